Source: an optimization exercise on an open RTL-to-GDS flow (aim: small area and a short achievable clock period). Production flows keep margins and buffers that such runs may drop. RTL that was checked went through simulation tests only; none was proved equivalent to the original. Runs are listed by start time; runs that overlapped did not see each other's results, and the first one shown may already differ from the original design. Not every run is shown, and edits may drop behaviour that the tests do not exercise. The RTL of runs 2 to 5, 16 and 29 to 31 was laid out without a check of its function. The clock cells of runs 6 to 31 come from the design's own scripts or RTL, not from TritonCTS. The clock input has no modelled driver; a real chip could not lean on it and would need a root buffer or a full tree. Power is estimated from default activity; no workload was simulated.

### design.v
package wallace_pkg;
    localparam int OP_W   = 16;
    localparam int PROD_W = 2 * OP_W;
    localparam int PP_ROWS  = OP_W;
    localparam int MID_ROWS = 6;
    localparam int SUM_ROWS = 2;
    localparam int PIPE_DEPTH = 4;
    typedef logic [OP_W-1:0]   operand_t;
    typedef logic [PROD_W-1:0] row_t;
endpackage
import wallace_pkg::*;
module pipe_ctrl (
    input  logic clk,
    input  logic arst_n,
    input  logic in_valid,
    output logic load_pp,
    output logic load_mid,
    output logic load_sum,
    output logic load_out,
    output logic out_valid,
    output logic busy
);
    logic [PIPE_DEPTH-1:0] valid_q;
    always_ff @(posedge clk or negedge arst_n) begin
        if (!arst_n) begin
            valid_q <= '0;
        end else begin
            valid_q <= {valid_q[PIPE_DEPTH-2:0], in_valid};
        end
    end
    assign load_pp  = in_valid;
    assign load_mid = valid_q[0];
    assign load_sum = valid_q[1];
    assign load_out = valid_q[2];
    assign out_valid = valid_q[PIPE_DEPTH-1];
    assign busy      = |valid_q;
endmodule
import wallace_pkg::*;
module pp_gen (
    input  logic                        clk,
    input  logic                        arst_n,
    input  logic                        load_pp,
    input  wallace_pkg::operand_t       a,
    input  wallace_pkg::operand_t       b,
    output logic [PP_ROWS*PROD_W-1:0]   pp_rows
);
    logic [PP_ROWS*PROD_W-1:0] pp_d;
    always_comb begin
        for (int i = 0; i < PP_ROWS; i++) begin
            pp_d[i*PROD_W +: PROD_W] = {{(PROD_W - OP_W){1'b0}}, a & {OP_W{b[i]}}} << i;
        end
    end
    always_ff @(posedge clk or negedge arst_n) begin
        if (!arst_n) begin
            pp_rows <= '0;
        end else if (load_pp) begin
            pp_rows <= pp_d;
        end
    end
endmodule
import wallace_pkg::*;
module csa_reduce #(
    parameter int IN_ROWS  = wallace_pkg::PP_ROWS,
    parameter int OUT_ROWS = wallace_pkg::SUM_ROWS
) (
    input  logic                        clk,
    input  logic                        arst_n,
    input  logic                        load,
    input  logic [IN_ROWS*PROD_W-1:0]   rows_in,
    output logic [OUT_ROWS*PROD_W-1:0]  rows_out
);
    function automatic int rows_after(input int n);
        rows_after = 2 * (n / 3) + n % 3;
    endfunction
    function automatic int level_count(input int n_in, input int n_out);
        int n;
        int cnt;
        n   = n_in;
        cnt = 0;
        while (n > n_out) begin
            n   = rows_after(n);
            cnt = cnt + 1;
        end
        level_count = cnt;
    endfunction
    function automatic int rows_at(input int n_in, input int l);
        int n;
        n = n_in;
        for (int k = 0; k < l; k++) begin
            n = rows_after(n);
        end
        rows_at = n;
    endfunction
    localparam int NUM_LEVELS = level_count(IN_ROWS, OUT_ROWS);
    localparam int W          = IN_ROWS * PROD_W;
    logic [NUM_LEVELS:0][W-1:0] work;
    assign work[0] = rows_in;
    for (genvar l = 0; l < NUM_LEVELS; l++) begin : g_level
        localparam int N      = rows_at(IN_ROWS, l);
        localparam int GROUPS = N / 3;
        localparam int LEFT   = N % 3;
        for (genvar g = 0; g < GROUPS; g++) begin : g_fa
            logic [PROD_W-1:0] x;
            logic [PROD_W-1:0] y;
            logic [PROD_W-1:0] z;
            logic [PROD_W-1:0] s;
            logic [PROD_W-1:0] c;
            assign x = work[l][(3*g)*PROD_W   +: PROD_W];
            assign y = work[l][(3*g+1)*PROD_W +: PROD_W];
            assign z = work[l][(3*g+2)*PROD_W +: PROD_W];
            assign s = x ^ y ^ z;
            assign c = (x & y) | ((x ^ y) & z);
            assign work[l+1][(2*g)*PROD_W   +: PROD_W] = s;
            assign work[l+1][(2*g+1)*PROD_W +: PROD_W] = {c[PROD_W-2:0], 1'b0};
        end
        if (LEFT > 0) begin : g_left
            assign work[l+1][(2*GROUPS)*PROD_W +: LEFT*PROD_W] =
                work[l][(3*GROUPS)*PROD_W +: LEFT*PROD_W];
        end
        if (2*GROUPS + LEFT < IN_ROWS) begin : g_zero
            assign work[l+1][W-1:(2*GROUPS+LEFT)*PROD_W] = '0;
        end
    end
    always_ff @(posedge clk or negedge arst_n) begin
        if (!arst_n) begin
            rows_out <= '0;
        end else if (load) begin
            rows_out <= work[NUM_LEVELS][OUT_ROWS*PROD_W-1:0];
        end
    end
endmodule
import wallace_pkg::*;
module final_adder (
    input  logic                       clk,
    input  logic                       arst_n,
    input  logic                       load_out,
    input  logic [SUM_ROWS*PROD_W-1:0] rows_in,
    output wallace_pkg::row_t          product
);
    wallace_pkg::row_t             sum;
    logic [PROD_W:0]  c;
    always_comb begin : ripple
        c[0] = 1'b0;
        for (int i = 0; i < PROD_W; i++) begin
            sum[i]  = rows_in[i] ^ rows_in[PROD_W+i] ^ c[i];
            c[i+1]  = (rows_in[i] & rows_in[PROD_W+i]) | (c[i] & (rows_in[i] ^ rows_in[PROD_W+i]));
        end
    end
    always_ff @(posedge clk or negedge arst_n) begin
        if (!arst_n) begin
            product <= '0;
        end else if (load_out) begin
            product <= sum;
        end
    end
endmodule
import wallace_pkg::*;
module wallace_mult_top (
    input  logic                clk,
    input  logic                arst_n,
    input  logic                in_valid,
    input  wallace_pkg::operand_t a,
    input  wallace_pkg::operand_t b,
    output logic                out_valid,
    output wallace_pkg::row_t   product,
    output logic                busy
);
    logic load_pp;
    logic load_mid;
    logic load_sum;
    logic load_out;
    logic [PP_ROWS*PROD_W-1:0]  pp_rows;
    logic [MID_ROWS*PROD_W-1:0] mid_rows;
    logic [SUM_ROWS*PROD_W-1:0] sum_rows;
    pipe_ctrl u_pipe_ctrl (
        .clk       (clk),
        .arst_n    (arst_n),
        .in_valid  (in_valid),
        .load_pp   (load_pp),
        .load_mid  (load_mid),
        .load_sum  (load_sum),
        .load_out  (load_out),
        .out_valid (out_valid),
        .busy      (busy)
    );
    pp_gen u_pp_gen (
        .clk     (clk),
        .arst_n  (arst_n),
        .load_pp (load_pp),
        .a       (a),
        .b       (b),
        .pp_rows (pp_rows)
    );
    csa_reduce #(
        .IN_ROWS  (PP_ROWS),
        .OUT_ROWS (MID_ROWS)
    ) u_reduce_hi (
        .clk      (clk),
        .arst_n   (arst_n),
        .load     (load_mid),
        .rows_in  (pp_rows),
        .rows_out (mid_rows)
    );
    csa_reduce #(
        .IN_ROWS  (MID_ROWS),
        .OUT_ROWS (SUM_ROWS)
    ) u_reduce_lo (
        .clk      (clk),
        .arst_n   (arst_n),
        .load     (load_sum),
        .rows_in  (mid_rows),
        .rows_out (sum_rows)
    );
    final_adder u_final_adder (
        .clk      (clk),
        .arst_n   (arst_n),
        .load_out (load_out),
        .rows_in  (sum_rows),
        .product  (product)
    );
endmodule
### run.sh
#!/bin/bash
# synth_recipe.tcl (not shown) runs the flow's synth.tcl, then flattens the netlist and writes it again
# the make line also repeats each setting of config.mk as NAME=value (left out here)
make -C /OpenROAD-flow-scripts/flow DESIGN_CONFIG=/design/flow/config.mk WORK_HOME=/design/flow/orfs CLKGATE_MAP_FILE= SYNTH_SCRIPT=/design/flow/synth_recipe.tcl finish
### config.mk
export PLATFORM = sky130hd
export DESIGN_NAME = wallace_mult_top
export DESIGN_NICKNAME = wallace_mult_top
export VERILOG_FILES = /design/flow/design.v
export SDC_FILE = /design/flow/constraint.sdc
export NUM_CORES = 4
export LEC_CHECK = 0
export CAP_MARGIN = 20
export CORE_MARGIN = 2
export CORE_UTILIZATION = 40
export SLEW_MARGIN = 20
### constraint.sdc
create_clock -name core_clock -period 11.0 [get_ports {clk}]
set_input_delay 2.2000 -clock core_clock [delete_from_list [all_inputs] [get_ports {clk}]]
set_output_delay 2.2000 -clock core_clock [all_outputs]
set_load 0.01 [all_outputs]
==> impl_metrics.json, run 1 <==
{
  "post_cts_buffers": 0,
  "seq_area_frac_synth_pct": 47.96,
  "clk_root_buffer_cell": "clkbuf_16",
  "final-setup-viol-count": 0,
  "ys_ff_latch": 464,
  "period_share_pct": 92.33,
  "mostFrequentLayoutCells": "inv_1 (504), dfrtp_1 (462), nand3_1 (256), o21ai_0 (229), fa_1 (223)",
  "vias": 14300,
  "globalplace.congestion": 0.7753,
  "cts_made_buffers": 49,
  "startpoint_type": "flip-flop",
  "met2_length_um": 24620,
  "drive_gt1_share_pct": 10.33,
  "syn_avg_cell_area_um2": 11.47,
  "cp_data_arrival_time_ns": 10.66,
  "cp-endpoint": "u_final_adder.product[30]",
  "slew-limit-headroom_pct": 22.82,
  "die-height_um": 250.0,
  "top_layer": "met4",
  "die_x_um": 250.0,
  "startpoint": "u_reduce_lo.rows_out[7]",
  "grt_pass1_vias": 15290,
  "hpwl_um": 35320,
  "antenna_found_initial": 2,
  "cp_common_cell": "fa_1",
  "hold_buffers": 0,
  "cap_violations": 0,
  "p_leak_nw": 12.70,
  "m1WireLength_um": 25510,
  "path_max_fanout": 2,
  "max_freq_ghz": 0.09846,
  "ys_warn_count": 5,
  "io_buffer_count": 68,
  "worst-path-buf-inv": 1,
  "crit_required_ns": 11.50,
  "utilization_pct": 44.57,
  "worstMarginPinSlew_ns": 1.154,
  "clock_skew_ns": 0.02102,
  "pin_count": 69,
  "wl_um": 54060,
  "critical-path-top-delay-family": "adder cells",
  "met3_length_um": 3009,
  "final_common_cell": "inv_1",
  "drtPass1Iterations": 6,
  "routedWlPerCell_um": 18.50,
  "start_util_pct": 40.26,
  "clk_pin_slew_ns": 0.06,
  "ant_nets": 0,
  "drt_iter0_drc": 1179,
  "synthToLayoutAreaGrowth_pct": 10.69,
  "grt_start_max_net_pins": 193,
  "hold_violations": 0,
  "clockBufferDepth": 3,
  "irDropWorstVdd_mv": 0.1068,
  "fillers": 5575,
  "status": "no timing/DRC/antenna violations",
  "tritoncts": "done",
  "cts_max_level": 2,
  "crit_path_end_kind": "flip-flop",
  "grt_overflow": 0,
  "fp.coreArea_um2": 60130,
  "vias_per_cell": 4.894,
  "crit_slowest_cell": "fa_1",
  "nets": 2415,
  "reg2regPathDepth": 26,
  "rows": 90,
  "rrSetupSlack_ns": 0.84,
  "powerDensity_nw_per_um2": 221.6,
  "drc": 0,
  "cts_resized": 0,
  "rsz0062_at_grt": "false",
  "synth_cell_type_count": 19,
  "track_usage_pct": 17.92,
  "min_path_type": "reg -> reg",
  "tns_ns": 0,
  "whs_path_depth": 1,
  "critPathKind": "reg -> reg",
  "cp.depth": 26,
  "grt_pass1_wl_um": 87580,
  "fin_crit_ns": 10.16,
  "diodes": 0,
  "clk_latency_ns": 0.59,
  "netlist_area_um2": 24210,
  "drv_slew": 0,
  "cts_num_sinks": 464,
  "netlist_instances": 2111,
  "r2r-end": "u_final_adder.product[30]",
  "reg2reg_from": "u_reduce_lo.rows_out[7]",
  "dieArea_um2": 62520,
  "cpPeakStageDelay_ns": 0.43
}
[worst reg2reg max path, cell delays in order (launching register included)]
cell     delay [ns]
dfrtp_1        0.39
ha_1           0.21
fa_1           0.37
fa_1           0.40
fa_1           0.40
fa_1           0.39
fa_1           0.41
fa_1           0.41
fa_1           0.42
fa_1           0.41
fa_1           0.43
fa_1           0.40
fa_1           0.39
fa_1           0.39
fa_1           0.39
fa_1           0.40
fa_1           0.40
fa_1           0.40
fa_1           0.41
fa_1           0.39
fa_1           0.40
fa_1           0.42
fa_1           0.41
fa_1           0.38
inv_1          0.09
fa_1           0.41
mux2i_1        0.14
[cells by family after synthesis]
| logic type | count (synthesis) | synth area share [%] |
|---|---|---|
| and+or+nand+nor | 261 | 5.400 |
| adders and majority gates | 277 | 21.23 |
| muxes | 200 | 8.987 |
| buffers and inverters | 648 | 11.02 |
| AOI/OAI and AO/OA | 260 | 5.374 |
| xor gates and xnor gates | 1 | 0.03618 |
| DFF | 464 | 47.96 |
[area by class of cell]
class                           instances  area, µm²  share of cell area [%]
Multi-Input combinational cell        999       9933                   37.07
Inverter                              504       1892                   7.059
Timing Repair Buffer                   85      814.5                   3.039
Tap cell                              782      978.4                   3.651
Clock inverter                          9      73.82                  0.2755
Sequential cell                       464      11620                   43.34
Clock buffer                           79       1491                   5.565
[layer usage]
metal  vias up  global-route usage, %
met5         -                      0
met4         0                  4.003
li1       6539                      -
met3        69                  3.411
met2       312                  27.78
met1      7379                  26.25
[flip-flops by register name, summed over array words and instances, names as in the netlist]
register	cells
u_final_adder.product	32
u_pipe_ctrl.valid_q	4
u_pp_gen.pp_rows	256
u_reduce_hi.rows_out	116
u_reduce_lo.rows_out	56
[per-stage QoR]
| stage | power, mW | setup WS [ns] | cell area, µm² | hold slack (ns) | std cells |
|---|---|---|---|---|---|
| 4_1_cts | 6.030 | 0.7547 | 26790 | 0.4814 | 2922 |
| 2_1_floorplan | 3.599 | 1.459 | 24210 | 0.3487 | 2111 |
| 5_1_grt | 6.413 | 0.5497 | 26800 | 0.5157 | 2922 |
| 3_5_place_dp | 4.387 | 0.8082 | 25220 | 0.4684 | 2834 |
| 6_report | 5.938 | 0.8437 | 26800 | 0.4786 | 2922 |
| 3_3_place_gp | 4.314 | 0.8644 | 25240 | 0.4634 | 2834 |
[how the worst min path moves through the flow]
| stage | from | endpoint | slack (ns) |
|---|---|---|---|
| 3_3_place_gp | u_reduce_lo.rows_out[0] | u_reduce_lo.rows_out[0] | 0.46 |
| 4_1_cts | u_reduce_lo.rows_out[0] | u_reduce_lo.rows_out[0] | 0.48 |
| 5_1_grt | u_final_adder.product[10] | u_final_adder.product[10] | 0.52 |
| 6_report | u_reduce_lo.rows_out[0] | u_reduce_lo.rows_out[0] | 0.48 |
| 2_1_floorplan | u_pipe_ctrl.valid_q[1] | u_pipe_ctrl.valid_q[2] | 0.35 |
| 3_5_place_dp | u_reduce_lo.rows_out[0] | u_reduce_lo.rows_out[0] | 0.47 |
[cells in the mapped netlist]
| library cell | instances | area, µm² |
|---|---|---|
| buf_1 | 4 | 15.01 |
| buf_2 | 63 | 315.3 |
| buf_4 | 15 | 112.6 |
| buf_6 | 13 | 146.4 |
| clkbuf_1 | 47 | 176.4 |
| clkbuf_2 | 2 | 10.01 |
| dfrtp_1 | 464 | 11610 |
| fa_1 | 223 | 4464 |
| ha_1 | 54 | 675.7 |
| inv_1 | 504 | 1892 |
| mux2_1 | 14 | 157.7 |
| mux2_2 | 125 | 1408 |
| mux2i_1 | 61 | 610.6 |
| nand2_1 | 4 | 15.01 |
| nand3_1 | 256 | 1281 |
| o21ai_0 | 229 | 1146 |
| o21ai_1 | 31 | 155.2 |
| or4_4 | 1 | 11.26 |
| xnor2_1 | 1 | 8.760 |
[power breakdown]
group | switching [mW] | internal (mW)
clock network | 0.677 | 0.946
logic | 1.02 | 0.968
registers | 0.250 | 2.08
==> run 2, diff against run 1 <==
==> design.v (replaced) <==
module wallace_mult_top (
    input  logic        clk,
    input  logic        arst_n,
    input  logic        in_valid,
    input  logic [15:0] a,
    input  logic [15:0] b,
    output logic        out_valid,
    output logic [31:0] product,
    output logic        busy
);
    logic [2:0] vld_q;
    always_ff @(posedge clk or negedge arst_n) begin
        if (!arst_n) vld_q <= '0;
        else         vld_q <= {vld_q[1:0], in_valid};
    end
    assign out_valid = vld_q[2];
    assign busy      = |vld_q;
    logic [15:0] a_q, b_q;
    logic [31:0] opa, opb, prod_d;
    logic pp1;
    logic pp2;
    logic pp3;
    logic pp4;
    logic pp5;
    logic pp6;
    logic pp7;
    logic pp8;
    logic pp9;
    logic pp10;
    logic pp11;
    logic pp12;
    logic pp13;
    logic pp14;
    logic pp15;
    logic pp16;
    logic pp17;
    logic pp18;
    logic pp19;
    logic pp20;
    logic pp21;
    logic pp22;
    logic pp23;
    logic pp24;
    logic pp25;
    logic pp26;
    logic pp27;
    logic pp28;
    logic pp29;
    logic pp30;
    logic pp31;
    logic pp32;
    logic pp33;
    logic pp34;
    logic pp35;
    logic pp36;
    logic pp37;
    logic pp38;
    logic pp39;
    logic pp40;
    logic pp41;
    logic pp42;
    logic pp43;
    logic pp44;
    logic pp45;
    logic pp46;
    logic pp47;
    logic pp48;
    logic pp49;
    logic pp50;
    logic pp51;
    logic pp52;
    logic pp53;
    logic pp54;
    logic pp55;
    logic pp56;
    logic pp57;
    logic pp58;
    logic pp59;
    logic pp60;
    logic pp61;
    logic pp62;
    logic pp63;
    logic pp64;
    logic pp65;
    logic pp66;
    logic pp67;
    logic pp68;
    logic pp69;
    logic pp70;
    logic pp71;
    logic pp72;
    logic pp73;
    logic pp74;
    logic pp75;
    logic pp76;
    logic pp77;
    logic pp78;
    logic pp79;
    logic pp80;
    logic pp81;
    logic pp82;
    logic pp83;
    logic pp84;
    logic pp85;
    logic pp86;
    logic pp87;
    logic pp88;
    logic pp89;
    logic pp90;
    logic pp91;
    logic pp92;
    logic pp93;
    logic pp94;
    logic pp95;
    logic pp96;
    logic pp97;
    logic pp98;
    logic pp99;
    logic pp100;
    logic pp101;
    logic pp102;
    logic pp103;
    logic pp104;
    logic pp105;
    logic pp106;
    logic pp107;
    logic pp108;
    logic pp109;
    logic pp110;
    logic pp111;
    logic pp112;
    logic pp113;
    logic pp114;
    logic pp115;
    logic pp116;
    logic pp117;
    logic pp118;
    logic pp119;
    logic pp120;
    logic pp121;
    logic pp122;
    logic pp123;
    logic pp124;
    logic pp125;
    logic pp126;
    logic pp127;
    logic pp128;
    logic pp129;
    logic pp130;
    logic pp131;
    logic pp132;
    logic pp133;
    logic pp134;
    logic pp135;
    logic pp136;
    logic pp137;
    logic pp138;
    logic pp139;
    logic pp140;
    logic pp141;
    logic pp142;
    logic pp143;
    logic pp144;
    logic pp145;
    logic pp146;
    logic pp147;
    logic pp148;
    logic pp149;
    logic pp150;
    logic pp151;
    logic pp152;
    logic pp153;
    logic pp154;
    logic pp155;
    logic pp156;
    logic pp157;
    logic pp158;
    logic pp159;
    logic pp160;
    logic pp161;
    logic pp162;
    logic pp163;
    logic pp164;
    logic pp165;
    logic pp166;
    logic pp167;
    logic pp168;
    logic pp169;
    logic pp170;
    logic pp171;
    logic pp172;
    logic pp173;
    logic pp174;
    logic pp175;
    logic pp176;
    logic pp177;
    logic pp178;
    logic pp179;
    logic pp180;
    logic pp181;
    logic pp182;
    logic pp183;
    logic pp184;
    logic pp185;
    logic pp186;
    logic pp187;
    logic pp188;
    logic pp189;
    logic pp190;
    logic pp191;
    logic pp192;
    logic pp193;
    logic pp194;
    logic pp195;
    logic pp196;
    logic pp197;
    logic pp198;
    logic pp199;
    logic pp200;
    logic pp201;
    logic pp202;
    logic pp203;
    logic pp204;
    logic pp205;
    logic pp206;
    logic pp207;
    logic pp208;
    logic pp209;
    logic pp210;
    logic pp211;
    logic pp212;
    logic pp213;
    logic pp214;
    logic pp215;
    logic pp216;
    logic pp217;
    logic pp218;
    logic pp219;
    logic pp220;
    logic pp221;
    logic pp222;
    logic pp223;
    logic pp224;
    logic pp225;
    logic pp226;
    logic pp227;
    logic pp228;
    logic pp229;
    logic pp230;
    logic pp231;
    logic pp232;
    logic pp233;
    logic pp234;
    logic pp235;
    logic pp236;
    logic pp237;
    logic pp238;
    logic pp239;
    logic pp240;
    logic pp241;
    logic pp242;
    logic pp243;
    logic pp244;
    logic pp245;
    logic pp246;
    logic pp247;
    logic pp248;
    logic pp249;
    logic pp250;
    logic pp251;
    logic pp252;
    logic pp253;
    logic pp254;
    logic pp255;
    logic pp256;
    logic s257;
    logic c258;
    logic s259;
    logic c260;
    logic s261;
    logic c262;
    logic s263;
    logic c264;
    logic s265;
    logic c266;
    logic s267;
    logic c268;
    logic s269;
    logic c270;
    logic s271;
    logic c272;
    logic s273;
    logic c274;
    logic s275;
    logic c276;
    logic s277;
    logic c278;
    logic s279;
    logic c280;
    logic s281;
    logic c282;
    logic s283;
    logic c284;
    logic s285;
    logic c286;
    logic s287;
    logic c288;
    logic s289;
    logic c290;
    logic s291;
    logic c292;
    logic s293;
    logic c294;
    logic s295;
    logic c296;
    logic s297;
    logic c298;
    logic s299;
    logic c300;
    logic s301;
    logic c302;
    logic s303;
    logic c304;
    logic s305;
    logic c306;
    logic s307;
    logic c308;
    logic s309;
    logic c310;
    logic s311;
    logic c312;
    logic s313;
    logic c314;
    logic s315;
    logic c316;
    logic s317;
    logic c318;
    logic s319;
    logic c320;
    logic s321;
    logic c322;
    logic s323;
    logic c324;
    logic s325;
    logic c326;
    logic s327;
    logic c328;
    logic s329;
    logic c330;
    logic s331;
    logic c332;
    logic s333;
    logic c334;
    logic s335;
    logic c336;
    logic s337;
    logic c338;
    logic s339;
    logic c340;
    logic s341;
    logic c342;
    logic s343;
    logic c344;
    logic s345;
    logic c346;
    logic s347;
    logic c348;
    logic s349;
    logic c350;
    logic s351;
    logic c352;
    logic s353;
    logic c354;
    logic s355;
    logic c356;
    logic s357;
    logic c358;
    logic s359;
    logic c360;
    logic s361;
    logic c362;
    logic s363;
    logic c364;
    logic s365;
    logic c366;
    logic s367;
    logic c368;
    logic s369;
    logic c370;
    logic s371;
    logic c372;
    logic s373;
    logic c374;
    logic s375;
    logic c376;
    logic s377;
    logic c378;
    logic s379;
    logic c380;
    logic s381;
    logic c382;
    logic s383;
    logic c384;
    logic s385;
    logic c386;
    logic s387;
    logic c388;
    logic s389;
    logic c390;
    logic s391;
    logic c392;
    logic s393;
    logic c394;
    logic s395;
    logic c396;
    logic s397;
    logic c398;
    logic s399;
    logic c400;
    logic s401;
    logic c402;
    logic s403;
    logic c404;
    logic s405;
    logic c406;
    logic s407;
    logic c408;
    logic s409;
    logic c410;
    logic s411;
    logic c412;
    logic s413;
    logic c414;
    logic s415;
    logic c416;
    logic s417;
    logic c418;
    logic s419;
    logic c420;
    logic s421;
    logic c422;
    logic s423;
    logic c424;
    logic s425;
    logic c426;
    logic s427;
    logic c428;
    logic s429;
    logic c430;
    logic s431;
    logic c432;
    logic s433;
    logic c434;
    logic s435;
    logic c436;
    logic s437;
    logic c438;
    logic s439;
    logic c440;
    logic s441;
    logic c442;
    logic s443;
    logic c444;
    logic s445;
    logic c446;
    logic s447;
    logic c448;
    logic s449;
    logic c450;
    logic s451;
    logic c452;
    logic s453;
    logic c454;
    logic s455;
    logic c456;
    logic s457;
    logic c458;
    logic s459;
    logic c460;
    logic s461;
    logic c462;
    logic s463;
    logic c464;
    logic s465;
    logic c466;
    logic s467;
    logic c468;
    logic s469;
    logic c470;
    logic s471;
    logic c472;
    logic s473;
    logic c474;
    logic s475;
    logic c476;
    logic s477;
    logic c478;
    logic s479;
    logic c480;
    logic s481;
    logic c482;
    logic s483;
    logic c484;
    logic s485;
    logic c486;
    logic s487;
    logic c488;
    logic s489;
    logic c490;
    logic s491;
    logic c492;
    logic s493;
    logic c494;
    logic s495;
    logic c496;
    logic s497;
    logic c498;
    logic s499;
    logic c500;
    logic s501;
    logic c502;
    logic s503;
    logic c504;
    logic s505;
    logic c506;
    logic s507;
    logic c508;
    logic s509;
    logic c510;
    logic s511;
    logic c512;
    logic s513;
    logic c514;
    logic s515;
    logic c516;
    logic s517;
    logic c518;
    logic s519;
    logic c520;
    logic s521;
    logic c522;
    logic s523;
    logic c524;
    logic s525;
    logic c526;
    logic s527;
    logic c528;
    logic s529;
    logic c530;
    logic s531;
    logic c532;
    logic s533;
    logic c534;
    logic s535;
    logic c536;
    logic s537;
    logic c538;
    logic s539;
    logic c540;
    logic s541;
    logic c542;
    logic s543;
    logic c544;
    logic s545;
    logic c546;
    logic s547;
    logic c548;
    logic s549;
    logic c550;
    logic s551;
    logic c552;
    logic s553;
    logic c554;
    logic s555;
    logic c556;
    logic s557;
    logic c558;
    logic s559;
    logic c560;
    logic s561;
    logic c562;
    logic s563;
    logic c564;
    logic s565;
    logic c566;
    logic s567;
    logic c568;
    logic s569;
    logic c570;
    logic s571;
    logic c572;
    logic s573;
    logic c574;
    logic s575;
    logic c576;
    logic s577;
    logic c578;
    logic s579;
    logic c580;
    logic s581;
    logic c582;
    logic s583;
    logic c584;
    logic s585;
    logic c586;
    logic s587;
    logic c588;
    logic s589;
    logic c590;
    logic s591;
    logic c592;
    logic s593;
    logic c594;
    logic s595;
    logic c596;
    logic s597;
    logic c598;
    logic s599;
    logic c600;
    logic s601;
    logic c602;
    logic s603;
    logic c604;
    logic s605;
    logic c606;
    logic s607;
    logic c608;
    logic s609;
    logic c610;
    logic s611;
    logic c612;
    logic s613;
    logic c614;
    logic s615;
    logic c616;
    logic s617;
    logic c618;
    logic s619;
    logic c620;
    logic s621;
    logic c622;
    logic s623;
    logic c624;
    logic s625;
    logic c626;
    logic s627;
    logic c628;
    logic s629;
    logic c630;
    logic s631;
    logic c632;
    logic s633;
    logic c634;
    logic s635;
    logic c636;
    logic s637;
    logic c638;
    logic s639;
    logic c640;
    logic s641;
    logic c642;
    logic s643;
    logic c644;
    logic s645;
    logic c646;
    logic s647;
    logic c648;
    logic s649;
    logic c650;
    logic s651;
    logic c652;
    logic s653;
    logic c654;
    logic s655;
    logic c656;
    logic s657;
    logic c658;
    logic s659;
    logic c660;
    logic s661;
    logic c662;
    logic s663;
    logic c664;
    logic s665;
    logic c666;
    logic s667;
    logic c668;
    logic s669;
    logic c670;
    logic s671;
    logic c672;
    logic s673;
    logic c674;
    logic s675;
    logic c676;
    logic s677;
    logic c678;
    logic s679;
    logic c680;
    logic s681;
    logic c682;
    logic s683;
    logic c684;
    logic s685;
    logic c686;
    logic s687;
    logic c688;
    logic s689;
    logic c690;
    logic s691;
    logic c692;
    logic s693;
    logic c694;
    logic s695;
    logic c696;
    logic s697;
    logic c698;
    logic s699;
    logic c700;
    logic s701;
    logic c702;
    logic s703;
    logic c704;
    logic s705;
    logic c706;
    logic s707;
    logic c708;
    logic s709;
    logic c710;
    logic s711;
    logic c712;
    logic s713;
    logic c714;
    logic r0_c0_0;
    logic r0_c1_0;
    logic r0_c2_0;
    logic r0_c3_0;
    logic r0_c4_0;
    logic r0_c5_0;
    logic r0_c6_0;
    logic r0_c6_1;
    logic r0_c6_2;
    logic r0_c6_3;
    logic r0_c7_0;
    logic r0_c7_1;
    logic r0_c8_0;
    logic r0_c8_1;
    logic r0_c9_0;
    logic r0_c9_1;
    logic r0_c10_0;
    logic r0_c10_1;
    logic r0_c11_0;
    logic r0_c11_1;
    logic r0_c11_2;
    logic r0_c11_3;
    logic r0_c12_0;
    logic r0_c12_1;
    logic r0_c12_2;
    logic r0_c13_0;
    logic r0_c13_1;
    logic r0_c13_2;
    logic r0_c14_0;
    logic r0_c14_1;
    logic r0_c14_2;
    logic r0_c15_0;
    logic r0_c15_1;
    logic r0_c15_2;
    logic r0_c16_0;
    logic r0_c16_1;
    logic r0_c16_2;
    logic r0_c16_3;
    logic r0_c16_4;
    logic r0_c17_0;
    logic r0_c17_1;
    logic r0_c17_2;
    logic r0_c18_0;
    logic r0_c18_1;
    logic r0_c18_2;
    logic r0_c18_3;
    logic r0_c19_0;
    logic r0_c19_1;
    logic r0_c19_2;
    logic r0_c19_3;
    logic r0_c20_0;
    logic r0_c20_1;
    logic r0_c20_2;
    logic r0_c20_3;
    logic r0_c21_0;
    logic r0_c21_1;
    logic r0_c22_0;
    logic r0_c22_1;
    logic r0_c22_2;
    logic r0_c23_0;
    logic r0_c23_1;
    logic r0_c23_2;
    logic r0_c24_0;
    logic r0_c24_1;
    logic r0_c24_2;
    logic r0_c25_0;
    logic r0_c25_1;
    logic r0_c25_2;
    logic r0_c26_0;
    logic r0_c27_0;
    logic r0_c27_1;
    logic r0_c28_0;
    logic r0_c28_1;
    logic r0_c29_0;
    logic r0_c29_1;
    logic r0_c30_0;
    logic r0_c30_1;
    assign pp1 = a_q[0] & b_q[0];
    assign pp2 = a_q[0] & b_q[1];
    assign pp3 = a_q[0] & b_q[2];
    assign pp4 = a_q[0] & b_q[3];
    assign pp5 = a_q[0] & b_q[4];
    assign pp6 = a_q[0] & b_q[5];
    assign pp7 = a_q[0] & b_q[6];
    assign pp8 = a_q[0] & b_q[7];
    assign pp9 = a_q[0] & b_q[8];
    assign pp10 = a_q[0] & b_q[9];
    assign pp11 = a_q[0] & b_q[10];
    assign pp12 = a_q[0] & b_q[11];
    assign pp13 = a_q[0] & b_q[12];
    assign pp14 = a_q[0] & b_q[13];
    assign pp15 = a_q[0] & b_q[14];
    assign pp16 = a_q[0] & b_q[15];
    assign pp17 = a_q[1] & b_q[0];
    assign pp18 = a_q[1] & b_q[1];
    assign pp19 = a_q[1] & b_q[2];
    assign pp20 = a_q[1] & b_q[3];
    assign pp21 = a_q[1] & b_q[4];
    assign pp22 = a_q[1] & b_q[5];
    assign pp23 = a_q[1] & b_q[6];
    assign pp24 = a_q[1] & b_q[7];
    assign pp25 = a_q[1] & b_q[8];
    assign pp26 = a_q[1] & b_q[9];
    assign pp27 = a_q[1] & b_q[10];
    assign pp28 = a_q[1] & b_q[11];
    assign pp29 = a_q[1] & b_q[12];
    assign pp30 = a_q[1] & b_q[13];
    assign pp31 = a_q[1] & b_q[14];
    assign pp32 = a_q[1] & b_q[15];
    assign pp33 = a_q[2] & b_q[0];
    assign pp34 = a_q[2] & b_q[1];
    assign pp35 = a_q[2] & b_q[2];
    assign pp36 = a_q[2] & b_q[3];
    assign pp37 = a_q[2] & b_q[4];
    assign pp38 = a_q[2] & b_q[5];
    assign pp39 = a_q[2] & b_q[6];
    assign pp40 = a_q[2] & b_q[7];
    assign pp41 = a_q[2] & b_q[8];
    assign pp42 = a_q[2] & b_q[9];
    assign pp43 = a_q[2] & b_q[10];
    assign pp44 = a_q[2] & b_q[11];
    assign pp45 = a_q[2] & b_q[12];
    assign pp46 = a_q[2] & b_q[13];
    assign pp47 = a_q[2] & b_q[14];
    assign pp48 = a_q[2] & b_q[15];
    assign pp49 = a_q[3] & b_q[0];
    assign pp50 = a_q[3] & b_q[1];
    assign pp51 = a_q[3] & b_q[2];
    assign pp52 = a_q[3] & b_q[3];
    assign pp53 = a_q[3] & b_q[4];
    assign pp54 = a_q[3] & b_q[5];
    assign pp55 = a_q[3] & b_q[6];
    assign pp56 = a_q[3] & b_q[7];
    assign pp57 = a_q[3] & b_q[8];
    assign pp58 = a_q[3] & b_q[9];
    assign pp59 = a_q[3] & b_q[10];
    assign pp60 = a_q[3] & b_q[11];
    assign pp61 = a_q[3] & b_q[12];
    assign pp62 = a_q[3] & b_q[13];
    assign pp63 = a_q[3] & b_q[14];
    assign pp64 = a_q[3] & b_q[15];
    assign pp65 = a_q[4] & b_q[0];
    assign pp66 = a_q[4] & b_q[1];
    assign pp67 = a_q[4] & b_q[2];
    assign pp68 = a_q[4] & b_q[3];
    assign pp69 = a_q[4] & b_q[4];
    assign pp70 = a_q[4] & b_q[5];
    assign pp71 = a_q[4] & b_q[6];
    assign pp72 = a_q[4] & b_q[7];
    assign pp73 = a_q[4] & b_q[8];
    assign pp74 = a_q[4] & b_q[9];
    assign pp75 = a_q[4] & b_q[10];
    assign pp76 = a_q[4] & b_q[11];
    assign pp77 = a_q[4] & b_q[12];
    assign pp78 = a_q[4] & b_q[13];
    assign pp79 = a_q[4] & b_q[14];
    assign pp80 = a_q[4] & b_q[15];
    assign pp81 = a_q[5] & b_q[0];
    assign pp82 = a_q[5] & b_q[1];
    assign pp83 = a_q[5] & b_q[2];
    assign pp84 = a_q[5] & b_q[3];
    assign pp85 = a_q[5] & b_q[4];
    assign pp86 = a_q[5] & b_q[5];
    assign pp87 = a_q[5] & b_q[6];
    assign pp88 = a_q[5] & b_q[7];
    assign pp89 = a_q[5] & b_q[8];
    assign pp90 = a_q[5] & b_q[9];
    assign pp91 = a_q[5] & b_q[10];
    assign pp92 = a_q[5] & b_q[11];
    assign pp93 = a_q[5] & b_q[12];
    assign pp94 = a_q[5] & b_q[13];
    assign pp95 = a_q[5] & b_q[14];
    assign pp96 = a_q[5] & b_q[15];
    assign pp97 = a_q[6] & b_q[0];
    assign pp98 = a_q[6] & b_q[1];
    assign pp99 = a_q[6] & b_q[2];
    assign pp100 = a_q[6] & b_q[3];
    assign pp101 = a_q[6] & b_q[4];
    assign pp102 = a_q[6] & b_q[5];
    assign pp103 = a_q[6] & b_q[6];
    assign pp104 = a_q[6] & b_q[7];
    assign pp105 = a_q[6] & b_q[8];
    assign pp106 = a_q[6] & b_q[9];
    assign pp107 = a_q[6] & b_q[10];
    assign pp108 = a_q[6] & b_q[11];
    assign pp109 = a_q[6] & b_q[12];
    assign pp110 = a_q[6] & b_q[13];
    assign pp111 = a_q[6] & b_q[14];
    assign pp112 = a_q[6] & b_q[15];
    assign pp113 = a_q[7] & b_q[0];
    assign pp114 = a_q[7] & b_q[1];
    assign pp115 = a_q[7] & b_q[2];
    assign pp116 = a_q[7] & b_q[3];
    assign pp117 = a_q[7] & b_q[4];
    assign pp118 = a_q[7] & b_q[5];
    assign pp119 = a_q[7] & b_q[6];
    assign pp120 = a_q[7] & b_q[7];
    assign pp121 = a_q[7] & b_q[8];
    assign pp122 = a_q[7] & b_q[9];
    assign pp123 = a_q[7] & b_q[10];
    assign pp124 = a_q[7] & b_q[11];
    assign pp125 = a_q[7] & b_q[12];
    assign pp126 = a_q[7] & b_q[13];
    assign pp127 = a_q[7] & b_q[14];
    assign pp128 = a_q[7] & b_q[15];
    assign pp129 = a_q[8] & b_q[0];
    assign pp130 = a_q[8] & b_q[1];
    assign pp131 = a_q[8] & b_q[2];
    assign pp132 = a_q[8] & b_q[3];
    assign pp133 = a_q[8] & b_q[4];
    assign pp134 = a_q[8] & b_q[5];
    assign pp135 = a_q[8] & b_q[6];
    assign pp136 = a_q[8] & b_q[7];
    assign pp137 = a_q[8] & b_q[8];
    assign pp138 = a_q[8] & b_q[9];
    assign pp139 = a_q[8] & b_q[10];
    assign pp140 = a_q[8] & b_q[11];
    assign pp141 = a_q[8] & b_q[12];
    assign pp142 = a_q[8] & b_q[13];
    assign pp143 = a_q[8] & b_q[14];
    assign pp144 = a_q[8] & b_q[15];
    assign pp145 = a_q[9] & b_q[0];
    assign pp146 = a_q[9] & b_q[1];
    assign pp147 = a_q[9] & b_q[2];
    assign pp148 = a_q[9] & b_q[3];
    assign pp149 = a_q[9] & b_q[4];
    assign pp150 = a_q[9] & b_q[5];
    assign pp151 = a_q[9] & b_q[6];
    assign pp152 = a_q[9] & b_q[7];
    assign pp153 = a_q[9] & b_q[8];
    assign pp154 = a_q[9] & b_q[9];
    assign pp155 = a_q[9] & b_q[10];
    assign pp156 = a_q[9] & b_q[11];
    assign pp157 = a_q[9] & b_q[12];
    assign pp158 = a_q[9] & b_q[13];
    assign pp159 = a_q[9] & b_q[14];
    assign pp160 = a_q[9] & b_q[15];
    assign pp161 = a_q[10] & b_q[0];
    assign pp162 = a_q[10] & b_q[1];
    assign pp163 = a_q[10] & b_q[2];
    assign pp164 = a_q[10] & b_q[3];
    assign pp165 = a_q[10] & b_q[4];
    assign pp166 = a_q[10] & b_q[5];
    assign pp167 = a_q[10] & b_q[6];
    assign pp168 = a_q[10] & b_q[7];
    assign pp169 = a_q[10] & b_q[8];
    assign pp170 = a_q[10] & b_q[9];
    assign pp171 = a_q[10] & b_q[10];
    assign pp172 = a_q[10] & b_q[11];
    assign pp173 = a_q[10] & b_q[12];
    assign pp174 = a_q[10] & b_q[13];
    assign pp175 = a_q[10] & b_q[14];
    assign pp176 = a_q[10] & b_q[15];
    assign pp177 = a_q[11] & b_q[0];
    assign pp178 = a_q[11] & b_q[1];
    assign pp179 = a_q[11] & b_q[2];
    assign pp180 = a_q[11] & b_q[3];
    assign pp181 = a_q[11] & b_q[4];
    assign pp182 = a_q[11] & b_q[5];
    assign pp183 = a_q[11] & b_q[6];
    assign pp184 = a_q[11] & b_q[7];
    assign pp185 = a_q[11] & b_q[8];
    assign pp186 = a_q[11] & b_q[9];
    assign pp187 = a_q[11] & b_q[10];
    assign pp188 = a_q[11] & b_q[11];
    assign pp189 = a_q[11] & b_q[12];
    assign pp190 = a_q[11] & b_q[13];
    assign pp191 = a_q[11] & b_q[14];
    assign pp192 = a_q[11] & b_q[15];
    assign pp193 = a_q[12] & b_q[0];
    assign pp194 = a_q[12] & b_q[1];
    assign pp195 = a_q[12] & b_q[2];
    assign pp196 = a_q[12] & b_q[3];
    assign pp197 = a_q[12] & b_q[4];
    assign pp198 = a_q[12] & b_q[5];
    assign pp199 = a_q[12] & b_q[6];
    assign pp200 = a_q[12] & b_q[7];
    assign pp201 = a_q[12] & b_q[8];
    assign pp202 = a_q[12] & b_q[9];
    assign pp203 = a_q[12] & b_q[10];
    assign pp204 = a_q[12] & b_q[11];
    assign pp205 = a_q[12] & b_q[12];
    assign pp206 = a_q[12] & b_q[13];
    assign pp207 = a_q[12] & b_q[14];
    assign pp208 = a_q[12] & b_q[15];
    assign pp209 = a_q[13] & b_q[0];
    assign pp210 = a_q[13] & b_q[1];
    assign pp211 = a_q[13] & b_q[2];
    assign pp212 = a_q[13] & b_q[3];
    assign pp213 = a_q[13] & b_q[4];
    assign pp214 = a_q[13] & b_q[5];
    assign pp215 = a_q[13] & b_q[6];
    assign pp216 = a_q[13] & b_q[7];
    assign pp217 = a_q[13] & b_q[8];
    assign pp218 = a_q[13] & b_q[9];
    assign pp219 = a_q[13] & b_q[10];
    assign pp220 = a_q[13] & b_q[11];
    assign pp221 = a_q[13] & b_q[12];
    assign pp222 = a_q[13] & b_q[13];
    assign pp223 = a_q[13] & b_q[14];
    assign pp224 = a_q[13] & b_q[15];
    assign pp225 = a_q[14] & b_q[0];
    assign pp226 = a_q[14] & b_q[1];
    assign pp227 = a_q[14] & b_q[2];
    assign pp228 = a_q[14] & b_q[3];
    assign pp229 = a_q[14] & b_q[4];
    assign pp230 = a_q[14] & b_q[5];
    assign pp231 = a_q[14] & b_q[6];
    assign pp232 = a_q[14] & b_q[7];
    assign pp233 = a_q[14] & b_q[8];
    assign pp234 = a_q[14] & b_q[9];
    assign pp235 = a_q[14] & b_q[10];
    assign pp236 = a_q[14] & b_q[11];
    assign pp237 = a_q[14] & b_q[12];
    assign pp238 = a_q[14] & b_q[13];
    assign pp239 = a_q[14] & b_q[14];
    assign pp240 = a_q[14] & b_q[15];
    assign pp241 = a_q[15] & b_q[0];
    assign pp242 = a_q[15] & b_q[1];
    assign pp243 = a_q[15] & b_q[2];
    assign pp244 = a_q[15] & b_q[3];
    assign pp245 = a_q[15] & b_q[4];
    assign pp246 = a_q[15] & b_q[5];
    assign pp247 = a_q[15] & b_q[6];
    assign pp248 = a_q[15] & b_q[7];
    assign pp249 = a_q[15] & b_q[8];
    assign pp250 = a_q[15] & b_q[9];
    assign pp251 = a_q[15] & b_q[10];
    assign pp252 = a_q[15] & b_q[11];
    assign pp253 = a_q[15] & b_q[12];
    assign pp254 = a_q[15] & b_q[13];
    assign pp255 = a_q[15] & b_q[14];
    assign pp256 = a_q[15] & b_q[15];
    mha u_ha0 (.x(pp17), .y(pp2), .s(s257), .c(c258));
    mfa u_fa0 (.x(pp18), .y(pp3), .z(pp33), .s(s259), .c(c260));
    mha u_ha1 (.x(c258), .y(s259), .s(s261), .c(c262));
    mfa u_fa1 (.x(pp19), .y(pp34), .z(pp4), .s(s263), .c(c264));
    mfa u_fa2 (.x(pp49), .y(c260), .z(s263), .s(s265), .c(c266));
    mha u_ha2 (.x(c262), .y(s265), .s(s267), .c(c268));
    mfa u_fa3 (.x(pp20), .y(pp35), .z(pp5), .s(s269), .c(c270));
    mfa u_fa4 (.x(pp50), .y(pp65), .z(c264), .s(s271), .c(c272));
    mfa u_fa5 (.x(s269), .y(c266), .z(s271), .s(s273), .c(c274));
    mha u_ha3 (.x(c268), .y(s273), .s(s275), .c(c276));
    mfa u_fa6 (.x(pp21), .y(pp36), .z(pp51), .s(s277), .c(c278));
    mfa u_fa7 (.x(pp6), .y(pp66), .z(pp81), .s(s279), .c(c280));
    mfa u_fa8 (.x(c270), .y(s277), .z(s279), .s(s281), .c(c282));
    mfa u_fa9 (.x(c272), .y(s281), .z(c274), .s(s283), .c(c284));
    mha u_ha4 (.x(c276), .y(s283), .s(s285), .c(c286));
    mfa u_fa10 (.x(pp22), .y(pp37), .z(pp52), .s(s287), .c(c288));
    mfa u_fa11 (.x(pp67), .y(pp7), .z(pp82), .s(s289), .c(c290));
    mfa u_fa12 (.x(pp97), .y(c278), .z(c280), .s(s291), .c(c292));
    mfa u_fa13 (.x(s287), .y(s289), .z(c282), .s(s293), .c(c294));
    mfa u_fa14 (.x(pp113), .y(pp23), .z(pp38), .s(s295), .c(c296));
    mfa u_fa15 (.x(pp53), .y(pp68), .z(pp8), .s(s297), .c(c298));
    mfa u_fa16 (.x(pp83), .y(pp98), .z(c288), .s(s299), .c(c300));
    mfa u_fa17 (.x(c290), .y(s295), .z(s297), .s(s301), .c(c302));
    mfa u_fa18 (.x(c292), .y(s299), .z(s301), .s(s303), .c(c304));
    mfa u_fa19 (.x(pp114), .y(pp129), .z(pp24), .s(s305), .c(c306));
    mfa u_fa20 (.x(pp39), .y(pp54), .z(pp69), .s(s307), .c(c308));
    mfa u_fa21 (.x(pp84), .y(pp9), .z(pp99), .s(s309), .c(c310));
    mfa u_fa22 (.x(c296), .y(c298), .z(s305), .s(s311), .c(c312));
    mfa u_fa23 (.x(s307), .y(s309), .z(c300), .s(s313), .c(c314));
    mfa u_fa24 (.x(c302), .y(s311), .z(s313), .s(s315), .c(c316));
    mfa u_fa25 (.x(pp10), .y(pp100), .z(pp115), .s(s317), .c(c318));
    mfa u_fa26 (.x(pp130), .y(pp145), .z(pp25), .s(s319), .c(c320));
    mfa u_fa27 (.x(pp40), .y(pp55), .z(pp70), .s(s321), .c(c322));
    mfa u_fa28 (.x(pp85), .y(c306), .z(c308), .s(s323), .c(c324));
    mfa u_fa29 (.x(c310), .y(s317), .z(s319), .s(s325), .c(c326));
    mfa u_fa30 (.x(s321), .y(c312), .z(s323), .s(s327), .c(c328));
    mfa u_fa31 (.x(s325), .y(c314), .z(s327), .s(s329), .c(c330));
    mfa u_fa32 (.x(pp101), .y(pp11), .z(pp116), .s(s331), .c(c332));
    mfa u_fa33 (.x(pp131), .y(pp146), .z(pp161), .s(s333), .c(c334));
    mfa u_fa34 (.x(pp26), .y(pp41), .z(pp56), .s(s335), .c(c336));
    mfa u_fa35 (.x(pp71), .y(pp86), .z(c318), .s(s337), .c(c338));
    mfa u_fa36 (.x(c320), .y(c322), .z(s331), .s(s339), .c(c340));
    mfa u_fa37 (.x(s333), .y(s335), .z(c324), .s(s341), .c(c342));
    mfa u_fa38 (.x(c326), .y(s337), .z(s339), .s(s343), .c(c344));
    mfa u_fa39 (.x(c328), .y(s341), .z(s343), .s(s345), .c(c346));
    mfa u_fa40 (.x(pp102), .y(pp117), .z(pp12), .s(s347), .c(c348));
    mfa u_fa41 (.x(pp132), .y(pp147), .z(pp162), .s(s349), .c(c350));
    mfa u_fa42 (.x(pp177), .y(pp27), .z(pp42), .s(s351), .c(c352));
    mfa u_fa43 (.x(pp57), .y(pp72), .z(pp87), .s(s353), .c(c354));
    mfa u_fa44 (.x(c332), .y(c334), .z(c336), .s(s355), .c(c356));
    mfa u_fa45 (.x(s347), .y(s349), .z(s351), .s(s357), .c(c358));
    mfa u_fa46 (.x(s353), .y(c338), .z(c340), .s(s359), .c(c360));
    mfa u_fa47 (.x(s355), .y(s357), .z(c342), .s(s361), .c(c362));
    mfa u_fa48 (.x(pp103), .y(pp118), .z(pp13), .s(s363), .c(c364));
    mfa u_fa49 (.x(pp133), .y(pp148), .z(pp163), .s(s365), .c(c366));
    mfa u_fa50 (.x(pp178), .y(pp193), .z(pp28), .s(s367), .c(c368));
    mfa u_fa51 (.x(pp43), .y(pp58), .z(pp73), .s(s369), .c(c370));
    mfa u_fa52 (.x(pp88), .y(c348), .z(c350), .s(s371), .c(c372));
    mfa u_fa53 (.x(c352), .y(c354), .z(s363), .s(s373), .c(c374));
    mfa u_fa54 (.x(s365), .y(s367), .z(s369), .s(s375), .c(c376));
    mfa u_fa55 (.x(c356), .y(c358), .z(s371), .s(s377), .c(c378));
    mfa u_fa56 (.x(s373), .y(s375), .z(c360), .s(s379), .c(c380));
    mfa u_fa57 (.x(pp104), .y(pp119), .z(pp134), .s(s381), .c(c382));
    mfa u_fa58 (.x(pp14), .y(pp149), .z(pp164), .s(s383), .c(c384));
    mfa u_fa59 (.x(pp179), .y(pp194), .z(pp209), .s(s385), .c(c386));
    mfa u_fa60 (.x(pp29), .y(pp44), .z(pp59), .s(s387), .c(c388));
    mfa u_fa61 (.x(pp74), .y(pp89), .z(c364), .s(s389), .c(c390));
    mfa u_fa62 (.x(c366), .y(c368), .z(c370), .s(s391), .c(c392));
    mfa u_fa63 (.x(s381), .y(s383), .z(s385), .s(s393), .c(c394));
    mfa u_fa64 (.x(s387), .y(c372), .z(c374), .s(s395), .c(c396));
    mfa u_fa65 (.x(c376), .y(s389), .z(s391), .s(s397), .c(c398));
    mfa u_fa66 (.x(s393), .y(c378), .z(s395), .s(s399), .c(c400));
    mfa u_fa67 (.x(pp105), .y(pp120), .z(pp135), .s(s401), .c(c402));
    mfa u_fa68 (.x(pp15), .y(pp150), .z(pp165), .s(s403), .c(c404));
    mfa u_fa69 (.x(pp180), .y(pp195), .z(pp210), .s(s405), .c(c406));
    mfa u_fa70 (.x(pp225), .y(pp30), .z(pp45), .s(s407), .c(c408));
    mfa u_fa71 (.x(pp60), .y(pp75), .z(pp90), .s(s409), .c(c410));
    mfa u_fa72 (.x(c382), .y(c384), .z(c386), .s(s411), .c(c412));
    mfa u_fa73 (.x(c388), .y(s401), .z(s403), .s(s413), .c(c414));
    mfa u_fa74 (.x(s405), .y(s407), .z(s409), .s(s415), .c(c416));
    mfa u_fa75 (.x(c390), .y(c392), .z(c394), .s(s417), .c(c418));
    mfa u_fa76 (.x(s411), .y(s413), .z(s415), .s(s419), .c(c420));
    mfa u_fa77 (.x(c396), .y(c398), .z(s417), .s(s421), .c(c422));
    mfa u_fa78 (.x(pp106), .y(pp121), .z(pp136), .s(s423), .c(c424));
    mfa u_fa79 (.x(pp151), .y(pp16), .z(pp166), .s(s425), .c(c426));
    mfa u_fa80 (.x(pp181), .y(pp196), .z(pp211), .s(s427), .c(c428));
    mfa u_fa81 (.x(pp226), .y(pp241), .z(pp31), .s(s429), .c(c430));
    mfa u_fa82 (.x(pp46), .y(pp61), .z(pp76), .s(s431), .c(c432));
    mfa u_fa83 (.x(pp91), .y(c402), .z(c404), .s(s433), .c(c434));
    mfa u_fa84 (.x(c406), .y(c408), .z(c410), .s(s435), .c(c436));
    mfa u_fa85 (.x(s423), .y(s425), .z(s427), .s(s437), .c(c438));
    mfa u_fa86 (.x(s429), .y(s431), .z(c412), .s(s439), .c(c440));
    mfa u_fa87 (.x(c414), .y(c416), .z(s433), .s(s441), .c(c442));
    mfa u_fa88 (.x(s435), .y(s437), .z(c418), .s(s443), .c(c444));
    mfa u_fa89 (.x(s439), .y(c420), .z(s441), .s(s445), .c(c446));
    mfa u_fa90 (.x(pp107), .y(pp122), .z(pp137), .s(s447), .c(c448));
    mfa u_fa91 (.x(pp152), .y(pp167), .z(pp182), .s(s449), .c(c450));
    mfa u_fa92 (.x(pp197), .y(pp212), .z(pp227), .s(s451), .c(c452));
    mfa u_fa93 (.x(pp242), .y(pp32), .z(pp47), .s(s453), .c(c454));
    mfa u_fa94 (.x(pp62), .y(pp77), .z(pp92), .s(s455), .c(c456));
    mfa u_fa95 (.x(c424), .y(c426), .z(c428), .s(s457), .c(c458));
    mfa u_fa96 (.x(c430), .y(c432), .z(s447), .s(s459), .c(c460));
    mfa u_fa97 (.x(s449), .y(s451), .z(s453), .s(s461), .c(c462));
    mfa u_fa98 (.x(s455), .y(c434), .z(c436), .s(s463), .c(c464));
    mfa u_fa99 (.x(c438), .y(s457), .z(s459), .s(s465), .c(c466));
    mfa u_fa100 (.x(s461), .y(c440), .z(c442), .s(s467), .c(c468));
    mfa u_fa101 (.x(pp108), .y(pp123), .z(pp138), .s(s469), .c(c470));
    mfa u_fa102 (.x(pp153), .y(pp168), .z(pp183), .s(s471), .c(c472));
    mfa u_fa103 (.x(pp198), .y(pp213), .z(pp228), .s(s473), .c(c474));
    mfa u_fa104 (.x(pp243), .y(pp48), .z(pp63), .s(s475), .c(c476));
    mfa u_fa105 (.x(pp78), .y(pp93), .z(c448), .s(s477), .c(c478));
    mfa u_fa106 (.x(c450), .y(c452), .z(c454), .s(s479), .c(c480));
    mfa u_fa107 (.x(c456), .y(s469), .z(s471), .s(s481), .c(c482));
    mfa u_fa108 (.x(s473), .y(s475), .z(c458), .s(s483), .c(c484));
    mfa u_fa109 (.x(c460), .y(c462), .z(s477), .s(s485), .c(c486));
    mfa u_fa110 (.x(s479), .y(s481), .z(c464), .s(s487), .c(c488));
    mfa u_fa111 (.x(s483), .y(c466), .z(s485), .s(s489), .c(c490));
    mfa u_fa112 (.x(pp109), .y(pp124), .z(pp139), .s(s491), .c(c492));
    mfa u_fa113 (.x(pp154), .y(pp169), .z(pp184), .s(s493), .c(c494));
    mfa u_fa114 (.x(pp199), .y(pp214), .z(pp229), .s(s495), .c(c496));
    mfa u_fa115 (.x(pp244), .y(pp64), .z(pp79), .s(s497), .c(c498));
    mfa u_fa116 (.x(pp94), .y(c470), .z(c472), .s(s499), .c(c500));
    mfa u_fa117 (.x(c474), .y(c476), .z(s491), .s(s501), .c(c502));
    mfa u_fa118 (.x(s493), .y(s495), .z(s497), .s(s503), .c(c504));
    mfa u_fa119 (.x(c478), .y(c480), .z(c482), .s(s505), .c(c506));
    mfa u_fa120 (.x(s499), .y(s501), .z(s503), .s(s507), .c(c508));
    mfa u_fa121 (.x(c484), .y(c486), .z(s505), .s(s509), .c(c510));
    mfa u_fa122 (.x(pp110), .y(pp125), .z(pp140), .s(s511), .c(c512));
    mfa u_fa123 (.x(pp155), .y(pp170), .z(pp185), .s(s513), .c(c514));
    mfa u_fa124 (.x(pp200), .y(pp215), .z(pp230), .s(s515), .c(c516));
    mfa u_fa125 (.x(pp245), .y(pp80), .z(pp95), .s(s517), .c(c518));
    mfa u_fa126 (.x(c492), .y(c494), .z(c496), .s(s519), .c(c520));
    mfa u_fa127 (.x(c498), .y(s511), .z(s513), .s(s521), .c(c522));
    mfa u_fa128 (.x(s515), .y(s517), .z(c500), .s(s523), .c(c524));
    mfa u_fa129 (.x(c502), .y(c504), .z(s519), .s(s525), .c(c526));
    mfa u_fa130 (.x(s521), .y(c506), .z(s523), .s(s527), .c(c528));
    mfa u_fa131 (.x(pp111), .y(pp126), .z(pp141), .s(s529), .c(c530));
    mfa u_fa132 (.x(pp156), .y(pp171), .z(pp186), .s(s531), .c(c532));
    mfa u_fa133 (.x(pp201), .y(pp216), .z(pp231), .s(s533), .c(c534));
    mfa u_fa134 (.x(pp246), .y(pp96), .z(c512), .s(s535), .c(c536));
    mfa u_fa135 (.x(c514), .y(c516), .z(c518), .s(s537), .c(c538));
    mfa u_fa136 (.x(s529), .y(s531), .z(s533), .s(s539), .c(c540));
    mfa u_fa137 (.x(c520), .y(c522), .z(s535), .s(s541), .c(c542));
    mfa u_fa138 (.x(s537), .y(s539), .z(c524), .s(s543), .c(c544));
    mfa u_fa139 (.x(pp112), .y(pp127), .z(pp142), .s(s545), .c(c546));
    mfa u_fa140 (.x(pp157), .y(pp172), .z(pp187), .s(s547), .c(c548));
    mfa u_fa141 (.x(pp202), .y(pp217), .z(pp232), .s(s549), .c(c550));
    mfa u_fa142 (.x(pp247), .y(c530), .z(c532), .s(s551), .c(c552));
    mfa u_fa143 (.x(c534), .y(s545), .z(s547), .s(s553), .c(c554));
    mfa u_fa144 (.x(s549), .y(c536), .z(c538), .s(s555), .c(c556));
    mfa u_fa145 (.x(c540), .y(s551), .z(s553), .s(s557), .c(c558));
    mfa u_fa146 (.x(c542), .y(s555), .z(s557), .s(s559), .c(c560));
    mfa u_fa147 (.x(pp128), .y(pp143), .z(pp158), .s(s561), .c(c562));
    mfa u_fa148 (.x(pp173), .y(pp188), .z(pp203), .s(s563), .c(c564));
    mfa u_fa149 (.x(pp218), .y(pp233), .z(pp248), .s(s565), .c(c566));
    mfa u_fa150 (.x(c546), .y(c548), .z(c550), .s(s567), .c(c568));
    mfa u_fa151 (.x(s561), .y(s563), .z(s565), .s(s569), .c(c570));
    mfa u_fa152 (.x(c552), .y(c554), .z(s567), .s(s571), .c(c572));
    mfa u_fa153 (.x(s569), .y(c556), .z(c558), .s(s573), .c(c574));
    mfa u_fa154 (.x(pp144), .y(pp159), .z(pp174), .s(s575), .c(c576));
    mfa u_fa155 (.x(pp189), .y(pp204), .z(pp219), .s(s577), .c(c578));
    mfa u_fa156 (.x(pp234), .y(pp249), .z(c562), .s(s579), .c(c580));
    mfa u_fa157 (.x(c564), .y(c566), .z(s575), .s(s581), .c(c582));
    mfa u_fa158 (.x(s577), .y(c568), .z(c570), .s(s583), .c(c584));
    mfa u_fa159 (.x(s579), .y(s581), .z(c572), .s(s585), .c(c586));
    mfa u_fa160 (.x(pp160), .y(pp175), .z(pp190), .s(s587), .c(c588));
    mfa u_fa161 (.x(pp205), .y(pp220), .z(pp235), .s(s589), .c(c590));
    mfa u_fa162 (.x(pp250), .y(c576), .z(c578), .s(s591), .c(c592));
    mfa u_fa163 (.x(s587), .y(s589), .z(c580), .s(s593), .c(c594));
    mfa u_fa164 (.x(c582), .y(s591), .z(c584), .s(s595), .c(c596));
    mfa u_fa165 (.x(pp176), .y(pp191), .z(pp206), .s(s597), .c(c598));
    mfa u_fa166 (.x(pp221), .y(pp236), .z(pp251), .s(s599), .c(c600));
    mfa u_fa167 (.x(c588), .y(c590), .z(s597), .s(s601), .c(c602));
    mfa u_fa168 (.x(s599), .y(c592), .z(s601), .s(s603), .c(c604));
    mfa u_fa169 (.x(pp192), .y(pp207), .z(pp222), .s(s605), .c(c606));
    mfa u_fa170 (.x(pp237), .y(pp252), .z(c598), .s(s607), .c(c608));
    mfa u_fa171 (.x(c600), .y(s605), .z(c602), .s(s609), .c(c610));
    mfa u_fa172 (.x(s607), .y(c604), .z(s609), .s(s611), .c(c612));
    mfa u_fa173 (.x(pp208), .y(pp223), .z(pp238), .s(s613), .c(c614));
    mfa u_fa174 (.x(pp253), .y(c606), .z(s613), .s(s615), .c(c616));
    mfa u_fa175 (.x(c608), .y(s615), .z(c610), .s(s617), .c(c618));
    mfa u_fa176 (.x(pp224), .y(pp239), .z(pp254), .s(s619), .c(c620));
    mfa u_fa177 (.x(c614), .y(s619), .z(c616), .s(s621), .c(c622));
    mfa u_fa178 (.x(pp240), .y(pp255), .z(c620), .s(s623), .c(c624));
    mfa u_fa179 (.x(r0_c6_0), .y(r0_c6_1), .z(r0_c6_2), .s(s625), .c(c626));
    mha u_ha5 (.x(r0_c7_0), .y(r0_c7_1), .s(s627), .c(c628));
    mha u_ha6 (.x(r0_c8_0), .y(r0_c8_1), .s(s629), .c(c630));
    mha u_ha7 (.x(r0_c9_0), .y(r0_c9_1), .s(s631), .c(c632));
    mha u_ha8 (.x(r0_c10_0), .y(r0_c10_1), .s(s633), .c(c634));
    mfa u_fa180 (.x(r0_c11_0), .y(r0_c11_1), .z(r0_c11_2), .s(s635), .c(c636));
    mha u_ha9 (.x(r0_c11_3), .y(c634), .s(s637), .c(c638));
    mfa u_fa181 (.x(r0_c12_0), .y(r0_c12_1), .z(r0_c12_2), .s(s639), .c(c640));
    mha u_ha10 (.x(c636), .y(c638), .s(s641), .c(c642));
    mfa u_fa182 (.x(r0_c13_0), .y(r0_c13_1), .z(r0_c13_2), .s(s643), .c(c644));
    mha u_ha11 (.x(c640), .y(s643), .s(s645), .c(c646));
    mfa u_fa183 (.x(r0_c14_0), .y(r0_c14_1), .z(r0_c14_2), .s(s647), .c(c648));
    mha u_ha12 (.x(c644), .y(s647), .s(s649), .c(c650));
    mfa u_fa184 (.x(r0_c15_0), .y(r0_c15_1), .z(r0_c15_2), .s(s651), .c(c652));
    mha u_ha13 (.x(c648), .y(s651), .s(s653), .c(c654));
    mfa u_fa185 (.x(r0_c16_0), .y(r0_c16_1), .z(r0_c16_2), .s(s655), .c(c656));
    mfa u_fa186 (.x(r0_c16_3), .y(r0_c16_4), .z(c652), .s(s657), .c(c658));
    mha u_ha14 (.x(s655), .y(c654), .s(s659), .c(c660));
    mfa u_fa187 (.x(r0_c17_0), .y(r0_c17_1), .z(r0_c17_2), .s(s661), .c(c662));
    mha u_ha15 (.x(c656), .y(s661), .s(s663), .c(c664));
    mha u_ha16 (.x(s663), .y(c658), .s(s665), .c(c666));
    mfa u_fa188 (.x(r0_c18_0), .y(r0_c18_1), .z(r0_c18_2), .s(s667), .c(c668));
    mfa u_fa189 (.x(r0_c18_3), .y(c662), .z(s667), .s(s669), .c(c670));
    mha u_ha17 (.x(c664), .y(s669), .s(s671), .c(c672));
    mfa u_fa190 (.x(r0_c19_0), .y(r0_c19_1), .z(r0_c19_2), .s(s673), .c(c674));
    mfa u_fa191 (.x(r0_c19_3), .y(c668), .z(s673), .s(s675), .c(c676));
    mha u_ha18 (.x(c670), .y(s675), .s(s677), .c(c678));
    mfa u_fa192 (.x(r0_c20_0), .y(r0_c20_1), .z(r0_c20_2), .s(s679), .c(c680));
    mfa u_fa193 (.x(r0_c20_3), .y(c674), .z(s679), .s(s681), .c(c682));
    mha u_ha19 (.x(c676), .y(s681), .s(s683), .c(c684));
    mfa u_fa194 (.x(r0_c21_0), .y(r0_c21_1), .z(c680), .s(s685), .c(c686));
    mha u_ha20 (.x(c682), .y(s685), .s(s687), .c(c688));
    mfa u_fa195 (.x(r0_c22_0), .y(r0_c22_1), .z(r0_c22_2), .s(s689), .c(c690));
    mha u_ha21 (.x(s689), .y(c686), .s(s691), .c(c692));
    mfa u_fa196 (.x(r0_c23_0), .y(r0_c23_1), .z(r0_c23_2), .s(s693), .c(c694));
    mha u_ha22 (.x(c690), .y(s693), .s(s695), .c(c696));
    mfa u_fa197 (.x(r0_c24_0), .y(r0_c24_1), .z(r0_c24_2), .s(s697), .c(c698));
    mha u_ha23 (.x(c694), .y(s697), .s(s699), .c(c700));
    mfa u_fa198 (.x(r0_c25_0), .y(r0_c25_1), .z(r0_c25_2), .s(s701), .c(c702));
    mha u_ha24 (.x(c698), .y(s701), .s(s703), .c(c704));
    mha u_ha25 (.x(r0_c26_0), .y(c702), .s(s705), .c(c706));
    mha u_ha26 (.x(r0_c27_0), .y(r0_c27_1), .s(s707), .c(c708));
    mha u_ha27 (.x(r0_c28_0), .y(r0_c28_1), .s(s709), .c(c710));
    mha u_ha28 (.x(r0_c29_0), .y(r0_c29_1), .s(s711), .c(c712));
    mha u_ha29 (.x(r0_c30_0), .y(r0_c30_1), .s(s713), .c(c714));
    assign opa = {c714, c712, c710, c708, c706, c704, c700, c696, c692, c688, c684, c678, c672, c666, c660, s657, c650, c646, c642, s639, s635, c632, c630, c628, c626, r0_c6_3, r0_c5_0, r0_c4_0, r0_c3_0, r0_c2_0, r0_c1_0, r0_c0_0};
    assign opb = {1'b0, s713, s711, s709, s707, s705, s703, s699, s695, s691, s687, s683, s677, s671, s665, s659, s653, s649, s645, s641, s637, s633, s631, s629, s627, s625, 1'b0, 1'b0, 1'b0, 1'b0, 1'b0, 1'b0};
    assign prod_d = opa + opb;
    always_ff @(posedge clk) begin
        a_q <= a;
        b_q <= b;
        r0_c0_0 <= pp1;
        r0_c1_0 <= s257;
        r0_c2_0 <= s261;
        r0_c3_0 <= s267;
        r0_c4_0 <= s275;
        r0_c5_0 <= s285;
        r0_c6_0 <= s291;
        r0_c6_1 <= s293;
        r0_c6_2 <= c284;
        r0_c6_3 <= c286;
        r0_c7_0 <= c294;
        r0_c7_1 <= s303;
        r0_c8_0 <= c304;
        r0_c8_1 <= s315;
        r0_c9_0 <= c316;
        r0_c9_1 <= s329;
        r0_c10_0 <= c330;
        r0_c10_1 <= s345;
        r0_c11_0 <= c344;
        r0_c11_1 <= s359;
        r0_c11_2 <= s361;
        r0_c11_3 <= c346;
        r0_c12_0 <= s377;
        r0_c12_1 <= c362;
        r0_c12_2 <= s379;
        r0_c13_0 <= s397;
        r0_c13_1 <= c380;
        r0_c13_2 <= s399;
        r0_c14_0 <= s419;
        r0_c14_1 <= c400;
        r0_c14_2 <= s421;
        r0_c15_0 <= c422;
        r0_c15_1 <= s443;
        r0_c15_2 <= s445;
        r0_c16_0 <= s463;
        r0_c16_1 <= s465;
        r0_c16_2 <= c444;
        r0_c16_3 <= c446;
        r0_c16_4 <= s467;
        r0_c17_0 <= s487;
        r0_c17_1 <= c468;
        r0_c17_2 <= s489;
        r0_c18_0 <= s507;
        r0_c18_1 <= c488;
        r0_c18_2 <= c490;
        r0_c18_3 <= s509;
        r0_c19_0 <= c508;
        r0_c19_1 <= s525;
        r0_c19_2 <= c510;
        r0_c19_3 <= s527;
        r0_c20_0 <= c526;
        r0_c20_1 <= s541;
        r0_c20_2 <= s543;
        r0_c20_3 <= c528;
        r0_c21_0 <= c544;
        r0_c21_1 <= s559;
        r0_c22_0 <= s571;
        r0_c22_1 <= s573;
        r0_c22_2 <= c560;
        r0_c23_0 <= s583;
        r0_c23_1 <= c574;
        r0_c23_2 <= s585;
        r0_c24_0 <= s593;
        r0_c24_1 <= c586;
        r0_c24_2 <= s595;
        r0_c25_0 <= c594;
        r0_c25_1 <= s603;
        r0_c25_2 <= c596;
        r0_c26_0 <= s611;
        r0_c27_0 <= c612;
        r0_c27_1 <= s617;
        r0_c28_0 <= s621;
        r0_c28_1 <= c618;
        r0_c29_0 <= s623;
        r0_c29_1 <= c622;
        r0_c30_0 <= pp256;
        r0_c30_1 <= c624;
        product <= prod_d;
    end
endmodule
module mfa (input logic x, input logic y, input logic z, output logic s, output logic c);
    assign s = x ^ y ^ z;
    assign c = (x & y) | (x & z) | (y & z);
endmodule
module mha (input logic x, input logic y, output logic s, output logic c);
    assign s = x ^ y;
    assign c = x & y;
endmodule
--- a/config.mk
+++ b/config.mk
@@ -10,2 +10,4 @@
 export CORE_UTILIZATION = 40
 export SLEW_MARGIN = 20
+export SYNTH_HIERARCHICAL = 1
+export SYNTH_MINIMUM_KEEP_SIZE = 0
==> run 2 against run 1 <==
Non-clock buffer count decreased by 17. Count of clock-buffer cells in the layout shrank 59. Setup slack improved by 6.3 ns.
==> impl_metrics.json, run 2 <==
{
  "clk_latency_ns": 0.43,
  "reg2regPathDepth": 10,
  "r2r-end": "product[31]",
  "grt-busiest-layer": "met2",
  "synth_mux_area_share_pct": 0.09576,
  "synth-async-reset-ratio_pct": 2.083,
  "seq_area_frac_synth_pct": 27.72,
  "status": "no timing/DRC/antenna violations",
  "ant_nets": 0,
  "critical-path-top-delay-family": "buffers and inverters",
  "fp.coreArea_um2": 25840,
  "reg2reg_from": "r0_c19_1",
  "largest_register_ffs": 32,
  "hold_buffers": 0,
  "crit_slowest_cell": "clkdlybuf4s50_1",
  "synth_comb_area_leader": "adder cells",
  "worstMarginPinSlew_ns": 0.7981,
  "diodes": 0,
  "rows": 59,
  "cpPeakStageDelay_ns": 0.48,
  "grt.met2_usage_pct": 27.10,
  "crit_required_ns": 8.80,
  "die-height_um": 165.7,
  "cts_resized": 0,
  "ys_ff_latch": 144,
  "gr-usage-met3_pct": 3.178,
  "cts_num_sinks": 144,
  "drtPass1Iterations": 5,
  "met1_usage_pct": 27.09,
  "fin_cells": 1244,
  "nets": 1186,
  "tritoncts": "done",
  "clockBufferDepth": 2,
  "utilization_pct": 46.37,
  "synthToLayoutAreaGrowth_pct": 14.62,
  "synth-edff-count": 0,
  "critical_path.cell_chain": "or3_1, clkdlybuf4s50_1",
  "grt_overflow": 0,
  "ys.flop_type": "dfxtp_1",
  "cp_data_arrival_time_ns": 1.65,
  "clk_root_buffer_cell": "clkbuf_16",
  "synth_top_area_cell": "fa_1",
  "die_x_um": 165.7,
  "vias_per_cell": 5.033,
  "wl_um": 23600,
  "yosysMostFrequentCell": "and2_1",
  "cap_violations": 0,
  "synth_cell_type_count": 57,
  "drt_iter0_drc": 313,
  "slew-limit-headroom_pct": 46.72,
  "ys_top_cells_by_area": "fa_1 (38%), dfxtp_1 (27%), and2_1 (15%)",
  "synth_top_area_share_pct": 38.31,
  "grt_pass1_vias": 7086,
  "routedWlPerCell_um": 18.97,
  "path_max_fanout": 2,
  "final_common_cell": "and2_1",
  "dp_cells": 1212,
  "io_buffer_count": 68,
  "syn_avg_cell_area_um2": 12.34,
  "critPathKind": "reg -> out",
  "clk_pin_slew_ns": 0.07,
  "final-setup-viol-count": 0,
  "multiInputGateArea_um2": 7352,
  "cts_made_buffers": 17,
  "grt_start_max_net_pins": 17,
  "worst-path-buf-inv": 1,
  "period_share_pct": 35.02,
  "fin_hold_ws_ns": 0.3226,
  "fin_crit_ns": 3.852,
  "ff_latch_area_um2": 2898,
  "track_usage_pct": 18.17,
  "netlist_instances": 847,
  "startpoint": "vld_q[1]",
  "start_util_pct": 40.46,
  "synthSimpleGateAreaFrac_pct": 18.14,
  "drive_gt1_share_pct": 5.501,
  "largest_registers": "product: 32 flops, a_q: 16 flops, b_q: 16 flops",
  "globalplace.congestion": 0.8468,
  "rrSetupSlack_ns": 7.70,
  "synth.top_cells.by_count": "and2_1 (258), fa_1 (200), dfxtp_1 (141)",
  "cts_max_level": 4,
  "max_freq_ghz": 0.2596,
  "synth_compound_area_share_pct": 5.291,
  "rsz0062_at_grt": "false",
  "antenna_found_initial": 0,
  "clock_skew_ns": 0.01058,
  "netlist_area_um2": 10450,
  "hold_violations": 0,
  "drc": 0,
  "post_synth_fa_ha_maj_area_fraction_pct": 44.89,
  "tns_ns": 0,
  "cp.depth": 2,
  "vias": 6261,
  "synth_xor_xnor_area_share_pct": 1.927,
  "min_path_type": "reg -> reg",
  "fillers": 2383,
  "mostFrequentLayoutCells": "and2_1 (258), fa_1 (200), dfxtp_1 (141), clkdlybuf4s50_1 (68), ha_1 (55)",
  "pin_count": 69,
  "ys_warn_count": 7,
  "hpwl_um": 16790,
  "crit_path_end_kind": "primary output",
  "drv_slew": 0,
  "startpoint_type": "flip-flop",
  "grt_pass1_wl_um": 38890,
  "cp-endpoint": "busy",
  "dieArea_um2": 27440,
  "post_cts_buffers": 0,
  "regMostFlops": "product"
}
==> run 2: cell types whose count changed in the layout (fill, tap and decap cells not counted), sizes merged, moves of 141 or more <==
| cell | previous run | this run |
|---|---|---|
| o21ai | 260 | 11 |
| and2 | 0 | 258 |
| inv | 505 | 13 |
| nand3 | 256 | 3 |
| dfrtp | 464 | 3 |
| dfxtp | 0 | 141 |
==> run 2: metal layers <==
metal / routed length, µm / vias up / part of all wire, %
met5: 0 / - / 0
met3: 1311 / 28 / 5.6
met4: 384 / 0 / 1.6
met1: 11560 / 3233 / 49
li1: - / 2818 / -
met2: 10340 / 182 / 44
==> run 2: cell families after synthesis <==
| family | Yosys count |
|---|---|
| and+or+nand+nor | 304 |
| adders and majority gates | 255 |
| DFF | 144 |
| AOI/OAI and AO/OA | 75 |
| buffers and inverters | 45 |
| xor gates and xnor gates | 23 |
| muxes | 1 |
==> run 2: cell type report <==
type	count	share of cell area, %
clock buffer	20	3.812
tap	335	3.499
sequential	144	24.19
multi-input combinational	658	61.37
timing repair buffer	68	5.681
inverter	7	0.2193
clock inverter	12	1.232
==> run 2: worst min path at each step <==
stage,slack [ns],startpoint,to,cells after the start
2_1_floorplan,0.31,r0_c0_0,product[0],0
3_3_place_gp,0.31,r0_c3_0,product[3],0
3_5_place_dp,0.31,r0_c3_0,product[3],0
4_1_cts,0.33,r0_c2_0,product[2],0
5_1_grt,0.34,r0_c3_0,product[3],0
6_report,0.32,r0_c2_0,product[2],0
==> run 2: per-module statistics from Yosys, one instance, submodules excluded <==
module / flip-flops and latches / cell area, µm² / cells
wallace_mult_top: 144 / 6093 / 618
mfa: 0 / 20.02 / 1
mha: 0 / 12.51 / 1
==> run 2: stage by stage <==
step                cell area [µm²]  worst slack [ns]
floorplan                     10450             7.936
global placement              11380             7.600
detailed placement            11380             7.589
CTS                           11980             7.117
global route                  11980             7.075
finish                        11980             7.148
Power of run 2 is not shown: the default activity estimate is doubtful for this run.
--- run 3: outline of the changes from run 2 ---
design.v: 1389 -> 1351 lines; modules unchanged: 2
  wallace_mult_top: edited, 1381 -> 1343 lines, shown in part
==> module wallace_mult_top, changes in run 3, first 78 of 1173 lines <==
@@ -10,12 +10,19 @@
 );
     logic [2:0] vld_q;
+    logic       busy_q;
     always_ff @(posedge clk or negedge arst_n) begin
-        if (!arst_n) vld_q <= '0;
-        else         vld_q <= {vld_q[1:0], in_valid};
+        if (!arst_n) begin
+            vld_q  <= '0;
+            busy_q <= 1'b0;
+        end else begin
+            vld_q  <= {vld_q[1:0], in_valid};
+            busy_q <= in_valid | (|vld_q[1:0]);
+        end
     end
     assign out_valid = vld_q[2];
-    assign busy      = |vld_q;
-    logic [15:0] a_q, b_q;
-    logic [31:0] opa, opb, prod_d;
+    assign busy      = busy_q;
+    logic [15:0] a_q;
+    logic [15:0] b_q;
+    logic [31:0] opa_n, opb_n, prod_d;
     logic pp1;
     logic pp2;
@@ -702,34 +709,4 @@
     logic s683;
     logic c684;
-    logic s685;
-    logic c686;
-    logic s687;
-    logic c688;
-    logic s689;
-    logic c690;
-    logic s691;
-    logic c692;
-    logic s693;
-    logic c694;
-    logic s695;
-    logic c696;
-    logic s697;
-    logic c698;
-    logic s699;
-    logic c700;
-    logic s701;
-    logic c702;
-    logic s703;
-    logic c704;
-    logic s705;
-    logic c706;
-    logic s707;
-    logic c708;
-    logic s709;
-    logic c710;
-    logic s711;
-    logic c712;
-    logic s713;
-    logic c714;
     logic r0_c0_0;
     logic r0_c1_0;
@@ -738,8 +715,8 @@
     logic r0_c4_0;
     logic r0_c5_0;
+    logic r0_c5_1;
     logic r0_c6_0;
     logic r0_c6_1;
     logic r0_c6_2;
-    logic r0_c6_3;
     logic r0_c7_0;
     logic r0_c7_1;
@@ -809,492 +786,477 @@
     logic r0_c30_0;
     logic r0_c30_1;
-    assign pp1 = a_q[0] & b_q[0];
-    assign pp2 = a_q[0] & b_q[1];
-    assign pp3 = a_q[0] & b_q[2];
-    assign pp4 = a_q[0] & b_q[3];
-    assign pp5 = a_q[0] & b_q[4];
removed: run.sh
==> flow/run.sh (new file) <==
#!/bin/bash
# Standard ORFS layout with two changes: ports are buffered with buf_2 instead of the
# default delay buffer, and repair_timing aims for extra setup slack.
set -euo pipefail
export BUFFER_PORTS_ARGS="-buffer_cell sky130_fd_sc_hd__buf_2"
export SETUP_SLACK_MARGIN=8.1
bash standard.sh > standard_flow.log 2>&1
==> standard.sh (new file) <==
#!/bin/bash
# synth_recipe.tcl (not shown) runs the flow's synth.tcl, then flattens the netlist and writes it again
# the make line also repeats each setting of config.mk as NAME=value (left out here)
make -C /OpenROAD-flow-scripts/flow DESIGN_CONFIG=/design/flow/config.mk WORK_HOME=/design/flow/orfs CLKGATE_MAP_FILE= SYNTH_SCRIPT=/design/flow/synth_recipe.tcl "${@:-finish}"
==> run 3 against run 2 <==
Core utilization up 1.2 points. Die area down 8.6%. Synthesized area fell by 8.8%. Via count decreased by 3.2%. Setup slack better by 0.66 ns. Sequential share of layout area grew 3.2 points. Register-to-register slack improved by 0.11 ns. Clock skew down 0.0013 ns. Highest routed layer unchanged.
==> impl_metrics.json, run 3 <==
{
  "status": "no timing/DRC/antenna violations",
  "cts_made_buffers": 17,
  "r2r-end": "product[28]",
  "fp.coreArea_um2": 23470,
  "clockBufferDepth": 2,
  "cp_data_arrival_time_ns": 3.55,
  "synth_cell_type_count": 49,
  "die_x_um": 158.4,
  "vias_per_cell": 5.041,
  "regMostFlops": "product",
  "grt_pass1_wl_um": 35360,
  "hold_violations": 0,
  "drv_slew": 0,
  "multiInputGateArea_um2": 6507,
  "hpwl_um": 15760,
  "netlist_instances": 829,
  "reg2regPathDepth": 10,
  "start_util_pct": 40.63,
  "clock_skew_ns": 0.009292,
  "fin_crit_ns": 3.193,
  "grt_overflow": 0,
  "whs_endpoint": "product[2]",
  "hold_start": "r0_c2_0",
  "drive_gt1_share_pct": 22.42,
  "rows": 56,
  "ant_nets": 0,
  "ys_ff_latch": 145,
  "cap_violations": 0,
  "synth-edff-count": 0,
  "pin_count": 69,
  "drc": 0,
  "whs_path_depth": 1,
  "io_buffer_count": 68,
  "period_share_pct": 29.03,
  "crit_required_ns": 11.35,
  "track_usage_pct": 18.98,
  "min_path_type": "reg -> reg",
  "nets": 1140,
  "diodes": 0,
  "seq_area_frac_synth_pct": 30.65,
  "rrSetupSlack_ns": 7.81,
  "post_synth_fa_ha_maj_area_fraction_pct": 47.55,
  "reg2reg_from": "r0_c15_0",
  "rsz0062_at_grt": "true",
  "clk_pin_slew_ns": 0.06,
  "wl_um": 22320,
  "synth_xor_xnor_area_share_pct": 2.020,
  "ys_top_cells_by_area": "fa_1 (45%), dfxtp_1 (30%), nand2_1 (10%)",
  "netlist_area_um2": 9537,
  "ys.flop_type": "dfxtp_1",
  "tns_ns": 0,
  "synthSimpleGateAreaFrac_pct": 12.56,
  "synth_top_area_cell": "fa_1",
  "antenna_found_initial": 0,
  "globalplace.congestion": 0.8326,
  "cts_max_level": 4,
  "ff_latch_area_um2": 3055,
  "die-height_um": 158.4,
  "final_common_cell": "nand2_1",
  "tritoncts": "done",
  "clk_root_buffer_cell": "clkbuf_16",
  "largest_register_ffs": 32,
  "synth_compound_area_share_pct": 3.988,
  "mostFrequentLayoutCells": "nand2_1 (262), fa_1 (201), dfxtp_1 (95), buf_2 (54), dfxtp_4 (30)",
  "slew-limit-headroom_pct": 67.89,
  "syn_avg_cell_area_um2": 11.50,
  "synth_mux_area_share_pct": 0,
  "critPathKind": "reg -> reg",
  "yosysMostFrequentCell": "nand2_1",
  "fillers": 2111,
  "routedWlPerCell_um": 18.57,
  "grt_start_max_net_pins": 17,
  "drt_iter0_drc": 461,
  "dieArea_um2": 25090,
  "drtPass1Iterations": 5,
  "crit_path_end_kind": "flip-flop",
  "ys_warn_count": 7,
  "worstMarginPinSlew_ns": 0.4696,
  "vias": 6059,
  "fin_cells": 1202,
  "cts_num_sinks": 145,
  "synth_comb_area_leader": "adder cells",
  "startpoint_type": "flip-flop",
  "synth.top_cells.by_count": "nand2_1 (263), fa_1 (214), dfxtp_1 (141)",
  "synth_top_area_share_pct": 44.92,
  "synth-async-reset-ratio_pct": 2.759,
  "grt_pass1_vias": 6492,
  "final-setup-viol-count": 0,
  "path_max_fanout": 3,
  "max_freq_ghz": 0.3132,
  "dp_cells": 1158,
  "largest_registers": "product: 32 flops, a_q: 16 flops, b_q: 16 flops",
  "clk_latency_ns": 0.43,
  "synthToLayoutAreaGrowth_pct": 17.02
}
[run 3: cell count changes after synthesis, moves of 10 or more]
cell	before	now
a21o_1	11	1
and2_1	258	1
clkbuf_1	33	64
fa_1	200	214
ha_1	55	20
nand2_1	10	263
[run 3: worst max-delay path by stage]
| stage | startpoint | endpoint | slack (ns) | cells after the start |
|---|---|---|---|---|
| 2_1_floorplan | r0_c15_0 | product[31] | 8.08 | 10 |
| 3_3_place_gp | r0_c9_1 | product[30] | 7.79 | 9 |
| 3_5_place_dp | r0_c15_2 | product[31] | 7.76 | 10 |
| 4_1_cts | r0_c15_0 | product[31] | 7.80 | 10 |
| 5_1_grt | r0_c15_0 | product[29] | 7.69 | 10 |
| 6_report | r0_c15_0 | product[28] | 7.81 | 10 |
[run 3: stage by stage]
stage               utilization (%)  area [µm²]  worst slack, ns  hold slack [ns]
floorplan                         -        9688            8.084           0.3379
global placement              43.26       10150            7.792           0.3392
detailed placement            43.26       10150            7.755           0.3440
CTS                           46.45       10900            7.797           0.3580
global route                  47.54       11160            7.690           0.3633
finish                        47.54       11160            7.807           0.3568
[run 3: metal layers]
metal  vias up  part of all wire (%)  global-route usage, %
li1       2635                     -                      -
met1      3106                    46                  28.18
met4         0                   1.2                  6.306
met5         -                     0                      0
met3        24                   8.3                  4.409
met2       294                    44                  27.45
[run 3: repair_timing]
item	CTS	global route
setup buffers	4	9
hold buffers	0	0
setup endpoints to repair	94	67
gates resized for setup	48	59
pin swaps	18	13
cloned	0	0
[run 3: critical path: stages, from the launching register on]
cell and delay [ns]:
dfxtp_2 0.32, fa_2 0.38, fa_2 0.43, fa_1 0.60, ha_4 0.22, and3b_2 0.21
nor3b_2 0.15, a211o_1 0.35, a21oi_2 0.20, buf_4 0.14, xor2_1 0.11
[run 3: final cells by class]
type | count | area share (%)
clock buffers | 19 | 4.160
multi-input cells | 610 | 58.31
clock inverters | 12 | 1.289
flip-flops and latches | 145 | 27.38
repair buffers | 81 | 4.743
inverters | 16 | 0.5382
well taps | 319 | 3.577
[run 3: cell families (layout without fill, tap and decap cells)]
family                     Yosys count  count (layout)
and+or+nand+nor                    296             296
adders and majority gates          234             234
DFF                                145             145
buffers and inverters               81             128
AOI/OAI and AO/OA                   50              50
xor gates and xnor gates            22              22
other                                1               8
[run 3: modules after synthesis (local to each module, per instance)]
module / times used / cells
mfa: 214 / 1
wallace_mult_top: 1 / 615
Power of run 3 is not shown: the default activity estimate is doubtful for this run.
==> run 4, diff against run 3 <==
==> flow/run.sh (replaced) <==
#!/bin/bash
# Standard ORFS layout (standard.sh, unchanged synthesis) with two changes: ports are
# buffered with sky130_fd_sc_hd__buf_2 instead of the default delay buffer, and repair_timing aims for
# extra setup slack.
set -euo pipefail
export BUFFER_PORTS_ARGS="-buffer_cell sky130_fd_sc_hd__buf_2"
export SETUP_SLACK_MARGIN=8.1
bash standard.sh > standard_flow.log 2>&1
--- a/config.mk
+++ b/config.mk
@@ -9,4 +9,7 @@
 export CORE_MARGIN = 2
 export CORE_UTILIZATION = 40
+export CTS_BUF_LIST = sky130_fd_sc_hd__clkbuf_8
+export CTS_CLUSTER_DIAMETER = 100
+export CTS_CLUSTER_SIZE = 30
 export SLEW_MARGIN = 20
 export SYNTH_HIERARCHICAL = 1
==> run 4 against run 3 <==
Critical endpoint unchanged. First-iteration DRC count is 6.9% lower. Hold slack improved by 0.0046 ns. Still clean on timing, DRC and antenna. Non-clock buffer count is 2 lower. Register-to-register slack hardly changed. Critical path depth unchanged. Core utilization down 0.81 points.
==> impl_metrics.json, run 4 <==
{
  "ys.flop_type": "dfxtp_1",
  "netlist_area_um2": 9537,
  "worstMarginPinSlew_ns": 0.4762,
  "status": "no timing/DRC/antenna violations",
  "fin_hold_ws_ns": 0.3614,
  "utilization_pct": 46.73,
  "drv_slew": 0,
  "synthSimpleGateAreaFrac_pct": 12.56,
  "worst-path-buf-inv": 1,
  "met1_usage_pct": 27.85,
  "track_usage_pct": 18.84,
  "synth-async-reset-ratio_pct": 2.759,
  "cts_num_sinks": 145,
  "seq_area_frac_synth_pct": 30.65,
  "largest_register_ffs": 32,
  "dieArea_um2": 25090,
  "multiInputGateArea_um2": 6519,
  "grt_start_max_net_pins": 17,
  "ant_nets": 0,
  "globalplace.congestion": 0.8326,
  "die-height_um": 158.4,
  "mostFrequentLayoutCells": "nand2_1 (262), fa_1 (201), dfxtp_1 (95), buf_2 (54), dfxtp_4 (30)",
  "regMostFlops": "product",
  "drive_gt1_share_pct": 22.36,
  "startpoint_type": "flip-flop",
  "vias": 6058,
  "hold_violations": 0,
  "rows": 56,
  "grt_overflow": 0,
  "grt_pass1_vias": 6498,
  "final-setup-viol-count": 0,
  "tns_ns": 0,
  "synth_top_area_share_pct": 44.92,
  "io_buffer_count": 68,
  "clk_root_buffer_cell": "clkbuf_8",
  "cp_data_arrival_time_ns": 3.58,
  "grt-busiest-layer": "met1",
  "pin_count": 69,
  "hpwl_um": 15760,
  "largest_registers": "product: 32 flops, a_q: 16 flops, b_q: 16 flops",
  "synth_mux_area_share_pct": 0,
  "clk_latency_ns": 0.46,
  "cap_violations": 0,
  "ys_warn_count": 7,
  "dp_worst_setup_slack_ns": 7.755,
  "rsz0062_at_grt": "true",
  "vias_per_cell": 5.048,
  "grt_pass1_wl_um": 35070,
  "critical_path.cell_chain": "fa_2, fa_2, fa_1, ha_4, and3b_2, nor3b_2, a211o_1, a21oi_2, buf_4, xor2_1",
  "synth_compound_area_share_pct": 3.988,
  "synth_xor_xnor_area_share_pct": 2.020,
  "drt_iter0_drc": 429,
  "crit_slowest_cell": "fa_1",
  "ys_ff_latch": 145,
  "drc": 0,
  "clk_pin_slew_ns": 0.08,
  "fp.coreArea_um2": 23470,
  "fin_crit_ns": 3.195,
  "antenna_found_initial": 0,
  "cpPeakStageDelay_ns": 0.60,
  "cts_max_level": 4,
  "gr-usage-met3_pct": 4.818,
  "cp_common_cell": "fa_2",
  "critical-path-top-delay-family": "adder cells",
  "start_util_pct": 40.63,
  "crit_required_ns": 11.38,
  "post_synth_fa_ha_maj_area_fraction_pct": 47.55,
  "drtPass1Iterations": 6,
  "die_x_um": 158.4,
  "yosysMostFrequentCell": "nand2_1",
  "final_common_cell": "nand2_1",
  "ys_top_cells_by_area": "fa_1 (45%), dfxtp_1 (30%), nand2_1 (10%)",
  "synth-edff-count": 0,
  "crit_path_end_kind": "flip-flop",
  "synth_cell_type_count": 49,
  "tritoncts": "done",
  "synthToLayoutAreaGrowth_pct": 15.02,
  "fillers": 2152,
  "clock_skew_ns": 0.01671,
  "wl_um": 22060,
  "timing.final.ws_setup_ns": 7.805,
  "nets": 1138,
  "routedWlPerCell_um": 18.38,
  "synth_top_area_cell": "fa_1",
  "max_freq_ghz": 0.3130,
  "cts_made_buffers": 17,
  "syn_avg_cell_area_um2": 11.50,
  "diodes": 0,
  "netlist_instances": 829,
  "period_share_pct": 29.04,
  "synth.top_cells.by_count": "nand2_1 (263), fa_1 (214), dfxtp_1 (141)",
  "path_max_fanout": 3,
  "slew-limit-headroom_pct": 67.43,
  "synth_comb_area_leader": "adder cells",
  "clockBufferDepth": 2,
  "critPathKind": "reg -> reg",
  "min_path_type": "reg -> reg",
  "grt.met2_usage_pct": 27.00,
  "ff_latch_area_um2": 3055
}
## run 4: timing repair
| item | 4_1_cts | 5_1_grt |
|---|---|---|
| pin swaps | 20 | 8 |
| setup buffers | 6 | 5 |
| setup endpoints to repair | 94 | 70 |
| hold buffers | 0 | 0 |
| resized for setup | 50 | 59 |
## run 4: worst paths after layout
check | from | end | slack (ns) | cells after the start
hold / removal | r0_c2_0 | product[2] | 0.36 | 1
hold reg to reg | r0_c2_0 | product[2] | 0.36 | 1
setup / recovery | r0_c15_2 | product[28] | 7.81 | 10
max in group asynchronous | arst_n | vld_q[0] | 9.36 | 1
min in group asynchronous | arst_n | busy_q | 1.53 | 1
setup reg to reg | r0_c15_2 | product[28] | 7.81 | 10
## run 4: per-layer routing
layer / up-vias / part of all wire (%)
li1: 2628 / -
met1: 3082 / 46
met2: 309 / 43
met3: 39 / 8.8
met4: 0 / 1.9
met5: - / 0
## run 4: stage by stage
step	cells	instance area (µm²)
finish	1200	10970
global route	1200	10970
CTS	1195	10750
detailed placement	1158	10150
global placement	1158	10150
floorplan	836	9688
## run 4: final cells by class
type / count / share of cell area, %
inverter: 16 / 0.5475
clock buffer: 18 / 2.258
tap: 319 / 3.639
sequential: 145 / 27.85
multi-input combinational: 610 / 59.43
timing repair buffer: 79 / 4.688
clock inverter: 13 / 1.585
## run 4: logic make-up (layout without fill, tap and decap cells)
group,Yosys count,after routing
buffers and inverters,81,126
adders and majority gates,234,234
DFF,145,145
xor gates and xnor gates,22,22
and+or+nand+nor,296,296
AOI/OAI and AO/OA,50,50
other,1,8
## run 4: modules after synthesis, one instance, submodules excluded
module            flip-flops and latches  copies in the design
mfa                                    0                   214
wallace_mult_top                     145                     1
Power of run 4 is not shown: the default activity estimate is doubtful for this run.
==> run 5, diff against run 4 <==
--- a/config.mk
+++ b/config.mk
@@ -9,7 +9,7 @@
 export CORE_MARGIN = 2
 export CORE_UTILIZATION = 40
-export CTS_BUF_LIST = sky130_fd_sc_hd__clkbuf_8
-export CTS_CLUSTER_DIAMETER = 100
-export CTS_CLUSTER_SIZE = 30
+export CTS_BUF_LIST = sky130_fd_sc_hd__clkbuf_4 sky130_fd_sc_hd__clkbuf_8 sky130_fd_sc_hd__clkbuf_16
+export CTS_CLUSTER_DIAMETER = 150
+export CTS_CLUSTER_SIZE = 40
 export SLEW_MARGIN = 20
 export SYNTH_HIERARCHICAL = 1
==> run 5 against run 4 <==
Still clean. Global-route usage grew 0.14 points. Sequential share of layout area down 0.47 points. Non-clock buffer count rose by 2. Sequential cell count unchanged. First-iteration DRC count is 7.5% higher. Die area stayed put. Clock skew decreased by 0.0074 ns.
==> impl_metrics.json, run 5 <==
{
  "status": "no timing/DRC/antenna violations",
  "regMostFlops": "product",
  "crit_path_end_kind": "flip-flop",
  "drive_gt1_share_pct": 22.42,
  "vias": 6059,
  "die-height_um": 158.4,
  "pin_count": 69,
  "final-setup-viol-count": 0,
  "synth_xor_xnor_area_share_pct": 2.020,
  "synth_compound_area_share_pct": 3.988,
  "ys_top_cells_by_area": "fa_1 (45%), dfxtp_1 (30%), nand2_1 (10%)",
  "synth_comb_area_leader": "adder cells",
  "drt_iter0_drc": 461,
  "hold_violations": 0,
  "hold_buffers": 0,
  "drv_slew": 0,
  "ys_ff_latch": 145,
  "yosysMostFrequentCell": "nand2_1",
  "rsz0062_at_grt": "true",
  "post_synth_fa_ha_maj_area_fraction_pct": 47.55,
  "top_layer": "met4",
  "drc": 0,
  "synth-async-reset-ratio_pct": 2.759,
  "final_common_cell": "nand2_1",
  "tritoncts": "done",
  "clk_latency_ns": 0.43,
  "dieArea_um2": 25090,
  "antenna_found_initial": 0,
  "vias_per_cell": 5.041,
  "start_util_pct": 40.63,
  "track_usage_pct": 18.98,
  "grt_pass1_vias": 6492,
  "worstMarginPinSlew_ns": 0.4696,
  "path_max_fanout": 3,
  "drtPass1Iterations": 5,
  "clockBufferDepth": 2,
  "cap_violations": 0,
  "mostFrequentLayoutCells": "nand2_1 (262), fa_1 (201), dfxtp_1 (95), buf_2 (54), dfxtp_4 (30)",
  "ant_nets": 0,
  "seq_area_frac_synth_pct": 30.65,
  "cts_made_buffers": 17,
  "ys.flop_type": "dfxtp_1",
  "synth.top_cells.by_count": "nand2_1 (263), fa_1 (214), dfxtp_1 (141)",
  "largest_register_ffs": 32,
  "largest_registers": "product: 32 flops, a_q: 16 flops, b_q: 16 flops",
  "period_share_pct": 29.03,
  "m1WireLength_um": 10340,
  "netlist_instances": 829,
  "synth_top_area_share_pct": 44.92,
  "routedWlPerCell_um": 18.57,
  "synth_mux_area_share_pct": 0,
  "synth_cell_type_count": 49,
  "slew-limit-headroom_pct": 67.89,
  "clk_root_buffer_cell": "clkbuf_16",
  "met3_length_um": 1848,
  "clock_skew_ns": 0.009292,
  "rows": 56,
  "fin_crit_ns": 3.193,
  "cts_max_level": 4,
  "hpwl_um": 15760,
  "critPathKind": "reg -> reg",
  "io_buffer_count": 68,
  "grt_overflow": 0,
  "ys_warn_count": 7,
  "cts_num_sinks": 145,
  "crit_required_ns": 11.35,
  "cp_data_arrival_time_ns": 3.55,
  "diodes": 0,
  "synthSimpleGateAreaFrac_pct": 12.56,
  "utilization_pct": 47.54,
  "min_path_type": "reg -> reg",
  "grt_start_max_net_pins": 17,
  "max_freq_ghz": 0.3132,
  "tns_ns": 0,
  "startpoint_type": "flip-flop",
  "synthToLayoutAreaGrowth_pct": 17.02,
  "globalplace.congestion": 0.8326,
  "synth_top_area_cell": "fa_1",
  "netlist_area_um2": 9537,
  "fp.coreArea_um2": 23470,
  "met2_length_um": 9866,
  "wl_um": 22320,
  "grt_pass1_wl_um": 35360,
  "clk_pin_slew_ns": 0.06,
  "nets": 1140,
  "synth-edff-count": 0,
  "die_x_um": 158.4,
  "syn_avg_cell_area_um2": 11.50
}
-- run 5: timing repair --
action                     CTS  global route
setup endpoints to repair   94            67
gates resized for setup     48            59
pin swaps                   18            13
setup buffers                4             9
-- run 5: modules after synthesis (local to each module, per instance) --
| module | times used | flip-flops and latches | cells inside |
|---|---|---|---|
| mfa | 214 | 0 | 1 |
| wallace_mult_top | 1 | 145 | 615 |
-- run 5: area by class of cell --
cell class | count | area, µm²
Timing Repair Buffer | 81 | 529.3
Fill cell | 2111 | 12310
Tap cell | 319 | 399.1
Sequential cell | 145 | 3055
Clock buffer | 19 | 464.2
Clock inverter | 12 | 143.9
Multi-Input combinational cell | 610 | 6507
Inverter | 16 | 60.06
-- run 5: path summary, 6_finish.rpt --
path,end,slack [ns],depth (start not counted),from
worst max-delay path,product[28],7.81,10,r0_c15_0
worst min-delay path,product[2],0.36,1,r0_c2_0
worst max register to register,product[28],7.81,10,r0_c15_0
worst min register to register,product[2],0.36,1,r0_c2_0
max in group asynchronous,vld_q[2],9.33,1,arst_n
min in group asynchronous,busy_q,1.56,1,arst_n
-- run 5: critical path: stages (launching register included) --
cell,delay (ns)
dfxtp_2,0.32
fa_2,0.38
fa_2,0.43
fa_1,0.60
ha_4,0.22
and3b_2,0.21
nor3b_2,0.15
a211o_1,0.35
a21oi_2,0.20
buf_4,0.14
xor2_1,0.11
-- run 5: through the flow --
stage / cells / setup slack, ns / hold WS, ns / area (µm²)
after floorplan: 836 / 8.084 / 0.3379 / 9688
after global placement: 1158 / 7.792 / 0.3392 / 10150
after detailed placement: 1158 / 7.755 / 0.3440 / 10150
after CTS: 1193 / 7.797 / 0.3580 / 10900
after global routing: 1202 / 7.690 / 0.3633 / 11160
final: 1202 / 7.807 / 0.3568 / 11160
-- run 5: kinds of logic after synthesis --
kind of cell	after synthesis
AO/OA/AOI/OAI	50
adder cells (fa/ha/maj)	234
AND/OR/NAND/NOR	296
XOR/XNOR	22
buffers and inverters	81
other	1
flip-flops	145
-- run 5: layer usage --
layer / vias to the layer above / global-route usage (%)
met2: 294 / 27.45
li1: 2635 / -
met1: 3106 / 28.18
met4: 0 / 6.306
met3: 24 / 4.409
met5: - / 0
Power of run 5 is not shown: the default activity estimate is doubtful for this run.
==> run 6, diff against run 5 <==
--- a/design.v
+++ b/design.v
@@ -747,8 +747,8 @@
     logic r0_c16_2;
     logic r0_c16_3;
-    logic r0_c16_4;
     logic r0_c17_0;
     logic r0_c17_1;
     logic r0_c17_2;
+    logic r0_c17_3;
     logic r0_c18_0;
     logic r0_c18_1;
@@ -1147,115 +1147,115 @@
     mfa u_fa99 (.x(c436), .y(s455), .z(s457), .s(s463), .c(c464));
     mfa u_fa100 (.x(s459), .y(c438), .z(c440), .s(s465), .c(c466));
-    mfa u_fa101 (.x(pp108), .y(pp123), .z(pp138), .s(s467), .c(c468));
-    mfa u_fa102 (.x(pp153), .y(pp168), .z(pp183), .s(s469), .c(c470));
-    mfa u_fa103 (.x(pp198), .y(pp213), .z(pp228), .s(s471), .c(c472));
-    mfa u_fa104 (.x(pp243), .y(pp48), .z(pp63), .s(s473), .c(c474));
-    mfa u_fa105 (.x(pp78), .y(pp93), .z(c446), .s(s475), .c(c476));
-    mfa u_fa106 (.x(c448), .y(c450), .z(c452), .s(s477), .c(c478));
-    mfa u_fa107 (.x(c454), .y(s467), .z(s469), .s(s479), .c(c480));
-    mfa u_fa108 (.x(s471), .y(s473), .z(c456), .s(s481), .c(c482));
-    mfa u_fa109 (.x(c458), .y(c460), .z(s475), .s(s483), .c(c484));
-    mfa u_fa110 (.x(s477), .y(s479), .z(c462), .s(s485), .c(c486));
-    mfa u_fa111 (.x(s481), .y(c464), .z(s483), .s(s487), .c(c488));
-    mfa u_fa112 (.x(pp109), .y(pp124), .z(pp139), .s(s489), .c(c490));
-    mfa u_fa113 (.x(pp154), .y(pp169), .z(pp184), .s(s491), .c(c492));
-    mfa u_fa114 (.x(pp199), .y(pp214), .z(pp229), .s(s493), .c(c494));
-    mfa u_fa115 (.x(pp244), .y(pp64), .z(pp79), .s(s495), .c(c496));
-    mfa u_fa116 (.x(pp94), .y(c468), .z(c470), .s(s497), .c(c498));
-    mfa u_fa117 (.x(c472), .y(c474), .z(s489), .s(s499), .c(c500));
-    mfa u_fa118 (.x(s491), .y(s493), .z(s495), .s(s501), .c(c502));
-    mfa u_fa119 (.x(c476), .y(c478), .z(c480), .s(s503), .c(c504));
-    mfa u_fa120 (.x(s497), .y(s499), .z(s501), .s(s505), .c(c506));
-    mfa u_fa121 (.x(c482), .y(c484), .z(s503), .s(s507), .c(c508));
-    mfa u_fa122 (.x(pp110), .y(pp125), .z(pp140), .s(s509), .c(c510));
-    mfa u_fa123 (.x(pp155), .y(pp170), .z(pp185), .s(s511), .c(c512));
-    mfa u_fa124 (.x(pp200), .y(pp215), .z(pp230), .s(s513), .c(c514));
-    mfa u_fa125 (.x(pp245), .y(pp80), .z(pp95), .s(s515), .c(c516));
-    mfa u_fa126 (.x(c490), .y(c492), .z(c494), .s(s517), .c(c518));
-    mfa u_fa127 (.x(c496), .y(s509), .z(s511), .s(s519), .c(c520));
-    mfa u_fa128 (.x(s513), .y(s515), .z(c498), .s(s521), .c(c522));
-    mfa u_fa129 (.x(c500), .y(c502), .z(s517), .s(s523), .c(c524));
-    mfa u_fa130 (.x(s519), .y(c504), .z(s521), .s(s525), .c(c526));
-    mfa u_fa131 (.x(pp111), .y(pp126), .z(pp141), .s(s527), .c(c528));
-    mfa u_fa132 (.x(pp156), .y(pp171), .z(pp186), .s(s529), .c(c530));
-    mfa u_fa133 (.x(pp201), .y(pp216), .z(pp231), .s(s531), .c(c532));
-    mfa u_fa134 (.x(pp246), .y(pp96), .z(c510), .s(s533), .c(c534));
-    mfa u_fa135 (.x(c512), .y(c514), .z(c516), .s(s535), .c(c536));
-    mfa u_fa136 (.x(s527), .y(s529), .z(s531), .s(s537), .c(c538));
-    mfa u_fa137 (.x(c518), .y(c520), .z(s533), .s(s539), .c(c540));
-    mfa u_fa138 (.x(s535), .y(s537), .z(c522), .s(s541), .c(c542));
-    mfa u_fa139 (.x(pp112), .y(pp127), .z(pp142), .s(s543), .c(c544));
-    mfa u_fa140 (.x(pp157), .y(pp172), .z(pp187), .s(s545), .c(c546));
-    mfa u_fa141 (.x(pp202), .y(pp217), .z(pp232), .s(s547), .c(c548));
-    mfa u_fa142 (.x(pp247), .y(c528), .z(c530), .s(s549), .c(c550));
-    mfa u_fa143 (.x(c532), .y(s543), .z(s545), .s(s551), .c(c552));
-    mfa u_fa144 (.x(s547), .y(c534), .z(c536), .s(s553), .c(c554));
-    mfa u_fa145 (.x(c538), .y(s549), .z(s551), .s(s555), .c(c556));
-    mfa u_fa146 (.x(c540), .y(s553), .z(s555), .s(s557), .c(c558));
-    mfa u_fa147 (.x(pp128), .y(pp143), .z(pp158), .s(s559), .c(c560));
-    mfa u_fa148 (.x(pp173), .y(pp188), .z(pp203), .s(s561), .c(c562));
-    mfa u_fa149 (.x(pp218), .y(pp233), .z(pp248), .s(s563), .c(c564));
-    mfa u_fa150 (.x(c544), .y(c546), .z(c548), .s(s565), .c(c566));
-    mfa u_fa151 (.x(s559), .y(s561), .z(s563), .s(s567), .c(c568));
-    mfa u_fa152 (.x(c550), .y(c552), .z(s565), .s(s569), .c(c570));
-    mfa u_fa153 (.x(s567), .y(c554), .z(c556), .s(s571), .c(c572));
-    mfa u_fa154 (.x(pp144), .y(pp159), .z(pp174), .s(s573), .c(c574));
-    mfa u_fa155 (.x(pp189), .y(pp204), .z(pp219), .s(s575), .c(c576));
-    mfa u_fa156 (.x(pp234), .y(pp249), .z(c560), .s(s577), .c(c578));
-    mfa u_fa157 (.x(c562), .y(c564), .z(s573), .s(s579), .c(c580));
-    mfa u_fa158 (.x(s575), .y(c566), .z(c568), .s(s581), .c(c582));
-    mfa u_fa159 (.x(s577), .y(s579), .z(c570), .s(s583), .c(c584));
-    mfa u_fa160 (.x(pp160), .y(pp175), .z(pp190), .s(s585), .c(c586));
-    mfa u_fa161 (.x(pp205), .y(pp220), .z(pp235), .s(s587), .c(c588));
-    mfa u_fa162 (.x(pp250), .y(c574), .z(c576), .s(s589), .c(c590));
-    mfa u_fa163 (.x(s585), .y(s587), .z(c578), .s(s591), .c(c592));
-    mfa u_fa164 (.x(c580), .y(s589), .z(c582), .s(s593), .c(c594));
-    mfa u_fa165 (.x(pp176), .y(pp191), .z(pp206), .s(s595), .c(c596));
-    mfa u_fa166 (.x(pp221), .y(pp236), .z(pp251), .s(s597), .c(c598));
-    mfa u_fa167 (.x(c586), .y(c588), .z(s595), .s(s599), .c(c600));
-    mfa u_fa168 (.x(s597), .y(c590), .z(s599), .s(s601), .c(c602));
-    mfa u_fa169 (.x(pp192), .y(pp207), .z(pp222), .s(s603), .c(c604));
-    mfa u_fa170 (.x(pp237), .y(pp252), .z(c596), .s(s605), .c(c606));
-    mfa u_fa171 (.x(c598), .y(s603), .z(c600), .s(s607), .c(c608));
-    mfa u_fa172 (.x(s605), .y(c602), .z(s607), .s(s609), .c(c610));
-    mfa u_fa173 (.x(pp208), .y(pp223), .z(pp238), .s(s611), .c(c612));
-    mfa u_fa174 (.x(pp253), .y(c604), .z(s611), .s(s613), .c(c614));
-    mfa u_fa175 (.x(c606), .y(s613), .z(c608), .s(s615), .c(c616));
-    mfa u_fa176 (.x(pp224), .y(pp239), .z(pp254), .s(s617), .c(c618));
-    mfa u_fa177 (.x(c612), .y(s617), .z(c614), .s(s619), .c(c620));
-    mfa u_fa178 (.x(pp240), .y(pp255), .z(c618), .s(s621), .c(c622));
-    mfa u_fa179 (.x(r0_c6_0), .y(r0_c6_1), .z(r0_c6_2), .s(s623), .c(c624));
-    mfa u_fa180 (.x(r0_c7_0), .y(r0_c7_1), .z(c624), .s(s625), .c(c626));
-    mfa u_fa181 (.x(r0_c8_0), .y(r0_c8_1), .z(c626), .s(s627), .c(c628));
-    mfa u_ha4 (.x(r0_c9_0), .y(r0_c9_1), .z(1'b1), .s(s629), .c(c630));
-    mfa u_fa182 (.x(r0_c10_0), .y(r0_c10_1), .z(c630), .s(s631), .c(c632));
-    mfa u_fa183 (.x(r0_c11_0), .y(r0_c11_1), .z(r0_c11_2), .s(s633), .c(c634));
-    mfa u_fa184 (.x(r0_c11_3), .y(s633), .z(c632), .s(s635), .c(c636));
-    mfa u_fa185 (.x(r0_c12_0), .y(r0_c12_1), .z(r0_c12_2), .s(s637), .c(c638));
-    mfa u_ha5 (.x(c634), .y(s637), .z(1'b1), .s(s639), .c(c640));
-    mfa u_fa186 (.x(r0_c13_0), .y(r0_c13_1), .z(r0_c13_2), .s(s641), .c(c642));
-    mfa u_fa187 (.x(c638), .y(s641), .z(c640), .s(s643), .c(c644));
-    mfa u_fa188 (.x(r0_c14_0), .y(r0_c14_1), .z(r0_c14_2), .s(s645), .c(c646));
-    mfa u_ha6 (.x(c642), .y(s645), .z(1'b1), .s(s647), .c(c648));
-    mfa u_fa189 (.x(r0_c15_0), .y(r0_c15_1), .z(r0_c15_2), .s(s649), .c(c650));
-    mfa u_fa190 (.x(c646), .y(s649), .z(c648), .s(s651), .c(c652));
-    mfa u_fa191 (.x(r0_c16_0), .y(r0_c16_1), .z(r0_c16_2), .s(s653), .c(c654));
-    mfa u_fa192 (.x(r0_c16_3), .y(r0_c16_4), .z(c650), .s(s655), .c(c656));
-    mfa u_ha7 (.x(s653), .y(s655), .z(1'b1), .s(s657), .c(c658));
-    mfa u_fa193 (.x(r0_c17_0), .y(r0_c17_1), .z(r0_c17_2), .s(s659), .c(c660));
-    mfa u_fa194 (.x(c654), .y(s659), .z(c656), .s(s661), .c(c662));
-    mfa u_fa195 (.x(r0_c18_0), .y(r0_c18_1), .z(r0_c18_2), .s(s663), .c(c664));
-    mfa u_fa196 (.x(r0_c18_3), .y(c660), .z(s663), .s(s665), .c(c666));
-    mfa u_fa197 (.x(r0_c19_0), .y(r0_c19_1), .z(r0_c19_2), .s(s667), .c(c668));
-    mfa u_fa198 (.x(r0_c19_3), .y(c664), .z(s667), .s(s669), .c(c670));
-    mfa u_fa199 (.x(r0_c20_0), .y(r0_c20_1), .z(r0_c20_2), .s(s671), .c(c672));
-    mfa u_fa200 (.x(r0_c20_3), .y(c668), .z(s671), .s(s673), .c(c674));
-    mfa u_fa201 (.x(r0_c21_0), .y(r0_c21_1), .z(c672), .s(s675), .c(c676));
-    mfa u_fa202 (.x(r0_c22_0), .y(r0_c22_1), .z(r0_c22_2), .s(s677), .c(c678));
-    mfa u_fa203 (.x(r0_c23_0), .y(r0_c23_1), .z(r0_c23_2), .s(s679), .c(c680));
-    mfa u_fa204 (.x(r0_c24_0), .y(r0_c24_1), .z(r0_c24_2), .s(s681), .c(c682));
-    mfa u_fa205 (.x(r0_c25_0), .y(r0_c25_1), .z(r0_c25_2), .s(s683), .c(c684));
-    assign opa_n = {1'b1, r0_c30_0, r0_c29_0, r0_c28_0, r0_c27_0, r0_c26_0, c682, c680, c678, c676, c674, c670, c666, c662, c658, c652, s651, c644, s643, c636, s635, s631, c628, s627, s625, s623, r0_c5_0, r0_c4_0, r0_c3_0, r0_c2_0, r0_c1_0, r0_c0_0};
-    assign opb_n = {1'b1, r0_c30_1, r0_c29_1, r0_c28_1, r0_c27_1, c684, s683, s681, s679, s677, s675, s673, s669, s665, s661, s657, 1'b1, s647, 1'b1, s639, 1'b1, 1'b1, s629, 1'b1, 1'b1, 1'b1, r0_c5_1, 1'b1, 1'b1, 1'b1, 1'b1, 1'b1};
+    mfa u_ha4 (.x(s461), .y(s463), .z(1'b1), .s(s467), .c(c468));
+    mfa u_fa101 (.x(pp108), .y(pp123), .z(pp138), .s(s469), .c(c470));
+    mfa u_fa102 (.x(pp153), .y(pp168), .z(pp183), .s(s471), .c(c472));
+    mfa u_fa103 (.x(pp198), .y(pp213), .z(pp228), .s(s473), .c(c474));
+    mfa u_fa104 (.x(pp243), .y(pp48), .z(pp63), .s(s475), .c(c476));
+    mfa u_fa105 (.x(pp78), .y(pp93), .z(c446), .s(s477), .c(c478));
+    mfa u_fa106 (.x(c448), .y(c450), .z(c452), .s(s479), .c(c480));
+    mfa u_fa107 (.x(c454), .y(s469), .z(s471), .s(s481), .c(c482));
+    mfa u_fa108 (.x(s473), .y(s475), .z(c456), .s(s483), .c(c484));
+    mfa u_fa109 (.x(c458), .y(c460), .z(s477), .s(s485), .c(c486));
+    mfa u_fa110 (.x(s479), .y(s481), .z(c462), .s(s487), .c(c488));
+    mfa u_fa111 (.x(s483), .y(c464), .z(s485), .s(s489), .c(c490));
+    mfa u_fa112 (.x(pp109), .y(pp124), .z(pp139), .s(s491), .c(c492));
+    mfa u_fa113 (.x(pp154), .y(pp169), .z(pp184), .s(s493), .c(c494));
+    mfa u_fa114 (.x(pp199), .y(pp214), .z(pp229), .s(s495), .c(c496));
+    mfa u_fa115 (.x(pp244), .y(pp64), .z(pp79), .s(s497), .c(c498));
+    mfa u_fa116 (.x(pp94), .y(c470), .z(c472), .s(s499), .c(c500));
+    mfa u_fa117 (.x(c474), .y(c476), .z(s491), .s(s501), .c(c502));
+    mfa u_fa118 (.x(s493), .y(s495), .z(s497), .s(s503), .c(c504));
+    mfa u_fa119 (.x(c478), .y(c480), .z(c482), .s(s505), .c(c506));
+    mfa u_fa120 (.x(s499), .y(s501), .z(s503), .s(s507), .c(c508));
+    mfa u_fa121 (.x(c484), .y(c486), .z(s505), .s(s509), .c(c510));
+    mfa u_fa122 (.x(pp110), .y(pp125), .z(pp140), .s(s511), .c(c512));
+    mfa u_fa123 (.x(pp155), .y(pp170), .z(pp185), .s(s513), .c(c514));
+    mfa u_fa124 (.x(pp200), .y(pp215), .z(pp230), .s(s515), .c(c516));
+    mfa u_fa125 (.x(pp245), .y(pp80), .z(pp95), .s(s517), .c(c518));
+    mfa u_fa126 (.x(c492), .y(c494), .z(c496), .s(s519), .c(c520));
+    mfa u_fa127 (.x(c498), .y(s511), .z(s513), .s(s521), .c(c522));
+    mfa u_fa128 (.x(s515), .y(s517), .z(c500), .s(s523), .c(c524));
+    mfa u_fa129 (.x(c502), .y(c504), .z(s519), .s(s525), .c(c526));
+    mfa u_fa130 (.x(s521), .y(c506), .z(s523), .s(s527), .c(c528));
+    mfa u_fa131 (.x(pp111), .y(pp126), .z(pp141), .s(s529), .c(c530));
+    mfa u_fa132 (.x(pp156), .y(pp171), .z(pp186), .s(s531), .c(c532));
+    mfa u_fa133 (.x(pp201), .y(pp216), .z(pp231), .s(s533), .c(c534));
+    mfa u_fa134 (.x(pp246), .y(pp96), .z(c512), .s(s535), .c(c536));
+    mfa u_fa135 (.x(c514), .y(c516), .z(c518), .s(s537), .c(c538));
+    mfa u_fa136 (.x(s529), .y(s531), .z(s533), .s(s539), .c(c540));
+    mfa u_fa137 (.x(c520), .y(c522), .z(s535), .s(s541), .c(c542));
+    mfa u_fa138 (.x(s537), .y(s539), .z(c524), .s(s543), .c(c544));
+    mfa u_fa139 (.x(pp112), .y(pp127), .z(pp142), .s(s545), .c(c546));
+    mfa u_fa140 (.x(pp157), .y(pp172), .z(pp187), .s(s547), .c(c548));
+    mfa u_fa141 (.x(pp202), .y(pp217), .z(pp232), .s(s549), .c(c550));
+    mfa u_fa142 (.x(pp247), .y(c530), .z(c532), .s(s551), .c(c552));
+    mfa u_fa143 (.x(c534), .y(s545), .z(s547), .s(s553), .c(c554));
+    mfa u_fa144 (.x(s549), .y(c536), .z(c538), .s(s555), .c(c556));
+    mfa u_fa145 (.x(c540), .y(s551), .z(s553), .s(s557), .c(c558));
+    mfa u_fa146 (.x(c542), .y(s555), .z(s557), .s(s559), .c(c560));
+    mfa u_fa147 (.x(pp128), .y(pp143), .z(pp158), .s(s561), .c(c562));
+    mfa u_fa148 (.x(pp173), .y(pp188), .z(pp203), .s(s563), .c(c564));
+    mfa u_fa149 (.x(pp218), .y(pp233), .z(pp248), .s(s565), .c(c566));
+    mfa u_fa150 (.x(c546), .y(c548), .z(c550), .s(s567), .c(c568));
+    mfa u_fa151 (.x(s561), .y(s563), .z(s565), .s(s569), .c(c570));
+    mfa u_fa152 (.x(c552), .y(c554), .z(s567), .s(s571), .c(c572));
+    mfa u_fa153 (.x(s569), .y(c556), .z(c558), .s(s573), .c(c574));
+    mfa u_fa154 (.x(pp144), .y(pp159), .z(pp174), .s(s575), .c(c576));
+    mfa u_fa155 (.x(pp189), .y(pp204), .z(pp219), .s(s577), .c(c578));
+    mfa u_fa156 (.x(pp234), .y(pp249), .z(c562), .s(s579), .c(c580));
+    mfa u_fa157 (.x(c564), .y(c566), .z(s575), .s(s581), .c(c582));
+    mfa u_fa158 (.x(s577), .y(c568), .z(c570), .s(s583), .c(c584));
+    mfa u_fa159 (.x(s579), .y(s581), .z(c572), .s(s585), .c(c586));
+    mfa u_fa160 (.x(pp160), .y(pp175), .z(pp190), .s(s587), .c(c588));
+    mfa u_fa161 (.x(pp205), .y(pp220), .z(pp235), .s(s589), .c(c590));
+    mfa u_fa162 (.x(pp250), .y(c576), .z(c578), .s(s591), .c(c592));
+    mfa u_fa163 (.x(s587), .y(s589), .z(c580), .s(s593), .c(c594));
+    mfa u_fa164 (.x(c582), .y(s591), .z(c584), .s(s595), .c(c596));
+    mfa u_fa165 (.x(pp176), .y(pp191), .z(pp206), .s(s597), .c(c598));
+    mfa u_fa166 (.x(pp221), .y(pp236), .z(pp251), .s(s599), .c(c600));
+    mfa u_fa167 (.x(c588), .y(c590), .z(s597), .s(s601), .c(c602));
+    mfa u_fa168 (.x(s599), .y(c592), .z(s601), .s(s603), .c(c604));
+    mfa u_fa169 (.x(pp192), .y(pp207), .z(pp222), .s(s605), .c(c606));
+    mfa u_fa170 (.x(pp237), .y(pp252), .z(c598), .s(s607), .c(c608));
+    mfa u_fa171 (.x(c600), .y(s605), .z(c602), .s(s609), .c(c610));
+    mfa u_fa172 (.x(s607), .y(c604), .z(s609), .s(s611), .c(c612));
+    mfa u_fa173 (.x(pp208), .y(pp223), .z(pp238), .s(s613), .c(c614));
+    mfa u_fa174 (.x(pp253), .y(c606), .z(s613), .s(s615), .c(c616));
+    mfa u_fa175 (.x(c608), .y(s615), .z(c610), .s(s617), .c(c618));
+    mfa u_fa176 (.x(pp224), .y(pp239), .z(pp254), .s(s619), .c(c620));
+    mfa u_fa177 (.x(c614), .y(s619), .z(c616), .s(s621), .c(c622));
+    mfa u_fa178 (.x(pp240), .y(pp255), .z(c620), .s(s623), .c(c624));
+    mfa u_fa179 (.x(r0_c6_0), .y(r0_c6_1), .z(r0_c6_2), .s(s625), .c(c626));
+    mfa u_fa180 (.x(r0_c7_0), .y(r0_c7_1), .z(c626), .s(s627), .c(c628));
+    mfa u_ha5 (.x(r0_c8_0), .y(r0_c8_1), .z(1'b1), .s(s629), .c(c630));
+    mfa u_fa181 (.x(r0_c9_0), .y(r0_c9_1), .z(c630), .s(s631), .c(c632));
+    mfa u_ha6 (.x(r0_c10_0), .y(r0_c10_1), .z(1'b1), .s(s633), .c(c634));
+    mfa u_fa182 (.x(r0_c11_0), .y(r0_c11_1), .z(r0_c11_2), .s(s635), .c(c636));
+    mfa u_fa183 (.x(r0_c11_3), .y(c634), .z(s635), .s(s637), .c(c638));
+    mfa u_fa184 (.x(r0_c12_0), .y(r0_c12_1), .z(r0_c12_2), .s(s639), .c(c640));
+    mfa u_ha7 (.x(c636), .y(s639), .z(1'b1), .s(s641), .c(c642));
+    mfa u_fa185 (.x(r0_c13_0), .y(r0_c13_1), .z(r0_c13_2), .s(s643), .c(c644));
+    mfa u_ha8 (.x(c640), .y(s643), .z(1'b1), .s(s645), .c(c646));
+    mfa u_fa186 (.x(r0_c14_0), .y(r0_c14_1), .z(r0_c14_2), .s(s647), .c(c648));
+    mfa u_ha9 (.x(c644), .y(s647), .z(1'b1), .s(s649), .c(c650));
+    mfa u_fa187 (.x(r0_c15_0), .y(r0_c15_1), .z(r0_c15_2), .s(s651), .c(c652));
+    mfa u_ha10 (.x(c648), .y(s651), .z(1'b1), .s(s653), .c(c654));
+    mfa u_fa188 (.x(r0_c16_0), .y(r0_c16_1), .z(r0_c16_2), .s(s655), .c(c656));
+    mfa u_fa189 (.x(r0_c16_3), .y(c652), .z(s655), .s(s657), .c(c658));
+    mfa u_fa190 (.x(r0_c17_0), .y(r0_c17_1), .z(r0_c17_2), .s(s659), .c(c660));
+    mfa u_fa191 (.x(r0_c17_3), .y(c656), .z(s659), .s(s661), .c(c662));
+    mfa u_fa192 (.x(r0_c18_0), .y(r0_c18_1), .z(r0_c18_2), .s(s663), .c(c664));
+    mfa u_fa193 (.x(r0_c18_3), .y(c660), .z(s663), .s(s665), .c(c666));
+    mfa u_fa194 (.x(r0_c19_0), .y(r0_c19_1), .z(r0_c19_2), .s(s667), .c(c668));
+    mfa u_fa195 (.x(r0_c19_3), .y(c664), .z(s667), .s(s669), .c(c670));
+    mfa u_fa196 (.x(r0_c20_0), .y(r0_c20_1), .z(r0_c20_2), .s(s671), .c(c672));
+    mfa u_fa197 (.x(r0_c20_3), .y(c668), .z(s671), .s(s673), .c(c674));
+    mfa u_fa198 (.x(r0_c21_0), .y(r0_c21_1), .z(c672), .s(s675), .c(c676));
+    mfa u_fa199 (.x(r0_c22_0), .y(r0_c22_1), .z(r0_c22_2), .s(s677), .c(c678));
+    mfa u_fa200 (.x(r0_c23_0), .y(r0_c23_1), .z(r0_c23_2), .s(s679), .c(c680));
+    mfa u_fa201 (.x(r0_c24_0), .y(r0_c24_1), .z(r0_c24_2), .s(s681), .c(c682));
+    mfa u_fa202 (.x(r0_c25_0), .y(r0_c25_1), .z(r0_c25_2), .s(s683), .c(c684));
+    assign opa_n = {1'b1, r0_c30_0, r0_c29_0, r0_c28_0, r0_c27_0, r0_c26_0, c682, c680, c678, c676, c674, c670, c666, c662, c658, c654, c650, c646, c642, c638, s637, c632, s631, c628, s627, s625, r0_c5_0, r0_c4_0, r0_c3_0, r0_c2_0, r0_c1_0, r0_c0_0};
+    assign opb_n = {1'b1, r0_c30_1, r0_c29_1, r0_c28_1, r0_c27_1, c684, s683, s681, s679, s677, s675, s673, s669, s665, s661, s657, s653, s649, s645, s641, 1'b1, s633, 1'b1, s629, 1'b1, 1'b1, r0_c5_1, 1'b1, 1'b1, 1'b1, 1'b1, 1'b1};
     assign prod_d = ~(opa_n + opb_n + 32'd1);
     always_ff @(posedge clk) begin
@@ -1296,47 +1296,47 @@
         r0_c15_1 <= s441;
         r0_c15_2 <= s443;
-        r0_c16_0 <= s461;
-        r0_c16_1 <= s463;
-        r0_c16_2 <= c442;
-        r0_c16_3 <= c444;
-        r0_c16_4 <= s465;
-        r0_c17_0 <= s485;
+        r0_c16_0 <= c442;
+        r0_c16_1 <= c444;
+        r0_c16_2 <= s465;
+        r0_c16_3 <= s467;
+        r0_c17_0 <= s487;
         r0_c17_1 <= c466;
-        r0_c17_2 <= s487;
-        r0_c18_0 <= s505;
-        r0_c18_1 <= c486;
-        r0_c18_2 <= c488;
-        r0_c18_3 <= s507;
-        r0_c19_0 <= c506;
-        r0_c19_1 <= s523;
-        r0_c19_2 <= c508;
-        r0_c19_3 <= s525;
-        r0_c20_0 <= c524;
-        r0_c20_1 <= s539;
-        r0_c20_2 <= s541;
-        r0_c20_3 <= c526;
-        r0_c21_0 <= c542;
-        r0_c21_1 <= s557;
-        r0_c22_0 <= s569;
-        r0_c22_1 <= s571;
-        r0_c22_2 <= c558;
-        r0_c23_0 <= s581;
-        r0_c23_1 <= c572;
-        r0_c23_2 <= s583;
-        r0_c24_0 <= s591;
-        r0_c24_1 <= c584;
-        r0_c24_2 <= s593;
-        r0_c25_0 <= c592;
-        r0_c25_1 <= s601;
-        r0_c25_2 <= c594;
-        r0_c26_0 <= s609;
-        r0_c27_0 <= c610;
-        r0_c27_1 <= s615;
-        r0_c28_0 <= s619;
-        r0_c28_1 <= c616;
-        r0_c29_0 <= s621;
-        r0_c29_1 <= c620;
+        r0_c17_2 <= s489;
+        r0_c17_3 <= c468;
+        r0_c18_0 <= s507;
+        r0_c18_1 <= c488;
+        r0_c18_2 <= c490;
+        r0_c18_3 <= s509;
+        r0_c19_0 <= c508;
+        r0_c19_1 <= s525;
+        r0_c19_2 <= c510;
+        r0_c19_3 <= s527;
+        r0_c20_0 <= c526;
+        r0_c20_1 <= s541;
+        r0_c20_2 <= s543;
+        r0_c20_3 <= c528;
+        r0_c21_0 <= c544;
+        r0_c21_1 <= s559;
+        r0_c22_0 <= s571;
+        r0_c22_1 <= s573;
+        r0_c22_2 <= c560;
+        r0_c23_0 <= s583;
+        r0_c23_1 <= c574;
+        r0_c23_2 <= s585;
+        r0_c24_0 <= s593;
+        r0_c24_1 <= c586;
+        r0_c24_2 <= s595;
+        r0_c25_0 <= c594;
+        r0_c25_1 <= s603;
+        r0_c25_2 <= c596;
+        r0_c26_0 <= s611;
+        r0_c27_0 <= c612;
+        r0_c27_1 <= s617;
+        r0_c28_0 <= s621;
+        r0_c28_1 <= c618;
+        r0_c29_0 <= s623;
+        r0_c29_1 <= c622;
         r0_c30_0 <= pp256;
-        r0_c30_1 <= c622;
+        r0_c30_1 <= c624;
         product <= prod_d;
     end
==> flow/run.sh (replaced) <==
#!/bin/bash
# Standard ORFS layout (standard.sh, unchanged synthesis) with three changes: ports are
# buffered with sky130_fd_sc_hd__buf_2 instead of the default delay buffer; the clock tree is one level of
# clkbuf_16 buffers placed by flow/cts_pre.tcl instead of TritonCTS; and repair_timing
# aims for extra setup slack. The make output goes to standard_flow.log; each ORFS step
# keeps its own log under orfs/logs.
set -euo pipefail
export BUFFER_PORTS_ARGS="-buffer_cell sky130_fd_sc_hd__buf_2"
export SETUP_SLACK_MARGIN=8.1
export PRE_CTS_TCL="$(pwd)/flow/cts_pre.tcl"
export CLK_NLEAF=8
export CLK_NL1=4
bash standard.sh > standard_flow.log 2>&1
==> flow/cts_pre.tcl (new file) <==
proc env_or { name dflt } {
  if { [info exists ::env($name)] && $::env($name) ne "" } { return $::env($name) }
  return $dflt
}
set nleaf [env_or CLK_NLEAF 8]
set nl1 [env_or CLK_NL1 2]
set leafcell [env_or CLK_LEAF_CELL sky130_fd_sc_hd__clkbuf_16]
set l1cell [env_or CLK_L1_CELL sky130_fd_sc_hd__clkbuf_16]

# Balanced k-means: pts is a list of {x y}; returns {assignment centres}
proc kmeans { pts k } {
  set n [llength $pts]
  set cx 0; set cy 0
  foreach p $pts { set cx [expr {$cx + [lindex $p 0]}]; set cy [expr {$cy + [lindex $p 1]}] }
  set cx [expr {$cx / $n}]; set cy [expr {$cy / $n}]
  set order {}
  for {set i 0} {$i < $n} {incr i} {
    set p [lindex $pts $i]
    lappend order [list $i [expr {atan2([lindex $p 1]-$cy, [lindex $p 0]-$cx)}]]
  }
  set order [lsort -real -index 1 $order]
  set cent {}
  for {set c 0} {$c < $k} {incr c} {
    set sx 0; set sy 0; set m 0
    for {set j [expr {$c * $n / $k}]} {$j < ($c + 1) * $n / $k} {incr j} {
      set p [lindex $pts [lindex [lindex $order $j] 0]]
      set sx [expr {$sx + [lindex $p 0]}]; set sy [expr {$sy + [lindex $p 1]}]; incr m
    }
    if {$m == 0} { lappend cent [list $cx $cy] } else { lappend cent [list [expr {$sx / $m}] [expr {$sy / $m}]] }
  }
  set cap [expr {int(ceil(double($n) / $k)) + 1}]
  for {set iter 0} {$iter < 40} {incr iter} {
    set cnt [lrepeat $k 0]
    set assign [lrepeat $n -1]
    set cand {}
    for {set i 0} {$i < $n} {incr i} {
      set p [lindex $pts $i]
      set best 1e18
      for {set c 0} {$c < $k} {incr c} {
        set d [expr {abs([lindex $p 0]-[lindex $cent $c 0]) + abs([lindex $p 1]-[lindex $cent $c 1])}]
        if {$d < $best} { set best $d }
      }
      lappend cand [list $i $best]
    }
    foreach ib [lsort -real -decreasing -index 1 $cand] {
      set i [lindex $ib 0]; set p [lindex $pts $i]
      set bk -1; set best 1e18
      for {set c 0} {$c < $k} {incr c} {
        if {[lindex $cnt $c] >= $cap} continue
        set d [expr {abs([lindex $p 0]-[lindex $cent $c 0]) + abs([lindex $p 1]-[lindex $cent $c 1])}]
        if {$d < $best} { set best $d; set bk $c }
      }
      lset assign $i $bk
      lset cnt $bk [expr {[lindex $cnt $bk] + 1}]
    }
    set newc {}
    for {set c 0} {$c < $k} {incr c} {
      set sx 0; set sy 0; set m 0
      for {set i 0} {$i < $n} {incr i} {
        if {[lindex $assign $i] == $c} {
          set sx [expr {$sx + [lindex $pts $i 0]}]; set sy [expr {$sy + [lindex $pts $i 1]}]; incr m
        }
      }
      if {$m > 0} { lappend newc [list [expr {$sx / $m}] [expr {$sy / $m}]] } else { lappend newc [lindex $cent $c] }
    }
    set cent $newc
  }
  return [list $assign $cent]
}

proc add_buffer { block master name in_net x y } {
  set inst [odb::dbInst_create $block $master $name]
  set net [odb::dbNet_create $block "${name}_net"]
  $net setSigType CLOCK
  [$inst findITerm A] connect $in_net
  [$inst findITerm X] connect $net
  $inst setLocation [expr {int($x)}] [expr {int($y)}]
  $inst setPlacementStatus PLACED
  return $net
}

set block [ord::get_db_block]
set db [ord::get_db]
set clk_net [$block findNet clk]
set sinks {}
foreach it [$clk_net getITerms] {
  if { [$it isInputSignal] } { lappend sinks $it }
}
set pts {}
foreach it $sinks {
  set bb [[$it getInst] getBBox]
  lappend pts [list [expr {([$bb xMin] + [$bb xMax]) / 2.0}] [expr {([$bb yMin] + [$bb yMax]) / 2.0}]]
}
puts "manual clock tree: [llength $sinks] sinks, $nleaf leaf buffers, $nl1 first-level buffers"
lassign [kmeans $pts $nleaf] leaf_of leaf_cent
if { $nl1 > 0 } {
  lassign [kmeans $leaf_cent $nl1] l1_of l1_cent
  for {set g 0} {$g < $nl1} {incr g} {
    set l1net($g) [add_buffer $block [$db findMaster $l1cell] "clkbuf_l1_$g" $clk_net {*}[lindex $l1_cent $g]]
  }
}
for {set c 0} {$c < $nleaf} {incr c} {
  set src $clk_net
  if { $nl1 > 0 } { set src $l1net([lindex $l1_of $c]) }
  set leafnet($c) [add_buffer $block [$db findMaster $leafcell] "clkbuf_leaf_$c" $src {*}[lindex $leaf_cent $c]]
}
for {set i 0} {$i < [llength $sinks]} {incr i} {
  set it [lindex $sinks $i]
  $it disconnect
  $it connect $leafnet([lindex $leaf_of $i])
}
# TritonCTS is not run: the buffers above are the whole tree.
proc clock_tree_synthesis { args } {
  puts "clock_tree_synthesis skipped: clock buffers were placed by cts_pre.tcl"
  set_propagated_clock [all_clocks]
}
--- a/config.mk
+++ b/config.mk
@@ -8,8 +8,5 @@
 export CAP_MARGIN = 20
 export CORE_MARGIN = 2
-export CORE_UTILIZATION = 40
-export CTS_BUF_LIST = sky130_fd_sc_hd__clkbuf_4 sky130_fd_sc_hd__clkbuf_8 sky130_fd_sc_hd__clkbuf_16
-export CTS_CLUSTER_DIAMETER = 150
-export CTS_CLUSTER_SIZE = 40
+export CORE_UTILIZATION = 60
 export SLEW_MARGIN = 20
 export SYNTH_HIERARCHICAL = 1
==> run 6 against run 5 <==
Via count increased by 1.1%. Wire length is 1.4% lower. First-iteration DRC count shrank 18%. Still clean. Global-route usage grew 8.2 points. Critical path depth fell by 1. Final cell count down 9.9%. Clock skew up 0.027 ns. Sequential share of layout area grew 0.93 points. Synthesized area about the same. Final area fell by 3.1%. Sequential cell count unchanged. Hold slack improved by 0.0015 ns.
==> impl_metrics.json, run 6 <==
{
  "io_buffer_count": 68,
  "synth-async-reset-ratio_pct": 2.759,
  "crit_required_ns": 11.20,
  "synth_top_area_share_pct": 44.88,
  "critPathKind": "reg -> reg",
  "clock_skew_ns": 0.03629,
  "track_usage_pct": 27.13,
  "final-setup-viol-count": 0,
  "grt_pass1_wl_um": 35110,
  "final_common_cell": "nand2_1",
  "drtPass1Iterations": 5,
  "drt_iter0_drc": 379,
  "synth.top_cells.by_count": "nand2_1 (268), fa_1 (214), dfxtp_1 (141)",
  "ys_warn_count": 7,
  "synth_cell_type_count": 40,
  "r2r-end": "product[29]",
  "reg2regPathDepth": 9,
  "drv_slew": 0,
  "vias_per_cell": 5.658,
  "fillers": 1191,
  "reg2reg_from": "r0_c12_0",
  "antenna_found_initial": 0,
  "drc": 0,
  "path_max_fanout": 3,
  "routedWlPerCell_um": 20.32,
  "globalplace.congestion": 0.9096,
  "synthSimpleGateAreaFrac_pct": 12.30,
  "multiInputGateArea_um2": 6609,
  "rsz0062_at_grt": "true",
  "pin_count": 69,
  "wl_um": 22000,
  "synth_comb_area_leader": "adder cells",
  "diodes": 0,
  "netlist_instances": 830,
  "synth-edff-count": 0,
  "synthToLayoutAreaGrowth_pct": 13.29,
  "nets": 1141,
  "netlist_area_um2": 9545,
  "grt_pass1_vias": 6648,
  "hold_start": "r0_c1_0",
  "max_freq_ghz": 0.3385,
  "dieArea_um2": 16930,
  "clk_latency_ns": 0.29,
  "die_x_um": 130.1,
  "hold_violations": 0,
  "rows": 46,
  "cp_data_arrival_time_ns": 3.15,
  "syn_avg_cell_area_um2": 11.50,
  "mostFrequentLayoutCells": "nand2_1 (267), fa_1 (205), dfxtp_1 (86), buf_2 (53), dfxtp_4 (28)",
  "cap_violations": 0,
  "vias": 6128,
  "synth_compound_area_share_pct": 3.959,
  "regMostFlops": "product",
  "ys.flop_type": "dfxtp_1",
  "crit_path_end_kind": "flip-flop",
  "synth_mux_area_share_pct": 0,
  "start_util_pct": 60.75,
  "tns_ns": 0,
  "whs_endpoint": "product[1]",
  "rrSetupSlack_ns": 8.05,
  "period_share_pct": 26.85,
  "grt_start_max_net_pins": 21,
  "status": "no timing/DRC/antenna violations",
  "clk_pin_slew_ns": 0.08,
  "hpwl_um": 15630,
  "startpoint_type": "flip-flop",
  "die-height_um": 130.1,
  "whs_path_depth": 1,
  "hold_buffers": 0,
  "largest_register_ffs": 32,
  "seq_area_frac_synth_pct": 30.62,
  "synth_top_area_cell": "fa_1",
  "ant_nets": 0,
  "post_synth_fa_ha_maj_area_fraction_pct": 47.90,
  "largest_registers": "product: 32 flops, a_q: 16 flops, b_q: 16 flops",
  "ys_top_cells_by_area": "fa_1 (45%), dfxtp_1 (30%), nand2_1 (11%)",
  "ys_ff_latch": 145,
  "grt_overflow": 0,
  "ff_latch_area_um2": 3062,
  "fp.coreArea_um2": 15710,
  "yosysMostFrequentCell": "nand2_1",
  "min_path_type": "reg -> reg",
  "drive_gt1_share_pct": 22.15,
  "synth_xor_xnor_area_share_pct": 2.202,
  "fin_crit_ns": 2.954
}
run 6: changes by cell type in the layout (fill, tap and decap cells not counted), moves of 5 or more:
| cell | before | now |
|---|---|---|
| inv_1 | 16 | 10 |
| inv_6 | 5 | 0 |
| a21o_1 | 1 | 9 |
| dfxtp_1 | 95 | 86 |
| clkbuf_16 | 18 | 12 |
| xnor2_1 | 15 | 9 |
| dfxtp_2 | 16 | 27 |
| xor2_1 | 6 | 14 |
| nand2_1 | 262 | 267 |
run 6: layout make-up:
class,count,area share (%)
Buffer,12,2.777
Inverter,10,0.3471
Multi-Input combinational cell,619,61.11
Sequential cell,145,28.31
Tap cell,216,2.499
Timing Repair Buffer,81,4.952
run 6: kinds of logic (layout without fill, tap and decap cells):
| logic type | count (synthesis) | count (layout) |
|---|---|---|
| buffers and inverters | 76 | 103 |
| AO/OA/AOI/OAI | 50 | 50 |
| AND/OR/NAND/NOR | 297 | 297 |
| flip-flops | 145 | 145 |
| adder cells (fa/ha/maj) | 237 | 237 |
| XOR/XNOR | 24 | 24 |
| other | 1 | 11 |
run 6: worst max-delay path by stage:
stage                   from           to  slack (ns)  depth (start not counted)
CTS                 r0_c18_0  product[27]        8.01                         10
finish              r0_c12_0  product[29]        8.05                          9
global route        r0_c12_0  product[29]        7.93                          9
detailed placement    a_q[2]      r0_c4_0        7.78                          5
floorplan            a_q[12]     r0_c16_3        8.08                          7
global placement     b_q[10]     r0_c10_1        7.82                          5
run 6: timing repair:
action,CTS,global route
setup buffers,3,10
setup endpoints to repair,71,71
pin swaps,18,19
resized for setup,67,76
run 6: per-module statistics from Yosys (local to each module, per instance):
module	area (µm²)	flip-flops and latches	cells	times used
wallace_mult_top	5261	145	616	1
mfa	20.02	0	1	214
run 6: layer usage:
| layer | global-route usage (%) | routed length, µm |
|---|---|---|
| met1 | 39.44 | 9200 |
| met2 | 41.58 | 10020 |
| met3 | 7.462 | 2350 |
| met4 | 5.946 | 433 |
| met5 | 0 | 0 |
run 6: stage by stage:
stage / util (%) / area, µm² / worst slack, ns / instances / hold WS [ns]
finish: 68.82 / 10810 / 8.046 / 1083 / 0.3584
global route: 68.82 / 10810 / 7.930 / 1083 / 0.3846
CTS: 66.68 / 10480 / 8.005 / 1073 / 0.3608
detailed placement: 63.32 / 9950 / 7.785 / 1058 / 0.3434
global placement: 63.32 / 9950 / 7.822 / 1058 / 0.3390
floorplan: - / 9618 / 8.079 / 840 / 0.3379
run 6: critical path: stages (launching register included):
cell	delay [ns]
dfxtp_2	0.33
fa_1	0.55
fa_1	0.46
ha_4	0.31
or2_4	0.12
nand4_1	0.18
o311a_4	0.39
o31a_1	0.28
o21ai_2	0.13
xnor2_1	0.12
Power of run 6 is not shown: the default activity estimate is doubtful for this run.
==> run 7, diff against run 6 <==
--- a/config.mk
+++ b/config.mk
@@ -8,5 +8,5 @@
 export CAP_MARGIN = 20
 export CORE_MARGIN = 2
-export CORE_UTILIZATION = 60
+export CORE_UTILIZATION = 40
 export SLEW_MARGIN = 20
 export SYNTH_HIERARCHICAL = 1
==> run 7 against run 6 <==
Sequential cell count stayed put. Synthesized area did not move. Critical path depth unchanged. Critical path type unchanged. Critical endpoint is now product[30].
==> impl_metrics.json, run 7 <==
{
  "synthToLayoutAreaGrowth_pct": 13.89,
  "largest_register_ffs": 32,
  "dieArea_um2": 25120,
  "startpoint_type": "flip-flop",
  "hold_violations": 0,
  "vias": 5905,
  "wl_um": 21000,
  "regMostFlops": "product",
  "antenna_found_initial": 0,
  "cp_data_arrival_time_ns": 3.19,
  "vias_per_cell": 4.996,
  "fin_crit_ns": 2.978,
  "netlist_instances": 830,
  "crit_required_ns": 11.21,
  "synth-edff-count": 0,
  "track_usage_pct": 17.76,
  "synth.top_cells.by_count": "nand2_1 (268), fa_1 (214), dfxtp_1 (141)",
  "reg2regPathDepth": 9,
  "ant_nets": 0,
  "whs_path_depth": 1,
  "drtPass1Iterations": 5,
  "yosysMostFrequentCell": "nand2_1",
  "hold_start": "r0_c4_0",
  "startpoint": "r0_c13_0",
  "ys_warn_count": 7,
  "mostFrequentLayoutCells": "nand2_1 (267), fa_1 (209), dfxtp_1 (94), buf_2 (54), dfxtp_2 (24)",
  "drt_iter0_drc": 238,
  "die-height_um": 158.5,
  "grt_overflow": 0,
  "min_path_type": "reg -> reg",
  "reg2reg_from": "r0_c13_0",
  "drv_slew": 0,
  "routedWlPerCell_um": 17.76,
  "syn_avg_cell_area_um2": 11.50,
  "fp.coreArea_um2": 23470,
  "hold_buffers": 0,
  "rrSetupSlack_ns": 8.02,
  "start_util_pct": 40.67,
  "grt_start_max_net_pins": 21,
  "drive_gt1_share_pct": 20.16,
  "die_x_um": 158.5,
  "synth_cell_type_count": 40,
  "rows": 56,
  "synth-async-reset-ratio_pct": 2.759,
  "clock_skew_ns": 0.01871,
  "critPathKind": "reg -> reg",
  "crit_path_end_kind": "flip-flop",
  "status": "no timing/DRC/antenna violations",
  "hpwl_um": 15170,
  "clk_latency_ns": 0.28,
  "globalplace.congestion": 0.8383,
  "netlist_area_um2": 9545,
  "ys.flop_type": "dfxtp_1",
  "fillers": 2149,
  "seq_area_frac_synth_pct": 30.62,
  "tns_ns": 0,
  "synth_top_area_share_pct": 44.88,
  "pin_count": 69,
  "path_max_fanout": 3,
  "synth_top_area_cell": "fa_1",
  "drc": 0,
  "period_share_pct": 27.07,
  "max_freq_ghz": 0.3358,
  "io_buffer_count": 68,
  "grt_pass1_vias": 6591,
  "final_common_cell": "nand2_1",
  "nets": 1137,
  "final-setup-viol-count": 0,
  "ys_top_cells_by_area": "fa_1 (45%), dfxtp_1 (30%), nand2_1 (11%)",
  "clk_pin_slew_ns": 0.08,
  "ys_ff_latch": 145,
  "grt_pass1_wl_um": 34610,
  "largest_registers": "product: 32 flops, a_q: 16 flops, b_q: 16 flops",
  "diodes": 0,
  "cap_violations": 0,
  "rsz0062_at_grt": "true"
}
==> run 7: what timing repair did <==
action | in CTS | in global routing
endpoints found under the setup margin | 88 | 62
pin swaps | 22 | 23
gates resized for setup | 58 | 64
setup buffers | 4 | 5
==> run 7: modules after synthesis (local to each module, per instance) <==
module | cell area [µm²] | copies in the design | cells inside
wallace_mult_top | 5261 | 1 | 616
mfa | 20.02 | 214 | 1
==> run 7: kinds of logic after synthesis <==
group / share of synthesized area, %
adder cells (fa/ha/maj): 47.90
XOR/XNOR: 2.202
AND/OR/NAND/NOR: 12.30
buffers and inverters: 2.989
flip-flops: 30.62
AO/OA/AOI/OAI: 3.959
other: 0.03929
==> run 7: area by class of cell <==
cell class	count	area, µm²	area share, %
multi-input cells	619	6593	60.64
flip-flops and latches	145	3039	27.95
repair buffers	77	503.0	4.627
well taps	319	399.1	3.671
plain buffers	12	300.3	2.762
inverters	10	37.54	0.3453
==> run 7: critical path, cell delays in order (launching register included) <==
cell	delay, ns
dfxtp_2	0.33
fa_1	0.49
fa_1	0.58
ha_4	0.22
a21o_1	0.16
a31o_4	0.23
a221oi_4	0.37
o211ai_2	0.17
a31oi_2	0.22
xor2_1	0.15
==> run 7: metrics by stage <==
stage | util (%) | cells | setup WS (ns) | hold WS (ns) | cell area [µm²]
floorplan | - | 840 | 8.079 | 0.3379 | 9618
global placement | 42.94 | 1161 | 7.773 | 0.3396 | 10080
detailed placement | 42.94 | 1161 | 7.735 | 0.3444 | 10080
CTS | 45.17 | 1177 | 8.000 | 0.3624 | 10600
global route | 46.32 | 1182 | 7.880 | 0.3764 | 10870
finish | 46.32 | 1182 | 8.022 | 0.3603 | 10870
==> run 7: metal layers <==
metal | up-vias | track usage [%] | share of wire (%)
met2 | 221 | 31.30 | 50
met4 | 0 | 5.105 | 3.5
li1 | 2588 | - | -
met1 | 3046 | 23.45 | 41
met5 | - | 0 | 0
met3 | 50 | 1.742 | 5.9
==> run 7: final timing paths <==
path,end
min,product[4]
max in group asynchronous,busy_q
min in group asynchronous,vld_q[1]
max,product[30]
min reg2reg,product[4]
max reg2reg,product[30]
Power of run 7 is not shown: the default activity estimate is doubtful for this run.
==> run 8, diff against run 7 <==
--- a/flow/run.sh
+++ b/flow/run.sh
@@ -11,3 +11,5 @@
 export CLK_NLEAF=8
 export CLK_NL1=4
+export CLK_LEAF_CELL=sky130_fd_sc_hd__clkinv_8
+export CLK_L1_CELL=sky130_fd_sc_hd__clkinv_8
 bash standard.sh > standard_flow.log 2>&1
--- a/flow/cts_pre.tcl
+++ b/flow/cts_pre.tcl
@@ -9,5 +9,5 @@
 
 # Balanced k-means: pts is a list of {x y}; returns {assignment centres}
-proc kmeans { pts k } {
+proc kmeans { pts k {slack 1} } {
   set n [llength $pts]
   set cx 0; set cy 0
@@ -29,5 +29,5 @@
     if {$m == 0} { lappend cent [list $cx $cy] } else { lappend cent [list [expr {$sx / $m}] [expr {$sy / $m}]] }
   }
-  set cap [expr {int(ceil(double($n) / $k)) + 1}]
+  set cap [expr {int(ceil(double($n) / $k)) + $slack}]
   for {set iter 0} {$iter < 40} {incr iter} {
     set cnt [lrepeat $k 0]
@@ -74,5 +74,7 @@
   $net setSigType CLOCK
   [$inst findITerm A] connect $in_net
-  [$inst findITerm X] connect $net
+  set out [$inst findITerm X]
+  if { $out eq "NULL" } { set out [$inst findITerm Y] }
+  $out connect $net
   $inst setLocation [expr {int($x)}] [expr {int($y)}]
   $inst setPlacementStatus PLACED
@@ -95,5 +97,5 @@
 lassign [kmeans $pts $nleaf] leaf_of leaf_cent
 if { $nl1 > 0 } {
-  lassign [kmeans $leaf_cent $nl1] l1_of l1_cent
+  lassign [kmeans $leaf_cent $nl1 0] l1_of l1_cent
   for {set g 0} {$g < $nl1} {incr g} {
     set l1net($g) [add_buffer $block [$db findMaster $l1cell] "clkbuf_l1_$g" $clk_net {*}[lindex $l1_cent $g]]
@@ -115,2 +117,7 @@
   set_propagated_clock [all_clocks]
 }
+# cts.tcl clones clock inverters next to their loads after this hook; the inverter pairs
+# above are already placed by their loads, so that step is skipped as well.
+proc repair_clock_inverters { args } {
+  puts "repair_clock_inverters skipped: clock tree built by cts_pre.tcl"
+}
==> run 8 against run 7 <==
Clock skew shrank 0.0013 ns. Critical endpoint unchanged. Via count unchanged. Highest routed layer unchanged. Wire length shrank 0.30%. Sequential cell count is the same. Global-route usage hardly changed.
==> impl_metrics.json, run 8 <==
{
  "status": "no timing/DRC/antenna violations",
  "yosysMostFrequentCell": "nand2_1",
  "critPathKind": "reg -> reg",
  "largest_register_ffs": 32,
  "critical-path-top-delay-family": "adder cells",
  "cp_common_cell": "fa_1",
  "ys.flop_type": "dfxtp_1",
  "clock_skew_ns": 0.01737,
  "dp_cells": 1161,
  "dieArea_um2": 25120,
  "crit_slowest_cell": "fa_1",
  "hpwl_um": 15170,
  "post_synth_fa_ha_maj_area_fraction_pct": 47.90,
  "fin_crit_ns": 2.979,
  "timing.final.ws_setup_ns": 8.022,
  "synth-async-reset-ratio_pct": 2.759,
  "antenna_found_initial": 0,
  "drive_gt1_share_pct": 18.23,
  "seq_area_frac_synth_pct": 30.62,
  "synth_cell_type_count": 40,
  "synth_compound_area_share_pct": 3.959,
  "cpPeakStageDelay_ns": 0.58,
  "grt_pass1_vias": 6603,
  "final_common_cell": "nand2_1",
  "path_max_fanout": 3,
  "drc": 0,
  "tns_ns": 0,
  "ys_top_cells_by_area": "fa_1 (45%), dfxtp_1 (30%), nand2_1 (11%)",
  "clk_latency_ns": 0.15,
  "rrSetupSlack_ns": 8.02,
  "io_buffer_count": 68,
  "cp.depth": 9,
  "vias_per_cell": 5.004,
  "period_share_pct": 27.08,
  "worst-path-buf-inv": 0,
  "mostFrequentLayoutCells": "nand2_1 (266), fa_1 (211), dfxtp_1 (107), buf_2 (68), dfxtp_4 (22)",
  "fp.coreArea_um2": 23470,
  "drv_slew": 0,
  "ys_ff_latch": 145,
  "netlist_instances": 830,
  "start_util_pct": 40.67,
  "synth_mux_area_share_pct": 0,
  "nets": 1135,
  "fin_cells": 1180,
  "fillers": 2180,
  "synth_top_area_cell": "fa_1",
  "synth_comb_area_leader": "adder cells",
  "routedWlPerCell_um": 17.74,
  "vias": 5905,
  "netlist_area_um2": 9545,
  "synth_top_area_share_pct": 44.88,
  "synth.top_cells.by_count": "nand2_1 (268), fa_1 (214), dfxtp_1 (141)",
  "syn_avg_cell_area_um2": 11.50,
  "drt_iter0_drc": 290,
  "grt_pass1_wl_um": 34720,
  "crit_required_ns": 11.07,
  "reg2regPathDepth": 9,
  "hold_buffers": 0,
  "clk_pin_slew_ns": 0.07,
  "die-height_um": 158.5,
  "wl_um": 20940,
  "diodes": 0,
  "track_usage_pct": 17.81,
  "globalplace.congestion": 0.8383,
  "startpoint_type": "flip-flop",
  "pin_count": 69,
  "critical_path.cell_chain": "fa_1, fa_1, ha_4, a21o_1, a31o_4, a221oi_4, o211ai_2, a31oi_2, xor2_1",
  "rsz0062_at_grt": "true",
  "min_path_type": "reg -> reg",
  "cp_data_arrival_time_ns": 3.05,
  "max_freq_ghz": 0.3357,
  "ys_warn_count": 7,
  "grt_start_max_net_pins": 21,
  "drtPass1Iterations": 5,
  "largest_registers": "product: 32 flops, a_q: 16 flops, b_q: 16 flops",
  "grt_overflow": 0,
  "synthSimpleGateAreaFrac_pct": 12.30,
  "hold_violations": 0,
  "synth-edff-count": 0,
  "whs_path_depth": 1,
  "ant_nets": 0,
  "dp_worst_setup_slack_ns": 7.735,
  "crit_path_end_kind": "flip-flop",
  "synth_xor_xnor_area_share_pct": 2.202,
  "final-setup-viol-count": 0,
  "regMostFlops": "product",
  "synthToLayoutAreaGrowth_pct": 11.36,
  "rows": 56,
  "cap_violations": 0,
  "die_x_um": 158.5
}
-- run 8: cell counts after synthesis --
Identical to the previous run, type by type.
-- run 8: worst paths after layout --
kind                           from          end
max in group asynchronous    arst_n     vld_q[0]
hold reg to reg             r0_c4_0   product[4]
min in group asynchronous    arst_n     vld_q[2]
hold / removal              r0_c4_0   product[4]
setup reg to reg           r0_c13_0  product[30]
setup / recovery           r0_c13_0  product[30]
-- run 8: cells by family (layout without fill, tap and decap cells) --
| logic type | after synthesis | count (layout) |
|---|---|---|
| adder cells (fa/ha/maj) | 237 | 237 |
| AO/OA/AOI/OAI | 50 | 50 |
| AND/OR/NAND/NOR | 297 | 297 |
| XOR/XNOR | 24 | 24 |
| flip-flops | 145 | 145 |
| buffers and inverters | 76 | 97 |
| other | 1 | 11 |
-- run 8: final cells by class --
cell class              instances  area (µm²)  share of cell area [%]
well taps                     319       399.1                   3.755
flip-flops and latches        145        3020                   28.41
multi-input cells             619        6585                   61.95
inverters                      22       232.7                   2.189
repair buffers                 75       392.9                   3.696
-- run 8: per-stage QoR --
| step | utilization, % | cell area, µm² | hold WS (ns) |
|---|---|---|---|
| final | 45.29 | 10630 | 0.3582 |
| after global routing | 45.29 | 10630 | 0.3755 |
| after CTS | 44.87 | 10530 | 0.3608 |
| after detailed placement | 42.94 | 10080 | 0.3444 |
| after global placement | 42.94 | 10080 | 0.3396 |
| after floorplan | - | 9618 | 0.3379 |
-- run 8: per-module statistics from Yosys, one instance, submodules excluded --
module	cells	copies in the design	flops+latches	area (µm²)
wallace_mult_top	616	1	145	5261
mfa	1	214	0	20.02
-- run 8: layer usage --
metal | track usage, % | vias up | routed length (µm)
met1 | 23.57 | 3072 | 8630
met4 | 5.234 | 0 | 694
met2 | 31.24 | 206 | 10450
met5 | 0 | - | 0
li1 | - | 2585 | -
met3 | 1.742 | 42 | 1156
-- run 8: repair_timing --
item | CTS | global route
gates cloned | 0 | 0
pin swaps | 28 | 5
setup buffers | 4 | 3
gates resized for setup | 64 | 26
endpoints found under the setup margin | 61 | 28
Power of run 8 is not shown: the default activity estimate is doubtful for this run.
==> run 9, diff against run 8 <==
--- a/flow/run.sh
+++ b/flow/run.sh
@@ -7,5 +7,5 @@
 set -euo pipefail
 export BUFFER_PORTS_ARGS="-buffer_cell sky130_fd_sc_hd__buf_2"
-export SETUP_SLACK_MARGIN=8.1
+export SETUP_SLACK_MARGIN=8.3
 export PRE_CTS_TCL="$(pwd)/flow/cts_pre.tcl"
 export CLK_NLEAF=8
==> run 9 against run 8 <==
Clock skew grew 0.0085 ns. Via count grew 12%. Die area stayed put. Synthesized cell count unchanged. First-iteration DRC count increased by 43%. Core utilization increased by 6.2 points. Critical path depth unchanged. Sequential cell count unchanged. Wire length is 19% higher. Global-route usage increased by 1.0 points. Largest cell class unchanged.
==> impl_metrics.json, run 9 <==
{
  "status": "no timing/DRC/antenna violations",
  "grt_pass1_wl_um": 36070,
  "crit_path_end_kind": "flip-flop",
  "r2r-end": "product[29]",
  "fillers": 2032,
  "multiInputGateArea_um2": 6699,
  "mostFrequentLayoutCells": "nand2_1 (262), fa_1 (183), dfxtp_1 (95), buf_4 (92), buf_2 (57)",
  "die-height_um": 158.5,
  "grt_overflow": 0,
  "rsz0062_at_grt": "true",
  "seq_area_frac_synth_pct": 30.62,
  "synth_top_area_cell": "fa_1",
  "regMostFlops": "product",
  "netlist_instances": 830,
  "netlist_area_um2": 9545,
  "synthToLayoutAreaGrowth_pct": 26.54,
  "drtPass1Iterations": 5,
  "ant_nets": 0,
  "drt_iter0_drc": 414,
  "yosysMostFrequentCell": "nand2_1",
  "final-setup-viol-count": 0,
  "tns_ns": 0,
  "clk_pin_slew_ns": 0.07,
  "grt_pass1_vias": 6789,
  "dieArea_um2": 25120,
  "largest_register_ffs": 32,
  "max_freq_ghz": 0.3305,
  "drv_slew": 0,
  "vias": 6604,
  "nets": 1258,
  "die_x_um": 158.5,
  "synth-edff-count": 0,
  "synth_cell_type_count": 40,
  "vias_per_cell": 5.068,
  "critPathKind": "reg -> reg",
  "startpoint_type": "flip-flop",
  "ys_ff_latch": 145,
  "diodes": 0,
  "io_buffer_count": 68,
  "fp.coreArea_um2": 23470,
  "ys_top_cells_by_area": "fa_1 (45%), dfxtp_1 (30%), nand2_1 (11%)",
  "dp_cells": 1161,
  "synth.top_cells.by_count": "nand2_1 (268), fa_1 (214), dfxtp_1 (141)",
  "largest_registers": "product: 32 flops, a_q: 16 flops, b_q: 16 flops",
  "antenna_found_initial": 0,
  "ff_latch_area_um2": 3060,
  "synth_top_area_share_pct": 44.88,
  "cp_data_arrival_time_ns": 3.09,
  "track_usage_pct": 18.80,
  "fin_crit_ns": 3.026,
  "crit_required_ns": 11.06,
  "grt_start_max_net_pins": 21,
  "drive_gt1_share_pct": 33.64,
  "pin_count": 69,
  "period_share_pct": 27.51,
  "routedWlPerCell_um": 19.15,
  "ys_warn_count": 7,
  "cp-endpoint": "product[29]",
  "fin_cells": 1303,
  "synth-async-reset-ratio_pct": 2.759,
  "globalplace.congestion": 0.8182,
  "clk_latency_ns": 0.15,
  "rows": 56,
  "ys.flop_type": "dfxtp_1",
  "cap_violations": 0,
  "path_max_fanout": 4,
  "reg2regPathDepth": 9,
  "reg2reg_from": "r0_c14_0",
  "min_path_type": "reg -> reg",
  "clock_skew_ns": 0.02591,
  "hold_buffers": 0,
  "hold_violations": 0,
  "startpoint": "r0_c14_0",
  "wl_um": 24960,
  "syn_avg_cell_area_um2": 11.50,
  "rrSetupSlack_ns": 7.97,
  "hpwl_um": 15360,
  "drc": 0,
  "start_util_pct": 40.67,
  "final_common_cell": "nand2_1",
  "utilization_pct": 51.46
}
-- run 9: changes by cell type in the layout (fill, tap and decap cells not counted), sizes merged --
cell | previous run | this run
buf | 75 | 196
clkbuf | 0 | 2
-- run 9: kinds of logic (layout without fill, tap and decap cells) --
| kind of cell | after synthesis | after routing | synth area share [%] |
|---|---|---|---|
| AO/OA/AOI/OAI | 50 | 50 | 3.959 |
| flip-flops | 145 | 145 | 30.62 |
| adder cells (fa/ha/maj) | 237 | 237 | 47.90 |
| XOR/XNOR | 24 | 24 | 2.202 |
| buffers and inverters | 76 | 220 | 2.989 |
| other | 1 | 11 | 0.03929 |
| AND/OR/NAND/NOR | 297 | 297 | 12.30 |
-- run 9: worst min-delay path by stage --
stage	start	end	slack (ns)	cells after the start
4_1_cts	r0_c3_0	product[3]	0.36	1
3_3_place_gp	r0_c3_0	product[3]	0.34	1
3_5_place_dp	r0_c0_0	product[0]	0.35	1
6_report	r0_c3_0	product[3]	0.36	1
5_1_grt	r0_c3_0	product[3]	0.37	1
2_1_floorplan	r0_c0_0	product[0]	0.34	1
-- run 9: area by class of cell --
cell class | count | area share (%)
Inverter | 22 | 1.927
Multi-Input combinational cell | 619 | 55.46
Sequential cell | 145 | 25.34
Tap cell | 319 | 3.304
Timing Repair Buffer | 198 | 13.97
-- run 9: worst max-delay path: stages (launching register included) --
cell and delay [ns]:
dfxtp_2 0.32, fa_1 0.50, fa_1 0.54, ha_4 0.32, buf_6 0.11, nand4_1 0.19
o311a_4 0.40, o31a_1 0.29, o21ai_2 0.14, xnor2_1 0.13
-- run 9: stage by stage --
step | setup WS, ns | hold WS [ns] | area (µm²)
2_1_floorplan | 8.089 | 0.3379 | 9952
3_3_place_gp | 7.758 | 0.3423 | 10150
3_5_place_dp | 7.767 | 0.3451 | 10150
4_1_cts | 7.982 | 0.3613 | 11090
5_1_grt | 7.818 | 0.3689 | 12080
6_report | 7.974 | 0.3588 | 12080
-- run 9: timing repair --
item,in CTS,in global routing
gates resized for setup,94,92
gates cloned,0,0
pin swaps,13,44
setup endpoints to repair,99,71
setup buffers,49,81
-- run 9: layer usage --
metal  wire, µm  vias to the layer above  share of wire (%)  track usage, %
met5          0                        -                  0               0
met4       1170                        0                4.7           5.577
met3       2232                       91                8.9           2.885
met2      12280                      334                 49           33.52
met1       9269                     3340                 37           23.72
li1           -                     2839                  -               -
-- run 9: modules after synthesis, one instance, submodules excluded --
module / flops+latches / cells / copies in the design
mfa: 0 / 1 / 214
wallace_mult_top: 145 / 616 / 1
Power of run 9 is not shown: the default activity estimate is doubtful for this run.
==> run 10, diff against run 9 <==
--- a/flow/run.sh
+++ b/flow/run.sh
@@ -7,5 +7,5 @@
 set -euo pipefail
 export BUFFER_PORTS_ARGS="-buffer_cell sky130_fd_sc_hd__buf_2"
-export SETUP_SLACK_MARGIN=8.3
+export SETUP_SLACK_MARGIN=7.9
 export PRE_CTS_TCL="$(pwd)/flow/cts_pre.tcl"
 export CLK_NLEAF=8
==> run 10 against run 9 <==
Still clean on timing, DRC and antenna. Final area decreased by 13%. Final cell count is 9.6% lower. Synthesized area unchanged. Sequential share of layout area up 2.9 points. Wire length down 15%. Synthesized cell count unchanged. First-iteration DRC count shrank 20%. Via count down 11%. Hold slack better by 0.0021 ns. Largest cell class unchanged.
==> impl_metrics.json, run 10 <==
{
  "status": "no timing/DRC/antenna violations",
  "critPathKind": "reg -> reg",
  "gr-usage-met3_pct": 2.014,
  "seq_area_frac_synth_pct": 30.62,
  "final-setup-viol-count": 0,
  "rrSetupSlack_ns": 7.96,
  "drv_slew": 0,
  "ys_ff_latch": 145,
  "grt-busiest-layer": "met2",
  "fin_crit_ns": 3.039,
  "synth.top_cells.by_count": "nand2_1 (268), fa_1 (214), dfxtp_1 (141)",
  "path_max_fanout": 6,
  "ys_warn_count": 7,
  "synth_top_area_share_pct": 44.88,
  "routedWlPerCell_um": 17.93,
  "globalplace.congestion": 0.8409,
  "met1_usage_pct": 24.37,
  "hold_violations": 0,
  "drc": 0,
  "wl_um": 21120,
  "max_freq_ghz": 0.3291,
  "die_x_um": 158.5,
  "grt_overflow": 0,
  "ys_top_cells_by_area": "fa_1 (45%), dfxtp_1 (30%), nand2_1 (11%)",
  "clk_pin_slew_ns": 0.07,
  "crit_required_ns": 11.07,
  "fillers": 2194,
  "synth_cell_type_count": 40,
  "clock_skew_ns": 0.01805,
  "cap_violations": 0,
  "hold_buffers": 0,
  "largest_register_ffs": 32,
  "drive_gt1_share_pct": 17.81,
  "regMostFlops": "product",
  "grt_pass1_vias": 6576,
  "reg2reg_from": "r0_c15_1",
  "crit_path_end_kind": "flip-flop",
  "min_path_type": "reg -> reg",
  "drt_iter0_drc": 331,
  "drtPass1Iterations": 5,
  "r2r-end": "product[30]",
  "final_common_cell": "nand2_1",
  "ys.flop_type": "dfxtp_1",
  "antenna_found_initial": 0,
  "pin_count": 69,
  "grt_pass1_wl_um": 35110,
  "synth-async-reset-ratio_pct": 2.759,
  "rsz0062_at_grt": "true",
  "whs_path_depth": 1,
  "synthToLayoutAreaGrowth_pct": 10.08,
  "grt_start_max_net_pins": 21,
  "track_usage_pct": 18.01,
  "period_share_pct": 27.62,
  "mostFrequentLayoutCells": "nand2_1 (266), fa_1 (210), dfxtp_1 (107), buf_2 (68), dfxtp_2 (34)",
  "dieArea_um2": 25120,
  "fp.coreArea_um2": 23470,
  "ant_nets": 0,
  "vias": 5857,
  "vias_per_cell": 4.972,
  "largest_registers": "product: 32 flops, a_q: 16 flops, b_q: 16 flops",
  "die-height_um": 158.5,
  "syn_avg_cell_area_um2": 11.50,
  "yosysMostFrequentCell": "nand2_1",
  "netlist_area_um2": 9545,
  "cp_data_arrival_time_ns": 3.11,
  "nets": 1133,
  "startpoint_type": "flip-flop",
  "cp-endpoint": "product[30]",
  "fin_hold_ws_ns": 0.3609,
  "hpwl_um": 15250,
  "tns_ns": 0,
  "io_buffer_count": 68,
  "start_util_pct": 40.67,
  "startpoint": "r0_c15_1",
  "netlist_instances": 830,
  "synth_top_area_cell": "fa_1",
  "clk_latency_ns": 0.15,
  "rows": 56,
  "synth-edff-count": 0,
  "diodes": 0,
  "reg2regPathDepth": 9,
  "grt.met2_usage_pct": 31.64
}
## run 10: routing by layer
metal | vias up | routed length, µm | part of all wire, %
met3 | 37 | 1322 | 6.3
met5 | - | 0 | 0
met2 | 206 | 10670 | 51
li1 | 2575 | - | -
met1 | 3039 | 8620 | 41
met4 | 0 | 499 | 2.4
## run 10: logic make-up after synthesis
group           share of synthesized area [%]
other cells                           0.03929
compound gates                          3.959
fa+ha+maj                               47.90
buf+inv                                 2.989
flops                                   30.62
xor+xnor                                2.202
simple gates                            12.30
## run 10: metrics by stage
step	cell area, µm²	util (%)	setup WS (ns)	instances
2_1_floorplan	9583	-	8.029	840
6_report	10510	44.77	7.961	1178
5_1_grt	10510	44.77	7.815	1178
3_5_place_dp	10070	42.92	7.715	1161
4_1_cts	10360	44.15	7.893	1174
3_3_place_gp	10070	42.92	7.765	1161
## run 10: how the worst min path moves through the flow
stage          startpoint    endpoint
2_1_floorplan     r0_c0_0  product[0]
3_3_place_gp      r0_c4_0  product[4]
3_5_place_dp      r0_c4_0  product[4]
4_1_cts           r0_c4_0  product[4]
5_1_grt           r0_c2_0  product[2]
6_report          r0_c4_0  product[4]
## run 10: area by class of cell
class / count / area, µm² / share of cell area [%]
Timing Repair Buffer: 73 / 377.9 / 3.596
Multi-Input combinational cell: 619 / 6533 / 62.17
Inverter: 22 / 232.7 / 2.215
Tap cell: 319 / 399.1 / 3.799
Sequential cell: 145 / 2965 / 28.22
## run 10: Yosys stat by module, one instance, submodules excluded
module	cell area, µm²	cells
wallace_mult_top	5261	616
mfa	20.02	1
## run 10: critical path, cell delays in order (launching register included)
cell	delay [ns]
dfxtp_1	0.32
fa_1	0.51
fa_1	0.55
ha_2	0.31
a21oi_1	0.17
o21ai_1	0.14
a221oi_4	0.39
o211ai_2	0.19
a31oi_2	0.21
xor2_1	0.16
## run 10: timing repair
item                       4_1_cts  5_1_grt
cloned                           0        0
pin swaps                        8       16
setup endpoints to repair       22       41
gates resized for setup         28       34
setup buffers                    1        4
Power of run 10 is not shown: the default activity estimate is doubtful for this run.
==> run 11, diff against run 10 <==
--- a/flow/run.sh
+++ b/flow/run.sh
@@ -7,5 +7,5 @@
 set -euo pipefail
 export BUFFER_PORTS_ARGS="-buffer_cell sky130_fd_sc_hd__buf_2"
-export SETUP_SLACK_MARGIN=7.9
+export SETUP_SLACK_MARGIN=8.2
 export PRE_CTS_TCL="$(pwd)/flow/cts_pre.tcl"
 export CLK_NLEAF=8
==> run 11 against run 10 <==
First-iteration DRC count increased by 31%. Via count increased by 4.4%. Sequential cell count did not move. Setup slack better by 0.041 ns. Wire length increased by 2.9%. Die area did not move. Fmax increased by 1.4%. Final cell count grew 4.5%. Synthesized area did not move. Global-route usage is essentially flat. Clock skew increased by 0.0061 ns. Highest routed layer unchanged.
==> impl_metrics.json, run 11 <==
{
  "whs_endpoint": "product[3]",
  "start_util_pct": 40.67,
  "track_usage_pct": 18.04,
  "hold_start": "r0_c3_0",
  "final_area_um2": 11220,
  "cpPeakStageDelay_ns": 0.57,
  "drt_iter0_drc": 434,
  "syn_avg_cell_area_um2": 11.50,
  "nets": 1186,
  "drive_gt1_share_pct": 24.89,
  "status": "no timing/DRC/antenna violations",
  "largest_registers": "product: 32 flops, a_q: 16 flops, b_q: 16 flops",
  "whs_path_depth": 1,
  "ys_top_cells_by_area": "fa_1 (45%), dfxtp_1 (30%), nand2_1 (11%)",
  "drtPass1Iterations": 5,
  "fillers": 2138,
  "cp_data_arrival_time_ns": 3.06,
  "synth-edff-count": 0,
  "rrSetupSlack_ns": 8.00,
  "grt_start_max_net_pins": 21,
  "startpoint_type": "flip-flop",
  "reg2reg_from": "r0_c17_1",
  "clk_pin_slew_ns": 0.07,
  "critPathKind": "reg -> reg",
  "largest_register_ffs": 32,
  "fin_crit_ns": 2.998,
  "fp.coreArea_um2": 23470,
  "netlist_area_um2": 9545,
  "critical-path-top-delay-family": "adder cells",
  "diodes": 0,
  "drv_slew": 0,
  "clock_skew_ns": 0.02420,
  "synth_top_area_cell": "fa_1",
  "seq_area_frac_synth_pct": 30.62,
  "critical_path.cell_chain": "fa_2, fa_1, ha_2, nand4_1, o311a_4, o31a_1, o21ai_2, xnor2_1",
  "wl_um": 21720,
  "hold_buffers": 0,
  "synthToLayoutAreaGrowth_pct": 17.59,
  "yosysMostFrequentCell": "nand2_1",
  "ys.flop_type": "dfxtp_1",
  "synth_top_area_share_pct": 44.88,
  "crit_path_end_kind": "flip-flop",
  "synth-async-reset-ratio_pct": 2.759,
  "dieArea_um2": 25120,
  "io_buffer_count": 68,
  "globalplace.congestion": 0.8551,
  "final_common_cell": "nand2_1",
  "drc": 0,
  "rows": 56,
  "antenna_found_initial": 0,
  "max_freq_ghz": 0.3336,
  "r2r-end": "product[29]",
  "ys_ff_latch": 145,
  "clk_latency_ns": 0.15,
  "routedWlPerCell_um": 17.64,
  "synth_cell_type_count": 40,
  "synth.top_cells.by_count": "nand2_1 (268), fa_1 (214), dfxtp_1 (141)",
  "cap_violations": 0,
  "period_share_pct": 27.25,
  "hpwl_um": 15290,
  "tns_ns": 0,
  "crit_required_ns": 11.07,
  "grt_pass1_wl_um": 35000,
  "worst-path-buf-inv": 0,
  "mostFrequentLayoutCells": "nand2_1 (266), fa_1 (207), dfxtp_1 (97), buf_2 (60), buf_4 (49)",
  "rsz0062_at_grt": "true",
  "path_max_fanout": 7,
  "vias_per_cell": 4.969,
  "final-setup-viol-count": 0,
  "reg2regPathDepth": 8,
  "netlist_instances": 830,
  "die_x_um": 158.5,
  "ys_warn_count": 7,
  "grt_pass1_vias": 6583,
  "pin_count": 69,
  "die-height_um": 158.5,
  "hold_violations": 0,
  "ant_nets": 0,
  "regMostFlops": "product",
  "place_area_um2": 10130,
  "min_path_type": "reg -> reg",
  "grt_overflow": 0,
  "crit_slowest_cell": "fa_2",
  "vias": 6117
}
[run 11: worst reg2reg max path, delay by kind of cell (launching register included)]
kind | cells | cell delay, ns
adder cells (fa/ha/maj) | 3 | 1.43
AO/OA/AOI/OAI | 3 | 0.89
flip-flops | 1 | 0.32
AND/OR/NAND/NOR | 1 | 0.14
XOR/XNOR | 1 | 0.13
[run 11: cells by family (layout without fill, tap and decap cells)]
| logic type | after synthesis | in the layout | synth area share, % |
|---|---|---|---|
| AO/OA/AOI/OAI | 50 | 50 | 3.959 |
| XOR/XNOR | 24 | 24 | 2.202 |
| adder cells (fa/ha/maj) | 237 | 237 | 47.90 |
| buffers and inverters | 76 | 148 | 2.989 |
| flip-flops | 145 | 145 | 30.62 |
| other | 1 | 11 | 0.03929 |
| AND/OR/NAND/NOR | 297 | 297 | 12.30 |
[run 11: final cells by class]
cell class                 instances  area [µm²]  area share [%]
multi-input combinational        619        6613           58.91
tap                              319       399.1           3.556
sequential                       145        3055           27.22
inverter                          22       232.7           2.073
timing repair buffer             126       924.6           8.238
[run 11: modules after synthesis (local to each module, per instance)]
module	area, µm²	copies in the design	cells
mfa	20.02	214	1
wallace_mult_top	5261	1	616
[run 11: how the worst max path moves through the flow]
stage               cells after the start      from          end
finish                                  8  r0_c17_1  product[29]
detailed placement                     10  r0_c14_1  product[27]
floorplan                              11  r0_c18_0  product[27]
global placement                       10  r0_c14_1  product[27]
CTS                                    10  r0_c13_0  product[22]
global route                            9  r0_c12_1  product[29]
[run 11: stage by stage]
step           setup slack (ns)  util, %  hold slack (ns)  std cells
2_1_floorplan             8.089        -           0.3379        840
4_1_cts                   7.973    45.52           0.3593       1182
6_report                  8.002    47.82           0.3578       1231
5_1_grt                   7.863    47.82           0.3740       1231
3_5_place_dp              7.768    43.17           0.3418       1161
3_3_place_gp              7.796    43.17           0.3389       1161
[run 11: layer usage]
| layer | track usage [%] | up-vias | wire [µm] |
|---|---|---|---|
| met5 | 0 | - | 0 |
| met4 | 3.132 | 0 | 522 |
| met3 | 2.069 | 45 | 1419 |
| met2 | 32.34 | 241 | 11110 |
| met1 | 23.99 | 3143 | 8666 |
| li1 | - | 2688 | - |
[run 11: timing repair]
action	4_1_cts	5_1_grt
pin swaps	31	9
endpoints found under the setup margin	65	46
setup buffers	9	49
gates resized for setup	100	24
Power of run 11 is not shown: the default activity estimate is doubtful for this run.
==> run 12, diff against run 11 <==
==> design.v (replaced) <==
module wallace_mult_top (
    input  logic        clk,
    input  logic        arst_n,
    input  logic        in_valid,
    input  logic [15:0] a,
    input  logic [15:0] b,
    output logic        out_valid,
    output logic [31:0] product,
    output logic        busy
);
    logic [2:0] vld_q;
    logic       busy_q;
    always_ff @(posedge clk or negedge arst_n) begin
        if (!arst_n) begin
            vld_q  <= '0;
            busy_q <= 1'b0;
        end else begin
            vld_q  <= {vld_q[1:0], in_valid};
            busy_q <= in_valid | (|vld_q[1:0]);
        end
    end
    assign out_valid = vld_q[2];
    assign busy      = busy_q;
    logic [15:0] a_q;
    logic        b15_q;
    logic [7:0]  one_q, two_q, neg_q;
    logic [31:0] opa_n, opb_n, prod_d;
    logic pp1;
    logic pp2;
    logic pp3;
    logic pp4;
    logic pp5;
    logic pp6;
    logic pp7;
    logic pp8;
    logic pp9;
    logic pp10;
    logic pp11;
    logic pp12;
    logic pp13;
    logic pp14;
    logic pp15;
    logic pp16;
    logic pp17;
    logic ng18;
    logic sg19;
    logic pp20;
    logic pp21;
    logic pp22;
    logic pp23;
    logic pp24;
    logic pp25;
    logic pp26;
    logic pp27;
    logic pp28;
    logic pp29;
    logic pp30;
    logic pp31;
    logic pp32;
    logic pp33;
    logic pp34;
    logic pp35;
    logic pp36;
    logic ng37;
    logic sg38;
    logic pp39;
    logic pp40;
    logic pp41;
    logic pp42;
    logic pp43;
    logic pp44;
    logic pp45;
    logic pp46;
    logic pp47;
    logic pp48;
    logic pp49;
    logic pp50;
    logic pp51;
    logic pp52;
    logic pp53;
    logic pp54;
    logic pp55;
    logic ng56;
    logic sg57;
    logic pp58;
    logic pp59;
    logic pp60;
    logic pp61;
    logic pp62;
    logic pp63;
    logic pp64;
    logic pp65;
    logic pp66;
    logic pp67;
    logic pp68;
    logic pp69;
    logic pp70;
    logic pp71;
    logic pp72;
    logic pp73;
    logic pp74;
    logic ng75;
    logic sg76;
    logic pp77;
    logic pp78;
    logic pp79;
    logic pp80;
    logic pp81;
    logic pp82;
    logic pp83;
    logic pp84;
    logic pp85;
    logic pp86;
    logic pp87;
    logic pp88;
    logic pp89;
    logic pp90;
    logic pp91;
    logic pp92;
    logic pp93;
    logic ng94;
    logic sg95;
    logic pp96;
    logic pp97;
    logic pp98;
    logic pp99;
    logic pp100;
    logic pp101;
    logic pp102;
    logic pp103;
    logic pp104;
    logic pp105;
    logic pp106;
    logic pp107;
    logic pp108;
    logic pp109;
    logic pp110;
    logic pp111;
    logic pp112;
    logic ng113;
    logic sg114;
    logic pp115;
    logic pp116;
    logic pp117;
    logic pp118;
    logic pp119;
    logic pp120;
    logic pp121;
    logic pp122;
    logic pp123;
    logic pp124;
    logic pp125;
    logic pp126;
    logic pp127;
    logic pp128;
    logic pp129;
    logic pp130;
    logic pp131;
    logic ng132;
    logic sg133;
    logic pp134;
    logic pp135;
    logic pp136;
    logic pp137;
    logic pp138;
    logic pp139;
    logic pp140;
    logic pp141;
    logic pp142;
    logic pp143;
    logic pp144;
    logic pp145;
    logic pp146;
    logic pp147;
    logic pp148;
    logic pp149;
    logic pp150;
    logic ng151;
    logic sg152;
    logic pp153;
    logic pp154;
    logic pp155;
    logic pp156;
    logic pp157;
    logic pp158;
    logic pp159;
    logic pp160;
    logic pp161;
    logic pp162;
    logic pp163;
    logic pp164;
    logic pp165;
    logic pp166;
    logic pp167;
    logic pp168;
    logic s169;
    logic c170;
    logic s171;
    logic c172;
    logic s173;
    logic c174;
    logic s175;
    logic c176;
    logic s177;
    logic c178;
    logic s179;
    logic c180;
    logic s181;
    logic c182;
    logic s183;
    logic c184;
    logic s185;
    logic c186;
    logic s187;
    logic c188;
    logic s189;
    logic c190;
    logic s191;
    logic c192;
    logic s193;
    logic c194;
    logic s195;
    logic c196;
    logic s197;
    logic c198;
    logic s199;
    logic c200;
    logic s201;
    logic c202;
    logic s203;
    logic c204;
    logic s205;
    logic c206;
    logic s207;
    logic c208;
    logic s209;
    logic c210;
    logic s211;
    logic c212;
    logic s213;
    logic c214;
    logic s215;
    logic c216;
    logic s217;
    logic c218;
    logic s219;
    logic c220;
    logic s221;
    logic c222;
    logic s223;
    logic c224;
    logic s225;
    logic c226;
    logic s227;
    logic c228;
    logic s229;
    logic c230;
    logic s231;
    logic c232;
    logic s233;
    logic c234;
    logic s235;
    logic c236;
    logic s237;
    logic c238;
    logic s239;
    logic c240;
    logic s241;
    logic c242;
    logic s243;
    logic c244;
    logic s245;
    logic c246;
    logic s247;
    logic c248;
    logic s249;
    logic c250;
    logic s251;
    logic c252;
    logic s253;
    logic c254;
    logic s255;
    logic c256;
    logic s257;
    logic c258;
    logic s259;
    logic c260;
    logic s261;
    logic c262;
    logic s263;
    logic c264;
    logic s265;
    logic c266;
    logic s267;
    logic c268;
    logic s269;
    logic c270;
    logic s271;
    logic c272;
    logic s273;
    logic c274;
    logic s275;
    logic c276;
    logic s277;
    logic c278;
    logic s279;
    logic c280;
    logic s281;
    logic c282;
    logic s283;
    logic c284;
    logic s285;
    logic c286;
    logic s287;
    logic c288;
    logic s289;
    logic c290;
    logic s291;
    logic c292;
    logic s293;
    logic c294;
    logic s295;
    logic c296;
    logic s297;
    logic c298;
    logic s299;
    logic c300;
    logic s301;
    logic c302;
    logic s303;
    logic c304;
    logic s305;
    logic c306;
    logic s307;
    logic c308;
    logic s309;
    logic c310;
    logic s311;
    logic c312;
    logic s313;
    logic c314;
    logic s315;
    logic c316;
    logic s317;
    logic c318;
    logic s319;
    logic c320;
    logic s321;
    logic c322;
    logic s323;
    logic c324;
    logic s325;
    logic c326;
    logic s327;
    logic c328;
    logic s329;
    logic c330;
    logic s331;
    logic c332;
    logic s333;
    logic c334;
    logic s335;
    logic c336;
    logic s337;
    logic c338;
    logic s339;
    logic c340;
    logic s341;
    logic c342;
    logic s343;
    logic c344;
    logic s345;
    logic c346;
    logic s347;
    logic c348;
    logic s349;
    logic c350;
    logic s351;
    logic c352;
    logic s353;
    logic c354;
    logic s355;
    logic c356;
    logic s357;
    logic c358;
    logic s359;
    logic c360;
    logic s361;
    logic c362;
    logic s363;
    logic c364;
    logic s365;
    logic c366;
    logic s367;
    logic c368;
    logic s369;
    logic c370;
    logic s371;
    logic c372;
    logic s373;
    logic c374;
    logic s375;
    logic c376;
    logic s377;
    logic c378;
    logic s379;
    logic c380;
    logic s381;
    logic c382;
    logic s383;
    logic c384;
    logic s385;
    logic c386;
    logic s387;
    logic c388;
    logic s389;
    logic c390;
    logic s391;
    logic c392;
    logic s393;
    logic c394;
    logic s395;
    logic c396;
    logic s397;
    logic c398;
    logic s399;
    logic c400;
    logic s401;
    logic c402;
    logic s403;
    logic c404;
    logic s405;
    logic c406;
    logic s407;
    logic c408;
    logic s409;
    logic c410;
    logic s411;
    logic c412;
    logic s413;
    logic c414;
    logic s415;
    logic c416;
    logic s417;
    logic c418;
    logic s419;
    logic c420;
    logic s421;
    logic c422;
    logic s423;
    logic c424;
    logic s425;
    logic c426;
    logic s427;
    logic c428;
    logic s429;
    logic c430;
    logic s431;
    logic c432;
    logic s433;
    logic c434;
    logic s435;
    logic c436;
    logic s437;
    logic c438;
    logic s439;
    logic c440;
    logic s441;
    logic c442;
    logic s443;
    logic c444;
    logic r0_c0_0;
    logic r0_c1_0;
    logic r0_c2_0;
    logic r0_c3_0;
    logic r0_c4_0;
    logic r0_c4_1;
    logic r0_c5_0;
    logic r0_c6_0;
    logic r0_c6_1;
    logic r0_c6_2;
    logic r0_c7_0;
    logic r0_c7_1;
    logic r0_c8_0;
    logic r0_c8_1;
    logic r0_c9_0;
    logic r0_c9_1;
    logic r0_c10_0;
    logic r0_c10_1;
    logic r0_c11_0;
    logic r0_c11_1;
    logic r0_c12_0;
    logic r0_c12_1;
    logic r0_c13_0;
    logic r0_c13_1;
    logic r0_c14_0;
    logic r0_c14_1;
    logic r0_c15_0;
    logic r0_c15_1;
    logic r0_c16_0;
    logic r0_c16_1;
    logic r0_c16_2;
    logic r0_c17_0;
    logic r0_c17_1;
    logic r0_c18_0;
    logic r0_c18_1;
    logic r0_c19_0;
    logic r0_c19_1;
    logic r0_c19_2;
    logic r0_c20_0;
    logic r0_c20_1;
    logic r0_c21_0;
    logic r0_c21_1;
    logic r0_c21_2;
    logic r0_c22_0;
    logic r0_c22_1;
    logic r0_c23_0;
    logic r0_c23_1;
    logic r0_c23_2;
    logic r0_c24_0;
    logic r0_c24_1;
    logic r0_c25_0;
    logic r0_c26_0;
    logic r0_c26_1;
    logic r0_c26_2;
    logic r0_c27_0;
    logic r0_c28_0;
    logic r0_c28_1;
    logic r0_c28_2;
    logic r0_c29_0;
    logic r0_c30_0;
    logic r0_c31_0;
    logic r0_c31_1;
    assign pp1 = ~(((a_q[0] & one_q[0]) | (1'b0 & two_q[0])) ^ neg_q[0]);
    assign pp2 = ~(((a_q[1] & one_q[0]) | (a_q[0] & two_q[0])) ^ neg_q[0]);
    assign pp3 = ~(((a_q[2] & one_q[0]) | (a_q[1] & two_q[0])) ^ neg_q[0]);
    assign pp4 = ~(((a_q[3] & one_q[0]) | (a_q[2] & two_q[0])) ^ neg_q[0]);
    assign pp5 = ~(((a_q[4] & one_q[0]) | (a_q[3] & two_q[0])) ^ neg_q[0]);
    assign pp6 = ~(((a_q[5] & one_q[0]) | (a_q[4] & two_q[0])) ^ neg_q[0]);
    assign pp7 = ~(((a_q[6] & one_q[0]) | (a_q[5] & two_q[0])) ^ neg_q[0]);
    assign pp8 = ~(((a_q[7] & one_q[0]) | (a_q[6] & two_q[0])) ^ neg_q[0]);
    assign pp9 = ~(((a_q[8] & one_q[0]) | (a_q[7] & two_q[0])) ^ neg_q[0]);
    assign pp10 = ~(((a_q[9] & one_q[0]) | (a_q[8] & two_q[0])) ^ neg_q[0]);
    assign pp11 = ~(((a_q[10] & one_q[0]) | (a_q[9] & two_q[0])) ^ neg_q[0]);
    assign pp12 = ~(((a_q[11] & one_q[0]) | (a_q[10] & two_q[0])) ^ neg_q[0]);
    assign pp13 = ~(((a_q[12] & one_q[0]) | (a_q[11] & two_q[0])) ^ neg_q[0]);
    assign pp14 = ~(((a_q[13] & one_q[0]) | (a_q[12] & two_q[0])) ^ neg_q[0]);
    assign pp15 = ~(((a_q[14] & one_q[0]) | (a_q[13] & two_q[0])) ^ neg_q[0]);
    assign pp16 = ~(((a_q[15] & one_q[0]) | (a_q[14] & two_q[0])) ^ neg_q[0]);
    assign pp17 = ~(((1'b0 & one_q[0]) | (a_q[15] & two_q[0])) ^ neg_q[0]);
    assign ng18 = ~neg_q[0];
    assign sg19 = neg_q[0];
    assign pp20 = ~(((a_q[0] & one_q[1]) | (1'b0 & two_q[1])) ^ neg_q[1]);
    assign pp21 = ~(((a_q[1] & one_q[1]) | (a_q[0] & two_q[1])) ^ neg_q[1]);
    assign pp22 = ~(((a_q[2] & one_q[1]) | (a_q[1] & two_q[1])) ^ neg_q[1]);
    assign pp23 = ~(((a_q[3] & one_q[1]) | (a_q[2] & two_q[1])) ^ neg_q[1]);
    assign pp24 = ~(((a_q[4] & one_q[1]) | (a_q[3] & two_q[1])) ^ neg_q[1]);
    assign pp25 = ~(((a_q[5] & one_q[1]) | (a_q[4] & two_q[1])) ^ neg_q[1]);
    assign pp26 = ~(((a_q[6] & one_q[1]) | (a_q[5] & two_q[1])) ^ neg_q[1]);
    assign pp27 = ~(((a_q[7] & one_q[1]) | (a_q[6] & two_q[1])) ^ neg_q[1]);
    assign pp28 = ~(((a_q[8] & one_q[1]) | (a_q[7] & two_q[1])) ^ neg_q[1]);
    assign pp29 = ~(((a_q[9] & one_q[1]) | (a_q[8] & two_q[1])) ^ neg_q[1]);
    assign pp30 = ~(((a_q[10] & one_q[1]) | (a_q[9] & two_q[1])) ^ neg_q[1]);
    assign pp31 = ~(((a_q[11] & one_q[1]) | (a_q[10] & two_q[1])) ^ neg_q[1]);
    assign pp32 = ~(((a_q[12] & one_q[1]) | (a_q[11] & two_q[1])) ^ neg_q[1]);
    assign pp33 = ~(((a_q[13] & one_q[1]) | (a_q[12] & two_q[1])) ^ neg_q[1]);
    assign pp34 = ~(((a_q[14] & one_q[1]) | (a_q[13] & two_q[1])) ^ neg_q[1]);
    assign pp35 = ~(((a_q[15] & one_q[1]) | (a_q[14] & two_q[1])) ^ neg_q[1]);
    assign pp36 = ~(((1'b0 & one_q[1]) | (a_q[15] & two_q[1])) ^ neg_q[1]);
    assign ng37 = ~neg_q[1];
    assign sg38 = neg_q[1];
    assign pp39 = ~(((a_q[0] & one_q[2]) | (1'b0 & two_q[2])) ^ neg_q[2]);
    assign pp40 = ~(((a_q[1] & one_q[2]) | (a_q[0] & two_q[2])) ^ neg_q[2]);
    assign pp41 = ~(((a_q[2] & one_q[2]) | (a_q[1] & two_q[2])) ^ neg_q[2]);
    assign pp42 = ~(((a_q[3] & one_q[2]) | (a_q[2] & two_q[2])) ^ neg_q[2]);
    assign pp43 = ~(((a_q[4] & one_q[2]) | (a_q[3] & two_q[2])) ^ neg_q[2]);
    assign pp44 = ~(((a_q[5] & one_q[2]) | (a_q[4] & two_q[2])) ^ neg_q[2]);
    assign pp45 = ~(((a_q[6] & one_q[2]) | (a_q[5] & two_q[2])) ^ neg_q[2]);
    assign pp46 = ~(((a_q[7] & one_q[2]) | (a_q[6] & two_q[2])) ^ neg_q[2]);
    assign pp47 = ~(((a_q[8] & one_q[2]) | (a_q[7] & two_q[2])) ^ neg_q[2]);
    assign pp48 = ~(((a_q[9] & one_q[2]) | (a_q[8] & two_q[2])) ^ neg_q[2]);
    assign pp49 = ~(((a_q[10] & one_q[2]) | (a_q[9] & two_q[2])) ^ neg_q[2]);
    assign pp50 = ~(((a_q[11] & one_q[2]) | (a_q[10] & two_q[2])) ^ neg_q[2]);
    assign pp51 = ~(((a_q[12] & one_q[2]) | (a_q[11] & two_q[2])) ^ neg_q[2]);
    assign pp52 = ~(((a_q[13] & one_q[2]) | (a_q[12] & two_q[2])) ^ neg_q[2]);
    assign pp53 = ~(((a_q[14] & one_q[2]) | (a_q[13] & two_q[2])) ^ neg_q[2]);
    assign pp54 = ~(((a_q[15] & one_q[2]) | (a_q[14] & two_q[2])) ^ neg_q[2]);
    assign pp55 = ~(((1'b0 & one_q[2]) | (a_q[15] & two_q[2])) ^ neg_q[2]);
    assign ng56 = ~neg_q[2];
    assign sg57 = neg_q[2];
    assign pp58 = ~(((a_q[0] & one_q[3]) | (1'b0 & two_q[3])) ^ neg_q[3]);
    assign pp59 = ~(((a_q[1] & one_q[3]) | (a_q[0] & two_q[3])) ^ neg_q[3]);
    assign pp60 = ~(((a_q[2] & one_q[3]) | (a_q[1] & two_q[3])) ^ neg_q[3]);
    assign pp61 = ~(((a_q[3] & one_q[3]) | (a_q[2] & two_q[3])) ^ neg_q[3]);
    assign pp62 = ~(((a_q[4] & one_q[3]) | (a_q[3] & two_q[3])) ^ neg_q[3]);
    assign pp63 = ~(((a_q[5] & one_q[3]) | (a_q[4] & two_q[3])) ^ neg_q[3]);
    assign pp64 = ~(((a_q[6] & one_q[3]) | (a_q[5] & two_q[3])) ^ neg_q[3]);
    assign pp65 = ~(((a_q[7] & one_q[3]) | (a_q[6] & two_q[3])) ^ neg_q[3]);
    assign pp66 = ~(((a_q[8] & one_q[3]) | (a_q[7] & two_q[3])) ^ neg_q[3]);
    assign pp67 = ~(((a_q[9] & one_q[3]) | (a_q[8] & two_q[3])) ^ neg_q[3]);
    assign pp68 = ~(((a_q[10] & one_q[3]) | (a_q[9] & two_q[3])) ^ neg_q[3]);
    assign pp69 = ~(((a_q[11] & one_q[3]) | (a_q[10] & two_q[3])) ^ neg_q[3]);
    assign pp70 = ~(((a_q[12] & one_q[3]) | (a_q[11] & two_q[3])) ^ neg_q[3]);
    assign pp71 = ~(((a_q[13] & one_q[3]) | (a_q[12] & two_q[3])) ^ neg_q[3]);
    assign pp72 = ~(((a_q[14] & one_q[3]) | (a_q[13] & two_q[3])) ^ neg_q[3]);
    assign pp73 = ~(((a_q[15] & one_q[3]) | (a_q[14] & two_q[3])) ^ neg_q[3]);
    assign pp74 = ~(((1'b0 & one_q[3]) | (a_q[15] & two_q[3])) ^ neg_q[3]);
    assign ng75 = ~neg_q[3];
    assign sg76 = neg_q[3];
    assign pp77 = ~(((a_q[0] & one_q[4]) | (1'b0 & two_q[4])) ^ neg_q[4]);
    assign pp78 = ~(((a_q[1] & one_q[4]) | (a_q[0] & two_q[4])) ^ neg_q[4]);
    assign pp79 = ~(((a_q[2] & one_q[4]) | (a_q[1] & two_q[4])) ^ neg_q[4]);
    assign pp80 = ~(((a_q[3] & one_q[4]) | (a_q[2] & two_q[4])) ^ neg_q[4]);
    assign pp81 = ~(((a_q[4] & one_q[4]) | (a_q[3] & two_q[4])) ^ neg_q[4]);
    assign pp82 = ~(((a_q[5] & one_q[4]) | (a_q[4] & two_q[4])) ^ neg_q[4]);
    assign pp83 = ~(((a_q[6] & one_q[4]) | (a_q[5] & two_q[4])) ^ neg_q[4]);
    assign pp84 = ~(((a_q[7] & one_q[4]) | (a_q[6] & two_q[4])) ^ neg_q[4]);
    assign pp85 = ~(((a_q[8] & one_q[4]) | (a_q[7] & two_q[4])) ^ neg_q[4]);
    assign pp86 = ~(((a_q[9] & one_q[4]) | (a_q[8] & two_q[4])) ^ neg_q[4]);
    assign pp87 = ~(((a_q[10] & one_q[4]) | (a_q[9] & two_q[4])) ^ neg_q[4]);
    assign pp88 = ~(((a_q[11] & one_q[4]) | (a_q[10] & two_q[4])) ^ neg_q[4]);
    assign pp89 = ~(((a_q[12] & one_q[4]) | (a_q[11] & two_q[4])) ^ neg_q[4]);
    assign pp90 = ~(((a_q[13] & one_q[4]) | (a_q[12] & two_q[4])) ^ neg_q[4]);
    assign pp91 = ~(((a_q[14] & one_q[4]) | (a_q[13] & two_q[4])) ^ neg_q[4]);
    assign pp92 = ~(((a_q[15] & one_q[4]) | (a_q[14] & two_q[4])) ^ neg_q[4]);
    assign pp93 = ~(((1'b0 & one_q[4]) | (a_q[15] & two_q[4])) ^ neg_q[4]);
    assign ng94 = ~neg_q[4];
    assign sg95 = neg_q[4];
    assign pp96 = ~(((a_q[0] & one_q[5]) | (1'b0 & two_q[5])) ^ neg_q[5]);
    assign pp97 = ~(((a_q[1] & one_q[5]) | (a_q[0] & two_q[5])) ^ neg_q[5]);
    assign pp98 = ~(((a_q[2] & one_q[5]) | (a_q[1] & two_q[5])) ^ neg_q[5]);
    assign pp99 = ~(((a_q[3] & one_q[5]) | (a_q[2] & two_q[5])) ^ neg_q[5]);
    assign pp100 = ~(((a_q[4] & one_q[5]) | (a_q[3] & two_q[5])) ^ neg_q[5]);
    assign pp101 = ~(((a_q[5] & one_q[5]) | (a_q[4] & two_q[5])) ^ neg_q[5]);
    assign pp102 = ~(((a_q[6] & one_q[5]) | (a_q[5] & two_q[5])) ^ neg_q[5]);
    assign pp103 = ~(((a_q[7] & one_q[5]) | (a_q[6] & two_q[5])) ^ neg_q[5]);
    assign pp104 = ~(((a_q[8] & one_q[5]) | (a_q[7] & two_q[5])) ^ neg_q[5]);
    assign pp105 = ~(((a_q[9] & one_q[5]) | (a_q[8] & two_q[5])) ^ neg_q[5]);
    assign pp106 = ~(((a_q[10] & one_q[5]) | (a_q[9] & two_q[5])) ^ neg_q[5]);
    assign pp107 = ~(((a_q[11] & one_q[5]) | (a_q[10] & two_q[5])) ^ neg_q[5]);
    assign pp108 = ~(((a_q[12] & one_q[5]) | (a_q[11] & two_q[5])) ^ neg_q[5]);
    assign pp109 = ~(((a_q[13] & one_q[5]) | (a_q[12] & two_q[5])) ^ neg_q[5]);
    assign pp110 = ~(((a_q[14] & one_q[5]) | (a_q[13] & two_q[5])) ^ neg_q[5]);
    assign pp111 = ~(((a_q[15] & one_q[5]) | (a_q[14] & two_q[5])) ^ neg_q[5]);
    assign pp112 = ~(((1'b0 & one_q[5]) | (a_q[15] & two_q[5])) ^ neg_q[5]);
    assign ng113 = ~neg_q[5];
    assign sg114 = neg_q[5];
    assign pp115 = ~(((a_q[0] & one_q[6]) | (1'b0 & two_q[6])) ^ neg_q[6]);
    assign pp116 = ~(((a_q[1] & one_q[6]) | (a_q[0] & two_q[6])) ^ neg_q[6]);
    assign pp117 = ~(((a_q[2] & one_q[6]) | (a_q[1] & two_q[6])) ^ neg_q[6]);
    assign pp118 = ~(((a_q[3] & one_q[6]) | (a_q[2] & two_q[6])) ^ neg_q[6]);
    assign pp119 = ~(((a_q[4] & one_q[6]) | (a_q[3] & two_q[6])) ^ neg_q[6]);
    assign pp120 = ~(((a_q[5] & one_q[6]) | (a_q[4] & two_q[6])) ^ neg_q[6]);
    assign pp121 = ~(((a_q[6] & one_q[6]) | (a_q[5] & two_q[6])) ^ neg_q[6]);
    assign pp122 = ~(((a_q[7] & one_q[6]) | (a_q[6] & two_q[6])) ^ neg_q[6]);
    assign pp123 = ~(((a_q[8] & one_q[6]) | (a_q[7] & two_q[6])) ^ neg_q[6]);
    assign pp124 = ~(((a_q[9] & one_q[6]) | (a_q[8] & two_q[6])) ^ neg_q[6]);
    assign pp125 = ~(((a_q[10] & one_q[6]) | (a_q[9] & two_q[6])) ^ neg_q[6]);
    assign pp126 = ~(((a_q[11] & one_q[6]) | (a_q[10] & two_q[6])) ^ neg_q[6]);
    assign pp127 = ~(((a_q[12] & one_q[6]) | (a_q[11] & two_q[6])) ^ neg_q[6]);
    assign pp128 = ~(((a_q[13] & one_q[6]) | (a_q[12] & two_q[6])) ^ neg_q[6]);
    assign pp129 = ~(((a_q[14] & one_q[6]) | (a_q[13] & two_q[6])) ^ neg_q[6]);
    assign pp130 = ~(((a_q[15] & one_q[6]) | (a_q[14] & two_q[6])) ^ neg_q[6]);
    assign pp131 = ~(((1'b0 & one_q[6]) | (a_q[15] & two_q[6])) ^ neg_q[6]);
    assign ng132 = ~neg_q[6];
    assign sg133 = neg_q[6];
    assign pp134 = ~(((a_q[0] & one_q[7]) | (1'b0 & two_q[7])) ^ neg_q[7]);
    assign pp135 = ~(((a_q[1] & one_q[7]) | (a_q[0] & two_q[7])) ^ neg_q[7]);
    assign pp136 = ~(((a_q[2] & one_q[7]) | (a_q[1] & two_q[7])) ^ neg_q[7]);
    assign pp137 = ~(((a_q[3] & one_q[7]) | (a_q[2] & two_q[7])) ^ neg_q[7]);
    assign pp138 = ~(((a_q[4] & one_q[7]) | (a_q[3] & two_q[7])) ^ neg_q[7]);
    assign pp139 = ~(((a_q[5] & one_q[7]) | (a_q[4] & two_q[7])) ^ neg_q[7]);
    assign pp140 = ~(((a_q[6] & one_q[7]) | (a_q[5] & two_q[7])) ^ neg_q[7]);
    assign pp141 = ~(((a_q[7] & one_q[7]) | (a_q[6] & two_q[7])) ^ neg_q[7]);
    assign pp142 = ~(((a_q[8] & one_q[7]) | (a_q[7] & two_q[7])) ^ neg_q[7]);
    assign pp143 = ~(((a_q[9] & one_q[7]) | (a_q[8] & two_q[7])) ^ neg_q[7]);
    assign pp144 = ~(((a_q[10] & one_q[7]) | (a_q[9] & two_q[7])) ^ neg_q[7]);
    assign pp145 = ~(((a_q[11] & one_q[7]) | (a_q[10] & two_q[7])) ^ neg_q[7]);
    assign pp146 = ~(((a_q[12] & one_q[7]) | (a_q[11] & two_q[7])) ^ neg_q[7]);
    assign pp147 = ~(((a_q[13] & one_q[7]) | (a_q[12] & two_q[7])) ^ neg_q[7]);
    assign pp148 = ~(((a_q[14] & one_q[7]) | (a_q[13] & two_q[7])) ^ neg_q[7]);
    assign pp149 = ~(((a_q[15] & one_q[7]) | (a_q[14] & two_q[7])) ^ neg_q[7]);
    assign pp150 = ~(((1'b0 & one_q[7]) | (a_q[15] & two_q[7])) ^ neg_q[7]);
    assign ng151 = ~neg_q[7];
    assign sg152 = neg_q[7];
    assign pp153 = ~(a_q[0] & b15_q);
    assign pp154 = ~(a_q[1] & b15_q);
    assign pp155 = ~(a_q[2] & b15_q);
    assign pp156 = ~(a_q[3] & b15_q);
    assign pp157 = ~(a_q[4] & b15_q);
    assign pp158 = ~(a_q[5] & b15_q);
    assign pp159 = ~(a_q[6] & b15_q);
    assign pp160 = ~(a_q[7] & b15_q);
    assign pp161 = ~(a_q[8] & b15_q);
    assign pp162 = ~(a_q[9] & b15_q);
    assign pp163 = ~(a_q[10] & b15_q);
    assign pp164 = ~(a_q[11] & b15_q);
    assign pp165 = ~(a_q[12] & b15_q);
    assign pp166 = ~(a_q[13] & b15_q);
    assign pp167 = ~(a_q[14] & b15_q);
    assign pp168 = ~(a_q[15] & b15_q);
    mfa u_ha0 (.x(ng18), .y(pp1), .z(1'b1), .s(s169), .c(c170));
    mfa u_ha1 (.x(pp2), .y(c170), .z(1'b1), .s(s171), .c(c172));
    mfa u_fa0 (.x(ng37), .y(pp20), .z(pp3), .s(s173), .c(c174));
    mfa u_ha2 (.x(s173), .y(c172), .z(1'b1), .s(s175), .c(c176));
    mfa u_fa1 (.x(pp21), .y(pp4), .z(c174), .s(s177), .c(c178));
    mfa u_ha3 (.x(s177), .y(c176), .z(1'b1), .s(s179), .c(c180));
    mfa u_fa2 (.x(ng56), .y(pp22), .z(pp39), .s(s181), .c(c182));
    mfa u_fa3 (.x(pp5), .y(s181), .z(c178), .s(s183), .c(c184));
    mfa u_fa4 (.x(pp23), .y(pp40), .z(pp6), .s(s185), .c(c186));
    mfa u_fa5 (.x(c182), .y(s185), .z(c184), .s(s187), .c(c188));
    mfa u_fa6 (.x(ng75), .y(pp24), .z(pp41), .s(s189), .c(c190));
    mfa u_fa7 (.x(pp58), .y(pp7), .z(c186), .s(s191), .c(c192));
    mfa u_fa8 (.x(pp25), .y(pp42), .z(pp59), .s(s193), .c(c194));
    mfa u_fa9 (.x(pp8), .y(c190), .z(s193), .s(s195), .c(c196));
    mfa u_fa10 (.x(ng94), .y(pp26), .z(pp43), .s(s197), .c(c198));
    mfa u_fa11 (.x(pp60), .y(pp77), .z(pp9), .s(s199), .c(c200));
    mfa u_fa12 (.x(c194), .y(s197), .z(s199), .s(s201), .c(c202));
    mfa u_fa13 (.x(pp10), .y(pp27), .z(pp44), .s(s203), .c(c204));
    mfa u_fa14 (.x(pp61), .y(pp78), .z(c198), .s(s205), .c(c206));
    mfa u_fa15 (.x(c200), .y(s203), .z(c202), .s(s207), .c(c208));
    mfa u_fa16 (.x(ng113), .y(pp11), .z(pp28), .s(s209), .c(c210));
    mfa u_fa17 (.x(pp45), .y(pp62), .z(pp79), .s(s211), .c(c212));
    mfa u_fa18 (.x(pp96), .y(c204), .z(s209), .s(s213), .c(c214));
    mfa u_fa19 (.x(s211), .y(c206), .z(s213), .s(s215), .c(c216));
    mfa u_fa20 (.x(pp12), .y(pp29), .z(pp46), .s(s217), .c(c218));
    mfa u_fa21 (.x(pp63), .y(pp80), .z(pp97), .s(s219), .c(c220));
    mfa u_fa22 (.x(c210), .y(c212), .z(s217), .s(s221), .c(c222));
    mfa u_fa23 (.x(s219), .y(c214), .z(s221), .s(s223), .c(c224));
    mfa u_fa24 (.x(ng132), .y(pp115), .z(pp13), .s(s225), .c(c226));
    mfa u_fa25 (.x(pp30), .y(pp47), .z(pp64), .s(s227), .c(c228));
    mfa u_fa26 (.x(pp81), .y(pp98), .z(c218), .s(s229), .c(c230));
    mfa u_fa27 (.x(c220), .y(s225), .z(s227), .s(s231), .c(c232));
    mfa u_fa28 (.x(c222), .y(s229), .z(s231), .s(s233), .c(c234));
    mfa u_fa29 (.x(pp116), .y(pp14), .z(pp31), .s(s235), .c(c236));
    mfa u_fa30 (.x(pp48), .y(pp65), .z(pp82), .s(s237), .c(c238));
    mfa u_fa31 (.x(pp99), .y(c226), .z(c228), .s(s239), .c(c240));
    mfa u_fa32 (.x(s235), .y(s237), .z(c230), .s(s241), .c(c242));
    mfa u_fa33 (.x(c232), .y(s239), .z(s241), .s(s243), .c(c244));
    mfa u_fa34 (.x(ng151), .y(pp100), .z(pp117), .s(s245), .c(c246));
    mfa u_fa35 (.x(pp134), .y(pp15), .z(pp32), .s(s247), .c(c248));
    mfa u_fa36 (.x(pp49), .y(pp66), .z(pp83), .s(s249), .c(c250));
    mfa u_fa37 (.x(c236), .y(c238), .z(s245), .s(s251), .c(c252));
    mfa u_fa38 (.x(s247), .y(s249), .z(c240), .s(s253), .c(c254));
    mfa u_fa39 (.x(s251), .y(c242), .z(s253), .s(s255), .c(c256));
    mfa u_fa40 (.x(pp101), .y(pp118), .z(pp135), .s(s257), .c(c258));
    mfa u_fa41 (.x(pp16), .y(pp33), .z(pp50), .s(s259), .c(c260));
    mfa u_fa42 (.x(pp67), .y(pp84), .z(c246), .s(s261), .c(c262));
    mfa u_fa43 (.x(c248), .y(c250), .z(s257), .s(s263), .c(c264));
    mfa u_fa44 (.x(s259), .y(c252), .z(s261), .s(s265), .c(c266));
    mfa u_fa45 (.x(s263), .y(c254), .z(s265), .s(s267), .c(c268));
    mfa u_fa46 (.x(pp153), .y(pp102), .z(pp119), .s(s269), .c(c270));
    mfa u_fa47 (.x(pp136), .y(pp17), .z(pp34), .s(s271), .c(c272));
    mfa u_fa48 (.x(pp51), .y(pp68), .z(pp85), .s(s273), .c(c274));
    mfa u_fa49 (.x(c258), .y(c260), .z(s269), .s(s275), .c(c276));
    mfa u_fa50 (.x(s271), .y(s273), .z(c262), .s(s277), .c(c278));
    mfa u_fa51 (.x(c264), .y(s275), .z(c266), .s(s279), .c(c280));
    mha u_hc0 (.x(sg19), .y(pp154), .s(s281), .c(c282));
    mfa u_fa52 (.x(pp103), .y(pp120), .z(pp137), .s(s283), .c(c284));
    mfa u_fa53 (.x(pp35), .y(pp52), .z(pp69), .s(s285), .c(c286));
    mfa u_fa54 (.x(pp86), .y(s281), .z(c270), .s(s287), .c(c288));
    mfa u_fa55 (.x(c272), .y(c274), .z(s283), .s(s289), .c(c290));
    mfa u_fa56 (.x(s285), .y(c276), .z(s287), .s(s291), .c(c292));
    mfa u_fa57 (.x(s289), .y(c278), .z(s291), .s(s293), .c(c294));
    mha u_hc1 (.x(pp155), .y(pp104), .s(s295), .c(c296));
    mfa u_fa58 (.x(pp121), .y(pp138), .z(pp36), .s(s297), .c(c298));
    mfa u_fa59 (.x(pp53), .y(pp70), .z(pp87), .s(s299), .c(c300));
    mfa u_fa60 (.x(c282), .y(s295), .z(c284), .s(s301), .c(c302));
    mfa u_fa61 (.x(c286), .y(s297), .z(s299), .s(s303), .c(c304));
    mfa u_fa62 (.x(c288), .y(c290), .z(s301), .s(s305), .c(c306));
    mfa u_fa63 (.x(s303), .y(c292), .z(s305), .s(s307), .c(c308));
    mfa u_fa64 (.x(sg38), .y(pp156), .z(pp105), .s(s309), .c(c310));
    mfa u_fa65 (.x(pp122), .y(pp139), .z(pp54), .s(s311), .c(c312));
    mfa u_fa66 (.x(pp71), .y(pp88), .z(c296), .s(s313), .c(c314));
    mfa u_fa67 (.x(c298), .y(c300), .z(s309), .s(s315), .c(c316));
    mfa u_fa68 (.x(s311), .y(s313), .z(c302), .s(s317), .c(c318));
    mfa u_fa69 (.x(c304), .y(s315), .z(c306), .s(s319), .c(c320));
    mha u_hc2 (.x(pp157), .y(pp106), .s(s321), .c(c322));
    mfa u_fa70 (.x(pp123), .y(pp140), .z(pp55), .s(s323), .c(c324));
    mfa u_fa71 (.x(pp72), .y(pp89), .z(s321), .s(s325), .c(c326));
    mfa u_fa72 (.x(c310), .y(c312), .z(s323), .s(s327), .c(c328));
    mfa u_fa73 (.x(c314), .y(s325), .z(c316), .s(s329), .c(c330));
    mfa u_fa74 (.x(s327), .y(c318), .z(s329), .s(s331), .c(c332));
    mfa u_fa75 (.x(sg57), .y(pp158), .z(pp107), .s(s333), .c(c334));
    mfa u_fa76 (.x(pp124), .y(pp141), .z(pp73), .s(s335), .c(c336));
    mfa u_fa77 (.x(pp90), .y(c322), .z(c324), .s(s337), .c(c338));
    mfa u_fa78 (.x(s333), .y(s335), .z(c326), .s(s339), .c(c340));
    mfa u_fa79 (.x(c328), .y(s337), .z(s339), .s(s341), .c(c342));
    mha u_hc3 (.x(pp159), .y(pp108), .s(s343), .c(c344));
    mfa u_fa80 (.x(pp125), .y(pp142), .z(pp74), .s(s345), .c(c346));
    mfa u_fa81 (.x(pp91), .y(s343), .z(c334), .s(s347), .c(c348));
    mfa u_fa82 (.x(c336), .y(s345), .z(c338), .s(s349), .c(c350));
    mfa u_fa83 (.x(s347), .y(c340), .z(s349), .s(s351), .c(c352));
    mfa u_fa84 (.x(sg76), .y(pp160), .z(pp109), .s(s353), .c(c354));
    mfa u_fa85 (.x(pp126), .y(pp143), .z(pp92), .s(s355), .c(c356));
    mfa u_fa86 (.x(c344), .y(c346), .z(s353), .s(s357), .c(c358));
    mfa u_fa87 (.x(s355), .y(c348), .z(s357), .s(s359), .c(c360));
    mha u_hc4 (.x(pp161), .y(pp110), .s(s361), .c(c362));
    mfa u_fa88 (.x(pp127), .y(pp144), .z(pp93), .s(s363), .c(c364));
    mfa u_fa89 (.x(s361), .y(c354), .z(c356), .s(s365), .c(c366));
    mfa u_fa90 (.x(s363), .y(c358), .z(s365), .s(s367), .c(c368));
    mfa u_fa91 (.x(sg95), .y(pp162), .z(pp111), .s(s369), .c(c370));
    mfa u_fa92 (.x(pp128), .y(pp145), .z(c362), .s(s371), .c(c372));
    mfa u_fa93 (.x(c364), .y(s369), .z(s371), .s(s373), .c(c374));
    mfa u_fa94 (.x(c366), .y(s373), .z(c368), .s(s375), .c(c376));
    mha u_hc5 (.x(pp163), .y(pp112), .s(s377), .c(c378));
    mfa u_fa95 (.x(pp129), .y(pp146), .z(s377), .s(s379), .c(c380));
    mfa u_fa96 (.x(c370), .y(c372), .z(s379), .s(s381), .c(c382));
    mfa u_fa97 (.x(sg114), .y(pp164), .z(pp130), .s(s383), .c(c384));
    mfa u_fa98 (.x(pp147), .y(c378), .z(s383), .s(s385), .c(c386));
    mfa u_fa99 (.x(c380), .y(s385), .z(c382), .s(s387), .c(c388));
    mha u_hc6 (.x(pp165), .y(pp131), .s(s389), .c(c390));
    mfa u_fa100 (.x(pp148), .y(s389), .z(c384), .s(s391), .c(c392));
    mfa u_fa101 (.x(sg133), .y(pp166), .z(pp149), .s(s393), .c(c394));
    mfa u_fa102 (.x(c390), .y(s393), .z(c392), .s(s395), .c(c396));
    mha u_hc7 (.x(pp167), .y(pp150), .s(s397), .c(c398));
    mfa u_fa103 (.x(s397), .y(c394), .z(c396), .s(s399), .c(c400));
    mfa u_fa104 (.x(sg152), .y(pp168), .z(c398), .s(s401), .c(c402));
    mfa u_fa105 (.x(r0_c6_0), .y(r0_c6_1), .z(r0_c6_2), .s(s403), .c(c404));
    mfa u_ha4 (.x(r0_c7_0), .y(r0_c7_1), .z(1'b1), .s(s405), .c(c406));
    mfa u_ha5 (.x(r0_c8_0), .y(r0_c8_1), .z(1'b1), .s(s407), .c(c408));
    mfa u_ha6 (.x(r0_c9_0), .y(r0_c9_1), .z(1'b1), .s(s409), .c(c410));
    mfa u_ha7 (.x(r0_c10_0), .y(r0_c10_1), .z(1'b1), .s(s411), .c(c412));
    mfa u_ha8 (.x(r0_c11_0), .y(r0_c11_1), .z(1'b1), .s(s413), .c(c414));
    mfa u_ha9 (.x(r0_c12_0), .y(r0_c12_1), .z(1'b1), .s(s415), .c(c416));
    mfa u_ha10 (.x(r0_c13_0), .y(r0_c13_1), .z(1'b1), .s(s417), .c(c418));
    mfa u_ha11 (.x(r0_c14_0), .y(r0_c14_1), .z(1'b1), .s(s419), .c(c420));
    mfa u_ha12 (.x(r0_c15_0), .y(r0_c15_1), .z(1'b1), .s(s421), .c(c422));
    mfa u_fa106 (.x(r0_c16_0), .y(r0_c16_1), .z(r0_c16_2), .s(s423), .c(c424));
    mfa u_ha13 (.x(r0_c17_0), .y(r0_c17_1), .z(1'b1), .s(s425), .c(c426));
    mfa u_ha14 (.x(r0_c18_0), .y(r0_c18_1), .z(1'b1), .s(s427), .c(c428));
    mfa u_fa107 (.x(r0_c19_0), .y(r0_c19_1), .z(r0_c19_2), .s(s429), .c(c430));
    mfa u_ha15 (.x(r0_c20_0), .y(r0_c20_1), .z(1'b1), .s(s431), .c(c432));
    mfa u_fa108 (.x(r0_c21_0), .y(r0_c21_1), .z(r0_c21_2), .s(s433), .c(c434));
    mfa u_ha16 (.x(r0_c22_0), .y(r0_c22_1), .z(1'b1), .s(s435), .c(c436));
    mfa u_fa109 (.x(r0_c23_0), .y(r0_c23_1), .z(r0_c23_2), .s(s437), .c(c438));
    mfa u_ha17 (.x(r0_c24_0), .y(r0_c24_1), .z(1'b1), .s(s439), .c(c440));
    mfa u_fa110 (.x(r0_c26_0), .y(r0_c26_1), .z(r0_c26_2), .s(s441), .c(c442));
    mfa u_fa111 (.x(r0_c28_0), .y(r0_c28_1), .z(r0_c28_2), .s(s443), .c(c444));
    assign opa_n = {r0_c31_0, r0_c30_0, r0_c29_0, s443, r0_c27_0, s441, r0_c25_0, c438, c436, c434, c432, c430, c428, c426, c424, c422, c420, c418, c416, c414, c412, c410, c408, c406, c404, s403, r0_c5_0, r0_c4_0, r0_c3_0, r0_c2_0, r0_c1_0, r0_c0_0};
    assign opb_n = {r0_c31_1, 1'b1, c444, 1'b1, c442, 1'b1, c440, s439, s437, s435, s433, s431, s429, s427, s425, s423, s421, s419, s417, s415, s413, s411, s409, s407, s405, 1'b1, 1'b1, r0_c4_1, 1'b1, 1'b1, 1'b1, 1'b1};
    assign prod_d = ~(opa_n + opb_n + 32'd1);
    always_ff @(posedge clk) begin
        a_q <= a;
        one_q[0] <= b[0] ^ 1'b0;
        two_q[0] <= (b[1] & ~b[0] & ~1'b0) | (~b[1] & b[0] & 1'b0);
        neg_q[0] <= b[1] & ~(b[0] & 1'b0);
        one_q[1] <= b[2] ^ b[1];
        two_q[1] <= (b[3] & ~b[2] & ~b[1]) | (~b[3] & b[2] & b[1]);
        neg_q[1] <= b[3] & ~(b[2] & b[1]);
        one_q[2] <= b[4] ^ b[3];
        two_q[2] <= (b[5] & ~b[4] & ~b[3]) | (~b[5] & b[4] & b[3]);
        neg_q[2] <= b[5] & ~(b[4] & b[3]);
        one_q[3] <= b[6] ^ b[5];
        two_q[3] <= (b[7] & ~b[6] & ~b[5]) | (~b[7] & b[6] & b[5]);
        neg_q[3] <= b[7] & ~(b[6] & b[5]);
        one_q[4] <= b[8] ^ b[7];
        two_q[4] <= (b[9] & ~b[8] & ~b[7]) | (~b[9] & b[8] & b[7]);
        neg_q[4] <= b[9] & ~(b[8] & b[7]);
        one_q[5] <= b[10] ^ b[9];
        two_q[5] <= (b[11] & ~b[10] & ~b[9]) | (~b[11] & b[10] & b[9]);
        neg_q[5] <= b[11] & ~(b[10] & b[9]);
        one_q[6] <= b[12] ^ b[11];
        two_q[6] <= (b[13] & ~b[12] & ~b[11]) | (~b[13] & b[12] & b[11]);
        neg_q[6] <= b[13] & ~(b[12] & b[11]);
        one_q[7] <= b[14] ^ b[13];
        two_q[7] <= (b[15] & ~b[14] & ~b[13]) | (~b[15] & b[14] & b[13]);
        neg_q[7] <= b[15] & ~(b[14] & b[13]);
        b15_q <= b[15];
        r0_c0_0 <= s169;
        r0_c1_0 <= s171;
        r0_c2_0 <= s175;
        r0_c3_0 <= s179;
        r0_c4_0 <= s183;
        r0_c4_1 <= c180;
        r0_c5_0 <= s187;
        r0_c6_0 <= s189;
        r0_c6_1 <= s191;
        r0_c6_2 <= c188;
        r0_c7_0 <= c192;
        r0_c7_1 <= s195;
        r0_c8_0 <= c196;
        r0_c8_1 <= s201;
        r0_c9_0 <= s205;
        r0_c9_1 <= s207;
        r0_c10_0 <= c208;
        r0_c10_1 <= s215;
        r0_c11_0 <= c216;
        r0_c11_1 <= s223;
        r0_c12_0 <= c224;
        r0_c12_1 <= s233;
        r0_c13_0 <= c234;
        r0_c13_1 <= s243;
        r0_c14_0 <= c244;
        r0_c14_1 <= s255;
        r0_c15_0 <= c256;
        r0_c15_1 <= s267;
        r0_c16_0 <= s277;
        r0_c16_1 <= c268;
        r0_c16_2 <= s279;
        r0_c17_0 <= c280;
        r0_c17_1 <= s293;
        r0_c18_0 <= c294;
        r0_c18_1 <= s307;
        r0_c19_0 <= s317;
        r0_c19_1 <= c308;
        r0_c19_2 <= s319;
        r0_c20_0 <= c320;
        r0_c20_1 <= s331;
        r0_c21_0 <= c330;
        r0_c21_1 <= s341;
        r0_c21_2 <= c332;
        r0_c22_0 <= c342;
        r0_c22_1 <= s351;
        r0_c23_0 <= c350;
        r0_c23_1 <= s359;
        r0_c23_2 <= c352;
        r0_c24_0 <= s367;
        r0_c24_1 <= c360;
        r0_c25_0 <= s375;
        r0_c26_0 <= c374;
        r0_c26_1 <= s381;
        r0_c26_2 <= c376;
        r0_c27_0 <= s387;
        r0_c28_0 <= c386;
        r0_c28_1 <= s391;
        r0_c28_2 <= c388;
        r0_c29_0 <= s395;
        r0_c30_0 <= s399;
        r0_c31_0 <= s401;
        r0_c31_1 <= c400;
        product <= prod_d;
    end
endmodule
module mfa (input logic x, input logic y, input logic z, output logic s, output logic c);
    assign s = x ^ y ^ z;
    assign c = (x & y) | (x & z) | (y & z);
endmodule
module mha (input logic x, input logic y, output logic s, output logic c);
    assign s = x ^ y;
    assign c = x & y;
endmodule
--- a/flow/run.sh
+++ b/flow/run.sh
@@ -7,5 +7,5 @@
 set -euo pipefail
 export BUFFER_PORTS_ARGS="-buffer_cell sky130_fd_sc_hd__buf_2"
-export SETUP_SLACK_MARGIN=8.2
+export SETUP_SLACK_MARGIN=8.1
 export PRE_CTS_TCL="$(pwd)/flow/cts_pre.tcl"
 export CLK_NLEAF=8
==> run 12 against run 11 <==
Still clean. Wire length increased by 7.7%. Fmax rose by 5.5%. Final cell count increased by 1.2%. Die area is 0.60% higher. Synthesized cell count is 5.8% higher. Critical path depth fell by 2. Core utilization shrank 2.0 points. Global-route usage shrank 0.16 points. Synthesized area grew 0.62%. Via count grew 8.0%. Setup slack improved by 0.16 ns. Highest routed layer unchanged.
==> impl_metrics.json, run 12 <==
{
  "period_share_pct": 25.82,
  "ys_top_cells_by_area": "dfxtp_1 (28%), fa_1 (27%), xnor2_1 (14%)",
  "wl_um": 23390,
  "netlist_instances": 878,
  "netlist_area_um2": 9604,
  "globalplace.congestion": 0.8798,
  "rows": 56,
  "startpoint_type": "flip-flop",
  "drt_iter0_drc": 598,
  "grt-busiest-layer": "met2",
  "gr-usage-met3_pct": 3.074,
  "grt_start_max_net_pins": 20,
  "mostFrequentLayoutCells": "xnor2_1 (147), fa_1 (126), a22oi_1 (112), dfxtp_1 (98), buf_2 (68)",
  "synthToLayoutAreaGrowth_pct": 12.30,
  "largest_registers": "product: 32 flops, a_q: 16 flops",
  "synth_top_area_share_pct": 28.14,
  "met1_usage_pct": 26.20,
  "max_freq_ghz": 0.3521,
  "fillers": 2269,
  "fp.coreArea_um2": 23540,
  "ys_warn_count": 7,
  "synth.top_cells.by_count": "xnor2_1 (150), dfxtp_1 (135), fa_1 (130)",
  "synth-edff-count": 0,
  "antenna_found_initial": 0,
  "drv_slew": 0,
  "final-setup-viol-count": 0,
  "nets": 1132,
  "fin_cells": 1246,
  "drc": 0,
  "ys.flop_type": "dfxtp_1",
  "drive_gt1_share_pct": 19.42,
  "regMostFlops": "product",
  "track_usage_pct": 17.88,
  "clk_latency_ns": 0.14,
  "min_path_type": "reg -> reg",
  "vias": 6609,
  "crit_required_ns": 11.02,
  "grt_pass1_wl_um": 36860,
  "irDropWorstVdd_mv": 0.1151,
  "hpwl_um": 16220,
  "grt.met2_usage_pct": 27.75,
  "drtPass1Iterations": 5,
  "clk_pin_slew_ns": 0.07,
  "cap_violations": 0,
  "ant_nets": 0,
  "start_util_pct": 40.80,
  "pin_count": 69,
  "largest_register_ffs": 32,
  "utilization_pct": 45.81,
  "seq_area_frac_synth_pct": 29.18,
  "diodes": 0,
  "grt_pass1_vias": 6679,
  "grt_overflow": 0,
  "die_x_um": 159.0,
  "path_max_fanout": 16,
  "clock_skew_ns": 0.01064,
  "final_area_um2": 10790,
  "final_common_cell": "xnor2_1",
  "synth-async-reset-ratio_pct": 2.878,
  "hold_violations": 0,
  "io_buffer_count": 68,
  "dieArea_um2": 25270,
  "tns_ns": 0,
  "synth_top_area_cell": "dfxtp_1",
  "rrSetupSlack_ns": 8.16,
  "die-height_um": 159.0,
  "dp_cells": 1204,
  "place_area_um2": 10120,
  "fin_crit_ns": 2.840,
  "crit_path_end_kind": "flip-flop",
  "synth_cell_type_count": 46,
  "syn_avg_cell_area_um2": 10.94,
  "critPathKind": "reg -> reg",
  "routedWlPerCell_um": 18.77,
  "status": "no timing/DRC/antenna violations",
  "powerDensity_nw_per_um2": 300.2,
  "vias_per_cell": 5.304,
  "yosysMostFrequentCell": "xnor2_1",
  "rsz0062_at_grt": "true",
  "ys_ff_latch": 139,
  "p_leak_nw": 4.089,
  "cp_data_arrival_time_ns": 2.86
}
-- run 12: cell count changes after synthesis, sizes merged, moves of 8 or more --
cell / previous run / this run
o21ai: 10 / 27
buf: 0 / 11
inv: 10 / 18
xnor2: 10 / 150
nand2: 268 / 56
ha: 23 / 38
a21oi: 16 / 24
nand2b: 0 / 13
a22oi: 0 / 120
fa: 214 / 130
-- run 12: worst paths after layout --
path | cells past startpoint | start | end
setup / recovery | 6 | one_q[1] | r0_c13_1
hold / removal | 1 | r0_c1_0 | product[1]
setup reg to reg | 6 | one_q[1] | r0_c13_1
hold reg to reg | 1 | r0_c1_0 | product[1]
max in group asynchronous | 1 | arst_n | busy_q
min in group asynchronous | 1 | arst_n | vld_q[0]
-- run 12: power by group --
part	leakage [nW]	total, mW	internal (mW)	switching [mW]
clock	0.0827	0.239	0.0488	0.190
combinational	2.81	2.14	0.950	1.19
sequential	1.20	0.861	0.737	0.123
-- run 12: layout make-up --
class,instances,area (µm²),share of cell area (%)
sequential,139,2929,27.16
multi-input combinational,660,6584,61.04
timing repair buffer,98,578.1,5.360
tap,319,399.1,3.701
inverter,30,295.3,2.738
-- run 12: through the flow --
stage | setup slack [ns] | power (mW) | hold slack [ns]
after floorplan | 8.040 | 2.468 | 0.3379
after global placement | 7.657 | 2.962 | 0.3399
after detailed placement | 7.623 | 2.989 | 0.3452
after CTS | 8.077 | 3.241 | 0.3616
after global routing | 8.082 | 3.587 | 0.3724
final | 8.160 | 3.238 | 0.3589
-- run 12: logic make-up after synthesis --
logic type | after synthesis | synth area share (%)
AO/OA/AOI/OAI | 194 | 14.12
adder cells (fa/ha/maj) | 168 | 32.05
XOR/XNOR | 162 | 14.77
flip-flops | 139 | 29.18
AND/OR/NAND/NOR | 118 | 6.084
buffers and inverters | 96 | 3.752
other | 1 | 0.03905
-- run 12: modules after synthesis (local to each module, per instance) --
module	cells inside	cell area, µm²
mfa	1	20.02
mha	1	12.51
wallace_mult_top	740	6902
-- run 12: timing repair --
| action | in CTS | in global routing |
|---|---|---|
| pin swaps | 0 | 2 |
| resized for setup | 66 | 30 |
| hold buffers | 0 | 0 |
| setup buffers | 0 | 30 |
| setup endpoints to repair | 36 | 22 |
-- run 12: worst max-delay path: stages (launching register included) --
cell and delay (ns):
dfxtp_4 0.49, a22oi_1 0.15, xnor2_1 0.17, fa_1 0.49, fa_1 0.43, fa_1 0.56
fa_1 0.43
-- run 12: layer usage --
metal | vias to the layer above | wire length, µm | share of wire (%)
li1 | 3031 | - | -
met1 | 3256 | 10690 | 46
met2 | 284 | 10400 | 44
met3 | 38 | 1818 | 7.8
met4 | 0 | 485 | 2.1
met5 | - | 0 | 0
==> run 13, diff against run 12 <==
--- a/flow/run.sh
+++ b/flow/run.sh
@@ -9,4 +9,5 @@
 export SETUP_SLACK_MARGIN=8.1
 export PRE_CTS_TCL="$(pwd)/flow/cts_pre.tcl"
+export PRE_GLOBAL_PLACE_TCL="$(pwd)/flow/place_pre.tcl"
 export CLK_NLEAF=8
 export CLK_NL1=4
==> flow/place_pre.tcl (new file) <==
# Port buffers: a small buf_1 on each input (it drives one flip-flop) and buf_2 on each
# output (it drives the 0.01 pF output load). Every port still gets its own buffer.
rename buffer_ports orfs_buffer_ports
proc buffer_ports { args } {
  orfs_buffer_ports -inputs -buffer_cell sky130_fd_sc_hd__buf_1
  orfs_buffer_ports -outputs -buffer_cell sky130_fd_sc_hd__buf_2
}
==> run 13 against run 12 <==
Critical endpoint is now r0_c15_1. Synthesized area did not move. Core utilization rose by 0.65 points. Still clean. Register-to-register slack worse by 0.02 ns. Largest cell class unchanged.
==> impl_metrics.json, run 13 <==
{
  "pin_count": 69,
  "track_usage_pct": 18.59,
  "rrSetupSlack_ns": 8.14,
  "io_buffer_count": 68,
  "syn_avg_cell_area_um2": 10.94,
  "vias_per_cell": 5.220,
  "drt_iter0_drc": 611,
  "grt_overflow": 0,
  "clk_pin_slew_ns": 0.07,
  "clock_skew_ns": 0.01074,
  "cpPeakStageDelay_ns": 0.57,
  "min_path_type": "reg -> reg",
  "grt.met2_usage_pct": 29.87,
  "powerDensity_nw_per_um2": 300.7,
  "startpoint": "one_q[6]",
  "gr-usage-met3_pct": 2.579,
  "largest_register_ffs": 32,
  "grt-busiest-layer": "met2",
  "status": "no timing/DRC/antenna violations",
  "cap_violations": 0,
  "netlist_instances": 878,
  "grt_pass1_vias": 6694,
  "drc": 0,
  "grt_start_max_net_pins": 20,
  "ys.flop_type": "dfxtp_1",
  "diodes": 0,
  "total_power_mw": 3.289,
  "start_util_pct": 40.80,
  "synth_top_area_cell": "dfxtp_1",
  "die_x_um": 159.0,
  "routedWlPerCell_um": 18.80,
  "max_freq_ghz": 0.3495,
  "rows": 56,
  "synth_top_area_share_pct": 28.14,
  "reg2reg_from": "one_q[6]",
  "synth_cell_type_count": 46,
  "clk_latency_ns": 0.14,
  "worst-path-buf-inv": 0,
  "synth-edff-count": 0,
  "ys_ff_latch": 139,
  "p_leak_nw": 4.100,
  "place_area_um2": 10080,
  "drive_gt1_share_pct": 17.95,
  "path_max_fanout": 14,
  "drv_slew": 0,
  "rsz0062_at_grt": "true",
  "crit_slowest_cell": "fa_1",
  "critical-path-top-delay-family": "adder cells",
  "wl_um": 23800,
  "yosysMostFrequentCell": "xnor2_1",
  "vias": 6609,
  "period_share_pct": 26.01,
  "critical_path.cell_chain": "a22oi_1, xnor2_1, fa_1, fa_1, fa_1, fa_1",
  "ys_warn_count": 7,
  "irDropWorstVdd_mv": 0.09633,
  "die-height_um": 159.0,
  "hold_buffers": 0,
  "synthToLayoutAreaGrowth_pct": 13.90,
  "fp.coreArea_um2": 23540,
  "seq_area_frac_synth_pct": 29.18,
  "hold_violations": 0,
  "grt_pass1_wl_um": 37860,
  "globalplace.congestion": 0.8620,
  "netlist_area_um2": 9604,
  "drtPass1Iterations": 5,
  "ant_nets": 0,
  "startpoint_type": "flip-flop",
  "utilization_pct": 46.47,
  "tns_ns": 0,
  "antenna_found_initial": 0,
  "final_area_um2": 10940,
  "hpwl_um": 16360,
  "dp_worst_setup_slack_ns": 7.571,
  "fin_crit_ns": 2.861,
  "cp_data_arrival_time_ns": 2.88,
  "cp_common_cell": "fa_1",
  "timing.final.ws_setup_ns": 8.139,
  "regMostFlops": "product",
  "met1_usage_pct": 26.55,
  "final_common_cell": "xnor2_1",
  "final-setup-viol-count": 0,
  "dieArea_um2": 25270,
  "nets": 1152,
  "synth-async-reset-ratio_pct": 2.878,
  "largest_registers": "product: 32 flops, a_q: 16 flops",
  "crit_path_end_kind": "flip-flop",
  "synth.top_cells.by_count": "xnor2_1 (150), dfxtp_1 (135), fa_1 (130)",
  "ys_top_cells_by_area": "dfxtp_1 (28%), fa_1 (27%), xnor2_1 (14%)",
  "critPathKind": "reg -> reg",
  "hold_start": "r0_c0_0",
  "crit_required_ns": 11.02,
  "mostFrequentLayoutCells": "xnor2_1 (148), fa_1 (122), a22oi_1 (113), dfxtp_1 (98), nand2_1 (56)"
}
==> run 13: routing by layer <==
| layer | vias up | wire length, µm | share of wire, % |
|---|---|---|---|
| li1 | 3070 | - | - |
| met1 | 3228 | 10970 | 46 |
| met2 | 259 | 10620 | 45 |
| met3 | 52 | 1526 | 6.4 |
| met4 | 0 | 685 | 2.9 |
| met5 | - | 0 | 0 |
==> run 13: worst paths after layout <==
path,endpoint,depth (start not counted)
min in group asynchronous,vld_q[0],1
hold reg to reg,product[0],1
max in group asynchronous,vld_q[2],1
setup reg to reg,r0_c15_1,6
setup / recovery,r0_c15_1,6
hold / removal,product[0],1
==> run 13: kinds of logic after synthesis <==
logic type                 after synthesis  synth area share [%]
AOI/OAI and AO/OA                      194                 14.12
adders and majority gates              168                 32.05
xor gates and xnor gates               162                 14.77
DFF                                    139                 29.18
and+or+nand+nor                        118                 6.084
buffers and inverters                   96                 3.752
other                                    1               0.03905
==> run 13: area by class of cell <==
class	instances	area, µm²
multi-input combinational	660	6595
inverter	30	292.8
fill	2277	12600
sequential	139	2929
timing repair buffer	118	723.2
tap	319	399.1
==> run 13: modules after synthesis (local to each module, per instance) <==
module	area, µm²	cells inside	flops+latches	copies in the design
wallace_mult_top	6902	740	139	1
mfa	20.02	1	0	130
mha	12.51	1	0	8
==> run 13: per-stage QoR <==
stage	hold WS, ns	instances
6_report	0.3621	1266
5_1_grt	0.3810	1266
4_1_cts	0.3657	1231
3_5_place_dp	0.3486	1204
3_3_place_gp	0.3403	1204
2_1_floorplan	0.3379	895
==> run 13: worst reg2reg max path: stages (launching register included) <==
cell	delay [ns]
dfxtp_4	0.48
a22oi_1	0.15
xnor2_1	0.20
fa_1	0.47
fa_1	0.44
fa_1	0.57
fa_1	0.42
==> run 13: repair_timing <==
item	CTS	global route
setup buffers	15	35
gates resized for setup	71	29
cloned	0	0
pin swaps	1	8
setup endpoints to repair	37	22
==> run 13: where the power goes <==
group          internal (mW)  leakage (nW)  switching (mW)  total, mW
Clock                 0.0490        0.0827           0.191      0.240
Sequential             0.737          1.20           0.117      0.854
Combinational          0.979          2.82            1.22       2.20
Total                   1.77          4.10            1.52       3.29
==> run 14, diff against run 13 <==
--- a/flow/run.sh
+++ b/flow/run.sh
@@ -9,5 +9,4 @@
 export SETUP_SLACK_MARGIN=8.1
 export PRE_CTS_TCL="$(pwd)/flow/cts_pre.tcl"
-export PRE_GLOBAL_PLACE_TCL="$(pwd)/flow/place_pre.tcl"
 export CLK_NLEAF=8
 export CLK_NL1=4
--- a/config.mk
+++ b/config.mk
@@ -9,4 +9,5 @@
 export CORE_MARGIN = 2
 export CORE_UTILIZATION = 40
+export PLACE_DENSITY = 0.75
 export SLEW_MARGIN = 20
 export SYNTH_HIERARCHICAL = 1
removed: flow/place_pre.tcl
==> run 14 against run 13 <==
Fmax barely moved. Synthesized cell count did not move. Clock power fell by 2%. Via count rose by 2.7%. Still clean. Highest routed layer unchanged.
==> impl_metrics.json, run 14 <==
{
  "status": "no timing/DRC/antenna violations",
  "track_usage_pct": 17.80,
  "rrSetupSlack_ns": 8.14,
  "fin_crit_ns": 2.862,
  "largest_registers": "product: 32 flops, a_q: 16 flops",
  "grt_pass1_wl_um": 36660,
  "synthToLayoutAreaGrowth_pct": 15.48,
  "mostFrequentLayoutCells": "xnor2_1 (146), fa_1 (121), a22oi_1 (107), dfxtp_1 (99), buf_2 (69)",
  "final_area_um2": 11090,
  "ys_warn_count": 7,
  "powerDensity_nw_per_um2": 294.8,
  "wl_um": 23520,
  "die-height_um": 159.0,
  "io_buffer_count": 68,
  "p_switching_mw": 1.519,
  "seq_area_frac_synth_pct": 29.18,
  "netlist_area_um2": 9604,
  "fp.coreArea_um2": 23540,
  "dp_worst_setup_slack_ns": 7.610,
  "startpoint_type": "flip-flop",
  "syn_avg_cell_area_um2": 10.94,
  "synth_top_area_share_pct": 28.14,
  "die_x_um": 159.0,
  "clk_pin_slew_ns": 0.07,
  "worstMarginPinSlew_ns": 0.4964,
  "p_seq_share_pct": 26.1,
  "max_freq_ghz": 0.3494,
  "dieArea_um2": 25270,
  "synth_cell_type_count": 46,
  "vias_per_cell": 5.329,
  "synth_top_area_cell": "dfxtp_1",
  "ant_nets": 0,
  "regMostFlops": "product",
  "path_max_fanout": 16,
  "clock_skew_ns": 0.01448,
  "grt_pass1_vias": 6795,
  "drtPass1Iterations": 6,
  "p_int_mw": 1.750,
  "grt_overflow": 0,
  "cp_data_arrival_time_ns": 2.89,
  "cap_violations": 0,
  "nets": 1160,
  "ys_ff_latch": 139,
  "crit_required_ns": 11.02,
  "swShare_pct": 46.47,
  "final-setup-viol-count": 0,
  "p_leak_nw": 4.248,
  "drive_gt1_share_pct": 22.72,
  "ys_top_cells_by_area": "dfxtp_1 (28%), fa_1 (27%), xnor2_1 (14%)",
  "timing.final.ws_setup_ns": 8.138,
  "hold_violations": 0,
  "critPathKind": "reg -> reg",
  "routedWlPerCell_um": 18.46,
  "drc": 0,
  "multiInputGateArea_um2": 6623,
  "antenna_found_initial": 0,
  "ff_latch_area_um2": 2928,
  "yosysMostFrequentCell": "xnor2_1",
  "globalplace.congestion": 0.9021,
  "min_path_type": "reg -> reg",
  "rsz0062_at_grt": "true",
  "largest_register_ffs": 32,
  "vias": 6789,
  "synth-edff-count": 0,
  "ys.flop_type": "dfxtp_1",
  "diodes": 0,
  "start_util_pct": 40.80,
  "drt_iter0_drc": 629,
  "netlist_instances": 878,
  "tns_ns": 0,
  "synth.top_cells.by_count": "xnor2_1 (150), dfxtp_1 (135), fa_1 (130)",
  "synth-async-reset-ratio_pct": 2.878,
  "hpwl_um": 16360,
  "hold_buffers": 0,
  "grt_start_max_net_pins": 20,
  "crit_path_end_kind": "flip-flop",
  "clk_latency_ns": 0.14,
  "fillers": 2128,
  "slew-limit-headroom_pct": 66.60,
  "irDropWorstVdd_mv": 0.1182,
  "rows": 56,
  "final_common_cell": "xnor2_1",
  "combPwrFrac_pct": 66.7,
  "place_area_um2": 10120,
  "period_share_pct": 26.02,
  "clockPowerShare_pct": 7.2,
  "pin_count": 69,
  "drv_slew": 0
}
[run 14: cell counts after synthesis]
Identical to the previous run, type by type.
[run 14: per-stage QoR]
step | hold WS, ns | instances | total power [mW] | utilization (%)
after floorplan | 0.3379 | 895 | 2.468 | -
after global placement | 0.3456 | 1204 | 2.940 | 42.98
after detailed placement | 0.3489 | 1204 | 3.000 | 42.98
after CTS | 0.3655 | 1221 | 3.246 | 44.54
after global routing | 0.3700 | 1274 | 3.597 | 47.11
final | 0.3631 | 1274 | 3.269 | 47.11
[run 14: critical path: stages (launching register included)]
cell     delay, ns
dfxtp_4       0.47
a22oi_2       0.13
xnor2_2       0.15
fa_1          0.47
fa_2          0.60
fa_1          0.46
fa_1          0.46
[run 14: layer usage]
layer / GRT usage (%) / wire, µm / up-vias
li1: - / - / 3089
met1: 24.74 / 10280 / 3336
met2: 28.29 / 10640 / 316
met3: 3.803 / 2018 / 48
met4: 5.041 / 577 / 0
met5: 0 / 0 / -
[run 14: path summary, 6_finish.rpt]
path / start / endpoint / cells past startpoint
worst max-delay path: one_q[7] / r0_c18_1 / 6
worst min-delay path: r0_c1_0 / product[1] / 1
worst max register to register: one_q[7] / r0_c18_1 / 6
worst min register to register: r0_c1_0 / product[1] / 1
max in group asynchronous: arst_n / vld_q[1] / 1
min in group asynchronous: arst_n / busy_q / 1
[run 14: kinds of logic after synthesis]
group           count (synthesis)  share of synthesized area, %
other cells                     1                       0.03905
fa+ha+maj                     168                         32.05
xor+xnor                      162                         14.77
compound gates                194                         14.12
flops                         139                         29.18
simple gates                  118                         6.084
buf+inv                        96                         3.752
[run 14: what timing repair did]
item                                    in CTS  in global routing
resized for setup                           65                 39
pin swaps                                    0                 11
endpoints found under the setup margin      31                 25
setup buffers                                5                 53
[run 14: Yosys stat by module, one instance, submodules excluded]
| module | area, µm² | times used |
|---|---|---|
| mfa | 20.02 | 130 |
| mha | 12.51 | 8 |
| wallace_mult_top | 6902 | 1 |
[run 14: power by group through the flow]
stage | Combinational (mW) | Sequential (mW) | Clock, mW
3_5_place_dp | 2.13 | 0.875 | 0
2_1_floorplan | 1.62 | 0.847 | 0
6_report | 2.18 | 0.854 | 0.236
4_1_cts | 2.14 | 0.862 | 0.248
3_3_place_gp | 2.07 | 0.867 | 0
5_1_grt | 2.45 | 0.876 | 0.268
[run 14: area by class of cell]
type,count,area share [%]
timing repair buffer,126,7.649
sequential,139,26.40
multi-input combinational,660,59.71
tap,319,3.599
inverter,30,2.640
==> run 15, diff against run 14 <==
--- a/config.mk
+++ b/config.mk
@@ -8,6 +8,5 @@
 export CAP_MARGIN = 20
 export CORE_MARGIN = 2
-export CORE_UTILIZATION = 40
-export PLACE_DENSITY = 0.75
+export CORE_UTILIZATION = 55
 export SLEW_MARGIN = 20
 export SYNTH_HIERARCHICAL = 1
==> run 15 against run 14 <==
Still clean on timing, DRC and antenna. Synthesized area is the same. Register-to-register slack got worse by 0.02 ns. Die area decreased by 27%. Sequential cell count unchanged. Synthesized cell count unchanged. Critical path depth unchanged. Final area down 2.6%. Global-route usage grew 7.9 points. First-iteration DRC count is 15% higher. Combinational power about the same. Final cell count down 8.3%. Total power is 0.43% higher. Largest power group unchanged.
==> impl_metrics.json, run 15 <==
{
  "cpPeakStageDelay_ns": 0.57,
  "grt_pass1_vias": 6723,
  "crit_slowest_cell": "fa_1",
  "wl_um": 23560,
  "critPathKind": "reg -> reg",
  "reg2regPathDepth": 6,
  "dieArea_um2": 18540,
  "rsz0062_at_grt": "true",
  "yosysMostFrequentCell": "xnor2_1",
  "hold_violations": 0,
  "seq_area_frac_synth_pct": 29.18,
  "die-height_um": 136.1,
  "synthToLayoutAreaGrowth_pct": 12.51,
  "status": "no timing/DRC/antenna violations",
  "powerDensity_nw_per_um2": 303.8,
  "track_usage_pct": 25.74,
  "drtPass1Iterations": 6,
  "hpwl_um": 16700,
  "worst-path-buf-inv": 0,
  "min_path_type": "reg -> reg",
  "startpoint_type": "flip-flop",
  "total_power_mw": 3.283,
  "synth_top_area_share_pct": 28.14,
  "irDropWorstVdd_mv": 0.2134,
  "grt_start_max_net_pins": 20,
  "place_area_um2": 10000,
  "final_area_um2": 10810,
  "routedWlPerCell_um": 20.17,
  "vias": 6831,
  "max_freq_ghz": 0.3471,
  "diodes": 0,
  "dp_worst_setup_slack_ns": 7.576,
  "synth_top_area_cell": "dfxtp_1",
  "synth-async-reset-ratio_pct": 2.878,
  "clk_latency_ns": 0.14,
  "drt_iter0_drc": 726,
  "cp_common_cell": "fa_1",
  "ant_nets": 0,
  "antenna_found_initial": 0,
  "drc": 0,
  "critical-path-top-delay-family": "adder cells",
  "synth-edff-count": 0,
  "vias_per_cell": 5.848,
  "period_share_pct": 26.19,
  "p_leak_nw": 4.165,
  "largest_register_ffs": 32,
  "largest_registers": "product: 32 flops, a_q: 16 flops",
  "tns_ns": 0,
  "clock_skew_ns": 0.02011,
  "final_common_cell": "xnor2_1",
  "drive_gt1_share_pct": 21.00,
  "start_util_pct": 55.91,
  "regMostFlops": "product",
  "final-setup-viol-count": 0,
  "ys.flop_type": "dfxtp_1",
  "r2r-end": "r0_c18_1",
  "fp.coreArea_um2": 17180,
  "clk_pin_slew_ns": 0.07,
  "grt_overflow": 0,
  "drv_slew": 0,
  "synth_cell_type_count": 46,
  "syn_avg_cell_area_um2": 10.94,
  "reg2reg_from": "one_q[7]",
  "critical_path.cell_chain": "a22oi_1, xnor2_1, fa_1, fa_2, fa_1, fa_1",
  "ys_warn_count": 7,
  "timing.final.ws_setup_ns": 8.119,
  "ys_top_cells_by_area": "dfxtp_1 (28%), fa_1 (27%), xnor2_1 (14%)",
  "rows": 48,
  "ys_ff_latch": 139,
  "rrSetupSlack_ns": 8.12,
  "whs_endpoint": "product[3]",
  "io_buffer_count": 68,
  "hold_start": "r0_c3_0",
  "cap_violations": 0,
  "globalplace.congestion": 0.9331,
  "mostFrequentLayoutCells": "xnor2_1 (148), fa_1 (120), a22oi_1 (116), dfxtp_1 (98), buf_2 (68)",
  "synth.top_cells.by_count": "xnor2_1 (150), dfxtp_1 (135), fa_1 (130)",
  "cp_data_arrival_time_ns": 2.90,
  "nets": 1148,
  "netlist_area_um2": 9604,
  "path_max_fanout": 16,
  "pin_count": 69,
  "crit_required_ns": 11.02,
  "die_x_um": 136.1,
  "crit_path_end_kind": "flip-flop",
  "grt_pass1_wl_um": 37090,
  "whs_path_depth": 1,
  "fin_crit_ns": 2.881,
  "netlist_instances": 878
}
==> run 15: worst max-delay path by stage <==
stage	from	end	cells past startpoint
floorplan	one_q[3]	r0_c15_1	8
global placement	a_q[5]	r0_c18_1	6
detailed placement	a_q[5]	r0_c18_1	6
CTS	one_q[0]	r0_c14_1	6
global route	neg_q[7]	r0_c18_1	6
finish	one_q[7]	r0_c18_1	6
==> run 15: metrics by stage <==
step                utilization, %  hold slack [ns]  std cells
global route                 62.91           0.3719       1168
finish                       62.91           0.3597       1168
CTS                          61.72           0.3600       1154
global placement             58.23           0.3436       1110
detailed placement           58.23           0.3447       1110
floorplan                        -           0.3379        895
==> run 15: where the power goes <==
group	switching (mW)	total [mW]	internal (mW)	leakage, nW
Sequential	0.111	0.848	0.737	1.20
Clock	0.189	0.238	0.0489	0.0827
Combinational	1.23	2.20	0.967	2.89
==> run 15: modules after synthesis, one instance, submodules excluded <==
| module | cells inside | flip-flops and latches | copies in the design | area, µm² |
|---|---|---|---|---|
| mha | 1 | 0 | 8 | 12.51 |
| mfa | 1 | 0 | 130 | 20.02 |
| wallace_mult_top | 740 | 139 | 1 | 6902 |
==> run 15: kinds of logic (layout without fill, tap and decap cells) <==
group                    after synthesis  after routing  synth area share, %
flip-flops                           139            139                29.18
AND/OR/NAND/NOR                      118            118                6.084
adder cells (fa/ha/maj)              168            168                32.05
buffers and inverters                 96            144                3.752
other                                  1             18              0.03905
XOR/XNOR                             162            162                14.77
AO/OA/AOI/OAI                        194            194                14.12
==> run 15: timing repair <==
item / in CTS / in global routing
pin swaps: 1 / 8
setup endpoints to repair: 30 / 23
resized for setup: 74 / 24
setup buffers: 32 / 14
hold buffers: 0 / 0
==> run 15: area by class of cell <==
class                      count  area [µm²]
multi-input combinational    660        6581
fill                        1445        6371
timing repair buffer         114       723.2
sequential                   139        2929
inverter                      30       290.3
tap                          225       281.5
==> run 15: metal layers <==
layer | GRT usage (%) | share of wire (%)
met1 | 38.80 | 45
met2 | 39.81 | 44
met3 | 3.766 | 8.7
met4 | 5.035 | 2.1
met5 | 0 | 0
==> run 15: worst reg2reg max path: cells and delay by family (launching register included) <==
kind / cells / cell delay, ns
flops: 1 / 0.41
xor+xnor: 1 / 0.19
fa+ha+maj: 4 / 1.89
compound gates: 1 / 0.26
==> run 16: too many edits to list; what changed since run 15 <==
design.v: 942 -> 942 lines; modules unchanged: 2
  wallace_mult_top: edited, 934 -> 934 lines, shown in part
==> module wallace_mult_top as of run 16, first 91 of 934 lines <==
module wallace_mult_top (
    input  logic        clk,
    input  logic        arst_n,
    input  logic        in_valid,
    input  logic [15:0] a,
    input  logic [15:0] b,
    output logic        out_valid,
    output logic [31:0] product,
    output logic        busy
);
    logic [2:0] vld_q;
    logic       busy_q;
    always_ff @(posedge clk or negedge arst_n) begin
        if (!arst_n) begin
            vld_q  <= '0;
            busy_q <= 1'b0;
        end else begin
            vld_q  <= {vld_q[1:0], in_valid};
            busy_q <= in_valid | (|vld_q[1:0]);
        end
    end
    assign out_valid = vld_q[2];
    assign busy      = busy_q;
    logic [15:0] a_q;
    logic        b15_q;
    logic [7:0]  one_q, two_q, neg_q;
    logic [31:0] opa_n, opb_n, prod_d;
    logic pp1;
    logic pp2;
    logic pp3;
    logic pp4;
    logic pp5;
    logic pp6;
    logic pp7;
    logic pp8;
    logic pp9;
    logic pp10;
    logic pp11;
    logic pp12;
    logic pp13;
    logic pp14;
    logic pp15;
    logic pp16;
    logic pp17;
    logic ng18;
    logic sg19;
    logic pp20;
    logic pp21;
    logic pp22;
    logic pp23;
    logic pp24;
    logic pp25;
    logic pp26;
    logic pp27;
    logic pp28;
    logic pp29;
    logic pp30;
    logic pp31;
    logic pp32;
    logic pp33;
    logic pp34;
    logic pp35;
    logic pp36;
    logic ng37;
    logic sg38;
    logic pp39;
    logic pp40;
    logic pp41;
    logic pp42;
    logic pp43;
    logic pp44;
    logic pp45;
    logic pp46;
    logic pp47;
    logic pp48;
    logic pp49;
    logic pp50;
    logic pp51;
    logic pp52;
    logic pp53;
    logic pp54;
    logic pp55;
    logic ng56;
    logic sg57;
    logic pp58;
    logic pp59;
    logic pp60;
    logic pp61;
    logic pp62;
    logic pp63;
    logic pp64;
==> flow/run.sh (replaced) <==
#!/bin/bash
# The standard ORFS layout (standard.sh, with its synthesis unchanged) with three changes:
#  - every port is buffered with sky130_fd_sc_hd__buf_2 instead of the default delay buffer
#    (flow/place_pre.tcl, when present, picks buf_1 for inputs and buf_2 for outputs);
#  - the clock tree is built by flow/cts_pre.tcl instead of TritonCTS: the clock port drives
#    $CLK_NL1 first-level cells, each driving leaf cells placed at the centres of k-means
#    clusters of the flip-flops, so every flip-flop sees the same two cells;
#  - repair_timing aims for $SETUP_SLACK_MARGIN ns of extra setup slack.
# make's output goes to standard_flow.log; each ORFS step keeps its own log in orfs/logs.
set -euo pipefail
export BUFFER_PORTS_ARGS="-buffer_cell sky130_fd_sc_hd__buf_2"
export SETUP_SLACK_MARGIN=8.1
export PRE_CTS_TCL="$(pwd)/flow/cts_pre.tcl"
export CLK_NLEAF=8
export CLK_NL1=4
export CLK_LEAF_CELL=sky130_fd_sc_hd__clkinv_8
export CLK_L1_CELL=sky130_fd_sc_hd__clkinv_8
bash standard.sh > standard_flow.log 2>&1
--- a/config.mk
+++ b/config.mk
@@ -8,5 +8,5 @@
 export CAP_MARGIN = 20
 export CORE_MARGIN = 2
-export CORE_UTILIZATION = 55
+export CORE_UTILIZATION = 40
 export SLEW_MARGIN = 20
 export SYNTH_HIERARCHICAL = 1
==> run 16 against run 15 <==
Register-to-register slack better by 0.02 ns. Fmax up 0.72%. Clock skew shrank 0.00074 ns. Die area up 36%. Critical path depth unchanged. Highest routed layer unchanged.
==> impl_metrics.json, run 16 <==
{
  "p_leak_nw": 4.205,
  "fin_crit_ns": 2.860,
  "grt_pass1_vias": 6369,
  "drt_iter0_drc": 538,
  "largest_registers": "product: 32 flops, a_q: 16 flops",
  "min_path_type": "reg -> reg",
  "clk_pin_slew_ns": 0.08,
  "clk_latency_ns": 0.15,
  "pin_count": 69,
  "irDropWorstVdd_mv": 0.09613,
  "path_max_fanout": 15,
  "diodes": 0,
  "drv_slew": 0,
  "crit_path_end_kind": "flip-flop",
  "tns_ns": 0,
  "dp_cells": 1180,
  "start_util_pct": 40.71,
  "status": "no timing/DRC/antenna violations",
  "dp_worst_setup_slack_ns": 7.599,
  "ant_nets": 0,
  "drc": 0,
  "hold_buffers": 0,
  "synth_cell_type_count": 48,
  "track_usage_pct": 17.69,
  "antenna_found_initial": 0,
  "netlist_instances": 864,
  "synth_top_area_cell": "dfxtp_1",
  "final_common_cell": "xnor2_1",
  "cp_data_arrival_time_ns": 2.88,
  "fin_cells": 1235,
  "routedWlPerCell_um": 18.37,
  "globalplace.congestion": 0.8667,
  "mostFrequentLayoutCells": "xnor2_1 (149), a22oi_1 (114), fa_1 (111), dfxtp_1 (100), buf_2 (68)",
  "die_x_um": 158.6,
  "cap_violations": 0,
  "powerDensity_nw_per_um2": 277.8,
  "period_share_pct": 26.00,
  "seq_area_frac_synth_pct": 29.33,
  "syn_avg_cell_area_um2": 11.06,
  "startpoint_type": "flip-flop",
  "drive_gt1_share_pct": 21.62,
  "ys.flop_type": "dfxtp_1",
  "utilization_pct": 46.30,
  "critPathKind": "reg -> reg",
  "fillers": 2234,
  "ys_ff_latch": 139,
  "vias": 6500,
  "wl_um": 22690,
  "synth-edff-count": 0,
  "grt_start_max_net_pins": 20,
  "synthToLayoutAreaGrowth_pct": 13.71,
  "largest_register_ffs": 32,
  "synth_top_area_share_pct": 28.28,
  "rsz0062_at_grt": "true",
  "netlist_area_um2": 9557,
  "ys_top_cells_by_area": "dfxtp_1 (28%), fa_1 (25%), xnor2_1 (14%)",
  "nets": 1121,
  "crit_required_ns": 11.02,
  "grt_pass1_wl_um": 35200,
  "clock_skew_ns": 0.01937,
  "final-setup-viol-count": 0,
  "synth.top_cells.by_count": "xnor2_1 (150), dfxtp_1 (135), a22oi_1 (120), fa_1 (120), clkbuf_1 (76)",
  "hpwl_um": 15460,
  "vias_per_cell": 5.263,
  "grt_overflow": 0,
  "rows": 56,
  "fp.coreArea_um2": 23470,
  "hold_violations": 0,
  "yosysMostFrequentCell": "xnor2_1",
  "drtPass1Iterations": 6,
  "io_buffer_count": 68,
  "timing.final.ws_setup_ns": 8.140,
  "synth-async-reset-ratio_pct": 2.878,
  "regMostFlops": "product",
  "ys_warn_count": 7,
  "dieArea_um2": 25140,
  "die-height_um": 158.6,
  "max_freq_ghz": 0.3496
}
[run 16: changes by cell type in the layout (fill, tap and decap cells not counted), sizes merged, moves of 3 or more]
cell / change
fa: -10
inv: -7
o21ai: -8
nand3: +5
nand2b: -6
buf: +3
nand2: -27
a2111oi: +3
and2: +19
conb: -10
ha: +10
[run 16: logic make-up after synthesis]
family                   Yosys count  synth area share, %
buffers and inverters             96                3.836
adder cells (fa/ha/maj)          168                31.42
XOR/XNOR                         161                14.76
other                              1              0.03924
flip-flops                       139                29.33
AO/OA/AOI/OAI                    189                14.48
AND/OR/NAND/NOR                  110                6.140
[run 16: cell type report]
type	count	area, µm²	area share (%)
multi-input combinational	636	6520	60.00
sequential	139	2932	26.98
timing repair buffer	118	779.5	7.173
tap	319	399.1	3.673
inverter	23	236.5	2.176
[run 16: metrics by stage]
stage / power, mW / cell area [µm²] / hold WS [ns]
floorplan: 2.274 / 9749 / 0.3096
global placement: 2.692 / 10070 / 0.3112
detailed placement: 2.726 / 10070 / 0.3147
CTS: 2.977 / 10390 / 0.3334
global route: 3.349 / 10870 / 0.3370
finish: 3.018 / 10870 / 0.3316
[run 16: per-layer routing]
layer  GRT usage [%]  vias up  part of all wire, %
met3           3.130       39                  8.6
met2           27.27      273                   43
met1           25.93     3167                   46
met4           4.076        0                  2.6
li1                -     3021                    -
met5               0        -                    0
[run 16: modules after synthesis (local to each module, per instance)]
module	cells inside	area (µm²)	copies in the design	flip-flops and latches
wallace_mult_top	726	6929	1	139
mfa	1	20.02	120	0
mha	1	12.51	18	0
[run 16: worst max-delay path: stages (launching register included)]
cell	delay, ns
dfxtp_4	0.47
a22oi_2	0.12
xnor2_1	0.23
fa_1	0.46
fa_1	0.57
fa_1	0.44
fa_1	0.46
[run 16: timing repair]
| action | CTS | global route |
|---|---|---|
| pin swaps | 0 | 10 |
| endpoints found under the setup margin | 36 | 31 |
| setup buffers | 0 | 43 |
| resized for setup | 65 | 32 |
[run 16: worst paths after layout]
| check | start | to | slack (ns) | depth (start not counted) |
|---|---|---|---|---|
| min | r0_c3_0 | product[3] | 0.33 | 0 |
| min in group asynchronous | arst_n | vld_q[2] | 1.85 | 1 |
| max | a_q[8] | r0_c18_1 | 8.14 | 6 |
| max reg2reg | a_q[8] | r0_c18_1 | 8.14 | 6 |
| min reg2reg | r0_c3_0 | product[3] | 0.33 | 0 |
| max in group asynchronous | arst_n | vld_q[0] | 9.03 | 1 |
[run 16: power breakdown]
group          leakage (nW)  switching (mW)  internal, mW
clock                0.0827           0.190        0.0489
combinational          2.93            1.05         0.897
sequential             1.20           0.105         0.726
total                  4.21            1.35          1.67
==> run 17, diff against run 16 <==
==> design.v: back to that of run 12 <==
--- a/flow/run.sh
+++ b/flow/run.sh
@@ -10,5 +10,5 @@
 set -euo pipefail
 export BUFFER_PORTS_ARGS="-buffer_cell sky130_fd_sc_hd__buf_2"
-export SETUP_SLACK_MARGIN=8.1
+export SETUP_SLACK_MARGIN=8.17
 export PRE_CTS_TCL="$(pwd)/flow/cts_pre.tcl"
 export CLK_NLEAF=8
==> run 17 against run 16 <==
Via count rose by 4.0%. Wire length grew 5.0%. Critical path depth down 5. Critical path type is now reg -> out. Largest power group unchanged.
==> impl_metrics.json, run 17 <==
{
  "startpoint_type": "flip-flop",
  "synth.top_cells.by_count": "xnor2_1 (150), dfxtp_1 (135), fa_1 (130)",
  "drv_slew": 0,
  "clk_pin_slew_ns": 0.06,
  "globalplace.congestion": 0.8738,
  "crit_path_end_kind": "primary output",
  "syn_avg_cell_area_um2": 10.94,
  "mostFrequentLayoutCells": "xnor2_1 (147), fa_1 (116), a22oi_1 (104), dfxtp_1 (97), buf_2 (68)",
  "p_leak_nw": 4.287,
  "largest_register_ffs": 32,
  "netlist_instances": 878,
  "start_util_pct": 40.80,
  "period_share_pct": 25.59,
  "grt-busiest-layer": "met2",
  "irDropWorstVdd_mv": 0.09218,
  "ys_top_cells_by_area": "dfxtp_1 (28%), fa_1 (27%), xnor2_1 (14%)",
  "nets": 1166,
  "min_path_type": "reg -> reg",
  "p_int_mw": 1.765,
  "synth-async-reset-ratio_pct": 2.878,
  "tns_ns": 0,
  "regMostFlops": "product",
  "grt_pass1_vias": 6798,
  "critical_path.cell_chain": "buf_2",
  "vias_per_cell": 5.279,
  "cpPeakStageDelay_ns": 0.35,
  "grt_start_max_net_pins": 20,
  "pin_count": 69,
  "cap_violations": 0,
  "antenna_found_initial": 0,
  "critPathKind": "reg -> out",
  "io_buffer_count": 68,
  "crit_required_ns": 8.80,
  "clk_latency_ns": 0.15,
  "combPwrFrac_pct": 67.0,
  "die-height_um": 159.0,
  "fin_crit_ns": 2.815,
  "synth_cell_type_count": 46,
  "final_common_cell": "xnor2_1",
  "ys_ff_latch": 139,
  "swShare_pct": 46.29,
  "dieArea_um2": 25270,
  "rows": 56,
  "ant_nets": 0,
  "diodes": 0,
  "yosysMostFrequentCell": "xnor2_1",
  "max_freq_ghz": 0.3553,
  "track_usage_pct": 18.18,
  "met1_usage_pct": 26.24,
  "p_seq_share_pct": 25.9,
  "wl_um": 23830,
  "fin_cells": 1280,
  "grt_overflow": 0,
  "p_switching_mw": 1.522,
  "fp.coreArea_um2": 23540,
  "cp_data_arrival_time_ns": 0.61,
  "synth_top_area_share_pct": 28.14,
  "critical-path-top-delay-family": "flip-flops",
  "drive_gt1_share_pct": 24.56,
  "drc": 0,
  "vias": 6757,
  "netlist_area_um2": 9604,
  "powerDensity_nw_per_um2": 292.8,
  "gr-usage-met3_pct": 2.449,
  "drtPass1Iterations": 5,
  "clock_skew_ns": 0.01825,
  "crit_slowest_cell": "dfrtp_1",
  "seq_area_frac_synth_pct": 29.18,
  "routedWlPerCell_um": 18.61,
  "clockPowerShare_pct": 7.1,
  "rsz0062_at_grt": "true",
  "hold_violations": 0,
  "hpwl_um": 16280,
  "ys_warn_count": 7,
  "grt.met2_usage_pct": 28.78,
  "synth_top_area_cell": "dfxtp_1",
  "ys.flop_type": "dfxtp_1",
  "final-setup-viol-count": 0,
  "drt_iter0_drc": 441,
  "largest_registers": "product: 32 flops, a_q: 16 flops",
  "worst-path-buf-inv": 1,
  "dp_cells": 1204,
  "grt_pass1_wl_um": 37360,
  "die_x_um": 159.0,
  "synth-edff-count": 0,
  "status": "no timing/DRC/antenna violations",
  "path_max_fanout": 1,
  "synthToLayoutAreaGrowth_pct": 16.87
}
==> run 17: changes by cell type after synthesis, moves of 8 or more <==
cell	previous run	this run
fa_1	120	130
nand2_1	29	56
ha_1	48	38
inv_2	0	8
clkbuf_1	76	67
and2_1	20	1
==> run 17: metrics by stage <==
step	total power [mW]	setup slack, ns	hold WS (ns)	cell area (µm²)	util [%]
after floorplan	2.475	8.094	0.3379	9881	-
after global routing	3.639	8.123	0.3800	11220	47.68
final	3.287	8.185	0.3601	11220	47.68
after detailed placement	3.003	7.632	0.3493	10140	43.09
after CTS	3.259	8.132	0.3635	10700	45.47
after global placement	2.962	7.673	0.3408	10140	43.09
==> run 17: area by class of cell <==
cell class | count | area (µm²)
Tap cell | 319 | 399.1
Fill cell | 2207 | 12320
Multi-Input combinational cell | 660 | 6666
Sequential cell | 139 | 2933
Timing Repair Buffer | 132 | 920.9
Inverter | 30 | 305.3
==> run 17: power by group through the flow <==
stage | sequential (mW) | clock [mW] | combinational, mW
4_1_cts | 0.857 | 0.250 | 2.15
2_1_floorplan | 0.847 | 0 | 1.63
6_report | 0.851 | 0.235 | 2.20
3_5_place_dp | 0.876 | 0 | 2.13
3_3_place_gp | 0.873 | 0 | 2.09
5_1_grt | 0.871 | 0.269 | 2.50
==> run 17: path summary, 6_finish.rpt <==
check	to	start	cells past startpoint	slack (ns)
worst max-delay path	out_valid	vld_q[2]	1	8.19
worst min-delay path	product[1]	r0_c1_0	1	0.36
worst max register to register	r0_c18_1	one_q[5]	7	8.19
worst min register to register	product[1]	r0_c1_0	1	0.36
max in group asynchronous	vld_q[1]	arst_n	1	9.03
min in group asynchronous	busy_q	arst_n	1	1.86
==> run 17: kinds of logic after synthesis <==
| family | share of synthesized area, % |
|---|---|
| fa+ha+maj | 32.05 |
| flops | 29.18 |
| compound gates | 14.12 |
| other cells | 0.03905 |
| buf+inv | 3.752 |
| simple gates | 6.084 |
| xor+xnor | 14.77 |
==> run 17: timing repair <==
action,in CTS,in global routing
pin swaps,3,21
gates cloned,0,0
setup buffers,20,44
resized for setup,77,41
setup endpoints to repair,39,27
hold buffers,0,0
==> run 17: modules after synthesis (local to each module, per instance) <==
| module | flip-flops and latches | copies in the design | cells | area [µm²] |
|---|---|---|---|---|
| mfa | 0 | 130 | 1 | 20.02 |
| mha | 0 | 8 | 1 | 12.51 |
| wallace_mult_top | 139 | 1 | 740 | 6902 |
==> run 17: routing by layer <==
layer / up-vias / share of wire [%]
met5: - / 0
met4: 0 / 2.6
met3: 46 / 7.0
met2: 287 / 45
met1: 3318 / 46
li1: 3106 / -
==> run 18, diff against run 17 <==
--- a/flow/run.sh
+++ b/flow/run.sh
@@ -10,9 +10,9 @@
 set -euo pipefail
 export BUFFER_PORTS_ARGS="-buffer_cell sky130_fd_sc_hd__buf_2"
-export SETUP_SLACK_MARGIN=8.17
+export SETUP_SLACK_MARGIN=8.1
 export PRE_CTS_TCL="$(pwd)/flow/cts_pre.tcl"
 export CLK_NLEAF=8
 export CLK_NL1=4
 export CLK_LEAF_CELL=sky130_fd_sc_hd__clkinv_8
-export CLK_L1_CELL=sky130_fd_sc_hd__clkinv_8
+export CLK_L1_CELL=sky130_fd_sc_hd__clkinv_16
 bash standard.sh > standard_flow.log 2>&1
==> run 18 against run 17 <==
Sequential power increased by 1%. Synthesized cell count is the same. Combinational power decreased by 3%. Via count shrank 1.7%. Sequential cell count is the same. Clock power is 8% higher. Critical path depth up 5. Largest cell class unchanged. Wire length decreased by 2.1%. Core utilization shrank 1.6 points. Still clean. Highest routed layer unchanged.
==> impl_metrics.json, run 18 <==
{
  "status": "no timing/DRC/antenna violations",
  "timing.final.ws_setup_ns": 8.166,
  "hpwl_um": 16220,
  "dieArea_um2": 25270,
  "globalplace.congestion": 0.8798,
  "grt_start_max_net_pins": 20,
  "hold_violations": 0,
  "whs_path_depth": 1,
  "ys_ff_latch": 139,
  "period_share_pct": 25.76,
  "min_path_type": "reg -> reg",
  "synth_cell_type_count": 46,
  "crit_required_ns": 11.01,
  "rsz0062_at_grt": "true",
  "die-height_um": 159.0,
  "final_common_cell": "xnor2_1",
  "powerDensity_nw_per_um2": 299.9,
  "synth_top_area_cell": "dfxtp_1",
  "startpoint_type": "flip-flop",
  "netlist_instances": 878,
  "drc": 0,
  "fin_crit_ns": 2.834,
  "synthToLayoutAreaGrowth_pct": 12.96,
  "path_max_fanout": 16,
  "ys.flop_type": "dfxtp_1",
  "grt_pass1_vias": 6653,
  "irDropWorstVdd_mv": 0.1153,
  "yosysMostFrequentCell": "xnor2_1",
  "vias": 6639,
  "synth-async-reset-ratio_pct": 2.878,
  "netlist_area_um2": 9604,
  "drive_gt1_share_pct": 19.42,
  "crit_path_end_kind": "flip-flop",
  "hold_start": "r0_c1_0",
  "utilization_pct": 46.08,
  "syn_avg_cell_area_um2": 10.94,
  "ant_nets": 0,
  "grt_overflow": 0,
  "r2r-end": "r0_c13_1",
  "clk_pin_slew_ns": 0.07,
  "rows": 56,
  "synth_top_area_share_pct": 28.14,
  "met1_usage_pct": 26.28,
  "rrSetupSlack_ns": 8.17,
  "place_area_um2": 10120,
  "grt_pass1_wl_um": 36860,
  "tns_ns": 0,
  "regMostFlops": "product",
  "whs_endpoint": "product[1]",
  "routedWlPerCell_um": 18.73,
  "seq_area_frac_synth_pct": 29.18,
  "cp_data_arrival_time_ns": 2.84,
  "ys_top_cells_by_area": "dfxtp_1 (28%), fa_1 (27%), xnor2_1 (14%)",
  "synth-edff-count": 0,
  "total_power_mw": 3.254,
  "io_buffer_count": 68,
  "nets": 1132,
  "synth.top_cells.by_count": "xnor2_1 (150), dfxtp_1 (135), fa_1 (130)",
  "reg2regPathDepth": 6,
  "critPathKind": "reg -> reg",
  "grt-busiest-layer": "met2",
  "p_leak_nw": 4.118,
  "fillers": 2255,
  "final_area_um2": 10850,
  "mostFrequentLayoutCells": "xnor2_1 (145), fa_1 (126), a22oi_1 (113), dfxtp_1 (99), buf_2 (68)",
  "cap_violations": 0,
  "drtPass1Iterations": 7,
  "clk_latency_ns": 0.13,
  "final-setup-viol-count": 0,
  "pin_count": 69,
  "largest_register_ffs": 32,
  "wl_um": 23330,
  "drv_slew": 0,
  "antenna_found_initial": 0,
  "max_freq_ghz": 0.3529,
  "die_x_um": 159.0,
  "gr-usage-met3_pct": 3.152,
  "ys_warn_count": 7,
  "dp_worst_setup_slack_ns": 7.623,
  "largest_registers": "product: 32 flops, a_q: 16 flops",
  "clock_skew_ns": 0.009228,
  "diodes": 0,
  "vias_per_cell": 5.328,
  "drt_iter0_drc": 612,
  "fp.coreArea_um2": 23540,
  "grt.met2_usage_pct": 27.47,
  "start_util_pct": 40.80,
  "track_usage_pct": 17.86,
  "reg2reg_from": "one_q[1]"
}
[run 18: metal layers]
layer,part of all wire (%),wire length [µm]
met1,45,10450
met2,45,10390
met3,8.6,2012
met4,2.1,483
met5,0,0
[run 18: layout make-up]
| class | count | area, µm² | share of cell area (%) |
|---|---|---|---|
| tap | 319 | 399.1 | 3.679 |
| multi-input combinational | 660 | 6594 | 60.78 |
| sequential | 139 | 2928 | 26.99 |
| timing repair buffer | 98 | 578.1 | 5.328 |
| inverter | 30 | 350.3 | 3.229 |
[run 18: critical path: stages (launching register included)]
cell,delay [ns]
dfxtp_4,0.49
a22oi_1,0.15
xnor2_1,0.17
fa_1,0.50
fa_1,0.43
fa_1,0.56
fa_1,0.43
[run 18: worst max-delay path by stage]
stage,startpoint,to,slack [ns],cells after the start
after detailed placement,a_q[9],r0_c20_1,7.62,6
final,one_q[1],r0_c13_1,8.17,6
after CTS,a_q[9],r0_c20_1,8.08,6
after global routing,a_q[10],r0_c20_1,8.08,6
after floorplan,one_q[3],r0_c15_1,8.04,8
after global placement,a_q[9],r0_c20_1,7.66,6
[run 18: power by group]
group          internal [mW]  switching (mW)
Combinational          0.951            1.19
Sequential             0.737           0.123
Clock                 0.0655           0.187
Total                   1.75            1.50
[run 18: timing repair]
action / in CTS / in global routing
hold buffers: 0 / 0
pin swaps: 0 / 3
setup endpoints to repair: 36 / 22
hold endpoints to repair: 0 / 0
resized for setup: 66 / 30
setup buffers: 0 / 30
[run 18: cell families (layout without fill, tap and decap cells)]
| kind of cell | after synthesis | count (layout) | share of synthesized area [%] |
|---|---|---|---|
| AO/OA/AOI/OAI | 194 | 194 | 14.12 |
| XOR/XNOR | 162 | 162 | 14.77 |
| adder cells (fa/ha/maj) | 168 | 168 | 32.05 |
| buffers and inverters | 96 | 128 | 3.752 |
| flip-flops | 139 | 139 | 29.18 |
| other | 1 | 18 | 0.03905 |
| AND/OR/NAND/NOR | 118 | 118 | 6.084 |
[run 18: per-stage QoR]
stage	hold WS [ns]	instances
detailed placement	0.3452	1204
floorplan	0.3379	895
finish	0.3588	1246
CTS	0.3613	1216
global route	0.3722	1246
global placement	0.3399	1204
[run 18: modules after synthesis (local to each module, per instance)]
module            area (µm²)  cells inside  flip-flops and latches
wallace_mult_top        6902           740                     139
mfa                    20.02             1                       0
mha                    12.51             1                       0
==> run 19, diff against run 18 <==
--- a/flow/run.sh
+++ b/flow/run.sh
@@ -10,9 +10,9 @@
 set -euo pipefail
 export BUFFER_PORTS_ARGS="-buffer_cell sky130_fd_sc_hd__buf_2"
-export SETUP_SLACK_MARGIN=8.1
+export SETUP_SLACK_MARGIN=7.8
 export PRE_CTS_TCL="$(pwd)/flow/cts_pre.tcl"
 export CLK_NLEAF=8
 export CLK_NL1=4
 export CLK_LEAF_CELL=sky130_fd_sc_hd__clkinv_8
-export CLK_L1_CELL=sky130_fd_sc_hd__clkinv_16
+export CLK_L1_CELL=sky130_fd_sc_hd__clkinv_8
 bash standard.sh > standard_flow.log 2>&1
==> run 19 against run 18 <==
Fmax fell by 8.5%. Core utilization fell by 2.1 points. Combinational power barely moved. Synthesized area stayed put. First-iteration DRC count decreased by 20%. Critical endpoint is now r0_c17_1. Still clean. Critical path type unchanged. Global-route usage decreased by 0.23 points. Wire length is 4.6% lower. Clock skew up 0.0024 ns. Die area is the same. Sequential cell count unchanged.
==> impl_metrics.json, run 19 <==
{
  "vias": 6369,
  "clk_pin_slew_ns": 0.07,
  "diodes": 0,
  "globalplace.congestion": 0.8900,
  "hpwl_um": 16550,
  "critical-path-top-delay-family": "adder cells",
  "final_area_um2": 10350,
  "startpoint_type": "flip-flop",
  "crit_path_end_kind": "flip-flop",
  "synth.top_cells.by_count": "xnor2_1 (150), dfxtp_1 (135), fa_1 (130)",
  "drive_gt1_share_pct": 14.38,
  "dp_cells": 1204,
  "cp_data_arrival_time_ns": 3.12,
  "synth_cell_type_count": 46,
  "start_util_pct": 40.80,
  "syn_avg_cell_area_um2": 10.94,
  "crit_slowest_cell": "dfxtp_2",
  "crit_required_ns": 11.02,
  "io_buffer_count": 68,
  "grt_start_max_net_pins": 20,
  "seq_area_frac_synth_pct": 29.18,
  "total_power_mw": 3.210,
  "die_x_um": 159.0,
  "clock_skew_ns": 0.01164,
  "drt_iter0_drc": 492,
  "cap_violations": 0,
  "tns_ns": 0,
  "clockPowerShare_pct": 7.2,
  "drv_slew": 0,
  "combPwrFrac_pct": 66.0,
  "critPathKind": "reg -> reg",
  "worstMarginPinSlew_ns": 0.6549,
  "period_share_pct": 28.14,
  "p_leak_nw": 3.904,
  "cpPeakStageDelay_ns": 0.63,
  "die-height_um": 159.0,
  "final_common_cell": "xnor2_1",
  "slew-limit-headroom_pct": 56.28,
  "p_int_mw": 1.723,
  "routedWlPerCell_um": 18.31,
  "regMostFlops": "product",
  "synth-async-reset-ratio_pct": 2.878,
  "path_max_fanout": 17,
  "synth_top_area_share_pct": 28.14,
  "hold_buffers": 0,
  "grt_overflow": 0,
  "largest_registers": "product: 32 flops, a_q: 16 flops",
  "dp_worst_setup_slack_ns": 7.547,
  "rows": 56,
  "fin_cells": 1216,
  "mostFrequentLayoutCells": "xnor2_1 (150), fa_1 (130), a22oi_1 (120), dfxtp_1 (103), buf_2 (68)",
  "worst-path-buf-inv": 0,
  "cp_common_cell": "fa_1",
  "antenna_found_initial": 0,
  "pin_count": 69,
  "critical_path.cell_chain": "a22oi_1, xnor2_1, fa_1, fa_1, fa_1, fa_1",
  "swShare_pct": 46.33,
  "synth-edff-count": 0,
  "powerDensity_nw_per_um2": 310.2,
  "rsz0062_at_grt": "false",
  "grt_pass1_vias": 6640,
  "ys_warn_count": 7,
  "yosysMostFrequentCell": "xnor2_1",
  "track_usage_pct": 17.64,
  "ant_nets": 0,
  "min_path_type": "reg -> reg",
  "post_cts_buffers": 0,
  "vias_per_cell": 5.238,
  "p_seq_share_pct": 26.7,
  "timing.final.ws_setup_ns": 7.904,
  "max_freq_ghz": 0.3230,
  "netlist_area_um2": 9604,
  "clk_latency_ns": 0.14,
  "dieArea_um2": 25270,
  "wl_um": 22260,
  "netlist_instances": 878,
  "synth_top_area_cell": "dfxtp_1",
  "drc": 0,
  "status": "no timing/DRC/antenna violations",
  "synthToLayoutAreaGrowth_pct": 7.764,
  "largest_register_ffs": 32,
  "p_switching_mw": 1.488,
  "ys_top_cells_by_area": "dfxtp_1 (28%), fa_1 (27%), xnor2_1 (14%)",
  "nets": 1102,
  "final-setup-viol-count": 0,
  "fp.coreArea_um2": 23540,
  "drtPass1Iterations": 5,
  "grt_pass1_wl_um": 36380,
  "place_area_um2": 10110,
  "ys_ff_latch": 139,
  "ys.flop_type": "dfxtp_1",
  "hold_violations": 0,
  "irDropWorstVdd_mv": 0.1165,
  "fin_crit_ns": 3.096
}
[run 19: through the flow]
| stage | hold slack (ns) | util, % |
|---|---|---|
| floorplan | 0.3379 | - |
| global placement | 0.3426 | 42.96 |
| detailed placement | 0.3453 | 42.96 |
| CTS | 0.3635 | 43.92 |
| global route | 0.3594 | 43.96 |
| finish | 0.3561 | 43.96 |
[run 19: what timing repair did]
item / in CTS / in global routing
endpoints found under the setup margin: 19 / 17
gates resized for setup: 24 / 8
gates cloned: 0 / 0
hold endpoints to repair: 0 / 0
[run 19: area by class of cell]
cell class | count | area, µm²
Fill cell | 2308 | 13190
Multi-Input combinational cell | 660 | 6505
Timing Repair Buffer | 68 | 340.3
Inverter | 30 | 262.8
Tap cell | 319 | 399.1
Sequential cell | 139 | 2843
[run 19: worst register-to-register path: stages, from the launching register on]
cell	delay (ns)
dfxtp_2	0.63
a22oi_1	0.21
xnor2_1	0.18
fa_1	0.53
fa_1	0.45
fa_1	0.57
fa_1	0.41
[run 19: final timing paths]
check	from	to	slack, ns	cells past startpoint
setup / recovery	a_q[6]	r0_c17_1	7.90	6
hold / removal	r0_c3_0	product[3]	0.36	1
setup reg to reg	a_q[6]	r0_c17_1	7.90	6
hold reg to reg	r0_c3_0	product[3]	0.36	1
max in group asynchronous	arst_n	vld_q[1]	9.03	1
min in group asynchronous	arst_n	vld_q[2]	1.85	1
[run 19: power by group through the flow]
| stage | Combinational (mW) | Sequential, mW | Clock (mW) |
|---|---|---|---|
| 3_5_place_dp | 2.13 | 0.872 | 0 |
| 2_1_floorplan | 1.61 | 0.847 | 0 |
| 6_report | 2.12 | 0.859 | 0.232 |
| 5_1_grt | 2.43 | 0.883 | 0.266 |
| 4_1_cts | 2.13 | 0.861 | 0.249 |
| 3_3_place_gp | 2.09 | 0.869 | 0 |
[run 19: per-layer routing]
layer	vias to the layer above	GRT usage, %	part of all wire [%]
met5	-	0	0
met2	257	27.75	44
met1	3105	25.66	46
li1	2967	-	-
met3	40	2.943	7.6
met4	0	4.008	2.5
[run 19: modules after synthesis (local to each module, per instance)]
module	cells inside	flip-flops and latches	area, µm²	times used
mfa	1	0	20.02	130
wallace_mult_top	740	139	6902	1
mha	1	0	12.51	8
[run 19: kinds of logic after synthesis]
| group | share of synthesized area, % |
|---|---|
| other | 0.03905 |
| AOI/OAI and AO/OA | 14.12 |
| DFF | 29.18 |
| buffers and inverters | 3.752 |
| adders and majority gates | 32.05 |
| xor gates and xnor gates | 14.77 |
| and+or+nand+nor | 6.084 |
==> run 20, diff against run 19 <==
--- a/flow/run.sh
+++ b/flow/run.sh
@@ -10,5 +10,5 @@
 set -euo pipefail
 export BUFFER_PORTS_ARGS="-buffer_cell sky130_fd_sc_hd__buf_2"
-export SETUP_SLACK_MARGIN=7.8
+export SETUP_SLACK_MARGIN=8.0
 export PRE_CTS_TCL="$(pwd)/flow/cts_pre.tcl"
 export CLK_NLEAF=8
==> run 20 against run 19 <==
Still clean on timing, DRC and antenna. Final area increased by 3.0%. Critical path depth is the same. Sequential power hardly changed. Global-route usage increased by 0.12 points. Hold slack improved by 0.0039 ns. Largest power group unchanged.
==> impl_metrics.json, run 20 <==
{
  "netlist_area_um2": 9604,
  "gr-usage-met3_pct": 2.527,
  "synth_top_area_share_pct": 28.14,
  "ys_top_cells_by_area": "dfxtp_1 (28%), fa_1 (27%), xnor2_1 (14%)",
  "hold_violations": 0,
  "final_common_cell": "xnor2_1",
  "fin_crit_ns": 2.938,
  "synth_comb_area_leader": "adder cells",
  "status": "no timing/DRC/antenna violations",
  "path_max_fanout": 17,
  "cp_common_cell": "fa_1",
  "max_freq_ghz": 0.3404,
  "cp_data_arrival_time_ns": 2.96,
  "tns_ns": 0,
  "grt_start_max_net_pins": 20,
  "drive_gt1_share_pct": 17.17,
  "rows": 56,
  "die_x_um": 159.0,
  "fin_hold_ws_ns": 0.3600,
  "slew-limit-headroom_pct": 64.67,
  "clk_pin_slew_ns": 0.07,
  "synth_cell_type_count": 46,
  "mostFrequentLayoutCells": "xnor2_1 (148), fa_1 (129), a22oi_1 (119), dfxtp_1 (101), buf_2 (68)",
  "ys.flop_type": "dfxtp_1",
  "timing.final.ws_setup_ns": 8.062,
  "clk_latency_ns": 0.15,
  "swShare_pct": 46.46,
  "final-setup-viol-count": 0,
  "final_area_um2": 10660,
  "globalplace.congestion": 0.8962,
  "grt.met2_usage_pct": 27.59,
  "netlist_instances": 878,
  "startpoint_type": "flip-flop",
  "drc": 0,
  "clockPowerShare_pct": 7.4,
  "ys_warn_count": 7,
  "die-height_um": 159.0,
  "cpPeakStageDelay_ns": 0.60,
  "post_synth_fa_ha_maj_area_fraction_pct": 32.05,
  "largest_register_ffs": 32,
  "vias": 6505,
  "p_leak_nw": 4.046,
  "synth-async-reset-ratio_pct": 2.878,
  "diodes": 0,
  "synth-edff-count": 0,
  "start_util_pct": 40.80,
  "drv_slew": 0,
  "rrSetupSlack_ns": 8.06,
  "synth_top_area_cell": "dfxtp_1",
  "largest_registers": "product: 32 flops, a_q: 16 flops",
  "fp.coreArea_um2": 23540,
  "regMostFlops": "product",
  "critPathKind": "reg -> reg",
  "p_seq_share_pct": 26.5,
  "nets": 1125,
  "pin_count": 69,
  "synth.top_cells.by_count": "xnor2_1 (150), dfxtp_1 (135), fa_1 (130)",
  "clock_skew_ns": 0.01681,
  "dieArea_um2": 25270,
  "grt-busiest-layer": "met2",
  "rsz0062_at_grt": "false",
  "track_usage_pct": 17.76,
  "period_share_pct": 26.71,
  "yosysMostFrequentCell": "xnor2_1",
  "antenna_found_initial": 0,
  "ant_nets": 0,
  "synth_compound_area_share_pct": 14.12,
  "p_int_mw": 1.730,
  "synthToLayoutAreaGrowth_pct": 11.00,
  "synth_xor_xnor_area_share_pct": 14.77,
  "routedWlPerCell_um": 18.34,
  "place_area_um2": 10110,
  "io_buffer_count": 68,
  "drtPass1Iterations": 5,
  "grt_pass1_wl_um": 36720,
  "worstMarginPinSlew_ns": 0.5251,
  "irDropWorstVdd_mv": 0.1383,
  "grt_overflow": 0,
  "wl_um": 22720,
  "p_switching_mw": 1.502,
  "combPwrFrac_pct": 66.1,
  "synthSimpleGateAreaFrac_pct": 6.084,
  "cap_violations": 0,
  "vias_per_cell": 5.250,
  "seq_area_frac_synth_pct": 29.18,
  "drt_iter0_drc": 663,
  "min_path_type": "reg -> reg",
  "hpwl_um": 16290,
  "ys_ff_latch": 139,
  "crit_path_end_kind": "flip-flop",
  "critical_path.cell_chain": "a22oi_1, xnor2_1, fa_1, fa_1, fa_1, fa_1",
  "met1_usage_pct": 26.49,
  "crit_required_ns": 11.02,
  "grt_pass1_vias": 6574,
  "crit_slowest_cell": "fa_1",
  "dp_worst_setup_slack_ns": 7.484,
  "syn_avg_cell_area_um2": 10.94,
  "synth_mux_area_share_pct": 0,
  "powerDensity_nw_per_um2": 303.1
}
==> run 20: final timing paths <==
path | start | end | depth (start not counted)
min in group asynchronous | arst_n | vld_q[1] | 1
max | a_q[2] | r0_c15_1 | 6
min | r0_c1_0 | product[1] | 1
max in group asynchronous | arst_n | vld_q[0] | 1
max reg2reg | a_q[2] | r0_c15_1 | 6
min reg2reg | r0_c1_0 | product[1] | 1
==> run 20: layout make-up <==
cell class / count / area (µm²)
well taps: 319 / 399.1
flip-flops and latches: 139 / 2925
fillers: 2298 / 12880
inverters: 30 / 282.8
repair buffers: 91 / 525.5
multi-input cells: 660 / 6528
==> run 20: worst max-delay path, delay by kind of cell, from the launching register on <==
family,cells,cell delay [ns]
compound gates,1,0.17
fa+ha+maj,4,1.92
flops,1,0.51
xor+xnor,1,0.21
==> run 20: per-module statistics from Yosys, one instance, submodules excluded <==
module            copies in the design  cells inside  flip-flops and latches
mha                                  8             1                       0
wallace_mult_top                     1           740                     139
mfa                                130             1                       0
==> run 20: timing repair <==
| action | 4_1_cts | 5_1_grt |
|---|---|---|
| hold buffers | 0 | 0 |
| resized for setup | 55 | 23 |
| setup endpoints to repair | 28 | 15 |
| pin swaps | 0 | 2 |
| gates cloned | 0 | 0 |
| setup buffers | 0 | 23 |
==> run 20: through the flow <==
| step | total power, mW | cells | util, % |
|---|---|---|---|
| 6_report | 3.232 | 1239 | 45.28 |
| 5_1_grt | 3.584 | 1239 | 45.28 |
| 3_3_place_gp | 2.969 | 1204 | 42.96 |
| 2_1_floorplan | 2.462 | 895 | - |
| 3_5_place_dp | 3.000 | 1204 | 42.96 |
| 4_1_cts | 3.253 | 1216 | 44.23 |
==> run 20: power by group through the flow <==
stage	registers, mW	clock network [mW]	logic [mW]
after detailed placement	0.873	0	2.13
after floorplan	0.847	0	1.62
final	0.856	0.239	2.14
after CTS	0.862	0.254	2.14
after global placement	0.869	0	2.10
after global routing	0.880	0.271	2.43
==> run 20: cell families after synthesis <==
kind of cell | count (synthesis)
AO/OA/AOI/OAI | 194
XOR/XNOR | 162
adder cells (fa/ha/maj) | 168
buffers and inverters | 96
flip-flops | 139
other | 1
AND/OR/NAND/NOR | 118
==> run 20: routing by layer <==
| metal | wire length (µm) | part of all wire, % |
|---|---|---|
| met5 | 0 | 0 |
| met4 | 598 | 2.6 |
| met3 | 1852 | 8.2 |
| met2 | 9620 | 42 |
| met1 | 10650 | 47 |
==> run 21, diff against run 20 <==
==> flow/run.sh (replaced) <==
#!/bin/bash
# The standard ORFS layout (standard.sh, with its synthesis unchanged) with three changes:
#  - every port is buffered with buf_2 instead of the default delay buffer (clkdlybuf4s50_1);
#  - the clock tree is built by flow/cts_pre.tcl instead of TritonCTS: the clock port drives
#    4 clkinv_8 cells, each driving 2 clkinv_8 leaf cells placed at the centres of k-means
#    clusters of the flip-flops, so every flip-flop's clock passes the same two inverters;
#  - repair_timing aims for 8.1 ns of extra setup slack (SETUP_SLACK_MARGIN).
# make's output goes to standard_flow.log; each ORFS step keeps its own log in orfs/logs.
set -euo pipefail
export BUFFER_PORTS_ARGS="-buffer_cell sky130_fd_sc_hd__buf_2"
export SETUP_SLACK_MARGIN=8.1
export PRE_CTS_TCL="$(pwd)/flow/cts_pre.tcl"
export CLK_NLEAF=8
export CLK_NL1=4
export CLK_LEAF_CELL=sky130_fd_sc_hd__clkinv_8
export CLK_L1_CELL=sky130_fd_sc_hd__clkinv_8
bash standard.sh > standard_flow.log 2>&1
==> run 21 against run 20 <==
Synthesized area unchanged. Die area unchanged. Sequential cell count stayed put. Final area increased by 1.2%. Clock skew shrank 0.0062 ns. Total power increased by 0.19%. Hold slack got worse by 0.0012 ns. Final cell count grew 0.56%. Global-route usage grew 0.12 points. Critical path depth stayed put. Register-to-register slack better by 0.098 ns. Largest power group unchanged.
==> impl_metrics.json, run 21 <==
{
  "cap_violations": 0,
  "die-height_um": 159.0,
  "tns_ns": 0,
  "antenna_found_initial": 0,
  "cp_data_arrival_time_ns": 2.86,
  "start_util_pct": 40.80,
  "ys_warn_count": 7,
  "mostFrequentLayoutCells": "xnor2_1 (147), fa_1 (126), a22oi_1 (112), dfxtp_1 (98), buf_2 (68)",
  "nets": 1132,
  "drive_gt1_share_pct": 19.42,
  "drv_slew": 0,
  "timing.final.ws_setup_ns": 8.160,
  "reg2reg_from": "one_q[1]",
  "vias": 6609,
  "grt_overflow": 0,
  "synth_mux_area_share_pct": 0,
  "crit_path_end_kind": "flip-flop",
  "netlist_area_um2": 9604,
  "dp_worst_setup_slack_ns": 7.623,
  "synth-edff-count": 0,
  "cpPeakStageDelay_ns": 0.56,
  "routedWlPerCell_um": 18.77,
  "netlist_instances": 878,
  "syn_avg_cell_area_um2": 10.94,
  "cp_common_cell": "fa_1",
  "max_freq_ghz": 0.3521,
  "r2r-end": "r0_c13_1",
  "fp.coreArea_um2": 23540,
  "track_usage_pct": 17.88,
  "irDropWorstVdd_mv": 0.1151,
  "clk_latency_ns": 0.14,
  "clock_skew_ns": 0.01064,
  "rrSetupSlack_ns": 8.16,
  "rows": 56,
  "critical_path.cell_chain": "a22oi_1, xnor2_1, fa_1, fa_1, fa_1, fa_1",
  "ys_ff_latch": 139,
  "synthSimpleGateAreaFrac_pct": 6.084,
  "synth-async-reset-ratio_pct": 2.878,
  "synth.top_cells.by_count": "xnor2_1 (150), dfxtp_1 (135), fa_1 (130)",
  "diodes": 0,
  "seq_area_frac_synth_pct": 29.18,
  "grt_start_max_net_pins": 20,
  "die_x_um": 159.0,
  "min_path_type": "reg -> reg",
  "fillers": 2269,
  "powerDensity_nw_per_um2": 300.2,
  "startpoint": "one_q[1]",
  "synth_compound_area_share_pct": 14.12,
  "cp-endpoint": "r0_c13_1",
  "drtPass1Iterations": 5,
  "regMostFlops": "product",
  "largest_register_ffs": 32,
  "drc": 0,
  "post_synth_fa_ha_maj_area_fraction_pct": 32.05,
  "ys_top_cells_by_area": "dfxtp_1 (28%), fa_1 (27%), xnor2_1 (14%)",
  "final_common_cell": "xnor2_1",
  "clk_pin_slew_ns": 0.07,
  "crit_slowest_cell": "fa_1",
  "status": "no timing/DRC/antenna violations",
  "vias_per_cell": 5.304,
  "dieArea_um2": 25270,
  "crit_required_ns": 11.02,
  "hpwl_um": 16220,
  "synthToLayoutAreaGrowth_pct": 12.30,
  "io_buffer_count": 68,
  "synth_cell_type_count": 46,
  "ys.flop_type": "dfxtp_1",
  "fin_crit_ns": 2.840,
  "final-setup-viol-count": 0,
  "drt_iter0_drc": 598,
  "synth_comb_area_leader": "adder cells",
  "synth_top_area_cell": "dfxtp_1",
  "largest_registers": "product: 32 flops, a_q: 16 flops",
  "ant_nets": 0,
  "p_leak_nw": 4.089,
  "hold_violations": 0,
  "reg2regPathDepth": 6,
  "startpoint_type": "flip-flop",
  "path_max_fanout": 16,
  "synth_top_area_share_pct": 28.14,
  "utilization_pct": 45.81,
  "critPathKind": "reg -> reg",
  "period_share_pct": 25.82,
  "whs_path_depth": 1,
  "globalplace.congestion": 0.8798,
  "grt_pass1_vias": 6679,
  "rsz0062_at_grt": "true",
  "synth_xor_xnor_area_share_pct": 14.77,
  "wl_um": 23390,
  "pin_count": 69,
  "yosysMostFrequentCell": "xnor2_1",
  "grt_pass1_wl_um": 36860
}
[run 21: cell families after synthesis]
kind of cell	after synthesis
adder cells (fa/ha/maj)	168
AND/OR/NAND/NOR	118
other	1
flip-flops	139
AO/OA/AOI/OAI	194
XOR/XNOR	162
buffers and inverters	96
[run 21: cell type report]
type	count	area, µm²	area share, %
flip-flops and latches	139	2929	27.16
multi-input cells	660	6584	61.04
inverters	30	295.3	2.738
well taps	319	399.1	3.701
repair buffers	98	578.1	5.360
[run 21: per-module statistics from Yosys (local to each module, per instance)]
module | times used | cells inside | flops+latches
wallace_mult_top | 1 | 740 | 139
mfa | 130 | 1 | 0
mha | 8 | 1 | 0
[run 21: routing by layer]
metal | part of all wire (%) | vias to the layer above | track usage, %
li1 | - | 3031 | -
met1 | 46 | 3256 | 26.20
met2 | 44 | 284 | 27.75
met3 | 7.8 | 38 | 3.074
met4 | 2.1 | 0 | 4.256
met5 | 0 | - | 0
[run 21: repair_timing]
| item | CTS | global route |
|---|---|---|
| cloned | 0 | 0 |
| setup buffers | 0 | 30 |
| endpoints found under the hold margin | 0 | 0 |
| pin swaps | 0 | 2 |
| setup endpoints to repair | 36 | 22 |
| hold buffers | 0 | 0 |
| gates resized for setup | 66 | 30 |
[run 21: worst min-delay path by stage]
| stage | start | endpoint | slack (ns) |
|---|---|---|---|
| 2_1_floorplan | r0_c0_0 | product[0] | 0.34 |
| 3_3_place_gp | r0_c1_0 | product[1] | 0.34 |
| 3_5_place_dp | r0_c1_0 | product[1] | 0.35 |
| 4_1_cts | r0_c1_0 | product[1] | 0.36 |
| 5_1_grt | r0_c1_0 | product[1] | 0.37 |
| 6_report | r0_c1_0 | product[1] | 0.36 |
[run 21: metrics by stage]
step | cell area [µm²] | power [mW] | hold WS (ns) | cells
after global routing | 10790 | 3.587 | 0.3724 | 1246
after floorplan | 9802 | 2.468 | 0.3379 | 895
final | 10790 | 3.238 | 0.3589 | 1246
after detailed placement | 10120 | 2.989 | 0.3452 | 1204
after CTS | 10440 | 3.241 | 0.3616 | 1216
after global placement | 10120 | 2.962 | 0.3399 | 1204
[run 21: power by group]
group	switching, mW	internal [mW]
combinational	1.19	0.950
sequential	0.123	0.737
clock	0.190	0.0488
[run 21: worst max-delay path: cells and delay by family (launching register included)]
family	cells	cell delay, ns
adders and majority gates	4	1.91
AOI/OAI and AO/OA	1	0.15
xor gates and xnor gates	1	0.17
DFF	1	0.49
==> run 22, diff against run 21 <==
==> flow/run.sh (replaced) <==
#!/bin/bash
# The standard ORFS layout (standard.sh, with its synthesis unchanged) with three changes:
#  - every port is buffered with sky130_fd_sc_hd__buf_2 instead of the default delay buffer
#    (flow/place_pre.tcl, when present, picks buf_1 for inputs and buf_2 for outputs);
#  - the clock tree is built by flow/cts_pre.tcl instead of TritonCTS: the clock port drives
#    $CLK_NL1 first-level cells, each driving leaf cells placed at the centres of k-means
#    clusters of the flip-flops, so every flip-flop sees the same two cells;
#  - repair_timing aims for $SETUP_SLACK_MARGIN ns of extra setup slack.
# make's output goes to standard_flow.log; each ORFS step keeps its own log in orfs/logs.
set -euo pipefail
export BUFFER_PORTS_ARGS="-buffer_cell sky130_fd_sc_hd__buf_2"
export SETUP_SLACK_MARGIN=8.1
export PRE_CTS_TCL="$(pwd)/flow/cts_pre.tcl"
export CLK_NLEAF=8
export CLK_NL1=4
export CLK_LEAF_CELL=sky130_fd_sc_hd__clkinv_8
export CLK_L1_CELL=sky130_fd_sc_hd__clkinv_8
bash standard.sh > standard_flow.log 2>&1
--- a/config.mk
+++ b/config.mk
@@ -12,2 +12,3 @@
 export SYNTH_HIERARCHICAL = 1
 export SYNTH_MINIMUM_KEEP_SIZE = 0
+export TNS_END_PERCENT = 0
==> run 22 against run 21 <==
Highest routed layer unchanged. Register-to-register slack worse by 0.07 ns. Sequential power is 1% lower. Synthesized cell count did not move. Total power fell by 0.39%. Sequential share of layout area grew 0.49 points.
==> impl_metrics.json, run 22 <==
{
  "vias": 6316,
  "drive_gt1_share_pct": 15.84,
  "ff_latch_area_um2": 2924,
  "clock_skew_ns": 0.01853,
  "grt_overflow": 0,
  "min_path_type": "reg -> reg",
  "hpwl_um": 16660,
  "final_common_cell": "xnor2_1",
  "netlist_instances": 878,
  "period_share_pct": 26.48,
  "p_leak_nw": 3.985,
  "start_util_pct": 40.80,
  "irDropWorstVdd_mv": 0.1086,
  "syn_avg_cell_area_um2": 10.94,
  "dieArea_um2": 25270,
  "grt_pass1_vias": 6387,
  "globalplace.congestion": 0.8502,
  "clk_latency_ns": 0.15,
  "drtPass1Iterations": 6,
  "wl_um": 22310,
  "synth_top_area_share_pct": 28.14,
  "ys_top_cells_by_area": "dfxtp_1 (28%), fa_1 (27%), xnor2_1 (14%)",
  "grt_pass1_wl_um": 36390,
  "drc": 0,
  "drv_slew": 0,
  "path_max_fanout": 18,
  "ant_nets": 0,
  "diodes": 0,
  "synth_top_area_cell": "dfxtp_1",
  "pin_count": 69,
  "hold_violations": 0,
  "antenna_found_initial": 0,
  "synth_cell_type_count": 46,
  "tns_ns": 0,
  "multiInputGateArea_um2": 6514,
  "fillers": 2307,
  "met2_length_um": 9725,
  "routedWlPerCell_um": 18.17,
  "track_usage_pct": 17.55,
  "fin_crit_ns": 2.913,
  "regMostFlops": "product",
  "clk_pin_slew_ns": 0.07,
  "m1WireLength_um": 10830,
  "grt_start_max_net_pins": 20,
  "powerDensity_nw_per_um2": 305.0,
  "die_x_um": 159.0,
  "max_freq_ghz": 0.3433,
  "io_buffer_count": 68,
  "yosysMostFrequentCell": "xnor2_1",
  "rows": 56,
  "seq_area_frac_synth_pct": 29.18,
  "status": "no timing/DRC/antenna violations",
  "cp_data_arrival_time_ns": 2.93,
  "ys.flop_type": "dfxtp_1",
  "top_layer": "met4",
  "vias_per_cell": 5.143,
  "largest_register_ffs": 32,
  "nets": 1114,
  "met3_length_um": 1258,
  "startpoint_type": "flip-flop",
  "netlist_area_um2": 9604,
  "crit_path_end_kind": "flip-flop",
  "fp.coreArea_um2": 23540,
  "ys_warn_count": 7,
  "cap_violations": 0,
  "synth.top_cells.by_count": "xnor2_1 (150), dfxtp_1 (135), fa_1 (130)",
  "rsz0062_at_grt": "true",
  "critPathKind": "reg -> reg",
  "die-height_um": 159.0,
  "synthToLayoutAreaGrowth_pct": 10.11,
  "crit_required_ns": 11.02,
  "synth-async-reset-ratio_pct": 2.878,
  "ys_ff_latch": 139,
  "mostFrequentLayoutCells": "xnor2_1 (150), fa_1 (129), a22oi_1 (120), dfxtp_1 (102), buf_2 (68)",
  "utilization_pct": 44.92,
  "drt_iter0_drc": 506,
  "final-setup-viol-count": 0,
  "largest_registers": "product: 32 flops, a_q: 16 flops",
  "hold_buffers": 0,
  "synth-edff-count": 0
}
-- run 22: changes by cell type in the layout (fill, tap and decap cells not counted), moves of 3 or more --
cell     delta
buf_4      -19
a22oi_1     +8
a22oi_2     -8
inv_4       +5
inv_6       -5
dfxtp_1     +4
dfxtp_2     -4
fa_1        +3
fa_2        -3
xnor2_1     +3
xnor2_2     -3
-- run 22: worst max-delay path: stages (launching register included) --
cell	delay [ns]
dfxtp_1	0.44
inv_4	0.18
xnor2_1	0.20
fa_1	0.48
fa_1	0.47
fa_1	0.60
fa_1	0.42
-- run 22: worst paths after layout --
| path | cells past startpoint | slack, ns | endpoint | start |
|---|---|---|---|---|
| max | 6 | 8.09 | r0_c15_1 | neg_q[3] |
| min | 1 | 0.36 | product[1] | r0_c1_0 |
| max reg2reg | 6 | 8.09 | r0_c15_1 | neg_q[3] |
| min reg2reg | 1 | 0.36 | product[1] | r0_c1_0 |
| max in group asynchronous | 1 | 9.02 | vld_q[0] | arst_n |
| min in group asynchronous | 1 | 1.86 | busy_q | arst_n |
-- run 22: routing by layer --
| layer | GRT usage (%) | up-vias |
|---|---|---|
| met2 | 27.25 | 184 |
| met1 | 26.63 | 3105 |
| met3 | 2.032 | 32 |
| li1 | - | 2995 |
| met5 | 0 | - |
| met4 | 3.430 | 0 |
-- run 22: area by class of cell --
class                   instances  area share, %
multi-input cells             660          61.60
repair buffers                 80          4.307
inverters                      30          2.674
well taps                     319          3.774
flip-flops and latches        139          27.65
-- run 22: power by group --
group          switching [mW]  internal, mW  total, mW
clock network           0.187        0.0488      0.236
registers               0.115         0.737      0.852
logic                    1.20         0.941       2.14
total                    1.50          1.73       3.22
-- run 22: metrics by stage --
stage / total power, mW / setup slack (ns) / instance area [µm²] / hold WS [ns] / instances
detailed placement: 2.996 / 7.615 / 10110 / 0.3469 / 1204
global route: 3.577 / 8.003 / 10580 / 0.3716 / 1228
floorplan: 2.464 / 8.028 / 9762 / 0.3379 / 895
CTS: 3.242 / 8.084 / 10490 / 0.3641 / 1221
finish: 3.225 / 8.087 / 10580 / 0.3562 / 1228
global placement: 2.956 / 7.628 / 10110 / 0.3414 / 1204
-- run 22: cells by family after synthesis --
family / count (synthesis) / share of synthesized area (%)
other: 1 / 0.03905
DFF: 139 / 29.18
adders and majority gates: 168 / 32.05
buffers and inverters: 96 / 3.752
and+or+nand+nor: 118 / 6.084
AOI/OAI and AO/OA: 194 / 14.12
xor gates and xnor gates: 162 / 14.77
-- run 22: modules after synthesis, one instance, submodules excluded --
module / cells inside / copies in the design / flip-flops and latches
wallace_mult_top: 740 / 1 / 139
mha: 1 / 8 / 0
mfa: 1 / 130 / 0
-- run 22: repair_timing --
item	CTS	global route
resized for setup	67	8
setup buffers	5	7
setup endpoints to repair	35	27
pin swaps	0	1
==> run 23, diff against run 22 <==
--- a/config.mk
+++ b/config.mk
@@ -12,3 +12,3 @@
 export SYNTH_HIERARCHICAL = 1
 export SYNTH_MINIMUM_KEEP_SIZE = 0
-export TNS_END_PERCENT = 0
+export TNS_END_PERCENT = 30
==> run 23 against run 22 <==
Total power up 0.48%. Still clean. Register-to-register slack better by 0.03 ns. Final area up 3.5%.
==> impl_metrics.json, run 23 <==
{
  "final_common_cell": "xnor2_1",
  "drv_slew": 0,
  "hpwl_um": 16180,
  "ant_nets": 0,
  "start_util_pct": 40.80,
  "io_buffer_count": 68,
  "netlist_area_um2": 9604,
  "crit_slowest_cell": "fa_1",
  "utilization_pct": 46.47,
  "die_x_um": 159.0,
  "fp.coreArea_um2": 23540,
  "rows": 56,
  "seq_area_frac_synth_pct": 29.18,
  "clk_latency_ns": 0.14,
  "hold_buffers": 0,
  "antenna_found_initial": 0,
  "min_path_type": "reg -> reg",
  "clk_pin_slew_ns": 0.07,
  "grt_pass1_vias": 6691,
  "synthToLayoutAreaGrowth_pct": 13.91,
  "fin_crit_ns": 2.885,
  "hold_start": "r0_c1_0",
  "critPathKind": "reg -> reg",
  "synth_top_area_cell": "dfxtp_1",
  "drtPass1Iterations": 6,
  "wl_um": 22940,
  "nets": 1151,
  "whs_path_depth": 1,
  "reg2regPathDepth": 6,
  "diodes": 0,
  "period_share_pct": 26.23,
  "vias": 6646,
  "synth_cell_type_count": 46,
  "startpoint_type": "flip-flop",
  "cpPeakStageDelay_ns": 0.59,
  "irDropWorstVdd_mv": 0.1010,
  "max_freq_ghz": 0.3466,
  "clock_skew_ns": 0.01151,
  "cap_violations": 0,
  "regMostFlops": "product",
  "die-height_um": 159.0,
  "ys_warn_count": 7,
  "critical-path-top-delay-family": "adder cells",
  "final-setup-viol-count": 0,
  "drc": 0,
  "ys_ff_latch": 139,
  "yosysMostFrequentCell": "xnor2_1",
  "largest_registers": "product: 32 flops, a_q: 16 flops",
  "tns_ns": 0,
  "synth-edff-count": 0,
  "fillers": 2255,
  "synth_top_area_share_pct": 28.14,
  "powerDensity_nw_per_um2": 296.2,
  "syn_avg_cell_area_um2": 10.94,
  "ys.flop_type": "dfxtp_1",
  "cp_common_cell": "fa_1",
  "critical_path.cell_chain": "a22oi_2, xnor2_2, fa_1, fa_1, fa_1, fa_1",
  "status": "no timing/DRC/antenna violations",
  "synth-async-reset-ratio_pct": 2.878,
  "startpoint": "one_q[5]",
  "path_max_fanout": 12,
  "dieArea_um2": 25270,
  "drt_iter0_drc": 465,
  "grt_overflow": 0,
  "pin_count": 69,
  "crit_path_end_kind": "flip-flop",
  "grt_pass1_wl_um": 36350,
  "cp_data_arrival_time_ns": 2.90,
  "rsz0062_at_grt": "true",
  "total_power_mw": 3.240,
  "worst-path-buf-inv": 0,
  "p_leak_nw": 4.192,
  "routedWlPerCell_um": 18.13,
  "crit_required_ns": 11.02,
  "hold_violations": 0,
  "drive_gt1_share_pct": 20.93,
  "r2r-end": "r0_c15_1",
  "synth.top_cells.by_count": "xnor2_1 (150), dfxtp_1 (135), fa_1 (130)",
  "vias_per_cell": 5.254,
  "track_usage_pct": 17.64,
  "ys_top_cells_by_area": "dfxtp_1 (28%), fa_1 (27%), xnor2_1 (14%)",
  "largest_register_ffs": 32,
  "mostFrequentLayoutCells": "xnor2_1 (146), fa_1 (126), a22oi_1 (114), dfxtp_1 (98), buf_2 (68)",
  "globalplace.congestion": 0.9070,
  "reg2reg_from": "one_q[5]",
  "netlist_instances": 878,
  "grt_start_max_net_pins": 20,
  "whs_endpoint": "product[1]",
  "fin_hold_ws_ns": 0.3586,
  "rrSetupSlack_ns": 8.11
}
-- run 23: cell types whose count changed in the layout (fill, tap and decap cells not counted), sizes merged --
cell  delta
buf     +37
-- run 23: worst max path at each step --
stage | end | slack (ns) | cells past startpoint
5_1_grt | r0_c15_1 | 8.03 | 6
3_3_place_gp | r0_c15_1 | 7.63 | 6
6_report | r0_c15_1 | 8.11 | 6
2_1_floorplan | r0_c5_0 | 8.03 | 7
4_1_cts | r0_c15_1 | 8.08 | 6
3_5_place_dp | r0_c15_1 | 7.62 | 6
-- run 23: metal layers --
metal / track usage, % / up-vias / wire, µm
met5: 0 / - / 0
met1: 26.15 / 3243 / 10560
met4: 4.545 / 0 / 619
met3: 2.214 / 40 / 1849
met2: 27.49 / 286 / 9910
li1: - / 3077 / -
-- run 23: area by class of cell --
cell class,instances,area (µm²),share of cell area (%)
inverters,30,297.8,2.722
flip-flops and latches,139,2929,26.77
multi-input cells,660,6581,60.16
well taps,319,399.1,3.648
repair buffers,117,733.2,6.702
-- run 23: logic make-up after synthesis --
logic type                 Yosys count  share of synthesized area, %
AOI/OAI and AO/OA                  194                         14.12
other                                1                       0.03905
buffers and inverters               96                         3.752
adders and majority gates          168                         32.05
xor gates and xnor gates           162                         14.77
and+or+nand+nor                    118                         6.084
DFF                                139                         29.18
-- run 23: worst reg2reg max path: cells and delay by family, from the launching register on --
kind / cells / cell delay, ns
adder cells (fa/ha/maj): 4 / 2.01
flip-flops: 1 / 0.41
AO/OA/AOI/OAI: 1 / 0.25
XOR/XNOR: 1 / 0.10
-- run 23: per-module statistics from Yosys, one instance, submodules excluded --
module	copies in the design	flops+latches	cells	cell area, µm²
wallace_mult_top	1	139	740	6902
mha	8	0	1	12.51
mfa	130	0	1	20.02
-- run 23: report_power, final --
group,leakage [nW],switching [mW],internal (mW)
Combinational,2.91,1.20,0.958
Sequential,1.20,0.114,0.737
Clock,0.0827,0.184,0.0486
-- run 23: stage by stage --
stage | instance area, µm² | cells | setup slack (ns)
6_report | 10940 | 1265 | 8.115
5_1_grt | 10940 | 1265 | 8.029
4_1_cts | 10550 | 1229 | 8.077
3_5_place_dp | 10120 | 1204 | 7.618
3_3_place_gp | 10120 | 1204 | 7.631
2_1_floorplan | 9801 | 895 | 8.029
-- run 23: what timing repair did --
| item | in CTS | in global routing |
|---|---|---|
| pin swaps | 0 | 6 |
| endpoints found under the hold margin | 0 | 0 |
| setup endpoints to repair | 32 | 20 |
| setup buffers | 13 | 36 |
| gates resized for setup | 68 | 28 |
==> run 24, diff against run 23 <==
--- a/flow/run.sh
+++ b/flow/run.sh
@@ -10,5 +10,5 @@
 set -euo pipefail
 export BUFFER_PORTS_ARGS="-buffer_cell sky130_fd_sc_hd__buf_2"
-export SETUP_SLACK_MARGIN=8.1
+export SETUP_SLACK_MARGIN=8.2
 export PRE_CTS_TCL="$(pwd)/flow/cts_pre.tcl"
 export CLK_NLEAF=8
--- a/config.mk
+++ b/config.mk
@@ -12,3 +12,3 @@
 export SYNTH_HIERARCHICAL = 1
 export SYNTH_MINIMUM_KEEP_SIZE = 0
-export TNS_END_PERCENT = 30
+export TNS_END_PERCENT = 0
==> run 24 against run 23 <==
Sequential cell count stayed put. Synthesized area did not move. Core utilization grew 0.50 points. Combinational power increased by 2%. Wire length up 9.7%. Global-route usage grew 0.77 points. Still clean on timing, DRC and antenna. Critical path depth is the same. Final area is 1.1% higher. Clock skew rose by 0.0066 ns.
==> impl_metrics.json, run 24 <==
{
  "synth-async-reset-ratio_pct": 2.878,
  "timing.final.ws_setup_ns": 8.149,
  "drv_slew": 0,
  "irDropWorstVdd_mv": 0.1073,
  "clk_pin_slew_ns": 0.08,
  "fillers": 2239,
  "fin_crit_ns": 2.851,
  "rrSetupSlack_ns": 8.15,
  "grt_start_max_net_pins": 20,
  "ys.flop_type": "dfxtp_1",
  "start_util_pct": 40.80,
  "drive_gt1_share_pct": 23.41,
  "hold_violations": 0,
  "largest_register_ffs": 32,
  "synth_top_area_share_pct": 28.14,
  "synth-edff-count": 0,
  "ff_latch_area_um2": 2927,
  "vias": 6750,
  "grt_overflow": 0,
  "antenna_found_initial": 0,
  "ys_warn_count": 7,
  "clock_skew_ns": 0.01810,
  "ys_top_cells_by_area": "dfxtp_1 (28%), fa_1 (27%), xnor2_1 (14%)",
  "fp.coreArea_um2": 23540,
  "track_usage_pct": 18.42,
  "regMostFlops": "product",
  "multiInputGateArea_um2": 6686,
  "diodes": 0,
  "crit_path_end_kind": "flip-flop",
  "netlist_area_um2": 9604,
  "final_area_um2": 11060,
  "final-setup-viol-count": 0,
  "synthToLayoutAreaGrowth_pct": 15.15,
  "routedWlPerCell_um": 19.92,
  "pin_count": 69,
  "io_buffer_count": 68,
  "cp_data_arrival_time_ns": 2.88,
  "ys_ff_latch": 139,
  "clk_latency_ns": 0.15,
  "rsz0062_at_grt": "true",
  "whs_endpoint": "product[2]",
  "cap_violations": 0,
  "r2r-end": "r0_c18_1",
  "startpoint_type": "flip-flop",
  "grt_pass1_wl_um": 37520,
  "yosysMostFrequentCell": "xnor2_1",
  "seq_area_frac_synth_pct": 29.18,
  "dp_worst_setup_slack_ns": 7.639,
  "powerDensity_nw_per_um2": 298.1,
  "mostFrequentLayoutCells": "xnor2_1 (147), fa_1 (114), a22oi_1 (101), dfxtp_1 (100), buf_2 (68)",
  "critPathKind": "reg -> reg",
  "reg2regPathDepth": 6,
  "crit_required_ns": 11.03,
  "period_share_pct": 25.91,
  "ant_nets": 0,
  "wl_um": 25160,
  "dieArea_um2": 25270,
  "vias_per_cell": 5.344,
  "min_path_type": "reg -> reg",
  "grt_pass1_vias": 6810,
  "reg2reg_from": "two_q[5]",
  "tns_ns": 0,
  "syn_avg_cell_area_um2": 10.94,
  "die-height_um": 159.0,
  "largest_registers": "product: 32 flops, a_q: 16 flops",
  "place_area_um2": 10180,
  "globalplace.congestion": 0.9396,
  "nets": 1149,
  "synth_cell_type_count": 46,
  "status": "no timing/DRC/antenna violations",
  "path_max_fanout": 16,
  "rows": 56,
  "die_x_um": 159.0,
  "hold_start": "r0_c2_0",
  "p_leak_nw": 4.186,
  "drt_iter0_drc": 658,
  "drtPass1Iterations": 5,
  "final_common_cell": "xnor2_1",
  "hpwl_um": 16520,
  "synth_top_area_cell": "dfxtp_1",
  "whs_path_depth": 1,
  "netlist_instances": 878,
  "drc": 0,
  "max_freq_ghz": 0.3508,
  "synth.top_cells.by_count": "xnor2_1 (150), dfxtp_1 (135), fa_1 (130)"
}
-- run 24: cell counts after synthesis --
Identical to the previous run, type by type.
-- run 24: metal layers --
layer,up-vias,routed length (µm),track usage [%]
met1,3330,11070,26.52
li1,3067,-,-
met2,300,11240,29.14
met5,-,0,0
met4,0,830,5.413
met3,53,2016,2.475
-- run 24: cell type report --
type	count	share of cell area [%]
multi-input cells	660	60.46
inverters	30	2.579
repair buffers	115	6.890
well taps	319	3.609
flip-flops and latches	139	26.46
-- run 24: cell families after synthesis --
logic type	count (synthesis)	synth area share, %
other cells	1	0.03905
simple gates	118	6.084
compound gates	194	14.12
flops	139	29.18
xor+xnor	162	14.77
fa+ha+maj	168	32.05
buf+inv	96	3.752
-- run 24: worst max-delay path by stage --
stage | from | end | cells past startpoint
3_3_place_gp | a_q[6] | r0_c22_1 | 6
5_1_grt | one_q[6] | r0_c15_1 | 7
2_1_floorplan | a_q[3] | r0_c17_1 | 8
3_5_place_dp | a_q[8] | r0_c25_0 | 6
6_report | two_q[5] | r0_c18_1 | 6
4_1_cts | neg_q[6] | r0_c17_1 | 6
-- run 24: timing repair --
| item | CTS | global route |
|---|---|---|
| hold buffers | 0 | 0 |
| endpoints found under the setup margin | 43 | 44 |
| resized for setup | 73 | 37 |
| pin swaps | 0 | 18 |
| setup buffers | 4 | 43 |
-- run 24: worst max-delay path: stages, from the launching register on --
cell and delay, ns:
dfxtp_4 0.50, a22oi_2 0.10, xnor2_1 0.28, fa_2 0.51
fa_2 0.36, fa_1 0.56, fa_1 0.42
-- run 24: power breakdown --
part	switching (mW)	leakage, nW	total [mW]	internal (mW)
Sequential	0.121	1.20	0.858	0.737
Clock	0.191	0.0827	0.239	0.0487
Combinational	1.23	2.91	2.20	0.973
-- run 24: through the flow --
stage               std cells  power [mW]  hold WS, ns  utilization [%]
global route             1263       3.635       0.3731            46.98
floorplan                 895       2.476       0.3379                -
CTS                      1220       3.263       0.3639            44.86
finish                   1263       3.296       0.3619            46.98
global placement         1204       2.961       0.3384            43.25
detailed placement       1204       3.010       0.3472            43.25
-- run 24: modules after synthesis (local to each module, per instance) --
module / times used / cell area [µm²] / cells inside
mfa: 130 / 20.02 / 1
mha: 8 / 12.51 / 1
wallace_mult_top: 1 / 6902 / 740
==> run 25, diff against run 24 <==
--- a/flow/run.sh
+++ b/flow/run.sh
@@ -10,5 +10,5 @@
 set -euo pipefail
 export BUFFER_PORTS_ARGS="-buffer_cell sky130_fd_sc_hd__buf_2"
-export SETUP_SLACK_MARGIN=8.2
+export SETUP_SLACK_MARGIN=8.3
 export PRE_CTS_TCL="$(pwd)/flow/cts_pre.tcl"
 export CLK_NLEAF=8
==> run 25 against run 24 <==
Still clean. Final area shrank 0.58%. Synthesized cell count unchanged. Fmax grew 1.2%. Setup slack gained 0.035 ns. Highest routed layer unchanged.
==> impl_metrics.json, run 25 <==
{
  "status": "no timing/DRC/antenna violations",
  "pin_count": 69,
  "synth_xor_xnor_area_share_pct": 14.77,
  "synth-edff-count": 0,
  "clk_pin_slew_ns": 0.07,
  "timing.final.ws_setup_ns": 8.184,
  "swShare_pct": 46.33,
  "p_switching_mw": 1.514,
  "max_freq_ghz": 0.3551,
  "synth_top_area_cell": "dfxtp_1",
  "hold_violations": 0,
  "io_buffer_count": 68,
  "grt_pass1_vias": 6726,
  "cp_data_arrival_time_ns": 2.84,
  "dp_worst_setup_slack_ns": 7.705,
  "antenna_found_initial": 0,
  "ys_ff_latch": 139,
  "grt.met2_usage_pct": 28.56,
  "wl_um": 23810,
  "final_common_cell": "xnor2_1",
  "powerDensity_nw_per_um2": 297.2,
  "grt-busiest-layer": "met2",
  "largest_register_ffs": 32,
  "ys_warn_count": 7,
  "drive_gt1_share_pct": 22.55,
  "cap_violations": 0,
  "gr-usage-met3_pct": 1.928,
  "final-setup-viol-count": 0,
  "final_area_um2": 11000,
  "hpwl_um": 16320,
  "drv_slew": 0,
  "clockPowerShare_pct": 7.3,
  "clock_skew_ns": 0.01682,
  "clk_latency_ns": 0.15,
  "p_leak_nw": 4.165,
  "nets": 1145,
  "dieArea_um2": 25270,
  "netlist_instances": 878,
  "fp.coreArea_um2": 23540,
  "irDropWorstVdd_mv": 0.09531,
  "synthToLayoutAreaGrowth_pct": 14.49,
  "tns_ns": 0,
  "ant_nets": 0,
  "routedWlPerCell_um": 18.91,
  "combPwrFrac_pct": 66.5,
  "p_int_mw": 1.754,
  "startpoint_type": "flip-flop",
  "vias_per_cell": 5.300,
  "globalplace.congestion": 0.8639,
  "drtPass1Iterations": 5,
  "rows": 56,
  "synthSimpleGateAreaFrac_pct": 6.084,
  "rsz0062_at_grt": "true",
  "start_util_pct": 40.80,
  "grt_overflow": 0,
  "yosysMostFrequentCell": "xnor2_1",
  "synth.top_cells.by_count": "xnor2_1 (150), dfxtp_1 (135), fa_1 (130)",
  "min_path_type": "reg -> reg",
  "mostFrequentLayoutCells": "xnor2_1 (146), fa_1 (116), a22oi_1 (103), dfxtp_1 (99), buf_2 (68)",
  "netlist_area_um2": 9604,
  "hold_buffers": 0,
  "die-height_um": 159.0,
  "synth-async-reset-ratio_pct": 2.878,
  "drc": 0,
  "ys_top_cells_by_area": "dfxtp_1 (28%), fa_1 (27%), xnor2_1 (14%)",
  "syn_avg_cell_area_um2": 10.94,
  "synth_top_area_share_pct": 28.14,
  "period_share_pct": 25.60,
  "grt_start_max_net_pins": 20,
  "synth_cell_type_count": 46,
  "vias": 6673,
  "synth_compound_area_share_pct": 14.12,
  "track_usage_pct": 17.89,
  "crit_path_end_kind": "flip-flop",
  "p_seq_share_pct": 26.2,
  "largest_registers": "product: 32 flops, a_q: 16 flops",
  "path_max_fanout": 10,
  "fin_crit_ns": 2.816,
  "die_x_um": 159.0,
  "crit_required_ns": 11.02,
  "synth_comb_area_leader": "adder cells",
  "diodes": 0,
  "post_synth_fa_ha_maj_area_fraction_pct": 32.05,
  "seq_area_frac_synth_pct": 29.18,
  "grt_pass1_wl_um": 37070,
  "synth_mux_area_share_pct": 0,
  "met1_usage_pct": 26.30,
  "ys.flop_type": "dfxtp_1",
  "regMostFlops": "product",
  "drt_iter0_drc": 572,
  "critPathKind": "reg -> reg",
  "place_area_um2": 10210
}
## run 25: changes by cell type in the layout (fill, tap and decap cells not counted), sizes merged
cell    before  now
buf        113  110
clkbuf       2    1
## run 25: cells by family after synthesis
group | Yosys count
AO/OA/AOI/OAI | 194
adder cells (fa/ha/maj) | 168
XOR/XNOR | 162
flip-flops | 139
AND/OR/NAND/NOR | 118
buffers and inverters | 96
other | 1
## run 25: worst max-delay path: stages (launching register included)
cell     delay [ns]
dfxtp_4        0.41
buf_12         0.14
a22oi_2        0.07
xnor2_1        0.28
fa_2           0.51
fa_2           0.37
fa_1           0.50
fa_1           0.40
## run 25: cell type report
class                   instances  area, µm²
repair buffers                111      704.4
fillers                      2246      12550
multi-input cells             660       6661
well taps                     319      399.1
inverters                      30      300.3
flip-flops and latches        139       2930
## run 25: worst paths after layout
kind	startpoint	slack, ns	end	cells after the start
setup / recovery	a_q[4]	8.18	r0_c17_1	7
hold / removal	r0_c2_0	0.36	product[2]	1
setup reg to reg	a_q[4]	8.18	r0_c17_1	7
hold reg to reg	r0_c2_0	0.36	product[2]	1
max in group asynchronous	arst_n	9.02	busy_q	1
min in group asynchronous	arst_n	1.86	vld_q[1]	1
## run 25: timing repair
action | in CTS | in global routing
gates resized for setup | 75 | 23
pin swaps | 0 | 10
setup buffers | 0 | 43
endpoints found under the setup margin | 81 | 68
## run 25: power groups by stage
stage / logic (mW) / clock network (mW) / registers [mW]
2_1_floorplan: 1.63 / 0 / 0.847
6_report: 2.17 / 0.237 / 0.858
3_5_place_dp: 2.14 / 0 / 0.879
3_3_place_gp: 2.10 / 0 / 0.877
4_1_cts: 2.14 / 0.253 / 0.866
5_1_grt: 2.46 / 0.275 / 0.881
## run 25: layer usage
metal,wire length (µm),vias up,share of wire (%)
li1,-,3067,-
met1,11100,3294,47
met2,10520,266,44
met3,1577,46,6.6
met4,612,0,2.6
met5,0,-,0
## run 25: Yosys stat by module (local to each module, per instance)
module / cell area, µm² / cells inside / times used / flip-flops and latches
wallace_mult_top: 6902 / 740 / 1 / 139
mfa: 20.02 / 1 / 130 / 0
mha: 12.51 / 1 / 8 / 0
## run 25: through the flow
| step | power [mW] | hold slack, ns | cells | util, % |
|---|---|---|---|---|
| 6_report | 3.268 | 0.3617 | 1259 | 46.70 |
| 3_5_place_dp | 3.015 | 0.3442 | 1204 | 43.38 |
| 4_1_cts | 3.264 | 0.3598 | 1216 | 44.82 |
| 2_1_floorplan | 2.481 | 0.3379 | 895 | - |
| 3_3_place_gp | 2.974 | 0.3403 | 1204 | 43.38 |
| 5_1_grt | 3.615 | 0.3714 | 1259 | 46.70 |
==> run 26, diff against run 25 <==
==> flow/run.sh (replaced) <==
#!/bin/bash
# The standard ORFS layout (standard.sh, with its synthesis unchanged) with three changes:
#  - every port is buffered with buf_2 instead of the default delay buffer (clkdlybuf4s50_1);
#  - the clock tree is built by flow/cts_pre.tcl instead of TritonCTS: the clock port drives
#    4 clkinv_8 cells, each driving 2 clkinv_8 leaf cells placed at the centres of k-means
#    clusters of the flip-flops, so every flip-flop's clock passes the same two inverters;
#  - repair_timing aims for 8.1 ns of extra setup slack (SETUP_SLACK_MARGIN).
# make's output goes to standard_flow.log; each ORFS step keeps its own log in orfs/logs.
set -euo pipefail
export BUFFER_PORTS_ARGS="-buffer_cell sky130_fd_sc_hd__buf_2"
export SETUP_SLACK_MARGIN=8.1
export SKIP_REPAIR_TIE_FANOUT=1
export PRE_CTS_TCL="$(pwd)/flow/cts_pre.tcl"
export CLK_NLEAF=8
export CLK_NL1=4
export CLK_LEAF_CELL=sky130_fd_sc_hd__clkinv_8
export CLK_L1_CELL=sky130_fd_sc_hd__clkinv_8
bash standard.sh > standard_flow.log 2>&1
--- a/config.mk
+++ b/config.mk
@@ -12,3 +12,2 @@
 export SYNTH_HIERARCHICAL = 1
 export SYNTH_MINIMUM_KEEP_SIZE = 0
-export TNS_END_PERCENT = 0
==> run 26 against run 25 <==
Combinational power is essentially flat. Critical path depth fell by 1. First-iteration DRC count increased by 35%. Synthesized cell count stayed put. Setup slack lost 0.038 ns. Die area unchanged. Synthesized area did not move. Sequential share of layout area grew 0.32 points. Wire length decreased by 2.7%. Sequential cell count is the same. Global-route usage about the same. Largest cell class unchanged. Highest routed layer unchanged.
==> impl_metrics.json, run 26 <==
{
  "final_common_cell": "xnor2_1",
  "ys.flop_type": "dfxtp_1",
  "path_max_fanout": 16,
  "hold_violations": 0,
  "ys_warn_count": 7,
  "ys_top_cells_by_area": "dfxtp_1 (28%), fa_1 (27%), xnor2_1 (14%)",
  "crit_required_ns": 11.02,
  "powerDensity_nw_per_um2": 298.5,
  "timing.final.ws_setup_ns": 8.146,
  "startpoint": "one_q[6]",
  "wl_um": 23170,
  "nets": 1123,
  "start_util_pct": 40.80,
  "regMostFlops": "product",
  "drc": 0,
  "rsz0062_at_grt": "true",
  "cp_common_cell": "fa_2",
  "fin_crit_ns": 2.854,
  "hold_buffers": 0,
  "yosysMostFrequentCell": "xnor2_1",
  "clk_pin_slew_ns": 0.07,
  "diodes": 0,
  "startpoint_type": "flip-flop",
  "vias": 6577,
  "met3_length_um": 1839,
  "cpPeakStageDelay_ns": 0.62,
  "crit_slowest_cell": "fa_2",
  "cap_violations": 0,
  "drive_gt1_share_pct": 21.46,
  "synth_cell_type_count": 46,
  "irDropWorstVdd_mv": 0.1253,
  "grt_pass1_vias": 6563,
  "reg2reg_from": "one_q[6]",
  "die_x_um": 159.0,
  "mostFrequentLayoutCells": "xnor2_1 (145), fa_1 (118), a22oi_1 (112), dfxtp_1 (100), buf_2 (68)",
  "clk_latency_ns": 0.15,
  "cp_data_arrival_time_ns": 2.88,
  "largest_register_ffs": 32,
  "drv_slew": 0,
  "crit_path_end_kind": "flip-flop",
  "utilization_pct": 46.09,
  "pin_count": 69,
  "synth_top_area_share_pct": 28.14,
  "synth-async-reset-ratio_pct": 2.878,
  "hold_start": "r0_c0_0",
  "min_path_type": "reg -> reg",
  "critPathKind": "reg -> reg",
  "fillers": 2238,
  "rows": 56,
  "synthToLayoutAreaGrowth_pct": 12.98,
  "grt_pass1_wl_um": 36870,
  "ant_nets": 0,
  "drt_iter0_drc": 774,
  "hpwl_um": 16140,
  "fp.coreArea_um2": 23540,
  "routedWlPerCell_um": 18.73,
  "syn_avg_cell_area_um2": 10.94,
  "globalplace.congestion": 0.8955,
  "largest_registers": "product: 32 flops, a_q: 16 flops",
  "synth_top_area_cell": "dfxtp_1",
  "synth-edff-count": 0,
  "io_buffer_count": 68,
  "met2_length_um": 9863,
  "track_usage_pct": 17.89,
  "die-height_um": 159.0,
  "netlist_area_um2": 9604,
  "grt_start_max_net_pins": 20,
  "dieArea_um2": 25270,
  "final-setup-viol-count": 0,
  "period_share_pct": 25.94,
  "top_layer": "met4",
  "grt_overflow": 0,
  "netlist_instances": 878,
  "seq_area_frac_synth_pct": 29.18,
  "drtPass1Iterations": 6,
  "total_power_mw": 3.239,
  "clock_skew_ns": 0.03422,
  "m1WireLength_um": 10940,
  "tns_ns": 0,
  "p_leak_nw": 4.092,
  "ys_ff_latch": 139,
  "max_freq_ghz": 0.3504,
  "critical_path.cell_chain": "a22oi_2, xnor2_1, fa_2, fa_2, fa_2, fa_1",
  "synth.top_cells.by_count": "xnor2_1 (150), dfxtp_1 (135), fa_1 (130)",
  "status": "no timing/DRC/antenna violations",
  "vias_per_cell": 5.317,
  "antenna_found_initial": 0,
  "dp_worst_setup_slack_ns": 7.613
}
run 26: cell counts after synthesis:
No cell type changed its count.
run 26: area by class of cell:
cell class	count	area (µm²)	share of cell area (%)
flip-flops and latches	139	2927	26.97
multi-input cells	643	6556	60.42
inverters	30	292.8	2.698
well taps	319	399.1	3.679
repair buffers	106	675.6	6.227
run 26: kinds of logic after synthesis:
kind of cell / share of synthesized area, %
AO/OA/AOI/OAI: 14.12
XOR/XNOR: 14.77
adder cells (fa/ha/maj): 32.05
buffers and inverters: 3.752
flip-flops: 29.18
other: 0.03905
AND/OR/NAND/NOR: 6.084
run 26: final timing paths:
kind                              end  slack, ns  cells after the start
setup / recovery             r0_c17_1       8.15                      6
hold / removal             product[0]       0.36                      1
setup reg to reg             r0_c17_1       8.15                      6
hold reg to reg            product[0]       0.36                      1
max in group asynchronous    vld_q[1]       9.04                      1
min in group asynchronous      busy_q       1.85                      1
run 26: stage by stage:
step	std cells	area, µm²	hold WS, ns
floorplan	878	9738	0.3379
detailed placement	1187	10060	0.3448
global route	1237	10850	0.3760
CTS	1219	10580	0.3513
finish	1237	10850	0.3577
global placement	1187	10060	0.3417
run 26: layer usage:
layer	vias to the layer above	track usage, %
met5	-	0
met4	0	4.835
met1	3167	27.05
met3	48	2.006
li1	3030	-
met2	332	27.31
run 26: worst max-delay path: cells and delay by family (launching register included):
family / cells / cell delay [ns]
AOI/OAI and AO/OA: 1 / 0.23
xor gates and xnor gates: 1 / 0.16
adders and majority gates: 4 / 1.91
DFF: 1 / 0.42
run 26: what timing repair did:
item,4_1_cts,5_1_grt
endpoints found under the setup margin,32,19
setup buffers,20,18
pin swaps,1,6
hold endpoints to repair,0,0
gates resized for setup,71,33
cloned,0,0
run 26: per-module statistics from Yosys, one instance, submodules excluded:
module	cells inside	times used	cell area, µm²	flip-flops and latches
mfa	1	130	20.02	0
mha	1	8	12.51	0
wallace_mult_top	740	1	6902	139
run 26: power by group:
group          switching [mW]  internal, mW  total [mW]
Clock                   0.190        0.0485       0.239
Combinational            1.20         0.951        2.15
Sequential              0.114         0.737       0.851
==> run 27, diff against run 26 <==
--- a/flow/run.sh
+++ b/flow/run.sh
@@ -12,4 +12,5 @@
 export SKIP_REPAIR_TIE_FANOUT=1
 export PRE_CTS_TCL="$(pwd)/flow/cts_pre.tcl"
+export PRE_GLOBAL_PLACE_TCL="$(pwd)/flow/place_pre.tcl"
 export CLK_NLEAF=8
 export CLK_NL1=4
==> flow/place_pre.tcl (new file) <==
# Port buffers: a small buf_1 on each input (it drives one flip-flop) and buf_2 on each
# output (it drives the 0.01 pF output load). Every port still gets its own buffer.
rename buffer_ports orfs_buffer_ports
proc buffer_ports { args } {
  orfs_buffer_ports -inputs -buffer_cell sky130_fd_sc_hd__buf_1
  orfs_buffer_ports -outputs -buffer_cell sky130_fd_sc_hd__buf_2
}
==> run 27 against run 26 <==
Total power shrank 0.18%. Register-to-register slack is essentially flat. Fmax grew 0.36%. Via count shrank 0.59%. Final area shrank 1.3%. Sequential cell count is the same. Critical path depth is the same. Highest routed layer unchanged. Synthesized cell count is the same. Die area is the same. Global-route usage shrank 0.59 points. Final cell count shrank 0.40%. Clock skew shrank 0.010 ns.
==> impl_metrics.json, run 27 <==
{
  "synth_xor_xnor_area_share_pct": 14.77,
  "synth_top_area_cell": "dfxtp_1",
  "ant_nets": 0,
  "p_switching_mw": 1.501,
  "min_path_type": "reg -> reg",
  "grt_pass1_vias": 6441,
  "fin_cells": 1232,
  "rrSetupSlack_ns": 8.16,
  "fin_crit_ns": 2.843,
  "wl_um": 22900,
  "clock_skew_ns": 0.02380,
  "drtPass1Iterations": 5,
  "critical_path.cell_chain": "a22oi_1, xnor2_2, fa_1, fa_1, fa_1, fa_1",
  "max_freq_ghz": 0.3517,
  "critical-path-top-delay-family": "adder cells",
  "period_share_pct": 25.85,
  "drt_iter0_drc": 624,
  "track_usage_pct": 17.30,
  "swShare_pct": 46.44,
  "cp_common_cell": "fa_1",
  "combPwrFrac_pct": 66.3,
  "syn_avg_cell_area_um2": 10.94,
  "crit_required_ns": 11.03,
  "dp_worst_setup_slack_ns": 7.547,
  "hold_start": "r0_c2_0",
  "place_area_um2": 10010,
  "fp.coreArea_um2": 23540,
  "clk_pin_slew_ns": 0.07,
  "largest_register_ffs": 32,
  "clk_latency_ns": 0.15,
  "post_synth_fa_ha_maj_area_fraction_pct": 32.05,
  "yosysMostFrequentCell": "xnor2_1",
  "drc": 0,
  "reg2regPathDepth": 6,
  "synth.top_cells.by_count": "xnor2_1 (150), dfxtp_1 (135), fa_1 (130)",
  "final_area_um2": 10710,
  "regMostFlops": "product",
  "worst-path-buf-inv": 0,
  "synth_mux_area_share_pct": 0,
  "p_seq_share_pct": 26.4,
  "drive_gt1_share_pct": 16.43,
  "ff_latch_area_um2": 2929,
  "r2r-end": "r0_c18_1",
  "largest_registers": "product: 32 flops, a_q: 16 flops",
  "synth_top_area_share_pct": 28.14,
  "cpPeakStageDelay_ns": 0.54,
  "cp_data_arrival_time_ns": 2.87,
  "fillers": 2282,
  "synth_compound_area_share_pct": 14.12,
  "reg2reg_from": "a_q[5]",
  "io_buffer_count": 68,
  "crit_slowest_cell": "fa_1",
  "cap_violations": 0,
  "routedWlPerCell_um": 18.59,
  "ys_top_cells_by_area": "dfxtp_1 (28%), fa_1 (27%), xnor2_1 (14%)",
  "timing.final.ws_setup_ns": 8.157,
  "rsz0062_at_grt": "true",
  "dp_cells": 1187,
  "final-setup-viol-count": 0,
  "die-height_um": 159.0,
  "hold_violations": 0,
  "synthToLayoutAreaGrowth_pct": 11.52,
  "irDropWorstVdd_mv": 0.1145,
  "synth-async-reset-ratio_pct": 2.878,
  "die_x_um": 159.0,
  "mostFrequentLayoutCells": "xnor2_1 (145), fa_1 (126), a22oi_1 (112), dfxtp_1 (98), nand2_1 (56)",
  "ys_ff_latch": 139,
  "seq_area_frac_synth_pct": 29.18,
  "ys.flop_type": "dfxtp_1",
  "grt_start_max_net_pins": 20,
  "nets": 1118,
  "fin_hold_ws_ns": 0.3604,
  "crit_path_end_kind": "flip-flop",
  "dieArea_um2": 25270,
  "grt_pass1_wl_um": 35580,
  "netlist_instances": 878,
  "synth_cell_type_count": 46,
  "synth-edff-count": 0,
  "whs_path_depth": 1,
  "vias_per_cell": 5.307,
  "path_max_fanout": 14,
  "ys_warn_count": 7,
  "synth_comb_area_leader": "adder cells",
  "final_common_cell": "xnor2_1",
  "synthSimpleGateAreaFrac_pct": 6.084,
  "vias": 6538,
  "p_leak_nw": 3.966,
  "multiInputGateArea_um2": 6529,
  "p_int_mw": 1.731,
  "tns_ns": 0,
  "grt_overflow": 0,
  "rows": 56,
  "status": "no timing/DRC/antenna violations",
  "diodes": 0,
  "netlist_area_um2": 9604,
  "drv_slew": 0,
  "clockPowerShare_pct": 7.2,
  "utilization_pct": 45.49,
  "antenna_found_initial": 0,
  "globalplace.congestion": 0.8948,
  "whs_endpoint": "product[2]",
  "hpwl_um": 16330,
  "pin_count": 69,
  "powerDensity_nw_per_um2": 301.8,
  "total_power_mw": 3.233,
  "critPathKind": "reg -> reg",
  "start_util_pct": 40.80,
  "startpoint_type": "flip-flop"
}
run 27: cell count changes in the layout (fill, tap and decap cells not counted), moves of 3 or more:
cell | before | now
fa_1 | 118 | 126
fa_2 | 12 | 4
buf_12 | 4 | 1
buf_2 | 68 | 34
buf_1 | 0 | 34
run 27: final cells by class:
class	instances	area share (%)
multi-input combinational	643	60.96
sequential	139	27.35
timing repair buffer	101	5.210
tap	319	3.727
inverter	30	2.757
run 27: cell families (layout without fill, tap and decap cells):
family	Yosys count	after routing
AO/OA/AOI/OAI	194	194
other	1	1
XOR/XNOR	162	162
AND/OR/NAND/NOR	118	118
flip-flops	139	139
buffers and inverters	96	131
adder cells (fa/ha/maj)	168	168
run 27: per-module statistics from Yosys, one instance, submodules excluded:
module / flip-flops and latches / copies in the design / cells
mfa: 0 / 130 / 1
wallace_mult_top: 139 / 1 / 740
mha: 0 / 8 / 1
run 27: worst max path at each step:
stage / from / depth (start not counted) / slack, ns / end
floorplan: one_q[3] / 8 / 8.04 / r0_c15_1
global placement: a_q[3] / 6 / 7.50 / r0_c18_1
detailed placement: a_q[3] / 6 / 7.55 / r0_c18_1
CTS: one_q[7] / 6 / 8.07 / r0_c18_1
global route: a_q[2] / 7 / 8.06 / r0_c18_1
finish: a_q[5] / 6 / 8.16 / r0_c18_1
run 27: what timing repair did:
item                       in CTS  in global routing
setup endpoints to repair      32                 23
pin swaps                       0                  1
gates resized for setup        69                 28
hold buffers                    0                  0
setup buffers                   0                 33
run 27: layer usage:
layer	wire [µm]	global-route usage, %	up-vias
li1	-	-	3025
met1	10920	26.33	3173
met2	9635	26.38	297
met3	1718	1.928	43
met4	629	4.339	0
met5	0	0	-
run 27: power groups by stage:
stage | logic (mW) | clock network (mW) | registers (mW)
floorplan | 1.62 | 0 | 0.847
global placement | 2.11 | 0 | 0.866
detailed placement | 2.13 | 0 | 0.870
CTS | 2.14 | 0.251 | 0.858
global route | 2.44 | 0.269 | 0.876
finish | 2.14 | 0.233 | 0.855
==> run 28, diff against run 27 <==
==> flow/run.sh (replaced) <==
#!/bin/bash
# The standard ORFS layout (standard.sh, with its synthesis unchanged) with these changes:
#  - every port still gets its own buffer, but flow/place_pre.tcl (PRE_GLOBAL_PLACE_TCL)
#    picks buf_1 for the inputs (each drives one flip-flop) and buf_2 for the outputs,
#    instead of the default delay buffer (clkdlybuf4s50_1);
#  - the tie cell is not copied once per load (SKIP_REPAIR_TIE_FANOUT);
#  - the clock tree is built by flow/cts_pre.tcl (PRE_CTS_TCL) instead of TritonCTS: the
#    clock port drives 4 clkinv_8 cells, each driving 2 clkinv_8 leaf cells placed at the
#    centres of k-means clusters of the flip-flops, so every flip-flop's clock passes the
#    same two inverters;
#  - repair_timing aims for 8.1 ns of extra setup slack (SETUP_SLACK_MARGIN).
# make's output goes to standard_flow.log; each ORFS step keeps its own log in orfs/logs.
set -euo pipefail
export BUFFER_PORTS_ARGS="-buffer_cell sky130_fd_sc_hd__buf_2"
export SETUP_SLACK_MARGIN=8.1
export SKIP_REPAIR_TIE_FANOUT=1
export PRE_CTS_TCL="$(pwd)/flow/cts_pre.tcl"
export PRE_GLOBAL_PLACE_TCL="$(pwd)/flow/place_pre.tcl"
export CLK_NLEAF=8
export CLK_NL1=4
export CLK_LEAF_CELL=sky130_fd_sc_hd__clkinv_8
export CLK_L1_CELL=sky130_fd_sc_hd__clkinv_8
bash standard.sh > standard_flow.log 2>&1
==> run 28 against run 27 <==
Still clean. Via count unchanged. Final area unchanged. Sequential share of layout area unchanged. Setup slack unchanged. Synthesized cell count unchanged. Clock power is essentially flat. Total power unchanged. Final cell count did not move. Critical endpoint unchanged. Highest routed layer unchanged.
==> impl_metrics.json, run 28 <==
{
  "status": "no timing/DRC/antenna violations",
  "drive_gt1_share_pct": 16.43,
  "pin_count": 69,
  "track_usage_pct": 17.30,
  "total_power_mw": 3.233,
  "crit_slowest_cell": "fa_1",
  "hpwl_um": 16330,
  "worst-path-buf-inv": 0,
  "syn_avg_cell_area_um2": 10.94,
  "ys_ff_latch": 139,
  "p_leak_nw": 3.966,
  "rsz0062_at_grt": "true",
  "start_util_pct": 40.80,
  "drt_iter0_drc": 624,
  "drtPass1Iterations": 5,
  "powerDensity_nw_per_um2": 301.8,
  "synth-async-reset-ratio_pct": 2.878,
  "largest_register_ffs": 32,
  "final_common_cell": "xnor2_1",
  "synth_top_area_cell": "dfxtp_1",
  "critPathKind": "reg -> reg",
  "rows": 56,
  "routedWlPerCell_um": 18.59,
  "max_freq_ghz": 0.3517,
  "cpPeakStageDelay_ns": 0.54,
  "largest_registers": "product: 32 flops, a_q: 16 flops",
  "final-setup-viol-count": 0,
  "grt_pass1_wl_um": 35580,
  "seq_area_frac_synth_pct": 29.18,
  "grt_overflow": 0,
  "die-height_um": 159.0,
  "grt_start_max_net_pins": 20,
  "final_area_um2": 10710,
  "synth_top_area_share_pct": 28.14,
  "globalplace.congestion": 0.8948,
  "synthToLayoutAreaGrowth_pct": 11.52,
  "utilization_pct": 45.49,
  "netlist_instances": 878,
  "path_max_fanout": 14,
  "reg2regPathDepth": 6,
  "drc": 0,
  "clk_pin_slew_ns": 0.07,
  "ys_warn_count": 7,
  "critical-path-top-delay-family": "adder cells",
  "regMostFlops": "product",
  "nets": 1118,
  "dieArea_um2": 25270,
  "vias_per_cell": 5.307,
  "netlist_area_um2": 9604,
  "crit_required_ns": 11.03,
  "irDropWorstVdd_mv": 0.1145,
  "drv_slew": 0,
  "crit_path_end_kind": "flip-flop",
  "ys_top_cells_by_area": "dfxtp_1 (28%), fa_1 (27%), xnor2_1 (14%)",
  "startpoint_type": "flip-flop",
  "cp_data_arrival_time_ns": 2.87,
  "fp.coreArea_um2": 23540,
  "grt_pass1_vias": 6441,
  "hold_violations": 0,
  "clock_skew_ns": 0.02380,
  "fin_crit_ns": 2.843,
  "synth-edff-count": 0,
  "cp.depth": 6,
  "cap_violations": 0,
  "wl_um": 22900,
  "die_x_um": 159.0,
  "period_share_pct": 25.85,
  "diodes": 0,
  "critical_path.cell_chain": "a22oi_1, xnor2_2, fa_1, fa_1, fa_1, fa_1",
  "yosysMostFrequentCell": "xnor2_1",
  "tns_ns": 0,
  "ant_nets": 0,
  "whs_path_depth": 1,
  "cp_common_cell": "fa_1",
  "mostFrequentLayoutCells": "xnor2_1 (145), fa_1 (126), a22oi_1 (112), dfxtp_1 (98), nand2_1 (56)",
  "place_area_um2": 10010,
  "clk_latency_ns": 0.15,
  "synth_cell_type_count": 46,
  "vias": 6538,
  "fin_hold_ws_ns": 0.3604,
  "antenna_found_initial": 0,
  "synth.top_cells.by_count": "xnor2_1 (150), dfxtp_1 (135), fa_1 (130)",
  "ys.flop_type": "dfxtp_1",
  "io_buffer_count": 68,
  "min_path_type": "reg -> reg"
}
[run 28: Yosys stat by module (local to each module, per instance)]
module	cells inside	flops+latches
mha	1	0
wallace_mult_top	740	139
mfa	1	0
[run 28: timing repair]
item	CTS	global route
setup buffers	0	33
pin swaps	0	1
endpoints found under the setup margin	32	23
hold buffers	0	0
gates resized for setup	69	28
[run 28: worst paths after layout]
kind	from	end	slack, ns
max in group asynchronous	arst_n	busy_q	8.94
worst min-delay path	r0_c2_0	product[2]	0.36
worst min register to register	r0_c2_0	product[2]	0.36
min in group asynchronous	arst_n	vld_q[0]	1.89
worst max-delay path	a_q[5]	r0_c18_1	8.16
worst max register to register	a_q[5]	r0_c18_1	8.16
[run 28: stage by stage]
step	setup WS, ns	std cells
6_report	8.157	1232
5_1_grt	8.065	1232
4_1_cts	8.073	1199
3_5_place_dp	7.547	1187
3_3_place_gp	7.498	1187
2_1_floorplan	8.040	878
[run 28: final cells by class]
cell class                      instances  area [µm²]
Fill cell                            2282       12830
Inverter                               30       295.3
Multi-Input combinational cell        643        6529
Sequential cell                       139        2929
Tap cell                              319       399.1
Timing Repair Buffer                  101       558.0
[run 28: per-layer routing]
layer / share of wire (%) / up-vias / track usage [%]
met2: 42 / 297 / 26.38
met5: 0 / - / 0
met1: 48 / 3173 / 26.33
met4: 2.7 / 0 / 4.339
met3: 7.5 / 43 / 1.928
li1: - / 3025 / -
[run 28: kinds of logic after synthesis]
group | after synthesis | share of synthesized area, %
compound gates | 194 | 14.12
xor+xnor | 162 | 14.77
fa+ha+maj | 168 | 32.05
buf+inv | 96 | 3.752
flops | 139 | 29.18
other cells | 1 | 0.03905
simple gates | 118 | 6.084
[run 28: where the power goes]
group | leakage (nW) | internal [mW] | switching, mW
clock network | 0.0827 | 0.0485 | 0.185
logic | 2.69 | 0.946 | 1.20
registers | 1.20 | 0.737 | 0.117
total | 3.97 | 1.73 | 1.50
==> run 29, diff against run 28 <==
--- a/design.v
+++ b/design.v
@@ -25,4 +25,6 @@
     logic        b15_q;
     logic [7:0]  one_q, two_q, neg_q;
+    logic [7:0]  negn_q;
+    assign neg_q = ~negn_q;
     logic [31:0] opa_n, opb_n, prod_d;
     logic pp1;
@@ -845,26 +847,26 @@
         one_q[0] <= b[0] ^ 1'b0;
         two_q[0] <= (b[1] & ~b[0] & ~1'b0) | (~b[1] & b[0] & 1'b0);
-        neg_q[0] <= b[1] & ~(b[0] & 1'b0);
+        negn_q[0] <= ~(b[1] & ~(b[0] & 1'b0));
         one_q[1] <= b[2] ^ b[1];
         two_q[1] <= (b[3] & ~b[2] & ~b[1]) | (~b[3] & b[2] & b[1]);
-        neg_q[1] <= b[3] & ~(b[2] & b[1]);
+        negn_q[1] <= ~(b[3] & ~(b[2] & b[1]));
         one_q[2] <= b[4] ^ b[3];
         two_q[2] <= (b[5] & ~b[4] & ~b[3]) | (~b[5] & b[4] & b[3]);
-        neg_q[2] <= b[5] & ~(b[4] & b[3]);
+        negn_q[2] <= ~(b[5] & ~(b[4] & b[3]));
         one_q[3] <= b[6] ^ b[5];
         two_q[3] <= (b[7] & ~b[6] & ~b[5]) | (~b[7] & b[6] & b[5]);
-        neg_q[3] <= b[7] & ~(b[6] & b[5]);
+        negn_q[3] <= ~(b[7] & ~(b[6] & b[5]));
         one_q[4] <= b[8] ^ b[7];
         two_q[4] <= (b[9] & ~b[8] & ~b[7]) | (~b[9] & b[8] & b[7]);
-        neg_q[4] <= b[9] & ~(b[8] & b[7]);
+        negn_q[4] <= ~(b[9] & ~(b[8] & b[7]));
         one_q[5] <= b[10] ^ b[9];
         two_q[5] <= (b[11] & ~b[10] & ~b[9]) | (~b[11] & b[10] & b[9]);
-        neg_q[5] <= b[11] & ~(b[10] & b[9]);
+        negn_q[5] <= ~(b[11] & ~(b[10] & b[9]));
         one_q[6] <= b[12] ^ b[11];
         two_q[6] <= (b[13] & ~b[12] & ~b[11]) | (~b[13] & b[12] & b[11]);
-        neg_q[6] <= b[13] & ~(b[12] & b[11]);
+        negn_q[6] <= ~(b[13] & ~(b[12] & b[11]));
         one_q[7] <= b[14] ^ b[13];
         two_q[7] <= (b[15] & ~b[14] & ~b[13]) | (~b[15] & b[14] & b[13]);
-        neg_q[7] <= b[15] & ~(b[14] & b[13]);
+        negn_q[7] <= ~(b[15] & ~(b[14] & b[13]));
         b15_q <= b[15];
         r0_c0_0 <= s169;
==> run 29 against run 28 <==
Still clean. Fmax rose by 0.12%. Critical path depth is the same. Clock power about the same. Combinational power grew 4%. Synthesized area increased by 0.95%. Largest cell class unchanged.
==> impl_metrics.json, run 29 <==
{
  "dieArea_um2": 25500,
  "powerDensity_nw_per_um2": 305.7,
  "critPathKind": "reg -> reg",
  "ys_top_cells_by_area": "dfxtp_1 (28%), fa_1 (27%), xnor2_1 (13%)",
  "cp_common_cell": "fa_1",
  "antenna_found_initial": 0,
  "nets": 1132,
  "hold_violations": 0,
  "largest_register_ffs": 32,
  "mostFrequentLayoutCells": "xnor2_1 (149), fa_1 (123), a22oi_1 (117), dfxtp_1 (100), nand2_1 (47)",
  "clock_skew_ns": 0.01713,
  "die-height_um": 159.7,
  "p_leak_nw": 4.055,
  "slew-limit-headroom_pct": 62.59,
  "tns_ns": 0,
  "crit_path_end_kind": "flip-flop",
  "timing.final.ws_setup_ns": 8.160,
  "die_x_um": 159.7,
  "drive_gt1_share_pct": 16.18,
  "fillers": 2243,
  "drtPass1Iterations": 6,
  "regMostFlops": "product",
  "synth.top_cells.by_count": "xnor2_1 (149), dfxtp_1 (135), fa_1 (130)",
  "final-setup-viol-count": 0,
  "synth-edff-count": 0,
  "yosysMostFrequentCell": "xnor2_1",
  "synth_top_area_cell": "dfxtp_1",
  "fp.coreArea_um2": 23610,
  "startpoint_type": "flip-flop",
  "vias_per_cell": 5.258,
  "grt_pass1_vias": 6613,
  "fin_hold_ws_ns": 0.3614,
  "netlist_area_um2": 9696,
  "dp_worst_setup_slack_ns": 7.656,
  "total_power_mw": 3.309,
  "critical_path.cell_chain": "buf_4, xnor2_1, fa_1, fa_1, fa_1, fa_1",
  "pin_count": 69,
  "fin_crit_ns": 2.840,
  "synthToLayoutAreaGrowth_pct": 11.64,
  "grt.met2_usage_pct": 26.15,
  "max_freq_ghz": 0.3521,
  "rsz0062_at_grt": "true",
  "utilization_pct": 45.84,
  "cap_violations": 0,
  "status": "no timing/DRC/antenna violations",
  "cpPeakStageDelay_ns": 0.57,
  "largest_registers": "product: 32 flops, a_q: 16 flops",
  "synth_cell_type_count": 46,
  "worstMarginPinSlew_ns": 0.5586,
  "crit_required_ns": 11.02,
  "path_max_fanout": 19,
  "synth_top_area_share_pct": 27.87,
  "clk_pin_slew_ns": 0.07,
  "grt_start_max_net_pins": 20,
  "drv_slew": 0,
  "synth-async-reset-ratio_pct": 2.878,
  "routedWlPerCell_um": 17.66,
  "final_common_cell": "xnor2_1",
  "ys.flop_type": "dfxtp_1",
  "vias": 6552,
  "wl_um": 22010,
  "start_util_pct": 41.06,
  "grt-busiest-layer": "met2",
  "grt_overflow": 0,
  "crit_slowest_cell": "fa_1",
  "globalplace.congestion": 0.8809,
  "diodes": 0,
  "ys_warn_count": 7,
  "grt_pass1_wl_um": 35470,
  "drt_iter0_drc": 604,
  "netlist_instances": 888,
  "ant_nets": 0,
  "seq_area_frac_synth_pct": 28.91,
  "clk_latency_ns": 0.15,
  "period_share_pct": 25.82,
  "cp_data_arrival_time_ns": 2.86,
  "hpwl_um": 15530,
  "syn_avg_cell_area_um2": 10.92,
  "track_usage_pct": 16.88,
  "gr-usage-met3_pct": 2.987,
  "drc": 0,
  "rows": 56,
  "io_buffer_count": 68,
  "min_path_type": "reg -> reg",
  "irDropWorstVdd_mv": 0.09760,
  "ys_ff_latch": 139,
  "met1_usage_pct": 24.60
}
## run 29: cell types whose count changed after synthesis, sizes merged, moves of 3 or more
cell     previous run  this run
a2111oi             0         3
a21oi              24        21
clkbuf             67        76
inv                18        21
nand2              56        47
nand2b             13        20
nand3               2         7
nand4               3         0
nor2               15        10
nor2b              10         5
nor3                2         8
o21ai              27        24
## run 29: per-module statistics from Yosys (local to each module, per instance)
module / times used / area [µm²]
mha: 8 / 12.51
wallace_mult_top: 1 / 6993
mfa: 130 / 20.02
## run 29: logic make-up (layout without fill, tap and decap cells)
| group | after synthesis | in the layout | synth area share (%) |
|---|---|---|---|
| AOI/OAI and AO/OA | 194 | 194 | 14.38 |
| xor gates and xnor gates | 161 | 161 | 14.54 |
| adders and majority gates | 168 | 168 | 31.75 |
| buffers and inverters | 108 | 147 | 4.194 |
| DFF | 139 | 139 | 28.91 |
| other | 1 | 1 | 0.03868 |
| and+or+nand+nor | 117 | 117 | 6.194 |
## run 29: area by class of cell
| type | count | area (µm²) | area share [%] |
|---|---|---|---|
| multi-input cells | 641 | 6539 | 60.41 |
| flip-flops and latches | 139 | 2929 | 27.06 |
| repair buffers | 114 | 683.2 | 6.311 |
| well taps | 319 | 399.1 | 3.687 |
| inverters | 33 | 274.0 | 2.532 |
## run 29: worst max-delay path: cells and delay by family, from the launching register on
family     cells  cell delay [ns]
buf+inv        1             0.35
fa+ha+maj      4             1.91
flops          1             0.30
xor+xnor       1             0.16
## run 29: through the flow
step,cell area [µm²],std cells
CTS,10440,1207
floorplan,9859,888
finish,10820,1246
global placement,10120,1195
global route,10820,1246
detailed placement,10120,1195
## run 29: per-layer routing
layer | wire, µm | share of wire [%]
met1 | 10010 | 45
met2 | 9723 | 44
met3 | 1815 | 8.2
met4 | 459 | 2.1
met5 | 0 | 0
## run 29: timing repair
action / in CTS / in global routing
pin swaps: 1 / 1
setup buffers: 0 / 39
resized for setup: 64 / 24
endpoints found under the setup margin: 34 / 23
hold buffers: 0 / 0
## run 29: final timing paths
path,from,endpoint,slack (ns),cells after the start
worst min register to register,r0_c0_0,product[0],0.36,1
max in group asynchronous,arst_n,vld_q[1],8.95,1
worst max register to register,negn_q[3],r0_c18_1,8.16,6
worst max-delay path,negn_q[3],r0_c18_1,8.16,6
worst min-delay path,r0_c0_0,product[0],0.36,1
min in group asynchronous,arst_n,vld_q[0],1.87,1
## run 29: report_power, final
group	internal (mW)	switching, mW
clock network	0.0483	0.181
registers	0.737	0.115
logic	1.02	1.20
total	1.81	1.50
==> run 30, diff against run 29 <==
--- a/design.v
+++ b/design.v
@@ -25,6 +25,4 @@
     logic        b15_q;
     logic [7:0]  one_q, two_q, neg_q;
-    logic [7:0]  negn_q;
-    assign neg_q = ~negn_q;
     logic [31:0] opa_n, opb_n, prod_d;
     logic pp1;
@@ -500,19 +498,23 @@
     logic r0_c15_0;
     logic r0_c15_1;
+    logic r0_c15_2;
+    logic r0_c15_3;
     logic r0_c16_0;
     logic r0_c16_1;
-    logic r0_c16_2;
     logic r0_c17_0;
     logic r0_c17_1;
+    logic r0_c17_2;
+    logic r0_c17_3;
     logic r0_c18_0;
     logic r0_c18_1;
+    logic r0_c18_2;
     logic r0_c19_0;
     logic r0_c19_1;
-    logic r0_c19_2;
     logic r0_c20_0;
     logic r0_c20_1;
+    logic r0_c20_2;
+    logic r0_c20_3;
     logic r0_c21_0;
     logic r0_c21_1;
-    logic r0_c21_2;
     logic r0_c22_0;
     logic r0_c22_1;
@@ -751,95 +753,95 @@
     mfa u_fa43 (.x(c248), .y(c250), .z(s257), .s(s263), .c(c264));
     mfa u_fa44 (.x(s259), .y(c252), .z(s261), .s(s265), .c(c266));
-    mfa u_fa45 (.x(s263), .y(c254), .z(s265), .s(s267), .c(c268));
-    mfa u_fa46 (.x(pp153), .y(pp102), .z(pp119), .s(s269), .c(c270));
-    mfa u_fa47 (.x(pp136), .y(pp17), .z(pp34), .s(s271), .c(c272));
-    mfa u_fa48 (.x(pp51), .y(pp68), .z(pp85), .s(s273), .c(c274));
-    mfa u_fa49 (.x(c258), .y(c260), .z(s269), .s(s275), .c(c276));
-    mfa u_fa50 (.x(s271), .y(s273), .z(c262), .s(s277), .c(c278));
-    mfa u_fa51 (.x(c264), .y(s275), .z(c266), .s(s279), .c(c280));
-    mha u_hc0 (.x(sg19), .y(pp154), .s(s281), .c(c282));
-    mfa u_fa52 (.x(pp103), .y(pp120), .z(pp137), .s(s283), .c(c284));
-    mfa u_fa53 (.x(pp35), .y(pp52), .z(pp69), .s(s285), .c(c286));
-    mfa u_fa54 (.x(pp86), .y(s281), .z(c270), .s(s287), .c(c288));
-    mfa u_fa55 (.x(c272), .y(c274), .z(s283), .s(s289), .c(c290));
-    mfa u_fa56 (.x(s285), .y(c276), .z(s287), .s(s291), .c(c292));
-    mfa u_fa57 (.x(s289), .y(c278), .z(s291), .s(s293), .c(c294));
-    mha u_hc1 (.x(pp155), .y(pp104), .s(s295), .c(c296));
-    mfa u_fa58 (.x(pp121), .y(pp138), .z(pp36), .s(s297), .c(c298));
-    mfa u_fa59 (.x(pp53), .y(pp70), .z(pp87), .s(s299), .c(c300));
-    mfa u_fa60 (.x(c282), .y(s295), .z(c284), .s(s301), .c(c302));
-    mfa u_fa61 (.x(c286), .y(s297), .z(s299), .s(s303), .c(c304));
-    mfa u_fa62 (.x(c288), .y(c290), .z(s301), .s(s305), .c(c306));
-    mfa u_fa63 (.x(s303), .y(c292), .z(s305), .s(s307), .c(c308));
-    mfa u_fa64 (.x(sg38), .y(pp156), .z(pp105), .s(s309), .c(c310));
-    mfa u_fa65 (.x(pp122), .y(pp139), .z(pp54), .s(s311), .c(c312));
-    mfa u_fa66 (.x(pp71), .y(pp88), .z(c296), .s(s313), .c(c314));
-    mfa u_fa67 (.x(c298), .y(c300), .z(s309), .s(s315), .c(c316));
-    mfa u_fa68 (.x(s311), .y(s313), .z(c302), .s(s317), .c(c318));
-    mfa u_fa69 (.x(c304), .y(s315), .z(c306), .s(s319), .c(c320));
-    mha u_hc2 (.x(pp157), .y(pp106), .s(s321), .c(c322));
-    mfa u_fa70 (.x(pp123), .y(pp140), .z(pp55), .s(s323), .c(c324));
-    mfa u_fa71 (.x(pp72), .y(pp89), .z(s321), .s(s325), .c(c326));
-    mfa u_fa72 (.x(c310), .y(c312), .z(s323), .s(s327), .c(c328));
-    mfa u_fa73 (.x(c314), .y(s325), .z(c316), .s(s329), .c(c330));
-    mfa u_fa74 (.x(s327), .y(c318), .z(s329), .s(s331), .c(c332));
-    mfa u_fa75 (.x(sg57), .y(pp158), .z(pp107), .s(s333), .c(c334));
-    mfa u_fa76 (.x(pp124), .y(pp141), .z(pp73), .s(s335), .c(c336));
-    mfa u_fa77 (.x(pp90), .y(c322), .z(c324), .s(s337), .c(c338));
-    mfa u_fa78 (.x(s333), .y(s335), .z(c326), .s(s339), .c(c340));
-    mfa u_fa79 (.x(c328), .y(s337), .z(s339), .s(s341), .c(c342));
-    mha u_hc3 (.x(pp159), .y(pp108), .s(s343), .c(c344));
-    mfa u_fa80 (.x(pp125), .y(pp142), .z(pp74), .s(s345), .c(c346));
-    mfa u_fa81 (.x(pp91), .y(s343), .z(c334), .s(s347), .c(c348));
-    mfa u_fa82 (.x(c336), .y(s345), .z(c338), .s(s349), .c(c350));
+    mfa u_fa45 (.x(pp153), .y(pp102), .z(pp119), .s(s267), .c(c268));
+    mfa u_fa46 (.x(pp136), .y(pp17), .z(pp34), .s(s269), .c(c270));
+    mfa u_fa47 (.x(pp51), .y(pp68), .z(pp85), .s(s271), .c(c272));
+    mfa u_fa48 (.x(c258), .y(c260), .z(s267), .s(s273), .c(c274));
+    mfa u_fa49 (.x(s269), .y(s271), .z(c262), .s(s275), .c(c276));
+    mfa u_fa50 (.x(c264), .y(s273), .z(c266), .s(s277), .c(c278));
+    mha u_hc0 (.x(sg19), .y(pp154), .s(s279), .c(c280));
+    mfa u_fa51 (.x(pp103), .y(pp120), .z(pp137), .s(s281), .c(c282));
+    mfa u_fa52 (.x(pp35), .y(pp52), .z(pp69), .s(s283), .c(c284));
+    mfa u_fa53 (.x(pp86), .y(s279), .z(c268), .s(s285), .c(c286));
+    mfa u_fa54 (.x(c270), .y(c272), .z(s281), .s(s287), .c(c288));
+    mfa u_fa55 (.x(s283), .y(c274), .z(s285), .s(s289), .c(c290));
+    mha u_hc1 (.x(pp155), .y(pp104), .s(s291), .c(c292));
+    mfa u_fa56 (.x(pp121), .y(pp138), .z(pp36), .s(s293), .c(c294));
+    mfa u_fa57 (.x(pp53), .y(pp70), .z(pp87), .s(s295), .c(c296));
+    mfa u_fa58 (.x(c280), .y(s291), .z(c282), .s(s297), .c(c298));
+    mfa u_fa59 (.x(c284), .y(s293), .z(s295), .s(s299), .c(c300));
+    mfa u_fa60 (.x(c286), .y(c288), .z(s297), .s(s301), .c(c302));
+    mfa u_fa61 (.x(sg38), .y(pp156), .z(pp105), .s(s303), .c(c304));
+    mfa u_fa62 (.x(pp122), .y(pp139), .z(pp54), .s(s305), .c(c306));
+    mfa u_fa63 (.x(pp71), .y(pp88), .z(c292), .s(s307), .c(c308));
+    mfa u_fa64 (.x(c294), .y(c296), .z(s303), .s(s309), .c(c310));
+    mfa u_fa65 (.x(s305), .y(s307), .z(c298), .s(s311), .c(c312));
+    mfa u_fa66 (.x(c300), .y(s309), .z(c302), .s(s313), .c(c314));
+    mha u_hc2 (.x(pp157), .y(pp106), .s(s315), .c(c316));
+    mfa u_fa67 (.x(pp123), .y(pp140), .z(pp55), .s(s317), .c(c318));
+    mfa u_fa68 (.x(pp72), .y(pp89), .z(s315), .s(s319), .c(c320));
+    mfa u_fa69 (.x(c304), .y(c306), .z(s317), .s(s321), .c(c322));
+    mfa u_fa70 (.x(c308), .y(s319), .z(c310), .s(s323), .c(c324));
+    mfa u_fa71 (.x(sg57), .y(pp158), .z(pp107), .s(s325), .c(c326));
+    mfa u_fa72 (.x(pp124), .y(pp141), .z(pp73), .s(s327), .c(c328));
+    mfa u_fa73 (.x(pp90), .y(c316), .z(c318), .s(s329), .c(c330));
+    mfa u_fa74 (.x(s325), .y(s327), .z(c320), .s(s331), .c(c332));
+    mfa u_fa75 (.x(c322), .y(s329), .z(s331), .s(s333), .c(c334));
+    mha u_hc3 (.x(pp159), .y(pp108), .s(s335), .c(c336));
+    mfa u_fa76 (.x(pp125), .y(pp142), .z(pp74), .s(s337), .c(c338));
+    mfa u_fa77 (.x(pp91), .y(s335), .z(c326), .s(s339), .c(c340));
+    mfa u_fa78 (.x(c328), .y(s337), .z(c330), .s(s341), .c(c342));
+    mfa u_fa79 (.x(s339), .y(c332), .z(s341), .s(s343), .c(c344));
+    mfa u_fa80 (.x(sg76), .y(pp160), .z(pp109), .s(s345), .c(c346));
+    mfa u_fa81 (.x(pp126), .y(pp143), .z(pp92), .s(s347), .c(c348));
+    mfa u_fa82 (.x(c336), .y(c338), .z(s345), .s(s349), .c(c350));
     mfa u_fa83 (.x(s347), .y(c340), .z(s349), .s(s351), .c(c352));
-    mfa u_fa84 (.x(sg76), .y(pp160), .z(pp109), .s(s353), .c(c354));
-    mfa u_fa85 (.x(pp126), .y(pp143), .z(pp92), .s(s355), .c(c356));
-    mfa u_fa86 (.x(c344), .y(c346), .z(s353), .s(s357), .c(c358));
-    mfa u_fa87 (.x(s355), .y(c348), .z(s357), .s(s359), .c(c360));
-    mha u_hc4 (.x(pp161), .y(pp110), .s(s361), .c(c362));
-    mfa u_fa88 (.x(pp127), .y(pp144), .z(pp93), .s(s363), .c(c364));
-    mfa u_fa89 (.x(s361), .y(c354), .z(c356), .s(s365), .c(c366));
-    mfa u_fa90 (.x(s363), .y(c358), .z(s365), .s(s367), .c(c368));
-    mfa u_fa91 (.x(sg95), .y(pp162), .z(pp111), .s(s369), .c(c370));
-    mfa u_fa92 (.x(pp128), .y(pp145), .z(c362), .s(s371), .c(c372));
-    mfa u_fa93 (.x(c364), .y(s369), .z(s371), .s(s373), .c(c374));
-    mfa u_fa94 (.x(c366), .y(s373), .z(c368), .s(s375), .c(c376));
-    mha u_hc5 (.x(pp163), .y(pp112), .s(s377), .c(c378));
-    mfa u_fa95 (.x(pp129), .y(pp146), .z(s377), .s(s379), .c(c380));
-    mfa u_fa96 (.x(c370), .y(c372), .z(s379), .s(s381), .c(c382));
-    mfa u_fa97 (.x(sg114), .y(pp164), .z(pp130), .s(s383), .c(c384));
-    mfa u_fa98 (.x(pp147), .y(c378), .z(s383), .s(s385), .c(c386));
-    mfa u_fa99 (.x(c380), .y(s385), .z(c382), .s(s387), .c(c388));
-    mha u_hc6 (.x(pp165), .y(pp131), .s(s389), .c(c390));
-    mfa u_fa100 (.x(pp148), .y(s389), .z(c384), .s(s391), .c(c392));
-    mfa u_fa101 (.x(sg133), .y(pp166), .z(pp149), .s(s393), .c(c394));
-    mfa u_fa102 (.x(c390), .y(s393), .z(c392), .s(s395), .c(c396));
-    mha u_hc7 (.x(pp167), .y(pp150), .s(s397), .c(c398));
-    mfa u_fa103 (.x(s397), .y(c394), .z(c396), .s(s399), .c(c400));
-    mfa u_fa104 (.x(sg152), .y(pp168), .z(c398), .s(s401), .c(c402));
-    mfa u_fa105 (.x(r0_c6_0), .y(r0_c6_1), .z(r0_c6_2), .s(s403), .c(c404));
-    mfa u_ha4 (.x(r0_c7_0), .y(r0_c7_1), .z(1'b1), .s(s405), .c(c406));
-    mfa u_ha5 (.x(r0_c8_0), .y(r0_c8_1), .z(1'b1), .s(s407), .c(c408));
-    mfa u_ha6 (.x(r0_c9_0), .y(r0_c9_1), .z(1'b1), .s(s409), .c(c410));
-    mfa u_ha7 (.x(r0_c10_0), .y(r0_c10_1), .z(1'b1), .s(s411), .c(c412));
-    mfa u_ha8 (.x(r0_c11_0), .y(r0_c11_1), .z(1'b1), .s(s413), .c(c414));
-    mfa u_ha9 (.x(r0_c12_0), .y(r0_c12_1), .z(1'b1), .s(s415), .c(c416));
-    mfa u_ha10 (.x(r0_c13_0), .y(r0_c13_1), .z(1'b1), .s(s417), .c(c418));
-    mfa u_ha11 (.x(r0_c14_0), .y(r0_c14_1), .z(1'b1), .s(s419), .c(c420));
-    mfa u_ha12 (.x(r0_c15_0), .y(r0_c15_1), .z(1'b1), .s(s421), .c(c422));
-    mfa u_fa106 (.x(r0_c16_0), .y(r0_c16_1), .z(r0_c16_2), .s(s423), .c(c424));
-    mfa u_ha13 (.x(r0_c17_0), .y(r0_c17_1), .z(1'b1), .s(s425), .c(c426));
-    mfa u_ha14 (.x(r0_c18_0), .y(r0_c18_1), .z(1'b1), .s(s427), .c(c428));
-    mfa u_fa107 (.x(r0_c19_0), .y(r0_c19_1), .z(r0_c19_2), .s(s429), .c(c430));
-    mfa u_ha15 (.x(r0_c20_0), .y(r0_c20_1), .z(1'b1), .s(s431), .c(c432));
-    mfa u_fa108 (.x(r0_c21_0), .y(r0_c21_1), .z(r0_c21_2), .s(s433), .c(c434));
-    mfa u_ha16 (.x(r0_c22_0), .y(r0_c22_1), .z(1'b1), .s(s435), .c(c436));
-    mfa u_fa109 (.x(r0_c23_0), .y(r0_c23_1), .z(r0_c23_2), .s(s437), .c(c438));
-    mfa u_ha17 (.x(r0_c24_0), .y(r0_c24_1), .z(1'b1), .s(s439), .c(c440));
-    mfa u_fa110 (.x(r0_c26_0), .y(r0_c26_1), .z(r0_c26_2), .s(s441), .c(c442));
-    mfa u_fa111 (.x(r0_c28_0), .y(r0_c28_1), .z(r0_c28_2), .s(s443), .c(c444));
-    assign opa_n = {r0_c31_0, r0_c30_0, r0_c29_0, s443, r0_c27_0, s441, r0_c25_0, c438, c436, c434, c432, c430, c428, c426, c424, c422, c420, c418, c416, c414, c412, c410, c408, c406, c404, s403, r0_c5_0, r0_c4_0, r0_c3_0, r0_c2_0, r0_c1_0, r0_c0_0};
-    assign opb_n = {r0_c31_1, 1'b1, c444, 1'b1, c442, 1'b1, c440, s439, s437, s435, s433, s431, s429, s427, s425, s423, s421, s419, s417, s415, s413, s411, s409, s407, s405, 1'b1, 1'b1, r0_c4_1, 1'b1, 1'b1, 1'b1, 1'b1};
+    mha u_hc4 (.x(pp161), .y(pp110), .s(s353), .c(c354));
+    mfa u_fa84 (.x(pp127), .y(pp144), .z(pp93), .s(s355), .c(c356));
+    mfa u_fa85 (.x(s353), .y(c346), .z(c348), .s(s357), .c(c358));
+    mfa u_fa86 (.x(s355), .y(c350), .z(s357), .s(s359), .c(c360));
+    mfa u_fa87 (.x(sg95), .y(pp162), .z(pp111), .s(s361), .c(c362));
+    mfa u_fa88 (.x(pp128), .y(pp145), .z(c354), .s(s363), .c(c364));
+    mfa u_fa89 (.x(c356), .y(s361), .z(s363), .s(s365), .c(c366));
+    mfa u_fa90 (.x(c358), .y(s365), .z(c360), .s(s367), .c(c368));
+    mha u_hc5 (.x(pp163), .y(pp112), .s(s369), .c(c370));
+    mfa u_fa91 (.x(pp129), .y(pp146), .z(s369), .s(s371), .c(c372));
+    mfa u_fa92 (.x(c362), .y(c364), .z(s371), .s(s373), .c(c374));
+    mfa u_fa93 (.x(sg114), .y(pp164), .z(pp130), .s(s375), .c(c376));
+    mfa u_fa94 (.x(pp147), .y(c370), .z(s375), .s(s377), .c(c378));
+    mfa u_fa95 (.x(c372), .y(s377), .z(c374), .s(s379), .c(c380));
+    mha u_hc6 (.x(pp165), .y(pp131), .s(s381), .c(c382));
+    mfa u_fa96 (.x(pp148), .y(s381), .z(c376), .s(s383), .c(c384));
+    mfa u_fa97 (.x(sg133), .y(pp166), .z(pp149), .s(s385), .c(c386));
+    mfa u_fa98 (.x(c382), .y(s385), .z(c384), .s(s387), .c(c388));
+    mha u_hc7 (.x(pp167), .y(pp150), .s(s389), .c(c390));
+    mfa u_fa99 (.x(s389), .y(c386), .z(c388), .s(s391), .c(c392));
+    mfa u_fa100 (.x(sg152), .y(pp168), .z(c390), .s(s393), .c(c394));
+    mfa u_fa101 (.x(r0_c6_0), .y(r0_c6_1), .z(r0_c6_2), .s(s395), .c(c396));
+    mfa u_fa102 (.x(r0_c7_0), .y(r0_c7_1), .z(c396), .s(s397), .c(c398));
+    mfa u_ha4 (.x(r0_c8_0), .y(r0_c8_1), .z(1'b1), .s(s399), .c(c400));
+    mfa u_fa103 (.x(r0_c9_0), .y(r0_c9_1), .z(c400), .s(s401), .c(c402));
+    mfa u_ha5 (.x(r0_c10_0), .y(r0_c10_1), .z(1'b1), .s(s403), .c(c404));
+    mfa u_fa104 (.x(r0_c11_0), .y(r0_c11_1), .z(c404), .s(s405), .c(c406));
+    mfa u_ha6 (.x(r0_c12_0), .y(r0_c12_1), .z(1'b1), .s(s407), .c(c408));
+    mfa u_fa105 (.x(r0_c13_0), .y(r0_c13_1), .z(c408), .s(s409), .c(c410));
+    mfa u_ha7 (.x(r0_c14_0), .y(r0_c14_1), .z(1'b1), .s(s411), .c(c412));
+    mfa u_fa106 (.x(r0_c15_0), .y(r0_c15_1), .z(r0_c15_2), .s(s413), .c(c414));
+    mfa u_fa107 (.x(r0_c15_3), .y(c412), .z(s413), .s(s415), .c(c416));
+    mfa u_fa108 (.x(r0_c16_0), .y(r0_c16_1), .z(c414), .s(s417), .c(c418));
+    mfa u_fa109 (.x(r0_c17_0), .y(r0_c17_1), .z(r0_c17_2), .s(s419), .c(c420));
+    mfa u_ha8 (.x(r0_c17_3), .y(s419), .z(1'b1), .s(s421), .c(c422));
+    mfa u_fa110 (.x(r0_c18_0), .y(r0_c18_1), .z(r0_c18_2), .s(s423), .c(c424));
+    mfa u_ha9 (.x(c420), .y(s423), .z(1'b1), .s(s425), .c(c426));
+    mfa u_fa111 (.x(r0_c19_0), .y(r0_c19_1), .z(c424), .s(s427), .c(c428));
+    mfa u_fa112 (.x(r0_c20_0), .y(r0_c20_1), .z(r0_c20_2), .s(s429), .c(c430));
+    mfa u_ha10 (.x(r0_c20_3), .y(s429), .z(1'b1), .s(s431), .c(c432));
+    mfa u_fa113 (.x(r0_c21_0), .y(r0_c21_1), .z(c430), .s(s433), .c(c434));
+    mfa u_ha11 (.x(r0_c22_0), .y(r0_c22_1), .z(1'b1), .s(s435), .c(c436));
+    mfa u_fa114 (.x(r0_c23_0), .y(r0_c23_1), .z(r0_c23_2), .s(s437), .c(c438));
+    mfa u_fa115 (.x(r0_c24_0), .y(r0_c24_1), .z(c438), .s(s439), .c(c440));
+    mfa u_fa116 (.x(r0_c26_0), .y(r0_c26_1), .z(r0_c26_2), .s(s441), .c(c442));
+    mfa u_fa117 (.x(r0_c28_0), .y(r0_c28_1), .z(r0_c28_2), .s(s443), .c(c444));
+    assign opa_n = {r0_c31_0, r0_c30_0, r0_c29_0, s443, r0_c27_0, s441, r0_c25_0, s439, c436, c434, c432, c428, c426, c422, c418, c416, s415, c410, s409, c406, s405, c402, s401, c398, s397, s395, r0_c5_0, r0_c4_0, r0_c3_0, r0_c2_0, r0_c1_0, r0_c0_0};
+    assign opb_n = {r0_c31_1, 1'b1, c444, 1'b1, c442, 1'b1, c440, 1'b1, s437, s435, s433, s431, s427, s425, s421, s417, 1'b1, s411, 1'b1, s407, 1'b1, s403, 1'b1, s399, 1'b1, 1'b1, 1'b1, r0_c4_1, 1'b1, 1'b1, 1'b1, 1'b1};
     assign prod_d = ~(opa_n + opb_n + 32'd1);
     always_ff @(posedge clk) begin
@@ -847,26 +849,26 @@
         one_q[0] <= b[0] ^ 1'b0;
         two_q[0] <= (b[1] & ~b[0] & ~1'b0) | (~b[1] & b[0] & 1'b0);
-        negn_q[0] <= ~(b[1] & ~(b[0] & 1'b0));
+        neg_q[0] <= b[1] & ~(b[0] & 1'b0);
         one_q[1] <= b[2] ^ b[1];
         two_q[1] <= (b[3] & ~b[2] & ~b[1]) | (~b[3] & b[2] & b[1]);
-        negn_q[1] <= ~(b[3] & ~(b[2] & b[1]));
+        neg_q[1] <= b[3] & ~(b[2] & b[1]);
         one_q[2] <= b[4] ^ b[3];
         two_q[2] <= (b[5] & ~b[4] & ~b[3]) | (~b[5] & b[4] & b[3]);
-        negn_q[2] <= ~(b[5] & ~(b[4] & b[3]));
+        neg_q[2] <= b[5] & ~(b[4] & b[3]);
         one_q[3] <= b[6] ^ b[5];
         two_q[3] <= (b[7] & ~b[6] & ~b[5]) | (~b[7] & b[6] & b[5]);
-        negn_q[3] <= ~(b[7] & ~(b[6] & b[5]));
+        neg_q[3] <= b[7] & ~(b[6] & b[5]);
         one_q[4] <= b[8] ^ b[7];
         two_q[4] <= (b[9] & ~b[8] & ~b[7]) | (~b[9] & b[8] & b[7]);
-        negn_q[4] <= ~(b[9] & ~(b[8] & b[7]));
+        neg_q[4] <= b[9] & ~(b[8] & b[7]);
         one_q[5] <= b[10] ^ b[9];
         two_q[5] <= (b[11] & ~b[10] & ~b[9]) | (~b[11] & b[10] & b[9]);
-        negn_q[5] <= ~(b[11] & ~(b[10] & b[9]));
+        neg_q[5] <= b[11] & ~(b[10] & b[9]);
         one_q[6] <= b[12] ^ b[11];
         two_q[6] <= (b[13] & ~b[12] & ~b[11]) | (~b[13] & b[12] & b[11]);
-        negn_q[6] <= ~(b[13] & ~(b[12] & b[11]));
+        neg_q[6] <= b[13] & ~(b[12] & b[11]);
         one_q[7] <= b[14] ^ b[13];
         two_q[7] <= (b[15] & ~b[14] & ~b[13]) | (~b[15] & b[14] & b[13]);
-        negn_q[7] <= ~(b[15] & ~(b[14] & b[13]));
+        neg_q[7] <= b[15] & ~(b[14] & b[13]);
         b15_q <= b[15];
         r0_c0_0 <= s169;
@@ -896,40 +898,44 @@
         r0_c14_0 <= c244;
         r0_c14_1 <= s255;
-        r0_c15_0 <= c256;
-        r0_c15_1 <= s267;
-        r0_c16_0 <= s277;
-        r0_c16_1 <= c268;
-        r0_c16_2 <= s279;
-        r0_c17_0 <= c280;
-        r0_c17_1 <= s293;
-        r0_c18_0 <= c294;
-        r0_c18_1 <= s307;
-        r0_c19_0 <= s317;
-        r0_c19_1 <= c308;
-        r0_c19_2 <= s319;
-        r0_c20_0 <= c320;
-        r0_c20_1 <= s331;
-        r0_c21_0 <= c330;
-        r0_c21_1 <= s341;
-        r0_c21_2 <= c332;
-        r0_c22_0 <= c342;
-        r0_c22_1 <= s351;
-        r0_c23_0 <= c350;
-        r0_c23_1 <= s359;
-        r0_c23_2 <= c352;
-        r0_c24_0 <= s367;
-        r0_c24_1 <= c360;
-        r0_c25_0 <= s375;
-        r0_c26_0 <= c374;
-        r0_c26_1 <= s381;
-        r0_c26_2 <= c376;
-        r0_c27_0 <= s387;
-        r0_c28_0 <= c386;
-        r0_c28_1 <= s391;
-        r0_c28_2 <= c388;
-        r0_c29_0 <= s395;
-        r0_c30_0 <= s399;
-        r0_c31_0 <= s401;
-        r0_c31_1 <= c400;
+        r0_c15_0 <= s263;
+        r0_c15_1 <= c254;
+        r0_c15_2 <= s265;
+        r0_c15_3 <= c256;
+        r0_c16_0 <= s275;
+        r0_c16_1 <= s277;
+        r0_c17_0 <= s287;
+        r0_c17_1 <= c276;
+        r0_c17_2 <= s289;
+        r0_c17_3 <= c278;
+        r0_c18_0 <= s299;
+        r0_c18_1 <= c290;
+        r0_c18_2 <= s301;
+        r0_c19_0 <= s311;
+        r0_c19_1 <= s313;
+        r0_c20_0 <= s321;
+        r0_c20_1 <= c312;
+        r0_c20_2 <= s323;
+        r0_c20_3 <= c314;
+        r0_c21_0 <= c324;
+        r0_c21_1 <= s333;
+        r0_c22_0 <= c334;
+        r0_c22_1 <= s343;
+        r0_c23_0 <= c342;
+        r0_c23_1 <= s351;
+        r0_c23_2 <= c344;
+        r0_c24_0 <= s359;
+        r0_c24_1 <= c352;
+        r0_c25_0 <= s367;
+        r0_c26_0 <= c366;
+        r0_c26_1 <= s373;
+        r0_c26_2 <= c368;
+        r0_c27_0 <= s379;
+        r0_c28_0 <= c378;
+        r0_c28_1 <= s383;
+        r0_c28_2 <= c380;
+        r0_c29_0 <= s387;
+        r0_c30_0 <= s391;
+        r0_c31_0 <= s393;
+        r0_c31_1 <= c392;
         product <= prod_d;
     end
==> run 30 against run 29 <==
Synthesized area grew 0.49%. First-iteration DRC count is 14% lower. Wire length rose by 6.8%. Fmax down 2.5%. Global-route usage up 0.83 points. Sequential share of layout area increased by 0.32 points. Still clean.
==> impl_metrics.json, run 30 <==
{
  "io_buffer_count": 68,
  "largest_register_ffs": 32,
  "period_share_pct": 26.47,
  "grt_start_max_net_pins": 20,
  "crit_required_ns": 11.08,
  "synth_cell_type_count": 59,
  "synthToLayoutAreaGrowth_pct": 12.41,
  "clock_skew_ns": 0.02010,
  "antenna_found_initial": 0,
  "largest_registers": "product: 32 flops, a_q: 16 flops",
  "vias": 6640,
  "tns_ns": 0,
  "met3_length_um": 1675,
  "status": "no timing/DRC/antenna violations",
  "synth_top_area_share_pct": 28.56,
  "worstMarginPinSlew_ns": 0.4977,
  "netlist_instances": 881,
  "pin_count": 69,
  "synth.top_cells.by_count": "xnor2_1 (149), dfxtp_1 (139), fa_1 (130)",
  "final_common_cell": "xnor2_1",
  "rows": 57,
  "ys.flop_type": "dfxtp_1",
  "cap_violations": 0,
  "syn_avg_cell_area_um2": 11.06,
  "diodes": 0,
  "drt_iter0_drc": 520,
  "m1WireLength_um": 10950,
  "clk_latency_ns": 0.15,
  "routedWlPerCell_um": 19.13,
  "ant_nets": 0,
  "ys_ff_latch": 143,
  "globalplace.congestion": 0.8842,
  "die_x_um": 160.1,
  "wl_um": 23490,
  "startpoint_type": "flip-flop",
  "yosysMostFrequentCell": "xnor2_1",
  "drc": 0,
  "clk_pin_slew_ns": 0.07,
  "synth_top_area_cell": "dfxtp_1",
  "hold_violations": 0,
  "critPathKind": "reg -> reg",
  "drtPass1Iterations": 7,
  "hold_buffers": 0,
  "fin_crit_ns": 2.912,
  "vias_per_cell": 5.407,
  "grt_overflow": 0,
  "synth-async-reset-ratio_pct": 2.797,
  "met2_length_um": 10180,
  "min_path_type": "reg -> reg",
  "track_usage_pct": 17.72,
  "path_max_fanout": 6,
  "cp_data_arrival_time_ns": 2.99,
  "grt_pass1_vias": 6495,
  "netlist_area_um2": 9743,
  "max_freq_ghz": 0.3434,
  "regMostFlops": "product",
  "ys_top_cells_by_area": "dfxtp_1 (29%), fa_1 (27%), xnor2_1 (13%)",
  "final-setup-viol-count": 0,
  "grt_pass1_wl_um": 36580,
  "die-height_um": 160.1,
  "nets": 1103,
  "hpwl_um": 16200,
  "start_util_pct": 40.42,
  "seq_area_frac_synth_pct": 29.59,
  "rsz0062_at_grt": "true",
  "crit_path_end_kind": "flip-flop",
  "dieArea_um2": 25620,
  "fp.coreArea_um2": 24110,
  "synth-edff-count": 0,
  "slew-limit-headroom_pct": 66.58,
  "drv_slew": 0,
  "mostFrequentLayoutCells": "xnor2_1 (147), fa_1 (122), a22oi_1 (119), dfxtp_1 (106), nand2_1 (42)",
  "top_layer": "met4",
  "ys_warn_count": 7,
  "drive_gt1_share_pct": 18.58
}
## run 30: changes by cell type after synthesis, moves of 5 or more
cell,previous run,this run
nor2b_1,5,10
o21ai_0,24,18
clkbuf_1,76,66
inv_1,21,10
inv_2,0,8
nor2_1,10,19
xor2_1,12,7
ha_1,38,32
nand2b_1,19,10
## run 30: cells by family after synthesis
kind of cell / after synthesis / synth area share (%)
multiplexers: 3 / 0.3210
buffers and inverters: 99 / 3.878
flip-flops: 143 / 29.59
AND/OR/NAND/NOR: 127 / 6.935
XOR/XNOR: 156 / 14.02
other: 1 / 0.03849
adder cells (fa/ha/maj): 162 / 30.82
AO/OA/AOI/OAI: 190 / 14.40
## run 30: path summary, 6_finish.rpt
| path | start | to | slack [ns] | depth (start not counted) |
|---|---|---|---|---|
| max in group asynchronous | arst_n | vld_q[1] | 8.95 | 1 |
| worst min-delay path | r0_c0_0 | product[0] | 0.36 | 1 |
| worst max register to register | r0_c15_1 | product[29] | 8.09 | 9 |
| min in group asynchronous | arst_n | vld_q[2] | 1.87 | 1 |
| worst min register to register | r0_c0_0 | product[0] | 0.36 | 1 |
| worst max-delay path | r0_c15_1 | product[29] | 8.09 | 9 |
## run 30: metal layers
metal  GRT usage [%]  vias to the layer above
li1                -                     3036
met5               0                        -
met2           26.52                      298
met4           4.873                        0
met3           1.766                       56
met1           27.25                     3250
## run 30: worst max-delay path, stage by stage (launching register included)
cell and delay, ns:
dfxtp_1 0.32, fa_1 0.43, fa_1 0.49, ha_4 0.33, nand2b_1 0.11, or3b_4 0.43, a2111oi_4 0.38, nor3b_4 0.10
o21bai_2 0.13, xnor2_1 0.12
## run 30: modules after synthesis, one instance, submodules excluded
module            cells inside  cell area (µm²)  flops+latches
wallace_mult_top           743             7041            143
mha                          1            12.51              0
mfa                          1            20.02              0
## run 30: final cells by class
type	count	area [µm²]
inverter	30	290.3
fill	2324	13150
multi-input combinational	639	6764
tap	324	405.4
sequential	143	2999
timing repair buffer	92	493.0
## run 30: stage by stage
| step | utilization (%) | cell area (µm²) | setup WS (ns) | hold slack [ns] | std cells |
|---|---|---|---|---|---|
| final | 45.43 | 10950 | 8.088 | 0.3598 | 1228 |
| after global routing | 45.43 | 10950 | 8.003 | 0.3807 | 1228 |
| after floorplan | - | 9834 | 8.087 | 0.3379 | 881 |
| after detailed placement | 42.11 | 10150 | 7.672 | 0.3451 | 1194 |
| after CTS | 44.04 | 10620 | 8.033 | 0.3624 | 1210 |
| after global placement | 42.11 | 10150 | 7.741 | 0.3393 | 1194 |
## run 30: timing repair
action	CTS	global route
pin swaps	13	8
resized for setup	79	55
setup endpoints to repair	40	28
hold endpoints to repair	0	0
setup buffers	4	18
Power of run 30 is not shown: the default activity estimate is doubtful for this run.
==> run 31, diff against run 30 <==
--- a/design.v
+++ b/design.v
@@ -470,14 +470,17 @@
     logic s443;
     logic c444;
+    logic s445;
+    logic c446;
     logic r0_c0_0;
     logic r0_c1_0;
     logic r0_c2_0;
     logic r0_c3_0;
+    logic r0_c3_1;
     logic r0_c4_0;
-    logic r0_c4_1;
     logic r0_c5_0;
+    logic r0_c5_1;
+    logic r0_c5_2;
     logic r0_c6_0;
     logic r0_c6_1;
-    logic r0_c6_2;
     logic r0_c7_0;
     logic r0_c7_1;
@@ -494,12 +497,15 @@
     logic r0_c13_0;
     logic r0_c13_1;
+    logic r0_c13_2;
     logic r0_c14_0;
     logic r0_c14_1;
+    logic r0_c14_2;
+    logic r0_c14_3;
     logic r0_c15_0;
     logic r0_c15_1;
     logic r0_c15_2;
-    logic r0_c15_3;
     logic r0_c16_0;
     logic r0_c16_1;
+    logic r0_c16_2;
     logic r0_c17_0;
     logic r0_c17_1;
@@ -511,4 +517,5 @@
     logic r0_c19_0;
     logic r0_c19_1;
+    logic r0_c19_2;
     logic r0_c20_0;
     logic r0_c20_1;
@@ -519,4 +526,5 @@
     logic r0_c22_0;
     logic r0_c22_1;
+    logic r0_c22_2;
     logic r0_c23_0;
     logic r0_c23_1;
@@ -525,7 +533,8 @@
     logic r0_c24_1;
     logic r0_c25_0;
+    logic r0_c25_1;
+    logic r0_c25_2;
     logic r0_c26_0;
     logic r0_c26_1;
-    logic r0_c26_2;
     logic r0_c27_0;
     logic r0_c28_0;
@@ -534,6 +543,7 @@
     logic r0_c29_0;
     logic r0_c30_0;
+    logic r0_c30_1;
+    logic r0_c30_2;
     logic r0_c31_0;
-    logic r0_c31_1;
     assign pp1 = ~(((a_q[0] & one_q[0]) | (1'b0 & two_q[0])) ^ neg_q[0]);
     assign pp2 = ~(((a_q[1] & one_q[0]) | (a_q[0] & two_q[0])) ^ neg_q[0]);
@@ -709,139 +719,140 @@
     mfa u_ha2 (.x(s173), .y(c172), .z(1'b1), .s(s175), .c(c176));
     mfa u_fa1 (.x(pp21), .y(pp4), .z(c174), .s(s177), .c(c178));
-    mfa u_ha3 (.x(s177), .y(c176), .z(1'b1), .s(s179), .c(c180));
-    mfa u_fa2 (.x(ng56), .y(pp22), .z(pp39), .s(s181), .c(c182));
-    mfa u_fa3 (.x(pp5), .y(s181), .z(c178), .s(s183), .c(c184));
-    mfa u_fa4 (.x(pp23), .y(pp40), .z(pp6), .s(s185), .c(c186));
-    mfa u_fa5 (.x(c182), .y(s185), .z(c184), .s(s187), .c(c188));
-    mfa u_fa6 (.x(ng75), .y(pp24), .z(pp41), .s(s189), .c(c190));
-    mfa u_fa7 (.x(pp58), .y(pp7), .z(c186), .s(s191), .c(c192));
-    mfa u_fa8 (.x(pp25), .y(pp42), .z(pp59), .s(s193), .c(c194));
-    mfa u_fa9 (.x(pp8), .y(c190), .z(s193), .s(s195), .c(c196));
-    mfa u_fa10 (.x(ng94), .y(pp26), .z(pp43), .s(s197), .c(c198));
-    mfa u_fa11 (.x(pp60), .y(pp77), .z(pp9), .s(s199), .c(c200));
-    mfa u_fa12 (.x(c194), .y(s197), .z(s199), .s(s201), .c(c202));
-    mfa u_fa13 (.x(pp10), .y(pp27), .z(pp44), .s(s203), .c(c204));
-    mfa u_fa14 (.x(pp61), .y(pp78), .z(c198), .s(s205), .c(c206));
-    mfa u_fa15 (.x(c200), .y(s203), .z(c202), .s(s207), .c(c208));
-    mfa u_fa16 (.x(ng113), .y(pp11), .z(pp28), .s(s209), .c(c210));
-    mfa u_fa17 (.x(pp45), .y(pp62), .z(pp79), .s(s211), .c(c212));
-    mfa u_fa18 (.x(pp96), .y(c204), .z(s209), .s(s213), .c(c214));
-    mfa u_fa19 (.x(s211), .y(c206), .z(s213), .s(s215), .c(c216));
-    mfa u_fa20 (.x(pp12), .y(pp29), .z(pp46), .s(s217), .c(c218));
-    mfa u_fa21 (.x(pp63), .y(pp80), .z(pp97), .s(s219), .c(c220));
-    mfa u_fa22 (.x(c210), .y(c212), .z(s217), .s(s221), .c(c222));
-    mfa u_fa23 (.x(s219), .y(c214), .z(s221), .s(s223), .c(c224));
-    mfa u_fa24 (.x(ng132), .y(pp115), .z(pp13), .s(s225), .c(c226));
-    mfa u_fa25 (.x(pp30), .y(pp47), .z(pp64), .s(s227), .c(c228));
-    mfa u_fa26 (.x(pp81), .y(pp98), .z(c218), .s(s229), .c(c230));
-    mfa u_fa27 (.x(c220), .y(s225), .z(s227), .s(s231), .c(c232));
-    mfa u_fa28 (.x(c222), .y(s229), .z(s231), .s(s233), .c(c234));
-    mfa u_fa29 (.x(pp116), .y(pp14), .z(pp31), .s(s235), .c(c236));
-    mfa u_fa30 (.x(pp48), .y(pp65), .z(pp82), .s(s237), .c(c238));
-    mfa u_fa31 (.x(pp99), .y(c226), .z(c228), .s(s239), .c(c240));
-    mfa u_fa32 (.x(s235), .y(s237), .z(c230), .s(s241), .c(c242));
-    mfa u_fa33 (.x(c232), .y(s239), .z(s241), .s(s243), .c(c244));
-    mfa u_fa34 (.x(ng151), .y(pp100), .z(pp117), .s(s245), .c(c246));
-    mfa u_fa35 (.x(pp134), .y(pp15), .z(pp32), .s(s247), .c(c248));
-    mfa u_fa36 (.x(pp49), .y(pp66), .z(pp83), .s(s249), .c(c250));
-    mfa u_fa37 (.x(c236), .y(c238), .z(s245), .s(s251), .c(c252));
-    mfa u_fa38 (.x(s247), .y(s249), .z(c240), .s(s253), .c(c254));
-    mfa u_fa39 (.x(s251), .y(c242), .z(s253), .s(s255), .c(c256));
-    mfa u_fa40 (.x(pp101), .y(pp118), .z(pp135), .s(s257), .c(c258));
-    mfa u_fa41 (.x(pp16), .y(pp33), .z(pp50), .s(s259), .c(c260));
-    mfa u_fa42 (.x(pp67), .y(pp84), .z(c246), .s(s261), .c(c262));
-    mfa u_fa43 (.x(c248), .y(c250), .z(s257), .s(s263), .c(c264));
-    mfa u_fa44 (.x(s259), .y(c252), .z(s261), .s(s265), .c(c266));
-    mfa u_fa45 (.x(pp153), .y(pp102), .z(pp119), .s(s267), .c(c268));
-    mfa u_fa46 (.x(pp136), .y(pp17), .z(pp34), .s(s269), .c(c270));
-    mfa u_fa47 (.x(pp51), .y(pp68), .z(pp85), .s(s271), .c(c272));
-    mfa u_fa48 (.x(c258), .y(c260), .z(s267), .s(s273), .c(c274));
-    mfa u_fa49 (.x(s269), .y(s271), .z(c262), .s(s275), .c(c276));
-    mfa u_fa50 (.x(c264), .y(s273), .z(c266), .s(s277), .c(c278));
-    mha u_hc0 (.x(sg19), .y(pp154), .s(s279), .c(c280));
-    mfa u_fa51 (.x(pp103), .y(pp120), .z(pp137), .s(s281), .c(c282));
-    mfa u_fa52 (.x(pp35), .y(pp52), .z(pp69), .s(s283), .c(c284));
-    mfa u_fa53 (.x(pp86), .y(s279), .z(c268), .s(s285), .c(c286));
-    mfa u_fa54 (.x(c270), .y(c272), .z(s281), .s(s287), .c(c288));
-    mfa u_fa55 (.x(s283), .y(c274), .z(s285), .s(s289), .c(c290));
-    mha u_hc1 (.x(pp155), .y(pp104), .s(s291), .c(c292));
-    mfa u_fa56 (.x(pp121), .y(pp138), .z(pp36), .s(s293), .c(c294));
-    mfa u_fa57 (.x(pp53), .y(pp70), .z(pp87), .s(s295), .c(c296));
-    mfa u_fa58 (.x(c280), .y(s291), .z(c282), .s(s297), .c(c298));
-    mfa u_fa59 (.x(c284), .y(s293), .z(s295), .s(s299), .c(c300));
-    mfa u_fa60 (.x(c286), .y(c288), .z(s297), .s(s301), .c(c302));
-    mfa u_fa61 (.x(sg38), .y(pp156), .z(pp105), .s(s303), .c(c304));
-    mfa u_fa62 (.x(pp122), .y(pp139), .z(pp54), .s(s305), .c(c306));
-    mfa u_fa63 (.x(pp71), .y(pp88), .z(c292), .s(s307), .c(c308));
-    mfa u_fa64 (.x(c294), .y(c296), .z(s303), .s(s309), .c(c310));
-    mfa u_fa65 (.x(s305), .y(s307), .z(c298), .s(s311), .c(c312));
-    mfa u_fa66 (.x(c300), .y(s309), .z(c302), .s(s313), .c(c314));
-    mha u_hc2 (.x(pp157), .y(pp106), .s(s315), .c(c316));
-    mfa u_fa67 (.x(pp123), .y(pp140), .z(pp55), .s(s317), .c(c318));
-    mfa u_fa68 (.x(pp72), .y(pp89), .z(s315), .s(s319), .c(c320));
-    mfa u_fa69 (.x(c304), .y(c306), .z(s317), .s(s321), .c(c322));
-    mfa u_fa70 (.x(c308), .y(s319), .z(c310), .s(s323), .c(c324));
-    mfa u_fa71 (.x(sg57), .y(pp158), .z(pp107), .s(s325), .c(c326));
-    mfa u_fa72 (.x(pp124), .y(pp141), .z(pp73), .s(s327), .c(c328));
-    mfa u_fa73 (.x(pp90), .y(c316), .z(c318), .s(s329), .c(c330));
-    mfa u_fa74 (.x(s325), .y(s327), .z(c320), .s(s331), .c(c332));
-    mfa u_fa75 (.x(c322), .y(s329), .z(s331), .s(s333), .c(c334));
-    mha u_hc3 (.x(pp159), .y(pp108), .s(s335), .c(c336));
-    mfa u_fa76 (.x(pp125), .y(pp142), .z(pp74), .s(s337), .c(c338));
-    mfa u_fa77 (.x(pp91), .y(s335), .z(c326), .s(s339), .c(c340));
-    mfa u_fa78 (.x(c328), .y(s337), .z(c330), .s(s341), .c(c342));
-    mfa u_fa79 (.x(s339), .y(c332), .z(s341), .s(s343), .c(c344));
-    mfa u_fa80 (.x(sg76), .y(pp160), .z(pp109), .s(s345), .c(c346));
-    mfa u_fa81 (.x(pp126), .y(pp143), .z(pp92), .s(s347), .c(c348));
-    mfa u_fa82 (.x(c336), .y(c338), .z(s345), .s(s349), .c(c350));
-    mfa u_fa83 (.x(s347), .y(c340), .z(s349), .s(s351), .c(c352));
-    mha u_hc4 (.x(pp161), .y(pp110), .s(s353), .c(c354));
-    mfa u_fa84 (.x(pp127), .y(pp144), .z(pp93), .s(s355), .c(c356));
-    mfa u_fa85 (.x(s353), .y(c346), .z(c348), .s(s357), .c(c358));
-    mfa u_fa86 (.x(s355), .y(c350), .z(s357), .s(s359), .c(c360));
-    mfa u_fa87 (.x(sg95), .y(pp162), .z(pp111), .s(s361), .c(c362));
-    mfa u_fa88 (.x(pp128), .y(pp145), .z(c354), .s(s363), .c(c364));
-    mfa u_fa89 (.x(c356), .y(s361), .z(s363), .s(s365), .c(c366));
-    mfa u_fa90 (.x(c358), .y(s365), .z(c360), .s(s367), .c(c368));
-    mha u_hc5 (.x(pp163), .y(pp112), .s(s369), .c(c370));
-    mfa u_fa91 (.x(pp129), .y(pp146), .z(s369), .s(s371), .c(c372));
-    mfa u_fa92 (.x(c362), .y(c364), .z(s371), .s(s373), .c(c374));
-    mfa u_fa93 (.x(sg114), .y(pp164), .z(pp130), .s(s375), .c(c376));
-    mfa u_fa94 (.x(pp147), .y(c370), .z(s375), .s(s377), .c(c378));
-    mfa u_fa95 (.x(c372), .y(s377), .z(c374), .s(s379), .c(c380));
-    mha u_hc6 (.x(pp165), .y(pp131), .s(s381), .c(c382));
-    mfa u_fa96 (.x(pp148), .y(s381), .z(c376), .s(s383), .c(c384));
-    mfa u_fa97 (.x(sg133), .y(pp166), .z(pp149), .s(s385), .c(c386));
-    mfa u_fa98 (.x(c382), .y(s385), .z(c384), .s(s387), .c(c388));
-    mha u_hc7 (.x(pp167), .y(pp150), .s(s389), .c(c390));
-    mfa u_fa99 (.x(s389), .y(c386), .z(c388), .s(s391), .c(c392));
-    mfa u_fa100 (.x(sg152), .y(pp168), .z(c390), .s(s393), .c(c394));
-    mfa u_fa101 (.x(r0_c6_0), .y(r0_c6_1), .z(r0_c6_2), .s(s395), .c(c396));
-    mfa u_fa102 (.x(r0_c7_0), .y(r0_c7_1), .z(c396), .s(s397), .c(c398));
-    mfa u_ha4 (.x(r0_c8_0), .y(r0_c8_1), .z(1'b1), .s(s399), .c(c400));
-    mfa u_fa103 (.x(r0_c9_0), .y(r0_c9_1), .z(c400), .s(s401), .c(c402));
-    mfa u_ha5 (.x(r0_c10_0), .y(r0_c10_1), .z(1'b1), .s(s403), .c(c404));
-    mfa u_fa104 (.x(r0_c11_0), .y(r0_c11_1), .z(c404), .s(s405), .c(c406));
-    mfa u_ha6 (.x(r0_c12_0), .y(r0_c12_1), .z(1'b1), .s(s407), .c(c408));
-    mfa u_fa105 (.x(r0_c13_0), .y(r0_c13_1), .z(c408), .s(s409), .c(c410));
-    mfa u_ha7 (.x(r0_c14_0), .y(r0_c14_1), .z(1'b1), .s(s411), .c(c412));
-    mfa u_fa106 (.x(r0_c15_0), .y(r0_c15_1), .z(r0_c15_2), .s(s413), .c(c414));
-    mfa u_fa107 (.x(r0_c15_3), .y(c412), .z(s413), .s(s415), .c(c416));
-    mfa u_fa108 (.x(r0_c16_0), .y(r0_c16_1), .z(c414), .s(s417), .c(c418));
-    mfa u_fa109 (.x(r0_c17_0), .y(r0_c17_1), .z(r0_c17_2), .s(s419), .c(c420));
-    mfa u_ha8 (.x(r0_c17_3), .y(s419), .z(1'b1), .s(s421), .c(c422));
-    mfa u_fa110 (.x(r0_c18_0), .y(r0_c18_1), .z(r0_c18_2), .s(s423), .c(c424));
-    mfa u_ha9 (.x(c420), .y(s423), .z(1'b1), .s(s425), .c(c426));
-    mfa u_fa111 (.x(r0_c19_0), .y(r0_c19_1), .z(c424), .s(s427), .c(c428));
-    mfa u_fa112 (.x(r0_c20_0), .y(r0_c20_1), .z(r0_c20_2), .s(s429), .c(c430));
-    mfa u_ha10 (.x(r0_c20_3), .y(s429), .z(1'b1), .s(s431), .c(c432));
-    mfa u_fa113 (.x(r0_c21_0), .y(r0_c21_1), .z(c430), .s(s433), .c(c434));
-    mfa u_ha11 (.x(r0_c22_0), .y(r0_c22_1), .z(1'b1), .s(s435), .c(c436));
-    mfa u_fa114 (.x(r0_c23_0), .y(r0_c23_1), .z(r0_c23_2), .s(s437), .c(c438));
-    mfa u_fa115 (.x(r0_c24_0), .y(r0_c24_1), .z(c438), .s(s439), .c(c440));
-    mfa u_fa116 (.x(r0_c26_0), .y(r0_c26_1), .z(r0_c26_2), .s(s441), .c(c442));
-    mfa u_fa117 (.x(r0_c28_0), .y(r0_c28_1), .z(r0_c28_2), .s(s443), .c(c444));
-    assign opa_n = {r0_c31_0, r0_c30_0, r0_c29_0, s443, r0_c27_0, s441, r0_c25_0, s439, c436, c434, c432, c428, c426, c422, c418, c416, s415, c410, s409, c406, s405, c402, s401, c398, s397, s395, r0_c5_0, r0_c4_0, r0_c3_0, r0_c2_0, r0_c1_0, r0_c0_0};
-    assign opb_n = {r0_c31_1, 1'b1, c444, 1'b1, c442, 1'b1, c440, 1'b1, s437, s435, s433, s431, s427, s425, s421, s417, 1'b1, s411, 1'b1, s407, 1'b1, s403, 1'b1, s399, 1'b1, 1'b1, 1'b1, r0_c4_1, 1'b1, 1'b1, 1'b1, 1'b1};
+    mfa u_fa2 (.x(ng56), .y(pp22), .z(pp39), .s(s179), .c(c180));
+    mfa u_fa3 (.x(pp5), .y(s179), .z(c178), .s(s181), .c(c182));
+    mfa u_fa4 (.x(pp23), .y(pp40), .z(pp6), .s(s183), .c(c184));
+    mfa u_fa5 (.x(ng75), .y(pp24), .z(pp41), .s(s185), .c(c186));
+    mfa u_fa6 (.x(pp58), .y(pp7), .z(c184), .s(s187), .c(c188));
+    mfa u_fa7 (.x(pp25), .y(pp42), .z(pp59), .s(s189), .c(c190));
+    mfa u_fa8 (.x(pp8), .y(c186), .z(s189), .s(s191), .c(c192));
+    mfa u_fa9 (.x(ng94), .y(pp26), .z(pp43), .s(s193), .c(c194));
+    mfa u_fa10 (.x(pp60), .y(pp77), .z(pp9), .s(s195), .c(c196));
+    mfa u_fa11 (.x(c190), .y(s193), .z(s195), .s(s197), .c(c198));
+    mfa u_fa12 (.x(pp10), .y(pp27), .z(pp44), .s(s199), .c(c200));
+    mfa u_fa13 (.x(pp61), .y(pp78), .z(c194), .s(s201), .c(c202));
+    mfa u_fa14 (.x(c196), .y(s199), .z(c198), .s(s203), .c(c204));
+    mfa u_fa15 (.x(ng113), .y(pp11), .z(pp28), .s(s205), .c(c206));
+    mfa u_fa16 (.x(pp45), .y(pp62), .z(pp79), .s(s207), .c(c208));
+    mfa u_fa17 (.x(pp96), .y(c200), .z(s205), .s(s209), .c(c210));
+    mfa u_fa18 (.x(s207), .y(c202), .z(s209), .s(s211), .c(c212));
+    mfa u_fa19 (.x(pp12), .y(pp29), .z(pp46), .s(s213), .c(c214));
+    mfa u_fa20 (.x(pp63), .y(pp80), .z(pp97), .s(s215), .c(c216));
+    mfa u_fa21 (.x(c206), .y(c208), .z(s213), .s(s217), .c(c218));
+    mfa u_fa22 (.x(s215), .y(c210), .z(s217), .s(s219), .c(c220));
+    mfa u_fa23 (.x(ng132), .y(pp115), .z(pp13), .s(s221), .c(c222));
+    mfa u_fa24 (.x(pp30), .y(pp47), .z(pp64), .s(s223), .c(c224));
+    mfa u_fa25 (.x(pp81), .y(pp98), .z(c214), .s(s225), .c(c226));
+    mfa u_fa26 (.x(c216), .y(s221), .z(s223), .s(s227), .c(c228));
+    mfa u_fa27 (.x(c218), .y(s225), .z(s227), .s(s229), .c(c230));
+    mfa u_fa28 (.x(pp116), .y(pp14), .z(pp31), .s(s231), .c(c232));
+    mfa u_fa29 (.x(pp48), .y(pp65), .z(pp82), .s(s233), .c(c234));
+    mfa u_fa30 (.x(pp99), .y(c222), .z(c224), .s(s235), .c(c236));
+    mfa u_fa31 (.x(s231), .y(s233), .z(c226), .s(s237), .c(c238));
+    mfa u_ha3 (.x(c228), .y(s235), .z(1'b1), .s(s239), .c(c240));
+    mfa u_fa32 (.x(ng151), .y(pp100), .z(pp117), .s(s241), .c(c242));
+    mfa u_fa33 (.x(pp134), .y(pp15), .z(pp32), .s(s243), .c(c244));
+    mfa u_fa34 (.x(pp49), .y(pp66), .z(pp83), .s(s245), .c(c246));
+    mfa u_fa35 (.x(c232), .y(c234), .z(s241), .s(s247), .c(c248));
+    mfa u_fa36 (.x(s243), .y(s245), .z(c236), .s(s249), .c(c250));
+    mfa u_fa37 (.x(pp101), .y(pp118), .z(pp135), .s(s251), .c(c252));
+    mfa u_fa38 (.x(pp16), .y(pp33), .z(pp50), .s(s253), .c(c254));
+    mfa u_fa39 (.x(pp67), .y(pp84), .z(c242), .s(s255), .c(c256));
+    mfa u_fa40 (.x(c244), .y(c246), .z(s251), .s(s257), .c(c258));
+    mfa u_fa41 (.x(s253), .y(c248), .z(s255), .s(s259), .c(c260));
+    mfa u_fa42 (.x(pp153), .y(pp102), .z(pp119), .s(s261), .c(c262));
+    mfa u_fa43 (.x(pp136), .y(pp17), .z(pp34), .s(s263), .c(c264));
+    mfa u_fa44 (.x(pp51), .y(pp68), .z(pp85), .s(s265), .c(c266));
+    mfa u_fa45 (.x(c252), .y(c254), .z(s261), .s(s267), .c(c268));
+    mfa u_fa46 (.x(s263), .y(s265), .z(c256), .s(s269), .c(c270));
+    mfa u_ha4 (.x(c258), .y(s267), .z(1'b1), .s(s271), .c(c272));
+    mha u_hc0 (.x(sg19), .y(pp154), .s(s273), .c(c274));
+    mfa u_fa47 (.x(pp103), .y(pp120), .z(pp137), .s(s275), .c(c276));
+    mfa u_fa48 (.x(pp35), .y(pp52), .z(pp69), .s(s277), .c(c278));
+    mfa u_fa49 (.x(pp86), .y(s273), .z(c262), .s(s279), .c(c280));
+    mfa u_fa50 (.x(c264), .y(c266), .z(s275), .s(s281), .c(c282));
+    mfa u_fa51 (.x(s277), .y(c268), .z(s279), .s(s283), .c(c284));
+    mha u_hc1 (.x(pp155), .y(pp104), .s(s285), .c(c286));
+    mfa u_fa52 (.x(pp121), .y(pp138), .z(pp36), .s(s287), .c(c288));
+    mfa u_fa53 (.x(pp53), .y(pp70), .z(pp87), .s(s289), .c(c290));
+    mfa u_fa54 (.x(c274), .y(s285), .z(c276), .s(s291), .c(c292));
+    mfa u_fa55 (.x(c278), .y(s287), .z(s289), .s(s293), .c(c294));
+    mfa u_fa56 (.x(c280), .y(c282), .z(s291), .s(s295), .c(c296));
+    mfa u_fa57 (.x(sg38), .y(pp156), .z(pp105), .s(s297), .c(c298));
+    mfa u_fa58 (.x(pp122), .y(pp139), .z(pp54), .s(s299), .c(c300));
+    mfa u_fa59 (.x(pp71), .y(pp88), .z(c286), .s(s301), .c(c302));
+    mfa u_fa60 (.x(c288), .y(c290), .z(s297), .s(s303), .c(c304));
+    mfa u_fa61 (.x(s299), .y(s301), .z(c292), .s(s305), .c(c306));
+    mfa u_ha5 (.x(c294), .y(s303), .z(1'b1), .s(s307), .c(c308));
+    mha u_hc2 (.x(pp157), .y(pp106), .s(s309), .c(c310));
+    mfa u_fa62 (.x(pp123), .y(pp140), .z(pp55), .s(s311), .c(c312));
+    mfa u_fa63 (.x(pp72), .y(pp89), .z(s309), .s(s313), .c(c314));
+    mfa u_fa64 (.x(c298), .y(c300), .z(s311), .s(s315), .c(c316));
+    mfa u_fa65 (.x(c302), .y(s313), .z(c304), .s(s317), .c(c318));
+    mfa u_fa66 (.x(sg57), .y(pp158), .z(pp107), .s(s319), .c(c320));
+    mfa u_fa67 (.x(pp124), .y(pp141), .z(pp73), .s(s321), .c(c322));
+    mfa u_fa68 (.x(pp90), .y(c310), .z(c312), .s(s323), .c(c324));
+    mfa u_fa69 (.x(s319), .y(s321), .z(c314), .s(s325), .c(c326));
+    mfa u_fa70 (.x(c316), .y(s323), .z(s325), .s(s327), .c(c328));
+    mha u_hc3 (.x(pp159), .y(pp108), .s(s329), .c(c330));
+    mfa u_fa71 (.x(pp125), .y(pp142), .z(pp74), .s(s331), .c(c332));
+    mfa u_fa72 (.x(pp91), .y(s329), .z(c320), .s(s333), .c(c334));
+    mfa u_fa73 (.x(c322), .y(s331), .z(c324), .s(s335), .c(c336));
+    mfa u_ha6 (.x(s333), .y(c326), .z(1'b1), .s(s337), .c(c338));
+    mfa u_fa74 (.x(sg76), .y(pp160), .z(pp109), .s(s339), .c(c340));
+    mfa u_fa75 (.x(pp126), .y(pp143), .z(pp92), .s(s341), .c(c342));
+    mfa u_fa76 (.x(c330), .y(c332), .z(s339), .s(s343), .c(c344));
+    mfa u_fa77 (.x(s341), .y(c334), .z(s343), .s(s345), .c(c346));
+    mha u_hc4 (.x(pp161), .y(pp110), .s(s347), .c(c348));
+    mfa u_fa78 (.x(pp127), .y(pp144), .z(pp93), .s(s349), .c(c350));
+    mfa u_fa79 (.x(s347), .y(c340), .z(c342), .s(s351), .c(c352));
+    mfa u_fa80 (.x(s349), .y(c344), .z(s351), .s(s353), .c(c354));
+    mfa u_fa81 (.x(sg95), .y(pp162), .z(pp111), .s(s355), .c(c356));
+    mfa u_fa82 (.x(pp128), .y(pp145), .z(c348), .s(s357), .c(c358));
+    mfa u_fa83 (.x(c350), .y(s355), .z(s357), .s(s359), .c(c360));
+    mha u_hc5 (.x(pp163), .y(pp112), .s(s361), .c(c362));
+    mfa u_fa84 (.x(pp129), .y(pp146), .z(s361), .s(s363), .c(c364));
+    mfa u_fa85 (.x(c356), .y(c358), .z(s363), .s(s365), .c(c366));
+    mfa u_fa86 (.x(sg114), .y(pp164), .z(pp130), .s(s367), .c(c368));
+    mfa u_fa87 (.x(pp147), .y(c362), .z(s367), .s(s369), .c(c370));
+    mfa u_fa88 (.x(c364), .y(s369), .z(c366), .s(s371), .c(c372));
+    mha u_hc6 (.x(pp165), .y(pp131), .s(s373), .c(c374));
+    mfa u_fa89 (.x(pp148), .y(s373), .z(c368), .s(s375), .c(c376));
+    mfa u_fa90 (.x(sg133), .y(pp166), .z(pp149), .s(s377), .c(c378));
+    mfa u_fa91 (.x(c374), .y(s377), .z(c376), .s(s379), .c(c380));
+    mha u_hc7 (.x(pp167), .y(pp150), .s(s381), .c(c382));
+    mfa u_fa92 (.x(sg152), .y(pp168), .z(c382), .s(s383), .c(c384));
+    mfa u_fa93 (.x(r0_c5_0), .y(r0_c5_1), .z(r0_c5_2), .s(s385), .c(c386));
+    mfa u_fa94 (.x(r0_c6_0), .y(r0_c6_1), .z(c386), .s(s387), .c(c388));
+    mfa u_ha7 (.x(r0_c7_0), .y(r0_c7_1), .z(1'b1), .s(s389), .c(c390));
+    mfa u_fa95 (.x(r0_c8_0), .y(r0_c8_1), .z(c390), .s(s391), .c(c392));
+    mfa u_ha8 (.x(r0_c9_0), .y(r0_c9_1), .z(1'b1), .s(s393), .c(c394));
+    mfa u_fa96 (.x(r0_c10_0), .y(r0_c10_1), .z(c394), .s(s395), .c(c396));
+    mfa u_ha9 (.x(r0_c11_0), .y(r0_c11_1), .z(1'b1), .s(s397), .c(c398));
+    mfa u_fa97 (.x(r0_c12_0), .y(r0_c12_1), .z(c398), .s(s399), .c(c400));
+    mfa u_fa98 (.x(r0_c13_0), .y(r0_c13_1), .z(r0_c13_2), .s(s401), .c(c402));
+    mfa u_fa99 (.x(r0_c14_0), .y(r0_c14_1), .z(r0_c14_2), .s(s403), .c(c404));
+    mfa u_fa100 (.x(r0_c14_3), .y(c402), .z(s403), .s(s405), .c(c406));
+    mfa u_fa101 (.x(r0_c15_0), .y(r0_c15_1), .z(r0_c15_2), .s(s407), .c(c408));
+    mfa u_ha10 (.x(c404), .y(s407), .z(1'b1), .s(s409), .c(c410));
+    mfa u_fa102 (.x(r0_c16_0), .y(r0_c16_1), .z(r0_c16_2), .s(s411), .c(c412));
+    mfa u_ha11 (.x(c408), .y(s411), .z(1'b1), .s(s413), .c(c414));
+    mfa u_fa103 (.x(r0_c17_0), .y(r0_c17_1), .z(r0_c17_2), .s(s415), .c(c416));
+    mfa u_fa104 (.x(r0_c17_3), .y(c412), .z(s415), .s(s417), .c(c418));
+    mfa u_fa105 (.x(r0_c18_0), .y(r0_c18_1), .z(r0_c18_2), .s(s419), .c(c420));
+    mfa u_ha12 (.x(c416), .y(s419), .z(1'b1), .s(s421), .c(c422));
+    mfa u_fa106 (.x(r0_c19_0), .y(r0_c19_1), .z(r0_c19_2), .s(s423), .c(c424));
+    mfa u_ha13 (.x(c420), .y(s423), .z(1'b1), .s(s425), .c(c426));
+    mfa u_fa107 (.x(r0_c20_0), .y(r0_c20_1), .z(r0_c20_2), .s(s427), .c(c428));
+    mfa u_fa108 (.x(r0_c20_3), .y(c424), .z(s427), .s(s429), .c(c430));
+    mfa u_fa109 (.x(r0_c21_0), .y(r0_c21_1), .z(c428), .s(s431), .c(c432));
+    mfa u_fa110 (.x(r0_c22_0), .y(r0_c22_1), .z(r0_c22_2), .s(s433), .c(c434));
+    mfa u_fa111 (.x(r0_c23_0), .y(r0_c23_1), .z(r0_c23_2), .s(s435), .c(c436));
+    mfa u_fa112 (.x(r0_c24_0), .y(r0_c24_1), .z(c436), .s(s437), .c(c438));
+    mfa u_fa113 (.x(r0_c25_0), .y(r0_c25_1), .z(r0_c25_2), .s(s439), .c(c440));
+    mfa u_fa114 (.x(r0_c26_0), .y(r0_c26_1), .z(c440), .s(s441), .c(c442));
+    mfa u_fa115 (.x(r0_c28_0), .y(r0_c28_1), .z(r0_c28_2), .s(s443), .c(c444));
+    mfa u_fa116 (.x(r0_c30_0), .y(r0_c30_1), .z(r0_c30_2), .s(s445), .c(c446));
+    assign opa_n = {r0_c31_0, s445, r0_c29_0, s443, r0_c27_0, s441, c438, s437, c434, c432, c430, c426, c422, c418, c414, c410, c406, s405, c400, s399, c396, s395, c392, s391, c388, s387, s385, r0_c4_0, r0_c3_0, r0_c2_0, r0_c1_0, r0_c0_0};
+    assign opb_n = {c446, 1'b1, c444, 1'b1, c442, 1'b1, s439, 1'b1, s435, s433, s431, s429, s425, s421, s417, s413, s409, 1'b1, s401, 1'b1, s397, 1'b1, s393, 1'b1, s389, 1'b1, 1'b1, 1'b1, r0_c3_1, 1'b1, 1'b1, 1'b1};
     assign prod_d = ~(opa_n + opb_n + 32'd1);
     always_ff @(posedge clk) begin
@@ -875,67 +886,75 @@
         r0_c1_0 <= s171;
         r0_c2_0 <= s175;
-        r0_c3_0 <= s179;
-        r0_c4_0 <= s183;
-        r0_c4_1 <= c180;
-        r0_c5_0 <= s187;
-        r0_c6_0 <= s189;
-        r0_c6_1 <= s191;
-        r0_c6_2 <= c188;
-        r0_c7_0 <= c192;
-        r0_c7_1 <= s195;
-        r0_c8_0 <= c196;
-        r0_c8_1 <= s201;
-        r0_c9_0 <= s205;
-        r0_c9_1 <= s207;
-        r0_c10_0 <= c208;
-        r0_c10_1 <= s215;
-        r0_c11_0 <= c216;
-        r0_c11_1 <= s223;
-        r0_c12_0 <= c224;
-        r0_c12_1 <= s233;
-        r0_c13_0 <= c234;
-        r0_c13_1 <= s243;
-        r0_c14_0 <= c244;
-        r0_c14_1 <= s255;
-        r0_c15_0 <= s263;
-        r0_c15_1 <= c254;
-        r0_c15_2 <= s265;
-        r0_c15_3 <= c256;
-        r0_c16_0 <= s275;
-        r0_c16_1 <= s277;
-        r0_c17_0 <= s287;
-        r0_c17_1 <= c276;
-        r0_c17_2 <= s289;
-        r0_c17_3 <= c278;
-        r0_c18_0 <= s299;
-        r0_c18_1 <= c290;
-        r0_c18_2 <= s301;
-        r0_c19_0 <= s311;
-        r0_c19_1 <= s313;
-        r0_c20_0 <= s321;
-        r0_c20_1 <= c312;
-        r0_c20_2 <= s323;
-        r0_c20_3 <= c314;
-        r0_c21_0 <= c324;
-        r0_c21_1 <= s333;
-        r0_c22_0 <= c334;
-        r0_c22_1 <= s343;
-        r0_c23_0 <= c342;
-        r0_c23_1 <= s351;
-        r0_c23_2 <= c344;
-        r0_c24_0 <= s359;
-        r0_c24_1 <= c352;
-        r0_c25_0 <= s367;
-        r0_c26_0 <= c366;
-        r0_c26_1 <= s373;
-        r0_c26_2 <= c368;
-        r0_c27_0 <= s379;
-        r0_c28_0 <= c378;
-        r0_c28_1 <= s383;
-        r0_c28_2 <= c380;
-        r0_c29_0 <= s387;
-        r0_c30_0 <= s391;
-        r0_c31_0 <= s393;
-        r0_c31_1 <= c392;
+        r0_c3_0 <= s177;
+        r0_c3_1 <= c176;
+        r0_c4_0 <= s181;
+        r0_c5_0 <= c180;
+        r0_c5_1 <= s183;
+        r0_c5_2 <= c182;
+        r0_c6_0 <= s185;
+        r0_c6_1 <= s187;
+        r0_c7_0 <= c188;
+        r0_c7_1 <= s191;
+        r0_c8_0 <= c192;
+        r0_c8_1 <= s197;
+        r0_c9_0 <= s201;
+        r0_c9_1 <= s203;
+        r0_c10_0 <= c204;
+        r0_c10_1 <= s211;
+        r0_c11_0 <= c212;
+        r0_c11_1 <= s219;
+        r0_c12_0 <= c220;
+        r0_c12_1 <= s229;
+        r0_c13_0 <= s237;
+        r0_c13_1 <= s239;
+        r0_c13_2 <= c230;
+        r0_c14_0 <= s247;
+        r0_c14_1 <= c238;
+        r0_c14_2 <= c240;
+        r0_c14_3 <= s249;
+        r0_c15_0 <= s257;
+        r0_c15_1 <= c250;
+        r0_c15_2 <= s259;
+        r0_c16_0 <= c260;
+        r0_c16_1 <= s269;
+        r0_c16_2 <= s271;
+        r0_c17_0 <= s281;
+        r0_c17_1 <= c270;
+        r0_c17_2 <= s283;
+        r0_c17_3 <= c272;
+        r0_c18_0 <= s293;
+        r0_c18_1 <= c284;
+        r0_c18_2 <= s295;
+        r0_c19_0 <= c296;
+        r0_c19_1 <= s305;
+        r0_c19_2 <= s307;
+        r0_c20_0 <= s315;
+        r0_c20_1 <= c306;
+        r0_c20_2 <= s317;
+        r0_c20_3 <= c308;
+        r0_c21_0 <= c318;
+        r0_c21_1 <= s327;
+        r0_c22_0 <= s335;
+        r0_c22_1 <= c328;
+        r0_c22_2 <= s337;
+        r0_c23_0 <= c336;
+        r0_c23_1 <= s345;
+        r0_c23_2 <= c338;
+        r0_c24_0 <= s353;
+        r0_c24_1 <= c346;
+        r0_c25_0 <= c352;
+        r0_c25_1 <= s359;
+        r0_c25_2 <= c354;
+        r0_c26_0 <= c360;
+        r0_c26_1 <= s365;
+        r0_c27_0 <= s371;
+        r0_c28_0 <= c370;
+        r0_c28_1 <= s375;
+        r0_c28_2 <= c372;
+        r0_c29_0 <= s379;
+        r0_c30_0 <= s381;
+        r0_c30_1 <= c378;
+        r0_c30_2 <= c380;
+        r0_c31_0 <= s383;
         product <= prod_d;
     end
==> run 31 against run 30 <==
Global-route usage shrank 0.17 points. Clock skew shrank 0.0070 ns. Hold slack lost 0.0048 ns. First-iteration DRC count grew 21%. Critical path type unchanged.
==> impl_metrics.json, run 31 <==
{
  "cpPeakStageDelay_ns": 0.51,
  "crit_required_ns": 11.06,
  "drive_gt1_share_pct": 16.80,
  "critical-path-top-delay-family": "adder cells",
  "diodes": 0,
  "place_area_um2": 10280,
  "synth_cell_type_count": 57,
  "fin_hold_ws_ns": 0.3549,
  "clock_skew_ns": 0.01306,
  "max_freq_ghz": 0.3409,
  "fin_crit_ns": 2.933,
  "netlist_area_um2": 9853,
  "crit_path_end_kind": "flip-flop",
  "globalplace.congestion": 0.8612,
  "largest_register_ffs": 32,
  "pin_count": 69,
  "crit_slowest_cell": "fa_1",
  "final_common_cell": "xnor2_1",
  "worst-path-buf-inv": 0,
  "ys_ff_latch": 151,
  "drc": 0,
  "rows": 57,
  "ys.flop_type": "dfxtp_1",
  "dieArea_um2": 25900,
  "vias": 6430,
  "fp.coreArea_um2": 24250,
  "routedWlPerCell_um": 19.23,
  "ant_nets": 0,
  "drt_iter0_drc": 628,
  "drtPass1Iterations": 5,
  "reg2reg_from": "r0_c15_1",
  "yosysMostFrequentCell": "xnor2_1",
  "startpoint_type": "flip-flop",
  "drv_slew": 0,
  "synth_top_area_share_pct": 29.87,
  "antenna_found_initial": 0,
  "die_x_um": 161.0,
  "mostFrequentLayoutCells": "xnor2_1 (149), fa_1 (126), a22oi_1 (120), dfxtp_1 (114), nand2_1 (43)",
  "wl_um": 23170,
  "synth-async-reset-ratio_pct": 2.649,
  "hpwl_um": 16200,
  "synth_top_area_cell": "dfxtp_1",
  "hold_violations": 0,
  "path_max_fanout": 7,
  "period_share_pct": 26.66,
  "rsz0062_at_grt": "true",
  "ys_top_cells_by_area": "dfxtp_1 (30%), fa_1 (27%), xnor2_1 (13%)",
  "synthToLayoutAreaGrowth_pct": 10.30,
  "clk_pin_slew_ns": 0.07,
  "final_area_um2": 10870,
  "cap_violations": 0,
  "largest_registers": "product: 32 flops, a_q: 16 flops",
  "final-setup-viol-count": 0,
  "cp_data_arrival_time_ns": 3.00,
  "synth-edff-count": 0,
  "slew-limit-headroom_pct": 52.22,
  "tns_ns": 0,
  "grt_overflow": 0,
  "seq_area_frac_synth_pct": 30.88,
  "netlist_instances": 870,
  "io_buffer_count": 68,
  "utilization_pct": 44.82,
  "hold_start": "r0_c1_0",
  "grt_start_max_net_pins": 21,
  "synth.top_cells.by_count": "xnor2_1 (150), dfxtp_1 (147), fa_1 (131)",
  "critPathKind": "reg -> reg",
  "ys_warn_count": 7,
  "die-height_um": 161.0,
  "grt_pass1_vias": 6552,
  "hold_buffers": 0,
  "nets": 1082,
  "vias_per_cell": 5.336,
  "regMostFlops": "product",
  "syn_avg_cell_area_um2": 11.33,
  "fillers": 2318,
  "track_usage_pct": 17.54,
  "critical_path.cell_chain": "fa_1, fa_1, ha_2, a31oi_4, a32o_2, a31oi_4, a311o_1, xnor2_2",
  "min_path_type": "reg -> reg",
  "status": "no timing/DRC/antenna violations",
  "startpoint": "r0_c15_1",
  "grt_pass1_wl_um": 36690,
  "worstMarginPinSlew_ns": 0.7156,
  "start_util_pct": 40.63,
  "clk_latency_ns": 0.15
}
run 31: layout make-up:
class	count	area, µm²	area share (%)
multi-input cells	623	6734	61.96
flip-flops and latches	151	3084	28.38
well taps	324	405.4	3.730
repair buffers	77	381.6	3.511
inverters	30	262.8	2.418
run 31: metal layers:
metal | routed length (µm) | part of all wire [%] | GRT usage, % | vias up
met2 | 10120 | 44 | 26.71 | 289
li1 | - | - | - | 2963
met4 | 505 | 2.2 | 4.018 | 0
met3 | 1801 | 7.8 | 3.073 | 41
met5 | 0 | 0 | 0 | -
met1 | 10740 | 46 | 26.13 | 3137
run 31: kinds of logic (layout without fill, tap and decap cells):
group                    after synthesis  after routing  synth area share, %
XOR/XNOR                             164            164                14.58
adder cells (fa/ha/maj)              164            164                30.81
AO/OA/AOI/OAI                        186            186                14.13
other                                  1              1              0.03806
flip-flops                           151            151                30.88
buffers and inverters                 96            107                3.657
AND/OR/NAND/NOR                      108            108                5.905
run 31: per-module statistics from Yosys, one instance, submodules excluded:
| module | cell area [µm²] | cells inside | copies in the design |
|---|---|---|---|
| wallace_mult_top | 7131 | 731 | 1 |
| mfa | 20.02 | 1 | 131 |
| mha | 12.51 | 1 | 8 |
run 31: metrics by stage:
step / std cells / setup slack, ns
2_1_floorplan: 870 / 8.125
3_3_place_gp: 1184 / 7.806
3_5_place_dp: 1184 / 7.914
4_1_cts: 1201 / 8.042
5_1_grt: 1205 / 7.991
6_report: 1205 / 8.067
run 31: worst paths after layout:
check | end | cells past startpoint | slack, ns
min in group asynchronous | busy_q | 1 | 1.87
worst min register to register | product[1] | 1 | 0.35
worst min-delay path | product[1] | 1 | 0.35
worst max register to register | product[23] | 8 | 8.07
max in group asynchronous | vld_q[0] | 1 | 8.95
worst max-delay path | product[23] | 8 | 8.07
run 31: timing repair:
item,CTS,global route
pin swaps,9,22
gates resized for setup,44,41
setup endpoints to repair,26,36
setup buffers,5,4
gates cloned,0,0
Power of run 31 is not shown: the default activity estimate is doubtful for this run.

==> afterwards: timing with drivers on the ports <==
In the flow no input, the clock included, has a driving cell. The finished layouts below were timed again as built, in two steps.
Step 1 sets driving cells, clkbuf_16 on the clock port and buf_2 on the other inputs (assumed; they add their load-dependent delay and slew).
Step 2 adds t to the input delays and takes it off the output delays; t is the mean of the earliest and latest rising clock arrival at the registers after step 1. Input paths then give back, and output paths get back, about the clock's delay inside the block.
Three values: ideal, step 1, step 2; two values: the first two.
run | shift t [ns] | setup WS [ns] | latest minus earliest clock arrival (ns) | slew at the worst register clock pin (ns) | worst data-port slew with drivers (ns)
run 1 | 0.631 | 0.844 / 0.844 / 0.844 | 0.021 / 0.021 | 0.06 / 0.06 | 0.15
run 2 | 0.465 | 7.148 / 7.104 / 7.569 | 0.010 / 0.011 | 0.07 / 0.07 | 0.03
run 3 | 0.472 | 7.807 / 7.807 / 7.807 | 0.009 / 0.009 | 0.07 / 0.07 | 0.03
run 4 | 0.492 | 7.805 / 7.802 / 7.805 | 0.016 / 0.017 | 0.09 / 0.09 | 0.03
run 5 | 0.472 | 7.807 / 7.807 / 7.807 | 0.009 / 0.009 | 0.07 / 0.07 | 0.03
run 6 | 0.363 | 8.046 / 7.953 / 8.046 | 0.036 / 0.037 | 0.08 / 0.08 | 0.03
run 7 | 0.374 | 8.022 / 7.944 / 8.022 | 0.020 / 0.020 | 0.08 / 0.08 | 0.03
run 8 | 0.297 | 8.021 / 8.021 / 8.021 | 0.018 / 0.018 | 0.07 / 0.07 | 0.03
run 9 | 0.293 | 7.974 / 7.974 / 7.974 | 0.027 / 0.027 | 0.08 / 0.08 | 0.04
run 10 | 0.291 | 7.961 / 7.961 / 7.961 | 0.019 / 0.019 | 0.08 / 0.08 | 0.03
run 11 | 0.292 | 8.002 / 8.002 / 8.002 | 0.025 / 0.024 | 0.08 / 0.08 | 0.03
run 12 | 0.297 | 8.160 / 8.015 / 8.159 | 0.012 / 0.012 | 0.07 / 0.07 | 0.03
run 13 | 0.294 | 8.139 / 8.007 / 8.138 | 0.012 / 0.013 | 0.07 / 0.08 | 0.03
run 14 | 0.291 | 8.138 / 8.009 / 8.137 | 0.016 / 0.015 | 0.07 / 0.07 | 0.04
run 15 | 0.294 | 8.119 / 8.012 / 8.118 | 0.020 / 0.021 | 0.07 / 0.07 | 0.04
run 16 | 0.297 | 8.140 / 8.013 / 8.139 | 0.021 / 0.021 | 0.08 / 0.08 | 0.03
run 17 | 0.298 | 8.185 / 8.025 / 8.185 | 0.019 / 0.019 | 0.08 / 0.08 | 0.03
run 18 | 0.344 | 8.166 / 7.966 / 8.166 | 0.009 / 0.010 | 0.07 / 0.07 | 0.03
run 19 | 0.288 | 7.904 / 7.903 / 7.903 | 0.012 / 0.012 | 0.07 / 0.07 | 0.03
run 20 | 0.298 | 8.062 / 8.028 / 8.061 | 0.017 / 0.018 | 0.08 / 0.08 | 0.04
run 21 | 0.297 | 8.160 / 8.015 / 8.159 | 0.012 / 0.012 | 0.07 / 0.07 | 0.03
run 22 | 0.288 | 8.087 / 8.031 / 8.087 | 0.018 / 0.019 | 0.08 / 0.08 | 0.03
run 23 | 0.294 | 8.115 / 8.028 / 8.114 | 0.012 / 0.014 | 0.07 / 0.07 | 0.03
run 24 | 0.294 | 8.149 / 8.034 / 8.149 | 0.019 / 0.019 | 0.08 / 0.08 | 0.03
run 25 | 0.298 | 8.184 / 8.023 / 8.183 | 0.018 / 0.018 | 0.07 / 0.07 | 0.03
run 26 | 0.291 | 8.146 / 8.019 / 8.146 | 0.035 / 0.036 | 0.08 / 0.08 | 0.03
run 27 | 0.292 | 8.157 / 8.034 / 8.156 | 0.024 / 0.025 | 0.07 / 0.07 | 0.03
run 28 | 0.292 | 8.157 / 8.034 / 8.156 | 0.024 / 0.025 | 0.07 / 0.07 | 0.03
run 29 | 0.290 | 8.160 / 8.011 / 8.159 | 0.017 / 0.017 | 0.07 / 0.07 | 0.03
run 30 | 0.298 | 8.088 / 8.011 / 8.088 | 0.021 / 0.021 | 0.08 / 0.08 | 0.03
run 31 | 0.294 | 8.067 / 8.022 / 8.067 | 0.013 / 0.014 | 0.08 / 0.08 | 0.03
After both steps every run listed still meets setup and hold.
